Background: an optimization exercise with open tools, aiming at small area, a short achievable clock period and few clock cycles per item. Do not read the settings as production practice.
At most, simulation tests tie the RTL to the original design; equivalence was not proved.
Runs are listed by start time; runs that overlapped did not see each other's results, and the first one shown may already differ from the original design.
Not every run is shown, and edits may drop behaviour that the tests do not exercise.
Only the layout flow was run in runs 1 to 3, 6 to 22, 34 to 37, 39, 42, 51 and 57; the RTL was not checked for function there.
Power is estimated from default activity; no workload was simulated.

--- flow/config.mk ---
export PLATFORM = sky130hd
export DESIGN_NAME = trit_dma_top
export DESIGN_NICKNAME = trit_dma_top
export VERILOG_FILES = /design/flow/design.v
export SDC_FILE = /design/flow/constraint.sdc
export NUM_CORES = 4
export LEC_CHECK = 0
export CAP_MARGIN = 20
export CORE_MARGIN = 2
export CORE_UTILIZATION = 40
export SLEW_MARGIN = 20
--- flow/constraint.sdc ---
create_clock -name core_clock -period 5.0 [get_ports {i_clk}]
set_input_delay 1.0000 -clock core_clock [delete_from_list [all_inputs] [get_ports {i_clk}]]
set_output_delay 1.0000 -clock core_clock [all_outputs]
set_load 0.01 [all_outputs]
--- flow/design.v ---
`default_nettype none
package trit_dma_pkg;
    typedef logic [128-1:0] mword_t;
    typedef logic [28-1:0] maddr_t;
    typedef logic [32-1:0] sword_t;
    typedef logic [3-1:0] saddr_t;
    typedef logic [1:0] trit_t;
    typedef logic [2*27-1:0] trit_row_t;
    typedef logic [63:0] tick_t;
    typedef enum logic [1:0] {
        IDLE,
        LOAD,
        STORE,
        DONE
    } seq_state_t;
endpackage
`default_nettype wire
`timescale 1ns/1ps
`default_nettype none
module trit_dma_top (
    input  wire                       i_clk,
    input  wire                       i_arst,
    output logic                      o_finish_int,
    input  wire                       i_slave_write,
    input  wire                       i_slave_read,
    input  trit_dma_pkg::saddr_t      i_slave_address,
    input  trit_dma_pkg::sword_t      i_slave_writedata,
    input  wire [32/8-1:0]   i_slave_byteenable,
    output trit_dma_pkg::sword_t      o_slave_readdata,
    output logic                      o_slave_waitrequest,
    output logic                      o_slave_readdatavalid,
    output trit_dma_pkg::maddr_t      o_master_address,
    output logic                      o_master_read,
    output logic                      o_master_write,
    output trit_dma_pkg::mword_t      o_master_writedata,
    output logic [16-1:0]      o_master_byteenable,
    input  wire                       i_master_waitrequest,
    input  trit_dma_pkg::mword_t      i_master_readdata,
    input  wire                       i_master_readdatavalid
);
    localparam int DEPTH = 3;           
    localparam int PTR_W = (DEPTH > 1) ? $clog2(DEPTH) : 1;
    localparam int NB    = 16;
    localparam int LASTW = 6 - 1;
    trit_dma_pkg::sword_t src_reg;
    trit_dma_pkg::sword_t dst_reg;
    trit_dma_pkg::tick_t  tick_cnt;
    logic                 busy;
    logic                 finish;
    logic                 first;      
    logic                 start;
    assign o_slave_waitrequest   = 1'b0;
    assign o_slave_readdatavalid = i_slave_read;
    assign o_finish_int          = finish;
    assign start = i_slave_write && (i_slave_address == 3'd0) &&
                   i_slave_byteenable[0] && i_slave_writedata[1];
    always_ff @(posedge i_clk or posedge i_arst) begin
        if (i_arst) begin
            src_reg <= '0;
            dst_reg <= '0;
        end else if (i_slave_write) begin
            for (int i = 0; i < 32/8; i++) begin
                if (i_slave_byteenable[i]) begin
                    if (i_slave_address == 3'd1) src_reg[8*i +: 8] <= i_slave_writedata[8*i +: 8];
                    if (i_slave_address == 3'd2) dst_reg[8*i +: 8] <= i_slave_writedata[8*i +: 8];
                end
            end
        end
    end
    always_ff @(posedge i_clk or posedge i_arst) begin
        if (i_arst) begin
            tick_cnt <= '0;
        end else if (first) begin
            tick_cnt <= '0;
        end else if (busy) begin
            tick_cnt <= tick_cnt + 1'b1;
        end
    end
    always_comb begin
        o_slave_readdata = '0;
        if (i_slave_read) begin
            case (i_slave_address)
                3'd0:      o_slave_readdata = {30'd0, busy, finish};
                3'd1:     o_slave_readdata = src_reg;
                3'd2:     o_slave_readdata = dst_reg;
                3'd3: o_slave_readdata = tick_cnt[31:0];
                3'd4: o_slave_readdata = tick_cnt[63:32];
                default:         o_slave_readdata = '0;
            endcase
        end
    end
    logic [2:0]       rd_idx;     
    logic [2:0]       rx_idx;     
    logic [2:0]       wr_idx;     
    logic             hold_rd;    
    logic             hold_wr;    
    logic             wr_avail;
    logic             rd_room;
    logic             sel_wr;
    logic             sel_rd;
    logic             rd_acc;
    logic             wr_acc;
    logic [2:0]       inflight;
    assign inflight = rd_idx - wr_idx;
    assign wr_avail = (wr_idx != rx_idx);
    assign rd_room  = (rd_idx != 3'(LASTW + 1)) && (inflight < 3'(DEPTH));
    assign sel_wr = busy && (hold_wr || (!hold_rd && wr_avail && !rd_room));
    assign sel_rd = busy && (hold_rd || (!hold_wr && rd_room));
    assign o_master_write      = sel_wr;
    assign o_master_read       = sel_rd;
    assign rd_acc              = sel_rd && !i_master_waitrequest;
    assign wr_acc              = sel_wr && !i_master_waitrequest;
    assign o_master_byteenable = {16{1'b1}};
    assign o_master_address    = sel_wr ? dst_reg[28-1:0] + 28'(wr_idx)
                                        : src_reg[28-1:0] + 28'(rd_idx);
    always_ff @(posedge i_clk or posedge i_arst) begin
        if (i_arst) begin
            busy    <= 1'b0;
            finish  <= 1'b0;
            first   <= 1'b0;
            rd_idx  <= '0;
            rx_idx  <= '0;
            wr_idx  <= '0;
            hold_rd <= 1'b0;
            hold_wr <= 1'b0;
        end else begin
            first   <= start;
            hold_rd <= sel_rd && i_master_waitrequest;
            hold_wr <= sel_wr && i_master_waitrequest;
            if (start) begin
                busy   <= 1'b1;
                finish <= 1'b0;
                rd_idx <= '0;
                rx_idx <= '0;
                wr_idx <= '0;
            end else begin
                if (rd_acc) rd_idx <= rd_idx + 1'b1;
                if (i_master_readdatavalid) rx_idx <= rx_idx + 1'b1;
                if (wr_acc) begin
                    wr_idx <= wr_idx + 1'b1;
                    if (wr_idx == 3'(LASTW)) begin
                        busy   <= 1'b0;
                        finish <= 1'b1;
                    end
                end
            end
        end
    end
    logic [2*NB-1:0]  buf_q [DEPTH];
    logic [2*NB-1:0]  rx_trits;
    logic [2*NB-1:0]  head;
    logic [PTR_W-1:0] rx_ptr;
    logic [PTR_W-1:0] wr_ptr;
    always_ff @(posedge i_clk or posedge i_arst) begin
        if (i_arst) begin
            rx_ptr <= '0;
            wr_ptr <= '0;
        end else if (start) begin
            rx_ptr <= '0;
            wr_ptr <= '0;
        end else begin
            if (i_master_readdatavalid) rx_ptr <= (rx_ptr == PTR_W'(DEPTH-1)) ? '0 : rx_ptr + 1'b1;
            if (wr_acc) wr_ptr <= (wr_ptr == PTR_W'(DEPTH-1)) ? '0 : wr_ptr + 1'b1;
        end
    end
    always_comb begin
        for (int j = 0; j < NB; j++) begin
            rx_trits[2*j +: 2] = (j == 0 || rx_idx != 3'(LASTW)) ? i_master_readdata[8*j +: 2] : 2'b00;
        end
    end
    always_ff @(posedge i_clk) begin
        if (i_master_readdatavalid) buf_q[rx_ptr] <= rx_trits;
    end
    assign head = buf_q[wr_ptr];
    always_comb begin
        for (int j = 0; j < NB; j++) begin
            o_master_writedata[8*j +: 8] = {{6{head[2*j+1]}}, head[2*j +: 2]};
        end
    end
endmodule
`default_nettype wire
--- flow/run.sh ---
#!/bin/bash
# synth_recipe.tcl (not shown) runs the flow's synth.tcl, then flattens the netlist and writes it again
# the make line also repeats each setting of config.mk as NAME=value (left out here)
make -C /OpenROAD-flow-scripts/flow DESIGN_CONFIG=/design/flow/config.mk WORK_HOME=/design/flow/orfs CLKGATE_MAP_FILE= SYNTH_SCRIPT=/design/flow/synth_recipe.tcl finish
==> results of run 1 <==
[area by class of cell]
cell class	count	area share [%]
Antenna cell	1	0.0147
Clock buffer	41	4.58
Clock inverter	8	0.560
Inverter	31	0.715
Multi-Input combinational cell	862	35.3
Sequential cell	242	38.5
Tap cell	448	3.30
Timing Repair Buffer	290	17.0
[worst max path at each step]
stage / endpoint / slack (ns) / cells past startpoint
after detailed placement: o_master_address[3] / 0.47 / 9
final: o_master_address[26] / 0.21 / 10
after CTS: o_master_address[1] / 0.17 / 9
after floorplan: busy / 0.08 / 1
after global placement: o_master_address[3] / 0.50 / 9
after global routing: o_master_address[22] / 0.02 / 10
[placed cells by master (no fill, tap or decap), types with 5 or more instances in the layout]
cell and count:
conb_1 17, mux2i_1 65, and4_1 6, nand4_2 6, edfxtp_1 96, clkbuf_1 9
buf_4 19, a22oi_1 64, xnor2_1 46, inv_1 29, mux2_1 5, nor3_1 23
o21ai_0 59, nand2_1 94, xor2_1 42, and3_1 25, clkdlybuf4s50_1 268, nand2b_1 6
nand4_1 31, clkbuf_16 27, ha_1 14, or3_1 18, nor4_1 6, clkbuf_8 5
o31ai_1 15, nor2b_1 12, a21oi_1 66, mux2_2 58, dfrtp_1 143, and2_1 36
nor2_1 57, a211oi_1 5, nand3_1 28, or4_1 15
[per-layer routing]
metal | track usage, % | vias to the layer above | wire [um]
met4 | 5.38 | 8 | 834
met2 | 32.9 | 376 | 17500
met1 | 26.7 | 5025 | 15800
met3 | 3.78 | 57 | 2410
li1 | - | 4858 | -
met5 | 0 | - | 56
[Yosys cell counts (13+ instances only)]
cell	number	area share, %
buf_2	13	0.47
or3_1	18	0.82
nor2_1	58	1.6
nand3_1	28	1.0
and2_1	36	1.6
o31ai_1	15	0.82
dfrtp_1	146	27
mux2i_1	65	4.7
nor2b_1	13	0.59
nand4_1	31	1.4
clkbuf_1	54	1.5
o21ai_0	59	2.2
inv_1	30	0.82
a21oi_1	67	2.4
xnor2_1	46	2.9
or4_1	15	0.82
and3_1	25	1.1
ha_1	14	1.3
nand2_1	94	2.6
nor3_1	24	0.88
buf_4	114	6.2
xor2_1	42	2.7
mux2_2	58	4.8
edfxtp_1	96	21
a22oi_1	64	3.5
[power by group through the flow]
stage	clock [W]	sequential, W	combinational (W)
2_1_floorplan	0	0.00274	0.00266
3_3_place_gp	0	0.00295	0.00404
3_5_place_dp	0	0.00296	0.00407
4_1_cts	0.00200	0.00293	0.00413
5_1_grt	0.00209	0.00299	0.00437
6_report	0.00196	0.00292	0.00406
[critical path, stage by stage (launching register included)]
cell             delay [ns]
dfrtp_1                0.49
ha_1                   0.19
inv_1                  0.05
fa_1                   0.37
xnor2_1                0.18
mux2_2                 0.39
o21ai_2                0.27
a21oi_4                0.17
buf_12                 0.19
mux2i_1                0.34
clkdlybuf4s50_1        0.62
[through the flow]
step | instances | power (W) | hold slack, ns
2_1_floorplan | 1320 | 0.00540 | 0.481
3_3_place_gp | 1872 | 0.00699 | 0.491
3_5_place_dp | 1872 | 0.00703 | 0.497
4_1_cts | 1922 | 0.00905 | 0.510
5_1_grt | 1923 | 0.00946 | 0.527
6_report | 1923 | 0.00893 | 0.510
[cell families after synthesis]
logic type,Yosys count,share of synthesized area [%]
AO/OA/AOI/OAI,229,10.5
XOR/XNOR,88,5.63
adder cells (fa/ha/maj),17,1.72
buffers and inverters,216,9.21
flip-flops,242,47.7
multiplexers,128,9.93
other,2,0.0548
AND/OR/NAND/NOR,383,15.3
==> run summary, run 1 <==
status no timing/DRC/antenna violations; Initial DRC Count 712; Max Buffers Root-to-Sink 3; root buf cell clkbuf_16; WL per Instance 19.1 um; gr ovfl total 0; Mean Syn Cell Area 10.5 um^2; Pins Over Slew Limit 0; starting density of the core 40.8%; reg2reg setup slack 2.02 ns; PwrDens 526 mW/mm^2; Final Hold Fails 0; layout net count 1644; Clock Skews 0.0102 ns; cells on worst reg2reg path 5; Clock Sinks 242; layout cell share with drive strength beyond 1 10.1%; Hold Crit Depth 1; Global Route Usage Sum 19.9%; critical setup path kind reg2out; Reg area 0.00654 mm^2; largest net degree at the start of global routing 87; Flop pwr share 32.7%; Vias 10324; Resize count post-CTS 0; Pleak 6.36 nW; Pre-antenna DRT Iters 5; routability-driven placement congestion ratio 0.848; Util after Layout 50.5%; Setup TNS 0 ns; WHS Endpoint src_reg[30]; type of the worst min-delay path reg2reg; number of flip-flops in the largest register 96; Synth Instances 1305; num rows 67; final setup fails 0; clock power share 21.9%; worst r2r dst tick_cnt[62]; max frequency 209 MHz; Slew headroom 32.2%; Worst Setup Start Kind flip-flop; vias in the first global route 9789; maximum vdd drop 0.000352 V; Netlist cell types 59; max_cap viols 0; min cycle time layout 4.79 ns; TritonCTS clock tree done; cts hold-fix bufs 0; reported net switching power 0.00309 W; final instance area 0.0170 mm^2; Post-DRT Antenna Nets 0; Post-CTS Setup Inserts 1; Port Buffer Count 268; Layout area overhead 23.9%; sw frac 34.6%; global-route wire length before repair 56000 um; Fillers 3018; min-delay src src_reg[30]; largest fanout on the critical path 11; CTS Buf Count 27; Synth Flop Type dfrtp_1; Internal Power 0.00585 W; Post-synth EDFFs 96; die area 0.0358 mm^2; number of remaining DRC errors 0; most flop-heavy register buf_q; WL final 36700 um; crit path from wr_idx[0]; CTS H-Tree Depth 1; Detailed Place HPWL 26100 um; Slew @ Worst Pin 1.02 ns; Placement Cell Area 0.0161 mm^2; ys async rst share 60.3%; RR Startpoint tick_cnt[13]; Logic pwr share 45.4%; critical path endpoint category primary output; Largest regs buf_q (96), tick_cnt (64); initial antenna violation count 5; Post-Place Worst Slack 0.474 ns; clock insertion delay at the later pin of the skew report 0.53 ns; RSZ-0062 raised after global routing false; Worst Path Required 4.00 ns; post-synthesis sequential area ratio 47.7%; setup slack after layout 0.209 ns; Synthesis Warnings 1; Die Width 189 um; Post-Syn Area 0.0137 mm^2; fin crit share 95.8%; Boundary Pins 382; CTS clk-pin slew, worst paths 0.06 ns; multi-input logic area 0.00599 mm^2; Die Ht 189 um; Seq cells post-synth 242; vias per inst 5.37; core area 0.0336 mm^2; CP Data Arrival Time 3.79 ns
==> run 2: changes to the inputs <==
--- a/flow/config.mk
+++ b/flow/config.mk
@@ -9,3 +9,4 @@
 export CORE_MARGIN = 2
 export CORE_UTILIZATION = 40
+export SETUP_SLACK_MARGIN = 2.0
 export SLEW_MARGIN = 20
==> run summary, run 2 <==
status no timing/DRC/antenna violations; Clock Skews 0.0118 ns (+0.00156 ns); synth cell count leaders 146 x dfrtp_1, 114 x buf_4, 96 x edfxtp_1; Initial DRC Count 742 (+4.2%); top post-synthesis cells by area dfrtp_1 27%, edfxtp_1 21%, buf_4 6.2%; number of flip-flops in the largest register 96 (unchanged); Slew @ Worst Pin 0.995 ns (-0.0214 ns); CTS H-Tree Depth 1 (unchanged); Setup TNS 0 ns (unchanged); Fin Hold WS 0.535 ns (+0.0246 ns); commonest cells after routing, fill and taps aside 141 x dfrtp_1, 101 x buf_6, 96 x edfxtp_1; RSZ-0062 raised after global routing true; Post-Syn Area 0.0137 mm^2 (unchanged); max_cap viols 0 (unchanged); Post-Place Worst Slack 0.638 ns (+0.164 ns); largest fanout on the critical path 8 (-3); post-synthesis sequential area ratio 47.7% (unchanged); Mean Syn Cell Area 10.5 um^2 (unchanged); Layout Cells excl Fill 2049 (+6.6%); Netlist cell types 59 (unchanged); total power 0.0103 W (+15%); Layout area overhead 38.8%; Largest regs buf_q (96), tick_cnt (64); Synthesis Warnings 1 (unchanged); critical setup path kind reg2out; Final Hold Fails 0 (unchanged); Synth Instances 1305 (unchanged); CTS Buf Count 28 (+3.7%); die area 0.0358 mm^2 (unchanged); cts hold-fix bufs 0 (unchanged); PwrDens 541 mW/mm^2 (+2.7%); num rows 67 (unchanged); Boundary Pins 382 (unchanged); CTS clk-pin slew, worst paths 0.06 ns (about the same); vias in the first global route 10500 (+7.3%); setup slack after layout 0.816 ns (+0.606 ns); final instance area 0.0190 mm^2 (+12%); Die Ht 189 um (unchanged); starting density of the core 40.8% (unchanged); most flop-heavy register buf_q; maximum vdd drop 0.000352 V (about the same); Placement Cell Area 0.0163 mm^2 (+1.4%); critical path endpoint category primary output; gr ovfl total 0 (unchanged); Worst Path Required 4.00 ns (about the same); initial antenna violation count 1 (-4); routability-driven placement congestion ratio 0.868 (+2.3%); Worst Setup Start Kind flip-flop; Seq cells post-synth 242 (unchanged); clock insertion delay at the later pin of the skew report 0.55 ns (+0.02 ns); Detailed Place HPWL 25200 um (-3.4%); Slew headroom 33.5% (+1.3 points); ys async rst share 60.3% (unchanged); Pre-antenna DRT Iters 6 (+1); Max Buffers Root-to-Sink 3 (unchanged); Clock Sinks 242 (unchanged); placed insts 1870 (-0.11%); final setup fails 0 (unchanged); Util after Layout 56.6% (+6.1 points); layout cell share with drive strength beyond 1 38.4% (+28 points); min cycle time layout 4.18 ns (-0.606 ns); number of remaining DRC errors 0 (unchanged); layout net count 1769 (+7.6%); commonest non-fill, non-tap cell in the layout dfrtp_1; WL final 41000 um (+12%); CP Data Arrival Time 3.18 ns (-0.61 ns); max frequency 239 MHz (+14%); Port Buffer Count 268 (unchanged); Synth area leader dfrtp_1; Post-synth EDFFs 96 (unchanged); Post-DRT Antenna Nets 0 (unchanged); Die Width 189 um (unchanged); Global Route Usage Sum 22.0% (+2.1 points); Pins Over Slew Limit 0 (unchanged); largest net degree at the start of global routing 76 (-13%); Synth Flop Type dfrtp_1; TritonCTS clock tree done; core area 0.0336 mm^2 (unchanged); Pleak 7.60 nW (+19%); fin crit share 83.7% (-12 points); global-route wire length before repair 61800 um (+10%); top-count cell post-synth dfrtp_1; WL per Instance 20.0 um (+4.9%); Vias 11104 (+7.6%); vias per inst 5.42 (+0.94%); type of the worst min-delay path reg2reg; share of the synthesized area in the top cell type 26.7% (unchanged); root buf cell clkbuf_16; Fillers 2843 (-5.8%)
## run 2: worst paths after layout
path | start | end | slack, ns | depth (start not counted)
min in group asynchronous | i_arst | src_reg[3] | 0.93 | 2
min | src_reg[28] | src_reg[28] | 0.53 | 1
max | rd_idx[0] | o_master_address[27] | 0.82 | 14
max in group asynchronous | i_arst | tick_cnt[45] | 3.21 | 3
min reg2reg | src_reg[28] | src_reg[28] | 0.53 | 1
max reg2reg | busy | tick_cnt[57] | 2.18 | 5
## run 2: final cells by class
class / instances / area (um^2) / area share [%]
multi-input combinational: 862 / 6860 / 36.1
sequential: 242 / 6550 / 34.5
timing repair buffer: 414 / 4040 / 21.2
clock buffer: 39 / 782 / 4.11
tap: 448 / 561 / 2.95
inverter: 31 / 120 / 0.632
clock inverter: 12 / 96.3 / 0.507
antenna: 1 / 2.50 / 0.0132
## run 2: where the power goes
group / switching (W) / total [W] / leakage [nW] / internal, W
Combinational: 0.00252 / 0.00543 / 4.40 / 0.00291
Clock: 0.000830 / 0.00197 / 0.435 / 0.00114
Sequential: 0.000390 / 0.00288 / 2.77 / 0.00249
## run 2: layer usage
layer	up-vias	wire [um]	track usage (%)
met3	80	2200	3.26
met1	5534	17600	29.7
met4	0	1190	6.64
met2	363	19900	36.7
met5	-	0	0
li1	5127	-	-
## run 2: logic make-up (layout without fill, tap and decap cells)
group	count (synthesis)	after routing	synth area share (%)
DFF	242	242	47.7
and+or+nand+nor	383	383	15.3
other	2	18	0.0548
muxes	128	128	9.93
adders and majority gates	17	17	1.72
buffers and inverters	216	496	9.21
AOI/OAI and AO/OA	229	229	10.5
xor gates and xnor gates	88	88	5.63
## run 2: timing repair
item / in CTS / in global routing
setup buffers: 75 / 37
setup endpoints to repair: 202 / 189
pin swaps: 55 / 75
resized for setup: 731 / 296
cloned: 11 / 3
## run 2: critical path: stages, from the launching register on
cell and delay, ns:
dfrtp_1 0.40, inv_2 0.09, ha_4 0.12, inv_2 0.03, fa_2 0.34, xnor2_2 0.17, mux2_4 0.34, o21ai_4 0.19
a21oi_4 0.08, buf_6 0.12, buf_6 0.11, buf_12 0.13, buf_16 0.16, mux2i_4 0.20, buf_2 0.16
==> run 3: changes to the inputs <==
--- a/flow/config.mk
+++ b/flow/config.mk
@@ -9,4 +9,4 @@
 export CORE_MARGIN = 2
 export CORE_UTILIZATION = 40
-export SETUP_SLACK_MARGIN = 2.0
+export SETUP_SLACK_MARGIN = 1.5
 export SLEW_MARGIN = 20
==> run summary, run 3 <==
Clock Sinks 242 (unchanged); post-synthesis sequential area ratio 47.7% (unchanged); Netlist cell types 59 (unchanged); Port Buffer Count 268 (unchanged); largest net degree at the start of global routing 65 (-14%); Worst Setup Start Kind flip-flop; CP Cell Sequence inv_2 > ha_4 > inv_2 > fa_2 > xnor2_2 > mux2_4 > o21ai_4 > a21oi_4 > buf_12 > buf_16 > mux2_4 > buf_6; Max Buffers Root-to-Sink 3 (unchanged); Layout area overhead 30.3%; top post-synthesis cells by area dfrtp_1 27%, edfxtp_1 21%, buf_4 6.2%; Clock Skews 0.00887 ns (-0.00290 ns); vias in the first global route 10355 (-1.4%); CTS clk-pin slew, worst paths 0.06 ns (about the same); Largest regs buf_q (96), tick_cnt (64); Vias 10481 (-5.6%); final instance area 0.0179 mm^2 (-6.1%); num rows 67 (unchanged); Util after Layout 53.1% (-3.4 points); Worst path slowest cell dfrtp_1; Slew headroom 36.2% (+2.7 points); layout cell share with drive strength beyond 1 20.4% (-18 points); Final Hold Fails 0 (unchanged); Synth Flop Type dfrtp_1; largest fanout on the critical path 7 (-1); max_cap viols 0 (unchanged); Seq cells post-synth 242 (unchanged); Synth Instances 1305 (unchanged); delay-heaviest family, CP multiplexers; Mean Syn Cell Area 10.5 um^2 (unchanged); core area 0.0336 mm^2 (unchanged); root buf cell clkbuf_16; critical path endpoint category primary output; CTS Buf Count 28 (unchanged); Placement Cell Area 0.0161 mm^2 (-1.2%); Post-Syn Area 0.0137 mm^2 (unchanged); Global Route Usage Sum 21.5% (-0.55 points); commonest non-fill, non-tap cell in the layout clkdlybuf4s50_1; Pre-antenna DRT Iters 6 (unchanged); die area 0.0358 mm^2 (unchanged); final setup fails 0 (unchanged); Die Width 189 um (unchanged); starting density of the core 40.8% (unchanged); Post-synth EDFFs 96 (unchanged); Slew @ Worst Pin 0.955 ns (-0.0396 ns); share of the synthesized area in the top cell type 26.7% (unchanged); Pleak 6.86 nW (-9.7%); commonest cells after routing, fill and taps aside 203 x clkdlybuf4s50_1, 141 x dfrtp_1, 96 x edfxtp_1; maximum vdd drop 0.000393 V (+12%); Post-DRT Antenna Nets 0 (unchanged); critical setup path kind reg2out; CTS H-Tree Depth 1 (unchanged); Pins Over Slew Limit 0 (unchanged); TritonCTS clock tree done; Setup TNS 0 ns (unchanged); reg2reg setup slack 2.10 ns (-0.08 ns); total power 0.00994 W (-3.3%); WL per Instance 20.0 um (-0.17%); status no timing/DRC/antenna violations; Initial DRC Count 685 (-7.7%); Synth area leader dfrtp_1; fin crit share 81.7% (-1.9 points); number of flip-flops in the largest register 96 (unchanged); Post-Place Worst Slack 0.528 ns (-0.110 ns); PwrDens 557 mW/mm^2 (+3.0%); min cycle time layout 4.09 ns (-0.0973 ns); layout net count 1675 (-5.3%); Worst Path Required 4.00 ns (about the same); CP Data Arrival Time 3.09 ns (-0.09 ns); Die Ht 189 um (unchanged); type of the worst min-delay path reg2reg; ys async rst share 60.3% (unchanged); global-route wire length before repair 60200 um (-2.6%); Synthesis Warnings 1 (unchanged); synth cell count leaders 146 x dfrtp_1, 114 x buf_4, 96 x edfxtp_1; setup slack after layout 0.913 ns (+0.0973 ns); Crit path largest cell delay 0.39 ns (about the same); most flop-heavy register buf_q; vias per inst 5.36 (-1.2%); routability-driven placement congestion ratio 0.829 (-4.5%); gr ovfl total 0 (unchanged); RSZ-0062 raised after global routing true; crit path buf inv count 5 (-2); cts hold-fix bufs 0 (unchanged); Boundary Pins 382 (unchanged); initial antenna violation count 4 (+3); WL final 39100 um (-4.7%); Detailed Place HPWL 26500 um (+5.0%); top-count cell post-synth dfrtp_1; max frequency 245 MHz (+2.4%); clock insertion delay at the later pin of the skew report 0.54 ns (about the same); number of remaining DRC errors 0 (unchanged)
run 3: logic make-up (layout without fill, tap and decap cells):
family | after synthesis | count (layout) | share of synthesized area [%]
AND/OR/NAND/NOR | 383 | 383 | 15.3
AO/OA/AOI/OAI | 229 | 229 | 10.5
adder cells (fa/ha/maj) | 17 | 17 | 1.72
other | 2 | 19 | 0.0548
multiplexers | 128 | 128 | 9.93
flip-flops | 242 | 242 | 47.7
XOR/XNOR | 88 | 88 | 5.63
buffers and inverters | 216 | 403 | 9.21
run 3: power by group:
group	internal [W]	switching (W)	total, W
combinational	0.00277	0.00231	0.00508
sequential	0.00248	0.000399	0.00288
clock	0.00114	0.000831	0.00197
run 3: layer usage:
metal / part of all wire (%) / vias to the layer above / GRT usage [%]
met5: 0.069 / - / 0
met4: 3.6 / 4 / 7.66
met3: 6.5 / 63 / 3.56
met2: 48 / 376 / 35.7
met1: 42 / 5110 / 28.3
li1: - / 4928 / -
run 3: worst register-to-register path: stages, from the launching register on:
cell and delay, ns:
dfrtp_1 0.47, nand4_2 0.23, nor4_4 0.80, nand3_2 0.54, nor3_1 0.38, mux2_1 0.35
run 3: timing repair:
action                     CTS  global route
setup buffers               21             2
pin swaps                   12            11
setup endpoints to repair  176            51
cloned                       6             1
gates resized for setup    310            40
run 3: area by class of cell:
cell class                 instances  area, um^2
clock buffer                      36         772
antenna                            2        5.00
fill                            2967       15800
tap                              448         561
inverter                          31         120
timing repair buffer             320        3170
clock inverter                    16         121
sequential                       242        6550
multi-input combinational        862        6560
run 3: worst paths after layout:
kind                              startpoint                   to  cells past startpoint
worst min-delay path             dst_reg[29]          dst_reg[29]                      1
worst max-delay path               rd_idx[0]  o_master_address[0]                     12
worst max register to register  tick_cnt[14]         tick_cnt[60]                      5
min in group asynchronous             i_arst          tick_cnt[5]                      2
max in group asynchronous             i_arst         tick_cnt[53]                      3
worst min register to register   dst_reg[29]          dst_reg[29]                      1
run 3: metrics by stage:
stage / hold WS, ns / cells
floorplan: 0.481 / 1320
global placement: 0.492 / 1873
detailed placement: 0.500 / 1873
CTS: 0.514 / 1952
global route: 0.531 / 1956
finish: 0.514 / 1957
==> run 4: changes to the inputs <==
--- a/flow/design.v
+++ b/flow/design.v
@@ -91,56 +91,67 @@
     end
     logic [2:0]       rd_idx;     
-    logic [2:0]       rx_idx;     
     logic [2:0]       wr_idx;     
-    logic             hold_rd;    
-    logic             hold_wr;    
-    logic             wr_avail;
-    logic             rd_room;
-    logic             sel_wr;
-    logic             sel_rd;
+    logic [1:0]       avail;      
+    logic [1:0]       cred;       
+    logic             rd_q;
+    logic             wr_q;
     logic             rd_acc;
     logic             wr_acc;
-    logic [2:0]       inflight;
-    assign inflight = rd_idx - wr_idx;
-    assign wr_avail = (wr_idx != rx_idx);
-    assign rd_room  = (rd_idx != 3'(LASTW + 1)) && (inflight < 3'(DEPTH));
-    assign sel_wr = busy && (hold_wr || (!hold_rd && wr_avail && !rd_room));
-    assign sel_rd = busy && (hold_rd || (!hold_wr && rd_room));
-    assign o_master_write      = sel_wr;
-    assign o_master_read       = sel_rd;
-    assign rd_acc              = sel_rd && !i_master_waitrequest;
-    assign wr_acc              = sel_wr && !i_master_waitrequest;
+    logic             last_wr;
+    logic [2:0]       rd_idx_n;
+    logic [2:0]       wr_idx_n;
+    logic [1:0]       avail_n;
+    logic [1:0]       cred_n;
+    logic             room_n;
+    assign o_master_read       = rd_q;
+    assign o_master_write      = wr_q;
+    assign rd_acc              = rd_q && !i_master_waitrequest;
+    assign wr_acc              = wr_q && !i_master_waitrequest;
+    assign last_wr             = wr_acc && (wr_idx == 3'(LASTW));
     assign o_master_byteenable = {16{1'b1}};
-    assign o_master_address    = sel_wr ? dst_reg[28-1:0] + 28'(wr_idx)
-                                        : src_reg[28-1:0] + 28'(rd_idx);
+    assign o_master_address    = wr_q ? dst_reg[28-1:0] + 28'(wr_idx)
+                                      : src_reg[28-1:0] + 28'(rd_idx);
+    assign rd_idx_n = rd_idx + 3'(rd_acc);
+    assign wr_idx_n = wr_idx + 3'(wr_acc);
+    assign avail_n  = avail + 2'(i_master_readdatavalid) - 2'(wr_acc);
+    assign cred_n   = cred - 2'(rd_acc) + 2'(wr_acc);
+    assign room_n   = (rd_idx_n != 3'(LASTW + 1)) && (cred_n != 2'd0);
     always_ff @(posedge i_clk or posedge i_arst) begin
         if (i_arst) begin
-            busy    <= 1'b0;
-            finish  <= 1'b0;
-            first   <= 1'b0;
-            rd_idx  <= '0;
-            rx_idx  <= '0;
-            wr_idx  <= '0;
-            hold_rd <= 1'b0;
-            hold_wr <= 1'b0;
+            busy   <= 1'b0;
+            finish <= 1'b0;
+            first  <= 1'b0;
+            rd_q   <= 1'b0;
+            wr_q   <= 1'b0;
+            rd_idx <= '0;
+            wr_idx <= '0;
+            avail  <= '0;
+            cred   <= '0;
         end else begin
-            first   <= start;
-            hold_rd <= sel_rd && i_master_waitrequest;
-            hold_wr <= sel_wr && i_master_waitrequest;
+            first <= start;
             if (start) begin
                 busy   <= 1'b1;
                 finish <= 1'b0;
+                rd_q   <= 1'b1;
+                wr_q   <= 1'b0;
                 rd_idx <= '0;
-                rx_idx <= '0;
                 wr_idx <= '0;
+                avail  <= '0;
+                cred   <= 2'(DEPTH);
             end else begin
-                if (rd_acc) rd_idx <= rd_idx + 1'b1;
-                if (i_master_readdatavalid) rx_idx <= rx_idx + 1'b1;
-                if (wr_acc) begin
-                    wr_idx <= wr_idx + 1'b1;
-                    if (wr_idx == 3'(LASTW)) begin
-                        busy   <= 1'b0;
-                        finish <= 1'b1;
-                    end
+                rd_idx <= rd_idx_n;
+                wr_idx <= wr_idx_n;
+                avail  <= avail_n;
+                cred   <= cred_n;
+                if (last_wr) begin
+                    busy   <= 1'b0;
+                    finish <= 1'b1;
+                    rd_q   <= 1'b0;
+                    wr_q   <= 1'b0;
+                end else if (busy) begin
+                    rd_q <= (rd_q && i_master_waitrequest) ||
+                            (!(wr_q && i_master_waitrequest) && room_n);
+                    wr_q <= (wr_q && i_master_waitrequest) ||
+                            (!(rd_q && i_master_waitrequest) && !room_n && (avail_n != 2'd0));
                 end
             end
@@ -148,32 +159,35 @@
     end
     logic [2*NB-1:0]  buf_q [DEPTH];
-    logic [2*NB-1:0]  rx_trits;
-    logic [2*NB-1:0]  head;
-    logic [PTR_W-1:0] rx_ptr;
-    logic [PTR_W-1:0] wr_ptr;
+    logic [DEPTH-1:0] rx_sel;     
+    logic [DEPTH-1:0] wr_sel;     
+    logic             tail_ok;    
     always_ff @(posedge i_clk or posedge i_arst) begin
         if (i_arst) begin
-            rx_ptr <= '0;
-            wr_ptr <= '0;
+            rx_sel <= DEPTH'(1);
+            wr_sel <= DEPTH'(1);
         end else if (start) begin
-            rx_ptr <= '0;
-            wr_ptr <= '0;
+            rx_sel <= DEPTH'(1);
+            wr_sel <= DEPTH'(1);
         end else begin
-            if (i_master_readdatavalid) rx_ptr <= (rx_ptr == PTR_W'(DEPTH-1)) ? '0 : rx_ptr + 1'b1;
-            if (wr_acc) wr_ptr <= (wr_ptr == PTR_W'(DEPTH-1)) ? '0 : wr_ptr + 1'b1;
-        end
-    end
-    always_comb begin
-        for (int j = 0; j < NB; j++) begin
-            rx_trits[2*j +: 2] = (j == 0 || rx_idx != 3'(LASTW)) ? i_master_readdata[8*j +: 2] : 2'b00;
+            if (i_master_readdatavalid) rx_sel <= {rx_sel[DEPTH-2:0], rx_sel[DEPTH-1]};
+            if (wr_acc) wr_sel <= {wr_sel[DEPTH-2:0], wr_sel[DEPTH-1]};
         end
     end
     always_ff @(posedge i_clk) begin
-        if (i_master_readdatavalid) buf_q[rx_ptr] <= rx_trits;
+        for (int e = 0; e < DEPTH; e++) begin
+            if (i_master_readdatavalid && rx_sel[e]) begin
+                for (int j = 0; j < NB; j++) buf_q[e][2*j +: 2] <= i_master_readdata[8*j +: 2];
+            end
+        end
     end
-    assign head = buf_q[wr_ptr];
+    assign tail_ok = (wr_idx != 3'(LASTW));
     always_comb begin
+        logic [1:0] t;
         for (int j = 0; j < NB; j++) begin
-            o_master_writedata[8*j +: 8] = {{6{head[2*j+1]}}, head[2*j +: 2]};
+            t = '0;
+            for (int e = 0; e < DEPTH; e++) begin
+                if (wr_sel[e] && (j == 0 || e != (LASTW % DEPTH) || tail_ok)) t = t | buf_q[e][2*j +: 2];
+            end
+            o_master_writedata[8*j +: 8] = {{6{t[1]}}, t};
         end
     end
--- a/flow/config.mk
+++ b/flow/config.mk
@@ -9,4 +9,3 @@
 export CORE_MARGIN = 2
 export CORE_UTILIZATION = 40
-export SETUP_SLACK_MARGIN = 1.5
 export SLEW_MARGIN = 20
==> run summary, run 4 <==
status no timing/DRC/antenna violations; critical path endpoint category primary output; largest net degree at the start of global routing 70 (+7.7%); layout cell share with drive strength beyond 1 10.4% (-10 points); Worst Setup Start Kind flip-flop; CTS clk-pin slew, worst paths 0.06 ns (about the same); fin crit share 93.3% (+12 points); post-synthesis sequential area ratio 49.0% (+1.3 points); antenna diode count 0 (-2); Global Route Usage Sum 21.5% (+0.030 points); vias in the first global route 10063 (-2.8%); maximum vdd drop 0.000349 V (-11%); cts hold-fix bufs 0 (unchanged); Mean Syn Cell Area 10.8 um^2 (+2.6%); reg2reg setup slack 1.92 ns (-0.18 ns); total power 0.00838 W (-16%); global-route wire length before repair 59600 um (-1.0%); Pins Over Slew Limit 0 (unchanged); Max Buffers Root-to-Sink 3 (unchanged); gr ovfl total 0 (unchanged); starting density of the core 40.5% (-0.29 points); commonest non-fill, non-tap cell in the layout clkdlybuf4s50_1; Largest regs buf_q (96), tick_cnt (64); commonest cells after routing, fill and taps aside 268 x clkdlybuf4s50_1, 145 x dfrtp_1, 96 x edfxtp_1; Worst path slowest cell a21oi_1; layout net count 1595 (-4.8%); Initial DRC Count 842 (+23%); WL per Instance 20.7 um (+3.8%); Clock Skews 0.0182 ns (+0.00931 ns); Placement Cell Area 0.0159 mm^2 (-1.6%); die area 0.0352 mm^2 (-1.4%); Post-CTS Setup Inserts 0 (-100%); Die Width 188 um (-0.71%); Die Ht 188 um (-0.71%); min cycle time layout 4.66 ns (+0.576 ns); Synth area leader dfrtp_1; CP Data Arrival Time 3.66 ns (+0.57 ns); Vias 10480 (-0.0095%); Worst Path Required 4.00 ns (about the same); largest fanout on the critical path 6 (-1); CP Cell Sequence ha_1 > inv_1 > fa_1 > nand2b_1 > a21oi_1 > nand4_1 > xor2_1 > mux2i_1 > clkdlybuf4s50_1; clock insertion delay at the later pin of the skew report 0.56 ns (+0.02 ns); Slew @ Worst Pin 0.978 ns (+0.0222 ns); Post-Syn Area 0.0135 mm^2 (-1.5%); WL final 38900 um (-0.57%); Clock Sinks 245 (+1.2%); final instance area 0.0168 mm^2 (-6.1%); Port Buffer Count 268 (unchanged); initial antenna violation count 2 (-2); Slew headroom 34.8% (-1.3 points); routability-driven placement congestion ratio 0.879 (+6.1%); Synthesis Warnings 2 (+1); Pre-antenna DRT Iters 5 (-1); num rows 67 (unchanged); Pleak 6.40 nW (-6.8%); crit path buf inv count 2 (-3); top-count cell post-synth dfrtp_1; RSZ-0062 raised after global routing false; Boundary Pins 382 (unchanged); synth cell count leaders 147 x dfrtp_1, 114 x buf_4, 96 x edfxtp_1; most flop-heavy register buf_q; share of the synthesized area in the top cell type 27.2% (+0.58 points); Post-synth EDFFs 96 (unchanged); critical setup path kind reg2out; ys async rst share 60.8% (+0.49 points); Setup TNS 0 ns (unchanged); PwrDens 500 mW/mm^2 (-10%); TritonCTS clock tree done; Layout area overhead 24.2%; number of remaining DRC errors 0 (unchanged); root buf cell clkbuf_16; Final Hold Fails 0 (unchanged); number of flip-flops in the largest register 96 (unchanged); Synth Flop Type dfrtp_1; Detailed Place HPWL 27600 um (+4.4%); Seq cells post-synth 245 (+1.2%); delay-heaviest family, CP buffers and inverters; Crit path largest cell delay 0.64 ns (+0.25 ns); max_cap viols 0 (unchanged); max frequency 214 MHz (-12%); Netlist cell types 63 (+6.8%); vias per inst 5.59 (+4.4%); top post-synthesis cells by area dfrtp_1 27%, edfxtp_1 21%, buf_4 6.3%; Resize count post-CTS 0 (-100%); Util after Layout 50.3% (-2.9 points); core area 0.0334 mm^2 (-0.75%); type of the worst min-delay path reg2reg; CTS H-Tree Depth 1 (unchanged); Post-DRT Antenna Nets 0 (unchanged); final setup fails 0 (unchanged); CTS Buf Count 27 (-3.6%); Synth Instances 1254 (-3.9%)
## run 4: cell types whose count changed after synthesis, sizes merged, moves of 22 or more
cell,delta
a222oi,+32
o21ai,-41
mux2i,-43
inv,+28
and2,-22
nand2,-44
## run 4: path summary, 6_finish.rpt
path,end,from,cells after the start
hold reg to reg,rx_sel[1],rx_sel[1],2
setup reg to reg,tick_cnt[50],tick_cnt[8],5
max in group asynchronous,dst_reg[11],i_arst,3
hold / removal,rx_sel[1],rx_sel[1],2
setup / recovery,o_master_address[18],src_reg[0],9
min in group asynchronous,tick_cnt[34],i_arst,2
## run 4: worst register-to-register path, cell delays in order, from the launching register on
cell and delay, ns:
dfrtp_1 0.43, and4_1 0.34, and4_1 0.60, nand4_1 0.66, or4b_2 0.83, a21oi_1 0.16
## run 4: where the power goes
| group | internal, W | total [W] | switching (W) |
|---|---|---|---|
| combinational | 0.00197 | 0.00354 | 0.00157 |
| clock | 0.00119 | 0.00202 | 0.000830 |
| sequential | 0.00237 | 0.00282 | 0.000447 |
## run 4: metal layers
layer	vias up	GRT usage (%)	wire length (um)
met1	5143	28.8	16700
met3	72	4.06	2730
met2	436	35.1	18100
li1	4825	-	-
met4	4	7.18	1260
met5	-	0	23
## run 4: cell type report
class / count / area, um^2
multi-input cells: 786 / 5610
well taps: 448 / 561
fillers: 3074 / 16600
clock inverters: 17 / 171
inverters: 58 / 221
repair buffers: 287 / 2860
flip-flops and latches: 245 / 6620
clock buffers: 33 / 728
## run 4: cells by family after synthesis
logic type      count (synthesis)  synth area share, %
mux                            90                 7.30
fa+ha+maj                      17                 1.69
simple gates                  347                 14.5
flops                         245                 49.0
xor+xnor                       89                 5.77
compound gates                226                 11.7
buf+inv                       238                 10.0
other cells                     2               0.0556
## run 4: stage by stage
| step | hold WS (ns) | worst slack [ns] | instances |
|---|---|---|---|
| after global routing | 0.523 | 0.179 | 1874 |
| after CTS | 0.510 | 0.320 | 1874 |
| after floorplan | 0.474 | 1.59 | 1269 |
| after global placement | 0.490 | 0.521 | 1824 |
| final | 0.508 | 0.337 | 1874 |
| after detailed placement | 0.496 | 0.547 | 1824 |
Testbench counts for the RTL of run 4, summed over its fixed seeds: cycles 5,654, transfers 320.
==> run 5: changes to the inputs <==
--- a/flow/config.mk
+++ b/flow/config.mk
@@ -9,3 +9,4 @@
 export CORE_MARGIN = 2
 export CORE_UTILIZATION = 40
+export SETUP_SLACK_MARGIN = 1.5
 export SLEW_MARGIN = 20
==> run summary, run 5 <==
number of flip-flops in the largest register 96 (unchanged); Largest regs buf_q (96), tick_cnt (64); clock insertion delay at the later pin of the skew report 0.56 ns (about the same); min cycle time layout 3.75 ns (-0.917 ns); crit path from src_reg[5]; total power 0.00863 W (+3.1%); Vias 10874 (+3.8%); root buf cell clkbuf_16; Initial DRC Count 879 (+4.4%); Detailed Place HPWL 27600 um (unchanged); maximum vdd drop 0.000266 V (-24%); TritonCTS clock tree done; top-count cell post-synth dfrtp_1; Reg area 0.00663 mm^2 (+0.26%); synth cell count leaders 147 x dfrtp_1, 114 x buf_4, 96 x edfxtp_1; starting density of the core 40.5% (unchanged); ys async rst share 60.8% (unchanged); number of remaining DRC errors 0 (unchanged); Synth Instances 1254 (unchanged); Synth Flop Type dfrtp_1; antenna diode count 0 (unchanged); layout net count 1664 (+4.3%); num rows 67 (unchanged); Layout area overhead 33.2%; Die Width 188 um (unchanged); mux cell area share after synthesis 7.30% (unchanged); initial antenna violation count 2 (unchanged); Worst Setup Start Kind flip-flop; Pleak 8.60 nW (+34%); CTS clk-pin slew, worst paths 0.06 ns (about the same); final setup fails 0 (unchanged); largest net degree at the start of global routing 70 (unchanged); CP Data Arrival Time 2.75 ns (-0.91 ns); Pre-antenna DRT Iters 5 (unchanged); Seq cells post-synth 245 (unchanged); critical setup path kind reg2out; commonest non-fill, non-tap cell in the layout dfrtp_1; Fin Hold WS 0.508 ns (-0.000110 ns); Clock Skews 0.0131 ns (-0.00505 ns); routability-driven placement congestion ratio 0.879 (unchanged); Slew @ Worst Pin 0.907 ns (-0.0711 ns); largest fanout on the critical path 8 (+2); Boundary Pins 382 (unchanged); Post-DRT Antenna Nets 0 (unchanged); die area 0.0352 mm^2 (unchanged); Clock Sinks 245 (unchanged); Netlist cell types 63 (unchanged); Die Ht 188 um (unchanged); layout cell share with drive strength beyond 1 23.9% (+13 points); min-delay src rx_sel[1]; type of the worst min-delay path reg2reg; simple-gate share of the synthesized area 14.5% (unchanged); global-route wire length before repair 62000 um (+4.1%); Setup TNS 0 ns (unchanged); critical path endpoint category primary output; Compound-Gate Fraction of Synth Area 11.7% (unchanged); most flop-heavy register buf_q; status no timing/DRC/antenna violations; CTS Buf Count 27 (unchanged); vias in the first global route 10410 (+3.4%); Pins Over Slew Limit 0 (unchanged); fin crit share 74.9% (-18 points); cts hold-fix bufs 0 (unchanged); post-synthesis sequential area ratio 49.0% (unchanged); multi-input logic area 0.00607 mm^2 (+8.3%); share of the synthesized area in the top cell type 27.2% (unchanged); Global Route Usage Sum 22.5% (+1.0 points); Post-Syn Area 0.0135 mm^2 (unchanged); gr ovfl total 0 (unchanged); adder-cell share of the synthesized area 1.69% (unchanged); max frequency 267 MHz (+24%); RR Startpoint tick_cnt[8]; WL final 41500 um (+6.8%); Final Hold Fails 0 (unchanged); Port Buffer Count 268 (unchanged); Max Buffers Root-to-Sink 3 (unchanged); PwrDens 480 mW/mm^2 (-3.9%); post-synthesis xor/xnor area fraction 5.77% (unchanged); Synthesis Warnings 2 (unchanged); core area 0.0334 mm^2 (unchanged); Worst Path Required 4.00 ns (about the same); Post-synth EDFFs 96 (unchanged); Mean Syn Cell Area 10.8 um^2 (unchanged); Slew headroom 39.4% (+4.6 points); RSZ-0062 raised after global routing true; Fillers 2959 (-3.7%); top post-synthesis cells by area dfrtp_1 27%, edfxtp_1 21%, buf_4 6.3%; largest family of logic cells by synthesized area simple AND/OR/NAND/NOR gates; Synth area leader dfrtp_1; CTS H-Tree Depth 1 (unchanged); vias per inst 5.60 (about the same); WL per Instance 21.4 um (+3.0%); max_cap viols 0 (unchanged); commonest cells after routing, fill and taps aside 138 x dfrtp_1, 97 x dlymetal6s2s_1, 96 x edfxtp_1
[run 5: logic make-up after synthesis]
family	Yosys count
xor gates and xnor gates	89
buffers and inverters	238
DFF	245
other	2
muxes	90
AOI/OAI and AO/OA	226
and+or+nand+nor	347
adders and majority gates	17
[run 5: where the power goes]
part | internal, W | leakage (nW) | switching [W]
clock | 0.00119 | 0.437 | 0.000837
sequential | 0.00238 | 2.78 | 0.000452
combinational | 0.00202 | 5.38 | 0.00176
[run 5: final timing paths]
check	to	slack, ns	depth (start not counted)
min	rx_sel[1]	0.51	2
max in group asynchronous	dst_reg[11]	3.28	3
max	o_master_address[24]	1.25	6
max reg2reg	tick_cnt[50]	1.95	5
min reg2reg	rx_sel[1]	0.51	2
min in group asynchronous	tick_cnt[34]	0.87	2
[run 5: cell type report]
type                            count  share of cell area, %
Sequential cell                   245                   36.9
Multi-Input combinational cell    786                   33.8
Timing Repair Buffer              356                   20.0
Clock buffer                       33                   4.05
Tap cell                          448                   3.12
Inverter                           58                   1.23
Clock inverter                     17                  0.953
[run 5: repair_timing]
action / 4_1_cts / 5_1_grt
pin swaps: 40 / 41
setup buffers: 31 / 32
resized for setup: 309 / 162
hold endpoints to repair: 0 / 0
endpoints found under the setup margin: 177 / 160
cloned: 5 / 1
[run 5: worst max-delay path, cell delays in order, from the launching register on]
cell and delay, ns:
dfrtp_2 0.48, and4_1 0.37, nand3_2 0.37, nor4_4 0.39, xnor2_1 0.10, mux2i_1 0.29
buf_2 0.20
[run 5: stage by stage]
step,worst slack (ns),area (um^2),std cells,util (%)
after global placement,0.521,15900,1824,47.6
after global routing,1.16,18000,1943,53.9
final,1.25,18000,1943,53.9
after detailed placement,0.547,15900,1824,47.6
after CTS,1.23,17400,1910,52.2
after floorplan,1.59,13600,1269,-
[run 5: routing by layer]
layer / global-route usage, % / wire length [um]
met2: 37.2 / 19700
met5: 0 / 23
met4: 7.27 / 1280
met3: 4.38 / 2930
met1: 29.8 / 17500
==> run 6: changes to the inputs <==
--- a/flow/design.v
+++ b/flow/design.v
@@ -104,4 +104,7 @@
     logic [1:0]       cred_n;
     logic             room_n;
+    logic             rd_n;
+    logic             wr_n;
+    trit_dma_pkg::maddr_t addr_q;     
     assign o_master_read       = rd_q;
     assign o_master_write      = wr_q;
@@ -110,6 +113,5 @@
     assign last_wr             = wr_acc && (wr_idx == 3'(LASTW));
     assign o_master_byteenable = {16{1'b1}};
-    assign o_master_address    = wr_q ? dst_reg[28-1:0] + 28'(wr_idx)
-                                      : src_reg[28-1:0] + 28'(rd_idx);
+    assign o_master_address    = addr_q;
     assign rd_idx_n = rd_idx + 3'(rd_acc);
     assign wr_idx_n = wr_idx + 3'(wr_acc);
@@ -117,4 +119,17 @@
     assign cred_n   = cred - 2'(rd_acc) + 2'(wr_acc);
     assign room_n   = (rd_idx_n != 3'(LASTW + 1)) && (cred_n != 2'd0);
+    assign rd_n     = (rd_q && i_master_waitrequest) ||
+                      (!(wr_q && i_master_waitrequest) && room_n);
+    assign wr_n     = (wr_q && i_master_waitrequest) ||
+                      (!(rd_q && i_master_waitrequest) && !room_n && (avail_n != 2'd0));
+    always_ff @(posedge i_clk) begin
+        if (start) begin
+            addr_q <= src_reg[28-1:0];
+        end else if (wr_n) begin
+            addr_q <= dst_reg[28-1:0] + 28'(wr_idx_n);
+        end else begin
+            addr_q <= src_reg[28-1:0] + 28'(rd_idx_n);
+        end
+    end
     always_ff @(posedge i_clk or posedge i_arst) begin
         if (i_arst) begin
@@ -150,8 +165,6 @@
                     wr_q   <= 1'b0;
                 end else if (busy) begin
-                    rd_q <= (rd_q && i_master_waitrequest) ||
-                            (!(wr_q && i_master_waitrequest) && room_n);
-                    wr_q <= (wr_q && i_master_waitrequest) ||
-                            (!(rd_q && i_master_waitrequest) && !room_n && (avail_n != 2'd0));
+                    rd_q <= rd_n;
+                    wr_q <= wr_n;
                 end
             end
==> run summary, run 6 <==
status no timing/DRC/antenna violations; most flop-heavy register buf_q; Vias 11261 (+3.6%); layout cell share with drive strength beyond 1 16.8% (-7.1 points); number of remaining DRC errors 0 (unchanged); min cycle time layout 3.54 ns (-0.210 ns); share of the synthesized area in the top cell type 25.9% (-1.4 points); Global Route Usage Sum 21.5% (-1.0 points); fin crit share 70.7% (-4.2 points); Synthesis Warnings 2 (unchanged); CTS clk-pin slew, worst paths 0.06 ns (about the same); multi-input combinational area share 32.2% (-1.6 points); Internal Power 0.00611 W (+9.3%); Slew headroom 26.2% (-13 points); Synth Instances 1334 (+6.4%); placed insts 1909 (+4.7%); commonest cells after routing, fill and taps aside 145 x dfrtp_1, 117 x clkdlybuf4s50_1, 96 x edfxtp_1; mux cell area share after synthesis 5.54% (-1.8 points); die area 0.0370 mm^2 (+5.1%); CTS H-Tree Depth 1 (unchanged); root buf cell clkbuf_16; sw frac 35.3% (about the same); WL final 40800 um (-1.7%); Flop pwr share 32.9% (about the same); RR Startpoint rd_q; Fillers 3189 (+7.8%); Die Ht 192 um (+2.5%); max frequency 283 MHz (+5.9%); num rows 69 (+3.0%); top-count cell post-synth dfrtp_1; Initial DRC Count 832 (-5.3%); WL per Instance 20.3 um (-4.9%); Clock Network Area Fraction 5.74% (+0.74 points); adder-cell share of the synthesized area 1.60% (-0.084 points); Layout area overhead 27.1%; Layout Cells excl Fill 2008 (+3.3%); multi-input gates 822 (+4.6%); cts hold-fix bufs 0 (unchanged); Mean Syn Cell Area 10.7 um^2 (-1.1%); Seq cells post-synth 273 (+11%); largest net degree at the start of global routing 150 (+110%); post-synthesis sequential area ratio 50.5% (+1.5 points); reported net switching power 0.00333 W (+9.4%); Synth Flop Type dfrtp_1; core area 0.0353 mm^2 (+5.8%); Reg area 0.00718 mm^2 (+8.2%); Slew @ Worst Pin 1.10 ns (+0.190 ns); TritonCTS clock tree done; top cell category registers; clock insertion delay at the later pin of the skew report 0.57 ns (about the same); crit path from wr_idx[1]; Signal buffers 336 (-5.6%); Worst Path Required 4.00 ns (about the same); FF+latch count 273 (+11%); Compound-Gate Fraction of Synth Area 15.0% (+3.4 points); global-route wire length before repair 61100 um (-1.4%); post-synthesis xor/xnor area fraction 3.46% (-2.3 points); largest fanout on the critical path 12 (+4); synth cell count leaders 147 x dfrtp_1, 115 x buf_4, 96 x edfxtp_1; final setup fails 0 (unchanged); Boundary Pins 382 (unchanged); Tapcells 461 (+2.9%); layout net count 1711 (+2.8%); Max Buffers Root-to-Sink 3 (unchanged); number of flip-flops in the largest register 96 (unchanged); max_cap viols 0 (unchanged); Post-synth EDFFs 96 (unchanged); antenna diode count 2 (+2); multi-input logic area 0.00582 mm^2 (-4.2%); Post-Syn Area 0.0142 mm^2 (+5.2%); Pleak 7.77 nW (-9.6%); critical setup path kind reg2out; Final Hold Fails 0 (unchanged); PwrDens 523 mW/mm^2 (+8.9%); top post-synthesis cells by area dfrtp_1 26%, edfxtp_1 20%, buf_4 6.1%; final instance area 0.0181 mm^2 (+0.41%); Port Buffer Count 268 (unchanged); Clock Skews 0.0211 ns (+0.00799 ns); Setup TNS 0 ns (unchanged); vias in the first global route 10569 (+1.5%); Die Width 192 um (+2.5%); clock power share 24.3% (+0.8 points); type of the worst min-delay path reg2reg; Netlist cell types 72 (+14%); Non-clock inverters 58 (unchanged); Largest regs buf_q (96), tick_cnt (64); Placement Cell Area 0.0166 mm^2 (+4.5%); Detailed Place HPWL 27600 um (-0.18%); sequential cell area share 39.8% (+2.9 points); Pre-antenna DRT Iters 7 (+2); critical path endpoint category primary output; min-delay src dst_reg[31]; CTS Buf Count 30 (+11%); CP Data Arrival Time 2.54 ns (-0.21 ns); total power 0.00944 W (+9.3%); initial antenna violation count 4 (+2); RSZ-0062 raised after global routing true; Synth area leader dfrtp_1; largest family of logic cells by synthesized area compound AO/OA/AOI/OAI gates; clkbuf count 32 (-3.0%); ys async rst share 54.6% (-6.2 points); Logic pwr share 42.7% (-1.0 points)
## run 6: cell count changes after synthesis, sizes merged, moves of 9 or more
cell   previous run  this run
dfxtp             0        28
xor2             48        28
xnor2            41        23
nand4            53        36
a21oi            69        85
o21ai            19        35
mux2i            22        10
buf             122       133
nor3             11        20
or4              20        29
## run 6: worst paths after layout
| kind | end | slack (ns) | cells past startpoint |
|---|---|---|---|
| hold reg to reg | dst_reg[31] | 0.51 | 1 |
| setup reg to reg | addr_q[27] | 1.79 | 10 |
| max in group asynchronous | wr_sel[1] | 3.29 | 3 |
| hold / removal | dst_reg[31] | 0.51 | 1 |
| min in group asynchronous | tick_cnt[33] | 1.03 | 3 |
| setup / recovery | o_master_writedata[91] | 1.46 | 9 |
## run 6: stage by stage
stage	setup slack [ns]	hold slack [ns]	utilization [%]
global placement	0.452	0.491	47.0
global route	1.35	0.529	51.1
CTS	1.35	0.511	50.7
finish	1.46	0.510	51.1
floorplan	1.52	0.474	-
detailed placement	0.421	0.501	47.0
## run 6: per-layer routing
metal	routed length, um	up-vias	share of wire, %	global-route usage, %
met5	29	-	0.071	0
met4	1220	4	3.0	7.16
met3	3230	63	7.9	4.31
met2	19700	466	48	36.4
met1	16600	5486	41	27.5
li1	-	5242	-	-
## run 6: logic make-up after synthesis
group                    Yosys count
other                              2
AND/OR/NAND/NOR                  359
XOR/XNOR                          53
AO/OA/AOI/OAI                    305
buffers and inverters            254
flip-flops                       273
adder cells (fa/ha/maj)           17
multiplexers                      71
## run 6: worst max-delay path, cell delays in order, from the launching register on
cell      delay (ns)
dfrtp_1         0.37
nand3b_1        0.17
and2_4          0.18
buf_12          0.14
a222oi_1        0.45
inv_1           0.17
buf_6           0.15
buf_6           0.10
buf_6           0.10
buf_2           0.13
## run 6: power groups by stage
stage / clock [W] / combinational [W] / sequential, W
final: 0.00230 / 0.00403 / 0.00311
after floorplan: 0 / 0.00256 / 0.00303
after CTS: 0.00236 / 0.00395 / 0.00311
after detailed placement: 0 / 0.00397 / 0.00316
after global routing: 0.00245 / 0.00442 / 0.00316
after global placement: 0 / 0.00394 / 0.00315
## run 6: timing repair
item,4_1_cts,5_1_grt
cloned,3,0
setup buffers,24,14
pin swaps,22,22
setup endpoints to repair,176,134
resized for setup,206,115
==> run 7: changes to the inputs <==
==> flow/flow/run.sh (new file) <==
#!/bin/bash
set -euo pipefail
cd "$(dirname "$0")/.."
bash standard.sh BUFFER_PORTS_ARGS="-buffer_cell sky130_fd_sc_hd__buf_2" finish > standard_flow.log 2>&1
==> flow/standard.sh (new file) <==
#!/bin/bash
# synth_recipe.tcl (not shown) runs the flow's synth.tcl, then flattens the netlist and writes it again
# the make line also repeats each setting of config.mk as NAME=value (left out here)
make -C /OpenROAD-flow-scripts/flow DESIGN_CONFIG=/design/flow/config.mk WORK_HOME=/design/flow/orfs CLKGATE_MAP_FILE= SYNTH_SCRIPT=/design/flow/synth_recipe.tcl "${@:-finish}"
removed: flow/run.sh
==> run summary, run 7 <==
Pleak 6.99 nW (-10%); most flop-heavy register buf_q; Boundary Pins 382 (unchanged); root buf cell clkbuf_16; maximum vdd drop 0.000361 V; max frequency 293 MHz (+3.7%); share of the synthesized area in the top cell type 25.9% (unchanged); Initial DRC Count 904 (+8.7%); fin crit share 68.2% (-2.5 points); Levels on crit path 7 (-2); Fin Hold WS 0.509 ns (-0.00107 ns); PwrDens 539 mW/mm^2 (+3.1%); Slew @ Worst Pin 0.946 ns (-0.151 ns); Slew headroom 36.9% (+11 points); Max Buffers Root-to-Sink 3 (unchanged); Detailed Place HPWL 27100 um (-1.6%); Global Route Usage Sum 20.5% (-0.93 points); CTS clk-pin slew, worst paths 0.06 ns (about the same); Post-DRT Antenna Nets 0; min cycle time layout 3.41 ns (-0.125 ns); Layout Cells excl Fill 1973 (-1.7%); critical setup path kind in2out; TritonCTS clock tree done; gr ovfl total 0; initial antenna violation count 10 (+6); post-synthesis sequential area ratio 50.5% (unchanged); Placement Cell Area 0.0152 mm^2 (-8.4%); Logic pwr share 37.6% (-5.1 points); Clock Skews 0.0213 ns (+0.000172 ns); CP endpoint o_slave_readdata[10]; cells on worst reg2reg path 10 (unchanged); Mean Syn Cell Area 10.7 um^2 (unchanged); sw frac 36.8% (+1.5 points); Synthesis Warnings 2 (unchanged); Worst Setup Start Kind primary input; vias in the first global route 10193 (-3.6%); core area 0.0353 mm^2 (unchanged); max_cap viols 0 (unchanged); CTS Buf Count 31 (+3.3%); Hold Crit Depth 1 (unchanged); commonest cells after routing, fill and taps aside 268 x buf_2, 146 x dfrtp_1, 96 x edfxtp_1; Final Hold Fails 0 (unchanged); Setup TNS 0 ns (unchanged); RSZ-0062 raised after global routing false; Worst path most repeated cell buf_2; Synth Instances 1334 (unchanged); Util after Layout 46.5% (-4.6 points); CTS H-Tree Depth 1 (unchanged); die area 0.0370 mm^2 (unchanged); clock power share 27.4% (+3.1 points); starting density of the core 40.2%; top-count cell post-synth dfrtp_1; setup slack after layout 1.59 ns (+0.125 ns); final instance area 0.0164 mm^2 (-9.0%); Internal Power 0.00560 W (-8.4%); Fillers 3333 (+4.5%); CP Data Arrival Time 2.41 ns (-0.13 ns); final setup fails 0 (unchanged); worst r2r dst addr_q[27]; type of the worst min-delay path reg2reg; vias per inst 5.61; routability-driven placement congestion ratio 0.858; reg2reg setup slack 1.73 ns (-0.06 ns); largest fanout on the critical path 34 (+22); synth cell count leaders 147 x dfrtp_1, 115 x buf_4, 96 x edfxtp_1; RR Startpoint rd_q; Pins Over Slew Limit 0; critical path endpoint category primary output; Pre-antenna DRT Iters 7 (unchanged); total power 0.00885 W (-6.2%); Post-Syn Area 0.0142 mm^2 (unchanged); WL per Instance 19.8 um (-2.4%); Post-synth EDFFs 96 (unchanged); Clock Sinks 273; cts hold-fix bufs 0 (unchanged); Port Buffer Count 268 (unchanged); layout net count 1671 (-2.3%); Vias 11067 (-1.7%); Die Ht 192 um (unchanged); reported net switching power 0.00325 W (-2.3%); WHS Endpoint dst_reg[29]; Worst Path Required 4.00 ns (about the same); crit path buf inv count 3 (-3); Die Width 192 um (unchanged); status no timing/DRC/antenna violations; Netlist cell types 72 (unchanged); Worst path slowest cell a21oi_1; Seq cells post-synth 273 (unchanged); global-route wire length before repair 59000 um (-3.6%); delay-heaviest family, CP buffers and inverters; Crit path largest cell delay 0.27 ns (-0.18 ns); top post-synthesis cells by area dfrtp_1 26%, edfxtp_1 20%, buf_4 6.1%; placed insts 1905 (-0.21%); largest net degree at the start of global routing 150 (unchanged); CP Cell Sequence buf_2 > nor2b_4 > nor2b_2 > buf_12 > a22oi_1 > a21oi_1 > buf_2; Post-Place Worst Slack 0.798 ns (+0.377 ns); Largest regs buf_q (96), tick_cnt (64); crit path from i_slave_address[0]; Layout area overhead 15.6%; number of flip-flops in the largest register 96 (unchanged); Synth area leader dfrtp_1; Synth Flop Type dfrtp_1; num rows 69 (unchanged); layout cell share with drive strength beyond 1 29.3% (+13 points); ys async rst share 54.6% (unchanged); clock insertion delay at the later pin of the skew report 0.56 ns (about the same); Flop pwr share 35.0% (+2.1 points); min-delay src dst_reg[29]; commonest non-fill, non-tap cell in the layout buf_2; number of remaining DRC errors 0 (unchanged); WL final 39100 um (-4.1%)
-- run 7: cell counts after synthesis --
Identical to the previous run, type by type.
-- run 7: timing repair --
action                     in CTS  in global routing
pin swaps                       2                  4
setup endpoints to repair     145                 37
setup buffers                   1                  3
resized for setup              12                 13
cloned                          0                  0
-- run 7: power by group through the flow --
stage	Clock, W	Sequential (W)	Combinational (W)
6_report	0.00242	0.00310	0.00333
5_1_grt	0.00256	0.00315	0.00373
4_1_cts	0.00248	0.00310	0.00327
3_5_place_dp	0	0.00314	0.00325
3_3_place_gp	0	0.00313	0.00323
2_1_floorplan	0	0.00303	0.00256
-- run 7: worst register-to-register path, delay by kind of cell (launching register included) --
family | cells | cell delay, ns
AOI/OAI and AO/OA | 2 | 0.57
DFF | 1 | 0.41
adders and majority gates | 3 | 0.76
and+or+nand+nor | 3 | 1.04
xor gates and xnor gates | 1 | 0.17
muxes | 1 | 0.19
-- run 7: routing by layer --
layer	track usage [%]	routed length, um
met5	0	49
met4	7.08	1310
met3	4.00	2850
met2	34.0	18700
met1	26.9	16200
-- run 7: final cells by class --
class	count	area [um^2]	share of cell area, %
sequential	273	7180	43.7
multi-input combinational	822	5770	35.1
timing repair buffer	295	1580	9.60
clock buffer	34	797	4.85
tap	461	577	3.51
clock inverter	23	292	1.77
inverter	58	221	1.35
antenna	7	17.5	0.107
-- run 7: kinds of logic (layout without fill, tap and decap cells) --
kind of cell | count (synthesis) | after routing | share of synthesized area [%]
AO/OA/AOI/OAI | 305 | 305 | 15.0
XOR/XNOR | 53 | 53 | 3.46
adder cells (fa/ha/maj) | 17 | 17 | 1.60
buffers and inverters | 254 | 410 | 9.98
flip-flops | 273 | 273 | 50.5
multiplexers | 71 | 71 | 5.54
other | 2 | 24 | 0.0529
AND/OR/NAND/NOR | 359 | 359 | 13.8
==> run 8: changes to the inputs <==
--- a/flow/config.mk
+++ b/flow/config.mk
@@ -9,4 +9,4 @@
 export CORE_MARGIN = 2
 export CORE_UTILIZATION = 40
-export SETUP_SLACK_MARGIN = 1.5
+export SETUP_SLACK_MARGIN = 2.3
 export SLEW_MARGIN = 20
==> run summary, run 8 <==
vias per inst 5.78 (+3.1%); Crit path largest cell delay 0.45 ns (+0.18 ns); top-count cell post-synth dfrtp_1; gr ovfl total 0 (unchanged); Pleak 8.02 nW (+15%); Die Width 192 um (unchanged); CP Cell Sequence nand3b_1 > and2_4 > buf_4 > a222oi_1 > inv_2 > buf_6; RR Startpoint wr_q; Clock Skews 0.0112 ns (-0.0101 ns); largest fanout on the critical path 7 (-79%); crit path from wr_idx[1]; Max Buffers Root-to-Sink 3 (unchanged); num rows 69 (unchanged); Post-synth EDFFs 96 (unchanged); root buf cell clkbuf_16; CTS clk-pin slew, worst paths 0.06 ns (about the same); Seq cells post-synth 273 (unchanged); CTS H-Tree Depth 1 (unchanged); core area 0.0353 mm^2 (unchanged); routability-driven placement congestion ratio 0.836 (-2.5%); starting density of the core 40.2% (unchanged); Largest regs buf_q (96), tick_cnt (64); max frequency 297 MHz (+1.3%); most flop-heavy register buf_q; Detailed Place HPWL 26900 um (-0.83%); top post-synthesis cells by area dfrtp_1 26%, edfxtp_1 20%, buf_4 6.1%; critical setup path kind reg2out; die area 0.0370 mm^2 (unchanged); Pins Over Slew Limit 0 (unchanged); clock insertion delay at the later pin of the skew report 0.56 ns (about the same); commonest cells after routing, fill and taps aside 204 x buf_2, 144 x dfrtp_1, 101 x buf_6; Synthesis Warnings 2 (unchanged); Layout Cells excl Fill 2089 (+5.9%); Fillers 2966 (-11%); TritonCTS clock tree done; Die Ht 192 um (unchanged); Final Hold Fails 0 (unchanged); Post-DRT Antenna Nets 0 (unchanged); global-route wire length before repair 65600 um (+11%); vias in the first global route 11099 (+8.9%); WL per Instance 21.6 um (+9.1%); fin crit share 67.3% (-0.89 points); placed insts 1899 (-0.31%); min cycle time layout 3.37 ns (-0.0445 ns); Port Buffer Count 268 (unchanged); share of the synthesized area in the top cell type 25.9% (unchanged); layout cell share with drive strength beyond 1 45.0% (+16 points); Synth Flop Type dfrtp_1; Worst Setup Start Kind flip-flop; ys async rst share 54.6% (unchanged); Netlist cell types 72 (unchanged); Slew headroom 44.0% (+7.0 points); post-synthesis sequential area ratio 50.5% (unchanged); RSZ-0062 raised after global routing true; Vias 12076 (+9.1%); Worst Path Required 4.00 ns (about the same); number of flip-flops in the largest register 96 (unchanged); Layout area overhead 37.6%; Initial DRC Count 1024 (+13%); Pre-antenna DRT Iters 5 (-2); WL final 45200 um (+16%); type of the worst min-delay path in2async; max_cap viols 0 (unchanged); PwrDens 558 mW/mm^2 (+3.6%); crit path buf inv count 3 (unchanged); synth cell count leaders 147 x dfrtp_1, 115 x buf_4, 96 x edfxtp_1; Boundary Pins 382 (unchanged); maximum vdd drop 0.000378 V (+4.7%); Synth area leader dfrtp_1; Setup TNS 0 ns (unchanged); cts hold-fix bufs 0 (unchanged); Clock Sinks 273 (unchanged); status no timing/DRC/antenna violations; final setup fails 0 (unchanged); number of remaining DRC errors 0 (unchanged); Synth Instances 1334 (unchanged); layout net count 1792 (+7.2%); Post-Syn Area 0.0142 mm^2 (unchanged); commonest non-fill, non-tap cell in the layout buf_2; Mean Syn Cell Area 10.7 um^2 (unchanged); largest net degree at the start of global routing 77 (-49%); Worst path slowest cell a222oi_1; CP Data Arrival Time 2.37 ns (-0.04 ns); critical path endpoint category primary output; initial antenna violation count 5 (-5); Global Route Usage Sum 22.9% (+2.4 points); CTS Buf Count 30 (-3.2%); Slew @ Worst Pin 0.833 ns (-0.113 ns); delay-heaviest family, CP buffers and inverters
## run 8: area by class of cell
cell class                 instances  area (um^2)  share of cell area (%)
sequential                       273         7180                    36.7
multi-input combinational        829         6940                    35.5
timing repair buffer             410         3580                    18.3
clock buffer                      41          896                    4.58
tap                              461          577                    2.95
inverter                          58          225                    1.15
clock inverter                    15          159                   0.813
antenna                            2         5.00                  0.0256
## run 8: cells by family after synthesis
| logic type | share of synthesized area (%) |
|---|---|
| AO/OA/AOI/OAI | 15.0 |
| XOR/XNOR | 3.46 |
| adder cells (fa/ha/maj) | 1.60 |
| buffers and inverters | 9.98 |
| flip-flops | 50.5 |
| multiplexers | 5.54 |
| other | 0.0529 |
| AND/OR/NAND/NOR | 13.8 |
## run 8: report_power, final
group          total [W]  internal (W)  switching, W  leakage [nW]
sequential       0.00311       0.00273      0.000381          3.02
clock            0.00233       0.00141      0.000926         0.524
combinational    0.00547       0.00275       0.00272          4.48
total             0.0109       0.00689       0.00403          8.02
## run 8: path summary, 6_finish.rpt
kind	end	slack [ns]	cells past startpoint
hold / removal	src_reg[17]	0.40	2
setup reg to reg	addr_q[21]	2.11	11
min in group core_clock	rx_sel[2]	0.51	2
hold reg to reg	rx_sel[2]	0.51	2
setup / recovery	o_master_writedata[9]	1.63	6
max in group asynchronous	first	3.60	4
## run 8: per-layer routing
layer	GRT usage (%)	wire length, um	vias to the layer above	part of all wire, %
li1	-	-	5416	-
met1	30.1	18400	6014	41
met2	38.5	21700	552	48
met3	5.07	3950	88	8.7
met4	5.52	1140	6	2.5
met5	0	43	-	0.095
## run 8: timing repair
action | 4_1_cts | 5_1_grt
setup buffers | 84 | 22
gates resized for setup | 179 | 130
setup endpoints to repair | 202 | 216
pin swaps | 91 | 55
gates cloned | 20 | 5
## run 8: per-stage QoR
stage	power, W	hold slack [ns]	setup WS [ns]	util [%]	area, um^2
CTS	0.0101	0.518	1.68	52.7	18600
floorplan	0.00580	0.474	1.81	-	14900
global placement	0.00646	0.492	0.927	44.3	15700
global route	0.0115	0.406	1.55	55.4	19600
detailed placement	0.00651	0.504	0.877	44.3	15700
finish	0.0109	0.398	1.63	55.4	19600
==> run 9: changes to the inputs <==
--- a/flow/config.mk
+++ b/flow/config.mk
@@ -9,4 +9,4 @@
 export CORE_MARGIN = 2
 export CORE_UTILIZATION = 40
-export SETUP_SLACK_MARGIN = 2.3
+export SETUP_SLACK_MARGIN = 2.0
 export SLEW_MARGIN = 20
==> run summary, run 9 <==
Setup TNS 0 ns (unchanged); Pre-antenna DRT Iters 6 (+1); Clock Skews 0.0161 ns (+0.00497 ns); Placement Cell Area 0.0155 mm^2 (-0.75%); Max Buffers Root-to-Sink 3 (unchanged); Worst Path Required 4.00 ns (about the same); Final Hold Fails 0 (unchanged); critical setup path kind in2out; clock group total power 0.00230 W (about the same); P_comb 0.00443 W (-19%); Die Width 192 um (unchanged); core area 0.0353 mm^2 (unchanged); Clock Sinks 273 (unchanged); final setup fails 0 (unchanged); CTS Buf Count 31 (+3.3%); number of flip-flops in the largest register 96 (unchanged); Initial DRC Count 1149 (+12%); Internal Power 0.00618 W (-10%); min cycle time layout 3.32 ns (-0.0437 ns); post-synthesis sequential area ratio 50.5% (unchanged); CTS H-Tree Depth 1 (unchanged); Pins Over Slew Limit 0 (unchanged); final instance area 0.0186 mm^2 (-4.6%); num rows 69 (unchanged); Die Ht 192 um (unchanged); ys async rst share 54.6% (unchanged); maximum vdd drop 0.000419 V (+11%); sw frac 37.3% (+0.44 points); Synthesis Warnings 2 (unchanged); PwrDens 528 mW/mm^2 (-5.3%); top post-synthesis cells by area dfrtp_1 26%, edfxtp_1 20%, buf_4 6.1%; Vias 11818 (-2.1%); Netlist cell types 72 (unchanged); Layout Cells excl Fill 2042 (-2.2%); fin crit share 66.5% (-0.87 points); total power 0.00986 W (-9.7%); layout cell share with drive strength beyond 1 40.0% (-5.0 points); Port Buffer Count 268 (unchanged); Boundary Pins 382 (unchanged); root buf cell clkbuf_16; clock power share 23.3% (+1.9 points); Util after Layout 52.8% (-2.6 points); type of the worst min-delay path reg2reg; Post-Syn Area 0.0142 mm^2 (unchanged); Largest regs buf_q (96), tick_cnt (64); most flop-heavy register buf_q; vias per inst 5.79 (+0.12%); CTS clk-pin slew, worst paths 0.06 ns (about the same); WL final 44700 um (-1.1%); Slew @ Worst Pin 1.06 ns (+0.226 ns); Pleak 7.66 nW (-4.5%); setup slack after layout 1.68 ns (+0.0437 ns); top-count cell post-synth dfrtp_1; Post-DRT Antenna Nets 0 (unchanged); Fillers 3041 (+2.5%); Synth area leader dfrtp_1; routability-driven placement congestion ratio 0.829 (-0.86%); number of remaining DRC errors 0 (unchanged); starting density of the core 40.2% (unchanged); Global Route Usage Sum 23.2% (+0.23 points); Worst Setup Start Kind primary input; Synth Flop Type dfrtp_1; commonest non-fill, non-tap cell in the layout buf_2; largest fanout on the critical path 5 (-2); Synth Instances 1334 (unchanged); largest net degree at the start of global routing 150 (+95%); Logic pwr share 44.9% (-5.2 points); max frequency 301 MHz (+1.3%); placed insts 1900 (+0.053%); Layout area overhead 31.3%; Mean Syn Cell Area 10.7 um^2 (unchanged); Detailed Place HPWL 27700 um (+2.8%); TritonCTS clock tree done; Slew headroom 28.8% (-15 points); CP Data Arrival Time 2.32 ns (-0.05 ns); Post-synth EDFFs 96 (unchanged); Top pwr grp combinational cells; RSZ-0062 raised after global routing true; global-route wire length before repair 65700 um (+0.28%); vias in the first global route 10924 (-1.6%); reported net switching power 0.00368 W (-8.6%); layout net count 1743 (-2.7%); status no timing/DRC/antenna violations; commonest cells after routing, fill and taps aside 187 x buf_2, 145 x dfrtp_1, 96 x edfxtp_1; initial antenna violation count 5 (unchanged); Flop pwr share 31.8% (+3.3 points); Fin Hold WS 0.516 ns (+0.118 ns); share of the synthesized area in the top cell type 25.9% (unchanged); WL per Instance 21.9 um (+1.1%); max_cap viols 0 (unchanged); die area 0.0370 mm^2 (unchanged); synth cell count leaders 147 x dfrtp_1, 115 x buf_4, 96 x edfxtp_1; clock insertion delay at the later pin of the skew report 0.58 ns (+0.02 ns); critical path endpoint category primary output; gr ovfl total 0 (unchanged); Post-Place Worst Slack 1.01 ns (+0.130 ns); sequential power 0.00313 W (about the same); Seq cells post-synth 273 (unchanged)
[run 9: cell families (layout without fill, tap and decap cells)]
| family | count (synthesis) | after routing | synth area share [%] |
|---|---|---|---|
| buf+inv | 254 | 479 | 9.98 |
| flops | 273 | 273 | 50.5 |
| fa+ha+maj | 17 | 17 | 1.60 |
| mux | 71 | 71 | 5.54 |
| compound gates | 305 | 305 | 15.0 |
| other cells | 2 | 20 | 0.0529 |
| simple gates | 359 | 363 | 13.8 |
| xor+xnor | 53 | 53 | 3.46 |
[run 9: critical path, stage by stage]
cell and delay [ns]:
buf_12 0.11, nor2b_4 0.13, nor2b_4 0.14, buf_12 0.14
buf_12 0.12, buf_16 0.14, a22oi_2 0.30, a21oi_2 0.08
buf_2 0.15
[run 9: routing by layer]
metal / up-vias / wire length, um / GRT usage [%]
met4: 4 / 1340 / 6.46
met3: 80 / 3650 / 4.80
met2: 556 / 22100 / 39.7
li1: 5316 / - / -
met5: - / 22 / 0
met1: 5862 / 17600 / 29.7
[run 9: cell type report]
cell class | count | area, um^2 | share of cell area [%]
sequential | 273 | 7180 | 38.5
multi-input combinational | 826 | 6510 | 34.9
timing repair buffer | 363 | 3110 | 16.7
clock buffer | 41 | 876 | 4.70
tap | 461 | 577 | 3.09
inverter | 58 | 224 | 1.20
clock inverter | 17 | 164 | 0.879
antenna | 3 | 7.51 | 0.0403
[run 9: what timing repair did]
| action | CTS | global route |
|---|---|---|
| hold endpoints to repair | 0 | 0 |
| pin swaps | 63 | 46 |
| hold buffers | 0 | 0 |
| gates resized for setup | 131 | 103 |
| setup buffers | 39 | 26 |
| cloned | 13 | 3 |
| setup endpoints to repair | 185 | 185 |
[run 9: path summary, 6_finish.rpt]
path	from	end	slack, ns	cells past startpoint
min reg2reg	rx_sel[1]	rx_sel[1]	0.52	2
max reg2reg	wr_q	addr_q[18]	2.06	12
max	i_slave_address[0]	o_slave_readdata[5]	1.68	9
min in group asynchronous	i_arst	src_reg[14]	0.61	3
max in group asynchronous	i_arst	wr_sel[1]	3.60	3
min	rx_sel[1]	rx_sel[1]	0.52	2
==> run 10: changes to the inputs <==
--- a/flow/config.mk
+++ b/flow/config.mk
@@ -11,2 +11,3 @@
 export SETUP_SLACK_MARGIN = 2.0
 export SLEW_MARGIN = 20
+export TNS_END_PERCENT = 0
==> run summary, run 10 <==
status no timing/DRC/antenna violations; PwrDens 540 mW/mm^2 (+2.1%); type of the worst min-delay path reg2reg; Netlist cell types 72 (unchanged); initial antenna violation count 6 (+1); Port Buffer Count 268 (unchanged); RSZ-0062 raised after global routing true; CP Data Arrival Time 2.29 ns (-0.03 ns); most flop-heavy register buf_q; Setup TNS 0 ns (unchanged); TritonCTS clock tree done; layout net count 1686 (-3.3%); critical path endpoint category primary output; Mean Syn Cell Area 10.7 um^2 (unchanged); Synth Flop Type dfrtp_1; Initial DRC Count 870 (-24%); Synth area leader dfrtp_1; Post-synth EDFFs 96 (unchanged); Largest regs buf_q (96), tick_cnt (64); root buf cell clkbuf_16; critical setup path kind in2out; Layout area overhead 19.2%; Post-Syn Area 0.0142 mm^2 (unchanged); Global Route Usage Sum 21.4% (-1.7 points); Seq cells post-synth 273 (unchanged); top post-synthesis cells by area dfrtp_1 26%, edfxtp_1 20%, buf_4 6.1%; commonest non-fill, non-tap cell in the layout buf_2; max frequency 304 MHz (+0.87%); share of the synthesized area in the top cell type 25.9% (unchanged); Clock Skews 0.0139 ns (-0.00225 ns); synth cell count leaders 147 x dfrtp_1, 115 x buf_4, 96 x edfxtp_1; Die Ht 192 um (unchanged); number of flip-flops in the largest register 96 (unchanged); starting density of the core 40.2% (unchanged); Die Width 192 um (unchanged); number of remaining DRC errors 0 (unchanged); Boundary Pins 382 (unchanged); CTS clk-pin slew, worst paths 0.06 ns (about the same); largest fanout on the critical path 30 (+25); Post-DRT Antenna Nets 0 (unchanged); maximum vdd drop 0.000363 V (-13%); Layout Cells excl Fill 1987 (-2.7%); Detailed Place HPWL 27300 um (-1.1%); gr ovfl total 0 (unchanged); final setup fails 0 (unchanged); min cycle time layout 3.29 ns (-0.0287 ns); fin crit share 65.9% (-0.57 points); CTS Buf Count 31 (unchanged); largest net degree at the start of global routing 150 (unchanged); Slew @ Worst Pin 1.01 ns (-0.0503 ns); vias per inst 5.69 (-1.7%); Final Hold Fails 0 (unchanged); ys async rst share 54.6% (unchanged); Fillers 3253 (+7.0%); placed insts 1904 (+0.21%); clock insertion delay at the later pin of the skew report 0.56 ns (-0.02 ns); Slew headroom 32.2% (+3.4 points); top-count cell post-synth dfrtp_1; Synth Instances 1334 (unchanged); core area 0.0353 mm^2 (unchanged); commonest cells after routing, fill and taps aside 264 x buf_2, 146 x dfrtp_1, 96 x edfxtp_1; total power 0.00914 W (-7.3%); post-synthesis sequential area ratio 50.5% (unchanged); global-route wire length before repair 61100 um (-7.1%); die area 0.0370 mm^2 (unchanged); Synthesis Warnings 2 (unchanged); Vias 11305 (-4.3%); Worst Path Required 4.00 ns (about the same); num rows 69 (unchanged); cts hold-fix bufs 0 (unchanged); Max Buffers Root-to-Sink 3 (unchanged); Pleak 7.17 nW (-6.4%); CTS H-Tree Depth 1 (unchanged); routability-driven placement congestion ratio 0.844 (+1.8%); max_cap viols 0 (unchanged); WL per Instance 20.5 um (-6.2%); WL final 40800 um (-8.7%); Pins Over Slew Limit 0 (unchanged); vias in the first global route 10576 (-3.2%); Pre-antenna DRT Iters 5 (-1); Clock Sinks 273 (unchanged); Worst Setup Start Kind primary input; layout cell share with drive strength beyond 1 31.6% (-8.4 points)
## run 10: layout make-up
class,count,area (um^2),area share (%)
Antenna cell,5,12.5,0.0739
Sequential cell,273,7180,42.4
Tap cell,461,577,3.41
Multi-Input combinational cell,824,5970,35.3
Clock buffer,35,821,4.85
Timing Repair Buffer,308,1820,10.7
Clock inverter,23,330,1.95
Inverter,58,221,1.31
## run 10: repair_timing
item,4_1_cts,5_1_grt
resized for setup,68,16
gates cloned,6,0
pin swaps,17,10
setup endpoints to repair,200,200
setup buffers,11,3
## run 10: path summary, 6_finish.rpt
check	start	to	slack, ns	depth (start not counted)
min reg2reg	dst_reg[29]	dst_reg[29]	0.51	1
min in group asynchronous	i_arst	tick_cnt[7]	0.67	3
max in group asynchronous	i_arst	first	3.69	3
max	i_slave_address[2]	o_slave_readdata[27]	1.71	7
max reg2reg	rd_q	addr_q[20]	1.88	10
min	dst_reg[29]	dst_reg[29]	0.51	1
## run 10: worst max-delay path, stage by stage
cell and delay (ns):
buf_4 0.16, nor2b_4 0.14, and2_1 0.15, buf_6 0.26, a22oi_1 0.18, a21oi_1 0.22, buf_2 0.16
## run 10: where the power goes
group,switching (W),internal [W]
combinational,0.00199,0.00150
clock,0.000932,0.00159
sequential,0.000392,0.00273
total,0.00331,0.00582
## run 10: kinds of logic after synthesis
logic type	Yosys count	synth area share, %
other cells	2	0.0529
fa+ha+maj	17	1.60
simple gates	359	13.8
compound gates	305	15.0
xor+xnor	53	3.46
mux	71	5.54
flops	273	50.5
buf+inv	254	9.98
## run 10: stage by stage
stage	hold slack, ns	worst slack [ns]	utilization, %	area, um^2
2_1_floorplan	0.474	1.45	-	14300
3_3_place_gp	0.490	0.742	43.0	15200
3_5_place_dp	0.496	0.711	43.0	15200
4_1_cts	0.511	1.75	47.7	16800
5_1_grt	0.530	1.65	47.9	16900
6_report	0.508	1.71	47.9	16900
## run 10: routing by layer
metal | routed length [um] | global-route usage, % | vias up
li1 | - | - | 5193
met1 | 16600 | 27.3 | 5569
met2 | 19800 | 36.4 | 473
met3 | 3030 | 4.24 | 68
met4 | 1370 | 7.40 | 2
met5 | 9 | 0 | -
==> run 11: changes to the inputs <==
--- a/flow/config.mk
+++ b/flow/config.mk
@@ -11,3 +11,3 @@
 export SETUP_SLACK_MARGIN = 2.0
 export SLEW_MARGIN = 20
-export TNS_END_PERCENT = 0
+export TNS_END_PERCENT = 10
==> run summary, run 11 <==
max_cap viols 0 (unchanged); Util after Layout 48.5% (+0.58 points); Internal Power 0.00594 W (+2.0%); post-synthesis sequential area ratio 50.5% (unchanged); Layout Cells excl Fill 1997 (+0.50%); status no timing/DRC/antenna violations; reported net switching power 0.00339 W (+2.1%); PwrDens 544 mW/mm^2 (+0.85%); Worst Path Required 4.00 ns (about the same); Post-Syn Area 0.0142 mm^2 (unchanged); Seq cells post-synth 273 (unchanged); gr ovfl total 0 (unchanged); number of remaining DRC errors 0 (unchanged); Synth Flop Type dfrtp_1; Worst Setup Start Kind primary input; die area 0.0370 mm^2 (unchanged); Port Buffer Count 268 (unchanged); WL final 41300 um (+1.2%); largest net degree at the start of global routing 150 (unchanged); final setup fails 0 (unchanged); Pre-antenna DRT Iters 5 (unchanged); Clock Skews 0.0138 ns (-0.000104 ns); mux cell area share after synthesis 5.54% (unchanged); WL per Instance 20.7 um (+0.71%); cts hold-fix bufs 0 (unchanged); layout net count 1696 (+0.59%); Layout area overhead 20.6%; max frequency 304 MHz (about the same); RSZ-0062 raised after global routing true; Logic pwr share 39.4% (+1.2 points); Fillers 3240 (-0.40%); CTS Buf Count 31 (unchanged); top-count cell post-synth dfrtp_1; number of flip-flops in the largest register 96 (unchanged); Final Hold Fails 0 (unchanged); Slew headroom 34.4% (+2.3 points); total power 0.00933 W (+2.1%); type of the worst min-delay path reg2reg; CP Data Arrival Time 2.29 ns (about the same); Synth area leader dfrtp_1; maximum vdd drop 0.000364 V (about the same); placed insts 1904 (unchanged); Slew @ Worst Pin 0.975 ns (-0.0335 ns); Mean Syn Cell Area 10.7 um^2 (unchanged); CTS H-Tree Depth 1 (unchanged); Vias 11414 (+0.96%); setup slack after layout 1.71 ns (-0.000180 ns); top post-synthesis cells by area dfrtp_1 26%, edfxtp_1 20%, buf_4 6.1%; starting density of the core 40.2% (unchanged); sw frac 36.3% (about the same); commonest non-fill, non-tap cell in the layout buf_2; root buf cell clkbuf_16; Synth Instances 1334 (unchanged); Compound-Gate Fraction of Synth Area 15.0% (unchanged); critical setup path kind in2out; simple-gate share of the synthesized area 13.8% (unchanged); DR WL met3 3150 um (+4.0%); critical path endpoint category primary output; Post-synth EDFFs 96 (unchanged); largest family of logic cells by synthesized area compound AO/OA/AOI/OAI gates; vias per inst 5.72 (+0.46%); Highest Signal Layer met5; Detailed Place HPWL 27300 um (unchanged); Post-Place Worst Slack 0.711 ns (unchanged); Placement Cell Area 0.0152 mm^2 (unchanged); vias in the first global route 10682 (+1.0%); Detail Route met2 WL 20200 um (+2.1%); Die Ht 192 um (unchanged); ys async rst share 54.6% (unchanged); fin crit share 65.9% (about the same); share of the synthesized area in the top cell type 25.9% (unchanged); Pins Over Slew Limit 0 (unchanged); synth cell count leaders 147 x dfrtp_1, 115 x buf_4, 96 x edfxtp_1; min cycle time layout 3.29 ns (+0.000180 ns); Largest regs buf_q (96), tick_cnt (64); initial antenna violation count 6 (unchanged); Max Buffers Root-to-Sink 3 (unchanged); Post-DRT Antenna Nets 0 (unchanged); Pleak 7.22 nW (+0.77%); Die Width 192 um (unchanged); routability-driven placement congestion ratio 0.844 (unchanged); most flop-heavy register buf_q; layout cell share with drive strength beyond 1 32.5% (+0.84 points); Clock Sinks 273 (unchanged); core area 0.0353 mm^2 (unchanged); CTS clk-pin slew, worst paths 0.06 ns (about the same); post-synthesis xor/xnor area fraction 3.46% (unchanged); TritonCTS clock tree done; largest fanout on the critical path 30 (unchanged); Boundary Pins 382 (unchanged); Global Route Usage Sum 21.7% (+0.23 points); Netlist cell types 72 (unchanged); clock power share 27.1% (-0.5 points); adder-cell share of the synthesized area 1.60% (unchanged); num rows 69 (unchanged); Synthesis Warnings 2 (unchanged); Fin Hold WS 0.509 ns (+0.000372 ns); clock insertion delay at the later pin of the skew report 0.56 ns (about the same); Initial DRC Count 863 (-0.80%); M1 WL 16500 um (-0.32%); final instance area 0.0171 mm^2 (+1.2%); commonest cells after routing, fill and taps aside 255 x buf_2, 146 x dfrtp_1, 96 x edfxtp_1; global-route wire length before repair 61700 um (+1.0%); Setup TNS 0 ns (unchanged); Flop pwr share 33.5% (-0.7 points)
==> run 11: cell count changes in the layout (fill, tap and decap cells not counted), sizes merged <==
cell	before	now
and2	22	23
buf	306	316
clkbuf	36	35
==> run 11: metal layers <==
layer,vias up,global-route usage (%)
met4,2,7.31
met1,5638,27.5
met3,73,4.26
li1,5214,-
met5,-,0
met2,487,37.0
==> run 11: path summary, 6_finish.rpt <==
kind | slack, ns | start | end | cells after the start
setup / recovery | 1.71 | i_slave_address[2] | o_slave_readdata[27] | 7
hold / removal | 0.51 | dst_reg[29] | dst_reg[29] | 1
setup reg to reg | 1.92 | wr_q | addr_q[20] | 11
hold reg to reg | 0.51 | dst_reg[29] | dst_reg[29] | 1
max in group asynchronous | 3.69 | i_arst | first | 3
min in group asynchronous | 0.67 | i_arst | tick_cnt[7] | 3
==> run 11: cells by family (layout without fill, tap and decap cells) <==
kind of cell / after synthesis / count (layout)
XOR/XNOR: 53 / 53
other: 2 / 22
AO/OA/AOI/OAI: 305 / 305
multiplexers: 71 / 71
AND/OR/NAND/NOR: 359 / 362
buffers and inverters: 254 / 433
adder cells (fa/ha/maj): 17 / 17
flip-flops: 273 / 273
==> run 11: worst max-delay path, stage by stage <==
cell and delay [ns]:
buf_4 0.16, nor2b_4 0.14, and2_1 0.15, buf_6 0.26
a22oi_1 0.18, a21oi_1 0.22, buf_2 0.16
==> run 11: power groups by stage <==
stage          registers (W)  clock network [W]  logic [W]
6_report             0.00313            0.00253    0.00367
5_1_grt              0.00318            0.00267    0.00409
4_1_cts              0.00312            0.00259    0.00355
3_5_place_dp         0.00314                  0    0.00325
3_3_place_gp         0.00313                  0    0.00323
2_1_floorplan        0.00303                  0    0.00256
==> run 11: timing repair <==
item,CTS,global route
hold endpoints to repair,0,0
cloned,7,0
resized for setup,80,26
setup endpoints to repair,200,200
setup buffers,15,8
pin swaps,18,9
==> run 11: cell type report <==
cell class	count	area [um^2]	area share (%)
flip-flops and latches	273	7180	41.9
well taps	461	577	3.37
multi-input cells	825	6050	35.3
inverters	58	221	1.29
clock inverters	23	330	1.93
repair buffers	317	1950	11.4
diodes	5	12.5	0.0730
clock buffers	35	821	4.79
==> run 12: changes to the inputs <==
--- a/flow/config.mk
+++ b/flow/config.mk
@@ -6,4 +6,5 @@
 export NUM_CORES = 4
 export LEC_CHECK = 0
+export ABC_AREA = 1
 export CAP_MARGIN = 20
 export CORE_MARGIN = 2
@@ -11,3 +12,3 @@
 export SETUP_SLACK_MARGIN = 2.0
 export SLEW_MARGIN = 20
-export TNS_END_PERCENT = 10
+export TNS_END_PERCENT = 0
==> run summary, run 12 <==
status no timing/DRC/antenna violations; Post-synth EDFFs 96 (unchanged); CTS clk-pin slew, worst paths 0.05 ns (about the same); Global Route Usage Sum 24.4% (+2.7 points); Post-DRT Antenna Nets 0 (unchanged); Netlist cell types 46 (-36%); WL final 50600 um (+23%); TritonCTS clock tree done; placed insts 2733 (+44%); initial antenna violation count 2 (-4); Final Hold Fails 0 (unchanged); Boundary Pins 382 (unchanged); simple-gate share of the synthesized area 30.5% (+17 points); Post-Place Worst Slack 1.07 ns (+0.357 ns); Port Buffer Count 268 (unchanged); die area 0.0414 mm^2 (+12%); layout net count 2458 (+45%); ys async rst share 54.6% (unchanged); layout cell share with drive strength beyond 1 21.2% (-11 points); Synth Instances 2093 (+57%); final setup fails 0 (unchanged); Setup TNS 0 ns (unchanged); Slew headroom 32.6% (-1.8 points); Clock Skews 0.0174 ns (+0.00359 ns); RSZ-0062 raised after global routing true; Synth Flop Type dfrtp_1; commonest cells after routing, fill and taps aside 598 x nand2_1, 265 x buf_2, 232 x inv_1; Initial DRC Count 1147 (+33%); Detailed Place HPWL 37000 um (+35%); adder-cell share of the synthesized area 1.43% (-0.17 points); WL per Instance 18.0 um (-13%); fin crit share 65.3% (-0.63 points); post-synthesis sequential area ratio 45.1% (-5.4 points); Crit path largest cell delay 0.22 ns (-0.04 ns); Synthesis Warnings 2 (unchanged); mux cell area share after synthesis 0% (-5.5 points); most flop-heavy register buf_q; gr ovfl total 0 (unchanged); top post-synthesis cells by area dfrtp_1 23%, edfxtp_1 18%, nand2_1 14%; Die Ht 203 um (+5.7%); crit path buf inv count 4 (+1); Pre-antenna DRT Iters 5 (unchanged); commonest non-fill, non-tap cell in the layout nand2_1; cts hold-fix bufs 0 (unchanged); largest family of logic cells by synthesized area simple AND/OR/NAND/NOR gates; global-route wire length before repair 77400 um (+25%); post-synthesis xor/xnor area fraction 1.53% (-1.9 points); Vias 14350 (+26%); number of flip-flops in the largest register 96 (unchanged); Layout Cells excl Fill 2819 (+41%); Reg area 0.00718 mm^2 (about the same); max_cap viols 0 (unchanged); Compound-Gate Fraction of Synth Area 8.21% (-6.8 points); number of remaining DRC errors 0 (unchanged); Slew @ Worst Pin 1.01 ns (+0.0354 ns); met2 Track Usage GR 40.0% (+3.0 points); top-count cell post-synth nand2_1; largest net degree at the start of global routing 150 (unchanged); core area 0.0395 mm^2 (+12%); maximum vdd drop 0.000245 V (-32%); setup slack after layout 1.74 ns (+0.0315 ns); CP Data Arrival Time 2.26 ns (-0.03 ns); multi-input logic area 0.00715 mm^2 (+18%); Mean Syn Cell Area 7.61 um^2 (-29%); type of the worst min-delay path reg2reg; Max Buffers Root-to-Sink 3 (unchanged); Worst Setup Start Kind primary input; Die Width 203 um (+5.7%); Post-Syn Area 0.0159 mm^2 (+12%); most used routing layer met2; total power 0.00865 W (-7.3%); critical setup path kind in2out; share of the synthesized area in the top cell type 23.1% (-2.8 points); synth cell count leaders 599 x nand2_1, 237 x inv_1, 229 x nor2_1; largest fanout on the critical path 8 (-73%); CTS Buf Count 34 (+9.7%); Layout area overhead 18.4%; delay-heaviest family, CP buffers and inverters; vias in the first global route 13603 (+27%); routability-driven placement congestion ratio 0.937 (+11%); max frequency 306 MHz (+0.97%); critical path endpoint category primary output; Synth area leader dfrtp_1; Worst Path Required 4.00 ns (about the same); M3 GR Usage 4.41% (+0.16 points); Seq cells post-synth 273 (unchanged); Pleak 8.69 nW (+20%); Clock Sinks 273 (unchanged); root buf cell clkbuf_16; vias per inst 5.09 (-11%); Pins Over Slew Limit 0 (unchanged); starting density of the core 40.2% (about the same); CTS H-Tree Depth 2 (+1); min cycle time layout 3.26 ns (-0.0315 ns); PwrDens 459 mW/mm^2 (-16%); Worst path slowest cell buf_12; Fillers 3905 (+21%); CP Cell Sequence buf_16 > inv_8 > nand3_4 > buf_12 > o22ai_2 > a221oi_1 > nor2_2 > buf_2; GR Util met1 32.5% (+4.9 points); num rows 73 (+5.8%); clock insertion delay at the later pin of the skew report 0.54 ns (-0.02 ns); Largest regs buf_q (96), tick_cnt (64)
[run 12: cell types whose count changed after synthesis, sizes merged, moves of 69 or more]
cell,previous run,this run
o21ai,35,119
nor2,67,257
a22oi,69,0
inv,58,244
nand3,40,174
nand2,59,611
[run 12: final timing paths]
check | startpoint | end | slack, ns | cells after the start
worst max register to register | wr_q | addr_q[14] | 2.21 | 13
worst max-delay path | i_slave_address[2] | o_slave_readdata[5] | 1.74 | 8
worst min-delay path | src_reg[28] | src_reg[28] | 0.48 | 2
min in group asynchronous | i_arst | tick_cnt[49] | 0.69 | 3
worst min register to register | src_reg[28] | src_reg[28] | 0.48 | 2
max in group asynchronous | i_arst | dst_reg[24] | 3.63 | 3
[run 12: cell type report]
class,instances,share of cell area (%)
multi-input cells,1410,37.9
well taps,525,3.48
clock inverters,15,0.630
diodes,1,0.0133
repair buffers,301,9.57
clock buffers,46,5.13
inverters,246,5.10
repair inverters,2,0.0730
flip-flops and latches,273,38.1
[run 12: where the power goes]
group | switching [W] | leakage, nW | total (W) | internal (W)
Clock | 0.000976 | 0.533 | 0.00239 | 0.00142
Sequential | 0.000447 | 3.05 | 0.00315 | 0.00270
Combinational | 0.00197 | 5.10 | 0.00311 | 0.00114
[run 12: per-layer routing]
layer | wire length, um | share of wire, % | up-vias
li1 | - | - | 6992
met1 | 22000 | 43 | 6669
met2 | 23300 | 46 | 602
met3 | 3750 | 7.4 | 87
met4 | 1620 | 3.2 | 0
met5 | 0 | 0 | -
[run 12: what timing repair did]
item                       in CTS  in global routing
pin swaps                      11                  7
setup buffers                  13                  3
gates resized for setup        98                 16
gates cloned                    7                  1
setup endpoints to repair     188                188
[run 12: cells by family after synthesis]
kind of cell | after synthesis
AND/OR/NAND/NOR | 1120
flip-flops | 273
adder cells (fa/ha/maj) | 17
buffers and inverters | 427
XOR/XNOR | 27
other | 2
AO/OA/AOI/OAI | 227
[run 12: through the flow]
step,cell area [um^2],hold slack (ns),utilization (%)
after floorplan,16000,0.453,-
after global placement,16900,0.467,42.7
after detailed placement,16900,0.473,42.7
after CTS,18700,0.486,47.4
after global routing,18900,0.509,47.7
final,18900,0.485,47.7
==> run 13: changes to the inputs <==
--- a/flow/config.mk
+++ b/flow/config.mk
@@ -6,8 +6,8 @@
 export NUM_CORES = 4
 export LEC_CHECK = 0
-export ABC_AREA = 1
 export CAP_MARGIN = 20
 export CORE_MARGIN = 2
 export CORE_UTILIZATION = 40
+export CTS_BUF_LIST = sky130_fd_sc_hd__clkbuf_4 sky130_fd_sc_hd__clkbuf_8
 export SETUP_SLACK_MARGIN = 2.0
 export SLEW_MARGIN = 20
==> run summary, run 13 <==
initial antenna violation count 5 (+3); clock group total power 0.00220 W (-8%); Slew headroom 29.1% (-3.5 points); Vias 11221 (-22%); type of the worst min-delay path reg2reg; CTS Buf Count 48 (+41%); routability-driven placement congestion ratio 0.844 (-9.9%); Worst Path Required 4.00 ns (about the same); root buf cell clkbuf_8; synth cell count leaders 147 x dfrtp_1, 115 x buf_4, 96 x edfxtp_1; Synth area leader dfrtp_1; Port Buffer Count 268 (unchanged); Pre-antenna DRT Iters 8 (+3); RSZ-0062 raised after global routing true; Final Hold Fails 0 (unchanged); Post-synth EDFFs 96 (unchanged); Reg area 0.00718 mm^2 (about the same); sequential power 0.00313 W (about the same); Slew @ Worst Pin 1.05 ns (+0.0427 ns); CTS clk-pin slew, worst paths 0.05 ns (about the same); most flop-heavy register buf_q; global-route wire length before repair 60700 um (-22%); Top pwr grp combinational cells; Netlist cell types 72 (+57%); gr ovfl total 0 (unchanged); Mean Syn Cell Area 10.7 um^2 (+40%); CTS H-Tree Depth 2 (unchanged); post-synthesis sequential area ratio 50.5% (+5.4 points); Crit path largest cell delay 0.30 ns (+0.08 ns); Boundary Pins 382 (unchanged); maximum vdd drop 0.000282 V (+15%); Worst path slowest cell a22oi_1; Synth Flop Type dfrtp_1; WL final 40800 um (-20%); ys async rst share 54.6% (unchanged); WL per Instance 20.3 um (+13%); Post-Syn Area 0.0142 mm^2 (-11%); Synth Instances 1334 (-36%); Setup TNS 0 ns (unchanged); top post-synthesis cells by area dfrtp_1 26%, edfxtp_1 20%, buf_4 6.1%; critical setup path kind in2out; Clock Sinks 273 (unchanged); number of remaining DRC errors 0 (unchanged); max frequency 303 MHz (-0.96%); Largest regs buf_q (96), tick_cnt (64); Logic pwr share 39.3% (+3.4 points); placed insts 1904 (-30%); Worst Setup Start Kind primary input; Detailed Place HPWL 27300 um (-26%); share of the synthesized area in the top cell type 25.9% (+2.8 points); vias per inst 5.58 (+9.6%); M1 WL 17000 um (-23%); Layout area overhead 18.2%; multi-input logic area 0.00596 mm^2 (-17%); Seq cells post-synth 273 (unchanged); max_cap viols 0 (unchanged); Fin Hold WS 0.512 ns (+0.0278 ns); commonest non-fill, non-tap cell in the layout buf_2; clock insertion delay at the later pin of the skew report 0.59 ns (+0.05 ns); Die Width 192 um (-5.4%); Worst path most repeated cell buf_12; Flop pwr share 35.6% (-0.8 points); num rows 69 (-5.5%); critical path endpoint category primary output; vias in the first global route 10636 (-22%); reported net switching power 0.00328 W (-3.2%); Pins Over Slew Limit 0 (unchanged); fin crit share 65.9% (+0.63 points); layout cell share with drive strength beyond 1 33.0% (+12 points); Initial DRC Count 824 (-28%); Highest Signal Layer met5; largest fanout on the critical path 15 (+7); Layout Cells excl Fill 2012 (-29%); cts hold-fix bufs 0 (unchanged); sw frac 37.4% (-1.8 points); Max Buffers Root-to-Sink 3 (unchanged); Pleak 7.15 nW (-18%); clock power share 25.1% (-2.6 points); TritonCTS clock tree done; Synthesis Warnings 2 (unchanged); Internal Power 0.00549 W (+4.5%); final instance area 0.0168 mm^2 (-11%); starting density of the core 40.2% (about the same); Post-DRT Antenna Nets 0 (unchanged); Detail Route met2 WL 19900 um (-15%); Placement Cell Area 0.0152 mm^2 (-10%); top-count cell post-synth dfrtp_1; commonest cells after routing, fill and taps aside 263 x buf_2, 146 x dfrtp_1, 96 x edfxtp_1; Global Route Usage Sum 21.4% (-3.0 points); number of flip-flops in the largest register 96 (unchanged); PwrDens 522 mW/mm^2 (+14%); Clock Skews 0.0344 ns (+0.0170 ns); die area 0.0370 mm^2 (-11%); CP Cell Sequence buf_4 > nor2_4 > and2_4 > buf_12 > buf_12 > a22oi_1 > a21oi_1 > buf_2; min cycle time layout 3.29 ns (+0.0317 ns); total power 0.00877 W (+1.5%); Die Ht 192 um (-5.4%); core area 0.0353 mm^2 (-11%); status no timing/DRC/antenna violations; P_comb 0.00345 W (+11%); layout net count 1699 (-31%); DR WL met3 2860 um (-24%); largest net degree at the start of global routing 150 (unchanged); final setup fails 0 (unchanged); CP Data Arrival Time 2.29 ns (+0.03 ns); Fillers 3277 (-16%)
==> run 13: cell types whose count changed after synthesis, sizes merged, moves of 30 or more <==
cell / delta
nand2: -552
nor2: -190
inv: -186
nand3: -134
o21ai: -84
a22oi: +69
mux2: +61
a21oi: +44
a222oi: +33
clkbuf: +31
a221oi: -30
==> run 13: repair_timing <==
item	CTS	global route
setup buffers	8	2
setup endpoints to repair	200	200
pin swaps	14	9
cloned	5	1
resized for setup	66	16
==> run 13: stage by stage <==
step | setup slack, ns | util (%)
after floorplan | 1.45 | -
after global placement | 0.742 | 43.0
after detailed placement | 0.711 | 43.0
after CTS | 1.75 | 47.2
after global routing | 1.66 | 47.6
final | 1.71 | 47.6
==> run 13: layout make-up <==
type,instances,share of cell area (%)
Antenna cell,4,0.0596
Clock buffer,77,5.75
Clock inverter,11,0.499
Inverter,58,1.32
Multi-Input combinational cell,824,35.5
Sequential cell,273,42.7
Tap cell,461,3.43
Timing Repair Buffer,304,10.7
==> run 13: routing by layer <==
metal | up-vias | global-route usage (%)
li1 | 5217 | -
met1 | 5498 | 27.3
met2 | 440 | 36.3
met3 | 64 | 4.53
met4 | 2 | 6.99
met5 | - | 0
==> run 13: path summary, 6_finish.rpt <==
path / startpoint / endpoint / slack [ns] / cells after the start
worst max-delay path: i_slave_address[1] / o_slave_readdata[27] / 1.71 / 8
worst min-delay path: rx_sel[2] / rx_sel[2] / 0.51 / 2
worst max register to register: wr_q / addr_q[20] / 1.89 / 11
worst min register to register: rx_sel[2] / rx_sel[2] / 0.51 / 2
max in group asynchronous: i_arst / first / 3.68 / 3
min in group asynchronous: i_arst / tick_cnt[7] / 0.64 / 3
==> run 13: cells by family (layout without fill, tap and decap cells) <==
kind of cell,Yosys count,count (layout),share of synthesized area [%]
buffers and inverters,254,450,9.98
adder cells (fa/ha/maj),17,17,1.60
XOR/XNOR,53,53,3.46
multiplexers,71,71,5.54
AND/OR/NAND/NOR,359,361,13.8
flip-flops,273,273,50.5
AO/OA/AOI/OAI,305,305,15.0
other,2,21,0.0529
==> run 13: critical path: cells and delay by family <==
kind            cells  cell delay, ns
compound gates      2            0.44
buf+inv             4            0.59
simple gates        2            0.24
==> run 14: changes to the inputs <==
--- a/flow/config.mk
+++ b/flow/config.mk
@@ -6,8 +6,8 @@
 export NUM_CORES = 4
 export LEC_CHECK = 0
+export ABC_CLOCK_PERIOD_IN_PS = 3000
 export CAP_MARGIN = 20
 export CORE_MARGIN = 2
 export CORE_UTILIZATION = 40
-export CTS_BUF_LIST = sky130_fd_sc_hd__clkbuf_4 sky130_fd_sc_hd__clkbuf_8
 export SETUP_SLACK_MARGIN = 2.0
 export SLEW_MARGIN = 20
==> run summary, run 14 <==
Synthesis Warnings 2 (unchanged); maximum vdd drop 0.000363 V (+29%); Pins Over Slew Limit 0 (unchanged); final instance area 0.0169 mm^2 (+0.77%); clock power share 27.6% (+2.5 points); Vias 11305 (+0.75%); Pre-antenna DRT Iters 5 (-3); Clock Skews 0.0139 ns (-0.0205 ns); CTS clk-pin slew, worst paths 0.06 ns (about the same); Mean Syn Cell Area 10.7 um^2 (unchanged); num rows 69 (unchanged); root buf cell clkbuf_16; Die Ht 192 um (unchanged); largest net degree at the start of global routing 150 (unchanged); TritonCTS clock tree done; Flop pwr share 34.2% (-1.4 points); Worst Path Required 4.00 ns (about the same); reported net switching power 0.00331 W (+0.92%); Detailed Place HPWL 27300 um (unchanged); Worst Setup Start Kind primary input; Placement Cell Area 0.0152 mm^2 (unchanged); post-synthesis sequential area ratio 50.5% (unchanged); synth cell count leaders 147 x dfrtp_1, 115 x buf_4, 96 x edfxtp_1; type of the worst min-delay path reg2reg; top post-synthesis cells by area dfrtp_1 26%, edfxtp_1 20%, buf_4 6.1%; Netlist cell types 72 (unchanged); layout net count 1686 (-0.77%); Logic pwr share 38.2% (-1.1 points); GR Util met1 27.3% (+0.048 points); Detail Route met2 WL 19800 um (-0.13%); critical path endpoint category primary output; Internal Power 0.00582 W (+6.1%); commonest non-fill, non-tap cell in the layout buf_2; Slew headroom 32.2% (+3.0 points); number of flip-flops in the largest register 96 (unchanged); met2 Track Usage GR 36.4% (+0.083 points); Largest regs buf_q (96), tick_cnt (64); starting density of the core 40.2% (unchanged); CTS H-Tree Depth 1 (-1); M1 WL 16600 um (-2.4%); clock insertion delay at the later pin of the skew report 0.56 ns (-0.03 ns); PwrDens 540 mW/mm^2 (+3.3%); die area 0.0370 mm^2 (unchanged); ys async rst share 54.6% (unchanged); commonest cells after routing, fill and taps aside 264 x buf_2, 146 x dfrtp_1, 96 x edfxtp_1; DR WL met3 3030 um (+6.0%); global-route wire length before repair 61100 um (+0.64%); Layout Cells excl Fill 1987 (-1.2%); min cycle time layout 3.29 ns (-0.000360 ns); Seq cells post-synth 273 (unchanged); Max Buffers Root-to-Sink 3 (unchanged); max_cap viols 0 (unchanged); placed insts 1904 (unchanged); number of remaining DRC errors 0 (unchanged); top-count cell post-synth dfrtp_1; WL per Instance 20.5 um (+1.4%); fin crit share 65.9% (about the same); sw frac 36.3% (-1.2 points); Post-Syn Area 0.0142 mm^2 (unchanged); Slew @ Worst Pin 1.01 ns (-0.0447 ns); Setup TNS 0 ns (unchanged); Final Hold Fails 0 (unchanged); largest fanout on the critical path 30 (+15); layout cell share with drive strength beyond 1 31.6% (-1.4 points); Post-DRT Antenna Nets 0 (unchanged); Initial DRC Count 870 (+5.6%); Clock Sinks 273 (unchanged); core area 0.0353 mm^2 (unchanged); Highest Signal Layer met5; CTS Buf Count 31 (-35%); Global Route Usage Sum 21.4% (+0.031 points); most used routing layer met2; Port Buffer Count 268 (unchanged); Synth Instances 1334 (unchanged); share of the synthesized area in the top cell type 25.9% (unchanged); routability-driven placement congestion ratio 0.844 (unchanged); Pleak 7.17 nW (+0.23%); Boundary Pins 382 (unchanged); final setup fails 0 (unchanged); Synth area leader dfrtp_1; initial antenna violation count 6 (+1); RSZ-0062 raised after global routing true; Layout area overhead 19.2%; Post-synth EDFFs 96 (unchanged); WL final 40800 um (+0.10%); M3 GR Usage 4.24% (-0.29 points); status no timing/DRC/antenna violations; critical setup path kind in2out; CP Data Arrival Time 2.29 ns (about the same); Util after Layout 47.9% (+0.37 points); vias per inst 5.69 (+2.0%); gr ovfl total 0 (unchanged); Die Width 192 um (unchanged); vias in the first global route 10576 (-0.56%); Synth Flop Type dfrtp_1; max frequency 304 MHz (about the same); most flop-heavy register buf_q
run 14: cell type report:
cell class / instances / area (um^2)
repair buffers: 308 / 1820
multi-input cells: 824 / 5970
clock buffers: 35 / 821
well taps: 461 / 577
inverters: 58 / 221
diodes: 5 / 12.5
clock inverters: 23 / 330
fillers: 3253 / 18400
flip-flops and latches: 273 / 7180
run 14: final timing paths:
kind / start / endpoint / slack, ns / cells past startpoint
max in group asynchronous: i_arst / first / 3.69 / 3
min in group asynchronous: i_arst / tick_cnt[7] / 0.67 / 3
min reg2reg: dst_reg[29] / dst_reg[29] / 0.51 / 1
max: i_slave_address[2] / o_slave_readdata[27] / 1.71 / 7
min: dst_reg[29] / dst_reg[29] / 0.51 / 1
max reg2reg: rd_q / addr_q[20] / 1.88 / 10
run 14: power groups by stage:
stage	registers (W)	clock network, W	logic (W)
finish	0.00313	0.00252	0.00349
global route	0.00318	0.00266	0.00390
CTS	0.00312	0.00259	0.00345
detailed placement	0.00314	0	0.00325
global placement	0.00313	0	0.00323
floorplan	0.00303	0	0.00256
run 14: timing repair:
item / CTS / global route
hold buffers: 0 / 0
resized for setup: 68 / 16
setup endpoints to repair: 200 / 200
setup buffers: 11 / 3
pin swaps: 17 / 10
cloned: 6 / 0
run 14: critical path, stage by stage:
cell     delay [ns]
buf_4          0.16
nor2b_4        0.14
and2_1         0.15
buf_6          0.26
a22oi_1        0.18
a21oi_1        0.22
buf_2          0.16
run 14: metrics by stage:
stage,worst slack [ns],power (W),hold slack [ns]
after CTS,1.75,0.00916,0.511
final,1.71,0.00914,0.508
after global routing,1.65,0.00974,0.530
after floorplan,1.45,0.00559,0.474
after detailed placement,0.711,0.00639,0.496
after global placement,0.742,0.00635,0.490
run 14: logic make-up (layout without fill, tap and decap cells):
group,after synthesis,after routing,share of synthesized area [%]
multiplexers,71,71,5.54
AND/OR/NAND/NOR,359,361,13.8
adder cells (fa/ha/maj),17,17,1.60
buffers and inverters,254,424,9.98
flip-flops,273,273,50.5
XOR/XNOR,53,53,3.46
other,2,22,0.0529
AO/OA/AOI/OAI,305,305,15.0
==> run 15: changes to the inputs <==
==> flow/flow/run.sh (replaced) <==
#!/bin/bash
set -euo pipefail
cd "$(dirname "$0")/.."
bash standard.sh BUFFER_PORTS_ARGS="-buffer_cell sky130_fd_sc_hd__buf_1" finish > standard_flow.log 2>&1
--- a/flow/config.mk
+++ b/flow/config.mk
@@ -6,5 +6,4 @@
 export NUM_CORES = 4
 export LEC_CHECK = 0
-export ABC_CLOCK_PERIOD_IN_PS = 3000
 export CAP_MARGIN = 20
 export CORE_MARGIN = 2
==> run summary, run 15 <==
WL per Instance 20.1 um (-2.1%); root buf cell clkbuf_16; synth cell count leaders 147 x dfrtp_1, 115 x buf_4, 96 x edfxtp_1; Placement Cell Area 0.0149 mm^2 (-2.1%); type of the worst min-delay path reg2reg; Worst Setup Start Kind primary input; crit path buf inv count 3 (unchanged); initial antenna violation count 5 (-1); CTS clk-pin slew, worst paths 0.06 ns (about the same); number of remaining DRC errors 0 (unchanged); Layout area overhead 15.3%; Crit path largest cell delay 0.25 ns (about the same); clock insertion delay at the later pin of the skew report 0.59 ns (+0.03 ns); largest net degree at the start of global routing 74 (-51%); Pins Over Slew Limit 0 (unchanged); Synthesis Warnings 2 (unchanged); Mean Syn Cell Area 10.7 um^2 (unchanged); Setup TNS 0 ns (unchanged); routability-driven placement congestion ratio 0.845 (+0.13%); Reg area 0.00718 mm^2 (about the same); fin crit share 66.6% (+0.72 points); Worst path most repeated cell nor2b_4; Seq cells post-synth 273 (unchanged); CTS Buf Count 31 (unchanged); share of the synthesized area in the top cell type 25.9% (unchanged); final setup fails 0 (unchanged); CTS H-Tree Depth 1 (unchanged); cts hold-fix bufs 0 (unchanged); commonest cells after routing, fill and taps aside 253 x buf_1, 145 x dfrtp_1, 96 x edfxtp_1; TritonCTS clock tree done; Synth Instances 1334 (unchanged); Worst path slowest cell a21oi_2; CP Cell Sequence buf_2 > nor2b_4 > nor2b_4 > buf_12 > a22oi_1 > a21oi_2 > buf_1; number of flip-flops in the largest register 96 (unchanged); status no timing/DRC/antenna violations; WL final 39800 um (-2.6%); Die Ht 192 um (unchanged); starting density of the core 40.2% (unchanged); Netlist cell types 72 (unchanged); min cycle time layout 3.33 ns (+0.0361 ns); Resize count post-CTS 67 (-1.5%); Vias 11160 (-1.3%); Die Width 192 um (unchanged); max_cap viols 0 (unchanged); Max Buffers Root-to-Sink 3 (unchanged); final instance area 0.0164 mm^2 (-3.3%); Slew headroom 34.8% (+2.6 points); largest fanout on the critical path 17 (-43%); layout cell share with drive strength beyond 1 13.6% (-18 points); Pleak 6.24 nW (-13%); multi-input logic area 0.00584 mm^2 (-2.3%); maximum vdd drop 0.000380 V (+4.7%); Initial DRC Count 775 (-11%); commonest non-fill, non-tap cell in the layout buf_1; PwrDens 537 mW/mm^2 (-0.56%); Port Buffer Count 268 (unchanged); CP Data Arrival Time 2.33 ns (+0.04 ns); Post-DRT Antenna Nets 0 (unchanged); Synth area leader dfrtp_1; post-synthesis sequential area ratio 50.5% (unchanged); Synth Flop Type dfrtp_1; num rows 69 (unchanged); critical setup path kind in2out; Pre-antenna DRT Iters 5 (unchanged); Post-synth EDFFs 96 (unchanged); Post-CTS Setup Inserts 7 (-4); Fillers 3347 (+2.9%); max frequency 300 MHz (-1.1%); top post-synthesis cells by area dfrtp_1 26%, edfxtp_1 20%, buf_4 6.1%; most flop-heavy register buf_q; Worst Path Required 4.00 ns (about the same); Post-Syn Area 0.0142 mm^2 (unchanged); Global Route Usage Sum 21.1% (-0.38 points); Slew @ Worst Pin 0.969 ns (-0.0392 ns); layout net count 1679 (-0.42%); top-count cell post-synth dfrtp_1; Detailed Place HPWL 27700 um (+1.3%); Final Hold Fails 0 (unchanged); delay-heaviest family, CP buffers and inverters; RSZ-0062 raised after global routing true; die area 0.0370 mm^2 (unchanged); core area 0.0353 mm^2 (unchanged); Boundary Pins 382 (unchanged); gr ovfl total 0 (unchanged); ys async rst share 54.6% (unchanged); Largest regs buf_q (96), tick_cnt (64); vias in the first global route 10547 (-0.27%); vias per inst 5.64 (-0.83%); global-route wire length before repair 60200 um (-1.5%); critical path endpoint category primary output; Clock Sinks 273 (unchanged); Clock Skews 0.0454 ns (+0.0315 ns)
[run 15: cell counts after synthesis]
Identical to the previous run, type by type.
[run 15: logic make-up (layout without fill, tap and decap cells)]
| logic type | after synthesis | after routing | share of synthesized area, % |
|---|---|---|---|
| AOI/OAI and AO/OA | 305 | 305 | 15.0 |
| xor gates and xnor gates | 53 | 53 | 3.46 |
| adders and majority gates | 17 | 17 | 1.60 |
| and+or+nand+nor | 359 | 359 | 13.8 |
| buffers and inverters | 254 | 417 | 9.98 |
| muxes | 71 | 71 | 5.54 |
| DFF | 273 | 273 | 50.5 |
| other | 2 | 22 | 0.0529 |
[run 15: per-stage QoR]
step	utilization (%)	instances	total power, W	setup slack (ns)	hold slack, ns
floorplan	-	1349	0.00559	1.45	0.474
global placement	42.1	1906	0.00617	0.614	0.489
detailed placement	42.1	1906	0.00621	0.652	0.496
CTS	46.3	1972	0.00883	1.70	0.510
global route	46.4	1974	0.00940	1.57	0.526
finish	46.4	1978	0.00879	1.67	0.508
[run 15: routing by layer]
metal	wire length [um]	part of all wire, %	up-vias	global-route usage [%]
met5	18	0.045	-	0
met4	1100	2.8	2	5.99
met3	2740	6.9	63	4.11
met2	19600	49	425	36.6
met1	16300	41	5482	26.7
li1	-	-	5188	-
[run 15: final timing paths]
| check | end | depth (start not counted) | startpoint | slack [ns] |
|---|---|---|---|---|
| max in group asynchronous | wr_sel[1] | 3 | i_arst | 3.33 |
| min in group asynchronous | tick_cnt[31] | 2 | i_arst | 0.60 |
| setup reg to reg | addr_q[27] | 11 | rd_q | 1.80 |
| hold reg to reg | dst_reg[30] | 1 | dst_reg[30] | 0.51 |
| hold / removal | dst_reg[30] | 1 | dst_reg[30] | 0.51 |
| setup / recovery | o_slave_readdata[11] | 7 | i_slave_address[2] | 1.67 |
[run 15: power by group]
part	leakage (nW)	switching [W]	internal, W	total (W)
logic	2.69	0.00193	0.00127	0.00320
clock network	0.530	0.000929	0.00153	0.00245
registers	3.02	0.000400	0.00273	0.00313
[run 15: final cells by class]
class	instances	share of cell area [%]
Timing Repair Buffer	303	8.85
Tap cell	461	3.52
Antenna cell	5	0.0764
Multi-Input combinational cell	822	35.6
Inverter	58	1.35
Sequential cell	273	43.8
Clock inverter	18	1.72
Clock buffer	38	5.02
==> run 16: changes to the inputs <==
--- a/flow/design.v
+++ b/flow/design.v
@@ -78,15 +78,12 @@
     end
     always_comb begin
-        o_slave_readdata = '0;
-        if (i_slave_read) begin
-            case (i_slave_address)
-                3'd0:      o_slave_readdata = {30'd0, busy, finish};
-                3'd1:     o_slave_readdata = src_reg;
-                3'd2:     o_slave_readdata = dst_reg;
-                3'd3: o_slave_readdata = tick_cnt[31:0];
-                3'd4: o_slave_readdata = tick_cnt[63:32];
-                default:         o_slave_readdata = '0;
-            endcase
-        end
+        case (i_slave_address)
+            3'd0:      o_slave_readdata = {30'd0, busy, finish};
+            3'd1:     o_slave_readdata = src_reg;
+            3'd2:     o_slave_readdata = dst_reg;
+            3'd3: o_slave_readdata = tick_cnt[31:0];
+            3'd4: o_slave_readdata = tick_cnt[63:32];
+            default:         o_slave_readdata = '0;
+        endcase
     end
     logic [2:0]       rd_idx;     
@@ -123,11 +120,24 @@
     assign wr_n     = (wr_q && i_master_waitrequest) ||
                       (!(rd_q && i_master_waitrequest) && !room_n && (avail_n != 2'd0));
+    logic                 room;
+    logic                 other_rd;
+    logic                 stall;
+    logic                 same_n;
+    trit_dma_pkg::maddr_t other_addr;
+    assign room       = (rd_idx != 3'(LASTW + 1)) && (cred != 2'd0);
+    assign other_rd   = wr_q || (!rd_q && room);
+    assign other_addr = (other_rd ? src_reg[28-1:0] : dst_reg[28-1:0]) +
+                        28'(other_rd ? rd_idx : wr_idx);
+    assign stall      = (rd_q || wr_q) && i_master_waitrequest;
+    assign same_n     = (rd_q && rd_n) || (wr_q && wr_n);
     always_ff @(posedge i_clk) begin
         if (start) begin
             addr_q <= src_reg[28-1:0];
-        end else if (wr_n) begin
-            addr_q <= dst_reg[28-1:0] + 28'(wr_idx_n);
+        end else if (stall) begin
+            addr_q <= addr_q;
+        end else if (same_n) begin
+            addr_q <= addr_q + 1'b1;
         end else begin
-            addr_q <= src_reg[28-1:0] + 28'(rd_idx_n);
+            addr_q <= other_addr;
         end
     end
@@ -177,12 +187,17 @@
     always_ff @(posedge i_clk or posedge i_arst) begin
         if (i_arst) begin
-            rx_sel <= DEPTH'(1);
-            wr_sel <= DEPTH'(1);
+            rx_sel  <= DEPTH'(1);
+            wr_sel  <= DEPTH'(1);
+            tail_ok <= 1'b1;
         end else if (start) begin
-            rx_sel <= DEPTH'(1);
-            wr_sel <= DEPTH'(1);
+            rx_sel  <= DEPTH'(1);
+            wr_sel  <= DEPTH'(1);
+            tail_ok <= 1'b1;
         end else begin
             if (i_master_readdatavalid) rx_sel <= {rx_sel[DEPTH-2:0], rx_sel[DEPTH-1]};
-            if (wr_acc) wr_sel <= {wr_sel[DEPTH-2:0], wr_sel[DEPTH-1]};
+            if (wr_acc) begin
+                wr_sel  <= {wr_sel[DEPTH-2:0], wr_sel[DEPTH-1]};
+                tail_ok <= (wr_idx != 3'(LASTW - 1));
+            end
         end
     end
@@ -194,5 +209,4 @@
         end
     end
-    assign tail_ok = (wr_idx != 3'(LASTW));
     always_comb begin
         logic [1:0] t;
==> run summary, run 16 <==
status no timing/DRC/antenna violations; Crit path largest cell delay 0.38 ns (+0.13 ns); Boundary Pins 382 (unchanged); Die Ht 196 um (+2.0%); Initial DRC Count 853 (+10%); Internal Power 0.00545 W (-1.5%); largest fanout on the critical path 6 (-11); Detailed Place HPWL 28600 um (+3.2%); Levels on crit path 16 (+9); CTS H-Tree Depth 1 (unchanged); Synth area leader edfxtp_1; Seq cells post-synth 274 (+0.37%); reg2reg setup slack 1.63 ns (-0.17 ns); Synth Flop Type dfrtp_1; type of the worst min-delay path reg2reg; Pins Over Slew Limit 0 (unchanged); Max Buffers Root-to-Sink 3 (unchanged); Setup TNS 0 ns (unchanged); initial antenna violation count 3 (-2); Vias 11185 (+0.22%); Worst Path Required 5.30 ns (+1.30 ns); commonest non-fill, non-tap cell in the layout buf_1; gr ovfl total 0 (unchanged); Placement Cell Area 0.0156 mm^2 (+4.8%); WL per Instance 19.7 um (-2.2%); layout net count 1744 (+3.9%); largest net degree at the start of global routing 151 (+100%); RSZ-0062 raised after global routing true; CP endpoint addr_q[22]; Flop pwr share 38.6% (+3.0 points); starting density of the core 40.5% (+0.30 points); PwrDens 520 mW/mm^2 (-3.0%); Post-Syn Area 0.0148 mm^2 (+4.2%); min cycle time layout 3.37 ns (+0.0410 ns); vias in the first global route 10685 (+1.3%); clock power share 24.7% (-3.2 points); Worst path slowest cell dfrtp_1; die area 0.0386 mm^2 (+4.1%); TritonCTS clock tree done; Worst Setup Start Kind flip-flop; post-synthesis sequential area ratio 50.5% (about the same); crit path buf inv count 3 (unchanged); critical path endpoint category flip-flop; Pre-antenna DRT Iters 7 (+2); routability-driven placement congestion ratio 0.892 (+5.6%); Mean Syn Cell Area 10.7 um^2 (+0.30%); sw frac 38.4% (+1.3 points); Fillers 3453 (+3.2%); CP Cell Sequence and3b_2 > o21ai_4 > nand2_1 > nand2_1 > ha_2 > inv_1 > fa_2 > nor2b_4 > buf_6 > o2111ai_4 > nor4_4 > a21oi_2 > buf_4 > nor4_4 > xor2_1 > a21oi_1; CTS clk-pin slew, worst paths 0.06 ns (about the same); Logic pwr share 36.8% (+0.4 points); final setup fails 0 (unchanged); number of flip-flops in the largest register 96 (unchanged); vias per inst 5.45 (-3.3%); Synth Instances 1386 (+3.9%); root buf cell clkbuf_16; cts hold-fix bufs 0 (unchanged); Port Buffer Count 266 (-0.75%); Slew @ Worst Pin 1.00 ns (+0.0352 ns); worst r2r dst addr_q[22]; total power 0.00884 W (+0.57%); delay-heaviest family, CP simple AND/OR/NAND/NOR gates; CP Data Arrival Time 3.68 ns (+1.35 ns); most flop-heavy register buf_q; Global Route Usage Sum 20.3% (-0.77 points); crit path from rd_idx[1]; top post-synthesis cells by area edfxtp_1 25%, dfrtp_1 25%, buf_4 5.8%; cells on worst reg2reg path 16 (+5); Clock Skews 0.0205 ns (-0.0249 ns); share of the synthesized area in the top cell type 25.2% (-0.74 points); CTS Buf Count 30 (-3.2%); RR Startpoint rd_idx[1]; Netlist cell types 63 (-13%); top-count cell post-synth dfrtp_1; WL final 40300 um (+1.4%); reported net switching power 0.00340 W (+4.1%); Largest regs buf_q (96), tick_cnt (64); Clock Sinks 274 (+0.37%); synth cell count leaders 147 x dfrtp_1, 127 x nor2_1, 124 x edfxtp_1; number of remaining DRC errors 0 (unchanged); maximum vdd drop 0.000328 V (-14%); Slew headroom 32.5% (-2.3 points); layout cell share with drive strength beyond 1 13.5% (-0.077 points); fin crit share 67.4% (+0.82 points); critical setup path kind reg2reg; Util after Layout 46.5% (+0.13 points); clock insertion delay at the later pin of the skew report 0.57 ns (-0.02 ns); commonest cells after routing, fill and taps aside 259 x buf_1, 145 x dfrtp_1, 124 x nor2_1, 124 x edfxtp_1, 102 x nand2_1; final instance area 0.0170 mm^2 (+3.7%); max_cap viols 0 (unchanged); Synthesis Warnings 2 (unchanged); num rows 70 (+1.4%); core area 0.0365 mm^2 (+3.4%); Post-synth EDFFs 124 (+29%); Pleak 6.74 nW (+8.1%); max frequency 297 MHz (-1.2%); Final Hold Fails 0 (unchanged); global-route wire length before repair 61900 um (+2.8%); Die Width 196 um (+2.0%); Post-DRT Antenna Nets 0 (unchanged); ys async rst share 54.7% (+0.17 points); Layout area overhead 14.8%
## run 16: what timing repair did
item                       4_1_cts  5_1_grt
gates cloned                     3        0
hold endpoints to repair         0        0
gates resized for setup         53        6
pin swaps                       11        7
setup buffers                   11        4
setup endpoints to repair      188      184
## run 16: kinds of logic after synthesis
group           count (synthesis)  synth area share, %
simple gates                  442                 14.9
flops                         274                 50.5
buf+inv                       235                 8.88
compound gates                213                 10.7
xor+xnor                      113                 6.78
mux                            93                 6.85
fa+ha+maj                      14                 1.23
other cells                     2               0.0507
## run 16: worst min path at each step
stage	from	end	slack, ns	cells past startpoint
4_1_cts	rx_sel[2]	rx_sel[2]	0.51	2
2_1_floorplan	rx_sel[2]	rx_sel[2]	0.47	2
5_1_grt	src_reg[28]	src_reg[28]	0.53	1
6_report	rx_sel[2]	rx_sel[2]	0.50	2
3_3_place_gp	rx_sel[1]	rx_sel[1]	0.49	2
3_5_place_dp	rx_sel[2]	rx_sel[2]	0.50	2
## run 16: layer usage
layer	track usage (%)	part of all wire [%]
met5	0	0
met4	5.61	2.5
met3	3.11	6.3
met2	33.7	47
met1	27.7	44
## run 16: power by group through the flow
stage / logic (W) / clock network [W] / registers (W)
3_5_place_dp: 0.00306 / 0 / 0.00344
4_1_cts: 0.00321 / 0.00222 / 0.00340
5_1_grt: 0.00363 / 0.00230 / 0.00348
6_report: 0.00325 / 0.00218 / 0.00341
2_1_floorplan: 0.00252 / 0 / 0.00328
3_3_place_gp: 0.00303 / 0 / 0.00342
## run 16: through the flow
stage	setup WS, ns	hold slack (ns)	std cells
finish	1.63	0.503	2051
global route	1.50	0.527	2050
CTS	1.66	0.508	2044
detailed placement	1.04	0.496	1975
global placement	1.10	0.490	1975
floorplan	1.03	0.474	1401
## run 16: layout make-up
cell class              instances  area (um^2)  area share (%)
diodes                          3         7.51          0.0442
clock buffers                  41          871            5.13
clock inverters                14          113           0.663
inverters                      52          199            1.17
multi-input cells             892         6240            36.7
flip-flops and latches        274         7490            44.1
well taps                     468          586            3.45
repair buffers                307         1490            8.74
==> run 17: changes to the inputs <==
--- a/flow/config.mk
+++ b/flow/config.mk
@@ -9,5 +9,5 @@
 export CORE_MARGIN = 2
 export CORE_UTILIZATION = 40
-export SETUP_SLACK_MARGIN = 2.0
+export SETUP_SLACK_MARGIN = 2.3
 export SLEW_MARGIN = 20
 export TNS_END_PERCENT = 0
==> run summary, run 17 <==
Synthesis Warnings 2 (unchanged); clock insertion delay at the later pin of the skew report 0.57 ns (about the same); Detail Route met2 WL 19300 um (+2.1%); TritonCTS clock tree done; commonest cells after routing, fill and taps aside 250 x buf_1, 145 x dfrtp_1, 124 x nor2_1, 124 x edfxtp_1, 103 x nand2_1; Setup TNS 0 ns (unchanged); Synth area leader edfxtp_1; DR WL met3 2940 um (+15%); Port Buffer Count 266 (unchanged); top-count cell post-synth dfrtp_1; Top pwr grp sequential cells; final setup fails 0 (unchanged); post-synthesis sequential area ratio 50.5% (unchanged); Slew headroom 34.7% (+2.2 points); layout net count 1743 (-0.057%); Global Route Usage Sum 20.6% (+0.27 points); cells on worst reg2reg path 14 (-2); min cycle time layout 3.35 ns (-0.0188 ns); synth cell count leaders 147 x dfrtp_1, 127 x nor2_1, 124 x edfxtp_1; max frequency 298 MHz (+0.56%); Post-Syn Area 0.0148 mm^2 (unchanged); share of the synthesized area in the top cell type 25.2% (unchanged); worst r2r dst addr_q[22]; sequential power 0.00343 W (about the same); critical setup path kind in2out; routability-driven placement congestion ratio 0.865 (-3.0%); layout cell share with drive strength beyond 1 13.4% (-0.063 points); Detailed Place HPWL 28200 um (-1.3%); most flop-heavy register buf_q; Pleak 6.78 nW (+0.53%); Boundary Pins 382 (unchanged); type of the worst min-delay path reg2reg; number of flip-flops in the largest register 96 (unchanged); Clock Skews 0.0126 ns (-0.00792 ns); starting density of the core 40.5% (unchanged); Seq cells post-synth 274 (unchanged); Pre-antenna DRT Iters 6 (-1); fin crit share 67.1% (-0.38 points); WL per Instance 19.5 um (-0.71%); Highest Signal Layer met4; reported net switching power 0.00333 W (-1.8%); Clock Sinks 274 (unchanged); Synth Instances 1386 (unchanged); CTS Buf Count 30 (unchanged); CP Data Arrival Time 2.35 ns (-1.33 ns); WL final 40000 um (-0.85%); Internal Power 0.00553 W (+1.6%); commonest non-fill, non-tap cell in the layout buf_1; sw frac 37.6% (-0.80 points); Die Width 196 um (unchanged); Mean Syn Cell Area 10.7 um^2 (unchanged); RR Startpoint rd_idx[2]; root buf cell clkbuf_16; Post-DRT Antenna Nets 0 (unchanged); largest net degree at the start of global routing 151 (unchanged); total power 0.00886 W (+0.26%); vias per inst 5.43 (-0.50%); Logic pwr share 36.0% (-0.8 points); Synth Flop Type dfrtp_1; antenna diode count 0 (-3); number of remaining DRC errors 0 (unchanged); cts hold-fix bufs 0 (unchanged); top post-synthesis cells by area edfxtp_1 25%, dfrtp_1 25%, buf_4 5.8%; ys async rst share 54.7% (unchanged); global-route wire length before repair 62300 um (+0.75%); max_cap viols 0 (unchanged); critical path endpoint category primary output; Vias 11113 (-0.64%); reg2reg setup slack 1.71 ns (+0.08 ns); crit path from i_slave_address[0]; Largest regs buf_q (96), tick_cnt (64); Flop pwr share 38.7% (about the same); Initial DRC Count 892 (+4.6%); Layout area overhead 14.8% (about the same); RSZ-0062 raised after global routing true; Worst Path Required 4.00 ns (-1.30 ns); core area 0.0365 mm^2 (unchanged); Max Buffers Root-to-Sink 3 (unchanged); Worst Setup Start Kind primary input; CP endpoint o_slave_readdata[11]; Netlist cell types 63 (unchanged); status no timing/DRC/antenna violations; vias in the first global route 10621 (-0.60%); maximum vdd drop 0.000284 V (-14%); initial antenna violation count 0 (-3); Die Ht 196 um (unchanged); die area 0.0386 mm^2 (unchanged); P_comb 0.00319 W (-2%); clock power share 25.3% (+0.6 points); Pins Over Slew Limit 0 (unchanged); CTS H-Tree Depth 1 (unchanged); Final Hold Fails 0 (unchanged); Post-synth EDFFs 124 (unchanged); M1 WL 17200 um (-3.3%); CTS clk-pin slew, worst paths 0.05 ns (about the same); Slew @ Worst Pin 0.971 ns (-0.0330 ns); num rows 70 (unchanged); largest fanout on the critical path 30 (+24); clock group total power 0.00225 W (+3%); gr ovfl total 0 (unchanged); PwrDens 522 mW/mm^2 (+0.25%)
## run 17: kinds of logic (layout without fill, tap and decap cells)
family | Yosys count | after routing | synth area share (%)
xor+xnor | 113 | 113 | 6.78
other cells | 2 | 17 | 0.0507
compound gates | 213 | 213 | 10.7
mux | 93 | 93 | 6.85
flops | 274 | 274 | 50.5
simple gates | 442 | 442 | 14.9
fa+ha+maj | 14 | 14 | 1.23
buf+inv | 235 | 414 | 8.88
## run 17: critical path: stages
cell	delay (ns)
buf_2	0.18
nand2b_4	0.13
nor2_2	0.05
buf_6	0.18
a22o_4	0.30
a221o_1	0.33
buf_2	0.17
## run 17: routing by layer
metal	GRT usage (%)	vias up
met2	34.9	423
met1	27.8	5403
met5	0	-
met3	3.85	32
met4	3.65	0
li1	-	5255
## run 17: worst min path at each step
stage | start | endpoint | slack [ns] | cells after the start
4_1_cts | dst_reg[29] | dst_reg[29] | 0.51 | 1
6_report | dst_reg[29] | dst_reg[29] | 0.51 | 1
3_5_place_dp | dst_reg[29] | dst_reg[29] | 0.50 | 1
5_1_grt | src_reg[29] | src_reg[29] | 0.53 | 1
2_1_floorplan | rx_sel[2] | rx_sel[2] | 0.47 | 2
3_3_place_gp | rx_sel[2] | rx_sel[2] | 0.49 | 2
## run 17: through the flow
step / std cells / hold slack, ns / area [um^2] / utilization, % / setup WS (ns)
6_report: 2048 / 0.507 / 17000 / 46.5 / 1.65
5_1_grt: 2048 / 0.527 / 17000 / 46.5 / 1.57
4_1_cts: 2044 / 0.511 / 16900 / 46.4 / 1.67
3_5_place_dp: 1974 / 0.499 / 15600 / 42.7 / 1.05
3_3_place_gp: 1974 / 0.485 / 15600 / 42.7 / 1.10
2_1_floorplan: 1401 / 0.474 / 14900 / - / 1.69
## run 17: layout make-up
class | count | area [um^2]
fill | 3449 | 19500
sequential | 274 | 7490
multi-input combinational | 892 | 6200
timing repair buffer | 306 | 1500
clock buffer | 48 | 922
tap | 468 | 586
inverter | 52 | 201
clock inverter | 8 | 88.8
## run 17: timing repair
action                                  in CTS  in global routing
pin swaps                                    6                  4
hold endpoints to repair                     0                  0
setup buffers                               10                  4
resized for setup                           54                  7
endpoints found under the setup margin     240                236
cloned                                       4                  0
==> run 18: changes to the inputs <==
==> flow/design.v: back to that of run 6 <==
--- a/flow/config.mk
+++ b/flow/config.mk
@@ -9,5 +9,7 @@
 export CORE_MARGIN = 2
 export CORE_UTILIZATION = 40
-export SETUP_SLACK_MARGIN = 2.3
+export CTS_CLUSTER_DIAMETER = 60
+export CTS_CLUSTER_SIZE = 30
+export SETUP_SLACK_MARGIN = 2.0
 export SLEW_MARGIN = 20
 export TNS_END_PERCENT = 0
==> run summary, run 18 <==
vias per inst 5.63 (+3.8%); Setup TNS 0 ns (unchanged); starting density of the core 40.2% (-0.30 points); most flop-heavy register buf_q; maximum vdd drop 0.000339 V (+20%); Largest regs buf_q (96), tick_cnt (64); min cycle time layout 3.34 ns (-0.0145 ns); Post-DRT Antenna Nets 0 (unchanged); top-count cell post-synth dfrtp_1; Slew headroom 34.1% (-0.56 points); multi-input logic area 0.00584 mm^2 (-5.9%); clock insertion delay at the later pin of the skew report 0.57 ns (about the same); Detailed Place HPWL 27700 um (-1.8%); Global Route Usage Sum 21.0% (+0.43 points); fin crit share 66.8% (-0.29 points); largest family of logic cells by synthesized area compound AO/OA/AOI/OAI gates; Pleak 6.20 nW (-8.5%); die area 0.0370 mm^2 (-4.0%); Die Ht 192 um (-2.0%); M1 WL 16400 um (-4.9%); share of the synthesized area in the top cell type 25.9% (+0.74 points); largest fanout on the critical path 17 (-43%); Clock Skews 0.0305 ns (+0.0180 ns); Slew @ Worst Pin 0.979 ns (+0.00751 ns); CP Data Arrival Time 2.34 ns (about the same); post-synthesis xor/xnor area fraction 3.46% (-3.3 points); CTS H-Tree Depth 1 (unchanged); post-synthesis sequential area ratio 50.5% (about the same); Die Width 192 um (-2.0%); Detail Route met2 WL 19600 um (+1.7%); WL final 39800 um (-0.39%); max_cap viols 0 (unchanged); Post-Syn Area 0.0142 mm^2 (-4.0%); met2 Track Usage GR 36.7% (+1.8 points); WL per Instance 20.1 um (+3.2%); Fillers 3392 (-1.7%); RR Startpoint rd_q; top post-synthesis cells by area dfrtp_1 26%, edfxtp_1 20%, buf_4 6.1%; Clock Sinks 273 (-0.36%); cells on worst reg2reg path 11 (-3); simple-gate share of the synthesized area 13.8% (-1.1 points); Post-synth EDFFs 96 (-23%); CTS clk-pin slew, worst paths 0.06 ns (about the same); final setup fails 0 (unchanged); critical setup path kind in2out; Highest Signal Layer met5; Worst Setup Start Kind primary input; synth cell count leaders 147 x dfrtp_1, 115 x buf_4, 96 x edfxtp_1; Mean Syn Cell Area 10.7 um^2 (-0.30%); gr ovfl total 0 (unchanged); Port Buffer Count 268 (+0.75%); Initial DRC Count 864 (-3.1%); Hold Crit Depth 1 (unchanged); global-route wire length before repair 60100 um (-3.6%); routability-driven placement congestion ratio 0.845 (-2.3%); Final Hold Fails 0 (unchanged); Compound-Gate Fraction of Synth Area 15.0% (+4.3 points); largest net degree at the start of global routing 74 (-51%); Layout area overhead 14.6%; Max Buffers Root-to-Sink 3 (unchanged); Pins Over Slew Limit 0 (unchanged); DR WL met3 2820 um (-4.3%); CTS Buf Count 28 (-6.7%); worst r2r dst addr_q[27]; Pre-antenna DRT Iters 7 (+1); M3 GR Usage 4.16% (+0.31 points); GR Util met1 26.5% (-1.2 points); PwrDens 526 mW/mm^2 (+0.75%); Util after Layout 46.1% (-0.41 points); Layout Cells excl Fill 1976 (-3.5%); max frequency 300 MHz (+0.43%); root buf cell clkbuf_16; number of flip-flops in the largest register 96 (unchanged); num rows 69 (-1.4%); most used routing layer met2; layout net count 1678 (-3.7%); Synth Instances 1334 (-3.8%); TritonCTS clock tree done; Synth Flop Type dfrtp_1; Synth area leader dfrtp_1; WHS Endpoint src_reg[28]; Fin Hold WS 0.507 ns (-0.000523 ns); Vias 11126 (+0.12%); status no timing/DRC/antenna violations; number of remaining DRC errors 0 (unchanged); RSZ-0062 raised after global routing true; critical path endpoint category primary output; Reg area 0.00718 mm^2 (-4.1%); min-delay src src_reg[28]; placed insts 1906 (-3.4%); Boundary Pins 382 (unchanged); reg2reg setup slack 1.79 ns (+0.08 ns); Netlist cell types 72 (+14%); Synthesis Warnings 2 (unchanged); commonest non-fill, non-tap cell in the layout buf_1; ys async rst share 54.6% (-0.17 points); type of the worst min-delay path reg2reg; initial antenna violation count 6 (+6); commonest cells after routing, fill and taps aside 250 x buf_1, 145 x dfrtp_1, 96 x edfxtp_1; Worst Path Required 4.00 ns (about the same); layout cell share with drive strength beyond 1 14.2% (+0.82 points); adder-cell share of the synthesized area 1.60% (+0.37 points); mux cell area share after synthesis 5.54% (-1.3 points); Seq cells post-synth 273 (-0.36%); core area 0.0353 mm^2 (-3.3%); vias in the first global route 10546 (-0.71%)
==> run 18: cell count changes after synthesis, sizes merged, moves of 19 or more <==
cell    change
a21oi      +31
nand2      -44
a22oi      +69
or4        +29
nor2       -61
xnor2      -19
dfxtp      +28
o31ai      +25
edfxtp     -28
xor2       -42
a221o      -28
a22o       -30
==> run 18: cell families after synthesis <==
| family | count (synthesis) |
|---|---|
| AND/OR/NAND/NOR | 359 |
| buffers and inverters | 254 |
| AO/OA/AOI/OAI | 305 |
| flip-flops | 273 |
| other | 2 |
| XOR/XNOR | 53 |
| multiplexers | 71 |
| adder cells (fa/ha/maj) | 17 |
==> run 18: repair_timing <==
action	in CTS	in global routing
setup buffers	7	3
endpoints found under the setup margin	200	200
hold buffers	0	0
gates cloned	3	0
gates resized for setup	71	7
pin swaps	10	4
==> run 18: worst max-delay path by stage <==
| stage | startpoint | to | depth (start not counted) | slack, ns |
|---|---|---|---|---|
| 2_1_floorplan | i_master_waitrequest | addr_q[27] | 10 | 1.45 |
| 3_3_place_gp | i_master_waitrequest | addr_q[27] | 12 | 0.61 |
| 3_5_place_dp | i_master_waitrequest | addr_q[27] | 12 | 0.65 |
| 4_1_cts | wr_idx[1] | o_master_writedata[83] | 6 | 1.69 |
| 5_1_grt | wr_idx[1] | o_master_writedata[69] | 6 | 1.57 |
| 6_report | i_slave_address[0] | o_slave_readdata[11] | 7 | 1.66 |
==> run 18: power by group <==
group          switching [W]  internal (W)
clock                0.00106       0.00113
sequential          0.000399       0.00273
combinational        0.00195       0.00129
==> run 18: metrics by stage <==
step	cell area [um^2]	total power (W)	worst slack [ns]
floorplan	14300	0.00559	1.45
global placement	14900	0.00617	0.614
detailed placement	14900	0.00621	0.652
CTS	16200	0.00859	1.69
global route	16300	0.00917	1.57
finish	16300	0.00856	1.66
==> run 18: final cells by class <==
cell class	instances	area share, %
clock inverters	22	1.60
multi-input cells	822	35.9
well taps	461	3.54
diodes	5	0.0768
repair buffers	305	8.99
flip-flops and latches	273	44.1
clock buffers	30	4.47
inverters	58	1.36
==> run 18: critical path: stages <==
cell and delay, ns:
buf_4 0.16, nor2b_4 0.18, nor2b_4 0.21, buf_12 0.18, a22oi_1 0.15, a21oi_2 0.25
buf_1 0.20
==> run 19: changes to the inputs <==
--- a/flow/config.mk
+++ b/flow/config.mk
@@ -10,5 +10,5 @@
 export CORE_UTILIZATION = 40
 export CTS_CLUSTER_DIAMETER = 60
-export CTS_CLUSTER_SIZE = 30
+export CTS_CLUSTER_SIZE = 24
 export SETUP_SLACK_MARGIN = 2.0
 export SLEW_MARGIN = 20
==> run summary, run 19 <==
die area 0.0370 mm^2 (unchanged); Worst path slowest cell a21oi_2; Worst path most repeated cell nor2b_4; initial antenna violation count 6 (unchanged); Final Hold Fails 0 (unchanged); global-route wire length before repair 60100 um (unchanged); Slew headroom 34.1% (unchanged); WL final 39800 um (unchanged); Fillers 3392 (unchanged); layout net count 1678 (unchanged); Worst Setup Start Kind primary input; top post-synthesis cells by area dfrtp_1 26%, edfxtp_1 20%, buf_4 6.1%; share of the synthesized area in the top cell type 25.9% (unchanged); starting density of the core 40.2% (unchanged); Post-DRT Antenna Nets 0 (unchanged); synth cell count leaders 147 x dfrtp_1, 115 x buf_4, 96 x edfxtp_1; routability-driven placement congestion ratio 0.845 (unchanged); critical path endpoint category primary output; top-count cell post-synth dfrtp_1; status no timing/DRC/antenna violations; Post-synth EDFFs 96 (unchanged); min cycle time layout 3.34 ns (unchanged); most flop-heavy register buf_q; Die Width 192 um (unchanged); post-synthesis sequential area ratio 50.5% (unchanged); CTS H-Tree Depth 1 (unchanged); Fin Hold WS 0.507 ns (unchanged); Synthesis Warnings 2 (unchanged); Layout area overhead 14.6% (unchanged); CTS clk-pin slew, worst paths 0.06 ns (about the same); Setup TNS 0 ns (unchanged); PwrDens 526 mW/mm^2 (unchanged); Pins Over Slew Limit 0 (unchanged); ys async rst share 54.6% (unchanged); root buf cell clkbuf_16; vias per inst 5.63 (unchanged); commonest non-fill, non-tap cell in the layout buf_1; Netlist cell types 72 (unchanged); Resize count post-CTS 71 (unchanged); CP Cell Sequence buf_4 > nor2b_4 > nor2b_4 > buf_12 > a22oi_1 > a21oi_2 > buf_1; Clock Sinks 273 (unchanged); Clock Skews 0.0305 ns (unchanged); gr ovfl total 0 (unchanged); Synth Flop Type dfrtp_1; fin crit share 66.8% (unchanged); Slew @ Worst Pin 0.979 ns (unchanged); clock insertion delay at the later pin of the skew report 0.57 ns (about the same); Layout Cells excl Fill 1976 (unchanged); Seq cells post-synth 273 (unchanged); CP Data Arrival Time 2.34 ns (about the same); Detailed Place HPWL 27700 um (unchanged); number of flip-flops in the largest register 96 (unchanged); Pleak 6.20 nW (unchanged); crit path buf inv count 3 (unchanged); Post-Syn Area 0.0142 mm^2 (unchanged); number of remaining DRC errors 0 (unchanged); RSZ-0062 raised after global routing true; critical setup path kind in2out; max_cap viols 0 (unchanged); core area 0.0353 mm^2 (unchanged); cells on worst reg2reg path 11 (unchanged); Largest regs buf_q (96), tick_cnt (64); type of the worst min-delay path reg2reg; final setup fails 0 (unchanged); Global Route Usage Sum 21.0% (unchanged); Crit path largest cell delay 0.25 ns (about the same); Boundary Pins 382 (unchanged); largest net degree at the start of global routing 74 (unchanged); maximum vdd drop 0.000339 V (unchanged); WL per Instance 20.1 um (unchanged); Levels on crit path 7 (unchanged); Vias 11126 (unchanged); vias in the first global route 10546 (unchanged); delay-heaviest family, CP buffers and inverters; layout cell share with drive strength beyond 1 14.2% (unchanged); Max Buffers Root-to-Sink 3 (unchanged); Port Buffer Count 268 (unchanged); Die Ht 192 um (unchanged); Post-CTS Setup Inserts 7 (unchanged); Pre-antenna DRT Iters 7 (unchanged); Initial DRC Count 864 (unchanged); placed insts 1906 (unchanged); max frequency 300 MHz (unchanged); cts hold-fix bufs 0 (unchanged); CTS Buf Count 28 (unchanged); Mean Syn Cell Area 10.7 um^2 (unchanged); Synth area leader dfrtp_1; TritonCTS clock tree done; num rows 69 (unchanged); Synth Instances 1334 (unchanged); commonest cells after routing, fill and taps aside 250 x buf_1, 145 x dfrtp_1, 96 x edfxtp_1; Hold Crit Depth 1 (unchanged); largest fanout on the critical path 17 (unchanged); Worst Path Required 4.00 ns (about the same)
-- run 19: cell counts in the layout (fill, tap and decap cells not counted) --
No cell type changed its count.
-- run 19: layout make-up --
cell class | count | area, um^2 | share of cell area, %
inverter | 58 | 221 | 1.36
clock inverter | 22 | 260 | 1.60
antenna | 5 | 12.5 | 0.0768
tap | 461 | 577 | 3.54
multi-input combinational | 822 | 5840 | 35.9
timing repair buffer | 305 | 1460 | 8.99
sequential | 273 | 7180 | 44.1
clock buffer | 30 | 728 | 4.47
-- run 19: routing by layer --
metal	vias to the layer above	global-route usage (%)	wire [um]
met5	-	0	14
met4	2	5.31	947
met3	53	4.16	2820
met2	430	36.7	19600
met1	5465	26.5	16400
li1	5176	-	-
-- run 19: cell families (layout without fill, tap and decap cells) --
logic type                 Yosys count  in the layout  share of synthesized area [%]
AOI/OAI and AO/OA                  305            305                           15.0
xor gates and xnor gates            53             53                           3.46
adders and majority gates           17             17                           1.60
buffers and inverters              254            415                           9.98
DFF                                273            273                           50.5
muxes                               71             71                           5.54
other                                2             22                         0.0529
and+or+nand+nor                    359            359                           13.8
-- run 19: stage by stage --
stage	power (W)	setup slack, ns	util, %	instance area, um^2
2_1_floorplan	0.00559	1.45	-	14300
3_3_place_gp	0.00617	0.614	42.1	14900
3_5_place_dp	0.00621	0.652	42.1	14900
4_1_cts	0.00859	1.69	46.0	16200
5_1_grt	0.00917	1.57	46.1	16300
6_report	0.00856	1.66	46.1	16300
-- run 19: worst paths after layout --
check	to	from	slack, ns
worst max register to register	addr_q[27]	rd_q	1.79
worst min-delay path	src_reg[28]	src_reg[28]	0.51
worst min register to register	src_reg[28]	src_reg[28]	0.51
max in group asynchronous	wr_sel[1]	i_arst	3.32
min in group asynchronous	tick_cnt[32]	i_arst	0.63
worst max-delay path	o_slave_readdata[11]	i_slave_address[0]	1.66
-- run 19: power by group --
group / switching (W) / internal (W) / total [W] / leakage (nW)
Clock: 0.00106 / 0.00113 / 0.00219 / 0.472
Combinational: 0.00195 / 0.00129 / 0.00324 / 2.71
Sequential: 0.000399 / 0.00273 / 0.00313 / 3.02
Total: 0.00340 / 0.00516 / 0.00856 / 6.20
==> run 20: changes to the inputs <==
--- a/flow/config.mk
+++ b/flow/config.mk
@@ -9,6 +9,6 @@
 export CORE_MARGIN = 2
 export CORE_UTILIZATION = 40
-export CTS_CLUSTER_DIAMETER = 60
-export CTS_CLUSTER_SIZE = 24
+export CTS_CLUSTER_DIAMETER = 80
+export CTS_CLUSTER_SIZE = 35
 export SETUP_SLACK_MARGIN = 2.0
 export SLEW_MARGIN = 20
==> run summary, run 20 <==
status no timing/DRC/antenna violations; Netlist cell types 72 (unchanged); Global Route Usage Sum 20.9% (-0.055 points); Fillers 3414 (+0.65%); Max Buffers Root-to-Sink 3 (unchanged); Pleak 6.02 nW (-2.9%); Compound-Gate Fraction of Synth Area 15.0% (unchanged); Synth Flop Type dfrtp_1; commonest cells after routing, fill and taps aside 254 x buf_1, 145 x dfrtp_1, 96 x edfxtp_1; Seq cells post-synth 273 (unchanged); core area 0.0353 mm^2 (unchanged); multi-input logic area 0.00583 mm^2 (about the same); Port Buffer Count 268 (unchanged); Die Width 192 um (unchanged); routability-driven placement congestion ratio 0.845 (unchanged); adder-cell share of the synthesized area 1.60% (unchanged); Pins Over Slew Limit 0 (unchanged); Die Ht 192 um (unchanged); Vias 11049 (-0.69%); post-synthesis xor/xnor area fraction 3.46% (unchanged); critical path endpoint category primary output; Final Hold Fails 0 (unchanged); most flop-heavy register buf_q; Hold Crit Depth 1 (unchanged); Util after Layout 45.1% (-1.0 points); CTS clk-pin slew, worst paths 0.11 ns (+0.05 ns); reg2reg setup slack 1.76 ns (-0.03 ns); Detailed Place HPWL 27700 um (unchanged); PwrDens 503 mW/mm^2 (-4.3%); CTS H-Tree Depth 1 (unchanged); Worst Setup Start Kind primary input; Post-synth EDFFs 96 (unchanged); M3 GR Usage 4.06% (-0.11 points); Slew @ Worst Pin 0.959 ns (-0.0197 ns); initial antenna violation count 6 (unchanged); Mean Syn Cell Area 10.7 um^2 (unchanged); vias per inst 5.65 (+0.37%); met2 Track Usage GR 36.6% (-0.12 points); Placement Cell Area 0.0149 mm^2 (unchanged); Largest regs buf_q (96), tick_cnt (64); Post-DRT Antenna Nets 0 (unchanged); largest fanout on the critical path 17 (unchanged); Reg area 0.00718 mm^2 (unchanged); CP Data Arrival Time 2.32 ns (-0.02 ns); Initial DRC Count 777 (-10%); starting density of the core 40.2% (unchanged); synth cell count leaders 147 x dfrtp_1, 115 x buf_4, 96 x edfxtp_1; critical setup path kind in2out; Synth area leader dfrtp_1; Slew headroom 35.9% (+1.8 points); vias in the first global route 10437 (-1.0%); RSZ-0062 raised after global routing true; Worst Path Required 4.00 ns (about the same); number of remaining DRC errors 0 (unchanged); WL final 39600 um (-0.46%); TritonCTS clock tree done; Clock Skews 0.0322 ns (+0.00165 ns); max_cap viols 0 (unchanged); Synthesis Warnings 2 (unchanged); global-route wire length before repair 60000 um (-0.26%); number of flip-flops in the largest register 96 (unchanged); top post-synthesis cells by area dfrtp_1 26%, edfxtp_1 20%, buf_4 6.1%; layout net count 1668 (-0.60%); Clock Sinks 273 (unchanged); ys async rst share 54.6% (unchanged); placed insts 1906 (unchanged); commonest non-fill, non-tap cell in the layout buf_1; share of the synthesized area in the top cell type 25.9% (unchanged); min cycle time layout 3.32 ns (-0.0165 ns); layout cell share with drive strength beyond 1 12.6% (-1.7 points); final instance area 0.0159 mm^2 (-2.2%); Setup TNS 0 ns (unchanged); gr ovfl total 0 (unchanged); max frequency 301 MHz (+0.50%); Boundary Pins 382 (unchanged); Synth Instances 1334 (unchanged); Post-Syn Area 0.0142 mm^2 (unchanged); maximum vdd drop 0.000413 V (+22%); clock insertion delay at the later pin of the skew report 0.54 ns (-0.03 ns); fin crit share 66.4% (-0.33 points); largest net degree at the start of global routing 74 (unchanged); top-count cell post-synth dfrtp_1; Layout Cells excl Fill 1955 (-1.1%); simple-gate share of the synthesized area 13.8% (unchanged); largest family of logic cells by synthesized area compound AO/OA/AOI/OAI gates; die area 0.0370 mm^2 (unchanged); most used routing layer met2; Pre-antenna DRT Iters 6 (-1); total power 0.00801 W (-6.4%); final setup fails 0 (unchanged); GR Util met1 26.6% (about the same); mux cell area share after synthesis 5.54% (unchanged); CTS Buf Count 17 (-39%); Layout area overhead 12.1%; root buf cell clkbuf_16; post-synthesis sequential area ratio 50.5% (unchanged); cells on worst reg2reg path 11 (unchanged); num rows 69 (unchanged); type of the worst min-delay path reg2reg; WL per Instance 20.3 um (+0.61%)
==> run 20: cell counts after synthesis <==
No cell type changed its count.
==> run 20: layout make-up <==
| type | instances | share of cell area, % |
|---|---|---|
| sequential | 273 | 45.1 |
| multi-input combinational | 822 | 36.6 |
| timing repair buffer | 306 | 9.25 |
| tap | 461 | 3.62 |
| clock buffer | 20 | 2.94 |
| inverter | 58 | 1.39 |
| clock inverter | 10 | 0.974 |
| antenna | 5 | 0.0786 |
==> run 20: worst max-delay path, cell delays in order <==
cell and delay [ns]:
buf_2 0.17, nor2b_4 0.14, nor2b_4 0.21, buf_12 0.14
buf_16 0.15, a22oi_1 0.13, a21oi_1 0.19, buf_1 0.18
==> run 20: per-layer routing <==
metal  share of wire [%]  vias to the layer above  wire length (um)
li1                    -                     5137                 -
met3                 6.8                       45              2710
met1                  41                     5458             16300
met5               0.045                        -                18
met2                  49                      407             19600
met4                 2.4                        2               945
==> run 20: repair_timing <==
action / in CTS / in global routing
setup buffers: 7 / 4
gates cloned: 3 / 0
setup endpoints to repair: 200 / 200
hold buffers: 0 / 0
gates resized for setup: 69 / 6
pin swaps: 9 / 5
==> run 20: where the power goes <==
part	internal, W	switching (W)	leakage (nW)
Sequential	0.00273	0.000398	3.02
Combinational	0.00130	0.00195	2.70
Clock	0.000745	0.000897	0.298
==> run 20: cell families (layout without fill, tap and decap cells) <==
kind of cell | count (synthesis) | after routing
simple gates | 359 | 359
compound gates | 305 | 305
flops | 273 | 273
buf+inv | 254 | 394
mux | 71 | 71
xor+xnor | 53 | 53
fa+ha+maj | 17 | 17
other cells | 2 | 22
==> run 20: stage by stage <==
stage,setup WS (ns),hold slack (ns)
finish,1.68,0.520
global route,1.58,0.538
CTS,1.69,0.522
detailed placement,0.652,0.496
global placement,0.614,0.489
floorplan,1.45,0.474
==> run 20: path summary, 6_finish.rpt <==
| path | endpoint | start |
|---|---|---|
| max reg2reg | addr_q[27] | rd_q |
| min reg2reg | src_reg[28] | src_reg[28] |
| min in group asynchronous | tick_cnt[34] | i_arst |
| max in group asynchronous | rx_sel[0] | i_arst |
| min | src_reg[28] | src_reg[28] |
| max | o_slave_readdata[24] | i_slave_address[2] |
==> run 21: changes to the inputs <==
--- a/flow/config.mk
+++ b/flow/config.mk
@@ -9,6 +9,6 @@
 export CORE_MARGIN = 2
 export CORE_UTILIZATION = 40
-export CTS_CLUSTER_DIAMETER = 80
-export CTS_CLUSTER_SIZE = 35
+export CTS_CLUSTER_DIAMETER = 100
+export CTS_CLUSTER_SIZE = 30
 export SETUP_SLACK_MARGIN = 2.0
 export SLEW_MARGIN = 20
==> run summary, run 21 <==
Setup TNS 0 ns (unchanged); Netlist cell types 72 (unchanged); maximum vdd drop 0.000365 V (-12%); die area 0.0370 mm^2 (unchanged); global-route wire length before repair 60100 um (+0.22%); status no timing/DRC/antenna violations; Slew @ Worst Pin 0.945 ns (-0.0140 ns); Max Buffers Root-to-Sink 3 (unchanged); root buf cell clkbuf_16; Post-Syn Area 0.0142 mm^2 (unchanged); CTS clk-pin slew, worst paths 0.10 ns (about the same); Pins Over Slew Limit 0 (unchanged); CTS Buf Count 14 (-3); ys async rst share 54.6% (unchanged); WL final 39600 um (about the same); RR Startpoint rd_q; critical path endpoint category primary output; Synth Instances 1334 (unchanged); max frequency 302 MHz (+0.45%); Post-synth EDFFs 96 (unchanged); Synth area leader dfrtp_1; Layout Cells excl Fill 1952 (-0.15%); RSZ-0062 raised after global routing true; Highest Signal Layer met5; placed insts 1906 (unchanged); DR WL met3 2650 um (-2.1%); Worst Setup Start Kind primary input; commonest cells after routing, fill and taps aside 249 x buf_1, 145 x dfrtp_1, 96 x edfxtp_1; Detail Route met2 WL 19800 um (+0.75%); number of remaining DRC errors 0 (unchanged); Clock Skews 0.0343 ns (+0.00211 ns); M1 WL 16400 um (+0.28%); Synthesis Warnings 2 (unchanged); Pleak 5.99 nW (-0.51%); post-synthesis sequential area ratio 50.5% (unchanged); worst r2r dst addr_q[27]; Synth Flop Type dfrtp_1; vias in the first global route 10502 (+0.62%); layout net count 1668 (unchanged); met2 Track Usage GR 37.1% (+0.46 points); cts hold-fix bufs 0 (unchanged); fin crit share 66.1% (-0.30 points); most used routing layer met2; Detailed Place HPWL 27700 um (unchanged); Mean Syn Cell Area 10.7 um^2 (unchanged); Largest regs buf_q (96), tick_cnt (64); type of the worst min-delay path reg2reg; Boundary Pins 382 (unchanged); CTS H-Tree Depth 1 (unchanged); WL per Instance 20.3 um (+0.19%); num rows 69 (unchanged); Seq cells post-synth 273 (unchanged); clock insertion delay at the later pin of the skew report 0.53 ns (about the same); CP Data Arrival Time 2.31 ns (about the same); commonest non-fill, non-tap cell in the layout buf_1; gr ovfl total 0 (unchanged); Final Hold Fails 0 (unchanged); largest net degree at the start of global routing 74 (unchanged); Clock Sinks 273 (unchanged); core area 0.0353 mm^2 (unchanged); critical setup path kind in2out; reg2reg setup slack 1.83 ns (+0.07 ns); Pre-antenna DRT Iters 7 (+1); routability-driven placement congestion ratio 0.845 (unchanged); TritonCTS clock tree done; M3 GR Usage 3.87% (-0.18 points); max_cap viols 0 (unchanged); share of the synthesized area in the top cell type 25.9% (unchanged); top post-synthesis cells by area dfrtp_1 26%, edfxtp_1 20%, buf_4 6.1%; WHS Endpoint src_reg[28]; Initial DRC Count 899 (+16%); Util after Layout 44.9% (-0.15 points); initial antenna violation count 6 (unchanged); vias per inst 5.68 (+0.52%); cells on worst reg2reg path 11 (unchanged); Port Buffer Count 268 (unchanged); Global Route Usage Sum 21.0% (about the same); Worst Path Required 4.00 ns (about the same); layout cell share with drive strength beyond 1 13.3% (+0.77 points); Post-DRT Antenna Nets 0 (unchanged); Slew headroom 36.4% (+0.49 points); Layout area overhead 11.7%; synth cell count leaders 147 x dfrtp_1, 115 x buf_4, 96 x edfxtp_1; number of flip-flops in the largest register 96 (unchanged); Vias 11089 (+0.36%); top-count cell post-synth dfrtp_1; Die Width 192 um (unchanged); min-delay src src_reg[28]; Die Ht 192 um (unchanged); largest fanout on the critical path 17 (unchanged); starting density of the core 40.2% (unchanged); min cycle time layout 3.31 ns (-0.0148 ns); final setup fails 0 (unchanged); most flop-heavy register buf_q; PwrDens 495 mW/mm^2 (-1.6%); Hold Crit Depth 1 (unchanged); GR Util met1 26.5% (-0.088 points)
run 21: worst max-delay path: stages:
cell and delay, ns:
buf_4 0.16, nor3b_4 0.15, buf_4 0.17, buf_12 0.16, a22oi_1 0.35, a21oi_1 0.15, buf_1 0.15
run 21: worst max path at each step:
stage | to | start | cells past startpoint
after floorplan | addr_q[27] | i_master_waitrequest | 10
after global placement | addr_q[27] | i_master_waitrequest | 12
after global routing | o_master_writedata[69] | wr_idx[1] | 6
after CTS | o_master_writedata[83] | wr_idx[1] | 6
final | o_slave_readdata[20] | i_slave_address[1] | 7
after detailed placement | addr_q[27] | i_master_waitrequest | 12
run 21: per-stage QoR:
| step | worst slack [ns] | hold slack, ns | power, W | instance area (um^2) |
|---|---|---|---|---|
| final | 1.69 | 0.519 | 0.00786 | 15900 |
| after CTS | 1.74 | 0.521 | 0.00787 | 15800 |
| after floorplan | 1.45 | 0.474 | 0.00559 | 14300 |
| after global routing | 1.61 | 0.537 | 0.00844 | 15900 |
| after detailed placement | 0.652 | 0.496 | 0.00621 | 14900 |
| after global placement | 0.614 | 0.489 | 0.00617 | 14900 |
run 21: power breakdown:
group,switching [W],total [W],internal [W]
logic,0.00198,0.00334,0.00136
registers,0.000407,0.00313,0.00273
clock network,0.000786,0.00139,0.000600
total,0.00317,0.00786,0.00469
run 21: area by class of cell:
cell class              instances  area [um^2]
clock inverters                 5         65.1
clock buffers                  19          400
well taps                     461          577
repair buffers                309         1500
diodes                          5         12.5
fillers                      3415        19400
inverters                      58          221
multi-input cells             822         5910
flip-flops and latches        273         7180
run 21: kinds of logic after synthesis:
logic type,after synthesis,synth area share (%)
AO/OA/AOI/OAI,305,15.0
XOR/XNOR,53,3.46
adder cells (fa/ha/maj),17,1.60
buffers and inverters,254,9.98
flip-flops,273,50.5
multiplexers,71,5.54
other,2,0.0529
AND/OR/NAND/NOR,359,13.8
run 21: what timing repair did:
item,in CTS,in global routing
resized for setup,86,9
pin swaps,13,4
cloned,3,0
setup endpoints to repair,199,200
setup buffers,12,2
==> run 22: changes to the inputs <==
--- a/flow/design.v
+++ b/flow/design.v
@@ -78,15 +78,12 @@
     end
     always_comb begin
-        o_slave_readdata = '0;
-        if (i_slave_read) begin
-            case (i_slave_address)
-                3'd0:      o_slave_readdata = {30'd0, busy, finish};
-                3'd1:     o_slave_readdata = src_reg;
-                3'd2:     o_slave_readdata = dst_reg;
-                3'd3: o_slave_readdata = tick_cnt[31:0];
-                3'd4: o_slave_readdata = tick_cnt[63:32];
-                default:         o_slave_readdata = '0;
-            endcase
-        end
+        case (i_slave_address)
+            3'd0:      o_slave_readdata = {30'd0, busy, finish};
+            3'd1:     o_slave_readdata = src_reg;
+            3'd2:     o_slave_readdata = dst_reg;
+            3'd3: o_slave_readdata = tick_cnt[31:0];
+            3'd4: o_slave_readdata = tick_cnt[63:32];
+            default:         o_slave_readdata = '0;
+        endcase
     end
     logic [2:0]       rd_idx;     
@@ -123,12 +120,10 @@
     assign wr_n     = (wr_q && i_master_waitrequest) ||
                       (!(rd_q && i_master_waitrequest) && !room_n && (avail_n != 2'd0));
+    trit_dma_pkg::maddr_t base_n;
+    logic [2:0]           idx_n;
+    assign base_n = (wr_n && !start) ? dst_reg[28-1:0] : src_reg[28-1:0];
+    assign idx_n  = start ? 3'd0 : wr_n ? wr_idx_n : rd_idx_n;
     always_ff @(posedge i_clk) begin
-        if (start) begin
-            addr_q <= src_reg[28-1:0];
-        end else if (wr_n) begin
-            addr_q <= dst_reg[28-1:0] + 28'(wr_idx_n);
-        end else begin
-            addr_q <= src_reg[28-1:0] + 28'(rd_idx_n);
-        end
+        addr_q <= base_n + 28'(idx_n);
     end
     always_ff @(posedge i_clk or posedge i_arst) begin
@@ -177,12 +172,17 @@
     always_ff @(posedge i_clk or posedge i_arst) begin
         if (i_arst) begin
-            rx_sel <= DEPTH'(1);
-            wr_sel <= DEPTH'(1);
+            rx_sel  <= DEPTH'(1);
+            wr_sel  <= DEPTH'(1);
+            tail_ok <= 1'b1;
         end else if (start) begin
-            rx_sel <= DEPTH'(1);
-            wr_sel <= DEPTH'(1);
+            rx_sel  <= DEPTH'(1);
+            wr_sel  <= DEPTH'(1);
+            tail_ok <= 1'b1;
         end else begin
             if (i_master_readdatavalid) rx_sel <= {rx_sel[DEPTH-2:0], rx_sel[DEPTH-1]};
-            if (wr_acc) wr_sel <= {wr_sel[DEPTH-2:0], wr_sel[DEPTH-1]};
+            if (wr_acc) begin
+                wr_sel  <= {wr_sel[DEPTH-2:0], wr_sel[DEPTH-1]};
+                tail_ok <= (wr_idx != 3'(LASTW - 1));
+            end
         end
     end
@@ -194,5 +194,4 @@
         end
     end
-    assign tail_ok = (wr_idx != 3'(LASTW));
     always_comb begin
         logic [1:0] t;
--- a/flow/config.mk
+++ b/flow/config.mk
@@ -9,6 +9,4 @@
 export CORE_MARGIN = 2
 export CORE_UTILIZATION = 40
-export CTS_CLUSTER_DIAMETER = 100
-export CTS_CLUSTER_SIZE = 30
 export SETUP_SLACK_MARGIN = 2.0
 export SLEW_MARGIN = 20
==> run summary, run 22 <==
Reg area 0.00720 mm^2 (+0.31%); Netlist cell types 59 (-18%); min cycle time layout 3.81 ns (+0.498 ns); Hold Crit Depth 2 (+1); setup slack after layout 1.19 ns (-0.498 ns); simple-gate share of the synthesized area 13.1% (-0.72 points); Crit path largest cell delay 0.28 ns (-0.07 ns); vias in the first global route 9458 (-9.9%); Pre-antenna DRT Iters 5 (-2); number of remaining DRC errors 0 (unchanged); TritonCTS clock tree done; Die Width 188 um (-2.4%); type of the worst min-delay path reg2reg; number of flip-flops in the largest register 96 (unchanged); post-synthesis xor/xnor area fraction 7.00% (+3.5 points); Vias 9784 (-12%); Slew @ Worst Pin 0.904 ns (-0.0415 ns); Largest regs buf_q (96), tick_cnt (64); Clock Sinks 274 (+0.37%); Compound-Gate Fraction of Synth Area 9.93% (-5.1 points); Boundary Pins 382 (unchanged); layout net count 1572 (-5.8%); Worst path slowest cell mux2i_2; cells on worst reg2reg path 18 (+7); layout cell share with drive strength beyond 1 15.9% (+2.6 points); GR Util met1 24.6% (-1.9 points); RSZ-0062 raised after global routing true; Clock Skews 0.0183 ns (-0.0160 ns); top-count cell post-synth dfrtp_1; Initial DRC Count 656 (-27%); CP Cell Sequence buf_6 > nand2b_4 > xnor2_2 > ha_2 > xnor2_4 > mux2i_2 > o21ai_2 > buf_4 > nor3_4 > buf_6 > mux2i_4 > inv_1 > ha_1 > a21o_1 > a21o_4 > buf_6 > nand4_1 > xor2_1 > mux2i_1; largest fanout on the critical path 14 (-3); Pins Over Slew Limit 0 (unchanged); M3 GR Usage 3.56% (-0.32 points); total power 0.00913 W (+16%); Post-DRT Antenna Nets 0 (unchanged); Logic pwr share 38.6% (-3.9 points); die area 0.0353 mm^2 (-4.8%); reported net switching power 0.00337 W (+6.4%); initial antenna violation count 4 (-2); Pleak 6.40 nW (+6.9%); Max Buffers Root-to-Sink 3 (unchanged); Util after Layout 47.5% (+2.5 points); RR Startpoint wr_q; num rows 67 (-2.9%); starting density of the core 40.5% (+0.27 points); synth cell count leaders 147 x dfrtp_1, 115 x buf_4, 96 x edfxtp_1; min-delay src rx_sel[2]; crit path from i_master_waitrequest; Global Route Usage Sum 19.5% (-1.5 points); WL per Instance 18.7 um (-7.9%); Synth Instances 1196 (-10%); Internal Power 0.00576 W (+23%); PwrDens 576 mW/mm^2 (+16%); CP Data Arrival Time 4.23 ns (+1.92 ns); Flop pwr share 34.4% (-5.5 points); fin crit share 76.1% (+10 points); CTS clk-pin slew, worst paths 0.06 ns (-0.04 ns); largest net degree at the start of global routing 151 (+100%); commonest non-fill, non-tap cell in the layout buf_1; critical setup path kind in2reg; routability-driven placement congestion ratio 0.834 (-1.3%); Worst Setup Start Kind primary input; ys async rst share 54.7% (+0.17 points); most flop-heavy register buf_q; global-route wire length before repair 54100 um (-10%); Synthesis Warnings 2 (unchanged); Post-Syn Area 0.0135 mm^2 (-4.9%); CTS H-Tree Depth 1 (unchanged); Die Ht 188 um (-2.4%); mux cell area share after synthesis 6.22% (+0.68 points); CTS Buf Count 31 (+17); sw frac 36.9% (-3.4 points); WL final 34800 um (-12%); top post-synthesis cells by area dfrtp_1 27%, edfxtp_1 21%, buf_4 6.4%; commonest cells after routing, fill and taps aside 265 x buf_1, 145 x dfrtp_1, 96 x edfxtp_1; Post-Place Worst Slack 0.0974 ns (-0.554 ns); status no timing/DRC/antenna violations; Synth Flop Type dfrtp_1; max_cap viols 0 (unchanged); Port Buffer Count 266 (-0.75%); Slew headroom 39.8% (+3.3 points); Worst Path Required 5.42 ns (+1.42 ns); Fillers 3142 (-8.0%); adder-cell share of the synthesized area 1.07% (-0.53 points); share of the synthesized area in the top cell type 27.2% (+1.3 points); Post-synth EDFFs 96 (unchanged); clock power share 27.0% (+9.4 points); Synth area leader dfrtp_1; cts hold-fix bufs 0 (unchanged); Mean Syn Cell Area 11.3 um^2 (+6.1%); final setup fails 0 (unchanged); Setup TNS 0 ns (unchanged); met2 Track Usage GR 33.2% (-3.9 points); clock insertion delay at the later pin of the skew report 0.55 ns (+0.02 ns); largest family of logic cells by synthesized area simple AND/OR/NAND/NOR gates; Detailed Place HPWL 23900 um (-14%); gr ovfl total 0 (unchanged); max frequency 263 MHz (-13%); most used routing layer met2; core area 0.0334 mm^2 (-5.5%); root buf cell clkbuf_16
## run 22: path summary, 6_finish.rpt
| check | to |
|---|---|
| max reg2reg | addr_q[25] |
| min | rx_sel[2] |
| min reg2reg | rx_sel[2] |
| max in group asynchronous | wr_q |
| min in group asynchronous | src_reg[17] |
| max | addr_q[25] |
## run 22: critical path: cells and delay by family
family	cells	cell delay, ns
compound gates	3	0.52
xor+xnor	3	0.54
fa+ha+maj	2	0.49
buf+inv	5	0.62
mux	3	0.65
simple gates	3	0.39
## run 22: through the flow
stage / hold slack [ns] / cell area (um^2) / std cells
final: 0.506 / 15800 / 1862
after global routing: 0.527 / 15800 / 1860
after CTS: 0.511 / 15700 / 1852
after detailed placement: 0.497 / 14300 / 1785
after global placement: 0.489 / 14300 / 1785
after floorplan: 0.474 / 13600 / 1211
## run 22: logic make-up after synthesis
logic type      Yosys count
buf+inv                 218
simple gates            340
fa+ha+maj                11
compound gates          167
flops                   274
xor+xnor                108
other cells               2
mux                      76
## run 22: final cells by class
| class | count | area share, % |
|---|---|---|
| Antenna cell | 2 | 0.0316 |
| Clock buffer | 34 | 4.97 |
| Sequential cell | 274 | 45.5 |
| Inverter | 48 | 1.16 |
| Multi-Input combinational cell | 719 | 33.9 |
| Tap cell | 448 | 3.54 |
| Timing Repair Buffer | 314 | 8.80 |
| Clock inverter | 23 | 2.17 |
## run 22: per-layer routing
metal	share of wire [%]	wire length [um]
met4	3.8	1330
met1	41	14300
met3	6.1	2140
met5	0.098	34
met2	49	17000
## run 22: power by group through the flow
| stage | clock [W] | sequential (W) | combinational (W) |
|---|---|---|---|
| finish | 0.00247 | 0.00314 | 0.00353 |
| global route | 0.00262 | 0.00319 | 0.00386 |
| CTS | 0.00253 | 0.00313 | 0.00337 |
| detailed placement | 0 | 0.00316 | 0.00305 |
| global placement | 0 | 0.00315 | 0.00302 |
| floorplan | 0 | 0.00305 | 0.00251 |
## run 22: timing repair
action	CTS	global route
setup buffers	10	8
endpoints found under the setup margin	187	187
pin swaps	16	19
gates resized for setup	35	25
endpoints found under the hold margin	0	0
==> run 23: changes to the inputs <==
--- a/flow/design.v
+++ b/flow/design.v
@@ -120,10 +120,12 @@
     assign wr_n     = (wr_q && i_master_waitrequest) ||
                       (!(rd_q && i_master_waitrequest) && !room_n && (avail_n != 2'd0));
-    trit_dma_pkg::maddr_t base_n;
-    logic [2:0]           idx_n;
-    assign base_n = (wr_n && !start) ? dst_reg[28-1:0] : src_reg[28-1:0];
-    assign idx_n  = start ? 3'd0 : wr_n ? wr_idx_n : rd_idx_n;
     always_ff @(posedge i_clk) begin
-        addr_q <= base_n + 28'(idx_n);
+        if (start) begin
+            addr_q <= src_reg[28-1:0];
+        end else if (wr_n) begin
+            addr_q <= dst_reg[28-1:0] + 28'(wr_idx_n);
+        end else begin
+            addr_q <= src_reg[28-1:0] + 28'(rd_idx_n);
+        end
     end
     always_ff @(posedge i_clk or posedge i_arst) begin
==> run summary, run 23 <==
status no timing/DRC/antenna violations; Vias 10366 (+5.9%); min cycle time layout 3.36 ns (-0.447 ns); Synth area leader dfrtp_1; antenna diode count 0 (-2); CTS clk-pin slew, worst paths 0.06 ns (about the same); max_cap viols 0 (unchanged); final setup fails 0 (unchanged); multi-input logic area 0.00546 mm^2; Pins Over Slew Limit 0 (unchanged); CTS H-Tree Depth 1 (unchanged); vias in the first global route 9975 (+5.5%); Worst Path Required 4.00 ns (-1.42 ns); placed insts 1852 (+3.8%); Setup TNS 0 ns (unchanged); Die Ht 190 um (+1.0%); most flop-heavy register buf_q; WL per Instance 19.4 um (+3.9%); Final Hold Fails 0; num rows 68 (+1.5%); Mean Syn Cell Area 10.9 um^2 (-3.8%); Layout Cells excl Fill 1913 (+2.7%); core area 0.0343 mm^2 (+2.8%); Max Buffers Root-to-Sink 3 (unchanged); ys async rst share 54.7% (unchanged); commonest non-fill, non-tap cell in the layout buf_1; Synthesis Warnings 2 (unchanged); root buf cell clkbuf_16; Worst Setup Start Kind primary input; Pre-antenna DRT Iters 5 (unchanged); GR Util met1 26.0% (+1.4 points); Die Width 190 um (+1.0%); Reg area 0.00721 mm^2 (about the same); top-count cell post-synth dfrtp_1; commonest cells after routing, fill and taps aside 259 x buf_1, 144 x dfrtp_1, 105 x nor2_1; largest net degree at the start of global routing 92 (-39%); maximum vdd drop 0.000330 V; cts hold-fix bufs 0 (unchanged); cells on worst reg2reg path 12 (-6); critical path endpoint category primary output; M1 WL 15700 um (+9.7%); Highest Signal Layer met4; RR Startpoint rd_q; Detailed Place HPWL 26600 um (+11%); top post-synthesis cells by area dfrtp_1 27%, edfxtp_1 21%, buf_4 6.2%; Post-Syn Area 0.0138 mm^2 (+2.1%); reg2reg setup slack 1.80 ns; PwrDens 557 mW/mm^2 (-3.4%); Seq cells post-synth 274; Boundary Pins 382 (unchanged); type of the worst min-delay path in2async; crit path from i_slave_address[2]; Port Buffer Count 266 (unchanged); fin crit share 67.2% (-8.9 points); CP Data Arrival Time 2.36 ns (-1.87 ns); critical setup path kind in2out; TritonCTS clock tree done; layout cell share with drive strength beyond 1 12.5% (-3.5 points); Util after Layout 46.3% (-1.2 points); most used routing layer met2; starting density of the core 40.2% (-0.27 points); Detail Route met2 WL 18000 um (+6.0%); CTS Buf Count 30 (-3.2%); Fillers 3270 (+4.1%); Netlist cell types 73 (+24%); WL final 37200 um (+6.8%); Global Route Usage Sum 20.0% (+0.55 points); M3 GR Usage 3.17% (-0.38 points); RSZ-0062 raised after global routing true; Synth Flop Type dfrtp_1; layout net count 1625 (+3.4%); die area 0.0360 mm^2 (+2.0%); global-route wire length before repair 56000 um (+3.6%); Largest regs buf_q (96), tick_cnt (64); Clock Sinks 274 (unchanged); met2 Track Usage GR 34.0% (+0.76 points); post-synthesis sequential area ratio 52.2%; synth cell count leaders 147 x dfrtp_1, 114 x buf_4, 108 x nor2_1; Slew @ Worst Pin 1.06 ns (+0.156 ns); Layout area overhead 15.1%; vias per inst 5.42; worst r2r dst addr_q[13]; Slew headroom 28.7% (-11 points); Pleak 6.17 nW (-3.6%); initial antenna violation count 0 (-4); Clock Skews 0.0256 ns (+0.00730 ns); routability-driven placement congestion ratio 0.888 (+6.5%); number of flip-flops in the largest register 96 (unchanged); Synth Instances 1269 (+6.1%); max frequency 298 MHz (+13%); Initial DRC Count 770 (+17%); clock insertion delay at the later pin of the skew report 0.57 ns (+0.02 ns); largest fanout on the critical path 8 (-6); Post-DRT Antenna Nets 0 (unchanged); number of remaining DRC errors 0 (unchanged); Post-synth EDFFs 96 (unchanged); DR WL met3 2180 um (+2.0%); gr ovfl total 0 (unchanged); share of the synthesized area in the top cell type 26.7% (-0.56 points)
## run 23: cell count changes in the layout (fill, tap and decap cells not counted), sizes merged, moves of 5 or more
cell,before,now
o21ai,22,27
buf,314,295
and3,27,15
nor2,92,109
nor3,12,41
nand2,63,72
o22ai,4,9
xor2,67,28
and4,12,1
a21oi,26,44
ha,10,15
nand3,48,40
xnor2,41,60
nor4,7,22
## run 23: cells by family after synthesis
logic type / Yosys count / share of synthesized area [%]
AOI/OAI and AO/OA: 205 / 11.5
xor gates and xnor gates: 89 / 5.76
adders and majority gates: 17 / 1.65
buffers and inverters: 228 / 9.43
DFF: 274 / 52.2
muxes: 71 / 5.71
other: 2 / 0.0544
and+or+nand+nor: 383 / 13.7
## run 23: cell type report
cell class              count  share of cell area [%]
inverters                  51                    1.23
clock buffers              34                    4.82
clock inverters            21                    2.18
flip-flops and latches    274                    45.4
multi-input cells         782                    34.4
repair buffers            296                    8.44
well taps                 455                    3.58
## run 23: where the power goes
part,internal (W),switching [W]
Combinational,0.00123,0.00203
Clock,0.00156,0.000895
Sequential,0.00275,0.000380
Total,0.00554,0.00330
## run 23: what timing repair did
item                                    in CTS  in global routing
endpoints found under the setup margin     187                189
resized for setup                           31                  9
pin swaps                                    1                  2
setup buffers                                1                  3
gates cloned                                 1                  1
## run 23: worst max path at each step
stage	endpoint	slack, ns
after floorplan	addr_q[25]	1.44
after global placement	addr_q[7]	0.87
after detailed placement	addr_q[7]	0.82
after CTS	o_slave_readdata[16]	1.66
after global routing	addr_q[13]	1.60
final	o_slave_readdata[13]	1.64
## run 23: critical path: stages
cell and delay (ns):
buf_12 0.10, nor2b_4 0.12, nor2b_4 0.13, buf_12 0.14
buf_12 0.13, a22o_1 0.22, a221o_1 0.33, buf_2 0.17
## run 23: stage by stage
step / power [W] / setup WS (ns) / hold WS (ns) / area [um^2]
final: 0.00884 / 1.64 / 0.453 / 15900
after global routing: 0.00940 / 1.60 / 0.482 / 15900
after CTS: 0.00888 / 1.66 / 0.457 / 15800
after detailed placement: 0.00635 / 0.823 / 0.499 / 14500
after global placement: 0.00631 / 0.867 / 0.488 / 14500
after floorplan: 0.00575 / 1.44 / 0.474 / 13900
Testbench counts for the RTL of run 23, summed over its fixed seeds: cycles 5,654, transfers 320.
==> run 24: changes to the inputs <==
--- a/flow/config.mk
+++ b/flow/config.mk
@@ -9,5 +9,5 @@
 export CORE_MARGIN = 2
 export CORE_UTILIZATION = 40
-export SETUP_SLACK_MARGIN = 2.0
+export SETUP_SLACK_MARGIN = 2.3
 export SLEW_MARGIN = 20
-export TNS_END_PERCENT = 0
+export TNS_END_PERCENT = 30
==> run summary, run 24 <==
status no timing/DRC/antenna violations; number of remaining DRC errors 0 (unchanged); type of the worst min-delay path in2async; Synth area leader dfrtp_1; initial antenna violation count 0 (unchanged); Synth Flop Type dfrtp_1; commonest cells after routing, fill and taps aside 212 x buf_1, 145 x dfrtp_1, 102 x nor2_1; DR WL met3 2680 um (+23%); simple-gate share of the synthesized area 13.7% (unchanged); crit path from i_slave_address[2]; Post-Syn Area 0.0138 mm^2 (unchanged); Slew @ Worst Pin 0.967 ns (-0.0925 ns); maximum vdd drop 0.000353 V (+6.9%); TritonCTS clock tree done; synth cell count leaders 147 x dfrtp_1, 114 x buf_4, 108 x nor2_1; layout cell share with drive strength beyond 1 19.7% (+7.2 points); Post-DRT Antenna Nets 0 (unchanged); Detail Route met2 WL 19500 um (+8.2%); Synthesis Warnings 2 (unchanged); Reg area 0.00721 mm^2 (about the same); core area 0.0343 mm^2 (unchanged); CTS Buf Count 30 (unchanged); post-synthesis sequential area ratio 52.2% (unchanged); Highest Signal Layer met4; commonest non-fill, non-tap cell in the layout buf_1; largest family of logic cells by synthesized area simple AND/OR/NAND/NOR gates; number of flip-flops in the largest register 96 (unchanged); Initial DRC Count 730 (-5.2%); adder-cell share of the synthesized area 1.65% (unchanged); Pre-antenna DRT Iters 6 (+1); Netlist cell types 73 (unchanged); final setup fails 0 (unchanged); Detailed Place HPWL 26400 um (-0.62%); CTS H-Tree Depth 1 (unchanged); critical path endpoint category primary output; gr ovfl total 0 (unchanged); vias per inst 5.48 (+1.1%); Boundary Pins 382 (unchanged); Clock Sinks 274 (unchanged); largest net degree at the start of global routing 66 (-28%); Pleak 6.64 nW (+7.6%); Die Ht 190 um (unchanged); mux cell area share after synthesis 5.71% (unchanged); Pins Over Slew Limit 0 (unchanged); Layout area overhead 21.1%; placed insts 1851 (-0.054%); num rows 68 (unchanged); Mean Syn Cell Area 10.9 um^2 (unchanged); top post-synthesis cells by area dfrtp_1 27%, edfxtp_1 21%, buf_4 6.2%; root buf cell clkbuf_16; Post-synth EDFFs 96 (unchanged); PwrDens 557 mW/mm^2 (about the same); post-synthesis xor/xnor area fraction 5.76% (unchanged); die area 0.0360 mm^2 (unchanged); Worst Path Required 4.00 ns (about the same); routability-driven placement congestion ratio 0.888 (about the same); largest fanout on the critical path 8 (unchanged); most flop-heavy register buf_q; Clock Skews 0.0140 ns (-0.0115 ns); Synth Instances 1269 (unchanged); Port Buffer Count 266 (unchanged); vias in the first global route 9904 (-0.71%); ys async rst share 54.7% (unchanged); RSZ-0062 raised after global routing true; CP Data Arrival Time 2.32 ns (-0.04 ns); Layout Cells excl Fill 1945 (+1.7%); Vias 10659 (+2.8%); layout net count 1656 (+1.9%); Final Hold Fails 0 (unchanged); total power 0.00931 W (+5.2%); Seq cells post-synth 274 (unchanged); Worst Setup Start Kind primary input; Die Width 190 um (unchanged); Compound-Gate Fraction of Synth Area 11.5% (unchanged); Largest regs buf_q (96), tick_cnt (64); CTS clk-pin slew, worst paths 0.06 ns (about the same); fin crit share 66.4% (-0.74 points); top-count cell post-synth dfrtp_1; share of the synthesized area in the top cell type 26.7% (unchanged); antenna diode count 0 (unchanged); WL final 39200 um (+5.6%); max frequency 301 MHz (+1.1%); cts hold-fix bufs 0 (unchanged); max_cap viols 0 (unchanged); starting density of the core 40.2% (unchanged); M1 WL 15900 um (+1.3%); multi-input logic area 0.00577 mm^2 (+5.8%); Slew headroom 35.0% (+6.3 points); Setup TNS 0 ns (unchanged); Fillers 3102 (-5.1%); clock insertion delay at the later pin of the skew report 0.56 ns (about the same); min cycle time layout 3.32 ns (-0.0369 ns); Max Buffers Root-to-Sink 3 (unchanged); Util after Layout 48.7% (+2.4 points); RR Startpoint rd_q; Global Route Usage Sum 20.9% (+0.89 points); critical setup path kind in2out; global-route wire length before repair 58300 um (+4.0%); WL per Instance 20.2 um (+3.8%)
## run 24: changes by cell type in the layout (fill, tap and decap cells not counted), moves of 5 or more
cell	before	now
buf_12	4	10
ha_4	1	7
bufinv_16	9	3
buf_4	23	31
clkbuf_1	4	9
buf_2	5	12
buf_1	259	212
clkbuf_2	0	27
buf_6	2	24
ha_1	14	8
## run 24: report_power, final
part	switching (W)	internal [W]	leakage, nW
Combinational	0.00225	0.00173	3.12
Sequential	0.000352	0.00275	3.03
Clock	0.000889	0.00134	0.490
## run 24: layout make-up
class / count / share of cell area, %
clock buffers: 43 / 5.09
clock inverters: 13 / 0.891
inverters: 51 / 1.18
multi-input cells: 782 / 34.6
flip-flops and latches: 274 / 43.1
well taps: 455 / 3.41
repair buffers: 327 / 11.7
## run 24: layer usage
layer	vias up	GRT usage, %
met5	-	0
met4	0	6.80
met3	80	3.67
met2	442	36.0
met1	5231	26.8
li1	4906	-
## run 24: repair_timing
action	in CTS	in global routing
endpoints found under the setup margin	212	228
gates resized for setup	102	81
gates cloned	5	4
pin swaps	27	17
setup buffers	22	6
## run 24: final timing paths
path                                   endpoint  slack (ns)  depth (start not counted)
min in group core_clock             src_reg[29]        0.51                          1
setup / recovery           o_slave_readdata[14]        1.68                          8
hold reg to reg                     src_reg[29]        0.51                          1
hold / removal                     tick_cnt[33]        0.41                          2
max in group asynchronous           dst_reg[29]        3.79                          3
setup reg to reg                      addr_q[9]        2.07                         12
## run 24: through the flow
stage	setup slack, ns	cell area (um^2)	hold slack [ns]
detailed placement	1.02	14600	0.498
finish	1.68	16700	0.413
floorplan	1.75	14000	0.474
global placement	1.04	14600	0.487
CTS	1.71	16400	0.511
global route	1.67	16700	0.415
## run 24: worst max-delay path, stage by stage
cell and delay (ns):
buf_8 0.10, nor2b_4 0.12, nor2b_4 0.16, buf_12 0.13, buf_16 0.14, a22o_1 0.19, a221o_1 0.31, buf_2 0.17
==> run 25: changes to the inputs <==
--- a/flow/config.mk
+++ b/flow/config.mk
@@ -9,5 +9,5 @@
 export CORE_MARGIN = 2
 export CORE_UTILIZATION = 40
-export SETUP_SLACK_MARGIN = 2.3
+export SETUP_SLACK_MARGIN = 2.0
 export SLEW_MARGIN = 20
 export TNS_END_PERCENT = 30
==> run summary, run 25 <==
status no timing/DRC/antenna violations; Resize count post-CTS 86 (-16%); synth cell count leaders 147 x dfrtp_1, 114 x buf_4, 108 x nor2_1; CTS Buf Count 30 (unchanged); Vias 10607 (-0.49%); Setup TNS 0 ns (unchanged); top post-synthesis cells by area dfrtp_1 27%, edfxtp_1 21%, buf_4 6.2%; critical setup path kind in2out; global-route wire length before repair 57900 um (-0.69%); gr ovfl total 0 (unchanged); vias in the first global route 10104 (+2.0%); layout cell share with drive strength beyond 1 19.1% (-0.55 points); Placement Cell Area 0.0145 mm^2 (-0.55%); Mean Syn Cell Area 10.9 um^2 (unchanged); initial antenna violation count 0 (unchanged); Post-DRT Antenna Nets 0 (unchanged); CTS clk-pin slew, worst paths 0.06 ns (about the same); Final Hold Fails 0 (unchanged); maximum vdd drop 0.000343 V (-2.9%); WL per Instance 20.1 um (-0.54%); Slew @ Worst Pin 1.10 ns (+0.134 ns); Clock Sinks 274 (unchanged); Pleak 6.62 nW (-0.39%); Post-CTS Setup Inserts 18 (-18%); ys async rst share 54.7% (unchanged); RSZ-0062 raised after global routing true; total power 0.00954 W (+2.5%); cells on worst reg2reg path 6 (-6); Die Ht 190 um (unchanged); clock insertion delay at the later pin of the skew report 0.57 ns (about the same); commonest cells after routing, fill and taps aside 220 x buf_1, 143 x dfrtp_1, 103 x nor2_1; root buf cell clkbuf_16; CP endpoint o_slave_readdata[8]; Netlist cell types 73 (unchanged); Port Buffer Count 266 (unchanged); layout net count 1658 (+0.12%); final instance area 0.0167 mm^2 (about the same); vias per inst 5.45 (-0.54%); largest net degree at the start of global routing 92 (+39%); RR Startpoint tick_cnt[6]; Detailed Place HPWL 26600 um (+0.63%); Pre-antenna DRT Iters 5 (-1); Layout area overhead 21.0% (about the same); most flop-heavy register buf_q; Clock Skews 0.0251 ns (+0.0111 ns); commonest non-fill, non-tap cell in the layout buf_1; Synthesis Warnings 2 (unchanged); starting density of the core 40.2% (unchanged); Max Buffers Root-to-Sink 3 (unchanged); Worst Path Required 4.00 ns (about the same); PwrDens 571 mW/mm^2 (+2.6%); worst r2r dst tick_cnt[54]; Slew headroom 25.9% (-9.1 points); CTS H-Tree Depth 1 (unchanged); reg2reg setup slack 2.09 ns (+0.02 ns); Boundary Pins 382 (unchanged); die area 0.0360 mm^2 (unchanged); top-count cell post-synth dfrtp_1; Synth area leader dfrtp_1; Pins Over Slew Limit 0 (unchanged); Global Route Usage Sum 20.9% (-0.060 points); routability-driven placement congestion ratio 0.888 (about the same); Die Width 190 um (unchanged); Initial DRC Count 847 (+16%); Largest regs buf_q (96), tick_cnt (64); number of flip-flops in the largest register 96 (unchanged); largest fanout on the critical path 7 (-1); Post-Syn Area 0.0138 mm^2 (unchanged); Seq cells post-synth 274 (unchanged); type of the worst min-delay path in2async; number of remaining DRC errors 0 (unchanged); Worst Setup Start Kind primary input; final setup fails 0 (unchanged); fin crit share 66.0% (-0.38 points); antenna diode count 0 (unchanged); min cycle time layout 3.30 ns (-0.0191 ns); crit path from i_slave_address[2]; critical path endpoint category primary output; WL final 39000 um (-0.49%); core area 0.0343 mm^2 (unchanged); CP Data Arrival Time 2.30 ns (-0.02 ns); Post-synth EDFFs 96 (unchanged); Synth Instances 1269 (unchanged); TritonCTS clock tree done; cts hold-fix bufs 0 (unchanged); post-synthesis sequential area ratio 52.2% (unchanged); share of the synthesized area in the top cell type 26.7% (unchanged); max frequency 303 MHz (+0.58%); max_cap viols 0 (unchanged); num rows 68 (unchanged); Synth Flop Type dfrtp_1
==> run 25: logic make-up after synthesis <==
| group | share of synthesized area, % |
|---|---|
| buffers and inverters | 9.43 |
| adder cells (fa/ha/maj) | 1.65 |
| XOR/XNOR | 5.76 |
| multiplexers | 5.71 |
| other | 0.0544 |
| AND/OR/NAND/NOR | 13.7 |
| flip-flops | 52.2 |
| AO/OA/AOI/OAI | 11.5 |
==> run 25: routing by layer <==
layer  part of all wire (%)  track usage [%]  vias up
met5                      0                0        -
met4                    3.5             6.98        0
met3                    5.8             3.12       85
met2                     50             36.5      417
met1                     41             26.4     5196
li1                       -                -     4909
==> run 25: worst min path at each step <==
stage                               to  cells after the start
after floorplan              rx_sel[2]                      2
after global placement       rx_sel[1]                      2
after detailed placement     rx_sel[2]                      2
after CTS                 tick_cnt[32]                      2
after global routing      tick_cnt[32]                      2
final                      tick_cnt[6]                      2
==> run 25: final cells by class <==
type | count | area, um^2
Timing Repair Buffer | 329 | 1950
Sequential cell | 274 | 7210
Clock inverter | 21 | 347
Tap cell | 455 | 569
Inverter | 51 | 200
Multi-Input combinational cell | 782 | 5650
Fill cell | 3166 | 17600
Clock buffer | 34 | 766
==> run 25: power breakdown <==
group / leakage (nW) / internal [W] / switching, W
clock network: 0.533 / 0.00156 / 0.000902
registers: 3.03 / 0.00275 / 0.000353
logic: 3.05 / 0.00171 / 0.00226
total: 6.62 / 0.00602 / 0.00351
==> run 25: metrics by stage <==
| stage | setup WS [ns] | utilization [%] | std cells | hold slack (ns) |
|---|---|---|---|---|
| CTS | 1.68 | 47.5 | 1931 | 0.457 |
| floorplan | 1.44 | - | 1284 | 0.474 |
| detailed placement | 0.823 | 42.4 | 1852 | 0.499 |
| global route | 1.68 | 48.7 | 1946 | 0.482 |
| global placement | 0.867 | 42.4 | 1852 | 0.488 |
| finish | 1.70 | 48.7 | 1946 | 0.452 |
==> run 25: critical path: stages <==
cell and delay [ns]:
buf_8 0.10, nor2b_4 0.12, nor2b_4 0.16, buf_6 0.13, buf_16 0.13, a22o_1 0.19, a221o_1 0.32, buf_2 0.16
==> run 26: changes to the inputs <==
--- a/flow/config.mk
+++ b/flow/config.mk
@@ -8,6 +8,6 @@
 export CAP_MARGIN = 20
 export CORE_MARGIN = 2
-export CORE_UTILIZATION = 40
+export CORE_UTILIZATION = 65
 export SETUP_SLACK_MARGIN = 2.0
 export SLEW_MARGIN = 20
-export TNS_END_PERCENT = 30
+export TNS_END_PERCENT = 0
==> run summary, run 26 <==
WL final 35400 um (-9.3%); Port Buffer Count 266 (unchanged); commonest cells after routing, fill and taps aside 255 x buf_1, 144 x dfrtp_1, 105 x nor2_1; Setup TNS 0 ns (unchanged); WHS Endpoint rx_sel[2]; min cycle time layout 3.34 ns (+0.0424 ns); critical setup path kind in2out; Post-Syn Area 0.0138 mm^2 (unchanged); CTS clk-pin slew, worst paths 0.06 ns (about the same); Netlist cell types 73 (unchanged); global-route wire length before repair 53300 um (-7.9%); cts hold-fix bufs 0 (unchanged); share of the synthesized area in the top cell type 26.7% (unchanged); Fillers 1491 (-53%); initial antenna violation count 0 (unchanged); Worst Setup Start Kind primary input; Synth area leader dfrtp_1; Seq cells post-synth 274 (unchanged); Pins Over Slew Limit 0 (unchanged); root buf cell clkbuf_16; gr ovfl total 0 (unchanged); vias in the first global route 9898 (-2.0%); Die Width 150 um (-21%); antenna diode count 0 (unchanged); commonest non-fill, non-tap cell in the layout buf_1; Slew headroom 31.2% (+5.3 points); Vias 10629 (+0.21%); WL per Instance 20.4 um (+1.7%); Final Hold Fails 0 (unchanged); RR Startpoint rd_q; RSZ-0062 raised after global routing true; setup slack after layout 1.66 ns (-0.0424 ns); num rows 53 (-22%); Boundary Pins 382 (unchanged); Util after Layout 74.2% (+26 points); TritonCTS clock tree done; Post-synth EDFFs 96 (unchanged); Post-DRT Antenna Nets 0 (unchanged); worst r2r dst addr_q[26]; Layout area overhead 12.8%; ys async rst share 54.7% (unchanged); Largest regs buf_q (96), tick_cnt (64); Detailed Place HPWL 24200 um (-8.8%); cells on worst reg2reg path 9 (+3); Initial DRC Count 741 (-13%); Worst Path Required 4.00 ns (about the same); largest fanout on the critical path 8 (+1); final instance area 0.0156 mm^2 (-6.8%); Synth Flop Type dfrtp_1; Slew @ Worst Pin 1.02 ns (-0.0782 ns); critical path endpoint category primary output; largest net degree at the start of global routing 151 (+64%); layout cell share with drive strength beyond 1 13.4% (-5.7 points); Synth Instances 1269 (unchanged); die area 0.0224 mm^2 (-38%); number of remaining DRC errors 0 (unchanged); final setup fails 0 (unchanged); clock insertion delay at the later pin of the skew report 0.55 ns (-0.02 ns); fin crit share 66.9% (+0.85 points); Layout Cells excl Fill 1735 (-11%); Die Ht 150 um (-21%); routability-driven placement congestion ratio 0.886 (-0.17%); post-synthesis sequential area ratio 52.2% (unchanged); layout net count 1628 (-1.8%); core area 0.0210 mm^2 (-39%); Mean Syn Cell Area 10.9 um^2 (unchanged); Clock Sinks 274 (unchanged); top-count cell post-synth dfrtp_1; Max Buffers Root-to-Sink 3 (unchanged); CTS H-Tree Depth 1 (unchanged); top post-synthesis cells by area dfrtp_1 27%, edfxtp_1 21%, buf_4 6.2%; synth cell count leaders 147 x dfrtp_1, 114 x buf_4, 108 x nor2_1; status no timing/DRC/antenna violations; max frequency 299 MHz (-1.3%); vias per inst 6.13 (+12%); PwrDens 550 mW/mm^2 (-3.7%); maximum vdd drop 0.000305 V (-11%); CP Data Arrival Time 2.34 ns (+0.04 ns); min-delay src rx_sel[2]; Hold Crit Depth 2; placed insts 1669 (-9.9%); CTS Buf Count 28 (-6.7%); Pre-antenna DRT Iters 8 (+3); type of the worst min-delay path reg2reg; Placement Cell Area 0.0143 mm^2 (-1.7%); Global Route Usage Sum 30.4% (+9.6 points); most flop-heavy register buf_q; Clock Skews 0.0216 ns (-0.00352 ns); reg2reg setup slack 1.92 ns (-0.17 ns); Pleak 6.14 nW (-7.2%); Post-Place Worst Slack 0.878 ns (+0.0549 ns); Synthesis Warnings 2 (unchanged); number of flip-flops in the largest register 96 (unchanged); starting density of the core 65.8% (+26 points); max_cap viols 0 (unchanged)
run 26: layer usage:
metal	up-vias	routed length, um	GRT usage [%]
met4	0	972	9.06
met3	65	3030	4.82
met5	-	0	0
met2	522	17500	51.6
li1	4850	-	-
met1	5192	13900	40.9
run 26: area by class of cell:
cell class / instances / area [um^2] / area share [%]
inverter: 51 / 195 / 1.25
tap: 275 / 344 / 2.21
timing repair buffer: 300 / 1360 / 8.76
sequential: 274 / 7210 / 46.3
clock inverter: 15 / 156 / 1.01
clock buffer: 37 / 796 / 5.12
multi-input combinational: 783 / 5490 / 35.3
run 26: how the worst max path moves through the flow:
| stage | from | endpoint | slack, ns | depth (start not counted) |
|---|---|---|---|---|
| floorplan | i_master_waitrequest | addr_q[25] | 1.44 | 11 |
| global placement | i_master_waitrequest | addr_q[13] | 0.98 | 13 |
| detailed placement | i_master_waitrequest | addr_q[13] | 0.88 | 13 |
| CTS | i_slave_address[2] | o_slave_readdata[3] | 1.70 | 7 |
| global route | i_slave_address[1] | o_slave_readdata[3] | 1.66 | 7 |
| finish | i_slave_address[1] | o_slave_readdata[18] | 1.66 | 7 |
run 26: stage by stage:
step	power [W]	hold slack, ns
after floorplan	0.00575	0.474
after global placement	0.00621	0.488
after detailed placement	0.00628	0.495
after CTS	0.00844	0.508
after global routing	0.00908	0.527
final	0.00856	0.502
run 26: what timing repair did:
| action | 4_1_cts | 5_1_grt |
|---|---|---|
| setup buffers | 2 | 8 |
| pin swaps | 2 | 3 |
| endpoints found under the setup margin | 186 | 210 |
| resized for setup | 21 | 35 |
| cloned | 0 | 4 |
run 26: cells by family (layout without fill, tap and decap cells):
group	Yosys count	in the layout	share of synthesized area (%)
fa+ha+maj	17	17	1.65
xor+xnor	89	89	5.76
other cells	2	17	0.0544
buf+inv	228	403	9.43
flops	274	274	52.2
mux	71	71	5.71
compound gates	205	205	11.5
simple gates	383	384	13.7
run 26: worst max-delay path, cell delays in order:
cell and delay [ns]:
buf_4 0.16, nor2b_4 0.14, nor2b_4 0.32, clkbuf_16 0.23, a22o_1 0.16, a221o_1 0.18
clkbuf_2 0.15
run 26: power by group:
group          switching, W  internal, W
registers          0.000352      0.00275
logic               0.00204      0.00128
clock network      0.000867      0.00127
==> run 27: changes to the inputs <==
--- a/flow/config.mk
+++ b/flow/config.mk
@@ -9,4 +9,6 @@
 export CORE_MARGIN = 2
 export CORE_UTILIZATION = 65
+export CTS_CLUSTER_DIAMETER = 100
+export CTS_CLUSTER_SIZE = 30
 export SETUP_SLACK_MARGIN = 2.0
 export SLEW_MARGIN = 20
==> run summary, run 27 <==
Netlist cell types 73 (unchanged); num rows 53 (unchanged); critical path endpoint category primary output; routability-driven placement congestion ratio 0.886 (unchanged); vias in the first global route 9660 (-2.4%); Slew @ Worst Pin 0.990 ns (-0.0335 ns); PwrDens 509 mW/mm^2 (-7.6%); largest net degree at the start of global routing 151 (unchanged); Detail Route met2 WL 17600 um (about the same); commonest cells after routing, fill and taps aside 255 x buf_1, 144 x dfrtp_1, 104 x nor2_1; cts hold-fix bufs 0 (unchanged); max_cap viols 0 (unchanged); Max Buffers Root-to-Sink 3 (unchanged); DR WL met3 2990 um (-1.5%); Post-CTS Setup Inserts 2 (unchanged); synth cell count leaders 147 x dfrtp_1, 114 x buf_4, 108 x nor2_1; Vias 10430 (-1.9%); post-synthesis sequential area ratio 52.2% (unchanged); Largest regs buf_q (96), tick_cnt (64); Fin Hold WS 0.519 ns (+0.0170 ns); WL final 35000 um (-1.3%); TritonCTS clock tree done; starting density of the core 65.8% (unchanged); number of flip-flops in the largest register 96 (unchanged); Boundary Pins 382 (unchanged); Highest Signal Layer met4; M1 WL 13600 um (-2.2%); Synthesis Warnings 2 (unchanged); Resize count post-CTS 22 (+4.8%); layout cell share with drive strength beyond 1 12.3% (-1.1 points); CTS clk-pin slew, worst paths 0.11 ns (+0.05 ns); RSZ-0062 raised after global routing true; Post-DRT Antenna Nets 0 (unchanged); most used routing layer met2; initial antenna violation count 0 (unchanged); Setup TNS 0 ns (unchanged); Synth Flop Type dfrtp_1; largest fanout on the critical path 8 (unchanged); Post-Syn Area 0.0138 mm^2 (unchanged); clock insertion delay at the later pin of the skew report 0.50 ns (-0.05 ns); critical setup path kind in2out; number of remaining DRC errors 0 (unchanged); Layout area overhead 9.29%; Pre-antenna DRT Iters 6 (-2); top-count cell post-synth dfrtp_1; most flop-heavy register buf_q; Post-synth EDFFs 96 (unchanged); Synth Instances 1269 (unchanged); Mean Syn Cell Area 10.9 um^2 (unchanged); Final Hold Fails 0 (unchanged); core area 0.0210 mm^2 (unchanged); Die Width 150 um (unchanged); commonest non-fill, non-tap cell in the layout buf_1; Detailed Place HPWL 24200 um (unchanged); CP Data Arrival Time 2.29 ns (-0.05 ns); total power 0.00767 W (-10%); GR Util met1 40.3% (-0.58 points); layout net count 1619 (-0.55%); status no timing/DRC/antenna violations; Pins Over Slew Limit 0 (unchanged); met2 Track Usage GR 50.6% (-1.0 points); Global Route Usage Sum 29.7% (-0.79 points); fin crit share 65.8% (-1.0 points); global-route wire length before repair 51900 um (-2.6%); vias per inst 6.10 (-0.38%); Seq cells post-synth 274 (unchanged); antenna diode count 0 (unchanged); Worst Setup Start Kind primary input; min cycle time layout 3.29 ns (-0.0522 ns); Pleak 5.89 nW (-4.0%); Initial DRC Count 827 (+12%); max frequency 304 MHz (+1.6%); root buf cell clkbuf_16; Clock Skews 0.0436 ns (+0.0220 ns); Port Buffer Count 266 (unchanged); maximum vdd drop 0.000320 V (+5.2%); Util after Layout 72.0% (-2.3 points); Synth area leader dfrtp_1; ys async rst share 54.7% (unchanged); M3 GR Usage 4.57% (-0.24 points); die area 0.0224 mm^2 (unchanged); final setup fails 0 (unchanged); top post-synthesis cells by area dfrtp_1 27%, edfxtp_1 21%, buf_4 6.2%; type of the worst min-delay path reg2reg; CTS Buf Count 13 (-54%); Clock Sinks 274 (unchanged); gr ovfl total 0 (unchanged); Die Ht 150 um (unchanged); WL per Instance 20.5 um (+0.24%); Worst Path Required 4.00 ns (about the same); share of the synthesized area in the top cell type 26.7% (unchanged); CTS H-Tree Depth 1 (unchanged); Slew headroom 33.5% (+2.3 points)
[run 27: changes by cell type in the layout (fill, tap and decap cells not counted), moves of 3 or more]
cell | previous run | this run
bufinv_16 | 3 | 0
clkbuf_16 | 31 | 15
buf_4 | 28 | 32
clkinv_2 | 7 | 0
clkbuf_8 | 4 | 0
[run 27: cell families (layout without fill, tap and decap cells)]
kind of cell / Yosys count / after routing / share of synthesized area (%)
adders and majority gates: 17 / 17 / 1.65
and+or+nand+nor: 383 / 384 / 13.7
buffers and inverters: 228 / 377 / 9.43
DFF: 274 / 274 / 52.2
other: 2 / 17 / 0.0544
muxes: 71 / 71 / 5.71
xor gates and xnor gates: 89 / 89 / 5.76
AOI/OAI and AO/OA: 205 / 205 / 11.5
[run 27: metrics by stage]
stage                     setup slack, ns  cells  cell area (um^2)
after floorplan                      1.44   1284             13900
after global placement              0.981   1669             14300
after CTS                            1.70   1691             14700
after detailed placement            0.878   1669             14300
final                                1.71   1709             15100
after global routing                 1.71   1709             15100
[run 27: worst paths after layout]
kind,startpoint,endpoint,slack (ns),cells past startpoint
worst max-delay path,i_slave_address[1],o_slave_readdata[18],1.71,7
worst min-delay path,rx_sel[2],rx_sel[2],0.52,2
worst max register to register,tick_cnt[23],tick_cnt[43],1.83,6
worst min register to register,rx_sel[2],rx_sel[2],0.52,2
max in group asynchronous,i_arst,tick_cnt[42],3.64,3
min in group asynchronous,i_arst,tick_cnt[35],0.66,3
[run 27: cell type report]
type | instances | area, um^2
sequential | 274 | 7210
fill | 1558 | 5880
multi-input combinational | 783 | 5510
timing repair buffer | 306 | 1440
clock buffer | 18 | 344
tap | 275 | 344
inverter | 51 | 195
clock inverter | 2 | 38.8
[run 27: critical path, stage by stage]
cell and delay [ns]:
buf_8 0.12, nor2b_4 0.13, nor2b_4 0.32, clkbuf_16 0.23
a22o_1 0.17, a221o_1 0.17, clkbuf_2 0.15
[run 27: report_power, final]
| part | internal (W) | leakage, nW | switching (W) |
|---|---|---|---|
| clock | 0.000505 | 0.182 | 0.000702 |
| combinational | 0.00131 | 2.68 | 0.00207 |
| sequential | 0.00274 | 3.03 | 0.000330 |
| total | 0.00456 | 5.89 | 0.00311 |
==> run 28: changes to the inputs <==
--- a/flow/config.mk
+++ b/flow/config.mk
@@ -8,7 +8,7 @@
 export CAP_MARGIN = 20
 export CORE_MARGIN = 2
-export CORE_UTILIZATION = 65
+export CORE_UTILIZATION = 75
 export CTS_CLUSTER_DIAMETER = 100
-export CTS_CLUSTER_SIZE = 30
+export CTS_CLUSTER_SIZE = 25
 export SETUP_SLACK_MARGIN = 2.0
 export SLEW_MARGIN = 20
==> run summary, run 28 <==
Max Buffers Root-to-Sink 3 (unchanged); sw frac 40.5% (-0.053 points); top-count cell post-synth dfrtp_1; initial antenna violation count 0 (unchanged); Levels on crit path 8 (+1); CTS clk-pin slew, worst paths 0.09 ns (-0.02 ns); critical path endpoint category primary output; number of flip-flops in the largest register 96 (unchanged); vias in the first global route 9883 (+2.3%); antenna diode count 0 (unchanged); maximum vdd drop 0.000593 V (+85%); num rows 49 (-7.5%); Initial DRC Count 921 (+11%); Vias 10599 (+1.6%); root buf cell clkbuf_16; Seq cells post-synth 274 (unchanged); routability-driven placement congestion ratio 0.983 (+11%); placed insts 1622 (-2.8%); Pleak 5.89 nW (about the same); delay-heaviest family, CP buffers and inverters; Port Buffer Count 266 (unchanged); Internal Power 0.00458 W (+0.33%); Post-Place Worst Slack 0.907 ns (+0.0283 ns); top post-synthesis cells by area dfrtp_1 27%, edfxtp_1 21%, buf_4 6.2%; Die Ht 140 um (-6.7%); max_cap viols 0 (unchanged); Pre-antenna DRT Iters 8 (+2); RSZ-0062 raised after global routing true; TritonCTS clock tree done; cts hold-fix bufs 0 (unchanged); gr ovfl total 0 (unchanged); Worst Path Required 4.00 ns (about the same); Post-synth EDFFs 96 (unchanged); Slew headroom 36.4% (+3.0 points); Layout Cells excl Fill 1664 (-2.6%); final setup fails 0 (unchanged); Clock Sinks 274 (unchanged); ys async rst share 54.7% (unchanged); starting density of the core 76.5% (+11 points); Synth Flop Type dfrtp_1; Die Width 140 um (-6.7%); CP Data Arrival Time 2.29 ns (about the same); Boundary Pins 382 (unchanged); Logic pwr share 43.5% (-0.7 points); M3 GR Usage 4.47% (-0.10 points); Global Route Usage Sum 34.9% (+5.3 points); status no timing/DRC/antenna violations; Synth area leader dfrtp_1; number of remaining DRC errors 0 (unchanged); RR Startpoint wr_q; crit path buf inv count 4 (+1); Util after Layout 83.1% (+11 points); critical setup path kind in2out; Layout area overhead 8.55%; post-synthesis sequential area ratio 52.2% (unchanged); cells on worst reg2reg path 12 (+6); Pins Over Slew Limit 0 (unchanged); WL per Instance 21.1 um (+2.9%); Slew @ Worst Pin 0.945 ns (-0.0442 ns); WL final 35000 um (+0.20%); CTS Buf Count 14 (+1); Synthesis Warnings 2 (unchanged); reg2reg setup slack 1.90 ns (+0.07 ns); Final Hold Fails 0 (unchanged); synth cell count leaders 147 x dfrtp_1, 114 x buf_4, 108 x nor2_1; CP Cell Sequence buf_8 > nor2b_4 > nor2b_4 > buf_12 > buf_16 > a22o_1 > a221o_1 > buf_1; CTS H-Tree Depth 1 (unchanged); Flop pwr share 40.5% (+0.4 points); Largest regs buf_q (96), tick_cnt (64); type of the worst min-delay path reg2reg; CP endpoint o_slave_readdata[13]; Post-Syn Area 0.0138 mm^2 (unchanged); Synth Instances 1269 (unchanged); final instance area 0.0150 mm^2 (-0.67%); Fin Hold WS 0.521 ns (+0.00218 ns); clock insertion delay at the later pin of the skew report 0.48 ns (-0.02 ns); vias per inst 6.37 (+4.4%); Clock Skews 0.0101 ns (-0.0335 ns); core area 0.0180 mm^2 (-14%); total power 0.00769 W (+0.24%); most flop-heavy register buf_q; PwrDens 513 mW/mm^2 (+0.92%); fin crit share 65.7% (-0.10 points); Worst Setup Start Kind primary input; min cycle time layout 3.29 ns (-0.00502 ns); Worst path slowest cell a221o_1; Netlist cell types 73 (unchanged); Crit path largest cell delay 0.31 ns (about the same); largest fanout on the critical path 8 (unchanged); layout net count 1617 (-0.12%); largest net degree at the start of global routing 151 (unchanged); setup slack after layout 1.71 ns (+0.00502 ns); layout cell share with drive strength beyond 1 11.4% (-0.98 points); commonest non-fill, non-tap cell in the layout buf_1; Mean Syn Cell Area 10.9 um^2 (unchanged); most used routing layer met2; commonest cells after routing, fill and taps aside 259 x buf_1, 145 x dfrtp_1, 105 x nor2_1; global-route wire length before repair 53800 um (+3.7%); clock power share 16.0% (+0.3 points); share of the synthesized area in the top cell type 26.7% (unchanged); met2 Track Usage GR 60.3% (+9.7 points); Detailed Place HPWL 24700 um (+1.9%); max frequency 304 MHz (+0.15%); Worst path most repeated cell nor2b_4; Post-DRT Antenna Nets 0 (unchanged); die area 0.0195 mm^2 (-13%); worst r2r dst addr_q[18]; Setup TNS 0 ns (unchanged); GR Util met1 46.1% (+5.8 points); crit path from i_slave_address[2]; reported net switching power 0.00311 W (+0.11%); Placement Cell Area 0.0142 mm^2 (-0.46%)
[run 28: cell counts after synthesis]
No cell type changed its count.
[run 28: power by group through the flow]
stage	Combinational, W	Sequential (W)	Clock, W
5_1_grt	0.00362	0.00316	0.00133
3_5_place_dp	0.00316	0.00314	0
6_report	0.00334	0.00311	0.00123
4_1_cts	0.00326	0.00310	0.00124
2_1_floorplan	0.00269	0.00306	0
3_3_place_gp	0.00307	0.00312	0
[run 28: worst reg2reg max path: stages (launching register included)]
cell and delay [ns]:
dfrtp_1 0.44, nor2b_1 0.16, buf_4 0.17, ha_1 0.19
ha_1 0.19, xor2_1 0.17, ha_1 0.35, a21oi_2 0.11
or4_1 0.50, nor3_1 0.27, xor2_1 0.19, o22ai_1 0.10
a2bb2oi_1 0.19
[run 28: cell families after synthesis]
| kind of cell | count (synthesis) | share of synthesized area (%) |
|---|---|---|
| buf+inv | 228 | 9.43 |
| simple gates | 383 | 13.7 |
| other cells | 2 | 0.0544 |
| flops | 274 | 52.2 |
| mux | 71 | 5.71 |
| fa+ha+maj | 17 | 1.65 |
| compound gates | 205 | 11.5 |
| xor+xnor | 89 | 5.76 |
[run 28: how the worst min path moves through the flow]
stage,startpoint,end,slack (ns),depth (start not counted)
finish,rx_sel[2],rx_sel[2],0.52,2
global route,src_reg[29],src_reg[29],0.55,1
floorplan,rx_sel[2],rx_sel[2],0.47,2
detailed placement,src_reg[31],src_reg[31],0.50,1
global placement,rx_sel[2],rx_sel[2],0.49,2
CTS,src_reg[31],src_reg[31],0.52,1
[run 28: layout make-up]
type,count,area [um^2]
inverters,51,195
flip-flops and latches,274,7210
fillers,1067,3050
clock buffers,24,409
multi-input cells,782,5490
well taps,229,287
repair buffers,304,1390
[run 28: timing repair]
| item | in CTS | in global routing |
|---|---|---|
| pin swaps | 3 | 4 |
| gates cloned | 1 | 1 |
| setup buffers | 6 | 10 |
| hold endpoints to repair | 0 | 0 |
| gates resized for setup | 29 | 22 |
| setup endpoints to repair | 185 | 200 |
[run 28: layer usage]
layer  wire length [um]  part of all wire (%)
met1              13300                    38
met2              17700                    50
met4               1240                   3.5
met3               2800                   8.0
met5                  0                     0
==> run 29: changes to the inputs <==
--- a/flow/config.mk
+++ b/flow/config.mk
@@ -8,5 +8,5 @@
 export CAP_MARGIN = 20
 export CORE_MARGIN = 2
-export CORE_UTILIZATION = 75
+export CORE_UTILIZATION = 65
 export CTS_CLUSTER_DIAMETER = 100
 export CTS_CLUSTER_SIZE = 25
==> run summary, run 29 <==
Setup TNS 0 ns (unchanged); Clock Skews 0.0198 ns (+0.00964 ns); Die Ht 150 um (+7.2%); synth cell count leaders 147 x dfrtp_1, 114 x buf_4, 108 x nor2_1; top post-synthesis cells by area dfrtp_1 27%, edfxtp_1 21%, buf_4 6.2%; Global Route Usage Sum 29.6% (-5.3 points); Layout area overhead 9.81%; Slew @ Worst Pin 0.979 ns (+0.0338 ns); number of remaining DRC errors 0 (unchanged); Worst Path Required 4.00 ns (about the same); Synth Flop Type dfrtp_1; Vias 10489 (-1.0%); fin crit share 65.0% (-0.70 points); Clock Sinks 274 (unchanged); WL per Instance 20.3 um (-3.4%); root buf cell clkbuf_16; placed insts 1669 (+2.9%); Seq cells post-synth 274 (unchanged); commonest non-fill, non-tap cell in the layout buf_1; Fillers 1539 (+44%); final setup fails 0 (unchanged); Pins Over Slew Limit 0 (unchanged); TritonCTS clock tree done; Final Hold Fails 0 (unchanged); Detailed Place HPWL 24200 um (-1.9%); largest net degree at the start of global routing 151 (unchanged); status no timing/DRC/antenna violations; Netlist cell types 73 (unchanged); Layout Cells excl Fill 1712 (+2.9%); num rows 53 (+8.2%); cts hold-fix bufs 0 (unchanged); die area 0.0224 mm^2 (+15%); layout cell share with drive strength beyond 1 12.6% (+1.2 points); most flop-heavy register buf_q; Port Buffer Count 266 (unchanged); PwrDens 509 mW/mm^2 (-0.83%); vias per inst 6.13 (-3.8%); Die Width 150 um (+7.2%); Mean Syn Cell Area 10.9 um^2 (unchanged); largest family of logic cells by synthesized area simple AND/OR/NAND/NOR gates; core area 0.0210 mm^2 (+16%); gr ovfl total 0 (unchanged); Synth area leader dfrtp_1; initial antenna violation count 0 (unchanged); adder-cell share of the synthesized area 1.65% (unchanged); maximum vdd drop 0.000285 V (-52%); M3 GR Usage 4.63% (+0.16 points); Synth Instances 1269 (unchanged); critical setup path kind in2out; CP Data Arrival Time 2.25 ns (-0.04 ns); Initial DRC Count 781 (-15%); post-synthesis xor/xnor area fraction 5.76% (unchanged); Largest regs buf_q (96), tick_cnt (64); routability-driven placement congestion ratio 0.886 (-9.8%); most used routing layer met2; setup slack after layout 1.75 ns (+0.0350 ns); Post-synth EDFFs 96 (unchanged); Worst Setup Start Kind primary input; Pre-antenna DRT Iters 5 (-3); CTS clk-pin slew, worst paths 0.09 ns (about the same); CTS Buf Count 14 (unchanged); top-count cell post-synth dfrtp_1; GR Util met1 39.6% (-6.5 points); starting density of the core 65.8% (-11 points); max_cap viols 0 (unchanged); simple-gate share of the synthesized area 13.7% (unchanged); max frequency 307 MHz (+1.1%); global-route wire length before repair 51800 um (-3.7%); RSZ-0062 raised after global routing true; number of flip-flops in the largest register 96 (unchanged); Post-Syn Area 0.0138 mm^2 (unchanged); Boundary Pins 382 (unchanged); type of the worst min-delay path reg2reg; Pleak 5.93 nW (+0.77%); mux cell area share after synthesis 5.71% (unchanged); Fin Hold WS 0.511 ns (-0.0103 ns); critical path endpoint category primary output; largest fanout on the critical path 7 (-1); post-synthesis sequential area ratio 52.2% (unchanged); Max Buffers Root-to-Sink 3 (unchanged); min cycle time layout 3.25 ns (-0.0350 ns); antenna diode count 0 (unchanged); ys async rst share 54.7% (unchanged); Slew headroom 34.2% (-2.3 points); WL final 34800 um (-0.58%); Post-Place Worst Slack 0.878 ns (-0.0283 ns); share of the synthesized area in the top cell type 26.7% (unchanged); commonest cells after routing, fill and taps aside 254 x buf_1, 144 x dfrtp_1, 104 x nor2_1; clock insertion delay at the later pin of the skew report 0.50 ns (+0.02 ns); vias in the first global route 9654 (-2.3%); Post-DRT Antenna Nets 0 (unchanged); Synthesis Warnings 2 (unchanged); CTS H-Tree Depth 1 (unchanged); met2 Track Usage GR 51.0% (-9.3 points); layout net count 1621 (+0.25%); Compound-Gate Fraction of Synth Area 11.5% (unchanged)
## run 29: cell count changes in the layout (fill, tap and decap cells not counted), sizes merged
cell,change
clkbuf,+4
buf,-3
and2,+1
## run 29: layout make-up
class,count,area [um^2],area share (%)
Multi-Input combinational cell,783,5560,36.7
Inverter,51,195,1.29
Sequential cell,274,7210,47.6
Timing Repair Buffer,307,1440,9.52
Tap cell,275,344,2.27
Clock buffer,22,402,2.65
## run 29: what timing repair did
action,CTS,global route
gates resized for setup,26,50
setup endpoints to repair,182,209
gates cloned,0,4
setup buffers,0,17
pin swaps,2,8
## run 29: worst max-delay path, stage by stage
cell and delay [ns]:
buf_12 0.12, nor2b_4 0.12, nor2b_4 0.31, clkbuf_16 0.22, a22o_1 0.16, a221o_1 0.16
clkbuf_2 0.15
## run 29: report_power, final
part           leakage (nW)  internal [W]  switching (W)
combinational          2.70       0.00131        0.00205
sequential             3.03       0.00275       0.000357
clock                 0.193      0.000560       0.000682
total                  5.93       0.00462        0.00309
## run 29: routing by layer
| layer | part of all wire [%] | vias up |
|---|---|---|
| met3 | 8.1 | 54 |
| met2 | 50 | 505 |
| met4 | 2.4 | 0 |
| met1 | 39 | 5114 |
| met5 | 0 | - |
| li1 | - | 4816 |
## run 29: per-stage QoR
step | utilization, % | instance area (um^2) | total power, W
finish | 72.3 | 15200 | 0.00771
floorplan | - | 13900 | 0.00575
CTS | 70.5 | 14800 | 0.00754
detailed placement | 68.2 | 14300 | 0.00628
global placement | 68.2 | 14300 | 0.00621
global route | 72.3 | 15200 | 0.00824
## run 29: final timing paths
| path | slack (ns) | cells past startpoint | end | start |
|---|---|---|---|---|
| setup / recovery | 1.75 | 7 | o_slave_readdata[18] | i_slave_address[1] |
| hold / removal | 0.51 | 2 | rx_sel[2] | rx_sel[2] |
| setup reg to reg | 1.92 | 6 | tick_cnt[49] | tick_cnt[23] |
| hold reg to reg | 0.51 | 2 | rx_sel[2] | rx_sel[2] |
| max in group asynchronous | 3.66 | 3 | wr_sel[1] | i_arst |
| min in group asynchronous | 0.70 | 3 | tick_cnt[35] | i_arst |
==> run 30: changes to the inputs <==
--- a/flow/config.mk
+++ b/flow/config.mk
@@ -11,5 +11,5 @@
 export CTS_CLUSTER_DIAMETER = 100
 export CTS_CLUSTER_SIZE = 25
-export SETUP_SLACK_MARGIN = 2.0
+export SETUP_SLACK_MARGIN = 2.3
 export SLEW_MARGIN = 20
 export TNS_END_PERCENT = 0
==> run summary, run 30 <==
Fin Hold WS 0.513 ns (+0.00286 ns); top post-synthesis cells by area dfrtp_1 27%, edfxtp_1 21%, buf_4 6.2%; Port Buffer Count 266 (unchanged); largest family of logic cells by synthesized area simple AND/OR/NAND/NOR gates; Max Buffers Root-to-Sink 3 (unchanged); initial antenna violation count 0 (unchanged); number of flip-flops in the largest register 96 (unchanged); final setup fails 0 (unchanged); Pleak 5.83 nW (-1.7%); Placement Cell Area 0.0144 mm^2 (+0.51%); Worst Setup Start Kind primary input; min-delay src rx_sel[2]; vias per inst 6.07 (-0.95%); Largest regs buf_q (96), tick_cnt (64); WL final 33900 um (-2.8%); antenna diode count 0 (unchanged); Compound-Gate Fraction of Synth Area 11.5% (unchanged); post-synthesis sequential area ratio 52.2% (unchanged); status no timing/DRC/antenna violations; critical path endpoint category primary output; mux cell area share after synthesis 5.71% (unchanged); type of the worst min-delay path reg2reg; CP endpoint o_slave_readdata[13]; commonest non-fill, non-tap cell in the layout buf_1; Clock Sinks 274 (unchanged); Pins Over Slew Limit 0 (unchanged); num rows 53 (unchanged); gr ovfl total 0 (unchanged); crit path from i_slave_address[2]; Post-synth EDFFs 96 (unchanged); synth cell count leaders 147 x dfrtp_1, 114 x buf_4, 108 x nor2_1; Clock Skews 0.0166 ns (-0.00311 ns); CP Data Arrival Time 2.31 ns (+0.06 ns); PwrDens 505 mW/mm^2 (-0.72%); Die Width 150 um (unchanged); Slew headroom 34.2% (+0.051 points); final instance area 0.0150 mm^2 (-0.97%); max_cap viols 0 (unchanged); Netlist cell types 73 (unchanged); simple-gate share of the synthesized area 13.7% (unchanged); most flop-heavy register buf_q; TritonCTS clock tree done; Synth Flop Type dfrtp_1; post-synthesis xor/xnor area fraction 5.76% (unchanged); Hold Crit Depth 2 (unchanged); Post-Syn Area 0.0138 mm^2 (unchanged); largest net degree at the start of global routing 151 (unchanged); WL per Instance 19.9 um (-2.0%); layout net count 1605 (-0.99%); Initial DRC Count 828 (+6.0%); Synthesis Warnings 2 (unchanged); worst r2r dst addr_q[26]; routability-driven placement congestion ratio 0.906 (+2.2%); commonest cells after routing, fill and taps aside 258 x buf_1, 146 x dfrtp_1, 104 x nor2_1; reg2reg setup slack 1.98 ns (+0.06 ns); critical setup path kind in2out; top-count cell post-synth dfrtp_1; Seq cells post-synth 274 (unchanged); cells on worst reg2reg path 12 (+6); Setup TNS 0 ns (unchanged); Final Hold Fails 0 (unchanged); Global Route Usage Sum 29.9% (+0.24 points); share of the synthesized area in the top cell type 26.7% (unchanged); cts hold-fix bufs 0 (unchanged); Pre-antenna DRT Iters 5 (unchanged); CTS clk-pin slew, worst paths 0.09 ns (about the same); root buf cell clkbuf_16; die area 0.0224 mm^2 (unchanged); largest fanout on the critical path 8 (+1); Die Ht 150 um (unchanged); starting density of the core 65.8% (unchanged); CTS Buf Count 14 (unchanged); RSZ-0062 raised after global routing true; Post-DRT Antenna Nets 0 (unchanged); CTS H-Tree Depth 1 (unchanged); core area 0.0210 mm^2 (unchanged); Synth area leader dfrtp_1; layout cell share with drive strength beyond 1 11.0% (-1.6 points); number of remaining DRC errors 0 (unchanged); clock insertion delay at the later pin of the skew report 0.49 ns (about the same); fin crit share 66.2% (+1.2 points); min cycle time layout 3.31 ns (+0.0588 ns); max frequency 302 MHz (-1.8%); Detailed Place HPWL 23700 um (-2.1%); ys async rst share 54.7% (unchanged); Vias 10304 (-1.8%); Synth Instances 1269 (unchanged); Slew @ Worst Pin 0.978 ns (-0.00162 ns); maximum vdd drop 0.000297 V (+4.3%); Mean Syn Cell Area 10.9 um^2 (unchanged); WHS Endpoint rx_sel[2]; Boundary Pins 382 (unchanged); Worst Path Required 4.00 ns (about the same); RR Startpoint wr_q; Layout area overhead 8.74%; vias in the first global route 9587 (-0.69%); global-route wire length before repair 52400 um (+1.0%); adder-cell share of the synthesized area 1.65% (unchanged)
[run 30: cell counts after synthesis]
No cell type changed its count.
[run 30: cells by family after synthesis]
group,count (synthesis)
other,2
AND/OR/NAND/NOR,383
AO/OA/AOI/OAI,205
multiplexers,71
buffers and inverters,228
XOR/XNOR,89
adder cells (fa/ha/maj),17
flip-flops,274
[run 30: critical path, stage by stage]
cell     delay [ns]
buf_8          0.09
nor2b_4        0.12
nor2b_4        0.14
buf_6          0.15
buf_12         0.14
a22o_1         0.19
a221o_1        0.32
buf_1          0.15
[run 30: area by class of cell]
type                            count  area, um^2
Clock buffer                       24         409
Inverter                           51         195
Tap cell                          275         344
Multi-Input combinational cell    782        5540
Timing Repair Buffer              292        1320
Fill cell                        1591        5950
Sequential cell                   274        7200
[run 30: layer usage]
| metal | up-vias | part of all wire [%] | wire (um) | track usage [%] |
|---|---|---|---|---|
| li1 | 4768 | - | - | - |
| met1 | 5033 | 40 | 13400 | 40.8 |
| met2 | 451 | 50 | 17000 | 51.1 |
| met3 | 52 | 7.9 | 2660 | 3.93 |
| met4 | 0 | 2.6 | 869 | 7.59 |
| met5 | - | 0 | 0 | 0 |
[run 30: power by group]
group	total, W	leakage, nW	switching (W)	internal [W]
Clock	0.00125	0.195	0.000682	0.000566
Combinational	0.00322	2.60	0.00199	0.00123
Sequential	0.00311	3.04	0.000373	0.00274
Total	0.00758	5.83	0.00304	0.00454
[run 30: stage by stage]
| stage | std cells | utilization (%) | total power [W] | setup slack (ns) |
|---|---|---|---|---|
| 3_5_place_dp | 1667 | 68.5 | 0.00635 | 1.04 |
| 3_3_place_gp | 1667 | 68.5 | 0.00628 | 1.05 |
| 4_1_cts | 1698 | 71.4 | 0.00760 | 1.68 |
| 2_1_floorplan | 1284 | - | 0.00583 | 1.75 |
| 5_1_grt | 1698 | 71.6 | 0.00811 | 1.65 |
| 6_report | 1698 | 71.6 | 0.00758 | 1.69 |
[run 30: timing repair]
action	4_1_cts	5_1_grt
gates resized for setup	31	8
setup buffers	4	0
setup endpoints to repair	215	227
cloned	3	0
pin swaps	2	2
==> run 31: changes to the inputs <==
--- a/flow/config.mk
+++ b/flow/config.mk
@@ -11,5 +11,5 @@
 export CTS_CLUSTER_DIAMETER = 100
 export CTS_CLUSTER_SIZE = 25
-export SETUP_SLACK_MARGIN = 2.3
+export SETUP_SLACK_MARGIN = 2.0
 export SLEW_MARGIN = 20
-export TNS_END_PERCENT = 0
+export TNS_END_PERCENT = 5
==> run summary, run 31 <==
Worst Path Required 4.00 ns (about the same); Worst path slowest cell a221o_1; Util after Layout 72.8% (+1.2 points); die area 0.0224 mm^2 (unchanged); cts hold-fix bufs 0 (unchanged); Fin Hold WS 0.513 ns (-0.000411 ns); crit path buf inv count 4 (unchanged); CP Data Arrival Time 2.31 ns (about the same); Final Hold Fails 0 (unchanged); maximum vdd drop 0.000277 V (-6.7%); Pins Over Slew Limit 0 (unchanged); Vias 10534 (+2.2%); sw frac 40.0% (-0.067 points); Seq cells post-synth 274 (unchanged); CTS H-Tree Depth 1 (unchanged); antenna diode count 0 (unchanged); Largest regs buf_q (96), tick_cnt (64); type of the worst min-delay path reg2reg; Post-DRT Antenna Nets 0 (unchanged); largest fanout on the critical path 15 (+7); Netlist cell types 73 (unchanged); share of the synthesized area in the top cell type 26.7% (unchanged); setup slack after layout 1.69 ns (+0.00229 ns); Slew headroom 32.8% (-1.4 points); post-synthesis sequential area ratio 52.2% (unchanged); Clock Skews 0.0192 ns (+0.00257 ns); Post-synth EDFFs 96 (unchanged); Worst Setup Start Kind primary input; Post-Place Worst Slack 0.878 ns (-0.161 ns); Setup TNS 0 ns (unchanged); CTS clk-pin slew, worst paths 0.09 ns (about the same); Die Ht 150 um (unchanged); synth cell count leaders 147 x dfrtp_1, 114 x buf_4, 108 x nor2_1; Layout area overhead 10.6%; Initial DRC Count 803 (-3.0%); TritonCTS clock tree done; critical setup path kind in2out; number of flip-flops in the largest register 96 (unchanged); Clock Sinks 274 (unchanged); Fillers 1520 (-4.5%); commonest cells after routing, fill and taps aside 254 x buf_1, 144 x dfrtp_1, 105 x nor2_1; layout net count 1626 (+1.3%); delay-heaviest family, CP buffers and inverters; critical path endpoint category primary output; Post-Syn Area 0.0138 mm^2 (unchanged); Logic pwr share 44.1% (+1.6 points); starting density of the core 65.8% (unchanged); reported net switching power 0.00310 W (+2.0%); Worst path most repeated cell nor2b_4; initial antenna violation count 0 (unchanged); most flop-heavy register buf_q; global-route wire length before repair 53300 um (+1.9%); top-count cell post-synth dfrtp_1; status no timing/DRC/antenna violations; layout cell share with drive strength beyond 1 12.5% (+1.4 points); fin crit share 66.2% (about the same); Flop pwr share 39.8% (-1.3 points); Pre-antenna DRT Iters 7 (+2); Crit path largest cell delay 0.30 ns (-0.02 ns); Synth Instances 1269 (unchanged); largest net degree at the start of global routing 151 (unchanged); Synth area leader dfrtp_1; Boundary Pins 382 (unchanged); min cycle time layout 3.31 ns (-0.00229 ns); Synthesis Warnings 2 (unchanged); routability-driven placement congestion ratio 0.886 (-2.2%); vias in the first global route 9847 (+2.7%); Die Width 150 um (unchanged); Pleak 6.00 nW (+2.9%); number of remaining DRC errors 0 (unchanged); CTS Buf Count 14 (unchanged); max_cap viols 0 (unchanged); clock power share 16.0% (-0.5 points); Port Buffer Count 266 (unchanged); max frequency 302 MHz (about the same); Slew @ Worst Pin 1.00 ns (+0.0220 ns); RSZ-0062 raised after global routing true; commonest non-fill, non-tap cell in the layout buf_1; num rows 53 (unchanged); ys async rst share 54.7% (unchanged); Max Buffers Root-to-Sink 3 (unchanged); PwrDens 508 mW/mm^2 (+0.51%); root buf cell clkbuf_16; clock insertion delay at the later pin of the skew report 0.50 ns (about the same); CP Cell Sequence buf_8 > nor2b_4 > nor2b_4 > buf_4 > buf_16 > a22o_1 > a221o_1 > buf_1; WL per Instance 20.6 um (+3.1%); core area 0.0210 mm^2 (unchanged); top post-synthesis cells by area dfrtp_1 27%, edfxtp_1 21%, buf_4 6.2%; Detailed Place HPWL 24200 um (+2.1%); WL final 35300 um (+4.2%); final setup fails 0 (unchanged); vias per inst 6.14 (+1.1%); Synth Flop Type dfrtp_1; Mean Syn Cell Area 10.9 um^2 (unchanged); gr ovfl total 0 (unchanged); Internal Power 0.00464 W (+2.3%); Global Route Usage Sum 30.6% (+0.76 points)
==> run 31: cell type report <==
class	instances	area, um^2	share of cell area, %
timing repair buffer	312	1550	10.1
sequential	274	7210	47.3
clock buffer	22	402	2.63
inverter	51	198	1.30
tap	275	344	2.26
multi-input combinational	783	5560	36.4
==> run 31: repair_timing <==
action                                  CTS  global route
pin swaps                                12             4
setup buffers                             9            12
endpoints found under the setup margin  182           206
resized for setup                        58            16
cloned                                    4             1
endpoints found under the hold margin     0             0
==> run 31: path summary, 6_finish.rpt <==
check	startpoint	to	slack (ns)	depth (start not counted)
worst max-delay path	i_slave_address[2]	o_slave_readdata[4]	1.69	8
worst min-delay path	rx_sel[2]	rx_sel[2]	0.51	2
worst max register to register	wr_q	addr_q[18]	1.82	12
worst min register to register	rx_sel[2]	rx_sel[2]	0.51	2
max in group asynchronous	i_arst	dst_reg[17]	3.64	3
min in group asynchronous	i_arst	tick_cnt[35]	0.62	3
==> run 31: cells by family (layout without fill, tap and decap cells) <==
group           after synthesis  count (layout)  share of synthesized area [%]
simple gates                383             384                           13.7
flops                       274             274                           52.2
buf+inv                     228             385                           9.43
compound gates              205             205                           11.5
xor+xnor                     89              89                           5.76
mux                          71              71                           5.71
fa+ha+maj                    17              17                           1.65
other cells                   2              17                         0.0544
==> run 31: layer usage <==
layer	part of all wire [%]	track usage, %
met1	39	39.8
met2	50	53.1
met3	8.0	5.03
met4	2.9	9.48
met5	0	0
==> run 31: per-stage QoR <==
| stage | cells | total power (W) | cell area, um^2 |
|---|---|---|---|
| detailed placement | 1669 | 0.00628 | 14300 |
| floorplan | 1284 | 0.00575 | 13900 |
| CTS | 1704 | 0.00765 | 15100 |
| global placement | 1669 | 0.00621 | 14300 |
| global route | 1717 | 0.00828 | 15300 |
| finish | 1717 | 0.00775 | 15300 |
==> run 31: power groups by stage <==
stage	Clock [W]	Combinational, W	Sequential (W)
floorplan	0	0.00269	0.00306
global placement	0	0.00308	0.00314
detailed placement	0	0.00312	0.00316
CTS	0.00126	0.00327	0.00312
global route	0.00135	0.00380	0.00313
finish	0.00124	0.00342	0.00309
==> run 32: changes to the inputs <==
--- a/flow/config.mk
+++ b/flow/config.mk
@@ -11,5 +11,5 @@
 export CTS_CLUSTER_DIAMETER = 100
 export CTS_CLUSTER_SIZE = 25
-export SETUP_SLACK_MARGIN = 2.0
+export SETUP_SLACK_MARGIN = 1.9
 export SLEW_MARGIN = 20
-export TNS_END_PERCENT = 5
+export TNS_END_PERCENT = 100
==> run summary, run 32 <==
commonest cells after routing, fill and taps aside 233 x buf_1, 144 x dfrtp_1, 105 x nor2_1; WL final 34400 um (-2.7%); CP Cell Sequence buf_8 > nor2b_4 > nor2b_4 > buf_12 > clkbuf_16 > a22o_1 > a221o_1 > buf_1; Max Buffers Root-to-Sink 3 (unchanged); RR Startpoint rd_q; Pleak 6.14 nW (+2.4%); global-route wire length before repair 51500 um (-3.4%); Util after Layout 74.0% (+1.2 points); Post-DRT Antenna Nets 0 (unchanged); Post-synth EDFFs 96 (unchanged); number of remaining DRC errors 0 (unchanged); CTS Buf Count 14 (unchanged); maximum vdd drop 0.000294 V (+6.1%); core area 0.0210 mm^2 (unchanged); Die Width 150 um (unchanged); Seq cells post-synth 274 (unchanged); Final Hold Fails 0 (unchanged); PwrDens 509 mW/mm^2 (+0.20%); Clock Skews 0.0244 ns (+0.00520 ns); Reg area 0.00721 mm^2 (unchanged); commonest non-fill, non-tap cell in the layout buf_1; antenna diode count 0 (unchanged); Pre-antenna DRT Iters 5 (-2); critical path endpoint category primary output; RSZ-0062 raised after global routing true; Post-Syn Area 0.0138 mm^2 (unchanged); largest net degree at the start of global routing 151 (unchanged); critical setup path kind in2out; Largest regs buf_q (96), tick_cnt (64); cells on worst reg2reg path 12 (unchanged); max frequency 303 MHz (+0.19%); share of the synthesized area in the top cell type 26.7% (unchanged); post-synthesis sequential area ratio 52.2% (unchanged); Synth area leader dfrtp_1; Fillers 1494 (-1.7%); Slew @ Worst Pin 0.923 ns (-0.0768 ns); Synth Instances 1269 (unchanged); TritonCTS clock tree done; Die Ht 150 um (unchanged); Synthesis Warnings 2 (unchanged); CTS H-Tree Depth 1 (unchanged); reg2reg setup slack 2.12 ns (+0.30 ns); largest fanout on the critical path 7 (-8); root buf cell clkbuf_16; status no timing/DRC/antenna violations; ys async rst share 54.7% (unchanged); Worst path slowest cell a221o_1; total power 0.00790 W (+1.9%); top post-synthesis cells by area dfrtp_1 27%, edfxtp_1 21%, buf_4 6.2%; Port Buffer Count 266 (unchanged); die area 0.0224 mm^2 (unchanged); layout cell share with drive strength beyond 1 15.7% (+3.2 points); Clock Sinks 274 (unchanged); routability-driven placement congestion ratio 0.949 (+7.1%); type of the worst min-delay path reg2reg; Vias 10421 (-1.1%); Worst Path Required 4.00 ns (about the same); max_cap viols 0 (unchanged); min-delay src src_reg[28]; Worst Setup Start Kind primary input; final setup fails 0 (unchanged); gr ovfl total 0 (unchanged); WL per Instance 19.9 um (-3.0%); delay-heaviest family, CP buffers and inverters; Netlist cell types 73 (unchanged); Boundary Pins 382 (unchanged); initial antenna violation count 0 (unchanged); Slew headroom 38.0% (+5.2 points); most flop-heavy register buf_q; Synth Flop Type dfrtp_1; Worst path most repeated cell nor2b_4; crit path buf inv count 4 (unchanged); WHS Endpoint src_reg[28]; Global Route Usage Sum 29.5% (-1.1 points); Crit path largest cell delay 0.30 ns (about the same); min cycle time layout 3.30 ns (-0.00641 ns); clock insertion delay at the later pin of the skew report 0.49 ns (about the same); num rows 53 (unchanged); vias in the first global route 9518 (-3.3%); top-count cell post-synth dfrtp_1; Initial DRC Count 832 (+3.6%); Mean Syn Cell Area 10.9 um^2 (unchanged); Layout area overhead 12.5%; layout net count 1631 (+0.31%); worst r2r dst addr_q[13]; Detailed Place HPWL 23500 um (-3.0%); Setup TNS 0 ns (unchanged); CP Data Arrival Time 2.30 ns (about the same); Fin Hold WS 0.515 ns (+0.00226 ns); Hold Crit Depth 1 (-1); vias per inst 6.05 (-1.4%); multi-input logic area 0.00573 mm^2 (+3.1%); Pins Over Slew Limit 0 (unchanged); fin crit share 66.0% (-0.13 points); starting density of the core 65.8% (unchanged); synth cell count leaders 147 x dfrtp_1, 114 x buf_4, 108 x nor2_1; CTS clk-pin slew, worst paths 0.09 ns (about the same); number of flip-flops in the largest register 96 (unchanged)
[run 32: cell counts after synthesis]
No cell type changed its count.
[run 32: repair_timing]
item,4_1_cts,5_1_grt
setup endpoints to repair,182,78
gates resized for setup,39,51
setup buffers,13,12
gates cloned,3,3
hold buffers,0,0
pin swaps,9,17
[run 32: cell families after synthesis]
family / Yosys count / share of synthesized area [%]
and+or+nand+nor: 383 / 13.7
DFF: 274 / 52.2
buffers and inverters: 228 / 9.43
AOI/OAI and AO/OA: 205 / 11.5
xor gates and xnor gates: 89 / 5.76
muxes: 71 / 5.71
adders and majority gates: 17 / 1.65
other: 2 / 0.0544
[run 32: final cells by class]
| class | instances | area share, % |
|---|---|---|
| multi-input cells | 783 | 36.9 |
| flip-flops and latches | 274 | 46.5 |
| clock buffers | 23 | 2.61 |
| inverters | 51 | 1.27 |
| well taps | 275 | 2.22 |
| repair buffers | 317 | 10.5 |
[run 32: layer usage]
layer | global-route usage, % | vias to the layer above | part of all wire (%)
met5 | 0 | - | 0
met4 | 8.30 | 0 | 2.6
met3 | 4.27 | 60 | 7.7
met2 | 49.8 | 426 | 49
met1 | 40.3 | 5092 | 40
li1 | - | 4843 | -
[run 32: worst max path at each step]
| stage | start | slack, ns | end | cells past startpoint |
|---|---|---|---|---|
| global route | i_slave_address[2] | 1.67 | o_slave_readdata[3] | 8 |
| global placement | i_master_waitrequest | 0.81 | addr_q[24] | 13 |
| CTS | i_slave_address[2] | 1.73 | o_slave_readdata[4] | 8 |
| finish | i_slave_address[2] | 1.70 | o_slave_readdata[13] | 8 |
| floorplan | i_master_waitrequest | 1.71 | addr_q[13] | 12 |
| detailed placement | i_master_waitrequest | 0.84 | addr_q[24] | 13 |
[run 32: through the flow]
stage,worst slack [ns],area [um^2],std cells
global placement,0.808,14500,1669
floorplan,1.71,14100,1284
detailed placement,0.839,14500,1669
global route,1.67,15500,1723
finish,1.70,15500,1723
CTS,1.73,15200,1708
[run 32: where the power goes]
part | leakage, nW | internal, W | switching (W)
clock | 0.194 | 0.000563 | 0.000673
combinational | 2.91 | 0.00145 | 0.00208
sequential | 3.03 | 0.00275 | 0.000389
==> run 33: changes to the inputs <==
--- a/flow/config.mk
+++ b/flow/config.mk
@@ -11,5 +11,5 @@
 export CTS_CLUSTER_DIAMETER = 100
 export CTS_CLUSTER_SIZE = 25
-export SETUP_SLACK_MARGIN = 1.9
+export SETUP_SLACK_MARGIN = 1.8
 export SLEW_MARGIN = 20
 export TNS_END_PERCENT = 100
==> run summary, run 33 <==
status no timing/DRC/antenna violations; PwrDens 509 mW/mm^2 (about the same); Synth Instances 1269 (unchanged); Die Width 150 um (unchanged); routability-driven placement congestion ratio 0.920 (-3.0%); synth cell count leaders 147 x dfrtp_1, 114 x buf_4, 108 x nor2_1; max frequency 302 MHz (-0.18%); final setup fails 0 (unchanged); Worst Path Required 4.00 ns (about the same); CP Cell Sequence buf_8 > nor2b_4 > nor2b_4 > buf_6 > buf_12 > a22o_1 > a221o_1 > clkbuf_2; RR Startpoint wr_q; Max Buffers Root-to-Sink 3 (unchanged); top-count cell post-synth dfrtp_1; Crit path largest cell delay 0.33 ns (+0.03 ns); final instance area 0.0153 mm^2 (-1.2%); Setup TNS 0 ns (unchanged); Global Route Usage Sum 30.5% (+0.99 points); Pleak 6.04 nW (-1.6%); share of the synthesized area in the top cell type 26.7% (unchanged); largest fanout on the critical path 8 (+1); commonest cells after routing, fill and taps aside 237 x buf_1, 145 x dfrtp_1, 105 x nor2_1; ys async rst share 54.7% (unchanged); Post-Syn Area 0.0138 mm^2 (unchanged); layout cell share with drive strength beyond 1 14.0% (-1.6 points); initial antenna violation count 0 (unchanged); largest net degree at the start of global routing 105 (-30%); Worst path most repeated cell nor2b_4; vias in the first global route 9589 (+0.75%); Netlist cell types 73 (unchanged); Synth area leader dfrtp_1; Util after Layout 73.2% (-0.86 points); num rows 53 (unchanged); Worst Setup Start Kind primary input; Synth Flop Type dfrtp_1; Pins Over Slew Limit 0 (unchanged); global-route wire length before repair 53100 um (+3.0%); Detailed Place HPWL 24300 um (+3.3%); post-synthesis sequential area ratio 52.2% (unchanged); Pre-antenna DRT Iters 8 (+3); total power 0.00781 W (-1.1%); top post-synthesis cells by area dfrtp_1 27%, edfxtp_1 21%, buf_4 6.2%; root buf cell clkbuf_16; Slew @ Worst Pin 0.978 ns (+0.0552 ns); core area 0.0210 mm^2 (unchanged); crit path buf inv count 4 (unchanged); crit path from i_slave_address[2]; Seq cells post-synth 274 (unchanged); die area 0.0224 mm^2 (unchanged); Fin Hold WS 0.445 ns (-0.0698 ns); WL final 34800 um (+1.4%); TritonCTS clock tree done; Placement Cell Area 0.0144 mm^2 (-0.45%); max_cap viols 0 (unchanged); Vias 10454 (+0.32%); Largest regs buf_q (96), tick_cnt (64); antenna diode count 0 (unchanged); WL per Instance 20.3 um (+1.9%); Boundary Pins 382 (unchanged); commonest non-fill, non-tap cell in the layout buf_1; number of remaining DRC errors 0 (unchanged); Layout area overhead 11.1%; fin crit share 66.2% (+0.12 points); most flop-heavy register buf_q; maximum vdd drop 0.000371 V (+26%); Port Buffer Count 266 (unchanged); Worst path slowest cell a221o_1; vias per inst 6.10 (+0.78%); Die Ht 150 um (unchanged); cts hold-fix bufs 0 (unchanged); starting density of the core 65.8% (unchanged); type of the worst min-delay path in2async; Clock Sinks 274 (unchanged); Synthesis Warnings 2 (unchanged); CTS H-Tree Depth 1 (unchanged); Slew headroom 34.3% (-3.7 points); CP Data Arrival Time 2.31 ns (about the same); Post-synth EDFFs 96 (unchanged); gr ovfl total 0 (unchanged); min cycle time layout 3.31 ns (+0.00603 ns); clock insertion delay at the later pin of the skew report 0.50 ns (about the same); Post-DRT Antenna Nets 0 (unchanged); CTS Buf Count 14 (unchanged); CTS clk-pin slew, worst paths 0.10 ns (about the same); critical setup path kind in2out; Clock Skews 0.0135 ns (-0.0109 ns); Initial DRC Count 692 (-17%); critical path endpoint category primary output; layout net count 1623 (-0.49%); Mean Syn Cell Area 10.9 um^2 (unchanged); delay-heaviest family, CP compound AO/OA/AOI/OAI gates; RSZ-0062 raised after global routing true; Final Hold Fails 0 (unchanged); number of flip-flops in the largest register 96 (unchanged)
==> run 33: cell counts after synthesis <==
No cell type changed its count.
==> run 33: cells by family (layout without fill, tap and decap cells) <==
| logic type | after synthesis | count (layout) | share of synthesized area [%] |
|---|---|---|---|
| simple gates | 383 | 383 | 13.7 |
| flops | 274 | 274 | 52.2 |
| other cells | 2 | 17 | 0.0544 |
| xor+xnor | 89 | 89 | 5.76 |
| mux | 71 | 71 | 5.71 |
| buf+inv | 228 | 384 | 9.43 |
| compound gates | 205 | 205 | 11.5 |
| fa+ha+maj | 17 | 17 | 1.65 |
==> run 33: power by group <==
group,internal (W),switching (W)
registers,0.00274,0.000378
clock network,0.000563,0.000685
logic,0.00138,0.00205
total,0.00469,0.00312
==> run 33: area by class of cell <==
class,count,area [um^2]
Tap cell,275,344
Inverter,51,198
Multi-Input combinational cell,782,5620
Clock buffer,23,405
Sequential cell,274,7210
Timing Repair Buffer,310,1560
Fill cell,1508,5620
==> run 33: per-stage QoR <==
stage,setup WS (ns),instances
after CTS,1.71,1702
after global routing,1.67,1715
after global placement,1.08,1667
after floorplan,1.75,1284
final,1.69,1715
after detailed placement,1.05,1667
==> run 33: repair_timing <==
item                                    CTS  global route
endpoints found under the setup margin  162            60
gates resized for setup                  40            43
gates cloned                              3             1
setup buffers                             9            11
pin swaps                                 4             7
==> run 33: worst paths after layout <==
path	depth (start not counted)	slack, ns	to
max in group asynchronous	3	3.66	wr_sel[2]
max	8	1.69	o_slave_readdata[6]
min in group core_clock	1	0.52	dst_reg[30]
min reg2reg	1	0.52	dst_reg[30]
max reg2reg	12	2.03	addr_q[26]
min	2	0.45	tick_cnt[32]
==> run 33: metal layers <==
metal  GRT usage, %  vias up  share of wire [%]
li1               -     4818                  -
met1           42.2     5102                 40
met2           51.6      484                 50
met3           3.48       50                7.9
met4           8.40        0                2.5
met5              0        -                  0
==> run 33: worst register-to-register path: stages, from the launching register on <==
cell and delay (ns):
dfrtp_1 0.44, nor2b_1 0.15, buf_4 0.15, ha_1 0.21, ha_4 0.17, xor2_2 0.16, ha_2 0.38, a21oi_4 0.09
or3_1 0.38, nor2_1 0.20, nand2_1 0.10, xnor2_1 0.14, a221o_1 0.31
==> run 34: changes to the inputs <==
--- a/flow/design.v
+++ b/flow/design.v
@@ -120,12 +120,10 @@
     assign wr_n     = (wr_q && i_master_waitrequest) ||
                       (!(rd_q && i_master_waitrequest) && !room_n && (avail_n != 2'd0));
+    trit_dma_pkg::maddr_t base_n;
+    logic [2:0]           idx_n;
+    assign base_n = (wr_n && !start) ? dst_reg[28-1:0] : src_reg[28-1:0];
+    assign idx_n  = start ? 3'd0 : wr_n ? wr_idx_n : rd_idx_n;
     always_ff @(posedge i_clk) begin
-        if (start) begin
-            addr_q <= src_reg[28-1:0];
-        end else if (wr_n) begin
-            addr_q <= dst_reg[28-1:0] + 28'(wr_idx_n);
-        end else begin
-            addr_q <= src_reg[28-1:0] + 28'(rd_idx_n);
-        end
+        addr_q <= base_n + 28'(idx_n);
     end
     always_ff @(posedge i_clk or posedge i_arst) begin
--- a/flow/config.mk
+++ b/flow/config.mk
@@ -11,5 +11,5 @@
 export CTS_CLUSTER_DIAMETER = 100
 export CTS_CLUSTER_SIZE = 25
-export SETUP_SLACK_MARGIN = 1.8
+export SETUP_SLACK_MARGIN = 2.0
 export SLEW_MARGIN = 20
-export TNS_END_PERCENT = 100
+export TNS_END_PERCENT = 0
==> run summary, run 34 <==
Fin Hold WS 0.518 ns (+0.0726 ns); Port Buffer Count 266 (unchanged); routability-driven placement congestion ratio 0.885 (-3.8%); Clock Skews 0.0239 ns (+0.0104 ns); Layout area overhead 9.90%; CP Cell Sequence buf_6 > nand2b_4 > xnor2_4 > ha_4 > xnor2_4 > mux2i_1 > o21ai_1 > buf_4 > nor3_4 > buf_4 > mux2i_2 > inv_1 > ha_1 > a21o_1 > a21o_4 > nand3b_1 > nor2_1 > xnor2_1 > mux2i_1; Initial DRC Count 746 (+7.8%); Final Hold Fails 0 (unchanged); WL per Instance 19.2 um (-5.7%); post-synthesis sequential area ratio 53.3% (+1.1 points); ys async rst share 54.7% (unchanged); Setup TNS 0 ns (unchanged); initial antenna violation count 1 (+1); maximum vdd drop 0.000348 V (-6.4%); Seq cells post-synth 274 (unchanged); largest net degree at the start of global routing 151 (+44%); Slew headroom 29.9% (-4.3 points); Synth Flop Type dfrtp_1; Synth area leader dfrtp_1; Pre-antenna DRT Iters 6 (-2); Die Width 148 um (-1.0%); cts hold-fix bufs 0 (unchanged); commonest cells after routing, fill and taps aside 265 x buf_1, 145 x dfrtp_1, 96 x edfxtp_1; layout net count 1552 (-4.4%); top post-synthesis cells by area dfrtp_1 27%, edfxtp_1 21%, buf_4 6.4%; clock insertion delay at the later pin of the skew report 0.49 ns (about the same); vias per inst 5.92 (-3.0%); number of remaining DRC errors 0 (unchanged); CTS clk-pin slew, worst paths 0.10 ns (about the same); antenna diode count 0 (unchanged); critical setup path kind in2reg; Worst Path Required 5.40 ns (+1.40 ns); Clock Sinks 274 (unchanged); RSZ-0062 raised after global routing true; critical path endpoint category flip-flop; share of the synthesized area in the top cell type 27.2% (+0.56 points); delay-heaviest family, CP multiplexers; Crit path largest cell delay 0.28 ns (-0.05 ns); CTS H-Tree Depth 1 (unchanged); Post-synth EDFFs 96 (unchanged); number of flip-flops in the largest register 96 (unchanged); Largest regs buf_q (96), tick_cnt (64); Mean Syn Cell Area 11.3 um^2 (+3.9%); M1 WL 12800 um (-7.2%); Synthesis Warnings 2 (unchanged); CP Data Arrival Time 4.30 ns (+1.99 ns); placed insts 1605 (-3.7%); max_cap viols 0 (unchanged); Pins Over Slew Limit 0 (unchanged); die area 0.0220 mm^2 (-2.0%); global-route wire length before repair 47800 um (-9.9%); Netlist cell types 59 (-19%); root buf cell clkbuf_16; Layout Cells excl Fill 1646 (-4.0%); Die Ht 148 um (-1.0%); layout cell share with drive strength beyond 1 12.9% (-1.2 points); PwrDens 528 mW/mm^2 (+3.7%); Detailed Place HPWL 21900 um (-9.7%); top-count cell post-synth dfrtp_1; DR WL met3 1850 um (-33%); num rows 52 (-1.9%); Slew @ Worst Pin 1.04 ns (+0.0650 ns); gr ovfl total 0 (unchanged); Detail Route met2 WL 16200 um (-6.9%); TritonCTS clock tree done; core area 0.0203 mm^2 (-3.1%); min cycle time layout 3.90 ns (+0.588 ns); Worst Setup Start Kind primary input; Post-DRT Antenna Nets 0 (unchanged); Post-Syn Area 0.0135 mm^2 (-2.0%); max frequency 257 MHz (-15%); fin crit share 77.9% (+12 points); largest fanout on the critical path 6 (-2); WL final 31500 um (-9.5%); commonest non-fill, non-tap cell in the layout buf_1; Util after Layout 73.2% (about the same); type of the worst min-delay path reg2reg; most flop-heavy register buf_q; crit path buf inv count 4 (unchanged); Worst path slowest cell ha_1; CTS Buf Count 14 (unchanged); status no timing/DRC/antenna violations; Boundary Pins 382 (unchanged); final setup fails 0 (unchanged); Vias 9737 (-6.9%); synth cell count leaders 147 x dfrtp_1, 115 x buf_4, 96 x edfxtp_1; starting density of the core 66.6% (+0.73 points); Highest Signal Layer met4; Global Route Usage Sum 27.5% (-3.0 points); vias in the first global route 8879 (-7.4%); Max Buffers Root-to-Sink 3 (unchanged); Synth Instances 1196 (-5.8%); Pleak 6.06 nW (+0.41%); Fillers 1510 (+0.13%)
[run 34: changes by cell type after synthesis, moves of 12 or more]
cell and change:
nor3_1 -32, xor2_1 +39, and3_1 +12, nor2_1 -16, nor4_1 -16, xnor2_1 -19, a21oi_1 -18
[run 34: repair_timing]
action                                  CTS  global route
pin swaps                                14            20
resized for setup                        31            18
setup buffers                            14             3
endpoints found under the setup margin  186           187
[run 34: cells by family after synthesis]
family | after synthesis | share of synthesized area [%]
simple gates | 340 | 13.1
fa+ha+maj | 11 | 1.07
mux | 76 | 6.22
other cells | 2 | 0.0556
compound gates | 167 | 9.93
buf+inv | 218 | 9.31
flops | 274 | 53.3
xor+xnor | 108 | 7.00
[run 34: layer usage]
layer / GRT usage (%) / vias to the layer above
li1: - / 4523
met1: 37.3 / 4784
met2: 47.4 / 384
met3: 3.28 / 46
met4: 7.62 / 0
met5: 0 / -
[run 34: path summary, 6_finish.rpt]
kind | from | slack (ns) | cells after the start | to
worst max register to register | wr_q | 1.18 | 19 | addr_q[20]
worst min register to register | src_reg[29] | 0.52 | 1 | src_reg[29]
worst max-delay path | i_master_waitrequest | 1.10 | 19 | addr_q[19]
min in group asynchronous | i_arst | 0.69 | 3 | dst_reg[8]
max in group asynchronous | i_arst | 3.62 | 3 | first
worst min-delay path | src_reg[29] | 0.52 | 1 | src_reg[29]
[run 34: area by class of cell]
class                           count  area [um^2]  area share, %
Inverter                           48          184           1.24
Tap cell                          270          338           2.27
Sequential cell                   274         7200           48.5
Clock buffer                       24          409           2.75
Timing Repair Buffer              311         1370           9.21
Multi-Input combinational cell    719         5350           36.0
[run 34: where the power goes]
group | internal, W | leakage, nW | switching [W] | total, W
registers | 0.00273 | 3.03 | 0.000384 | 0.00312
logic | 0.00145 | 2.84 | 0.00203 | 0.00348
clock network | 0.000566 | 0.195 | 0.000675 | 0.00124
[run 34: metrics by stage]
step	instance area [um^2]	worst slack [ns]	power [W]
after floorplan	13600	0.147	0.00557
after global placement	14100	0.133	0.00614
after detailed placement	14100	0.0870	0.00619
after CTS	14700	1.09	0.00772
after global routing	14900	0.965	0.00830
final	14900	1.10	0.00784
==> run 35: changes to the inputs <==
--- a/flow/design.v
+++ b/flow/design.v
@@ -77,14 +77,16 @@
         end
     end
-    always_comb begin
-        case (i_slave_address)
-            3'd0:      o_slave_readdata = {30'd0, busy, finish};
-            3'd1:     o_slave_readdata = src_reg;
-            3'd2:     o_slave_readdata = dst_reg;
-            3'd3: o_slave_readdata = tick_cnt[31:0];
-            3'd4: o_slave_readdata = tick_cnt[63:32];
-            default:         o_slave_readdata = '0;
-        endcase
-    end
+    logic [2:0]                 ra;
+    trit_dma_pkg::sword_t       rd_odd;
+    trit_dma_pkg::sword_t       rd_even;
+    trit_dma_pkg::sword_t       rd_mux;
+    logic                       rd_ok;
+    assign ra      = i_slave_address;
+    assign rd_odd  = ra[1] ? tick_cnt[31:0] : src_reg;           
+    assign rd_even = ra[1] ? dst_reg : tick_cnt[63:32];          
+    assign rd_mux  = ra[0] ? rd_odd : rd_even;
+    assign rd_ok   = ra[0] ? !ra[2] : (ra[2] ? !ra[1] : ra[1]);   
+    assign o_slave_readdata = (rd_mux & {32{rd_ok}}) |
+                              {30'd0, (ra == 3'd0) ? {busy, finish} : 2'b00};
     logic [2:0]       rd_idx;     
     logic [2:0]       wr_idx;     
@@ -120,10 +122,12 @@
     assign wr_n     = (wr_q && i_master_waitrequest) ||
                       (!(rd_q && i_master_waitrequest) && !room_n && (avail_n != 2'd0));
-    trit_dma_pkg::maddr_t base_n;
-    logic [2:0]           idx_n;
-    assign base_n = (wr_n && !start) ? dst_reg[28-1:0] : src_reg[28-1:0];
-    assign idx_n  = start ? 3'd0 : wr_n ? wr_idx_n : rd_idx_n;
     always_ff @(posedge i_clk) begin
-        addr_q <= base_n + 28'(idx_n);
+        if (start) begin
+            addr_q <= src_reg[28-1:0];
+        end else if (wr_n) begin
+            addr_q <= dst_reg[28-1:0] + 28'(wr_idx_n);
+        end else begin
+            addr_q <= src_reg[28-1:0] + 28'(rd_idx_n);
+        end
     end
     always_ff @(posedge i_clk or posedge i_arst) begin
==> run summary, run 35 <==
status no timing/DRC/antenna violations; final setup fails 0 (unchanged); Post-DRT Antenna Nets 0 (unchanged); reg2reg setup slack 1.99 ns (+0.81 ns); most flop-heavy register buf_q; Util after Layout 72.9% (-0.26 points); Max Buffers Root-to-Sink 3 (unchanged); clock group total power 0.00126 W (about the same); Clock Sinks 274 (unchanged); Initial DRC Count 1079 (+45%); Pins Over Slew Limit 0 (unchanged); synth cell count leaders 147 x dfrtp_1, 115 x buf_4, 96 x edfxtp_1; Port Buffer Count 266 (unchanged); top-count cell post-synth dfrtp_1; gr ovfl total 0 (unchanged); placed insts 1695 (+5.6%); WL final 37600 um (+19%); Synth Instances 1284 (+7.4%); Post-synth EDFFs 96 (unchanged); Pleak 6.26 nW (+3.2%); Boundary Pins 382 (unchanged); Crit path largest cell delay 0.55 ns (+0.27 ns); P_comb 0.00346 W (about the same); CTS H-Tree Depth 1 (unchanged); initial antenna violation count 2 (+1); final instance area 0.0159 mm^2 (+6.8%); starting density of the core 65.9% (-0.66 points); vias in the first global route 10423 (+17%); Layout Cells excl Fill 1753 (+6.5%); Slew headroom 37.6% (+7.7 points); global-route wire length before repair 58600 um (+23%); Seq cells post-synth 274 (unchanged); Netlist cell types 73 (+24%); CP endpoint o_slave_readdata[31]; Largest regs buf_q (96), tick_cnt (64); clock power share 15.9% (about the same); TritonCTS clock tree done; M1 WL 15200 um (+19%); sequential power 0.00320 W (+3%); DR WL met3 2770 um (+50%); share of the synthesized area in the top cell type 25.7% (-1.6 points); simple-gate share of the synthesized area 15.2% (+2.1 points); crit path from i_slave_address[1]; largest net degree at the start of global routing 151 (unchanged); Layout area overhead 10.6%; fin crit share 62.9% (-15 points); Compound-Gate Fraction of Synth Area 9.34% (-0.59 points); Detail Route met2 WL 18500 um (+14%); Placement Cell Area 0.0149 mm^2 (+5.6%); Post-Syn Area 0.0143 mm^2 (+6.1%); Worst Path Required 4.00 ns (-1.40 ns); Worst Setup Start Kind primary input; reported net switching power 0.00316 W (+2.3%); Mean Syn Cell Area 11.2 um^2 (-1.2%); layout cell share with drive strength beyond 1 14.0% (+1.1 points); Die Width 153 um (+2.9%); maximum vdd drop 0.000314 V (-9.7%); critical setup path kind in2out; top post-synthesis cells by area dfrtp_1 26%, edfxtp_1 20%, buf_4 6.0%; RSZ-0062 raised after global routing true; max frequency 318 MHz (+24%); core area 0.0218 mm^2 (+7.2%); critical path endpoint category primary output; CP Data Arrival Time 2.15 ns (-2.15 ns); CTS Buf Count 14 (unchanged); post-synthesis xor/xnor area fraction 3.99% (-3.0 points); clock insertion delay at the later pin of the skew report 0.49 ns (about the same); Final Hold Fails 0 (unchanged); die area 0.0233 mm^2 (+5.9%); Global Route Usage Sum 31.9% (+4.4 points); CP Cell Sequence clkbuf_16 > buf_12 > mux4_2 > nor2b_2 > buf_1; mux cell area share after synthesis 10.5% (+4.3 points); post-synthesis sequential area ratio 50.2% (-3.1 points); Logic pwr share 43.7% (-0.7 points); Detailed Place HPWL 26400 um (+21%); setup slack after layout 1.85 ns (+0.750 ns); Worst path slowest cell mux4_2; Top pwr grp combinational cells; largest family of logic cells by synthesized area simple AND/OR/NAND/NOR gates; Synth area leader dfrtp_1; Internal Power 0.00476 W (about the same); Die Ht 153 um (+2.9%); max_cap viols 0 (unchanged); Setup TNS 0 ns (unchanged); num rows 54 (+3.8%); commonest non-fill, non-tap cell in the layout buf_1; WL per Instance 21.5 um (+12%); Highest Signal Layer met4; type of the worst min-delay path reg2reg; min cycle time layout 3.15 ns (-0.750 ns); adder-cell share of the synthesized area 1.59% (+0.51 points); Synthesis Warnings 2 (unchanged); Synth Flop Type dfrtp_1; cells on worst reg2reg path 11 (-8); routability-driven placement congestion ratio 0.986 (+11%); Slew @ Worst Pin 0.932 ns (-0.111 ns); number of flip-flops in the largest register 96 (unchanged); Vias 10987 (+13%); PwrDens 499 mW/mm^2 (-5.4%); sw frac 39.9% (+0.53 points); worst r2r dst addr_q[27]; layout net count 1653 (+6.5%); Flop pwr share 40.4% (+0.6 points); number of remaining DRC errors 0 (unchanged); Pre-antenna DRT Iters 8 (+2); CTS clk-pin slew, worst paths 0.10 ns (about the same); ys async rst share 54.7% (unchanged); vias per inst 6.27 (+6.0%); Post-Place Worst Slack 0.761 ns (+0.674 ns); root buf cell clkbuf_16; Clock Skews 0.0169 ns (-0.00696 ns); commonest cells after routing, fill and taps aside 262 x buf_1, 144 x dfrtp_1, 96 x edfxtp_1; RR Startpoint wr_q; largest fanout on the critical path 7 (+1)
## run 35: cell count changes after synthesis, sizes merged, moves of 13 or more
cell | before | now
mux4 | 0 | 32
a221o | 31 | 1
a22o | 30 | 1
nor2b | 8 | 37
xnor2 | 41 | 15
a21oi | 26 | 51
o21ai | 22 | 44
xor2 | 67 | 45
nor2 | 92 | 74
nand2 | 63 | 77
or3 | 8 | 21
or4 | 2 | 15
## run 35: critical path: cells and delay by family
family / cells / cell delay, ns
mux: 1 / 0.55
buf+inv: 3 / 0.39
simple gates: 1 / 0.20
## run 35: repair_timing
item / CTS / global route
hold buffers: 0 / 0
resized for setup: 28 / 28
setup buffers: 10 / 17
pin swaps: 4 / 11
cloned: 3 / 2
setup endpoints to repair: 199 / 151
## run 35: kinds of logic after synthesis
family,Yosys count
adders and majority gates,17
xor gates and xnor gates,62
and+or+nand+nor,405
AOI/OAI and AO/OA,192
other,2
DFF,274
buffers and inverters,229
muxes,103
## run 35: how the worst min path moves through the flow
| stage | startpoint | end | slack, ns | cells past startpoint |
|---|---|---|---|---|
| floorplan | rx_sel[2] | rx_sel[2] | 0.47 | 2 |
| global placement | dst_reg[31] | dst_reg[31] | 0.49 | 1 |
| detailed placement | src_reg[28] | src_reg[28] | 0.49 | 1 |
| CTS | src_reg[28] | src_reg[28] | 0.52 | 1 |
| global route | src_reg[30] | src_reg[30] | 0.53 | 1 |
| finish | src_reg[30] | src_reg[30] | 0.51 | 1 |
## run 35: metrics by stage
| stage | total power (W) | hold WS (ns) |
|---|---|---|
| final | 0.00792 | 0.514 |
| after global routing | 0.00836 | 0.535 |
| after CTS | 0.00774 | 0.516 |
| after detailed placement | 0.00634 | 0.492 |
| after global placement | 0.00631 | 0.487 |
| after floorplan | 0.00573 | 0.474 |
## run 35: layout make-up
type	count	area, um^2
flip-flops and latches	274	7210
multi-input cells	798	6070
fillers	1599	5900
repair buffers	321	1610
clock buffers	24	409
well taps	280	350
inverters	54	206
diodes	2	5.00
## run 35: metal layers
layer	vias to the layer above	global-route usage, %
li1	4943	-
met1	5432	44.5
met2	532	53.2
met3	80	4.04
met4	0	10.1
met5	-	0
==> run 36: changes to the inputs <==
--- a/flow/design.v
+++ b/flow/design.v
@@ -77,16 +77,14 @@
         end
     end
-    logic [2:0]                 ra;
-    trit_dma_pkg::sword_t       rd_odd;
-    trit_dma_pkg::sword_t       rd_even;
-    trit_dma_pkg::sword_t       rd_mux;
-    logic                       rd_ok;
-    assign ra      = i_slave_address;
-    assign rd_odd  = ra[1] ? tick_cnt[31:0] : src_reg;           
-    assign rd_even = ra[1] ? dst_reg : tick_cnt[63:32];          
-    assign rd_mux  = ra[0] ? rd_odd : rd_even;
-    assign rd_ok   = ra[0] ? !ra[2] : (ra[2] ? !ra[1] : ra[1]);   
-    assign o_slave_readdata = (rd_mux & {32{rd_ok}}) |
-                              {30'd0, (ra == 3'd0) ? {busy, finish} : 2'b00};
+    always_comb begin
+        case (i_slave_address)
+            3'd0:      o_slave_readdata = {30'd0, busy, finish};
+            3'd1:     o_slave_readdata = src_reg;
+            3'd2:     o_slave_readdata = dst_reg;
+            3'd3: o_slave_readdata = tick_cnt[31:0];
+            3'd4: o_slave_readdata = tick_cnt[63:32];
+            default:         o_slave_readdata = '0;
+        endcase
+    end
     logic [2:0]       rd_idx;     
     logic [2:0]       wr_idx;     
@@ -105,5 +103,7 @@
     logic             rd_n;
     logic             wr_n;
-    trit_dma_pkg::maddr_t addr_q;     
+    logic [2:0]           addr_lo;    
+    logic                 addr_cy;    
+    logic [28-4:0] addr_hi_base;
     assign o_master_read       = rd_q;
     assign o_master_write      = wr_q;
@@ -112,5 +112,6 @@
     assign last_wr             = wr_acc && (wr_idx == 3'(LASTW));
     assign o_master_byteenable = {16{1'b1}};
-    assign o_master_address    = addr_q;
+    assign addr_hi_base        = wr_q ? dst_reg[28-1:3] : src_reg[28-1:3];
+    assign o_master_address    = {addr_hi_base + (28-3)'(addr_cy), addr_lo};
     assign rd_idx_n = rd_idx + 3'(rd_acc);
     assign wr_idx_n = wr_idx + 3'(wr_acc);
@@ -124,9 +125,9 @@
     always_ff @(posedge i_clk) begin
         if (start) begin
-            addr_q <= src_reg[28-1:0];
+            {addr_cy, addr_lo} <= {1'b0, src_reg[2:0]};
         end else if (wr_n) begin
-            addr_q <= dst_reg[28-1:0] + 28'(wr_idx_n);
+            {addr_cy, addr_lo} <= {1'b0, dst_reg[2:0]} + {1'b0, wr_idx_n};
         end else begin
-            addr_q <= src_reg[28-1:0] + 28'(rd_idx_n);
+            {addr_cy, addr_lo} <= {1'b0, src_reg[2:0]} + {1'b0, rd_idx_n};
         end
     end
==> run summary, run 36 <==
WL final 31100 um (-17%); RSZ-0062 raised after global routing true; M1 WL 12200 um (-20%); delay-heaviest family, CP simple AND/OR/NAND/NOR gates; non-clk buf share 9.32% (-0.86 points); Post-synth EDFFs 96 (unchanged); CP Cell Sequence buf_12 > nand3b_1 > a221oi_4 > and2_4 > nand4b_1 > xor2_1 > buf_2; adder-cell share of the synthesized area 1.76% (+0.17 points); multi-input logic area 0.00511 mm^2 (-16%); vias per inst 6.03 (-3.7%); largest fanout on the critical path 11 (+4); Compound-Gate Fraction of Synth Area 12.2% (+2.9 points); most flop-heavy register buf_q; Clock Skews 0.0158 ns (-0.00114 ns); Crit path largest cell delay 0.53 ns (-0.02 ns); multi-input combinational area share 36.4% (-1.8 points); commonest non-fill, non-tap cell in the layout buf_1; share of the synthesized area in the top cell type 28.4% (+2.7 points); largest net degree at the start of global routing 75 (-50%); Mean Syn Cell Area 11.1 um^2 (-0.16%); post-synthesis sequential area ratio 51.8% (+1.6 points); gr ovfl total 0 (unchanged); Post-Syn Area 0.0130 mm^2 (-9.6%); number of flip-flops in the largest register 96 (unchanged); number of remaining DRC errors 0 (unchanged); Setup TNS 0 ns (unchanged); Port Buffer Count 266 (unchanged); Highest Signal Layer met4; Reg area 0.00673 mm^2 (-6.7%); max_cap viols 0 (unchanged); Boundary Pins 382 (unchanged); synth cell count leaders 147 x dfrtp_1, 115 x buf_4, 96 x edfxtp_1; routability-driven placement congestion ratio 0.876 (-11%); Worst Setup Start Kind flip-flop; root buf cell clkbuf_16; min cycle time layout 3.59 ns (+0.439 ns); WL per Instance 19.6 um (-8.6%); Placement Cell Area 0.0134 mm^2 (-9.8%); Pleak 5.60 nW (-11%); Initial DRC Count 758 (-30%); Netlist cell types 60 (-18%); Synthesis Warnings 2 (unchanged); Post-DRT Antenna Nets 0 (unchanged); Synth Flop Type dfrtp_1; Largest regs buf_q (96), tick_cnt (64); clkbuf count 21 (-13%); Detailed Place HPWL 21600 um (-18%); PwrDens 463 mW/mm^2 (-7.3%); Synth Instances 1163 (-9.4%); layout net count 1504 (-9.0%); Tapcells 265 (-5.4%); Pre-antenna DRT Iters 8 (unchanged); DR WL met3 2060 um (-25%); sequential cell area share 48.0% (+2.5 points); Layout Cells excl Fill 1585 (-9.6%); Slew @ Worst Pin 0.829 ns (-0.104 ns); placed insts 1550 (-8.6%); mux cell area share after synthesis 8.05% (-2.4 points); Signal buffers 296 (-7.8%); Max Buffers Root-to-Sink 3 (unchanged); crit path buf inv count 2 (-1); Slew headroom 44.6% (+7.0 points); Die Ht 145 um (-4.8%); global-route wire length before repair 48600 um (-17%); num rows 51 (-5.6%); CTS H-Tree Depth 1 (unchanged); CTS Buf Count 13 (-1); core area 0.0195 mm^2 (-10%); Final Hold Fails 0 (unchanged); Global Route Usage Sum 28.8% (-3.1 points); Fillers 1482 (-7.3%); final setup fails 0 (unchanged); clock insertion delay at the later pin of the skew report 0.48 ns (about the same); maximum vdd drop 0.000231 V (-26%); layout cell share with drive strength beyond 1 11.7% (-2.3 points); Worst Path Required 4.00 ns (about the same); final instance area 0.0140 mm^2 (-12%); Seq cells post-synth 250 (-8.8%); max frequency 279 MHz (-12%); starting density of the core 66.4% (+0.50 points); CP Data Arrival Time 2.59 ns (+0.44 ns); type of the worst min-delay path in2async; fin crit share 71.7% (+8.8 points); critical setup path kind reg2out; multi-input gates 702 (-12%); Vias 9563 (-13%); antenna diode count 0 (-2); TritonCTS clock tree done; FF+latch count 250 (-8.8%); Synth area leader dfrtp_1; Pins Over Slew Limit 0 (unchanged); Detail Route met2 WL 15700 um (-15%); critical path endpoint category primary output; top cell category registers; initial antenna violation count 0 (-2); commonest cells after routing, fill and taps aside 259 x buf_1, 145 x dfrtp_1, 96 x edfxtp_1; Layout area overhead 8.13%; CTS clk-pin slew, worst paths 0.10 ns (about the same); die area 0.0211 mm^2 (-9.3%); Non-clock inverters 51 (-5.6%); Clock Sinks 250 (-8.8%); Die Width 145 um (-4.8%); Worst path slowest cell dfrtp_4; top-count cell post-synth dfrtp_1; largest family of logic cells by synthesized area compound AO/OA/AOI/OAI gates; ys async rst share 60.0% (+5.3 points); status no timing/DRC/antenna violations; vias in the first global route 8988 (-14%); top post-synthesis cells by area dfrtp_1 28%, edfxtp_1 22%, buf_4 6.7%; post-synthesis xor/xnor area fraction 3.98% (about the same); Clock Network Area Fraction 2.53% (-0.046 points); simple-gate share of the synthesized area 12.2% (-3.1 points)
[run 36: cell count changes after synthesis, sizes merged, moves of 8 or more]
cell    before  now
o21ai       44   27
nor3        21    8
nor2b       37   13
mux4        32    0
nor2        74   50
mux2i       13   21
dfxtp       28    4
nor4        13    3
a22oi        2   60
nand4       47   26
mux2        58   74
o211ai      11    1
[run 36: worst paths after layout]
kind                                   from                   end  slack, ns  cells after the start
worst max-delay path                   wr_q  o_master_address[27]       1.41                      7
worst max register to register         wr_q               addr_cy       1.78                     11
worst min-delay path                 i_arst          tick_cnt[19]       0.49                      2
worst min register to register  dst_reg[29]           dst_reg[29]       0.52                      1
min in group core_clock         dst_reg[29]           dst_reg[29]       0.52                      1
max in group asynchronous            i_arst           src_reg[26]       3.56                      4
[run 36: timing repair]
| action | in CTS | in global routing |
|---|---|---|
| endpoints found under the hold margin | 0 | 0 |
| setup buffers | 11 | 1 |
| hold buffers | 0 | 0 |
| gates resized for setup | 40 | 0 |
| endpoints found under the setup margin | 190 | 199 |
| pin swaps | 4 | 4 |
[run 36: routing by layer]
metal	track usage [%]	vias to the layer above
met2	50.3	371
met4	10.1	0
met5	0	-
met3	5.00	54
met1	36.4	4710
li1	-	4428
[run 36: where the power goes]
group,internal (W),switching [W],total [W]
logic,0.00102,0.00161,0.00262
registers,0.00244,0.000308,0.00275
clock network,0.000494,0.000628,0.00112
[run 36: per-stage QoR]
| stage | worst slack (ns) | hold WS, ns | utilization, % | power (W) |
|---|---|---|---|---|
| 2_1_floorplan | 1.11 | 0.474 | - | 0.00503 |
| 3_3_place_gp | 1.21 | 0.489 | 68.6 | 0.00525 |
| 3_5_place_dp | 1.17 | 0.498 | 68.6 | 0.00530 |
| 4_1_cts | 1.50 | 0.521 | 71.6 | 0.00652 |
| 5_1_grt | 1.30 | 0.498 | 71.8 | 0.00688 |
| 6_report | 1.41 | 0.487 | 71.8 | 0.00649 |
[run 36: cells by family (layout without fill, tap and decap cells)]
kind of cell             count (synthesis)  in the layout
AO/OA/AOI/OAI                          219            219
XOR/XNOR                                59             59
flip-flops                             250            250
other                                    2             17
buffers and inverters                  226            368
adder cells (fa/ha/maj)                 17             17
AND/OR/NAND/NOR                        295            295
multiplexers                            95             95
==> run 37: changes to the inputs <==
--- a/flow/config.mk
+++ b/flow/config.mk
@@ -13,3 +13,3 @@
 export SETUP_SLACK_MARGIN = 2.0
 export SLEW_MARGIN = 20
-export TNS_END_PERCENT = 0
+export TNS_END_PERCENT = 10
==> run summary, run 37 <==
status no timing/DRC/antenna violations; maximum vdd drop 0.000231 V (-0.11%); layout net count 1529 (+1.7%); Netlist cell types 60 (unchanged); Post-Place Worst Slack 1.17 ns (unchanged); placed insts 1550 (unchanged); reg2reg setup slack 1.79 ns (about the same); DR WL met3 2120 um (+2.5%); Pins Over Slew Limit 0 (unchanged); Post-DRT Antenna Nets 0 (unchanged); Synthesis Warnings 2 (unchanged); share of the synthesized area in the top cell type 28.4% (unchanged); die area 0.0211 mm^2 (unchanged); sw frac 39.2% (about the same); Internal Power 0.00400 W (+1.2%); Placement Cell Area 0.0134 mm^2 (unchanged); Layout Cells excl Fill 1610 (+1.6%); global-route wire length before repair 48800 um (+0.43%); synth cell count leaders 147 x dfrtp_1, 115 x buf_4, 96 x edfxtp_1; Crit path largest cell delay 0.53 ns (about the same); gr ovfl total 0 (unchanged); setup slack after layout 1.41 ns (-0.00365 ns); Worst path slowest cell dfrtp_4; top post-synthesis cells by area dfrtp_1 28%, edfxtp_1 22%, buf_4 6.7%; Fillers 1374 (-7.3%); CTS H-Tree Depth 1 (unchanged); number of remaining DRC errors 0 (unchanged); Flop pwr share 41.9% (-0.4 points); Largest regs buf_q (96), tick_cnt (64); Mean Syn Cell Area 11.1 um^2 (unchanged); Pleak 5.87 nW (+4.9%); critical setup path kind reg2out; Synth area leader dfrtp_1; commonest cells after routing, fill and taps aside 238 x buf_1, 145 x dfrtp_1, 96 x edfxtp_1; Highest Signal Layer met4; num rows 51 (unchanged); clock insertion delay at the later pin of the skew report 0.48 ns (about the same); critical path endpoint category primary output; number of flip-flops in the largest register 96 (unchanged); total power 0.00658 W (+1.3%); Global Route Usage Sum 28.9% (+0.096 points); ys async rst share 60.0% (unchanged); fin crit share 71.8% (+0.073 points); max frequency 279 MHz (-0.10%); Die Ht 145 um (unchanged); antenna diode count 0 (unchanged); final setup fails 0 (unchanged); Max Buffers Root-to-Sink 3 (unchanged); reported net switching power 0.00258 W (+1.4%); post-synthesis sequential area ratio 51.8% (unchanged); layout cell share with drive strength beyond 1 16.2% (+4.5 points); Detailed Place HPWL 21600 um (unchanged); top-count cell post-synth dfrtp_1; core area 0.0195 mm^2 (unchanged); starting density of the core 66.4% (unchanged); RSZ-0062 raised after global routing true; Worst Setup Start Kind flip-flop; root buf cell clkbuf_16; Boundary Pins 382 (unchanged); most used routing layer met2; largest fanout on the critical path 11 (unchanged); Util after Layout 74.5% (+2.7 points); Slew @ Worst Pin 0.828 ns (-0.000552 ns); type of the worst min-delay path in2async; Layout area overhead 12.1%; CTS Buf Count 13 (unchanged); Seq cells post-synth 250 (unchanged); Clock Skews 0.0156 ns (-0.000110 ns); WL per Instance 20.2 um (+3.0%); Logic pwr share 41.0% (+0.6 points); met2 Track Usage GR 50.7% (+0.45 points); CP Data Arrival Time 2.59 ns (about the same); Pre-antenna DRT Iters 6 (-2); Vias 9784 (+2.3%); Final Hold Fails 0 (unchanged); initial antenna violation count 0 (unchanged); GR Util met1 36.4% (+0.064 points); TritonCTS clock tree done; CP Cell Sequence buf_12 > nand3b_1 > a221oi_4 > and2_4 > nand4b_1 > xor2_1 > buf_2; routability-driven placement congestion ratio 0.876 (unchanged); WL final 32500 um (+4.6%); Setup TNS 0 ns (unchanged); M3 GR Usage 4.94% (-0.063 points); max_cap viols 0 (unchanged); Synth Instances 1163 (unchanged); Initial DRC Count 788 (+4.0%); min cycle time layout 3.59 ns (+0.00365 ns); PwrDens 452 mW/mm^2 (-2.3%); CTS clk-pin slew, worst paths 0.10 ns (about the same); vias per inst 6.08 (+0.72%); Worst Path Required 4.00 ns (about the same); clock power share 17.1% (-0.2 points); Post-Syn Area 0.0130 mm^2 (unchanged); commonest non-fill, non-tap cell in the layout buf_1; final instance area 0.0145 mm^2 (+3.7%); Detail Route met2 WL 16700 um (+6.2%); most flop-heavy register buf_q; largest net degree at the start of global routing 75 (unchanged); Fin Hold WS 0.481 ns (-0.00564 ns); Post-synth EDFFs 96 (unchanged); Slew headroom 44.7% (+0.078 points); Synth Flop Type dfrtp_1; Clock Sinks 250 (unchanged); M1 WL 12700 um (+4.2%); vias in the first global route 9016 (+0.31%); Port Buffer Count 266 (unchanged); Die Width 145 um (unchanged)
-- run 37: cell count changes in the layout (fill, tap and decap cells not counted), sizes merged --
cell / before / now
buf: 295 / 317
clkbuf: 22 / 25
-- run 37: power groups by stage --
| stage | logic (W) | clock network, W | registers (W) |
|---|---|---|---|
| finish | 0.00269 | 0.00113 | 0.00275 |
| global route | 0.00295 | 0.00121 | 0.00279 |
| CTS | 0.00264 | 0.00115 | 0.00274 |
| detailed placement | 0.00250 | 0 | 0.00280 |
| global placement | 0.00246 | 0 | 0.00279 |
| floorplan | 0.00236 | 0 | 0.00266 |
-- run 37: what timing repair did --
action	in CTS	in global routing
pin swaps	7	16
resized for setup	52	76
setup buffers	16	18
endpoints found under the hold margin	0	0
endpoints found under the setup margin	190	199
hold buffers	0	0
cloned	0	3
-- run 37: kinds of logic (layout without fill, tap and decap cells) --
family | count (synthesis) | after routing | share of synthesized area [%]
multiplexers | 95 | 95 | 8.05
AO/OA/AOI/OAI | 219 | 219 | 12.2
adder cells (fa/ha/maj) | 17 | 17 | 1.76
flip-flops | 250 | 250 | 51.8
XOR/XNOR | 59 | 59 | 3.98
buffers and inverters | 226 | 393 | 9.99
AND/OR/NAND/NOR | 295 | 295 | 12.2
other | 2 | 17 | 0.0579
-- run 37: cell type report --
| cell class | count | area, um^2 | share of cell area, % |
|---|---|---|---|
| timing repair buffer | 321 | 1710 | 11.7 |
| inverter | 51 | 198 | 1.36 |
| sequential | 250 | 6730 | 46.3 |
| clock buffer | 21 | 355 | 2.44 |
| multi-input combinational | 702 | 5220 | 35.9 |
| tap | 265 | 332 | 2.28 |
-- run 37: final timing paths --
check | start | endpoint | depth (start not counted)
hold / removal | i_arst | tick_cnt[19] | 2
setup reg to reg | wr_q | addr_cy | 11
hold reg to reg | dst_reg[29] | dst_reg[29] | 1
setup / recovery | wr_q | o_master_address[27] | 7
max in group asynchronous | i_arst | src_reg[28] | 4
min in group core_clock | dst_reg[29] | dst_reg[29] | 1
-- run 37: critical path: cells and delay by family (launching register included) --
family,cells,cell delay [ns]
AND/OR/NAND/NOR,3,0.63
flip-flops,1,0.53
AO/OA/AOI/OAI,1,0.42
buffers and inverters,2,0.32
XOR/XNOR,1,0.20
==> run 38: changes to the inputs <==
--- a/flow/design.v
+++ b/flow/design.v
@@ -15,4 +15,14 @@
     } seq_state_t;
 endpackage
+`default_nettype wire
+`timescale 1ns/1ps
+`default_nettype none
+module read_master (
+    input  wire [28-4:0] i_base,
+    input  wire                   i_carry,
+    output logic [28-4:0] o_addr
+);
+    assign o_addr = i_base + (28-3)'(i_carry);
+endmodule
 `default_nettype wire
 `timescale 1ns/1ps
@@ -105,5 +115,6 @@
     logic [2:0]           addr_lo;    
     logic                 addr_cy;    
-    logic [28-4:0] addr_hi_base;
+    logic [28-4:0] addr_hi_src;
+    logic [28-4:0] addr_hi_dst;
     assign o_master_read       = rd_q;
     assign o_master_write      = wr_q;
@@ -112,6 +123,7 @@
     assign last_wr             = wr_acc && (wr_idx == 3'(LASTW));
     assign o_master_byteenable = {16{1'b1}};
-    assign addr_hi_base        = wr_q ? dst_reg[28-1:3] : src_reg[28-1:3];
-    assign o_master_address    = {addr_hi_base + (28-3)'(addr_cy), addr_lo};
+    read_master src_hi_i (.i_base(src_reg[28-1:3]), .i_carry(addr_cy), .o_addr(addr_hi_src));
+    read_master dst_hi_i (.i_base(dst_reg[28-1:3]), .i_carry(addr_cy), .o_addr(addr_hi_dst));
+    assign o_master_address    = {wr_q ? addr_hi_dst : addr_hi_src, addr_lo};
     assign rd_idx_n = rd_idx + 3'(rd_acc);
     assign wr_idx_n = wr_idx + 3'(wr_acc);
--- a/flow/config.mk
+++ b/flow/config.mk
@@ -13,3 +13,4 @@
 export SETUP_SLACK_MARGIN = 2.0
 export SLEW_MARGIN = 20
-export TNS_END_PERCENT = 10
+export SYNTH_HIERARCHICAL = 1
+export TNS_END_PERCENT = 0
==> run summary, run 38 <==
Internal Power 0.00392 W (-1.9%); Synthesis Warnings 8 (+6); Post-synth EDFFs 96 (unchanged); TritonCTS clock tree done; most flop-heavy register buf_q; Synth area leader dfrtp_1; critical setup path kind reg2out; status no timing/DRC/antenna violations; Final Hold Fails 0 (unchanged); final setup fails 0 (unchanged); largest net degree at the start of global routing 151 (+100%); M1 WL 13900 um (+10%); CP Cell Sequence ha_4 > buf_4 > nand4_4 > nor4_4 > buf_4 > nand3_2 > xnor2_1 > mux2_2 > buf_1; DR WL met3 1830 um (-13%); CTS Buf Count 13 (unchanged); Flop pwr share 44.7% (+2.8 points); critical path endpoint category primary output; commonest non-fill, non-tap cell in the layout buf_1; sw frac 38.2% (-0.98 points); Pins Over Slew Limit 0 (unchanged); die area 0.0216 mm^2 (+2.4%); ys async rst share 60.0% (unchanged); number of flip-flops in the largest register 96 (unchanged); delay-heaviest family, CP buffers and inverters; Pleak 5.83 nW (-0.62%); CTS H-Tree Depth 1 (unchanged); post-synthesis xor/xnor area fraction 7.63% (+3.6 points); Port Buffer Count 266 (unchanged); reg2reg setup slack 1.92 ns (+0.13 ns); commonest cells after routing, fill and taps aside 262 x buf_1, 133 x dfrtp_1, 96 x edfxtp_1; crit path from dst_reg[3]; Die Ht 147 um (+1.2%); Post-Syn Area 0.0133 mm^2 (+2.5%); clock insertion delay at the later pin of the skew report 0.49 ns (about the same); root buf cell clkbuf_16; WL per Instance 19.7 um (-2.5%); Crit path largest cell delay 0.41 ns (-0.12 ns); clock power share 17.9% (+0.8 points); M3 GR Usage 3.26% (-1.7 points); Global Route Usage Sum 28.2% (-0.67 points); Synth Instances 1146 (-1.5%); Netlist cell types 60 (unchanged); Setup TNS 0 ns (unchanged); Detail Route met2 WL 14900 um (-11%); starting density of the core 65.9% (-0.52 points); fin crit share 66.4% (-5.3 points); share of the synthesized area in the top cell type 27.7% (-0.69 points); adder-cell share of the synthesized area 1.90% (+0.15 points); top-count cell post-synth dfrtp_1; Compound-Gate Fraction of Synth Area 7.96% (-4.2 points); CTS clk-pin slew, worst paths 0.09 ns (about the same); post-synthesis sequential area ratio 50.6% (-1.3 points); Vias 9366 (-4.3%); PwrDens 442 mW/mm^2 (-2.3%); Worst Setup Start Kind flip-flop; Worst path slowest cell dfrtp_1; gr ovfl total 0 (unchanged); Max Buffers Root-to-Sink 3 (unchanged); RSZ-0062 raised after global routing true; Worst Path Required 4.00 ns (about the same); Slew headroom 30.0% (-15 points); setup slack after layout 1.68 ns (+0.267 ns); Pre-antenna DRT Iters 7 (+1); initial antenna violation count 2 (+2); CP Data Arrival Time 2.32 ns (-0.27 ns); Initial DRC Count 781 (-0.89%); reported net switching power 0.00243 W (-5.8%); simple-gate share of the synthesized area 13.9% (+1.7 points); top post-synthesis cells by area dfrtp_1 28%, edfxtp_1 22%, mux2_2 7.6%; Resize count post-CTS 46 (-12%); worst r2r dst addr_lo[2]; RR Startpoint wr_q; Post-CTS Setup Inserts 9 (-7); Fillers 1556 (+13%); Levels on crit path 9 (+2); Clock Sinks 250 (unchanged); global-route wire length before repair 48200 um (-1.2%); Post-DRT Antenna Nets 0 (unchanged); Highest Signal Layer met5; met2 Track Usage GR 44.5% (-6.2 points); Logic pwr share 37.4% (-3.6 points); maximum vdd drop 0.000338 V (+46%); most used routing layer met2; cells on worst reg2reg path 12 (+1); CP endpoint o_master_address[20]; max frequency 301 MHz (+8.0%); WL final 31100 um (-4.3%); crit path buf inv count 3 (+1); Detailed Place HPWL 21700 um (+0.66%); type of the worst min-delay path reg2reg; core area 0.0202 mm^2 (+3.3%); largest family of logic cells by synthesized area simple AND/OR/NAND/NOR gates; cts hold-fix bufs 0 (unchanged); Post-Place Worst Slack 1.35 ns (+0.179 ns); number of remaining DRC errors 0 (unchanged); Synth Flop Type dfrtp_1; mux cell area share after synthesis 8.61% (+0.56 points); min cycle time layout 3.32 ns (-0.267 ns); Die Width 147 um (+1.2%); largest fanout on the critical path 5 (-6); Seq cells post-synth 250 (unchanged); Largest regs buf_q (96), tick_cnt (64)
==> run 38: cell types whose count changed after synthesis, sizes merged, moves of 13 or more <==
cell,before,now
a21oi,49,11
a22oi,60,0
nand2,73,41
and3,13,30
a221o,3,30
xor2,41,54
or3,20,5
nor2,50,93
o21ai,27,6
o31ai,14,1
buf,130,115
a22o,4,30
mux2,74,90
xnor2,18,59
==> run 38: Yosys stat by module (local to each module, per instance) <==
module | times used | area [um^2] | cells | flops+latches
trit_dma_top | 1 | 12300 | 1018 | 250
read_master | 2 | 510 | 64 | 0
==> run 38: area by class of cell <==
type / count / area [um^2] / area share [%]
sequential: 250 / 6740 / 46.9
multi-input combinational: 699 / 5520 / 38.4
timing repair buffer: 292 / 1230 / 8.59
clock buffer: 21 / 355 / 2.47
tap: 270 / 338 / 2.35
inverter: 46 / 176 / 1.23
clock inverter: 1 / 8.76 / 0.0609
antenna: 1 / 2.50 / 0.0174
==> run 38: per-stage QoR <==
stage                     power [W]  cells  util (%)  area, um^2  hold slack (ns)
after global placement      0.00514   1547      68.2       13800            0.490
final                       0.00635   1580      71.3       14400            0.518
after detailed placement    0.00518   1547      68.2       13800            0.499
after global routing        0.00673   1580      71.3       14400            0.535
after CTS                   0.00638   1578      71.2       14400            0.520
after floorplan             0.00489   1161         -       13300            0.474
==> run 38: how the worst min path moves through the flow <==
| stage | from | endpoint | slack, ns | depth (start not counted) |
|---|---|---|---|---|
| detailed placement | dst_reg[29] | dst_reg[29] | 0.50 | 1 |
| global route | dst_reg[29] | dst_reg[29] | 0.53 | 1 |
| global placement | rx_sel[2] | rx_sel[2] | 0.49 | 2 |
| finish | rx_sel[2] | rx_sel[2] | 0.52 | 2 |
| CTS | rx_sel[2] | rx_sel[2] | 0.52 | 2 |
| floorplan | rx_sel[2] | rx_sel[2] | 0.47 | 2 |
==> run 38: power by group through the flow <==
stage | clock, W | combinational (W) | sequential [W]
finish | 0.00114 | 0.00237 | 0.00284
global route | 0.00122 | 0.00262 | 0.00289
CTS | 0.00116 | 0.00238 | 0.00283
detailed placement | 0 | 0.00233 | 0.00286
global placement | 0 | 0.00230 | 0.00285
floorplan | 0 | 0.00219 | 0.00270
Testbench counts for the RTL of run 38, summed over its fixed seeds: cycles 5,654, transfers 320.
==> run 39: changes to the inputs <==
--- a/flow/design.v
+++ b/flow/design.v
@@ -18,5 +18,5 @@
 `timescale 1ns/1ps
 `default_nettype none
-module read_master (
+module addr_hi_inc (
     input  wire [28-4:0] i_base,
     input  wire                   i_carry,
@@ -24,4 +24,27 @@
 );
     assign o_addr = i_base + (28-3)'(i_carry);
+endmodule
+`default_nettype wire
+`timescale 1ns/1ps
+`default_nettype none
+module readback_lane (
+    input  wire [3-1:0] i_addr,
+    input  wire [7:0]             i_op,
+    input  wire [7:0]             i_src,
+    input  wire [7:0]             i_dst,
+    input  wire [7:0]             i_tick_lo,
+    input  wire [7:0]             i_tick_hi,
+    output logic [7:0]            o_bit
+);
+    always_comb begin
+        case (i_addr)
+            3'd0:      o_bit = i_op;
+            3'd1:     o_bit = i_src;
+            3'd2:     o_bit = i_dst;
+            3'd3: o_bit = i_tick_lo;
+            3'd4: o_bit = i_tick_hi;
+            default:         o_bit = 8'd0;
+        endcase
+    end
 endmodule
 `default_nettype wire
@@ -87,13 +110,12 @@
         end
     end
-    always_comb begin
-        case (i_slave_address)
-            3'd0:      o_slave_readdata = {30'd0, busy, finish};
-            3'd1:     o_slave_readdata = src_reg;
-            3'd2:     o_slave_readdata = dst_reg;
-            3'd3: o_slave_readdata = tick_cnt[31:0];
-            3'd4: o_slave_readdata = tick_cnt[63:32];
-            default:         o_slave_readdata = '0;
-        endcase
+    logic [32-1:0] op_word;
+    assign op_word = {30'd0, busy, finish};
+    for (genvar i = 0; i < 32/8; i++) begin : g_rd
+        readback_lane rd_lane_i (
+            .i_addr(i_slave_address), .i_op(op_word[8*i +: 8]), .i_src(src_reg[8*i +: 8]),
+            .i_dst(dst_reg[8*i +: 8]), .i_tick_lo(tick_cnt[8*i +: 8]),
+            .i_tick_hi(tick_cnt[32+8*i +: 8]), .o_bit(o_slave_readdata[8*i +: 8])
+        );
     end
     logic [2:0]       rd_idx;     
@@ -123,6 +145,6 @@
     assign last_wr             = wr_acc && (wr_idx == 3'(LASTW));
     assign o_master_byteenable = {16{1'b1}};
-    read_master src_hi_i (.i_base(src_reg[28-1:3]), .i_carry(addr_cy), .o_addr(addr_hi_src));
-    read_master dst_hi_i (.i_base(dst_reg[28-1:3]), .i_carry(addr_cy), .o_addr(addr_hi_dst));
+    addr_hi_inc src_hi_i (.i_base(src_reg[28-1:3]), .i_carry(addr_cy), .o_addr(addr_hi_src));
+    addr_hi_inc dst_hi_i (.i_base(dst_reg[28-1:3]), .i_carry(addr_cy), .o_addr(addr_hi_dst));
     assign o_master_address    = {wr_q ? addr_hi_dst : addr_hi_src, addr_lo};
     assign rd_idx_n = rd_idx + 3'(rd_acc);
==> run summary, run 39 <==
root buf cell clkbuf_16; maximum vdd drop 0.000345 V (+1.8%); Final Hold Fails 0 (unchanged); Synth Instances 1232 (+7.5%); TritonCTS clock tree done; Fillers 1595 (+2.5%); type of the worst min-delay path reg2reg; most used routing layer met2; core area 0.0210 mm^2 (+4.2%); critical path endpoint category primary output; Pleak 6.19 nW (+6.1%); post-synthesis sequential area ratio 48.2% (-2.4 points); CP Data Arrival Time 2.31 ns (about the same); clock insertion delay at the later pin of the skew report 0.50 ns (about the same); Compound-Gate Fraction of Synth Area 9.12% (+1.2 points); Fin Hold WS 0.522 ns (+0.00399 ns); placed insts 1667 (+7.8%); Detail Route met2 WL 16100 um (+8.3%); Util after Layout 72.3% (+0.98 points); total power 0.00640 W (+0.84%); Synth area leader dfrtp_1; cells on worst reg2reg path 11 (-1); Max Buffers Root-to-Sink 3 (unchanged); top-count cell post-synth dfrtp_1; DR WL met3 1560 um (-15%); die area 0.0226 mm^2 (+4.8%); multi-input logic area 0.00620 mm^2 (+12%); post-synthesis xor/xnor area fraction 6.76% (-0.86 points); initial antenna violation count 1 (-1); Largest regs buf_q (96), tick_cnt (64); CTS Buf Count 14 (+1); commonest cells after routing, fill and taps aside 260 x buf_1, 139 x dfrtp_1, 96 x edfxtp_1; largest net degree at the start of global routing 151 (unchanged); setup slack after layout 1.69 ns (+0.00739 ns); WL final 31500 um (+1.2%); gr ovfl total 0 (unchanged); WL per Instance 18.5 um (-6.1%); Clock Sinks 250 (unchanged); Slew headroom 44.3% (+14 points); met2 Track Usage GR 47.7% (+3.2 points); Pins Over Slew Limit 0 (unchanged); CTS clk-pin slew, worst paths 0.10 ns (about the same); largest fanout on the critical path 5 (unchanged); RR Startpoint wr_q; Post-Place Worst Slack 1.27 ns (-0.0811 ns); Worst Path Required 4.00 ns (about the same); Layout Cells excl Fill 1703 (+7.8%); min cycle time layout 3.31 ns (-0.00739 ns); critical setup path kind reg2out; Post-DRT Antenna Nets 0 (unchanged); top post-synthesis cells by area dfrtp_1 26%, edfxtp_1 21%, mux2_2 7.2%; share of the synthesized area in the top cell type 26.4% (-1.3 points); vias per inst 5.78; M3 GR Usage 2.88% (-0.38 points); Post-Syn Area 0.0139 mm^2 (+4.9%); Die Width 150 um (+2.4%); Post-CTS Setup Inserts 9 (unchanged); WHS Endpoint rx_sel[2]; global-route wire length before repair 48500 um (+0.56%); most flop-heavy register buf_q; cts hold-fix bufs 0 (unchanged); Highest Signal Layer met4; Reg area 0.00674 mm^2 (about the same); Vias 9841 (+5.1%); largest family of logic cells by synthesized area simple AND/OR/NAND/NOR gates; commonest non-fill, non-tap cell in the layout buf_1; Placement Cell Area 0.0145 mm^2 (+5.2%); M1 WL 13300 um (-4.7%); layout net count 1611; Die Ht 150 um (+2.4%); Synthesis Warnings 9 (+1); max frequency 302 MHz (+0.22%); status no timing/DRC/antenna violations; Post-synth EDFFs 96 (unchanged); ys async rst share 60.0% (unchanged); Resize count post-CTS 36 (-22%); min-delay src rx_sel[2]; Worst Setup Start Kind flip-flop; Netlist cell types 63 (+5.0%); fin crit share 66.3% (-0.15 points); starting density of the core 66.3% (+0.45 points); worst r2r dst addr_lo[1]; Pre-antenna DRT Iters 5 (-2); reg2reg setup slack 1.98 ns (+0.06 ns); Global Route Usage Sum 27.1% (-1.1 points); Hold Crit Depth 2 (unchanged); Detailed Place HPWL 22600 um (+4.1%); CP Cell Sequence ha_4 > ha_4 > nand3_4 > nor4_4 > buf_6 > nand3_1 > xnor2_1 > mux2_2 > buf_2; RSZ-0062 raised after global routing true; mux cell area share after synthesis 11.2% (+2.6 points); Synth Flop Type dfrtp_1; number of flip-flops in the largest register 96 (unchanged); Crit path largest cell delay 0.41 ns (about the same); Seq cells post-synth 250 (unchanged); simple-gate share of the synthesized area 13.4% (-0.43 points); PwrDens 422 mW/mm^2 (-4.6%); Setup TNS 0 ns (unchanged); CTS H-Tree Depth 1 (unchanged); final setup fails 0 (unchanged); number of remaining DRC errors 0 (unchanged); Worst path slowest cell dfrtp_1; adder-cell share of the synthesized area 1.81% (-0.090 points)
## run 39: changes by cell type after synthesis, sizes merged, moves of 10 or more
| cell | before | now |
|---|---|---|
| clkbuf | 50 | 32 |
| a22oi | 0 | 28 |
| nand4 | 38 | 24 |
| buf | 115 | 134 |
| a221o | 30 | 0 |
| o21ai | 6 | 45 |
| nor2b | 1 | 11 |
| mux2 | 90 | 121 |
| nand2 | 41 | 63 |
| a32oi | 0 | 32 |
| a22o | 30 | 0 |
## run 39: worst max-delay path by stage
| stage | from | to | slack [ns] | cells after the start |
|---|---|---|---|---|
| finish | dst_reg[3] | o_master_address[27] | 1.69 | 9 |
| global route | dst_reg[3] | o_master_address[27] | 1.61 | 9 |
| CTS | dst_reg[3] | o_master_address[20] | 1.69 | 8 |
| detailed placement | i_slave_address[0] | o_slave_readdata[28] | 1.27 | 6 |
| global placement | i_slave_address[2] | o_slave_readdata[9] | 1.13 | 6 |
| floorplan | i_master_waitrequest | addr_lo[0] | 2.09 | 11 |
## run 39: power by group
part | switching (W) | leakage, nW | total (W) | internal [W]
Combinational | 0.00129 | 3.15 | 0.00229 | 0.00100
Clock | 0.000672 | 0.214 | 0.00129 | 0.000621
Sequential | 0.000382 | 2.83 | 0.00282 | 0.00244
Total | 0.00234 | 6.19 | 0.00640 | 0.00406
## run 39: cell type report
class                      count  area share [%]
inverter                      53            1.33
timing repair buffer         292            8.24
clock buffer                  21            2.62
tap                          275            2.27
antenna                        1          0.0165
multi-input combinational    808            40.8
clock inverter                 3           0.354
sequential                   250            44.3
## run 39: logic make-up (layout without fill, tap and decap cells)
kind of cell / Yosys count / in the layout
AND/OR/NAND/NOR: 334 / 334
flip-flops: 250 / 250
buffers and inverters: 219 / 369
AO/OA/AOI/OAI: 173 / 173
multiplexers: 129 / 129
XOR/XNOR: 106 / 106
adder cells (fa/ha/maj): 19 / 19
other: 2 / 48
## run 39: worst max-delay path, delay by kind of cell, from the launching register on
kind	cells	cell delay (ns)
and+or+nand+nor	3	0.34
DFF	1	0.41
xor gates and xnor gates	1	0.14
adders and majority gates	2	0.35
muxes	1	0.28
buffers and inverters	2	0.31
==> run 40: changes to the inputs <==
==> flow/design.v: back to that of run 38 <==
--- a/flow/config.mk
+++ b/flow/config.mk
@@ -11,4 +11,5 @@
 export CTS_CLUSTER_DIAMETER = 100
 export CTS_CLUSTER_SIZE = 25
+export PLACE_DENSITY = 0.75
 export SETUP_SLACK_MARGIN = 2.0
 export SLEW_MARGIN = 20
==> run summary, run 40 <==
Util after Layout 71.4% (-0.87 points); Slew @ Worst Pin 1.06 ns; Resize count post-CTS 40 (+11%); CTS H-Tree Depth 1 (unchanged); Slew headroom 28.4% (-16 points); initial antenna violation count 2 (+1); Post-DRT Antenna Nets 0 (unchanged); most flop-heavy register buf_q; status no timing/DRC/antenna violations; delay-heaviest family, CP flip-flops; top-count cell post-synth dfrtp_1; ys async rst share 60.0% (unchanged); vias in the first global route 8679; crit path buf inv count 2 (unchanged); final setup fails 0 (unchanged); critical path endpoint category primary output; reg2reg setup slack 1.97 ns (about the same); Mean Syn Cell Area 11.6 um^2; Worst Setup Start Kind flip-flop; WL per Instance 19.6 um (+5.9%); vias per inst 5.91 (+2.2%); CP Cell Sequence ha_4 > ha_4 > nand3_4 > nor4_4 > buf_4 > nand4_1 > xnor2_1 > mux2_4 > buf_6; gr ovfl total 0 (unchanged); Max Buffers Root-to-Sink 3 (unchanged); crit path from dst_reg[3]; Post-Syn Area 0.0133 mm^2 (-4.7%); die area 0.0216 mm^2 (-4.6%); Levels on crit path 9 (unchanged); PwrDens 442 mW/mm^2 (+4.7%); commonest non-fill, non-tap cell in the layout buf_1; Final Hold Fails 0 (unchanged); RR Startpoint first; post-synthesis sequential area ratio 50.6% (+2.4 points); Die Ht 147 um (-2.3%); global-route wire length before repair 48600 um (+0.20%); Global Route Usage Sum 28.3% (+1.2 points); TritonCTS clock tree done; routability-driven placement congestion ratio 0.869; cells on worst reg2reg path 6 (-5); Pins Over Slew Limit 0 (unchanged); Hold Crit Depth 1 (-1); Clock Skews 0.0229 ns; Synth area leader dfrtp_1; clock insertion delay at the later pin of the skew report 0.50 ns (about the same); Post-CTS Setup Inserts 11 (+2); number of flip-flops in the largest register 96 (unchanged); max frequency 301 MHz (-0.29%); Pre-antenna DRT Iters 7 (+2); RSZ-0062 raised after global routing true; share of the synthesized area in the top cell type 27.7% (+1.3 points); Port Buffer Count 266; critical setup path kind reg2out; Pleak 5.88 nW (-4.9%); CP Data Arrival Time 2.32 ns (about the same); synth cell count leaders 147 x dfrtp_1, 114 x buf_4, 96 x edfxtp_1; num rows 52; Synth Flop Type dfrtp_1; placed insts 1549 (-7.1%); Synthesis Warnings 8 (-1); total power 0.00636 W (-0.72%); core area 0.0202 mm^2 (-4.1%); CP endpoint o_master_address[23]; Largest regs buf_q (96), tick_cnt (64); worst r2r dst tick_cnt[32]; Netlist cell types 60 (-4.8%); layout cell share with drive strength beyond 1 14.6%; min cycle time layout 3.32 ns (+0.00977 ns); Worst Path Required 4.00 ns (about the same); Fin Hold WS 0.520 ns (-0.00245 ns); CTS clk-pin slew, worst paths 0.11 ns (about the same); WL final 31000 um (-1.5%); Die Width 147 um (-2.3%); number of remaining DRC errors 0 (unchanged); top post-synthesis cells by area dfrtp_1 28%, edfxtp_1 22%, mux2_2 7.6%; fin crit share 66.5% (+0.20 points); Setup TNS 0 ns (unchanged); Layout area overhead 8.34%; Seq cells post-synth 250 (unchanged); Boundary Pins 382; Layout Cells excl Fill 1584 (-7.0%); Vias 9358 (-4.9%); Worst path most repeated cell ha_4; layout net count 1497 (-7.1%); type of the worst min-delay path reg2reg; max_cap viols 0; root buf cell clkbuf_16; Clock Sinks 250 (unchanged); largest fanout on the critical path 5 (unchanged); Detailed Place HPWL 21800 um (-3.8%); Initial DRC Count 771; Synth Instances 1146 (-7.0%); CTS Buf Count 13 (-1); cts hold-fix bufs 0 (unchanged); maximum vdd drop 0.000405 V (+18%); commonest cells after routing, fill and taps aside 260 x buf_1, 144 x dfrtp_1, 96 x edfxtp_1; Crit path largest cell delay 0.40 ns (about the same); Post-synth EDFFs 96 (unchanged); starting density of the core 65.9% (-0.45 points); Worst path slowest cell dfrtp_1; largest net degree at the start of global routing 112 (-26%)
==> run 40: cell count changes in the layout (fill, tap and decap cells not counted), sizes merged, moves of 10 or more <==
cell | previous run | this run
o21ai | 45 | 6
a32oi | 32 | 0
mux2 | 121 | 90
a221o | 0 | 30
a22o | 0 | 30
conb | 47 | 17
a22oi | 28 | 0
nand2 | 63 | 41
nand4 | 24 | 38
nor2b | 11 | 1
==> run 40: how the worst min path moves through the flow <==
stage / endpoint / from
after floorplan: rx_sel[2] / rx_sel[2]
after global routing: src_reg[30] / src_reg[30]
after detailed placement: dst_reg[28] / dst_reg[28]
final: dst_reg[30] / dst_reg[30]
after CTS: dst_reg[28] / dst_reg[28]
after global placement: src_reg[28] / src_reg[28]
==> run 40: worst reg2reg max path: stages (launching register included) <==
cell	delay [ns]
dfrtp_2	0.89
o211ai_1	0.32
or2b_2	0.38
nor4_1	0.87
nand4_1	0.22
xor2_1	0.18
nor2_1	0.05
==> run 40: power by group <==
part / total (W) / switching [W] / internal, W
logic: 0.00240 / 0.00141 / 0.000997
registers: 0.00282 / 0.000384 / 0.00244
clock network: 0.00113 / 0.000636 / 0.000499
==> run 40: per-stage QoR <==
step	instance area [um^2]	setup WS, ns
final	14400	1.68
after global routing	14400	1.58
after CTS	14400	1.70
after detailed placement	13800	1.13
after global placement	13800	1.14
after floorplan	13300	1.71
==> run 40: per-layer routing <==
layer,vias to the layer above,wire [um],global-route usage (%)
li1,4348,-,-
met5,-,0,0
met4,0,550,5.77
met3,33,2220,5.43
met2,338,15000,44.7
met1,4639,13200,41.7
==> run 40: kinds of logic (layout without fill, tap and decap cells) <==
group	Yosys count	count (layout)	synth area share, %
compound gates	121	121	7.96
xor+xnor	114	114	7.63
fa+ha+maj	19	19	1.90
buf+inv	212	363	9.42
flops	250	250	50.6
mux	103	103	8.61
other cells	2	19	0.0565
simple gates	325	325	13.9
==> run 40: layout make-up <==
type                       instances  area [um^2]
inverter                          46          176
sequential                       250         6730
multi-input combinational        699         5510
antenna                            2         5.00
timing repair buffer             295         1270
clock buffer                      21          355
clock inverter                     1         8.76
fill                            1535         5770
tap                              270          338
Testbench counts for the RTL of run 40, summed over its fixed seeds: cycles 5,654, transfers 320.
==> run 41: changes to the inputs <==
--- a/flow/config.mk
+++ b/flow/config.mk
@@ -8,8 +8,7 @@
 export CAP_MARGIN = 20
 export CORE_MARGIN = 2
-export CORE_UTILIZATION = 65
+export CORE_UTILIZATION = 75
 export CTS_CLUSTER_DIAMETER = 100
 export CTS_CLUSTER_SIZE = 25
-export PLACE_DENSITY = 0.75
 export SETUP_SLACK_MARGIN = 2.0
 export SLEW_MARGIN = 20
==> run summary, run 41 <==
core area 0.0173 mm^2 (-14%); Seq cells post-synth 250 (unchanged); status no timing/DRC/antenna violations; max_cap viols 0 (unchanged); CP endpoint o_master_address[23]; Vias 9604 (+2.6%); clock insertion delay at the later pin of the skew report 0.49 ns (about the same); most flop-heavy register buf_q; ys async rst share 60.0% (unchanged); max frequency 300 MHz (-0.14%); Setup TNS 0 ns (unchanged); top-count cell post-synth dfrtp_1; Post-Place Worst Slack 0.949 ns (-0.181 ns); global-route wire length before repair 47900 um (-1.4%); Slew headroom 25.1% (-3.2 points); PwrDens 445 mW/mm^2 (+0.84%); CTS clk-pin slew, worst paths 0.10 ns (about the same); commonest non-fill, non-tap cell in the layout buf_1; TritonCTS clock tree done; Pleak 5.86 nW (-0.33%); Synth area leader dfrtp_1; CTS Buf Count 13 (unchanged); maximum vdd drop 0.000411 V (+1.3%); critical path endpoint category primary output; routability-driven placement congestion ratio 0.878 (+1.0%); initial antenna violation count 0 (-2); post-synthesis sequential area ratio 50.6% (unchanged); Post-DRT Antenna Nets 0 (unchanged); Clock Skews 0.0130 ns (-0.00982 ns); total power 0.00636 W (about the same); Synth Instances 1146 (unchanged); Clock Sinks 250 (unchanged); Detailed Place HPWL 22200 um (+2.0%); Initial DRC Count 1017 (+32%); placed insts 1502 (-3.0%); starting density of the core 76.8% (+11 points); commonest cells after routing, fill and taps aside 262 x buf_1, 143 x dfrtp_1, 96 x edfxtp_1; Worst path most repeated cell ha_4; Largest regs buf_q (96), tick_cnt (64); Die Ht 137 um (-6.7%); RSZ-0062 raised after global routing true; number of flip-flops in the largest register 96 (unchanged); worst r2r dst tick_cnt[36]; crit path from src_reg[3]; final instance area 0.0143 mm^2 (-0.74%); die area 0.0188 mm^2 (-13%); number of remaining DRC errors 0 (unchanged); min cycle time layout 3.33 ns (+0.00456 ns); Fillers 1047 (-32%); Synth Flop Type dfrtp_1; Placement Cell Area 0.0137 mm^2 (-0.52%); WL final 31900 um (+2.9%); cts hold-fix bufs 0 (unchanged); Pins Over Slew Limit 0 (unchanged); Slew @ Worst Pin 1.11 ns (+0.0489 ns); antenna diode count 0 (-2); layout cell share with drive strength beyond 1 14.8% (+0.13 points); Port Buffer Count 266 (unchanged); root buf cell clkbuf_16; WL per Instance 20.8 um (+6.4%); Synthesis Warnings 8 (unchanged); min-delay src rx_sel[2]; Layout Cells excl Fill 1532 (-3.3%); top post-synthesis cells by area dfrtp_1 28%, edfxtp_1 22%, mux2_2 7.6%; CP Data Arrival Time 2.33 ns (about the same); largest fanout on the critical path 5 (unchanged); vias in the first global route 8964 (+3.3%); Layout area overhead 7.54%; RR Startpoint tick_cnt[13]; Worst path slowest cell dfrtp_1; CTS H-Tree Depth 1 (unchanged); CP Cell Sequence ha_4 > ha_4 > nand3_4 > nor4_4 > buf_4 > nand4_1 > xnor2_1 > mux2_4 > buf_6; Worst Setup Start Kind flip-flop; Mean Syn Cell Area 11.6 um^2 (unchanged); largest net degree at the start of global routing 120 (+7.1%); Post-synth EDFFs 96 (unchanged); num rows 48 (-7.7%); Crit path largest cell delay 0.41 ns (about the same); setup slack after layout 1.67 ns (-0.00456 ns); Final Hold Fails 0 (unchanged); Netlist cell types 60 (unchanged); Pre-antenna DRT Iters 10 (+3); Worst Path Required 4.00 ns (about the same); Boundary Pins 382 (unchanged); type of the worst min-delay path reg2reg; Die Width 137 um (-6.7%); Max Buffers Root-to-Sink 3 (unchanged); fin crit share 66.6% (+0.091 points); Util after Layout 82.6% (+11 points); reg2reg setup slack 2.21 ns (+0.24 ns); Fin Hold WS 0.522 ns (+0.00195 ns); critical setup path kind reg2out; share of the synthesized area in the top cell type 27.7% (unchanged); cells on worst reg2reg path 6 (unchanged); gr ovfl total 0 (unchanged); Post-Syn Area 0.0133 mm^2 (unchanged); synth cell count leaders 147 x dfrtp_1, 114 x buf_4, 96 x edfxtp_1; final setup fails 0 (unchanged); Global Route Usage Sum 32.9% (+4.6 points); layout net count 1495 (-0.13%); vias per inst 6.27 (+6.1%)
-- run 41: report_power, final --
part           total (W)  switching (W)  leakage [nW]  internal (W)
sequential       0.00282       0.000383          2.84       0.00244
combinational    0.00243        0.00145          2.85      0.000988
clock            0.00111       0.000622         0.171      0.000489
-- run 41: worst max-delay path, delay by kind of cell (launching register included) --
family,cells,cell delay [ns]
xor gates and xnor gates,1,0.15
buffers and inverters,2,0.31
DFF,1,0.41
adders and majority gates,2,0.33
muxes,1,0.27
and+or+nand+nor,3,0.36
-- run 41: final cells by class --
class / instances / area, um^2 / area share (%)
Inverter: 46 / 176 / 1.23
Multi-Input combinational cell: 699 / 5510 / 38.6
Sequential cell: 250 / 6730 / 47.1
Clock inverter: 1 / 8.76 / 0.0613
Timing Repair Buffer: 293 / 1240 / 8.67
Clock buffer: 18 / 344 / 2.41
Tap cell: 225 / 282 / 1.97
-- run 41: what timing repair did --
action | CTS | global route
pin swaps | 8 | 0
endpoints found under the setup margin | 180 | 180
gates resized for setup | 38 | 1
setup buffers | 10 | 1
-- run 41: worst min path at each step --
stage / end / slack (ns) / cells after the start
final: rx_sel[2] / 0.52 / 2
after global routing: src_reg[29] / 0.54 / 1
after CTS: rx_sel[2] / 0.52 / 2
after floorplan: rx_sel[2] / 0.47 / 2
after detailed placement: rx_sel[2] / 0.50 / 2
after global placement: dst_reg[30] / 0.49 / 1
-- run 41: kinds of logic (layout without fill, tap and decap cells) --
| logic type | after synthesis | after routing | synth area share (%) |
|---|---|---|---|
| simple gates | 325 | 325 | 13.9 |
| flops | 250 | 250 | 50.6 |
| buf+inv | 212 | 358 | 9.42 |
| compound gates | 121 | 121 | 7.96 |
| xor+xnor | 114 | 114 | 7.63 |
| mux | 103 | 103 | 8.61 |
| fa+ha+maj | 19 | 19 | 1.90 |
| other cells | 2 | 17 | 0.0565 |
-- run 41: metal layers --
metal  part of all wire (%)  vias up  global-route usage [%]
met5                      0        -                       0
met4                    2.2        0                    8.53
met3                    8.7       56                    5.59
met2                     48      521                    52.7
met1                     41     4683                    47.3
li1                       -     4344                       -
-- run 41: Yosys stat by module (local to each module, per instance) --
module | cells | area [um^2] | flops+latches
read_master | 64 | 510 | 0
trit_dma_top | 1018 | 12300 | 250
==> run 42: changes to the inputs <==
--- a/flow/design.v
+++ b/flow/design.v
@@ -113,4 +113,8 @@
     logic             rd_n;
     logic             wr_n;
+    logic             byp;        
+    logic             byp_ok;     
+    logic             wr_cur;     
+    logic             addr_wr;    
     logic [2:0]           addr_lo;    
     logic                 addr_cy;    
@@ -118,12 +122,14 @@
     logic [28-4:0] addr_hi_dst;
     assign o_master_read       = rd_q;
-    assign o_master_write      = wr_q;
+    assign byp                 = byp_ok && i_master_readdatavalid;
+    assign wr_cur              = wr_q || byp;
+    assign o_master_write      = wr_cur;
     assign rd_acc              = rd_q && !i_master_waitrequest;
-    assign wr_acc              = wr_q && !i_master_waitrequest;
+    assign wr_acc              = wr_cur && !i_master_waitrequest;
     assign last_wr             = wr_acc && (wr_idx == 3'(LASTW));
     assign o_master_byteenable = {16{1'b1}};
     read_master src_hi_i (.i_base(src_reg[28-1:3]), .i_carry(addr_cy), .o_addr(addr_hi_src));
     read_master dst_hi_i (.i_base(dst_reg[28-1:3]), .i_carry(addr_cy), .o_addr(addr_hi_dst));
-    assign o_master_address    = {wr_q ? addr_hi_dst : addr_hi_src, addr_lo};
+    assign o_master_address    = {addr_wr ? addr_hi_dst : addr_hi_src, addr_lo};
     assign rd_idx_n = rd_idx + 3'(rd_acc);
     assign wr_idx_n = wr_idx + 3'(wr_acc);
@@ -132,11 +138,12 @@
     assign room_n   = (rd_idx_n != 3'(LASTW + 1)) && (cred_n != 2'd0);
     assign rd_n     = (rd_q && i_master_waitrequest) ||
-                      (!(wr_q && i_master_waitrequest) && room_n);
-    assign wr_n     = (wr_q && i_master_waitrequest) ||
+                      (!(wr_cur && i_master_waitrequest) && room_n);
+    assign wr_n     = (wr_cur && i_master_waitrequest) ||
                       (!(rd_q && i_master_waitrequest) && !room_n && (avail_n != 2'd0));
     always_ff @(posedge i_clk) begin
+        addr_wr <= !start && !rd_n;
         if (start) begin
             {addr_cy, addr_lo} <= {1'b0, src_reg[2:0]};
-        end else if (wr_n) begin
+        end else if (!rd_n) begin
             {addr_cy, addr_lo} <= {1'b0, dst_reg[2:0]} + {1'b0, wr_idx_n};
         end else begin
@@ -155,4 +162,5 @@
             avail  <= '0;
             cred   <= '0;
+            byp_ok <= 1'b0;
         end else begin
             first <= start;
@@ -166,4 +174,5 @@
                 avail  <= '0;
                 cred   <= 2'(DEPTH);
+                byp_ok <= 1'b0;
             end else begin
                 rd_idx <= rd_idx_n;
@@ -171,4 +180,5 @@
                 avail  <= avail_n;
                 cred   <= cred_n;
+                byp_ok <= busy && !last_wr && !rd_n && !wr_n && (avail_n == 2'd0);
                 if (last_wr) begin
                     busy   <= 1'b0;
@@ -218,4 +228,5 @@
                 if (wr_sel[e] && (j == 0 || e != (LASTW % DEPTH) || tail_ok)) t = t | buf_q[e][2*j +: 2];
             end
+            if (byp_ok) t = (j == 0 || tail_ok) ? i_master_readdata[8*j +: 2] : 2'b00;
             o_master_writedata[8*j +: 8] = {{6{t[1]}}, t};
         end
--- a/flow/config.mk
+++ b/flow/config.mk
@@ -8,5 +8,5 @@
 export CAP_MARGIN = 20
 export CORE_MARGIN = 2
-export CORE_UTILIZATION = 75
+export CORE_UTILIZATION = 65
 export CTS_CLUSTER_DIAMETER = 100
 export CTS_CLUSTER_SIZE = 25
==> run summary, run 42 <==
TritonCTS clock tree done; Clock Network Area Fraction 2.79% (+0.32 points); Worst Path Required 4.00 ns (about the same); commonest cells after routing, fill and taps aside 240 x buf_1, 145 x dfrtp_1, 96 x edfxtp_1; Mean Syn Cell Area 11.2 um^2 (-3.8%); Signal buffers 303 (+3.4%); Synth Flop Type dfrtp_1; Non-clock inverters 19 (-59%); RSZ-0062 raised after global routing true; clock power share 17.6% (about the same); num rows 53 (+10%); fin crit share 66.8% (+0.21 points); mux cell area share after synthesis 8.07% (-0.54 points); post-synthesis xor/xnor area fraction 5.43% (-2.2 points); number of remaining DRC errors 0 (unchanged); layout cell share with drive strength beyond 1 16.0% (+1.3 points); multi-input combinational area share 40.6% (+2.0 points); Port Buffer Count 266 (unchanged); Fillers 1553 (+48%); max_cap viols 0 (unchanged); gr ovfl total 0 (unchanged); Boundary Pins 382 (unchanged); Largest regs buf_q (96), tick_cnt (64); Clock Skews 0.0156 ns (+0.00259 ns); max frequency 299 MHz (-0.31%); ys async rst share 59.9% (-0.079 points); vias per inst 6.20 (-1.1%); Die Ht 151 um (+9.8%); Netlist cell types 59 (-1.7%); Slew headroom 44.7% (+20 points); most flop-heavy register buf_q; initial antenna violation count 0 (unchanged); Max Buffers Root-to-Sink 3 (unchanged); die area 0.0227 mm^2 (+21%); share of the synthesized area in the top cell type 26.5% (-1.2 points); Seq cells post-synth 252 (+0.80%); cells on worst reg2reg path 5 (-1); sw frac 40.0% (+1.5 points); final setup fails 0 (unchanged); multi-input gates 819 (+17%); synth cell count leaders 148 x dfrtp_1, 115 x buf_4, 96 x edfxtp_1; WL per Instance 20.5 um (-1.7%); top post-synthesis cells by area dfrtp_1 27%, edfxtp_1 21%, mux2_2 7.3%; Die Width 151 um (+9.8%); WL final 34700 um (+8.6%); post-synthesis sequential area ratio 48.5% (-2.1 points); FF+latch count 252 (+0.80%); Worst Setup Start Kind primary input; Initial DRC Count 747 (-27%); Synthesis Warnings 8 (unchanged); total power 0.00700 W (+10%); Synth area leader dfrtp_1; simple-gate share of the synthesized area 14.9% (+1.1 points); Compound-Gate Fraction of Synth Area 12.7% (+4.7 points); Post-Syn Area 0.0140 mm^2 (+5.1%); largest net degree at the start of global routing 94 (-22%); root buf cell clkbuf_16; Slew @ Worst Pin 0.827 ns (-0.287 ns); Synth Instances 1251 (+9.2%); Clock Sinks 252 (+0.80%); Internal Power 0.00420 W (+7.3%); critical path endpoint category primary output; critical setup path kind in2out; routability-driven placement congestion ratio 0.894 (+1.8%); min cycle time layout 3.34 ns (+0.0105 ns); largest fanout on the critical path 8 (+3); PwrDens 457 mW/mm^2 (+2.7%); Layout area overhead 9.63%; non-clk buf share 9.68% (+1.0 points); Reg area 0.00677 mm^2 (+0.61%); multi-input logic area 0.00621 mm^2 (+13%); CTS H-Tree Depth 1 (unchanged); CP Data Arrival Time 2.34 ns (about the same); clkbuf count 22 (+4); Final Hold Fails 0 (unchanged); Pins Over Slew Limit 0 (unchanged); Post-DRT Antenna Nets 0 (unchanged); maximum vdd drop 0.000309 V (-25%); cts hold-fix bufs 0 (unchanged); Resize count post-CTS 79 (+110%); Tapcells 275 (+22%); largest family of logic cells by synthesized area simple AND/OR/NAND/NOR gates; status no timing/DRC/antenna violations; clock insertion delay at the later pin of the skew report 0.49 ns (about the same); core area 0.0210 mm^2 (+22%); starting density of the core 66.4% (-10 points); Post-CTS Setup Inserts 13 (+3); Pleak 6.06 nW (+3.4%); vias in the first global route 9704 (+8.3%); number of flip-flops in the largest register 96 (unchanged); sequential cell area share 44.2% (-2.9 points); reported net switching power 0.00280 W (+14%); top-count cell post-synth dfrtp_1; Detailed Place HPWL 23900 um (+7.8%); Logic pwr share 41.2% (+3.0 points); Flop pwr share 41.1% (-3.2 points); top cell category registers; global-route wire length before repair 53400 um (+11%); CTS Buf Count 14 (+1); CTS clk-pin slew, worst paths 0.10 ns (about the same); Global Route Usage Sum 30.3% (-2.6 points); Setup TNS 0 ns (unchanged); layout net count 1603 (+7.2%); Post-synth EDFFs 96 (unchanged); antenna diode count 0 (unchanged); Vias 10492 (+9.2%); type of the worst min-delay path in2async; commonest non-fill, non-tap cell in the layout buf_1; adder-cell share of the synthesized area 1.99% (+0.088 points); Pre-antenna DRT Iters 5 (-5)
==> run 42: changes by cell type in the layout (fill, tap and decap cells not counted), sizes merged, moves of 22 or more <==
cell | previous run | this run
o21ai | 6 | 52
a22oi | 0 | 34
nand2 | 41 | 75
a22o | 30 | 61
a222oi | 32 | 3
inv | 45 | 19
a21oi | 11 | 36
nor2 | 93 | 71
==> run 42: cell families (layout without fill, tap and decap cells) <==
group	after synthesis	in the layout
adders and majority gates	21	21
xor gates and xnor gates	85	85
other	2	17
buffers and inverters	195	346
muxes	101	101
DFF	252	252
and+or+nand+nor	352	352
AOI/OAI and AO/OA	243	243
==> run 42: worst max-delay path, stage by stage <==
cell	delay (ns)
buf_8	0.10
nor2b_4	0.12
nor2b_4	0.16
buf_6	0.14
buf_16	0.13
a22o_1	0.23
a221o_1	0.30
buf_2	0.16
==> run 42: metrics by stage <==
stage / area [um^2] / hold WS (ns) / setup slack, ns / instances / util (%)
2_1_floorplan: 14000 / 0.474 / 1.67 / 1266 / -
3_5_place_dp: 14400 / 0.497 / 1.17 / 1650 / 68.7
3_3_place_gp: 14400 / 0.490 / 1.20 / 1650 / 68.7
4_1_cts: 15300 / 0.469 / 1.68 / 1692 / 72.8
6_report: 15300 / 0.464 / 1.66 / 1692 / 72.8
5_1_grt: 15300 / 0.497 / 1.55 / 1692 / 72.8
==> run 42: power by group through the flow <==
stage	Clock (W)	Sequential (W)	Combinational (W)
3_5_place_dp	0	0.00290	0.00283
3_3_place_gp	0	0.00289	0.00279
2_1_floorplan	0	0.00273	0.00270
5_1_grt	0.00134	0.00292	0.00324
4_1_cts	0.00127	0.00287	0.00291
6_report	0.00123	0.00288	0.00289
==> run 42: worst paths after layout <==
path                                     from  slack (ns)             endpoint
max                        i_slave_address[0]        1.66  o_slave_readdata[7]
min                                    i_arst        0.46         tick_cnt[56]
max reg2reg                              busy        2.02         tick_cnt[51]
min reg2reg                       dst_reg[30]        0.52          dst_reg[30]
max in group asynchronous              i_arst        3.64               byp_ok
min in group core_clock           dst_reg[30]        0.52          dst_reg[30]
==> run 42: layer usage <==
metal	wire length (um)	global-route usage [%]
met1	13900	40.6
met2	17100	50.8
met3	2440	5.09
met4	1250	9.67
met5	0	0
==> run 43: changes to the inputs <==
--- a/flow/design.v
+++ b/flow/design.v
@@ -49,5 +49,5 @@
     input  wire                       i_master_readdatavalid
 );
-    localparam int DEPTH = 3;           
+    localparam int DEPTH = 2;           
     localparam int PTR_W = (DEPTH > 1) ? $clog2(DEPTH) : 1;
     localparam int NB    = 16;
==> run summary, run 43 <==
Layout area overhead 7.92%; Final Hold Fails 0 (unchanged); Slew @ Worst Pin 1.02 ns (+0.192 ns); root buf cell clkbuf_16; Worst Setup Start Kind flip-flop; Post-synth EDFFs 64 (-33%); final setup fails 0 (unchanged); core area 0.0193 mm^2 (-8.0%); delay-heaviest family, CP flip-flops; RR Startpoint byp_ok; Fillers 1508 (-2.9%); CTS clk-pin slew, worst paths 0.10 ns (about the same); layout cell share with drive strength beyond 1 14.4% (-1.6 points); crit path from src_reg[3]; Post-DRT Antenna Nets 0 (unchanged); Largest regs buf_q (64), tick_cnt (64); Synth Instances 1176 (-6.0%); largest net degree at the start of global routing 150 (+60%); TritonCTS clock tree done; commonest cells after routing, fill and taps aside 263 x buf_1, 143 x dfrtp_1, 90 x mux2_2; PwrDens 429 mW/mm^2 (-6.2%); routability-driven placement congestion ratio 0.886 (-0.92%); Max Buffers Root-to-Sink 3 (unchanged); post-synthesis sequential area ratio 45.4% (-3.1 points); Hold Crit Depth 1; commonest non-fill, non-tap cell in the layout buf_1; CTS Buf Count 12 (-2); Post-Syn Area 0.0127 mm^2 (-9.1%); Crit path largest cell delay 0.40 ns (+0.10 ns); starting density of the core 65.6% (-0.79 points); max_cap viols 0 (unchanged); min-delay src dst_reg[31]; Pre-antenna DRT Iters 7 (+2); maximum vdd drop 0.000435 V (+41%); WHS Endpoint dst_reg[31]; setup slack after layout 1.66 ns (-0.000480 ns); largest fanout on the critical path 5 (-3); critical path endpoint category primary output; Initial DRC Count 582 (-22%); clock insertion delay at the later pin of the skew report 0.49 ns (about the same); Worst path slowest cell dfrtp_1; Port Buffer Count 266 (unchanged); initial antenna violation count 2 (+2); CP Data Arrival Time 2.34 ns (about the same); Clock Sinks 218 (-13%); synth cell count leaders 146 x dfrtp_1, 114 x buf_4, 90 x mux2_2; die area 0.0207 mm^2 (-8.9%); cells on worst reg2reg path 11 (+6); layout net count 1525 (-4.9%); Netlist cell types 64 (+8.5%); CTS H-Tree Depth 1 (unchanged); Pleak 5.53 nW (-8.7%); CP Cell Sequence ha_4 > ha_4 > nand3_2 > nor4_4 > buf_4 > nand4_1 > xnor2_1 > mux2_2 > buf_1; Setup TNS 0 ns (unchanged); Mean Syn Cell Area 10.8 um^2 (-3.3%); top-count cell post-synth dfrtp_1; Die Width 144 um (-4.5%); RSZ-0062 raised after global routing true; Slew headroom 31.5% (-13 points); crit path buf inv count 2 (-2); vias in the first global route 8752 (-9.8%); Synth Flop Type dfrtp_1; Post-Place Worst Slack 1.08 ns (-0.0957 ns); Synthesis Warnings 8 (unchanged); top post-synthesis cells by area dfrtp_1 29%, edfxtp_1 15%, mux2_2 8.0%; Clock Skews 0.0118 ns (-0.00377 ns); WL per Instance 18.3 um (-11%); number of remaining DRC errors 0 (unchanged); cts hold-fix bufs 0 (unchanged); Synth area leader dfrtp_1; Seq cells post-synth 218 (-13%); Vias 9435 (-10%); critical setup path kind reg2out; Global Route Usage Sum 28.3% (-2.1 points); reg2reg setup slack 1.99 ns (-0.03 ns); vias per inst 5.89 (-5.0%); global-route wire length before repair 46300 um (-13%); num rows 51 (-3.8%); worst r2r dst addr_cy; Boundary Pins 382 (unchanged); gr ovfl total 0 (unchanged); Pins Over Slew Limit 0 (unchanged); min cycle time layout 3.34 ns (+0.000480 ns); ys async rst share 68.3% (+8.4 points); Worst Path Required 4.00 ns (about the same); Die Ht 144 um (-4.5%); Worst path most repeated cell ha_4; Detailed Place HPWL 21000 um (-12%); fin crit share 66.8% (about the same); WL final 29300 um (-15%); status no timing/DRC/antenna violations; type of the worst min-delay path reg2reg; max frequency 299 MHz (about the same); share of the synthesized area in the top cell type 28.8% (+2.3 points)
## run 43: per-layer routing
metal,GRT usage (%),vias to the layer above,routed length (um)
li1,-,4473,-
met4,7.12,2,561
met1,38.3,4599,12500
met2,48.5,310,14600
met3,3.80,51,1690
met5,0,-,19
## run 43: timing repair
action,4_1_cts,5_1_grt
endpoints found under the setup margin,187,176
pin swaps,7,0
setup buffers,9,1
resized for setup,30,1
## run 43: cell families after synthesis
group           Yosys count  share of synthesized area, %
compound gates          194                          11.2
xor+xnor                 87                          6.22
fa+ha+maj                21                          2.19
buf+inv                 181                          8.97
flops                   218                          45.4
mux                     101                          8.89
other cells               2                        0.0592
simple gates            372                          17.1
## run 43: per-stage QoR
| stage | hold WS, ns | cell area, um^2 | utilization [%] | total power [W] | cells |
|---|---|---|---|---|---|
| after CTS | 0.518 | 13700 | 70.8 | 0.00591 | 1600 |
| after global routing | 0.536 | 13700 | 70.8 | 0.00631 | 1602 |
| after detailed placement | 0.496 | 13100 | 67.9 | 0.00480 | 1572 |
| after floorplan | 0.474 | 12700 | - | 0.00452 | 1191 |
| after global placement | 0.487 | 13100 | 67.9 | 0.00474 | 1572 |
| final | 0.517 | 13700 | 70.8 | 0.00588 | 1602 |
## run 43: final cells by class
class	instances	area (um^2)	area share, %
flip-flops and latches	218	5760	42.1
multi-input cells	792	5960	43.5
clock inverters	1	8.76	0.0640
repair buffers	289	1210	8.84
inverters	18	71.3	0.521
well taps	265	332	2.42
clock buffers	18	344	2.51
diodes	1	2.50	0.0183
## run 43: report_power, final
group,switching (W),internal (W)
clock network,0.000576,0.000486
logic,0.00132,0.00100
registers,0.000369,0.00213
## run 43: worst max-delay path by stage
| stage | end | slack [ns] | cells past startpoint |
|---|---|---|---|
| final | o_master_address[23] | 1.66 | 9 |
| after global routing | o_master_address[23] | 1.54 | 9 |
| after CTS | o_master_address[22] | 1.69 | 8 |
| after detailed placement | addr_cy | 1.08 | 12 |
| after global placement | o_slave_readdata[9] | 1.14 | 7 |
| after floorplan | addr_cy | 1.72 | 11 |
## run 43: Yosys stat by module, one instance, submodules excluded
module / cells / times used / area, um^2
read_master: 64 / 2 / 510
trit_dma_top: 1048 / 1 / 11700
Testbench counts for the RTL of run 43, summed over its fixed seeds: cycles 5,659, transfers 320.
==> run 44: changes to the inputs <==
--- a/flow/config.mk
+++ b/flow/config.mk
@@ -9,6 +9,7 @@
 export CORE_MARGIN = 2
 export CORE_UTILIZATION = 65
+export CTS_BUF_LIST = sky130_fd_sc_hd__clkbuf_16
 export CTS_CLUSTER_DIAMETER = 100
-export CTS_CLUSTER_SIZE = 25
+export CTS_CLUSTER_SIZE = 20
 export SETUP_SLACK_MARGIN = 2.0
 export SLEW_MARGIN = 20
==> run summary, run 44 <==
status no timing/DRC/antenna violations; Die Ht 144 um (unchanged); cells on worst reg2reg path 11 (unchanged); Detailed Place HPWL 21000 um (unchanged); Synthesis Warnings 8 (unchanged); min cycle time layout 3.33 ns (-0.00886 ns); clkbuf count 15 (-3); multi-input combinational area share 43.4% (-0.16 points); top cell category multi-input gates; commonest non-fill, non-tap cell in the layout buf_1; Hold Crit Depth 1 (unchanged); Max Buffers Root-to-Sink 3 (unchanged); Post-DRT Antenna Nets 0 (unchanged); Pins Over Slew Limit 0 (unchanged); Worst Path Required 4.00 ns (about the same); CTS clk-pin slew, worst paths 0.09 ns (about the same); Layout area overhead 8.38%; Post-synth EDFFs 64 (unchanged); largest fanout on the critical path 5 (unchanged); Largest regs buf_q (64), tick_cnt (64); CTS Buf Count 14 (+2); post-synthesis sequential area ratio 45.4% (unchanged); gr ovfl total 0 (unchanged); global-route wire length before repair 46500 um (+0.37%); Util after Layout 71.1% (+0.30 points); core area 0.0193 mm^2 (unchanged); final setup fails 0 (unchanged); ys async rst share 68.3% (unchanged); number of remaining DRC errors 0 (unchanged); maximum vdd drop 0.000310 V (-29%); CTS H-Tree Depth 1 (unchanged); Final Hold Fails 0 (unchanged); WL per Instance 18.4 um (+0.44%); RSZ-0062 raised after global routing true; Non-clock inverters 18 (unchanged); synth cell count leaders 146 x dfrtp_1, 114 x buf_4, 90 x mux2_2; Die Width 144 um (unchanged); layout cell share with drive strength beyond 1 14.8% (+0.40 points); Clock Sinks 218 (unchanged); Fillers 1504 (-0.27%); critical path endpoint category primary output; Synth Instances 1176 (unchanged); M3 GR Usage 3.50% (-0.30 points); root buf cell clkbuf_16; DR WL met3 1600 um (-5.4%); Vias 9480 (+0.48%); most used routing layer met2; max_cap viols 0 (unchanged); starting density of the core 65.6% (unchanged); met2 Track Usage GR 48.9% (+0.35 points); max frequency 300 MHz (+0.27%); multi-input gates 792 (unchanged); Signal buffers 290 (+0.35%); Slew headroom 28.5% (-3.1 points); Worst Setup Start Kind flip-flop; share of the synthesized area in the top cell type 28.8% (unchanged); vias per inst 5.91 (+0.29%); fin crit share 66.6% (-0.18 points); critical setup path kind reg2out; top post-synthesis cells by area dfrtp_1 29%, edfxtp_1 15%, mux2_2 8.0%; Post-Syn Area 0.0127 mm^2 (unchanged); Pre-antenna DRT Iters 5 (-2); commonest cells after routing, fill and taps aside 262 x buf_1, 140 x dfrtp_1, 90 x mux2_2; Seq cells post-synth 218 (unchanged); layout net count 1528 (+0.20%); TritonCTS clock tree done; Reg area 0.00577 mm^2 (about the same); Netlist cell types 64 (unchanged); Clock Skews 0.0110 ns (-0.000841 ns); Clock Network Area Fraction 2.92% (+0.34 points); multi-input logic area 0.00597 mm^2 (about the same); M1 WL 12600 um (+1.5%); initial antenna violation count 0 (-2); vias in the first global route 8844 (+1.1%); Highest Signal Layer met4; antenna diode count 0 (-1); PwrDens 432 mW/mm^2 (+0.71%); FF+latch count 218 (unchanged); Boundary Pins 382 (unchanged); GR Util met1 38.3% (+0.050 points); Detail Route met2 WL 14700 um (+0.68%); top-count cell post-synth dfrtp_1; routability-driven placement congestion ratio 0.886 (unchanged); Mean Syn Cell Area 10.8 um^2 (unchanged); Synth Flop Type dfrtp_1; Global Route Usage Sum 28.4% (+0.13 points); Initial DRC Count 674 (+16%); Port Buffer Count 266 (unchanged); non-clk buf share 8.84% (about the same); sequential cell area share 41.9% (-0.15 points); Pleak 5.59 nW (+1.0%); largest net degree at the start of global routing 150 (unchanged); clock insertion delay at the later pin of the skew report 0.48 ns (about the same); type of the worst min-delay path reg2reg; die area 0.0207 mm^2 (unchanged); Tapcells 265 (unchanged); WL final 29500 um (+0.63%); Setup TNS 0 ns (unchanged); num rows 51 (unchanged); CP Data Arrival Time 2.33 ns (about the same); Synth area leader dfrtp_1; Slew @ Worst Pin 1.06 ns (+0.0456 ns)
[run 44: cell counts after synthesis]
No cell type changed its count.
[run 44: where the power goes]
group | internal [W] | leakage [nW] | switching [W]
clock | 0.000542 | 0.218 | 0.000584
sequential | 0.00213 | 2.53 | 0.000369
combinational | 0.00100 | 2.84 | 0.00132
[run 44: what timing repair did]
action | 4_1_cts | 5_1_grt
setup endpoints to repair | 187 | 176
resized for setup | 31 | 3
setup buffers | 10 | 1
pin swaps | 9 | 1
hold buffers | 0 | 0
gates cloned | 0 | 0
[run 44: worst paths after layout]
check                             from                    to  slack, ns
max in group asynchronous       i_arst                byp_ok       3.56
max                         src_reg[3]  o_master_address[23]       1.67
min reg2reg                dst_reg[31]           dst_reg[31]       0.51
max reg2reg                     byp_ok               addr_cy       2.07
min in group asynchronous       i_arst            dst_reg[3]       0.64
min                        dst_reg[31]           dst_reg[31]       0.51
[run 44: modules after synthesis (local to each module, per instance)]
module        flops+latches  area, um^2  copies in the design  cells inside
read_master               0         510                     2            64
trit_dma_top            218       11700                     1          1048
[run 44: cell families (layout without fill, tap and decap cells)]
logic type | count (synthesis) | after routing | synth area share (%)
adders and majority gates | 21 | 21 | 2.19
DFF | 218 | 218 | 45.4
and+or+nand+nor | 372 | 372 | 17.1
muxes | 101 | 101 | 8.89
AOI/OAI and AO/OA | 194 | 194 | 11.2
buffers and inverters | 181 | 330 | 8.97
xor gates and xnor gates | 87 | 87 | 6.22
other | 2 | 17 | 0.0592
[run 44: per-stage QoR]
stage / setup slack (ns) / hold WS [ns] / cell area [um^2] / total power, W / std cells
after CTS: 1.69 / 0.514 / 13700 / 0.00598 / 1604
after detailed placement: 1.08 / 0.496 / 13100 / 0.00480 / 1572
final: 1.67 / 0.513 / 13800 / 0.00594 / 1605
after floorplan: 1.72 / 0.474 / 12700 / 0.00452 / 1191
after global placement: 1.14 / 0.487 / 13100 / 0.00474 / 1572
after global routing: 1.57 / 0.531 / 13800 / 0.00638 / 1605
[run 44: critical path: stages (launching register included)]
cell     delay [ns]
dfrtp_1        0.39
ha_4           0.18
ha_4           0.16
nand3_4        0.09
nor4_4         0.16
buf_4          0.20
nand4_1        0.13
xnor2_1        0.15
mux2_2         0.26
buf_2          0.14
==> run 45: changes to the inputs <==
--- a/flow/config.mk
+++ b/flow/config.mk
@@ -9,7 +9,6 @@
 export CORE_MARGIN = 2
 export CORE_UTILIZATION = 65
-export CTS_BUF_LIST = sky130_fd_sc_hd__clkbuf_16
-export CTS_CLUSTER_DIAMETER = 100
-export CTS_CLUSTER_SIZE = 20
+export CTS_CLUSTER_DIAMETER = 200
+export CTS_CLUSTER_SIZE = 25
 export SETUP_SLACK_MARGIN = 2.0
 export SLEW_MARGIN = 20
==> run summary, run 45 <==
status no timing/DRC/antenna violations; critical setup path kind reg2out; clock insertion delay at the later pin of the skew report 0.49 ns (about the same); Setup TNS 0 ns (unchanged); vias in the first global route 8752 (-1.0%); mux cell area share after synthesis 8.89% (unchanged); Worst Setup Start Kind flip-flop; Synth Instances 1176 (unchanged); Synthesis Warnings 8 (unchanged); commonest non-fill, non-tap cell in the layout buf_1; maximum vdd drop 0.000435 V (+40%); Seq cells post-synth 218 (unchanged); synth cell count leaders 146 x dfrtp_1, 114 x buf_4, 90 x mux2_2; min cycle time layout 3.34 ns (+0.00886 ns); largest family of logic cells by synthesized area simple AND/OR/NAND/NOR gates; largest net degree at the start of global routing 150 (unchanged); ys async rst share 68.3% (unchanged); TritonCTS clock tree done; post-synthesis sequential area ratio 45.4% (unchanged); CTS clk-pin slew, worst paths 0.10 ns (about the same); cts hold-fix bufs 0 (unchanged); CTS H-Tree Depth 1 (unchanged); Compound-Gate Fraction of Synth Area 11.2% (unchanged); Worst Path Required 4.00 ns (about the same); fin crit share 66.8% (+0.18 points); adder-cell share of the synthesized area 2.19% (unchanged); number of remaining DRC errors 0 (unchanged); commonest cells after routing, fill and taps aside 263 x buf_1, 143 x dfrtp_1, 90 x mux2_2; routability-driven placement congestion ratio 0.886 (unchanged); Slew headroom 31.5% (+3.1 points); gr ovfl total 0 (unchanged); Post-synth EDFFs 64 (unchanged); Post-DRT Antenna Nets 0 (unchanged); Initial DRC Count 582 (-14%); Post-Place Worst Slack 1.08 ns (unchanged); starting density of the core 65.6% (unchanged); Clock Sinks 218 (unchanged); Vias 9435 (-0.47%); Port Buffer Count 266 (unchanged); Synth area leader dfrtp_1; final instance area 0.0137 mm^2 (-0.43%); top post-synthesis cells by area dfrtp_1 29%, edfxtp_1 15%, mux2_2 8.0%; post-synthesis xor/xnor area fraction 6.22% (unchanged); CP Data Arrival Time 2.34 ns (about the same); top-count cell post-synth dfrtp_1; Layout area overhead 7.92%; type of the worst min-delay path reg2reg; Detailed Place HPWL 21000 um (unchanged); total power 0.00588 W (-1.1%); Layout Cells excl Fill 1602 (-0.19%); core area 0.0193 mm^2 (unchanged); max_cap viols 0 (unchanged); max frequency 299 MHz (-0.27%); vias per inst 5.89 (-0.29%); num rows 51 (unchanged); layout cell share with drive strength beyond 1 14.4% (-0.40 points); global-route wire length before repair 46300 um (-0.37%); Max Buffers Root-to-Sink 3 (unchanged); Util after Layout 70.8% (-0.30 points); Pre-antenna DRT Iters 7 (+2); WL final 29300 um (-0.63%); final setup fails 0 (unchanged); Synth Flop Type dfrtp_1; RSZ-0062 raised after global routing true; root buf cell clkbuf_16; Slew @ Worst Pin 1.02 ns (-0.0456 ns); Final Hold Fails 0 (unchanged); Clock Skews 0.0118 ns (+0.000841 ns); initial antenna violation count 2 (+2); setup slack after layout 1.66 ns (-0.00886 ns); Largest regs buf_q (64), tick_cnt (64); Pleak 5.53 nW (-1.0%); Netlist cell types 64 (unchanged); Pins Over Slew Limit 0 (unchanged); Mean Syn Cell Area 10.8 um^2 (unchanged); Die Ht 144 um (unchanged); layout net count 1525 (-0.20%); simple-gate share of the synthesized area 17.1% (unchanged); Placement Cell Area 0.0131 mm^2 (unchanged); Post-Syn Area 0.0127 mm^2 (unchanged); Global Route Usage Sum 28.3% (-0.13 points); CTS Buf Count 12 (-2); largest fanout on the critical path 5 (unchanged); die area 0.0207 mm^2 (unchanged); placed insts 1572 (unchanged); critical path endpoint category primary output; Fin Hold WS 0.517 ns (+0.00414 ns); WL per Instance 18.3 um (-0.44%); Boundary Pins 382 (unchanged); PwrDens 429 mW/mm^2 (-0.70%); share of the synthesized area in the top cell type 28.8% (unchanged); Die Width 144 um (unchanged)
run 45: area by class of cell:
class | count | area, um^2
Clock inverter | 1 | 8.76
Sequential cell | 218 | 5760
Timing Repair Buffer | 289 | 1210
Clock buffer | 18 | 344
Antenna cell | 1 | 2.50
Inverter | 18 | 71.3
Fill cell | 1508 | 5640
Multi-Input combinational cell | 792 | 5960
Tap cell | 265 | 332
run 45: cell families (layout without fill, tap and decap cells):
logic type | Yosys count | in the layout
flip-flops | 218 | 218
other | 2 | 18
AO/OA/AOI/OAI | 194 | 194
AND/OR/NAND/NOR | 372 | 372
adder cells (fa/ha/maj) | 21 | 21
XOR/XNOR | 87 | 87
multiplexers | 101 | 101
buffers and inverters | 181 | 326
run 45: layer usage:
| metal | vias up | global-route usage [%] | part of all wire [%] |
|---|---|---|---|
| met3 | 51 | 3.80 | 5.8 |
| met4 | 2 | 7.12 | 1.9 |
| met1 | 4599 | 38.3 | 42 |
| li1 | 4473 | - | - |
| met2 | 310 | 48.5 | 50 |
| met5 | - | 0 | 0.065 |
run 45: power by group:
group	total, W	switching, W	internal [W]
Combinational	0.00232	0.00132	0.00100
Clock	0.00106	0.000576	0.000486
Sequential	0.00250	0.000369	0.00213
Total	0.00588	0.00226	0.00362
run 45: critical path, cell delays in order (launching register included):
cell and delay (ns):
dfrtp_1 0.40, ha_4 0.18, ha_4 0.15, nand3_2 0.10, nor4_4 0.16, buf_4 0.20, nand4_1 0.13, xnor2_1 0.15
mux2_2 0.26, buf_1 0.13
run 45: path summary, 6_finish.rpt:
check | cells past startpoint | to | slack, ns | start
min in group asynchronous | 3 | dst_reg[3] | 0.63 | i_arst
max | 9 | o_master_address[23] | 1.66 | src_reg[3]
max reg2reg | 11 | addr_cy | 1.99 | byp_ok
max in group asynchronous | 3 | byp_ok | 3.51 | i_arst
min | 1 | dst_reg[31] | 0.52 | dst_reg[31]
min reg2reg | 1 | dst_reg[31] | 0.52 | dst_reg[31]
run 45: timing repair:
action / 4_1_cts / 5_1_grt
setup buffers: 9 / 1
hold endpoints to repair: 0 / 0
setup endpoints to repair: 187 / 176
gates resized for setup: 30 / 1
pin swaps: 7 / 0
==> run 46: changes to the inputs <==
--- a/flow/design.v
+++ b/flow/design.v
@@ -129,7 +129,7 @@
     assign last_wr             = wr_acc && (wr_idx == 3'(LASTW));
     assign o_master_byteenable = {16{1'b1}};
-    read_master src_hi_i (.i_base(src_reg[28-1:3]), .i_carry(addr_cy), .o_addr(addr_hi_src));
-    read_master dst_hi_i (.i_base(dst_reg[28-1:3]), .i_carry(addr_cy), .o_addr(addr_hi_dst));
-    assign o_master_address    = {addr_wr ? addr_hi_dst : addr_hi_src, addr_lo};
+    assign addr_hi_src         = addr_wr ? dst_reg[28-1:3] : src_reg[28-1:3];
+    read_master hi_i (.i_base(addr_hi_src), .i_carry(addr_cy), .o_addr(addr_hi_dst));
+    assign o_master_address    = {addr_hi_dst, addr_lo};
     assign rd_idx_n = rd_idx + 3'(rd_acc);
     assign wr_idx_n = wr_idx + 3'(wr_acc);
--- a/flow/config.mk
+++ b/flow/config.mk
@@ -9,5 +9,5 @@
 export CORE_MARGIN = 2
 export CORE_UTILIZATION = 65
-export CTS_CLUSTER_DIAMETER = 200
+export CTS_CLUSTER_DIAMETER = 100
 export CTS_CLUSTER_SIZE = 25
 export SETUP_SLACK_MARGIN = 2.0
==> run summary, run 46 <==
Layout area overhead 9.25%; Highest Signal Layer met4; number of remaining DRC errors 0 (unchanged); root buf cell clkbuf_16; Worst Path Required 4.00 ns (about the same); fin crit share 65.4% (-1.4 points); final setup fails 0 (unchanged); placed insts 1463 (-6.9%); Die Ht 140 um (-2.5%); Layout Cells excl Fill 1500 (-6.4%); Util after Layout 72.7% (+1.9 points); CP Cell Sequence buf_12 > buf_4 > mux2_2 > and3_1 > nand4_1 > xnor2_1 > buf_2; WL final 28000 um (-4.7%); max_cap viols 0 (unchanged); Slew headroom 27.4% (-4.1 points); max frequency 306 MHz (+2.1%); Crit path largest cell delay 0.41 ns (about the same); M1 WL 11900 um (-4.7%); largest fanout on the critical path 10 (+5); Worst path slowest cell dfxtp_4; setup slack after layout 1.73 ns (+0.0698 ns); CTS H-Tree Depth 1 (unchanged); Die Width 140 um (-2.5%); type of the worst min-delay path reg2reg; Vias 9064 (-3.9%); Global Route Usage Sum 28.1% (-0.18 points); CTS Buf Count 12 (unchanged); WL per Instance 18.6 um (+1.8%); Clock Sinks 218 (unchanged); Detailed Place HPWL 19200 um (-8.7%); Post-Syn Area 0.0120 mm^2 (-5.1%); Boundary Pins 382 (unchanged); largest net degree at the start of global routing 150 (unchanged); starting density of the core 66.6% (+0.97 points); commonest non-fill, non-tap cell in the layout buf_1; ys async rst share 68.3% (unchanged); PwrDens 477 mW/mm^2 (+11%); top-count cell post-synth dfrtp_1; antenna diode count 0 (-1); post-synthesis sequential area ratio 47.8% (+2.4 points); Post-DRT Antenna Nets 0 (unchanged); Synth Instances 1107 (-5.9%); CTS clk-pin slew, worst paths 0.10 ns (about the same); commonest cells after routing, fill and taps aside 255 x buf_1, 145 x dfrtp_1, 79 x mux2_2; Seq cells post-synth 218 (unchanged); Mean Syn Cell Area 10.9 um^2 (+0.84%); Netlist cell types 60 (-6.3%); Slew @ Worst Pin 1.08 ns (+0.0597 ns); global-route wire length before repair 44900 um (-3.0%); Synthesis Warnings 8 (unchanged); Largest regs buf_q (64), tick_cnt (64); layout cell share with drive strength beyond 1 14.7% (+0.34 points); Pleak 5.38 nW (-2.8%); gr ovfl total 0 (unchanged); Post-synth EDFFs 64 (unchanged); vias in the first global route 8731 (-0.24%); status no timing/DRC/antenna violations; met2 Track Usage GR 48.4% (-0.17 points); clock insertion delay at the later pin of the skew report 0.47 ns (-0.02 ns); final instance area 0.0132 mm^2 (-3.9%); Fillers 1347 (-11%); Final Hold Fails 0 (unchanged); Max Buffers Root-to-Sink 3 (unchanged); Pins Over Slew Limit 0 (unchanged); Synth area leader dfrtp_1; routability-driven placement congestion ratio 0.843 (-4.8%); Synth Flop Type dfrtp_1; GR Util met1 38.6% (+0.31 points); core area 0.0181 mm^2 (-6.5%); M3 GR Usage 2.87% (-0.93 points); vias per inst 6.04 (+2.6%); DR WL met3 1430 um (-15%); Detail Route met2 WL 14000 um (-4.4%); share of the synthesized area in the top cell type 30.3% (+1.5 points); RSZ-0062 raised after global routing true; Post-Place Worst Slack 1.38 ns (+0.304 ns); die area 0.0196 mm^2 (-4.9%); num rows 49 (-3.9%); Initial DRC Count 723 (+24%); Placement Cell Area 0.0125 mm^2 (-5.1%); total power 0.00627 W (+6.8%); Setup TNS 0 ns (unchanged); top post-synthesis cells by area dfrtp_1 30%, edfxtp_1 16%, mux2_2 8.8%; CP Data Arrival Time 2.27 ns (-0.07 ns); cts hold-fix bufs 0 (unchanged); maximum vdd drop 0.000311 V (-28%); synth cell count leaders 146 x dfrtp_1, 115 x buf_4, 94 x mux2_2; most used routing layer met2; initial antenna violation count 0 (-2); layout net count 1457 (-4.5%); critical setup path kind reg2out; crit path buf inv count 3 (+1); Pre-antenna DRT Iters 30 (+23); Fin Hold WS 0.518 ns (+0.00148 ns); Clock Skews 0.0197 ns (+0.00781 ns); critical path endpoint category primary output; delay-heaviest family, CP buffers and inverters; min cycle time layout 3.27 ns (-0.0698 ns); Worst Setup Start Kind flip-flop; TritonCTS clock tree done; Port Buffer Count 266 (unchanged)
## run 46: changes by cell type after synthesis, sizes merged, moves of 4 or more
cell	delta
or4	+8
nand2	-9
nor4	-13
nand3	-13
nor2	-19
and4	+5
xor2	-10
and3	-5
clkbuf	+8
o31ai	+4
xnor2	-16
nand4	-13
## run 46: area by class of cell
| cell class | count | area [um^2] | share of cell area, % |
|---|---|---|---|
| Clock buffer | 19 | 348 | 2.64 |
| Sequential cell | 218 | 5760 | 43.8 |
| Multi-Input combinational cell | 719 | 5360 | 40.8 |
| Tap cell | 229 | 287 | 2.18 |
| Inverter | 15 | 60.1 | 0.456 |
| Timing Repair Buffer | 299 | 1330 | 10.1 |
| Clock inverter | 1 | 8.76 | 0.0666 |
## run 46: logic make-up (layout without fill, tap and decap cells)
family / after synthesis / after routing / share of synthesized area (%)
other: 2 / 17 / 0.0624
AO/OA/AOI/OAI: 205 / 205 / 12.4
multiplexers: 104 / 104 / 9.62
adder cells (fa/ha/maj): 19 / 19 / 2.10
AND/OR/NAND/NOR: 314 / 314 / 14.2
buffers and inverters: 185 / 334 / 9.39
XOR/XNOR: 60 / 60 / 4.48
flip-flops: 218 / 218 / 47.8
## run 46: timing repair
| action | CTS | global route |
|---|---|---|
| endpoints found under the setup margin | 191 | 197 |
| gates resized for setup | 46 | 13 |
| setup buffers | 13 | 4 |
| pin swaps | 4 | 8 |
## run 46: path summary, 6_finish.rpt
path / start / to / slack, ns / depth (start not counted)
worst max-delay path: addr_wr / o_master_address[23] / 1.73 / 7
worst min-delay path: src_reg[31] / src_reg[31] / 0.52 / 1
worst max register to register: busy / tick_cnt[48] / 1.83 / 5
worst min register to register: src_reg[31] / src_reg[31] / 0.52 / 1
max in group asynchronous: i_arst / first / 3.63 / 3
min in group asynchronous: i_arst / src_reg[14] / 0.75 / 3
## run 46: where the power goes
part           switching [W]  internal [W]
sequential          0.000263       0.00213
clock               0.000565      0.000489
combinational        0.00163       0.00119
total                0.00246       0.00381
## run 46: Yosys stat by module (local to each module, per instance)
module | cell area (um^2) | flip-flops and latches
read_master | 510 | 0
trit_dma_top | 11500 | 218
Testbench counts for the RTL of run 46, summed over its fixed seeds: cycles 5,659, transfers 320.
==> run 47: changes to the inputs <==
--- a/flow/config.mk
+++ b/flow/config.mk
@@ -11,5 +11,5 @@
 export CTS_CLUSTER_DIAMETER = 100
 export CTS_CLUSTER_SIZE = 25
-export SETUP_SLACK_MARGIN = 2.0
+export SETUP_SLACK_MARGIN = 2.3
 export SLEW_MARGIN = 20
 export SYNTH_HIERARCHICAL = 1
==> run summary, run 47 <==
PwrDens 481 mW/mm^2 (+0.90%); crit path buf inv count 2 (-1); Seq cells post-synth 218 (unchanged); global-route wire length before repair 46300 um (+3.0%); WL final 28900 um (+3.3%); Detailed Place HPWL 19800 um (+3.6%); CP Cell Sequence buf_12 > mux2_4 > ha_4 > ha_4 > and3_4 > nand3_2 > nor2_1 > xor2_1 > buf_2; Worst path most repeated cell ha_4; maximum vdd drop 0.000368 V (+18%); largest net degree at the start of global routing 84 (-44%); Slew headroom 31.3% (+3.9 points); Clock Sinks 218 (unchanged); root buf cell clkbuf_16; max frequency 294 MHz (-3.9%); die area 0.0196 mm^2 (unchanged); post-synthesis sequential area ratio 47.8% (unchanged); Synth Flop Type dfrtp_1; commonest cells after routing, fill and taps aside 255 x buf_1, 145 x dfrtp_1, 80 x mux2_2; setup slack after layout 1.60 ns (-0.131 ns); Final Hold Fails 0 (unchanged); RSZ-0062 raised after global routing true; top-count cell post-synth dfrtp_1; mux cell area share after synthesis 9.62% (unchanged); num rows 49 (unchanged); Crit path largest cell delay 0.41 ns (about the same); type of the worst min-delay path reg2reg; Layout area overhead 9.83%; cells on worst reg2reg path 6 (+1); critical setup path kind reg2out; share of the synthesized area in the top cell type 30.3% (unchanged); fin crit share 68.0% (+2.6 points); layout net count 1457 (unchanged); Hold Crit Depth 1 (unchanged); CP Data Arrival Time 2.40 ns (+0.13 ns); CTS clk-pin slew, worst paths 0.10 ns (about the same); Vias 9120 (+0.62%); Synth area leader dfrtp_1; Clock Skews 0.0322 ns (+0.0125 ns); Worst Setup Start Kind flip-flop; Reg area 0.00576 mm^2 (unchanged); Post-Place Worst Slack 1.11 ns (-0.273 ns); number of remaining DRC errors 0 (unchanged); Pins Over Slew Limit 0 (unchanged); Netlist cell types 60 (unchanged); min cycle time layout 3.40 ns (+0.131 ns); post-synthesis xor/xnor area fraction 4.48% (unchanged); TritonCTS clock tree done; status no timing/DRC/antenna violations; antenna diode count 0 (unchanged); layout cell share with drive strength beyond 1 15.1% (+0.39 points); Post-Syn Area 0.0120 mm^2 (unchanged); Post-DRT Antenna Nets 0 (unchanged); routability-driven placement congestion ratio 0.812 (-3.7%); largest fanout on the critical path 4 (-6); Mean Syn Cell Area 10.9 um^2 (unchanged); Fillers 1370 (+1.7%); WL per Instance 19.3 um (+3.3%); max_cap viols 0 (unchanged); Post-synth EDFFs 64 (unchanged); Slew @ Worst Pin 1.02 ns (-0.0564 ns); top post-synthesis cells by area dfrtp_1 30%, edfxtp_1 16%, mux2_2 8.8%; final setup fails 0 (unchanged); Worst Path Required 4.00 ns (about the same); vias per inst 6.08 (+0.62%); Pleak 5.39 nW (+0.31%); simple-gate share of the synthesized area 14.2% (unchanged); Setup TNS 0 ns (unchanged); Levels on crit path 9 (+2); Global Route Usage Sum 29.2% (+1.1 points); clock insertion delay at the later pin of the skew report 0.49 ns (+0.02 ns); Die Width 140 um (unchanged); Pre-antenna DRT Iters 30 (unchanged); commonest non-fill, non-tap cell in the layout buf_1; Largest regs buf_q (64), tick_cnt (64); Boundary Pins 382 (unchanged); CTS H-Tree Depth 1 (unchanged); synth cell count leaders 146 x dfrtp_1, 115 x buf_4, 94 x mux2_2; critical path endpoint category primary output; Die Ht 140 um (unchanged); Worst path slowest cell dfxtp_4; multi-input logic area 0.00538 mm^2 (+0.40%); gr ovfl total 0 (unchanged); Synth Instances 1107 (unchanged); reg2reg setup slack 1.79 ns (-0.04 ns); largest family of logic cells by synthesized area simple AND/OR/NAND/NOR gates; adder-cell share of the synthesized area 2.10% (unchanged); starting density of the core 66.6% (unchanged); delay-heaviest family, CP flip-flops; initial antenna violation count 0 (unchanged); CTS Buf Count 12 (unchanged); Synthesis Warnings 8 (unchanged); Compound-Gate Fraction of Synth Area 12.4% (unchanged); Max Buffers Root-to-Sink 3 (unchanged); Initial DRC Count 799 (+11%); core area 0.0181 mm^2 (unchanged); vias in the first global route 8800 (+0.79%); Port Buffer Count 266 (unchanged); ys async rst share 68.3% (unchanged)
==> run 47: layout make-up <==
cell class | instances | share of cell area, %
Inverter | 15 | 0.454
Clock buffer | 19 | 2.63
Tap cell | 229 | 2.17
Timing Repair Buffer | 299 | 10.4
Multi-Input combinational cell | 719 | 40.7
Clock inverter | 1 | 0.0662
Sequential cell | 218 | 43.5
==> run 47: path summary, 6_finish.rpt <==
kind	start	end
max	addr_wr	o_master_address[17]
max reg2reg	tick_cnt[0]	tick_cnt[48]
min in group asynchronous	i_arst	dst_reg[4]
min reg2reg	src_reg[29]	src_reg[29]
max in group asynchronous	i_arst	tick_cnt[63]
min	src_reg[29]	src_reg[29]
==> run 47: layer usage <==
metal  up-vias  wire (um)  global-route usage (%)
li1       4239          -                       -
met1      4522      12300                    40.3
met2       304      14600                    49.7
met3        55       1310                    3.35
met4         0        718                    7.66
met5         -          0                       0
==> run 47: through the flow <==
stage / util, % / hold slack (ns) / total power, W / cell area, um^2 / cells
4_1_cts: 72.9 / 0.521 / 0.00639 / 13200 / 1499
2_1_floorplan: - / 0.474 / 0.00486 / 12100 / 1122
3_5_place_dp: 69.2 / 0.499 / 0.00512 / 12500 / 1464
3_3_place_gp: 69.1 / 0.491 / 0.00507 / 12500 / 1463
6_report: 73.1 / 0.516 / 0.00636 / 13200 / 1500
5_1_grt: 73.1 / 0.533 / 0.00677 / 13200 / 1500
==> run 47: what timing repair did <==
| action | in CTS | in global routing |
|---|---|---|
| endpoints found under the setup margin | 220 | 217 |
| pin swaps | 9 | 0 |
| gates cloned | 2 | 0 |
| setup buffers | 13 | 0 |
| hold buffers | 0 | 0 |
| resized for setup | 44 | 6 |
==> run 47: modules after synthesis, one instance, submodules excluded <==
module        flops+latches  cell area (um^2)  cells
read_master               0               510     64
trit_dma_top            218             11500   1043
==> run 47: where the power goes <==
group	total [W]	internal (W)	switching [W]
logic	0.00289	0.00122	0.00167
clock network	0.00107	0.000490	0.000583
registers	0.00240	0.00213	0.000262
total	0.00636	0.00385	0.00252
==> run 48: changes to the inputs <==
--- a/flow/config.mk
+++ b/flow/config.mk
@@ -11,6 +11,6 @@
 export CTS_CLUSTER_DIAMETER = 100
 export CTS_CLUSTER_SIZE = 25
-export SETUP_SLACK_MARGIN = 2.3
+export SETUP_SLACK_MARGIN = 2.2
 export SLEW_MARGIN = 20
 export SYNTH_HIERARCHICAL = 1
-export TNS_END_PERCENT = 0
+export TNS_END_PERCENT = 10
==> run summary, run 48 <==
initial antenna violation count 0 (unchanged); type of the worst min-delay path in2async; Initial DRC Count 857 (+7.3%); vias in the first global route 8908 (+1.2%); Mean Syn Cell Area 10.9 um^2 (unchanged); Netlist cell types 60 (unchanged); CTS Buf Count 12 (unchanged); Synth area leader dfrtp_1; status no timing/DRC/antenna violations; layout cell share with drive strength beyond 1 20.6% (+5.4 points); Slew headroom 34.2% (+3.0 points); Highest Signal Layer met4; Synth Instances 1107 (unchanged); DR WL met3 1950 um (+49%); Layout area overhead 16.7%; Pins Over Slew Limit 0 (unchanged); routability-driven placement congestion ratio 0.812 (unchanged); crit path from addr_wr; share of the synthesized area in the top cell type 30.3% (unchanged); Vias 9417 (+3.3%); CP Data Arrival Time 2.41 ns (about the same); critical path endpoint category primary output; global-route wire length before repair 48300 um (+4.4%); Pre-antenna DRT Iters 25 (-17%); Post-synth EDFFs 64 (unchanged); maximum vdd drop 0.000375 V (+2.0%); Reg area 0.00576 mm^2 (about the same); Synth Flop Type dfrtp_1; antenna diode count 0 (unchanged); Boundary Pins 382 (unchanged); clock insertion delay at the later pin of the skew report 0.49 ns (about the same); max frequency 293 MHz (-0.23%); Pleak 5.80 nW (+7.5%); Worst Path Required 4.00 ns (about the same); Synthesis Warnings 8 (unchanged); Die Ht 140 um (unchanged); Largest regs buf_q (64), tick_cnt (64); Logic pwr share 48.6% (+3.1 points); Internal Power 0.00413 W (+7.4%); worst r2r dst tick_cnt[48]; gr ovfl total 0 (unchanged); WL final 31200 um (+8.0%); CP Cell Sequence buf_12 > buf_16 > mux2_4 > nand3_4 > nor4_4 > buf_6 > nand4_1 > xnor2_1 > buf_2; top post-synthesis cells by area dfrtp_1 30%, edfxtp_1 16%, mux2_2 8.8%; Global Route Usage Sum 30.8% (+1.6 points); RR Startpoint tick_cnt[0]; Clock Skews 0.0323 ns (+0.000109 ns); Flop pwr share 35.5% (-2.1 points); reported net switching power 0.00264 W (+4.8%); reg2reg setup slack 1.80 ns (about the same); Worst path slowest cell dfxtp_4; Detail Route met2 WL 15700 um (+7.8%); Setup TNS 0 ns (unchanged); Slew @ Worst Pin 0.976 ns (-0.0461 ns); CP endpoint o_master_address[23]; CTS H-Tree Depth 1 (unchanged); RSZ-0062 raised after global routing true; Worst Setup Start Kind flip-flop; Port Buffer Count 266 (unchanged); Final Hold Fails 0 (unchanged); multi-input logic area 0.00554 mm^2 (+2.8%); num rows 49 (unchanged); Max Buffers Root-to-Sink 3 (unchanged); CTS clk-pin slew, worst paths 0.11 ns (about the same); synth cell count leaders 146 x dfrtp_1, 115 x buf_4, 94 x mux2_2; M1 WL 12700 um (+3.1%); critical setup path kind reg2out; die area 0.0196 mm^2 (unchanged); most used routing layer met2; Post-DRT Antenna Nets 0 (unchanged); clock power share 15.9% (-1.0 points); WL per Instance 20.3 um (+5.3%); core area 0.0181 mm^2 (unchanged); layout net count 1495 (+2.6%); root buf cell clkbuf_16; sw frac 39.0% (-0.60 points); PwrDens 482 mW/mm^2 (about the same); Seq cells post-synth 218 (unchanged); Layout Cells excl Fill 1538 (+2.5%); fin crit share 68.2% (+0.16 points); M3 GR Usage 4.27% (+0.92 points); min cycle time layout 3.41 ns (+0.00796 ns); post-synthesis sequential area ratio 47.8% (unchanged); final setup fails 0 (unchanged); vias per inst 6.12 (+0.71%); ys async rst share 68.3% (unchanged); largest net degree at the start of global routing 84 (unchanged); commonest cells after routing, fill and taps aside 237 x buf_1, 144 x dfrtp_1, 80 x mux2_2; starting density of the core 66.6% (unchanged); Crit path largest cell delay 0.38 ns (-0.03 ns); commonest non-fill, non-tap cell in the layout buf_1; Fillers 1211 (-12%); largest fanout on the critical path 5 (+1); placed insts 1464 (unchanged); Post-Syn Area 0.0120 mm^2 (unchanged); met2 Track Usage GR 52.4% (+2.6 points); max_cap viols 0 (unchanged); GR Util met1 41.9% (+1.6 points); Clock Sinks 218 (unchanged); cells on worst reg2reg path 6 (unchanged); Die Width 140 um (unchanged); Fin Hold WS 0.432 ns (-0.0842 ns); TritonCTS clock tree done; Detailed Place HPWL 19800 um (unchanged); number of remaining DRC errors 0 (unchanged); top-count cell post-synth dfrtp_1
==> run 48: changes by cell type in the layout (fill, tap and decap cells not counted), sizes merged <==
cell    delta
buf       +33
bufbuf     -1
clkbuf     +6
==> run 48: through the flow <==
step	total power [W]	setup slack, ns	area (um^2)	util (%)
2_1_floorplan	0.00486	1.96	12100	-
3_3_place_gp	0.00507	1.17	12500	69.1
3_5_place_dp	0.00512	1.11	12500	69.2
4_1_cts	0.00652	1.62	13700	75.8
5_1_grt	0.00717	1.53	14100	77.7
6_report	0.00677	1.59	14100	77.7
==> run 48: timing repair <==
action                                  4_1_cts  5_1_grt
setup buffers                                27       14
gates resized for setup                     113       36
gates cloned                                  8        3
hold buffers                                  0        0
pin swaps                                    19        6
endpoints found under the setup margin      205      206
==> run 48: power by group through the flow <==
stage          Sequential, W  Clock, W  Combinational [W]
4_1_cts              0.00239   0.00109            0.00304
5_1_grt              0.00245   0.00115            0.00357
3_3_place_gp         0.00240         0            0.00267
6_report             0.00240   0.00107            0.00329
3_5_place_dp         0.00241         0            0.00271
2_1_floorplan        0.00231         0            0.00255
==> run 48: area by class of cell <==
class	count	area share (%)
timing repair buffer	337	14.6
clock buffer	19	2.47
tap	229	2.04
clock inverter	1	0.0623
inverter	15	0.445
sequential	218	41.0
multi-input combinational	719	39.4
==> run 48: critical path: cells and delay by family (launching register included) <==
kind | cells | cell delay (ns)
muxes | 1 | 0.22
buffers and inverters | 4 | 0.61
and+or+nand+nor | 3 | 0.54
DFF | 1 | 0.38
xor gates and xnor gates | 1 | 0.17
==> run 48: Yosys stat by module, one instance, submodules excluded <==
module	times used	cell area [um^2]
trit_dma_top	1	11500
read_master	1	510
==> run 48: logic make-up after synthesis <==
group,after synthesis,share of synthesized area [%]
other,2,0.0624
xor gates and xnor gates,60,4.48
buffers and inverters,185,9.39
adders and majority gates,19,2.10
and+or+nand+nor,314,14.2
AOI/OAI and AO/OA,205,12.4
DFF,218,47.8
muxes,104,9.62
==> run 49: changes to the inputs <==
--- a/flow/config.mk
+++ b/flow/config.mk
@@ -11,6 +11,6 @@
 export CTS_CLUSTER_DIAMETER = 100
 export CTS_CLUSTER_SIZE = 25
-export SETUP_SLACK_MARGIN = 2.2
+export SETUP_SLACK_MARGIN = 1.85
 export SLEW_MARGIN = 20
 export SYNTH_HIERARCHICAL = 1
-export TNS_END_PERCENT = 10
+export TNS_END_PERCENT = 0
==> run summary, run 49 <==
layout cell share with drive strength beyond 1 14.1% (-6.5 points); die area 0.0196 mm^2 (unchanged); multi-input combinational area share 40.9% (+1.5 points); Flop pwr share 38.4% (+2.9 points); Final Hold Fails 0 (unchanged); Crit path largest cell delay 0.39 ns (about the same); Clock Sinks 218 (unchanged); crit path buf inv count 2 (-2); sequential cell area share 44.0% (+3.0 points); Pre-antenna DRT Iters 29 (+16%); non-clk buf share 9.75% (-4.8 points); Initial DRC Count 794 (-7.4%); Fillers 1356 (+12%); Die Width 140 um (unchanged); Die Ht 140 um (unchanged); top-count cell post-synth dfrtp_1; Setup TNS 0 ns (unchanged); CTS Buf Count 12 (unchanged); RSZ-0062 raised after global routing true; initial antenna violation count 0 (unchanged); layout net count 1451 (-2.9%); Post-Place Worst Slack 1.38 ns (+0.273 ns); reported net switching power 0.00245 W (-7.0%); cells on worst reg2reg path 5 (-1); ys async rst share 68.3% (unchanged); sw frac 39.4% (+0.38 points); Largest regs buf_q (64), tick_cnt (64); gr ovfl total 0 (unchanged); vias in the first global route 8590 (-3.6%); Synth Flop Type dfrtp_1; Slew @ Worst Pin 1.04 ns (+0.0600 ns); number of remaining DRC errors 0 (unchanged); commonest non-fill, non-tap cell in the layout buf_1; Reg area 0.00576 mm^2 (about the same); largest net degree at the start of global routing 150 (+79%); num rows 49 (unchanged); Max Buffers Root-to-Sink 3 (unchanged); multi-input logic area 0.00535 mm^2 (-3.4%); Worst path slowest cell dfxtp_4; CTS H-Tree Depth 1 (unchanged); PwrDens 476 mW/mm^2 (-1.1%); critical path endpoint category primary output; largest fanout on the critical path 5 (unchanged); Signal buffers 293 (-13%); maximum vdd drop 0.000282 V (-25%); Layout Cells excl Fill 1494 (-2.9%); fin crit share 66.6% (-1.6 points); max frequency 300 MHz (+2.4%); Clock Network Area Fraction 2.72% (+0.19 points); Util after Layout 72.4% (-5.4 points); Levels on crit path 8 (-1); Fin Hold WS 0.519 ns (+0.0863 ns); clkbuf count 19 (unchanged); synth cell count leaders 146 x dfrtp_1, 115 x buf_4, 94 x mux2_2; clock power share 17.0% (+1.1 points); CP Cell Sequence mux2_2 > ha_4 > nand4_4 > nor4_4 > buf_6 > nand2_1 > xnor2_1 > clkbuf_2; type of the worst min-delay path reg2reg; CP Data Arrival Time 2.33 ns (-0.08 ns); Global Route Usage Sum 27.8% (-3.0 points); CTS clk-pin slew, worst paths 0.10 ns (about the same); Synth Instances 1107 (unchanged); CP endpoint o_master_address[24]; delay-heaviest family, CP simple AND/OR/NAND/NOR gates; Worst Setup Start Kind flip-flop; placed insts 1463 (-0.068%); core area 0.0181 mm^2 (unchanged); top cell category registers; final setup fails 0 (unchanged); multi-input gates 719 (unchanged); cts hold-fix bufs 0 (unchanged); top post-synthesis cells by area dfrtp_1 30%, edfxtp_1 16%, mux2_2 8.8%; Internal Power 0.00378 W (-8.5%); Non-clock inverters 15 (unchanged); global-route wire length before repair 44500 um (-7.9%); WL final 27700 um (-11%); worst r2r dst tick_cnt[48]; FF+latch count 218 (unchanged); Post-DRT Antenna Nets 0 (unchanged); vias per inst 6.02 (-1.8%); setup slack after layout 1.67 ns (+0.0784 ns); Pleak 5.33 nW (-8.1%); Port Buffer Count 266 (unchanged); Tapcells 229 (unchanged); Logic pwr share 44.6% (-4.0 points); post-synthesis sequential area ratio 47.8% (unchanged); routability-driven placement congestion ratio 0.843 (+3.8%); min cycle time layout 3.33 ns (-0.0784 ns); Vias 8987 (-4.6%); Detailed Place HPWL 19200 um (-3.4%); Post-Syn Area 0.0120 mm^2 (unchanged); max_cap viols 0 (unchanged); status no timing/DRC/antenna violations; clock insertion delay at the later pin of the skew report 0.48 ns (about the same); Boundary Pins 382 (unchanged); Layout area overhead 8.66%; Pins Over Slew Limit 0 (unchanged); Mean Syn Cell Area 10.9 um^2 (unchanged); commonest cells after routing, fill and taps aside 257 x buf_1, 145 x dfrtp_1, 82 x mux2_2; Seq cells post-synth 218 (unchanged); Slew headroom 30.3% (-3.9 points); RR Startpoint busy; Worst Path Required 4.00 ns (about the same)
[run 49: changes by cell type in the layout (fill, tap and decap cells not counted), sizes merged]
cell	before	now
buf	329	291
clkbuf	27	21
[run 49: power groups by stage]
| stage | clock network (W) | logic, W | registers [W] |
|---|---|---|---|
| 6_report | 0.00106 | 0.00278 | 0.00239 |
| 5_1_grt | 0.00115 | 0.00304 | 0.00243 |
| 4_1_cts | 0.00108 | 0.00276 | 0.00239 |
| 3_5_place_dp | 0 | 0.00266 | 0.00242 |
| 3_3_place_gp | 0 | 0.00264 | 0.00241 |
| 2_1_floorplan | 0 | 0.00254 | 0.00231 |
[run 49: stage by stage]
stage / area, um^2 / power, W
final: 13100 / 0.00623
after global routing: 13100 / 0.00662
after CTS: 13000 / 0.00623
after detailed placement: 12500 / 0.00509
after global placement: 12500 / 0.00505
after floorplan: 12100 / 0.00484
[run 49: what timing repair did]
action / 4_1_cts / 5_1_grt
hold endpoints to repair: 0 / 0
pin swaps: 3 / 3
setup buffers: 6 / 5
gates resized for setup: 35 / 17
endpoints found under the setup margin: 182 / 178
[run 49: cell families (layout without fill, tap and decap cells)]
group / after synthesis / in the layout / synth area share, %
xor gates and xnor gates: 60 / 60 / 4.48
other: 2 / 17 / 0.0624
and+or+nand+nor: 314 / 314 / 14.2
muxes: 104 / 104 / 9.62
buffers and inverters: 185 / 328 / 9.39
adders and majority gates: 19 / 19 / 2.10
DFF: 218 / 218 / 47.8
AOI/OAI and AO/OA: 205 / 205 / 12.4
[run 49: worst min-delay path by stage]
stage / startpoint / slack [ns] / end
after global placement: rx_sel[1] / 0.49 / rx_sel[1]
after detailed placement: src_reg[31] / 0.50 / src_reg[31]
final: src_reg[31] / 0.52 / src_reg[31]
after CTS: src_reg[31] / 0.52 / src_reg[31]
after global routing: dst_reg[31] / 0.54 / dst_reg[31]
after floorplan: rx_sel[1] / 0.47 / rx_sel[1]
[run 49: routing by layer]
metal	part of all wire (%)	track usage, %	vias up
li1	-	-	4217
met1	43	38.5	4406
met2	50	47.9	319
met3	4.9	2.77	45
met4	2.3	6.65	0
met5	0	0	-
[run 49: Yosys stat by module, one instance, submodules excluded]
module / flip-flops and latches / cells inside / times used
trit_dma_top: 218 / 1043 / 1
read_master: 0 / 64 / 1
==> run 50: changes to the inputs <==
--- a/flow/config.mk
+++ b/flow/config.mk
@@ -11,5 +11,5 @@
 export CTS_CLUSTER_DIAMETER = 100
 export CTS_CLUSTER_SIZE = 25
-export SETUP_SLACK_MARGIN = 1.85
+export SETUP_SLACK_MARGIN = 1.7
 export SLEW_MARGIN = 20
 export SYNTH_HIERARCHICAL = 1
==> run summary, run 50 <==
die area 0.0196 mm^2 (unchanged); clock insertion delay at the later pin of the skew report 0.47 ns (about the same); Largest regs buf_q (64), tick_cnt (64); largest fanout on the critical path 18 (+13); global-route wire length before repair 44300 um (-0.48%); type of the worst min-delay path reg2reg; vias in the first global route 8584 (-0.070%); Synth Flop Type dfrtp_1; Pre-antenna DRT Iters 30 (+3.4%); Reg area 0.00576 mm^2 (unchanged); Slew headroom 28.4% (-1.9 points); antenna diode count 0; starting density of the core 66.6%; top post-synthesis cells by area dfrtp_1 30%, edfxtp_1 16%, mux2_2 8.8%; Synthesis Warnings 8; Mean Syn Cell Area 10.9 um^2 (unchanged); Layout area overhead 7.38%; DR WL met3 1590 um (+18%); reported net switching power 0.00242 W (-1.3%); Pins Over Slew Limit 0 (unchanged); share of the synthesized area in the top cell type 30.3%; maximum vdd drop 0.000297 V (+5.2%); top-count cell post-synth dfrtp_1; Final Hold Fails 0 (unchanged); Util after Layout 71.5% (-0.86 points); critical path endpoint category primary output; setup slack after layout 1.60 ns (-0.0671 ns); CTS Buf Count 12 (unchanged); Post-synth EDFFs 64; Setup TNS 0 ns (unchanged); number of remaining DRC errors 0 (unchanged); Max Buffers Root-to-Sink 3 (unchanged); Post-Syn Area 0.0120 mm^2 (unchanged); root buf cell clkbuf_16; layout cell share with drive strength beyond 1 13.4% (-0.66 points); status no timing/DRC/antenna violations; Port Buffer Count 266 (unchanged); Post-DRT Antenna Nets 0 (unchanged); post-synthesis sequential area ratio 47.8% (unchanged); Pleak 5.26 nW (-1.4%); Detailed Place HPWL 19200 um (unchanged); CTS H-Tree Depth 1 (unchanged); max frequency 294 MHz (-2.0%); Synth Instances 1107 (unchanged); Global Route Usage Sum 27.7% (-0.11 points); Logic pwr share 43.9% (-0.7 points); Worst Path Required 4.00 ns (about the same); Netlist cell types 60; gr ovfl total 0 (unchanged); M1 WL 11600 um (-2.4%); Clock Skews 0.0175 ns; critical setup path kind reg2out; placed insts 1463 (unchanged); routability-driven placement congestion ratio 0.843 (unchanged); Fin Hold WS 0.519 ns (+0.000359 ns); Synth area leader dfrtp_1; Seq cells post-synth 218 (unchanged); num rows 49 (unchanged); Detail Route met2 WL 13800 um (-0.21%); commonest cells after routing, fill and taps aside 259 x buf_1, 145 x dfrtp_1, 93 x mux2_2; ys async rst share 68.3% (unchanged); WL per Instance 18.6 um; PwrDens 475 mW/mm^2 (-0.24%); sw frac 39.4% (+0.040 points); RSZ-0062 raised after global routing true; Placement Cell Area 0.0125 mm^2 (unchanged); Die Width 140 um (unchanged); final instance area 0.0129 mm^2 (-1.2%); Boundary Pins 382 (unchanged); Flop pwr share 38.9% (+0.5 points); max_cap viols 0 (unchanged); Layout Cells excl Fill 1489 (-0.33%); Slew @ Worst Pin 1.06 ns (+0.0277 ns); commonest non-fill, non-tap cell in the layout buf_1; Initial DRC Count 738 (-7.1%); fin crit share 68.0% (+1.3 points); CTS clk-pin slew, worst paths 0.10 ns (about the same); Fillers 1394 (+2.8%); Worst Setup Start Kind flip-flop; cts hold-fix bufs 0 (unchanged); Vias 8987 (unchanged); CP Data Arrival Time 2.40 ns (+0.07 ns); final setup fails 0 (unchanged); WL final 27600 um (-0.44%); min cycle time layout 3.40 ns (+0.0671 ns); largest net degree at the start of global routing 150 (unchanged); Post-Place Worst Slack 1.38 ns (unchanged); TritonCTS clock tree done; vias per inst 6.04 (+0.34%); core area 0.0181 mm^2 (unchanged); Internal Power 0.00372 W (-1.5%); Highest Signal Layer met4; clock power share 17.2% (+0.2 points); initial antenna violation count 0 (unchanged); layout net count 1446 (-0.34%); synth cell count leaders 146 x dfrtp_1, 115 x buf_4, 94 x mux2_2; multi-input logic area 0.00526 mm^2 (-1.6%); Die Ht 140 um (unchanged); Clock Sinks 218 (unchanged); total power 0.00614 W (-1.4%)
-- run 50: cell counts after synthesis --
No cell type changed its count.
-- run 50: final timing paths --
check,start,endpoint,slack [ns],depth (start not counted)
max,addr_wr,o_master_address[23],1.60,8
min,src_reg[31],src_reg[31],0.52,1
max reg2reg,first,tick_cnt[48],1.84,5
min reg2reg,src_reg[31],src_reg[31],0.52,1
max in group asynchronous,i_arst,first,3.65,3
min in group asynchronous,i_arst,src_reg[14],0.76,3
-- run 50: modules after synthesis (local to each module, per instance) --
| module | cell area [um^2] | copies in the design |
|---|---|---|
| read_master | 510 | 1 |
| trit_dma_top | 11500 | 1 |
-- run 50: layer usage --
layer	vias up	track usage, %
met2	344	47.7
met1	4388	38.0
met3	41	3.25
li1	4214	-
met4	0	6.65
met5	-	0
-- run 50: kinds of logic after synthesis --
family	share of synthesized area [%]
xor gates and xnor gates	4.48
AOI/OAI and AO/OA	12.4
adders and majority gates	2.10
muxes	9.62
DFF	47.8
buffers and inverters	9.39
other	0.0624
and+or+nand+nor	14.2
-- run 50: timing repair --
| action | in CTS | in global routing |
|---|---|---|
| resized for setup | 10 | 13 |
| setup buffers | 4 | 2 |
| endpoints found under the setup margin | 172 | 98 |
| pin swaps | 2 | 0 |
-- run 50: cell type report --
type                       instances  area share, %
sequential                       218           44.5
multi-input combinational        719           40.7
timing repair buffer             288           9.34
clock buffer                      19           2.69
tap                              229           2.22
inverter                          15          0.464
clock inverter                     1         0.0677
-- run 50: power groups by stage --
stage / logic (W) / clock network (W) / registers (W)
CTS: 0.00270 / 0.00108 / 0.00238
global placement: 0.00264 / 0 / 0.00241
detailed placement: 0.00266 / 0 / 0.00242
global route: 0.00296 / 0.00115 / 0.00243
finish: 0.00270 / 0.00106 / 0.00239
floorplan: 0.00254 / 0 / 0.00231
-- run 50: critical path: stages, from the launching register on --
cell	delay, ns
dfxtp_4	0.38
buf_8	0.17
mux2_2	0.31
nand4_4	0.14
nor4_4	0.26
buf_4	0.19
nand4_1	0.12
xnor2_1	0.19
buf_2	0.16
==> run 51: changes to the inputs <==
--- a/flow/design.v
+++ b/flow/design.v
@@ -81,7 +81,7 @@
         if (i_arst) begin
             tick_cnt <= '0;
-        end else if (first) begin
+        end else if (start) begin
             tick_cnt <= '0;
-        end else if (busy) begin
+        end else if (busy && !first) begin
             tick_cnt <= tick_cnt + 1'b1;
         end
@@ -119,6 +119,6 @@
     logic [2:0]           addr_lo;    
     logic                 addr_cy;    
-    logic [28-4:0] addr_hi_src;
-    logic [28-4:0] addr_hi_dst;
+    logic [28-4:0] addr_hi_base;   
+    logic [28-4:0] addr_hi;        
     assign o_master_read       = rd_q;
     assign byp                 = byp_ok && i_master_readdatavalid;
@@ -129,7 +129,7 @@
     assign last_wr             = wr_acc && (wr_idx == 3'(LASTW));
     assign o_master_byteenable = {16{1'b1}};
-    assign addr_hi_src         = addr_wr ? dst_reg[28-1:3] : src_reg[28-1:3];
-    read_master hi_i (.i_base(addr_hi_src), .i_carry(addr_cy), .o_addr(addr_hi_dst));
-    assign o_master_address    = {addr_hi_dst, addr_lo};
+    assign addr_hi_base        = addr_wr ? dst_reg[28-1:3] : src_reg[28-1:3];
+    read_master hi_i (.i_base(addr_hi_base), .i_carry(addr_cy), .o_addr(addr_hi));
+    assign o_master_address    = {addr_hi, addr_lo};
     assign rd_idx_n = rd_idx + 3'(rd_acc);
     assign wr_idx_n = wr_idx + 3'(wr_acc);
--- a/flow/config.mk
+++ b/flow/config.mk
@@ -11,5 +11,5 @@
 export CTS_CLUSTER_DIAMETER = 100
 export CTS_CLUSTER_SIZE = 25
-export SETUP_SLACK_MARGIN = 1.7
+export SETUP_SLACK_MARGIN = 2.0
 export SLEW_MARGIN = 20
 export SYNTH_HIERARCHICAL = 1
==> run summary, run 51 <==
status no timing/DRC/antenna violations; clock insertion delay at the later pin of the skew report 0.48 ns (about the same); sw frac 38.9% (-0.51 points); WL final 28700 um (+3.9%); Die Width 140 um (about the same); clock group total power 0.00105 W (about the same); CTS Buf Count 12 (unchanged); final setup fails 0 (unchanged); routability-driven placement congestion ratio 0.844 (+0.11%); Fillers 1321 (-5.2%); Flop pwr share 40.9% (+2.0 points); layout net count 1434 (-0.83%); P_comb 0.00273 W (about the same); vias per inst 6.05 (+0.30%); synth cell count leaders 146 x dfrtp_1, 114 x buf_4, 91 x mux2_2; critical path endpoint category primary output; Final Hold Fails 0 (unchanged); top post-synthesis cells by area dfrtp_1 30%, edfxtp_1 16%, mux2_2 8.5%; Top pwr grp combinational cells; die area 0.0197 mm^2 (+0.17%); starting density of the core 66.7% (+0.12 points); Slew @ Worst Pin 0.889 ns (-0.175 ns); max frequency 296 MHz (+0.68%); Vias 8935 (-0.58%); Layout area overhead 9.80%; sequential power 0.00262 W (+9.6%); core area 0.0181 mm^2 (unchanged); clock power share 16.4% (-0.8 points); layout cell share with drive strength beyond 1 15.3% (+1.9 points); Synth Instances 1084 (-2.1%); root buf cell clkbuf_16; Setup TNS 0 ns (unchanged); fin crit share 67.5% (-0.46 points); Port Buffer Count 266 (unchanged); Worst Setup Start Kind flip-flop; Post-Syn Area 0.0121 mm^2 (+0.18%); share of the synthesized area in the top cell type 30.3% (-0.053 points); Boundary Pins 382 (unchanged); Die Ht 140 um (about the same); vias in the first global route 8530 (-0.63%); reported net switching power 0.00249 W (+2.9%); Max Buffers Root-to-Sink 3 (unchanged); Logic pwr share 42.7% (-1.2 points); Largest regs buf_q (64), tick_cnt (64); Post-DRT Antenna Nets 0 (unchanged); top-count cell post-synth dfrtp_1; Pins Over Slew Limit 0 (unchanged); antenna diode count 0 (unchanged); Clock Skews 0.0152 ns (-0.00230 ns); Worst path slowest cell dfxtp_4; RSZ-0062 raised after global routing true; Synth area leader dfrtp_1; Post-CTS Setup Inserts 10 (+6); gr ovfl total 0 (unchanged); Clock Sinks 218 (unchanged); CTS clk-pin slew, worst paths 0.10 ns (about the same); TritonCTS clock tree done; Slew headroom 40.6% (+12 points); Pleak 5.21 nW (-0.85%); post-synthesis sequential area ratio 47.7% (-0.084 points); CP Data Arrival Time 2.37 ns (-0.03 ns); Seq cells post-synth 218 (unchanged); Synth Flop Type dfrtp_1; Post-synth EDFFs 64 (unchanged); delay-heaviest family, CP buffers and inverters; Synthesis Warnings 8 (unchanged); Netlist cell types 60 (unchanged); num rows 49 (unchanged); Pre-antenna DRT Iters 5 (-83%); largest fanout on the critical path 5 (-13); Crit path largest cell delay 0.40 ns (+0.02 ns); maximum vdd drop 0.000359 V (+21%); global-route wire length before repair 45500 um (+2.7%); Resize count post-CTS 46 (+36); critical setup path kind reg2out; Mean Syn Cell Area 11.1 um^2 (+2.3%); largest net degree at the start of global routing 150 (unchanged); ys async rst share 68.3% (unchanged); CP Cell Sequence buf_12 > buf_12 > mux2_4 > nand4_4 > nor4_4 > buf_6 > nand3_2 > xnor2_1 > buf_2; Detailed Place HPWL 19700 um (+3.1%); Layout Cells excl Fill 1476 (-0.87%); PwrDens 484 mW/mm^2 (+1.8%); crit path buf inv count 4 (+1); commonest cells after routing, fill and taps aside 254 x buf_1, 146 x dfrtp_1, 90 x a22o_1; min cycle time layout 3.37 ns (-0.0229 ns); cts hold-fix bufs 0 (unchanged); max_cap viols 0 (unchanged); CTS H-Tree Depth 1 (unchanged); commonest non-fill, non-tap cell in the layout buf_1; WL per Instance 19.4 um (+4.8%); placed insts 1440 (-1.6%); Global Route Usage Sum 28.6% (+0.93 points); Worst Path Required 4.00 ns (about the same); Worst path most repeated cell buf_12; Internal Power 0.00392 W (+5.2%); Initial DRC Count 583 (-21%); type of the worst min-delay path reg2reg; number of remaining DRC errors 0 (unchanged); initial antenna violation count 0 (unchanged)
run 51: cell count changes after synthesis, moves of 6 or more:
| cell | before | now |
|---|---|---|
| a22oi_1 | 62 | 6 |
| xnor2_1 | 20 | 34 |
| nand2_1 | 73 | 44 |
| a221o_1 | 0 | 30 |
| mux2i_1 | 10 | 4 |
| xor2_1 | 39 | 28 |
| a22o_1 | 61 | 90 |
run 51: area by class of cell:
class	count	area (um^2)	share of cell area [%]
sequential	218	5760	43.5
multi-input combinational	693	5390	40.7
timing repair buffer	300	1390	10.5
clock buffer	18	344	2.60
tap	229	287	2.16
inverter	17	67.6	0.510
clock inverter	1	8.76	0.0661
run 51: cell families after synthesis:
logic type / after synthesis / synth area share (%)
AO/OA/AOI/OAI: 201 / 13.0
adder cells (fa/ha/maj): 19 / 2.09
flip-flops: 218 / 47.7
AND/OR/NAND/NOR: 297 / 14.0
XOR/XNOR: 64 / 4.87
other: 2 / 0.0623
multiplexers: 95 / 8.83
buffers and inverters: 188 / 9.49
run 51: metal layers:
| metal | share of wire (%) | GRT usage [%] |
|---|---|---|
| met1 | 43 | 39.0 |
| met3 | 7.4 | 5.88 |
| met5 | 0 | 0 |
| met2 | 48 | 47.6 |
| met4 | 2.1 | 7.02 |
run 51: path summary, 6_finish.rpt:
path,start,end,slack [ns],cells after the start
worst max-delay path,addr_wr,o_master_address[20],1.63,9
worst min-delay path,src_reg[31],src_reg[31],0.52,1
worst max register to register,byp_ok,addr_cy,1.83,12
worst min register to register,src_reg[31],src_reg[31],0.52,1
max in group asynchronous,i_arst,tick_cnt[20],3.68,3
min in group asynchronous,i_arst,dst_reg[6],0.74,3
run 51: through the flow:
| stage | cell area (um^2) | hold slack, ns | power (W) | setup WS [ns] | utilization [%] |
|---|---|---|---|---|---|
| 3_5_place_dp | 12500 | 0.499 | 0.00517 | 0.964 | 69.0 |
| 2_1_floorplan | 12100 | 0.474 | 0.00482 | 1.72 | - |
| 4_1_cts | 13200 | 0.522 | 0.00641 | 1.62 | 72.8 |
| 3_3_place_gp | 12500 | 0.491 | 0.00511 | 1.08 | 69.0 |
| 5_1_grt | 13200 | 0.538 | 0.00682 | 1.54 | 73.2 |
| 6_report | 13200 | 0.518 | 0.00641 | 1.63 | 73.2 |
==> run 52: changes to the inputs <==
--- a/flow/design.v
+++ b/flow/design.v
@@ -81,7 +81,7 @@
         if (i_arst) begin
             tick_cnt <= '0;
-        end else if (start) begin
+        end else if (first) begin
             tick_cnt <= '0;
-        end else if (busy && !first) begin
+        end else if (busy) begin
             tick_cnt <= tick_cnt + 1'b1;
         end
@@ -119,6 +119,6 @@
     logic [2:0]           addr_lo;    
     logic                 addr_cy;    
-    logic [28-4:0] addr_hi_base;   
-    logic [28-4:0] addr_hi;        
+    logic [28-4:0] addr_hi_src;
+    logic [28-4:0] addr_hi_dst;
     assign o_master_read       = rd_q;
     assign byp                 = byp_ok && i_master_readdatavalid;
@@ -129,7 +129,7 @@
     assign last_wr             = wr_acc && (wr_idx == 3'(LASTW));
     assign o_master_byteenable = {16{1'b1}};
-    assign addr_hi_base        = addr_wr ? dst_reg[28-1:3] : src_reg[28-1:3];
-    read_master hi_i (.i_base(addr_hi_base), .i_carry(addr_cy), .o_addr(addr_hi));
-    assign o_master_address    = {addr_hi, addr_lo};
+    assign addr_hi_src         = addr_wr ? dst_reg[28-1:3] : src_reg[28-1:3];
+    read_master hi_i (.i_base(addr_hi_src), .i_carry(addr_cy), .o_addr(addr_hi_dst));
+    assign o_master_address    = {addr_hi_dst, addr_lo};
     assign rd_idx_n = rd_idx + 3'(rd_acc);
     assign wr_idx_n = wr_idx + 3'(wr_acc);
==> flow/flow/run.sh (replaced) <==
#!/bin/bash
set -euo pipefail
cd "$(dirname "$0")/.."
bash standard.sh BUFFER_PORTS_ARGS="-buffer_cell sky130_fd_sc_hd__buf_1" \
    SETUP_MOVE_SEQUENCE="sizeup,swap" finish > standard_flow.log 2>&1
--- a/flow/config.mk
+++ b/flow/config.mk
@@ -14,3 +14,3 @@
 export SLEW_MARGIN = 20
 export SYNTH_HIERARCHICAL = 1
-export TNS_END_PERCENT = 0
+export TNS_END_PERCENT = 100
==> run summary, run 52 <==
reported net switching power 0.00262 W (+5.2%); crit path buf inv count 2 (-2); maximum vdd drop 0.000358 V (-0.10%); multi-input logic area 0.00577 mm^2 (+7.1%); fin crit share 68.9% (+1.4 points); Die Ht 140 um (about the same); CP Cell Sequence buf_12 > mux2_4 > ha_4 > ha_4 > and3_4 > nand3_4 > nor2_1 > xor2_1 > buf_2; cells on worst reg2reg path 6 (-6); CTS clk-pin slew, worst paths 0.11 ns (about the same); synth cell count leaders 146 x dfrtp_1, 115 x buf_4, 94 x mux2_2; min cycle time layout 3.44 ns (+0.0689 ns); RR Startpoint tick_cnt[0]; sw frac 39.1% (+0.20 points); CTS Buf Count 12 (unchanged); CP Data Arrival Time 2.44 ns (+0.07 ns); Fillers 1248 (-5.5%); gr ovfl total 0 (unchanged); core area 0.0181 mm^2 (unchanged); Synth Instances 1107 (+2.1%); vias in the first global route 8775 (+2.9%); Logic pwr share 47.1% (+4.4 points); Largest regs buf_q (64), tick_cnt (64); Layout area overhead 14.8%; crit path from addr_wr; Post-synth EDFFs 64 (unchanged); layout cell share with drive strength beyond 1 29.4% (+14 points); starting density of the core 66.6% (-0.12 points); CTS H-Tree Depth 1 (unchanged); final setup fails 0 (unchanged); Worst path most repeated cell ha_4; delay-heaviest family, CP simple AND/OR/NAND/NOR gates; max frequency 290 MHz (-2.0%); top-count cell post-synth dfrtp_1; TritonCTS clock tree done; global-route wire length before repair 47000 um (+3.3%); Pleak 5.85 nW (+12%); post-synthesis sequential area ratio 47.8% (+0.084 points); Boundary Pins 382 (unchanged); Max Buffers Root-to-Sink 3 (unchanged); commonest non-fill, non-tap cell in the layout dfrtp_1; cts hold-fix bufs 0 (unchanged); WL final 30400 um (+6.1%); CP endpoint o_master_address[17]; Slew headroom 29.4% (-11 points); ys async rst share 68.3% (unchanged); Die Width 140 um (about the same); Clock Skews 0.0229 ns (+0.00766 ns); Initial DRC Count 622 (+6.7%); commonest cells after routing, fill and taps aside 143 x dfrtp_1, 133 x buf_1, 92 x mux2_2; type of the worst min-delay path reg2reg; initial antenna violation count 1 (+1); RSZ-0062 raised after global routing true; number of remaining DRC errors 0 (unchanged); root buf cell clkbuf_16; die area 0.0196 mm^2 (-0.17%); Reg area 0.00577 mm^2 (+0.17%); Post-Syn Area 0.0120 mm^2 (-0.18%); Port Buffer Count 266 (unchanged); critical path endpoint category primary output; Levels on crit path 9 (unchanged); Seq cells post-synth 218 (unchanged); critical setup path kind reg2out; Pre-antenna DRT Iters 25 (+20); Worst path slowest cell dfxtp_2; final instance area 0.0138 mm^2 (+4.4%); Slew @ Worst Pin 1.05 ns (+0.162 ns); Netlist cell types 60 (unchanged); largest fanout on the critical path 25 (+20); vias per inst 6.22 (+2.8%); share of the synthesized area in the top cell type 30.3% (+0.053 points); Mean Syn Cell Area 10.9 um^2 (-2.3%); largest net degree at the start of global routing 150 (unchanged); Layout Cells excl Fill 1485 (+0.61%); layout net count 1440 (+0.42%); status no timing/DRC/antenna violations; Fin Hold WS 0.522 ns (+0.00382 ns); Synth Flop Type dfrtp_1; num rows 49 (unchanged); worst r2r dst tick_cnt[36]; Crit path largest cell delay 0.36 ns (-0.04 ns); Detailed Place HPWL 21000 um (+6.3%); Flop pwr share 36.8% (-4.1 points); Pins Over Slew Limit 0 (unchanged); Vias 9239 (+3.4%); Synthesis Warnings 8 (unchanged); Post-Place Worst Slack 1.09 ns (+0.123 ns); Worst Path Required 4.00 ns (about the same); reg2reg setup slack 2.15 ns (+0.32 ns); clock power share 16.1% (-0.3 points); Post-DRT Antenna Nets 0 (unchanged); placed insts 1463 (+1.6%); max_cap viols 0 (unchanged); Util after Layout 76.4% (+3.2 points); PwrDens 485 mW/mm^2 (+0.30%); Placement Cell Area 0.0125 mm^2 (+0.10%); clock insertion delay at the later pin of the skew report 0.49 ns (about the same); setup slack after layout 1.56 ns (-0.0689 ns); WL per Instance 20.5 um (+5.4%); routability-driven placement congestion ratio 0.918 (+8.8%); Clock Sinks 218 (unchanged); Internal Power 0.00408 W (+4.3%); total power 0.00670 W (+4.7%); Synth area leader dfrtp_1; Final Hold Fails 0 (unchanged); Worst Setup Start Kind flip-flop; Global Route Usage Sum 30.0% (+1.3 points); top post-synthesis cells by area dfrtp_1 30%, edfxtp_1 16%, mux2_2 8.8%; Setup TNS 0 ns (unchanged)
-- run 52: power by group through the flow --
stage | Combinational (W) | Clock [W] | Sequential (W)
floorplan | 0.00255 | 0 | 0.00231
global placement | 0.00264 | 0 | 0.00243
detailed placement | 0.00269 | 0 | 0.00244
CTS | 0.00284 | 0.00110 | 0.00244
global route | 0.00342 | 0.00115 | 0.00251
finish | 0.00316 | 0.00108 | 0.00247
-- run 52: worst register-to-register path, stage by stage (launching register included) --
cell and delay, ns:
dfrtp_1 0.51, ha_1 0.29, o2111ai_2 0.27, nor3_2 0.31
nand4_1 0.56, or4_1 0.69, a21oi_1 0.15
-- run 52: cell families after synthesis --
logic type,count (synthesis),synth area share (%)
other cells,2,0.0624
compound gates,205,12.4
buf+inv,185,9.39
flops,218,47.8
xor+xnor,60,4.48
mux,104,9.62
fa+ha+maj,19,2.10
simple gates,314,14.2
-- run 52: final cells by class --
cell class / instances / area share (%)
antenna: 2 / 0.0362
clock buffer: 19 / 2.59
clock inverter: 1 / 0.0543
inverter: 15 / 0.489
multi-input combinational: 719 / 41.7
sequential: 218 / 41.7
tap: 229 / 2.07
timing repair buffer: 282 / 11.3
-- run 52: worst min-delay path by stage --
stage,end,startpoint,slack [ns],cells after the start
finish,rx_sel[1],rx_sel[1],0.52,2
global route,dst_reg[30],dst_reg[30],0.56,1
detailed placement,src_reg[28],src_reg[28],0.50,1
CTS,src_reg[30],src_reg[30],0.52,1
floorplan,rx_sel[1],rx_sel[1],0.47,2
global placement,rx_sel[1],rx_sel[1],0.49,2
-- run 52: routing by layer --
layer  global-route usage, %  vias up  wire (um)
li1                        -     4232          -
met1                    37.5     4576      11700
met2                    52.4      364      15500
met5                       0        -          0
met3                    4.85       67       1910
met4                    12.1        0       1280
-- run 52: timing repair --
action | CTS | global route
endpoints found under the hold margin | 0 | 0
pin swaps | 49 | 24
endpoints found under the setup margin | 195 | 171
resized for setup | 168 | 146
setup buffers | 0 | 0
-- run 52: modules after synthesis (local to each module, per instance) --
| module | cells inside | flops+latches |
|---|---|---|
| read_master | 64 | 0 |
| trit_dma_top | 1043 | 218 |
Testbench counts for the RTL of run 52, summed over its fixed seeds: cycles 5,659, transfers 320.
==> run 53: changes to the inputs <==
--- a/flow/config.mk
+++ b/flow/config.mk
@@ -14,3 +14,3 @@
 export SLEW_MARGIN = 20
 export SYNTH_HIERARCHICAL = 1
-export TNS_END_PERCENT = 100
+export TNS_END_PERCENT = 30
==> run summary, run 53 <==
Worst Path Required 4.00 ns (about the same); die area 0.0196 mm^2 (unchanged); top post-synthesis cells by area dfrtp_1 30%, edfxtp_1 16%, mux2_2 8.8%; fin crit share 71.4% (+2.5 points); Pre-antenna DRT Iters 30 (+20%); Setup TNS 0 ns (unchanged); Synth Flop Type dfrtp_1; TritonCTS clock tree done; cts hold-fix bufs 0 (unchanged); met2 Track Usage GR 49.0% (-3.4 points); starting density of the core 66.6% (unchanged); Seq cells post-synth 218 (unchanged); critical setup path kind reg2out; reg2reg setup slack 2.20 ns (+0.05 ns); clock insertion delay at the later pin of the skew report 0.48 ns (about the same); Pleak 5.61 nW (-4.1%); GR Util met1 38.3% (+0.77 points); Initial DRC Count 768 (+23%); Slew @ Worst Pin 0.996 ns (-0.0551 ns); Boundary Pins 382 (unchanged); top-count cell post-synth dfrtp_1; status no timing/DRC/antenna violations; Detailed Place HPWL 19200 um (-8.7%); crit path from addr_wr; layout cell share with drive strength beyond 1 20.5% (-8.9 points); CP Data Arrival Time 2.57 ns (+0.13 ns); core area 0.0181 mm^2 (unchanged); Vias 9063 (-1.9%); Largest regs buf_q (64), tick_cnt (64); post-synthesis sequential area ratio 47.8% (unchanged); global-route wire length before repair 45100 um (-4.0%); max_cap viols 0 (unchanged); CP Cell Sequence buf_12 > mux2_4 > nand4_4 > nor4_4 > nand4_1 > xnor2_1 > buf_2; DR WL met3 1470 um (-23%); Synth area leader dfrtp_1; Mean Syn Cell Area 10.9 um^2 (unchanged); M1 WL 12000 um (+2.3%); commonest non-fill, non-tap cell in the layout buf_1; Pins Over Slew Limit 0 (unchanged); initial antenna violation count 0 (-1); Layout Cells excl Fill 1483 (-0.13%); Placement Cell Area 0.0125 mm^2 (-0.28%); ys async rst share 68.3% (unchanged); CTS Buf Count 12 (unchanged); vias in the first global route 8706 (-0.79%); Post-DRT Antenna Nets 0 (unchanged); number of remaining DRC errors 0 (unchanged); gr ovfl total 0 (unchanged); routability-driven placement congestion ratio 0.843 (-8.2%); Final Hold Fails 0 (unchanged); Highest Signal Layer met4; PwrDens 488 mW/mm^2 (+0.66%); Die Ht 140 um (unchanged); cells on worst reg2reg path 6 (unchanged); most used routing layer met2; Post-Syn Area 0.0120 mm^2 (unchanged); CTS H-Tree Depth 1 (unchanged); antenna diode count 0 (-2); root buf cell clkbuf_16; Post-synth EDFFs 64 (unchanged); final setup fails 0 (unchanged); Detail Route met2 WL 14400 um (-7.6%); Synthesis Warnings 8 (unchanged); Global Route Usage Sum 28.1% (-1.8 points); WL per Instance 19.2 um (-6.4%); layout net count 1440 (unchanged); Netlist cell types 60 (unchanged); Synth Instances 1107 (unchanged); maximum vdd drop 0.000284 V (-21%); Port Buffer Count 266 (unchanged); Worst Setup Start Kind flip-flop; max frequency 280 MHz (-3.6%); largest fanout on the critical path 18 (-28%); Max Buffers Root-to-Sink 3 (unchanged); Post-CTS Setup Inserts 0 (unchanged); RR Startpoint tick_cnt[0]; Slew headroom 33.1% (+3.7 points); vias per inst 6.11 (-1.8%); Layout area overhead 12.7%; largest net degree at the start of global routing 150 (unchanged); Clock Skews 0.0186 ns (-0.00433 ns); commonest cells after routing, fill and taps aside 199 x buf_1, 144 x dfrtp_1, 88 x mux2_2; CP endpoint o_master_address[23]; worst r2r dst tick_cnt[48]; type of the worst min-delay path reg2reg; WL final 28500 um (-6.5%); M3 GR Usage 2.94% (-1.9 points); Die Width 140 um (unchanged); CTS clk-pin slew, worst paths 0.10 ns (about the same); Worst path slowest cell nor4_4; critical path endpoint category primary output; num rows 49 (unchanged); share of the synthesized area in the top cell type 30.3% (unchanged); RSZ-0062 raised after global routing true; Clock Sinks 218 (unchanged); synth cell count leaders 146 x dfrtp_1, 115 x buf_4, 94 x mux2_2; Crit path largest cell delay 0.53 ns (+0.17 ns); final instance area 0.0136 mm^2 (-1.8%); min cycle time layout 3.57 ns (+0.127 ns); placed insts 1463 (unchanged)
run 53: logic make-up after synthesis:
kind of cell	synth area share, %
other cells	0.0624
mux	9.62
flops	47.8
simple gates	14.2
compound gates	12.4
buf+inv	9.39
xor+xnor	4.48
fa+ha+maj	2.10
run 53: worst min-delay path by stage:
| stage | from | to | slack [ns] | cells after the start |
|---|---|---|---|---|
| final | dst_reg[31] | dst_reg[31] | 0.52 | 1 |
| after global routing | dst_reg[31] | dst_reg[31] | 0.54 | 1 |
| after CTS | src_reg[31] | src_reg[31] | 0.52 | 1 |
| after detailed placement | src_reg[31] | src_reg[31] | 0.50 | 1 |
| after global placement | rx_sel[1] | rx_sel[1] | 0.49 | 2 |
| after floorplan | rx_sel[1] | rx_sel[1] | 0.47 | 2 |
run 53: report_power, final:
group          total, W  switching (W)  internal [W]
sequential      0.00241       0.000277       0.00213
clock           0.00106       0.000569      0.000489
combinational   0.00316        0.00170       0.00145
total           0.00663        0.00255       0.00407
run 53: stage by stage:
stage,util (%),setup slack (ns),total power (W),hold slack (ns)
after global placement,68.9,1.39,0.00505,0.490
final,75.0,1.43,0.00663,0.518
after floorplan,-,1.69,0.00484,0.474
after CTS,73.9,1.42,0.00650,0.521
after detailed placement,68.9,1.38,0.00509,0.497
after global routing,75.0,1.37,0.00700,0.540
run 53: Yosys stat by module (local to each module, per instance):
module        times used  cell area (um^2)  flops+latches  cells inside
read_master            1               510              0            64
trit_dma_top           1             11500            218          1043
run 53: repair_timing:
| action | CTS | global route |
|---|---|---|
| resized for setup | 157 | 57 |
| setup endpoints to repair | 191 | 197 |
| cloned | 0 | 0 |
| pin swaps | 16 | 25 |
run 53: final cells by class:
type | count | area (um^2)
flip-flops and latches | 218 | 5760
clock buffers | 19 | 348
well taps | 229 | 287
inverters | 15 | 60.1
repair buffers | 282 | 1560
fillers | 1266 | 4510
multi-input cells | 719 | 5540
clock inverters | 1 | 8.76
run 53: worst max-delay path, delay by kind of cell, from the launching register on:
kind          cells  cell delay [ns]
buf+inv           2             0.36
simple gates      3             0.85
mux               1             0.22
flops             1             0.46
xor+xnor          1             0.20
==> run 54: changes to the inputs <==
==> flow/flow/run.sh (replaced) <==
#!/bin/bash
set -euo pipefail
cd "$(dirname "$0")/.."
bash standard.sh BUFFER_PORTS_ARGS="-buffer_cell sky130_fd_sc_hd__buf_1" finish > standard_flow.log 2>&1
--- a/flow/config.mk
+++ b/flow/config.mk
@@ -8,5 +8,5 @@
 export CAP_MARGIN = 20
 export CORE_MARGIN = 2
-export CORE_UTILIZATION = 65
+export CORE_UTILIZATION = 80
 export CTS_CLUSTER_DIAMETER = 100
 export CTS_CLUSTER_SIZE = 25
@@ -14,3 +14,3 @@
 export SLEW_MARGIN = 20
 export SYNTH_HIERARCHICAL = 1
-export TNS_END_PERCENT = 30
+export TNS_END_PERCENT = 0
==> run summary, run 54 <==
Util after Layout 89.9% (+15 points); Boundary Pins 382 (unchanged); CTS Buf Count 12 (unchanged); Layout area overhead 9.34%; Die Ht 127 um (-9.6%); Max Buffers Root-to-Sink 3 (unchanged); Pins Over Slew Limit 0 (unchanged); RR Startpoint tick_cnt[23]; total power 0.00664 W (+0.18%); commonest non-fill, non-tap cell in the layout buf_1; critical setup path kind reg2out; Final Hold Fails 0 (unchanged); WL final 36800 um (+29%); WL per Instance 25.2 um (+31%); CTS H-Tree Depth 1 (unchanged); CP endpoint o_master_address[23]; post-synthesis sequential area ratio 47.8% (unchanged); starting density of the core 82.2% (+16 points); max frequency 270 MHz (-3.6%); Synth area leader dfrtp_1; Vias 10415 (+15%); Detailed Place HPWL 21500 um (+12%); Netlist cell types 60 (unchanged); gr ovfl total 0 (unchanged); CP Data Arrival Time 2.70 ns (+0.13 ns); status no timing/DRC/antenna violations; Synth Flop Type dfrtp_1; PwrDens 504 mW/mm^2 (+3.3%); worst r2r dst tick_cnt[59]; die area 0.0161 mm^2 (-18%); Post-synth EDFFs 64 (unchanged); Fin Hold WS 0.525 ns (+0.00748 ns); Largest regs buf_q (64), tick_cnt (64); Worst Setup Start Kind flip-flop; Global Route Usage Sum 42.6% (+14 points); final setup fails 0 (unchanged); Post-Place Worst Slack 0.985 ns (-0.396 ns); cells on worst reg2reg path 6 (unchanged); setup slack after layout 1.30 ns (-0.132 ns); Setup TNS 0 ns (unchanged); Clock Skews 0.0313 ns (+0.0127 ns); RSZ-0062 raised after global routing true; crit path from addr_wr; Seq cells post-synth 218 (unchanged); number of remaining DRC errors 0 (unchanged); Die Width 127 um (-9.6%); Slew headroom 4.03% (-29 points); Initial DRC Count 1634 (+110%); type of the worst min-delay path reg2reg; Worst Path Required 4.00 ns (about the same); root buf cell clkbuf_16; Synthesis Warnings 8 (unchanged); Layout Cells excl Fill 1461 (-1.5%); layout cell share with drive strength beyond 1 15.3% (-5.1 points); Post-Syn Area 0.0120 mm^2 (unchanged); top post-synthesis cells by area dfrtp_1 30%, edfxtp_1 16%, mux2_2 8.8%; num rows 44 (-10%); largest fanout on the critical path 7 (-11); share of the synthesized area in the top cell type 30.3% (unchanged); final instance area 0.0132 mm^2 (-3.0%); initial antenna violation count 1 (+1); TritonCTS clock tree done; CTS clk-pin slew, worst paths 0.11 ns (about the same); routability-driven placement congestion ratio 0.889 (+5.4%); top-count cell post-synth dfrtp_1; placed insts 1418 (-3.1%); Clock Sinks 218 (unchanged); Pleak 5.40 nW (-3.6%); vias in the first global route 9821 (+13%); ys async rst share 68.3% (unchanged); fin crit share 74.0% (+2.6 points); core area 0.0146 mm^2 (-19%); Mean Syn Cell Area 10.9 um^2 (unchanged); largest net degree at the start of global routing 70 (-53%); global-route wire length before repair 53800 um (+19%); synth cell count leaders 146 x dfrtp_1, 115 x buf_4, 94 x mux2_2; max_cap viols 0 (unchanged); critical path endpoint category primary output; vias per inst 7.13 (+17%); clock insertion delay at the later pin of the skew report 0.49 ns (about the same); antenna diode count 0 (unchanged); Pre-antenna DRT Iters 10 (-67%); cts hold-fix bufs 0 (unchanged); Post-DRT Antenna Nets 0 (unchanged); reg2reg setup slack 1.68 ns (-0.52 ns); min cycle time layout 3.70 ns (+0.132 ns); Slew @ Worst Pin 1.43 ns (+0.433 ns); Port Buffer Count 266 (unchanged); commonest cells after routing, fill and taps aside 257 x buf_1, 144 x dfrtp_1, 83 x mux2_2; layout net count 1464 (+1.7%); Placement Cell Area 0.0124 mm^2 (-0.45%); Synth Instances 1107 (unchanged); maximum vdd drop 0.000497 V (+75%); min-delay src dst_reg[28]
[run 54: where the power goes]
group | leakage [nW] | internal, W | switching (W)
Clock | 0.171 | 0.000487 | 0.000597
Sequential | 2.54 | 0.00213 | 0.000323
Combinational | 2.69 | 0.00123 | 0.00186
Total | 5.40 | 0.00385 | 0.00279
[run 54: logic make-up (layout without fill, tap and decap cells)]
group	count (synthesis)	count (layout)	share of synthesized area [%]
adders and majority gates	19	19	2.10
muxes	104	104	9.62
AOI/OAI and AO/OA	205	205	12.4
xor gates and xnor gates	60	60	4.48
buffers and inverters	185	340	9.39
and+or+nand+nor	314	314	14.2
other	2	17	0.0624
DFF	218	218	47.8
[run 54: what timing repair did]
item | 4_1_cts | 5_1_grt
pin swaps | 12 | 5
gates cloned | 1 | 0
hold endpoints to repair | 0 | 0
resized for setup | 42 | 10
setup buffers | 18 | 5
endpoints found under the setup margin | 197 | 204
[run 54: worst max-delay path, stage by stage (launching register included)]
cell	delay (ns)
dfxtp_4	0.37
buf_12	0.14
mux2_4	0.21
ha_4	0.16
ha_4	0.17
nand3_4	0.11
nor4_4	0.40
buf_6	0.20
nand4_1	0.13
xnor2_1	0.19
buf_2	0.16
[run 54: cell type report]
class	instances	area [um^2]
sequential	218	5760
multi-input combinational	719	5360
fill	640	1480
timing repair buffer	306	1400
clock buffer	18	344
tap	184	230
inverter	15	60.1
clock inverter	1	8.76
[run 54: worst min path at each step]
stage,endpoint,slack (ns),cells after the start
2_1_floorplan,rx_sel[1],0.47,2
6_report,dst_reg[28],0.53,1
5_1_grt,dst_reg[28],0.55,1
3_3_place_gp,src_reg[31],0.49,1
3_5_place_dp,dst_reg[31],0.50,1
4_1_cts,dst_reg[31],0.52,1
[run 54: Yosys stat by module (local to each module, per instance)]
module / area, um^2 / times used / cells inside
trit_dma_top: 11500 / 1 / 1043
read_master: 510 / 1 / 64
[run 54: per-layer routing]
layer | track usage (%) | up-vias | part of all wire [%]
met4 | 18.6 | 0 | 7.4
met2 | 70.7 | 996 | 47
met5 | 0 | - | 0
met3 | 10.7 | 276 | 13
li1 | - | 4260 | -
met1 | 53.8 | 4883 | 33
==> run 55: changes to the inputs <==
--- a/flow/config.mk
+++ b/flow/config.mk
@@ -8,5 +8,5 @@
 export CAP_MARGIN = 20
 export CORE_MARGIN = 2
-export CORE_UTILIZATION = 80
+export CORE_UTILIZATION = 50
 export CTS_CLUSTER_DIAMETER = 100
 export CTS_CLUSTER_SIZE = 25
==> run summary, run 55 <==
reg2reg setup slack 1.90 ns (+0.22 ns); CTS Buf Count 12 (unchanged); Slew @ Worst Pin 1.00 ns (-0.427 ns); Synth Instances 1107 (unchanged); placed insts 1554 (+9.6%); Synth Flop Type dfrtp_1; sw frac 39.3% (-2.7 points); status no timing/DRC/antenna violations; clock insertion delay at the later pin of the skew report 0.49 ns (about the same); Layout area overhead 11.1%; largest fanout on the critical path 5 (-2); Post-Place Worst Slack 1.10 ns (+0.111 ns); Global Route Usage Sum 22.1% (-20 points); max_cap viols 0 (unchanged); Seq cells post-synth 218 (unchanged); Logic pwr share 45.3% (-1.4 points); Final Hold Fails 0 (unchanged); largest net degree at the start of global routing 80 (+14%); final setup fails 0 (unchanged); Max Buffers Root-to-Sink 3 (unchanged); starting density of the core 51.2% (-31 points); Clock Skews 0.0280 ns (-0.00330 ns); Clock Sinks 218 (unchanged); min cycle time layout 3.35 ns (-0.356 ns); Worst path slowest cell dfxtp_4; Synthesis Warnings 8 (unchanged); Boundary Pins 382 (unchanged); Netlist cell types 60 (unchanged); commonest non-fill, non-tap cell in the layout buf_1; crit path from addr_wr; Worst Setup Start Kind flip-flop; max frequency 299 MHz (+11%); Mean Syn Cell Area 10.9 um^2 (unchanged); TritonCTS clock tree done; RSZ-0062 raised after global routing true; worst r2r dst addr_cy; Post-synth EDFFs 64 (unchanged); Initial DRC Count 574 (-65%); total power 0.00634 W (-4.4%); vias per inst 5.62 (-21%); type of the worst min-delay path in2async; fin crit share 66.9% (-7.1 points); Worst Path Required 4.00 ns (about the same); top-count cell post-synth dfrtp_1; Largest regs buf_q (64), tick_cnt (64); vias in the first global route 8366 (-15%); CP Data Arrival Time 2.35 ns (-0.35 ns); Die Ht 159 um (+26%); PwrDens 474 mW/mm^2 (-5.9%); Util after Layout 56.8% (-33 points); Crit path largest cell delay 0.41 ns (about the same); WL final 28900 um (-21%); Setup TNS 0 ns (unchanged); RR Startpoint byp_ok; die area 0.0253 mm^2 (+58%); Slew headroom 32.7% (+29 points); Vias 8943 (-14%); initial antenna violation count 0 (-1); CTS clk-pin slew, worst paths 0.11 ns (about the same); gr ovfl total 0 (unchanged); Detailed Place HPWL 19800 um (-7.8%); clock power share 16.9% (+0.6 points); post-synthesis sequential area ratio 47.8% (unchanged); CP endpoint o_master_address[21]; Flop pwr share 37.8% (+0.8 points); WL per Instance 18.2 um (-28%); maximum vdd drop 0.000336 V (-32%); Fillers 2068 (+220%); share of the synthesized area in the top cell type 30.3% (unchanged); ys async rst share 68.3% (unchanged); antenna diode count 0 (unchanged); layout net count 1459 (-0.34%); Post-Syn Area 0.0120 mm^2 (unchanged); Pleak 5.45 nW (+0.85%); Synth area leader dfrtp_1; number of remaining DRC errors 0 (unchanged); top post-synthesis cells by area dfrtp_1 30%, edfxtp_1 16%, mux2_2 8.8%; cells on worst reg2reg path 13 (+7); setup slack after layout 1.65 ns (+0.356 ns); Post-DRT Antenna Nets 0 (unchanged); num rows 56 (+27%); commonest cells after routing, fill and taps aside 253 x buf_1, 145 x dfrtp_1, 76 x mux2_2; routability-driven placement congestion ratio 0.831 (-6.5%); layout cell share with drive strength beyond 1 15.8% (+0.44 points); Layout Cells excl Fill 1592 (+9.0%); synth cell count leaders 146 x dfrtp_1, 115 x buf_4, 94 x mux2_2; Die Width 159 um (+26%); Pre-antenna DRT Iters 5 (-5); critical path endpoint category primary output; root buf cell clkbuf_16; reported net switching power 0.00249 W (-11%); Internal Power 0.00385 W (about the same); critical setup path kind reg2out; Port Buffer Count 266 (unchanged); Pins Over Slew Limit 0 (unchanged); global-route wire length before repair 46000 um (-14%); CTS H-Tree Depth 1 (unchanged); core area 0.0235 mm^2 (+61%); CP Cell Sequence buf_12 > mux2_4 > ha_4 > nand3_2 > nor4_4 > buf_6 > nand2_1 > xnor2_1 > buf_2
-- run 55: cell counts after synthesis --
Identical to the previous run, type by type.
-- run 55: per-stage QoR --
step / area [um^2] / hold WS (ns)
final: 13400 / 0.451
after global routing: 13400 / 0.467
after CTS: 13300 / 0.449
after detailed placement: 12600 / 0.499
after global placement: 12600 / 0.490
after floorplan: 12100 / 0.474
-- run 55: repair_timing --
action,4_1_cts,5_1_grt
endpoints found under the hold margin,0,0
gates resized for setup,61,9
gates cloned,2,0
setup endpoints to repair,192,200
hold buffers,0,0
setup buffers,13,3
pin swaps,15,6
-- run 55: kinds of logic (layout without fill, tap and decap cells) --
group           count (synthesis)  count (layout)  synth area share, %
simple gates                  314             314                 14.2
flops                         218             218                 47.8
compound gates                205             205                 12.4
buf+inv                       185             336                 9.39
mux                           104             104                 9.62
xor+xnor                       60              60                 4.48
fa+ha+maj                      19              19                 2.10
other cells                     2              17               0.0624
-- run 55: modules after synthesis (local to each module, per instance) --
module / cells inside / cell area (um^2)
trit_dma_top: 1043 / 11500
read_master: 64 / 510
-- run 55: metal layers --
metal	part of all wire (%)	GRT usage, %	wire (um)
met1	44	30.1	12700
met2	49	38.1	14300
met3	4.5	2.76	1310
met4	2.1	5.04	621
met5	0	0	0
-- run 55: worst max-delay path, delay by kind of cell (launching register included) --
family | cells | cell delay, ns
flip-flops | 1 | 0.41
XOR/XNOR | 1 | 0.19
AND/OR/NAND/NOR | 3 | 0.33
adder cells (fa/ha/maj) | 1 | 0.16
buffers and inverters | 3 | 0.51
multiplexers | 1 | 0.25
-- run 55: cell type report --
cell class / instances / area (um^2) / share of cell area [%]
Clock buffer: 19 / 348 / 2.60
Clock inverter: 1 / 8.76 / 0.0655
Inverter: 15 / 60.1 / 0.449
Multi-Input combinational cell: 719 / 5420 / 40.5
Sequential cell: 218 / 5760 / 43.1
Tap cell: 319 / 399 / 2.98
Timing Repair Buffer: 301 / 1380 / 10.3
-- run 55: power groups by stage --
stage          Sequential, W  Combinational, W  Clock [W]
3_5_place_dp         0.00242           0.00268          0
3_3_place_gp         0.00241           0.00266          0
2_1_floorplan        0.00231           0.00254          0
6_report             0.00240           0.00287    0.00107
5_1_grt              0.00244           0.00314    0.00117
4_1_cts              0.00240           0.00288    0.00111
==> run 56: changes to the inputs <==
--- a/flow/design.v
+++ b/flow/design.v
@@ -24,4 +24,36 @@
 );
     assign o_addr = i_base + (28-3)'(i_carry);
+endmodule
+`default_nettype wire
+`timescale 1ns/1ps
+`default_nettype none
+module tick_group4 (
+    input  wire [3:0]  i_count,
+    input  wire        i_carry,
+    input  wire        i_clear,
+    output logic [3:0] o_count,
+    output logic       o_ones
+);
+    logic [3:0] c;
+    assign c[0]    = i_carry;
+    assign c[1]    = c[0] & i_count[0];
+    assign c[2]    = c[1] & i_count[1];
+    assign c[3]    = c[2] & i_count[2];
+    assign o_count = (i_count ^ c) & {4{!i_clear}};
+    assign o_ones  = &i_count;
+endmodule
+module tick_prefix16 (
+    input  wire [15:0]  i_ones,
+    input  wire         i_carry,
+    output logic [15:0] o_carry
+);
+    always_comb begin
+        logic run;
+        run = i_carry;
+        for (int k = 0; k < 16; k++) begin
+            o_carry[k] = run;
+            run        = run & i_ones[k];
+        end
+    end
 endmodule
 `default_nettype wire
@@ -78,11 +110,19 @@
         end
     end
+    trit_dma_pkg::tick_t tick_nx;
+    logic [15:0]         tick_ones;
+    logic [15:0]         tick_carry;
+    tick_prefix16 tick_pfx_i (.i_ones(tick_ones), .i_carry(busy), .o_carry(tick_carry));
+    for (genvar k = 0; k < 16; k++) begin : g_tick
+        tick_group4 tick_grp_i (
+            .i_count(tick_cnt[4*k +: 4]), .i_carry(tick_carry[k]), .i_clear(first),
+            .o_count(tick_nx[4*k +: 4]), .o_ones(tick_ones[k])
+        );
+    end
     always_ff @(posedge i_clk or posedge i_arst) begin
         if (i_arst) begin
             tick_cnt <= '0;
-        end else if (first) begin
-            tick_cnt <= '0;
-        end else if (busy) begin
-            tick_cnt <= tick_cnt + 1'b1;
+        end else begin
+            tick_cnt <= tick_nx;
         end
     end
--- a/flow/config.mk
+++ b/flow/config.mk
@@ -8,5 +8,5 @@
 export CAP_MARGIN = 20
 export CORE_MARGIN = 2
-export CORE_UTILIZATION = 50
+export CORE_UTILIZATION = 65
 export CTS_CLUSTER_DIAMETER = 100
 export CTS_CLUSTER_SIZE = 25
==> run summary, run 56 <==
status no timing/DRC/antenna violations; Max Buffers Root-to-Sink 3 (unchanged); initial antenna violation count 0 (unchanged); Flop pwr share 39.8% (+2.0 points); Die Width 139 um (-13%); commonest cells after routing, fill and taps aside 256 x buf_1, 144 x dfrtp_1, 92 x a22o_1; CTS clk-pin slew, worst paths 0.09 ns (-0.02 ns); Synth Instances 954 (-14%); RR Startpoint byp_ok; Fillers 1371 (-34%); Die Ht 139 um (-13%); critical setup path kind in2out; gr ovfl total 0 (unchanged); critical path endpoint category primary output; number of remaining DRC errors 0 (unchanged); starting density of the core 66.0% (+15 points); TritonCTS clock tree done; Top pwr grp combinational cells; maximum vdd drop 0.000437 V (+30%); layout cell share with drive strength beyond 1 17.0% (+1.2 points); RSZ-0062 raised after global routing true; final instance area 0.0128 mm^2 (-4.1%); Post-DRT Antenna Nets 0 (unchanged); PwrDens 469 mW/mm^2 (-1.1%); clock group total power 0.00105 W (about the same); vias per inst 5.80 (+3.2%); Slew @ Worst Pin 0.914 ns (-0.0874 ns); Worst Setup Start Kind primary input; Internal Power 0.00372 W (-3.3%); cts hold-fix bufs 0 (unchanged); reported net switching power 0.00229 W (-8.0%); largest net degree at the start of global routing 150 (+88%); clock insertion delay at the later pin of the skew report 0.48 ns (about the same); WHS Endpoint dst_reg[30]; Post-Syn Area 0.0118 mm^2 (-2.2%); WL per Instance 19.4 um (+6.8%); type of the worst min-delay path reg2reg; Util after Layout 71.9% (+15 points); Pleak 5.68 nW (+4.3%); delay-heaviest family, CP compound AO/OA/AOI/OAI gates; Clock Skews 0.0202 ns (-0.00777 ns); max_cap viols 0 (unchanged); fin crit share 66.7% (-0.24 points); clock power share 17.5% (+0.6 points); Clock Sinks 218 (unchanged); sw frac 38.1% (-1.2 points); antenna diode count 0 (unchanged); cells on worst reg2reg path 10 (-3); crit path buf inv count 3 (unchanged); vias in the first global route 7610 (-9.0%); root buf cell clkbuf_16; Synthesis Warnings 9 (+1); CTS Buf Count 12 (unchanged); Logic pwr share 42.7% (-2.6 points); sequential power 0.00239 W (about the same); Hold Crit Depth 1; reg2reg setup slack 2.05 ns (+0.15 ns); layout net count 1354 (-7.2%); die area 0.0192 mm^2 (-24%); worst r2r dst addr_lo[2]; Initial DRC Count 407 (-29%); Crit path largest cell delay 0.31 ns (-0.10 ns); Setup TNS 0 ns (unchanged); Placement Cell Area 0.0122 mm^2 (-2.9%); commonest non-fill, non-tap cell in the layout buf_1; Fin Hold WS 0.516 ns (+0.0649 ns); CP Data Arrival Time 2.33 ns (-0.02 ns); Worst path slowest cell a221o_1; CTS H-Tree Depth 1 (unchanged); Vias 7824 (-13%); Largest regs buf_q (64), tick_cnt (64); P_comb 0.00257 W (-10%); Pre-antenna DRT Iters 4 (-1); core area 0.0178 mm^2 (-24%); Detailed Place HPWL 18600 um (-5.9%); Worst Path Required 4.00 ns (about the same); min-delay src dst_reg[30]; Boundary Pins 382 (unchanged); WL final 26200 um (-9.5%); routability-driven placement congestion ratio 0.802 (-3.5%); CP Cell Sequence buf_2 > and3b_1 > buf_4 > a22o_1 > a221o_1 > buf_1; final setup fails 0 (unchanged); Slew headroom 39.1% (+6.4 points); largest fanout on the critical path 30 (+25); Final Hold Fails 0 (unchanged); global-route wire length before repair 40900 um (-11%); num rows 49 (-13%); Global Route Usage Sum 26.7% (+4.6 points); Mean Syn Cell Area 12.3 um^2 (+13%); max frequency 300 MHz (+0.35%); Port Buffer Count 266 (unchanged); Layout area overhead 8.89%; min cycle time layout 3.33 ns (-0.0118 ns); Pins Over Slew Limit 0 (unchanged)
## run 56: cell count changes in the layout (fill, tap and decap cells not counted), moves of 30 or more
| cell | previous run | this run |
|---|---|---|
| a22oi_1 | 62 | 6 |
| nor2b_1 | 9 | 55 |
| ha_1 | 15 | 62 |
| nand2_1 | 72 | 18 |
| a221o_1 | 0 | 30 |
| a22o_1 | 61 | 92 |
## run 56: timing repair
action | 4_1_cts | 5_1_grt
gates resized for setup | 45 | 8
pin swaps | 5 | 4
setup buffers | 6 | 1
setup endpoints to repair | 189 | 185
## run 56: how the worst max path moves through the flow
stage,startpoint,endpoint,slack (ns),depth (start not counted)
floorplan,i_master_waitrequest,addr_lo[2],1.80,10
global placement,i_slave_address[0],o_slave_readdata[14],1.45,6
detailed placement,i_slave_address[0],o_slave_readdata[15],1.44,6
CTS,addr_wr,o_master_address[17],1.66,8
global route,addr_wr,o_master_address[27],1.53,8
finish,i_slave_address[2],o_slave_readdata[2],1.67,6
## run 56: area by class of cell
class | count | area [um^2] | area share [%]
Sequential cell | 218 | 5760 | 44.9
Clock buffer | 19 | 348 | 2.71
Inverter | 15 | 60.1 | 0.468
Clock inverter | 1 | 8.76 | 0.0683
Timing Repair Buffer | 289 | 1240 | 9.71
Multi-Input combinational cell | 579 | 5110 | 39.9
Tap cell | 229 | 287 | 2.23
## run 56: per-layer routing
| layer | vias up | wire (um) | track usage, % |
|---|---|---|---|
| met5 | - | 0 | 0 |
| met4 | 0 | 474 | 5.75 |
| met3 | 25 | 1210 | 3.52 |
| met2 | 215 | 13700 | 48.2 |
| met1 | 3897 | 10800 | 34.8 |
| li1 | 3687 | - | - |
## run 56: metrics by stage
stage | instances | power [W] | setup WS, ns
after floorplan | 969 | 0.00455 | 1.80
after global placement | 1323 | 0.00485 | 1.45
after detailed placement | 1323 | 0.00489 | 1.44
after CTS | 1349 | 0.00605 | 1.66
after global routing | 1350 | 0.00637 | 1.53
final | 1350 | 0.00601 | 1.67
## run 56: worst register-to-register path, stage by stage, from the launching register on
cell and delay, ns:
dfrtp_2 0.66, a21oi_4 0.14, nor2_1 0.15, inv_1 0.06, ha_1 0.28, inv_1 0.06, ha_1 0.14, xnor3_1 0.26
a222oi_1 0.73, o21ai_0 0.18, a22o_1 0.22
Testbench counts for the RTL of run 56, summed over its fixed seeds: cycles 5,659, transfers 320.
==> run 57: changes to the inputs <==
--- a/flow/design.v
+++ b/flow/design.v
@@ -15,4 +15,14 @@
     } seq_state_t;
 endpackage
+`default_nettype wire
+`timescale 1ns/1ps
+`default_nettype none
+module wd_bit (
+    input  wire [2:0] i_data,
+    input  wire [2:0] i_sel,
+    output logic      o_bit
+);
+    assign o_bit = |(i_data & i_sel);
+endmodule
 `default_nettype wire
 `timescale 1ns/1ps
@@ -261,15 +271,18 @@
         end
     end
-    always_comb begin
+    logic [2:0] wd_sel;       
+    logic [2:0] wd_sel_t;     
+    assign wd_sel   = {byp_ok, wr_sel[1] && !byp_ok, wr_sel[0] && !byp_ok};
+    assign wd_sel_t = {byp_ok && tail_ok, wr_sel[1] && !byp_ok && tail_ok, wr_sel[0] && !byp_ok};
+    for (genvar j = 0; j < NB; j++) begin : g_wd
         logic [1:0] t;
-        for (int j = 0; j < NB; j++) begin
-            t = '0;
-            for (int e = 0; e < DEPTH; e++) begin
-                if (wr_sel[e] && (j == 0 || e != (LASTW % DEPTH) || tail_ok)) t = t | buf_q[e][2*j +: 2];
-            end
-            if (byp_ok) t = (j == 0 || tail_ok) ? i_master_readdata[8*j +: 2] : 2'b00;
-            o_master_writedata[8*j +: 8] = {{6{t[1]}}, t};
-        end
-    end
-endmodule
-`default_nettype wire
+        for (genvar b = 0; b < 2; b++) begin : g_b
+            wd_bit wd_bit_i (
+                .i_data({i_master_readdata[8*j+b], buf_q[1][2*j+b], buf_q[0][2*j+b]}),
+                .i_sel((j == 0) ? wd_sel : wd_sel_t), .o_bit(t[b])
+            );
+        end
+        assign o_master_writedata[8*j +: 8] = {{6{t[1]}}, t};
+    end
+endmodule
+`default_nettype wire
==> run summary, run 57 <==
layout net count 1389 (+2.6%); CTS clk-pin slew, worst paths 0.09 ns (about the same); commonest non-fill, non-tap cell in the layout buf_1; Pre-antenna DRT Iters 7 (+3); final setup fails 0 (unchanged); maximum vdd drop 0.000372 V (-15%); WL final 26800 um (+2.3%); Initial DRC Count 478 (+17%); Post-Syn Area 0.0116 mm^2 (-1.4%); CTS H-Tree Depth 1 (unchanged); Util after Layout 73.6% (+1.7 points); routability-driven placement congestion ratio 0.822 (+2.6%); Final Hold Fails 0 (unchanged); critical setup path kind in2out; Pins Over Slew Limit 0 (unchanged); fin crit share 68.1% (+1.4 points); Max Buffers Root-to-Sink 3 (unchanged); CP Data Arrival Time 2.40 ns (+0.07 ns); Worst Setup Start Kind primary input; Clock Sinks 218 (unchanged); Post-DRT Antenna Nets 0 (unchanged); starting density of the core 66.9% (+0.90 points); reg2reg setup slack 2.11 ns (+0.06 ns); Die Width 138 um (-0.68%); WHS Endpoint src_reg[28]; PwrDens 478 mW/mm^2 (+2.0%); Reg area 0.00576 mm^2 (about the same); critical path endpoint category primary output; Hold Crit Depth 1 (unchanged); cells on worst reg2reg path 11 (+1); gr ovfl total 0 (unchanged); type of the worst min-delay path reg2reg; clock insertion delay at the later pin of the skew report 0.47 ns (about the same); Slew headroom 35.9% (-3.1 points); Synthesis Warnings 9 (unchanged); Global Route Usage Sum 28.0% (+1.3 points); vias per inst 5.83 (+0.57%); commonest cells after routing, fill and taps aside 258 x buf_1, 145 x dfrtp_1, 79 x mux2_2; layout cell share with drive strength beyond 1 16.6% (-0.43 points); Fillers 1249 (-8.9%); die area 0.0190 mm^2 (-1.4%); core area 0.0174 mm^2 (-2.7%); max_cap viols 0 (unchanged); global-route wire length before repair 40700 um (-0.51%); Largest regs buf_q (64), tick_cnt (64); Slew @ Worst Pin 0.961 ns (+0.0472 ns); cts hold-fix bufs 0 (unchanged); Mean Syn Cell Area 11.9 um^2 (-3.2%); Port Buffer Count 266 (unchanged); min-delay src src_reg[28]; WL per Instance 19.4 um (about the same); multi-input logic area 0.00491 mm^2 (-4.0%); Synth Instances 972 (+1.9%); num rows 48 (-2.0%); Worst Path Required 4.00 ns (about the same); worst r2r dst addr_cy; Pleak 5.89 nW (+3.7%); vias in the first global route 7593 (-0.22%); initial antenna violation count 4 (+4); RR Startpoint byp_ok; Die Ht 138 um (-0.68%); Vias 8055 (+3.0%); largest net degree at the start of global routing 78 (-48%); Boundary Pins 382 (unchanged); status no timing/DRC/antenna violations; Clock Skews 0.0194 ns (-0.000830 ns); Detailed Place HPWL 19200 um (+2.9%); max frequency 294 MHz (-2.1%); Setup TNS 0 ns (unchanged); TritonCTS clock tree done; root buf cell clkbuf_16; Layout Cells excl Fill 1382 (+2.4%); min cycle time layout 3.40 ns (+0.0705 ns); placed insts 1349 (+2.0%); CTS Buf Count 12 (unchanged); largest fanout on the critical path 16 (-47%); number of remaining DRC errors 0 (unchanged); RSZ-0062 raised after global routing true; Layout area overhead 10.0%
run 57: worst max-delay path: stages:
cell	delay, ns
buf_2	0.22
and2b_1	0.22
and2_4	0.27
buf_4	0.26
a22oi_1	0.13
nand2_1	0.11
buf_1	0.18
run 57: routing by layer:
metal,share of wire (%),up-vias,wire length [um],global-route usage (%)
met2,48,352,12800,47.5
li1,-,3721,-,-
met5,0.12,-,31,0
met1,44,3954,11700,39.1
met4,1.0,4,281,4.18
met3,7.2,24,1940,4.34
run 57: how the worst max path moves through the flow:
stage,start,to,slack (ns),cells past startpoint
final,i_slave_address[1],o_slave_readdata[15],1.60,7
after global routing,addr_wr,o_master_address[23],1.49,10
after CTS,addr_wr,o_master_address[23],1.62,10
after detailed placement,i_master_readdatavalid,addr_cy,1.08,11
after global placement,i_master_readdatavalid,addr_cy,1.11,11
after floorplan,i_master_readdatavalid,addr_lo[2],1.69,11
run 57: layout make-up:
class,instances,area share (%)
diodes,1,0.0196
clock buffers,18,2.69
clock inverters,2,0.0881
inverters,47,1.41
multi-input cells,579,38.4
flip-flops and latches,218,45.1
well taps,225,2.20
repair buffers,292,10.0
run 57: through the flow:
stage / hold WS [ns] / cell area (um^2) / power (W) / setup slack, ns
floorplan: 0.479 / 11700 / 0.00452 / 1.69
global placement: 0.491 / 12100 / 0.00486 / 1.11
detailed placement: 0.497 / 12100 / 0.00489 / 1.08
CTS: 0.518 / 12800 / 0.00614 / 1.62
global route: 0.548 / 12800 / 0.00651 / 1.49
finish: 0.516 / 12800 / 0.00611 / 1.60
run 57: timing repair:
action | in CTS | in global routing
gates cloned | 1 | 0
pin swaps | 12 | 1
endpoints found under the hold margin | 0 | 0
resized for setup | 54 | 0
setup buffers | 11 | 0
endpoints found under the setup margin | 190 | 188
run 57: power by group:
group	internal, W	switching [W]	total, W
combinational	0.00112	0.00163	0.00275
sequential	0.00213	0.000194	0.00232
clock	0.000485	0.000557	0.00104
total	0.00373	0.00238	0.00611

## separate check: timing with driven ports
How much do the figures lean on ideal ports? The routed layouts below were timed once more, with nothing changed but the port constraints. Step 1 (the two cells are an assumption about what drives the block):
set clk [get_ports {i_clk}]
set_driving_cell -lib_cell sky130_fd_sc_hd__clkbuf_16 $clk
set_driving_cell -lib_cell sky130_fd_sc_hd__buf_2 [delete_from_list [all_inputs] $clk]
Step 2 adds t to the input delays and takes it off the output delays; t is the mean of the earliest and latest rising clock arrival at the registers after step 1. Input paths then give back, and output paths get back, about the clock's delay inside the block. Slacks: no drivers / after step 1 / after step 2; pairs: no drivers / after step 1.
run	t, ns	slack for setup (ns)	worst data-port slew with drivers (ns)
run 1	0.571	0.209 / 0.161 / 0.523	0.11
run 2	0.591	0.816 / 0.770 / 1.360	0.07
run 3	0.587	0.913 / 0.861 / 1.448	0.13
run 4	0.599	0.337 / 0.288 / 0.531	0.09
run 5	0.603	1.254 / 1.203 / 1.408	0.09
run 6	0.606	1.464 / 1.415 / 1.017	0.11
run 7	0.601	1.589 / 1.491 / 1.053	0.10
run 8	0.607	1.633 / 1.583 / 1.401	0.15
run 9	0.621	1.677 / 1.584 / 1.384	0.15
run 10	0.601	1.705 / 1.620 / 1.184	0.10
run 11	0.603	1.705 / 1.621 / 1.241	0.10
run 12	0.587	1.737 / 1.648 / 1.494	0.11
run 13	0.615	1.705 / 1.623 / 1.156	0.10
run 14	0.601	1.705 / 1.620 / 1.184	0.10
run 15	0.613	1.669 / 1.611 / 1.111	0.11
run 16	0.613	1.628 / 1.590 / 1.201	0.10
run 17	0.619	1.647 / 1.596 / 1.261	0.09
run 18	0.607	1.662 / 1.592 / 1.117	0.11
run 19	0.607	1.662 / 1.592 / 1.117	0.11
run 20	0.567	1.678 / 1.603 / 1.115	0.11
run 21	0.555	1.693 / 1.627 / 1.178	0.11
run 22	0.596	1.195 / 1.197 / 0.601	0.12
run 23	0.605	1.642 / 1.595 / 1.149	0.09
run 24	0.608	1.679 / 1.640 / 1.419	0.09
run 25	0.606	1.698 / 1.659 / 1.423	0.09
run 26	0.585	1.655 / 1.627 / 1.221	0.07
run 27	0.526	1.708 / 1.655 / 1.312	0.07
run 28	0.528	1.713 / 1.673 / 1.261	0.07
run 29	0.538	1.748 / 1.679 / 1.269	0.09
run 30	0.534	1.689 / 1.650 / 1.272	0.08
run 31	0.536	1.691 / 1.650 / 1.261	0.08
run 32	0.532	1.698 / 1.659 / 1.466	0.06
run 33	0.542	1.692 / 1.638 / 1.365	0.07
run 34	0.529	1.103 / 1.123 / 0.594	0.10
run 35	0.535	1.853 / 1.782 / 1.359	0.09
run 36	0.515	1.414 / 1.368 / 1.383	0.15
run 37	0.520	1.411 / 1.364 / 1.376	0.15
run 38	0.532	1.678 / 1.629 / 1.651	0.11
run 39	0.529	1.686 / 1.640 / 1.632	0.08
run 40	0.528	1.676 / 1.629 / 1.676	0.12
run 41	0.528	1.671 / 1.623 / 1.630	0.08
run 42	0.526	1.661 / 1.615 / 1.265	0.08
run 43	0.526	1.660 / 1.611 / 1.390	0.07
run 44	0.524	1.669 / 1.620 / 1.446	0.07
run 45	0.526	1.660 / 1.611 / 1.390	0.07
run 46	0.509	1.730 / 1.684 / 1.366	0.06
run 47	0.522	1.599 / 1.553 / 1.334	0.07
run 48	0.524	1.591 / 1.544 / 1.780	0.07
run 49	0.512	1.669 / 1.624 / 1.382	0.06
run 50	0.510	1.602 / 1.556 / 1.355	0.06
run 51	0.517	1.625 / 1.578 / 1.346	0.15
run 52	0.520	1.556 / 1.511 / 1.582	0.10
run 53	0.512	1.429 / 1.382 / 1.658	0.06
run 54	0.522	1.298 / 1.252 / 1.116	0.06
run 55	0.520	1.654 / 1.606 / 1.374	0.06
run 56	0.518	1.666 / 1.626 / 1.448	0.08
run 57	0.503	1.595 / 1.531 / 1.351	0.09
After both steps setup and hold are still met in every run listed. The setup slack of run 22, which loses most, moves by +0.002 ns with the drivers and by -0.594 ns with both steps.
